From an optimization exercise on the open Yosys and OpenROAD flow, aimed at small area, a short achievable clock period and few clock cycles per item; shortcuts taken in it are not production practice. RTL that was checked went through simulation tests only; none was proved equivalent to the original. Order is by start time. A run may have started before the one above it ended, and the first run may already hold edits. Not every run is shown, and edits may drop behaviour that the tests do not exercise. For run 2, only the layout was checked, not whether the RTL still works. Power and IR drop assume default switching activity.

==> flow/config.mk <==
export PLATFORM = sky130hd
export DESIGN_NAME = fft16_digit_reverse_buf
export DESIGN_NICKNAME = fft16_digit_reverse_buf
export VERILOG_FILES = /design/flow/design.v
export SDC_FILE = /design/flow/constraint.sdc
export NUM_CORES = 4
export LEC_CHECK = 0
export CAP_MARGIN = 20
export CORE_MARGIN = 2
export CORE_UTILIZATION = 40
export SLEW_MARGIN = 20
==> flow/constraint.sdc <==
create_clock -name core_clock -period 4.0 [get_ports {clk}]
set_input_delay 0.8000 -clock core_clock [delete_from_list [all_inputs] [get_ports {clk}]]
set_output_delay 0.8000 -clock core_clock [all_outputs]
set_load 0.01 [all_outputs]
==> flow/design.v <==
package fft16_pkg;
    localparam int DATA_W = 32;
    localparam int N      = 16;
    typedef struct packed {
        logic signed [DATA_W-1:0] re;
        logic signed [DATA_W-1:0] im;
    } cplx_t;
    typedef enum logic {
        RD_IDLE   = 1'b0,
        RD_STREAM = 1'b1
    } rd_state_e;
    function automatic logic [3:0] digit_rev4(input logic [3:0] idx);
        digit_rev4 = {idx[1:0], idx[3:2]};
    endfunction
endpackage
module fft16_bank_ram #(
    parameter int W     = 2 * fft16_pkg::DATA_W,
    parameter int DEPTH = fft16_pkg::N
) (
    input  logic                     clk,
    input  logic                     we,
    input  logic [$clog2(DEPTH)-1:0] waddr,
    input  logic [W-1:0]             wdata,
    input  logic [$clog2(DEPTH)-1:0] raddr,
    output logic [W-1:0]             rdata
);
    logic [W-1:0] mem_q [DEPTH];
    always_ff @(posedge clk) begin
        if (we) begin
            mem_q[waddr] <= wdata;
        end
    end
    assign rdata = mem_q[raddr];
endmodule
module fft16_digit_reverse_buf #(
    parameter int DATA_W = 32,
    parameter int N      = 16
) (
    input  logic                  clk,
    input  logic                  rst_n,
    input  logic                  in_valid,
    output logic                  in_ready,
    input  logic [DATA_W-1:0]     in_re,
    input  logic [DATA_W-1:0]     in_im,
    output logic                  out_valid,
    input  logic                  out_ready,
    output logic [DATA_W-1:0]     out_re,
    output logic [DATA_W-1:0]     out_im,
    output logic [3:0]            out_idx,
    output logic                  out_last
);
    fft16_pkg::rd_state_e state_q, state_d;
    logic [1:0]        full_q, full_d;
    logic              wb_q, wb_d, rb_q, rb_d;
    logic [3:0]        wcnt_q, wcnt_d, rcnt_q, rcnt_d;
    fft16_pkg::cplx_t  out_q, out_d;
    logic              out_valid_q, out_valid_d;
    logic [3:0]        out_idx_q, out_idx_d;
    logic              out_last_q, out_last_d;
    logic              wr_fire, wr_last;
    logic              rd_active, rd_load, rd_last;
    logic [3:0]        rd_addr;
    logic [1:0]        bank_we;
    fft16_pkg::cplx_t  wr_data, rd_data, rd_data_0, rd_data_1;
    assign in_ready = !full_q[wb_q];
    assign wr_fire  = in_valid && in_ready;
    assign wr_last  = wr_fire && (wcnt_q == 4'(N - 1));
    assign wr_data  = {in_re, in_im};
    assign bank_we  = {wr_fire && wb_q, wr_fire && !wb_q};
    assign rd_addr   = fft16_pkg::digit_rev4(rcnt_q);
    assign rd_data   = rb_q ? rd_data_1 : rd_data_0;
    assign rd_active = (state_q == fft16_pkg::RD_STREAM) || full_q[rb_q];
    assign rd_load   = rd_active && (!out_valid_q || out_ready);
    assign rd_last   = rd_load && (rcnt_q == 4'(N - 1));
    fft16_bank_ram #(.W(2 * DATA_W), .DEPTH(N)) u_bank_0 (
        .clk   (clk),
        .we    (bank_we[0]),
        .waddr (wcnt_q),
        .wdata (wr_data),
        .raddr (rd_addr),
        .rdata (rd_data_0)
    );
    fft16_bank_ram #(.W(2 * DATA_W), .DEPTH(N)) u_bank_1 (
        .clk   (clk),
        .we    (bank_we[1]),
        .waddr (wcnt_q),
        .wdata (wr_data),
        .raddr (rd_addr),
        .rdata (rd_data_1)
    );
    always_comb begin
        wcnt_d = wcnt_q;
        wb_d   = wb_q ^ wr_last;
        rcnt_d = rd_load ? rcnt_q + 4'd1 : rcnt_q;
        rb_d   = rb_q ^ rd_last;
        if (wr_fire) begin
            wcnt_d = wcnt_q + 4'd1;
        end
        for (int b = 0; b < 2; b++) begin
            full_d[b] = full_q[b];
            if (wr_last && (wb_q == 1'(b))) full_d[b] = 1'b1;
            if (rd_last && (rb_q == 1'(b))) full_d[b] = 1'b0;
        end
    end
    always_ff @(posedge clk or negedge rst_n) begin
        if (!rst_n) state_q <= fft16_pkg::RD_IDLE;
        else        state_q <= state_d;
    end
    always_comb begin
        state_d = state_q;
        case (state_q)
            fft16_pkg::RD_IDLE: begin
                if (full_q[rb_q]) state_d = fft16_pkg::RD_STREAM;
            end
            fft16_pkg::RD_STREAM: begin
                if (rd_last) begin
                    state_d = full_q[!rb_q] ? fft16_pkg::RD_STREAM : fft16_pkg::RD_IDLE;
                end
            end
            default: state_d = fft16_pkg::RD_IDLE;
        endcase
    end
    always_comb begin
        out_d       = out_q;
        out_valid_d = out_valid_q;
        out_idx_d   = out_idx_q;
        out_last_d  = out_last_q;
        if (rd_load) begin
            out_d       = rd_data;
            out_valid_d = 1'b1;
            out_idx_d   = rd_addr;
            out_last_d  = (rcnt_q == 4'(N - 1));
        end else if (out_ready) begin
            out_valid_d = 1'b0;
        end
    end
    always_ff @(posedge clk or negedge rst_n) begin
        if (!rst_n) begin
            full_q      <= '0;
            wb_q        <= 1'b0;
            rb_q        <= 1'b0;
            wcnt_q      <= '0;
            rcnt_q      <= '0;
            out_q       <= '0;
            out_valid_q <= 1'b0;
            out_idx_q   <= '0;
            out_last_q  <= 1'b0;
        end else begin
            full_q      <= full_d;
            wb_q        <= wb_d;
            rb_q        <= rb_d;
            wcnt_q      <= wcnt_d;
            rcnt_q      <= rcnt_d;
            out_q       <= out_d;
            out_valid_q <= out_valid_d;
            out_idx_q   <= out_idx_d;
            out_last_q  <= out_last_d;
        end
    end
    assign out_valid    = out_valid_q;
    assign out_re       = out_q.re;
    assign out_im       = out_q.im;
    assign out_idx      = out_idx_q;
    assign out_last     = out_last_q;
endmodule
==> flow/run.sh <==
#!/bin/bash
# synth_recipe.tcl (not shown) runs the flow's synth.tcl, then flattens the netlist and writes it again
# the make line also repeats each setting of config.mk as NAME=value (left out here)
make -C /OpenROAD-flow-scripts/flow DESIGN_CONFIG=/design/flow/config.mk WORK_HOME=/design/flow/orfs CLKGATE_MAP_FILE= SYNTH_SCRIPT=/design/flow/synth_recipe.tcl finish
==> results of run 1 <==
==> power by group <==
part / internal [mW] / leakage [nW] / switching (mW)
clock network: 11.0 / 3.32 / 8.30
registers: 26.0 / 19.4 / 1.13
logic: 8.47 / 6.67 / 9.39
total: 45.5 / 29.4 / 18.8
==> final cells by class <==
class                      instances  area share
antenna                            1   0.0000267
clock buffer                     282      0.0609
clock inverter                   114      0.0118
inverter                           6    0.000240
multi-input combinational       1158       0.178
sequential                      2131       0.679
tap                             2672      0.0357
timing repair buffer             298      0.0347
==> cell families (layout without fill, tap and decap cells) <==
group                      count (synthesis)  count (layout)  synth area share
DFF                                     2131            2131             0.785
adders and majority gates                  9               9           0.00139
other                                      0               1                 0
muxes                                    690             690             0.166
xor gates and xnor gates                   6               6          0.000649
AOI/OAI and AO/OA                        238             238            0.0220
and+or+nand+nor                          215             215            0.0124
buffers and inverters                    197             700            0.0131
==> synth_stat cells, types with 3 or more instances <==
library cell  instances  area, um2
o21ai_0              11       55.1
buf_6                15        169
o211ai_1             18        135
nand2b_1              6       37.5
clkbuf_1             50        188
nor2_1               46        173
o221ai_1              7       61.3
or2_2                 3       18.8
ha_1                  9        113
edfxtp_1           2048      61500
a32oi_1               8       70.1
xnor2_1               4       35.0
a211oi_1             32        240
dfrtp_1              83       2080
a21oi_1              35        175
buf_4                29        218
and2_1                3       18.8
a22oi_1               6       45.0
mux2_2              105       1180
nand2_1              86        323
o22ai_1              43        269
a22o_1               37        324
mux2i_1              74        741
buf_2                77        385
a221o_1              35        350
nand3_1              15       75.1
buf_1                19       71.3
nor2b_1              37        231
nor3_1                5       25.0
or4_1                 9       67.6
inv_1                 6       22.5
o41ai_1               3       26.3
mux4_2              511      11500
==> layer usage <==
metal  vias to the layer above  global-route usage  part of all wire
li1                      15500                   -                 -
met2                      1074               0.324              0.51
met3                       242              0.0255             0.047
met4                         0              0.0465             0.021
met1                     20500               0.258              0.42
met5                         -                   0                 0
==> critical path, stage by stage (launching register included) <==
cell             delay (ps)
dfrtp_1                 440
mux2i_1                 680
clkdlybuf4s50_1         690
==> through the flow <==
| step | hold WS, ps | utilization | instance area (um2) | worst slack (ps) |
|---|---|---|---|---|
| after CTS | 478 | 0.465 | 93800 | 454 |
| after floorplan | 488 | - | 81000 | -514 |
| after global placement | 464 | 0.431 | 87000 | 564 |
| after global routing | 465 | 0.464 | 93700 | 496 |
| final | 476 | 0.464 | 93700 | 561 |
| after detailed placement | 465 | 0.431 | 87000 | 588 |
==> final timing paths <==
check                                         startpoint                       end  slack, ps  depth (start not counted)
worst min register to register  out_idx_q[0]$_DFFE_PN0P_  out_idx_q[0]$_DFFE_PN0P_        480                          2
worst max register to register     rcnt_q[2]$_DFFE_PN0P_     out_q[59]$_DFFE_PN0P_       1120                          7
worst min-delay path            out_idx_q[0]$_DFFE_PN0P_  out_idx_q[0]$_DFFE_PN0P_        480                          2
min in group asynchronous                          rst_n  out_idx_q[2]$_DFFE_PN0P_        550                          2
worst max-delay path                      wb_q$_DFF_PN0_                  in_ready        560                          2
max in group asynchronous                          rst_n      out_q[4]$_DFFE_PN0P_       2600                          3
==> sequential cells by signal, indices dropped and copies added, names as in the netlist <==
name,count
full_q,2
wb_q,1
rcnt_q,4
out_valid_q,1
u_bank_1.mem_q,1024
out_q,64
out_idx_q,4
u_bank_0.mem_q,1024
wcnt_q,4
out_last_q,1
state_q,1
rb_q,1
==> flow_metrics.py, run 1 <==
metrics = {
    "synth": {
        "synth_edf_count": 2048,
        "synth-main-ff-cell": "edfxtp_1",
        "synth.distinct_cells": 41,
        "ys_warn_count": 2,
        "syn_area_per_cell_um2": 23.2,
        "syn_area_mm2": 0.0810,
        "ys_seq_area_frac": 0.785,
        "synthesis.nets": 3563,
        "synth-seq-cells": 2131,
        "synth_cells": 3486,
        "async_flop_share": 0.0389,
    },
    "power_and_ir_drop": {
        "leakage_nw": 29.4,
        "vdd_drop_max_uv": 447,
        "p_total_mw": 64.3,
        "power_density_mw_per_mm2": 687,
    },
    "layout": {
        "post_route_cells_drive_above_1_share": 0.289,
        "final_cell_mix": "edfxtp_1 (2,048), mux4_2 (511), clkbuf_16 (211)",
        "seq_area_mm2": 0.0636,
        "final_common_cell": "edfxtp_1",
        "final_nets": 3881,
        "fillCellCount": 16500,
        "instances_no_fill": 6662,
        "areaGrowthSynthToFinish_pct": 15.6,
        "multi_input_area_mm2": 0.0167,
    },
    "worst_setup_path": {
        "critPathKind": "flop to primary output",
        "critPathLaunchType": "flop",
        "arrival_ps": 2640,
        "critPathCaptureType": "primary output",
        "crit_required_ps": 3200,
        "worstPathMaxFanout": 5,
    },
    "place": {
        "portBuffers": 138,
        "dpl.cell_count": 6262,
        "place.gp.congestion": 0.762,
        "dpl.hpwl_mm": 111,
    },
    "timing": {
        "rsz0062_at_grt": "no",
        "setup_viol": 0,
        "fmax_ghz": 0.291,
        "timing.final.crit_share": 0.860,
        "maxSlewViolCount": 0,
        "min_period_ps": 3440,
        "fin_setup_tns_ps": 0,
        "worstMarginPinSlew_ps": 1110,
        "maxSlewHeadroom": 0.255,
        "skew_ps": 40.6,
        "timing.final.hold_violations": 0,
    },
    "drt": {
        "ant_nets": 0,
        "drt-total-wl_mm": 196,
        "drc": 0,
        "drt_pass1_iterations": 5,
        "drtIter0Drc": 3730,
        "vias": 37400,
        "viasPerCell": 5.61,
        "routedWlPerCell_um": 29.4,
    },
    "floorplan": {
        "io-pin-count": 139,
        "core_mm2": 0.202,
        "die_x_um": 454,
        "start_util": 0.402,
        "rows": 165,
        "die_height_um": 454,
        "die_area_mm2": 0.206,
    },
    "cts": {
        "clk_latency_ps": 830,
        "cts_tree": "done",
        "htreeDepth": 4,
        "clkSlewWorstSetupHoldPaths_ps": 60,
        "clockBufferDepth": 3,
        "hold_buffers": 1,
        "cts_sinks": 2131,
        "ctsResizeCount": 0,
        "root_buffer": "clkbuf_16",
        "cts-buffers-inserted": 209,
        "post_cts_buffers": 0,
    },
    "global_routing": {
        "grt_pass1_vias": 38200,
        "grt_start_max_net_pins": 77,
        "grt_usage": 0.190,
        "antenna_found_initial": 3,
        "grt_overflow": 0,
        "grt_pass1_wl_mm": 281,
    },
    "hold_path": {
        "hold_class": "flop to flop",
    },
    "run": {
        "maxCapViolCount": 0,
    },
    "outcome": {
        "status": "finished clean",
    },
}
Testbench counts, summed over its fixed seeds: cycles 7,258, items 6,144.
==> inputs of run 2 (changes only) <==
==> flow/design.v (replaced) <==
package fft16_pkg;
    localparam int DATA_W = 32;
    localparam int N      = 16;
    typedef struct packed {
        logic signed [DATA_W-1:0] re;
        logic signed [DATA_W-1:0] im;
    } cplx_t;
    typedef enum logic {
        RD_IDLE   = 1'b0,
        RD_STREAM = 1'b1
    } rd_state_e;
    function automatic logic [3:0] digit_rev4(input logic [3:0] idx);
        digit_rev4 = {idx[1:0], idx[3:2]};
    endfunction
endpackage
module fft16_bank_ram #(
    parameter int W  = 2 * fft16_pkg::DATA_W,
    parameter int NS = 12
) (
    input  logic          clk,
    input  logic [NS-1:0] wsel,
    input  logic [W-1:0]  wdata,
    input  logic [NS-1:0] rsel,
    output logic [W-1:0]  rdata
);
    logic [W-1:0] mem_q [NS];
    always_ff @(posedge clk) begin
        for (int i = 0; i < NS; i++) begin
            if (wsel[i]) mem_q[i] <= wdata;
        end
    end
    always_comb begin
        rdata = '0;
        for (int i = 0; i < NS; i++) begin
            rdata = rdata | (mem_q[i] & {W{rsel[i]}});
        end
    end
endmodule
module fft16_digit_reverse_buf #(
    parameter int DATA_W = 32,
    parameter int N      = 16
) (
    input  logic                  clk,
    input  logic                  rst_n,
    input  logic                  in_valid,
    output logic                  in_ready,
    input  logic [DATA_W-1:0]     in_re,
    input  logic [DATA_W-1:0]     in_im,
    output logic                  out_valid,
    input  logic                  out_ready,
    output logic [DATA_W-1:0]     out_re,
    output logic [DATA_W-1:0]     out_im,
    output logic [3:0]            out_idx,
    output logic                  out_last
);
    localparam int NS = 12;
    logic [NS-1:0]     vld_q, vld_d;      
    logic [NS-1:0]     wsel_q, wsel_d;    
    logic [4:0]        tag_q [NS];        
    logic [3:0]        wcnt_q, rcnt_q;
    logic              wfrm_q, rfrm_q;
    logic [NS-1:0]     match;
    logic              avail, wr_fire, rd_load;
    logic [2*DATA_W-1:0] rd_data, out_q;
    logic              out_valid_q;
    logic [3:0]        out_idx_q;
    logic              out_last_q;
    assign in_ready = |wsel_q;
    assign wr_fire  = in_valid && in_ready;
    always_comb begin
        for (int i = 0; i < NS; i++) begin
            match[i] = vld_q[i] && (tag_q[i] == {rfrm_q, rcnt_q});
        end
    end
    assign avail   = |match;
    assign rd_load = avail && (!out_valid_q || out_ready);
    fft16_bank_ram #(.W(2 * DATA_W), .NS(NS)) u_pool (
        .clk   (clk),
        .wsel  (wsel_q),
        .wdata ({in_re, in_im}),
        .rsel  (match),
        .rdata (rd_data)
    );
    always_ff @(posedge clk) begin
        for (int i = 0; i < NS; i++) begin
            if (wsel_q[i]) tag_q[i] <= {wfrm_q, fft16_pkg::digit_rev4(wcnt_q)};
        end
    end
    always_comb begin
        vld_d = vld_q;
        if (wr_fire) vld_d = vld_d | wsel_q;
        if (rd_load) vld_d = vld_d & ~match;
        wsel_d = '0;
        for (int i = NS - 1; i >= 0; i--) begin
            if (!vld_d[i]) wsel_d = NS'(1) << i;
        end
    end
    always_ff @(posedge clk or negedge rst_n) begin
        if (!rst_n) begin
            vld_q       <= '0;
            wsel_q      <= NS'(1);
            wcnt_q      <= '0;
            wfrm_q      <= 1'b0;
            rcnt_q      <= '0;
            rfrm_q      <= 1'b0;
            out_valid_q <= 1'b0;
            out_idx_q   <= '0;
            out_last_q  <= 1'b0;
        end else begin
            vld_q  <= vld_d;
            wsel_q <= wsel_d;
            if (wr_fire) begin
                wcnt_q <= wcnt_q + 4'd1;
                if (wcnt_q == 4'(N - 1)) wfrm_q <= !wfrm_q;
            end
            if (rd_load) begin
                rcnt_q <= rcnt_q + 4'd1;
                if (rcnt_q == 4'(N - 1)) rfrm_q <= !rfrm_q;
                out_valid_q <= 1'b1;
                out_idx_q   <= fft16_pkg::digit_rev4(rcnt_q);
                out_last_q  <= (rcnt_q == 4'(N - 1));
            end else if (out_ready) begin
                out_valid_q <= 1'b0;
            end
        end
    end
    always_ff @(posedge clk) begin
        if (rd_load) out_q <= rd_data;
    end
    assign out_valid = out_valid_q;
    assign out_re    = out_q[2*DATA_W-1:DATA_W];
    assign out_im    = out_q[DATA_W-1:0];
    assign out_idx   = out_idx_q;
    assign out_last  = out_last_q;
endmodule
--- a/flow/config.mk
+++ b/flow/config.mk
@@ -10,2 +10,3 @@
 export CORE_UTILIZATION = 40
+export SETUP_SLACK_MARGIN = 2.0
 export SLEW_MARGIN = 20
==> run 2 against run 1 <==
  * Still clean
  * Critical path type is now flop to flop
  * Synthesized cell count decreased by 51%
  * Utilization up 6.1 points
  * Hold slack lost 160 ps
  * Clock power decreased by 57%
  * Highest routed layer is now met5
  * Routed wire length decreased by 45%
  * Non-clock buffer count grew 60
  * Via count shrank 48%
  * Power decreased by 52%
  * Clock skew decreased by 5.7 ps
  * Area after synthesis fell by 59%
==> flow_metrics.py, run 2 <==
metrics = {
    "outcome": {
        "status": "finished clean",
    },
    "timing": {
        "worstMarginPinSlew_ps": 1060,
        "maxSlewViolCount": 0,
        "timing.final.hold_violations": 0,
        "rsz0062_at_grt": "yes",
        "skew_ps": 34.9,
        "timing.final.crit_share": 0.672,
        "setup_viol": 0,
        "fin_setup_tns_ps": 0,
        "maxSlewHeadroom": 0.293,
        "min_period_ps": 2690,
        "fmax_ghz": 0.372,
        "hold_ws_ps": 315,
    },
    "synth": {
        "synth_cells": 1714,
        "syn_area_mm2": 0.0331,
        "synthTopCellsByArea": "edfxtp_1 (81%), a22oi_1 (4.8%), dfrtp_1 (2.9%)",
        "yosysMostFrequentCell": "edfxtp_1",
        "syn_area_per_cell_um2": 19.3,
        "synth-main-ff-cell": "edfxtp_1",
        "async_flop_share": 0.0429,
        "synth_top_area_share": 0.809,
        "ys_seq_area_frac": 0.840,
        "synth_largest_area_cell": "edfxtp_1",
        "ys_warn_count": 4,
        "synth.distinct_cells": 43,
        "synthesis.nets": 1784,
        "synth-seq-cells": 932,
        "synth.top_cells.by_count": "edfxtp_1 (892), a22oi_1 (210), a21oi_1 (84)",
        "synth_edf_count": 892,
    },
    "worst_setup_path": {
        "arrival_ps": 3230,
        "critPathLaunchType": "flop",
        "r2r-end": "wsel_q[9]$_DFF_PN0_",
        "crit_required_ps": 4550,
        "worstRegToRegCells": 11,
        "worstPathMaxFanout": 8,
        "r2r-start": "rfrm_q$_DFFE_PN0P_",
        "rrSetupSlack_ps": 1310,
        "critPathCaptureType": "flop",
        "critPathKind": "flop to flop",
    },
    "floorplan": {
        "die_height_um": 292,
        "io-pin-count": 139,
        "core_mm2": 0.0820,
        "die_area_mm2": 0.0851,
        "start_util": 0.404,
        "die_x_um": 292,
        "rows": 105,
    },
    "global_routing": {
        "grt_start_max_net_pins": 54,
        "grt_pass1_wl_mm": 144,
        "grt_pass1_vias": 18800,
        "grt_usage": 0.242,
        "grt_overflow": 0,
        "antenna_found_initial": 10,
    },
    "layout": {
        "final_cell_mix": "edfxtp_1 (892), a22oi_1 (160), clkbuf_16 (94)",
        "final_common_cell": "edfxtp_1",
        "largest_reg_flops": 768,
        "fin_util": 0.525,
        "top_register": "u_pool.mem_q",
        "final_nets": 2134,
        "post_route_cells_drive_above_1_share": 0.293,
        "reg.largest.list": "u_pool.mem_q x768, out_q x64, tag_q x60",
        "areaGrowthSynthToFinish_pct": 30.1,
    },
    "cts": {
        "cts-buffers-inserted": 86,
        "cts_sinks": 932,
        "clockBufferDepth": 3,
        "hold_buffers": 0,
        "clkSlewWorstSetupHoldPaths_ps": 60,
        "root_buffer": "clkbuf_16",
        "htreeDepth": 3,
        "clk_latency_ps": 660,
        "cts_tree": "done",
    },
    "hold_path": {
        "hold_class": "primary input to async pin",
    },
    "drt": {
        "viasPerCell": 6.12,
        "ant_nets": 0,
        "drt-total-wl_mm": 107,
        "drtIter0Drc": 3040,
        "drc": 0,
        "routedWlPerCell_um": 33.6,
        "vias": 19600,
        "drt_pass1_iterations": 6,
    },
    "power_and_ir_drop": {
        "leakage_nw": 14.4,
        "p_total_mw": 31.1,
        "power_density_mw_per_mm2": 723,
        "vdd_drop_max_uv": 415,
    },
    "run": {
        "maxCapViolCount": 0,
    },
    "place": {
        "place.gp.congestion": 0.782,
        "dpl.hpwl_mm": 40.3,
        "portBuffers": 138,
    },
}
run 2: through the flow:
stage	instance area, um2	std cells	setup WS (ps)
2_1_floorplan	33300	1714	1040
3_3_place_gp	35900	2862	512
6_report	43100	3203	1310
3_5_place_dp	35900	2862	510
5_1_grt	43100	3201	1210
4_1_cts	41900	3159	1390
run 2: where the power goes:
group	internal, mW	switching, mW	leakage (nW)
clock	4.79	3.53	1.37
sequential	13.3	0.917	8.63
combinational	3.46	5.11	4.41
total	21.6	9.56	14.4
run 2: worst max-delay path, stage by stage, from the launching register on:
cell	delay (ps)
dfrtp_2	510
buf_6	180
xor2_1	170
nor4_1	70
and3_4	180
buf_6	130
buf_16	130
o21ai_2	140
or4b_4	510
or2_4	320
buf_4	150
nor4_4	110
run 2: per-layer routing:
metal  GRT usage  vias to the layer above  part of all wire
li1            -                     7864                 -
met1       0.314                    10200              0.37
met2       0.391                     1323              0.48
met3      0.0652                      250              0.11
met4      0.0899                       16             0.039
met5           0                        -           0.00082
run 2: timing repair:
action                                  CTS  global route
pin swaps                                67           108
setup buffers                            85            35
endpoints found under the setup margin  448           285
cloned                                   58             6
resized for setup                       538           129
run 2: worst max-delay path by stage:
stage                     slack (ps)                   end                  start  depth (start not counted)
final                           1310   wsel_q[9]$_DFF_PN0_     rfrm_q$_DFFE_PN0P_                         11
after global routing            1210  wsel_q[11]$_DFF_PN0_     rfrm_q$_DFFE_PN0P_                         11
after CTS                       1390              in_ready    wsel_q[3]$_DFF_PN0_                          3
after detailed placement         510   out_q[33]$_DFFE_PN_     rfrm_q$_DFFE_PN0P_                          9
after global placement           510   out_q[31]$_DFFE_PN_     rfrm_q$_DFFE_PN0P_                          9
after floorplan                 1040    out_q[0]$_DFFE_PN_  rcnt_q[1]$_DFFE_PN0N_                          9
run 2: area by class of cell:
cell class / count / area, um2
sequential: 932 / 27800
multi-input combinational: 682 / 5980
clock inverter: 45 / 522
antenna: 3 / 7.51
timing repair buffer: 358 / 5050
tap: 1070 / 1340
inverter: 4 / 18.8
fill: 6282 / 38900
clock buffer: 109 / 2300
run 2: cells by family after synthesis:
family,share of synthesized area
AO/OA/AOI/OAI,0.0937
adder cells (fa/ha/maj),0.000756
XOR/XNOR,0.0187
flip-flops,0.840
multiplexers,0.00204
buffers and inverters,0.0140
AND/OR/NAND/NOR,0.0313
==> inputs of run 3 (changes only) <==
==> flow/design.v (replaced) <==
package fft16_pkg;
    localparam int DATA_W = 32;
    localparam int N      = 16;
    typedef struct packed {
        logic signed [DATA_W-1:0] re;
        logic signed [DATA_W-1:0] im;
    } cplx_t;
    typedef enum logic {
        RD_IDLE   = 1'b0,
        RD_STREAM = 1'b1
    } rd_state_e;
    function automatic logic [3:0] digit_rev4(input logic [3:0] idx);
        digit_rev4 = {idx[1:0], idx[3:2]};
    endfunction
endpackage
module fft16_bank_ram #(
    parameter int W  = 2 * fft16_pkg::DATA_W,
    parameter int NS = 12
) (
    input  logic          clk,
    input  logic [NS-1:0] wsel,
    input  logic [W-1:0]  wdata,
    input  logic [NS-1:0] rsel,
    output logic [W-1:0]  rdata
);
    logic [W-1:0] mem_q [NS];
    always_ff @(posedge clk) begin
        for (int i = 0; i < NS; i++) begin
            if (wsel[i]) mem_q[i] <= wdata;
        end
    end
    always_comb begin
        rdata = '0;
        for (int i = 0; i < NS; i++) begin
            rdata = rdata | (mem_q[i] & {W{rsel[i]}});
        end
    end
endmodule
module fft16_digit_reverse_buf #(
    parameter int DATA_W = 32,
    parameter int N      = 16
) (
    input  logic                  clk,
    input  logic                  rst_n,
    input  logic                  in_valid,
    output logic                  in_ready,
    input  logic [DATA_W-1:0]     in_re,
    input  logic [DATA_W-1:0]     in_im,
    output logic                  out_valid,
    input  logic                  out_ready,
    output logic [DATA_W-1:0]     out_re,
    output logic [DATA_W-1:0]     out_im,
    output logic [3:0]            out_idx,
    output logic                  out_last
);
    localparam int NS = 10;
    localparam int DW = 2 * DATA_W;
    logic [NS-1:0] vld_q, vld_d;        
    logic [NS-1:0] wsel_q, wsel_d;      
    logic [NS-1:0] rsel_q, rsel_d;      
    logic [4:0]    tag_q [NS];          
    logic [4:0]    wtag_q, rtag_q;      
    logic [4:0]    wtag_inc, rtag_inc;
    logic          byp_q, byp_d;        
    logic          in_ready_q, in_ready_d;
    logic          out_valid_q;
    logic [3:0]    out_idx_q;
    logic          out_last_q;
    logic [DW-1:0] out_q, rd_data;
    logic [NS-1:0] free_o, wnew, m_inc;
    logic          wr_fire, can_load, rd_load, pool_wr, pool_rd;
    logic          w_eq_rinc, winc_eq_r, winc_eq_rinc;
    function automatic logic [4:0] wtag_next(input logic [4:0] t);
        logic [3:0] idx;
        idx = fft16_pkg::digit_rev4(t[3:0]) + 4'd1;
        wtag_next = {t[4] ^ (t[3:0] == 4'hf), fft16_pkg::digit_rev4(idx)};
    endfunction
    assign wtag_inc  = wtag_next(wtag_q);
    assign rtag_inc  = {rtag_q[4] ^ (rtag_q[3:0] == 4'hf), rtag_q[3:0] + 4'd1};
    assign w_eq_rinc = (wtag_q == rtag_inc);
    assign winc_eq_r = (wtag_inc == rtag_q);
    assign winc_eq_rinc = (wtag_inc == rtag_inc);
    assign wr_fire  = in_valid && in_ready_q;
    assign can_load = !out_valid_q || out_ready;
    assign rd_load  = can_load && ((|rsel_q) || (byp_q && wr_fire));
    assign pool_wr  = wr_fire && !(byp_q && can_load);
    assign pool_rd  = can_load && (|rsel_q);
    always_comb begin
        for (int i = 0; i < NS; i++) begin
            m_inc[i] = vld_q[i] && (tag_q[i] == rtag_inc);
        end
        free_o = ~vld_q & ~wsel_q;
        wnew = '0;
        for (int i = NS - 1; i >= 0; i--) begin
            if (free_o[i]) wnew = NS'(1) << i;
        end
    end
    always_comb begin
        vld_d = vld_q;
        if (pool_wr) vld_d = vld_d | wsel_q;
        if (pool_rd) vld_d = vld_d & ~rsel_q;
        if (pool_wr) wsel_d = (|free_o) ? wnew : (pool_rd ? rsel_q : '0);
        else         wsel_d = (|wsel_q) ? wsel_q : (pool_rd ? rsel_q : '0);
        if (rd_load) rsel_d = m_inc  | (wsel_q & {NS{pool_wr && w_eq_rinc}});
        else         rsel_d = rsel_q | (wsel_q & {NS{pool_wr && byp_q}});
        case ({wr_fire, rd_load})
            2'b10:   byp_d = winc_eq_r;
            2'b01:   byp_d = w_eq_rinc;
            2'b11:   byp_d = winc_eq_rinc;
            default: byp_d = byp_q;
        endcase
        in_ready_d = (|wsel_d) || (byp_d && !(out_valid_q ? !out_ready || rd_load : rd_load));
    end
    fft16_bank_ram #(.W(DW), .NS(NS)) u_pool (
        .clk   (clk),
        .wsel  (wsel_q),
        .wdata ({in_re, in_im}),
        .rsel  (rsel_q),
        .rdata (rd_data)
    );
    always_ff @(posedge clk) begin
        for (int i = 0; i < NS; i++) begin
            if (wsel_q[i]) tag_q[i] <= wtag_q;
        end
    end
    always_ff @(posedge clk or negedge rst_n) begin
        if (!rst_n) begin
            vld_q       <= '0;
            wsel_q      <= NS'(1);
            rsel_q      <= '0;
            wtag_q      <= '0;
            rtag_q      <= '0;
            byp_q       <= 1'b1;
            in_ready_q  <= 1'b1;
            out_valid_q <= 1'b0;
            out_idx_q   <= '0;
            out_last_q  <= 1'b0;
        end else begin
            vld_q      <= vld_d;
            wsel_q     <= wsel_d;
            rsel_q     <= rsel_d;
            byp_q      <= byp_d;
            in_ready_q <= in_ready_d;
            if (wr_fire) wtag_q <= wtag_inc;
            if (rd_load) begin
                rtag_q      <= rtag_inc;
                out_valid_q <= 1'b1;
                out_idx_q   <= fft16_pkg::digit_rev4(rtag_q[3:0]);
                out_last_q  <= (rtag_q[3:0] == 4'hf);
            end else if (out_ready) begin
                out_valid_q <= 1'b0;
            end
        end
    end
    always_ff @(posedge clk) begin
        if (rd_load) out_q <= rd_data | ({DW{byp_q}} & {in_re, in_im});
    end
    assign in_ready  = in_ready_q;
    assign out_valid = out_valid_q;
    assign out_re    = out_q[DW-1:DATA_W];
    assign out_im    = out_q[DATA_W-1:0];
    assign out_idx   = out_idx_q;
    assign out_last  = out_last_q;
endmodule
==> run 3 against run 2 <==
  * Area after synthesis decreased by 12%
  * Clock power is 14% lower
  * Global-route usage decreased by 3.9 points
  * Setup slack better by 250 ps
  * Combinational power rose by 25%
  * Synthesized cell count is 9.6% lower
  * Non-clock buffer count is 103 lower
  * Clock skew is 8.4 ps lower
  * Critical endpoint is now in_ready_q$_DFF_PN1_
  * Largest cell class unchanged
==> flow_metrics.py, run 3 <==
metrics = {
    "outcome": {
        "status": "finished clean",
    },
    "synth": {
        "synth.top_cells.by_count": "edfxtp_1 (754), a221oi_1 (128), a22o_1 (128)",
        "syn_area_per_cell_um2": 18.9,
        "synthTopCellsByArea": "edfxtp_1 (77%), dfrtp_1 (3.9%), a221oi_1 (3.8%)",
        "synth_cells": 1549,
        "ys_warn_count": 4,
        "synth_edf_count": 754,
        "yosysMostFrequentCell": "edfxtp_1",
        "syn_area_mm2": 0.0292,
        "synth.distinct_cells": 53,
        "synth_largest_area_cell": "edfxtp_1",
        "synth_top_area_share": 0.775,
        "async_flop_share": 0.0599,
        "synth-main-ff-cell": "edfxtp_1",
        "synthesis.nets": 1619,
        "ys_seq_area_frac": 0.816,
        "synth-seq-cells": 802,
    },
    "timing": {
        "maxSlewViolCount": 0,
        "setup_ws_ps": 1570,
        "min_period_ps": 2430,
        "setup_viol": 0,
        "fmax_ghz": 0.411,
        "fin_setup_tns_ps": 0,
        "timing.final.hold_violations": 0,
        "timing.final.crit_share": 0.608,
        "worstMarginPinSlew_ps": 1040,
        "rsz0062_at_grt": "yes",
        "skew_ps": 26.5,
        "maxSlewHeadroom": 0.310,
    },
    "cts": {
        "cts-buffers-inserted": 78,
        "htreeDepth": 3,
        "root_buffer": "clkbuf_16",
        "hold_buffers": 0,
        "clkSlewWorstSetupHoldPaths_ps": 60,
        "cts_sinks": 802,
        "cts_tree": "done",
        "clockBufferDepth": 3,
        "clk_latency_ps": 630,
    },
    "worst_setup_path": {
        "worstPathMaxFanout": 3,
        "r2r-start": "wsel_q[0]$_DFF_PN1_",
        "critPathKind": "flop to flop",
        "critPathLaunchType": "flop",
        "crit_required_ps": 4520,
        "worstSetupEndpoint": "in_ready_q$_DFF_PN1_",
        "rrSetupSlack_ps": 1570,
        "r2r-end": "in_ready_q$_DFF_PN1_",
        "critPathCaptureType": "flop",
        "worstRegToRegCells": 8,
        "arrival_ps": 2950,
        "critPathLaunch": "wsel_q[0]$_DFF_PN1_",
    },
    "power_and_ir_drop": {
        "vdd_drop_max_uv": 527,
        "leakage_nw": 11.8,
        "power_density_mw_per_mm2": 902,
    },
    "layout": {
        "reg.largest.list": "u_pool.mem_q x640, out_q x64, tag_q x50",
        "top_register": "u_pool.mem_q",
        "final_nets": 1850,
        "post_route_cells_drive_above_1_share": 0.201,
        "largest_reg_flops": 640,
        "areaGrowthSynthToFinish_pct": 21.1,
        "final_cell_mix": "edfxtp_1 (754), a22o_1 (128), a221oi_1 (128)",
        "final_common_cell": "edfxtp_1",
    },
    "global_routing": {
        "antenna_found_initial": 8,
        "grt_usage": 0.203,
        "grt_start_max_net_pins": 69,
        "grt_overflow": 0,
        "grt_pass1_wl_mm": 112,
        "grt_pass1_vias": 16800,
    },
    "floorplan": {
        "rows": 99,
        "die_height_um": 274,
        "io-pin-count": 139,
        "core_mm2": 0.0727,
        "start_util": 0.402,
        "die_area_mm2": 0.0753,
        "die_x_um": 274,
    },
    "drt": {
        "drc": 0,
        "drtIter0Drc": 1968,
        "ant_nets": 0,
        "viasPerCell": 5.93,
        "vias": 16600,
        "drt-total-wl_mm": 77.9,
        "routedWlPerCell_um": 27.8,
        "drt_pass1_iterations": 5,
    },
    "place": {
        "place.gp.congestion": 0.801,
        "dpl.hpwl_mm": 35.8,
        "portBuffers": 138,
        "place_ws_ps": 561,
    },
    "hold_path": {
        "hold_class": "primary input to async pin",
    },
    "run": {
        "maxCapViolCount": 0,
    },
}
-- run 3: worst min-delay path by stage --
stage,startpoint,end,slack [ps],depth (start not counted)
2_1_floorplan,rtag_q[4]$_DFFE_PN0N_,rtag_q[4]$_DFFE_PN0N_,490,1
3_3_place_gp,out_idx_q[0]$_DFFE_PN0N_,out_idx_q[0]$_DFFE_PN0N_,470,2
3_5_place_dp,out_idx_q[1]$_DFFE_PN0N_,out_idx_q[1]$_DFFE_PN0N_,470,2
4_1_cts,rst_n,rsel_q[3]$_DFF_PN0_,410,1
5_1_grt,rst_n,out_idx_q[2]$_DFFE_PN0N_,250,1
6_report,rst_n,out_idx_q[2]$_DFFE_PN0N_,210,1
-- run 3: kinds of logic after synthesis --
family / count (synthesis) / share of synthesized area
buffers and inverters: 107 / 0.0140
DFF: 802 / 0.816
xor gates and xnor gates: 74 / 0.0222
AOI/OAI and AO/OA: 399 / 0.116
muxes: 2 / 0.000728
adders and majority gates: 2 / 0.000856
and+or+nand+nor: 163 / 0.0299
-- run 3: worst max-delay path, stage by stage (launching register included) --
cell	delay, ps
dfstp_4	630
or4_4	140
nor4_4	40
buf_4	160
a311oi_2	290
a21oi_2	70
or4_4	550
nor4_4	300
o311ai_2	140
-- run 3: area by class of cell --
type	count	area, um2
well taps	959	1200
multi-input cells	641	5260
diodes	2	5.00
clock inverters	47	420
repair buffers	255	2550
clock buffers	96	2040
inverters	2	11.3
fillers	5887	37300
flip-flops and latches	802	23900
-- run 3: per-stage QoR --
stage                     instances  cell area (um2)  total power [mW]  hold WS (ps)  utilization
after global placement         2576            31800              22.7           473        0.437
after floorplan                1549            29300              18.9           493            -
final                          2804            35400              31.9           209        0.487
after detailed placement       2576            31800              22.9           466        0.437
after CTS                      2784            35000              31.3           410        0.481
after global routing           2802            35400              33.3           246        0.487
-- run 3: what timing repair did --
| action | 4_1_cts | 5_1_grt |
|---|---|---|
| setup endpoints to repair | 406 | 169 |
| resized for setup | 362 | 35 |
| gates cloned | 4 | 6 |
| pin swaps | 19 | 23 |
| setup buffers | 61 | 12 |
-- run 3: layer usage --
layer	part of all wire	vias up	GRT usage	wire length (um)
li1	-	7094	-	-
met1	0.41	8649	0.272	32300
met2	0.48	727	0.335	37600
met3	0.080	138	0.0430	6260
met4	0.022	12	0.0549	1690
met5	0.00095	-	0	74
-- run 3: power breakdown --
| part | internal, mW | switching, mW |
|---|---|---|
| registers | 13.0 | 1.09 |
| logic | 4.23 | 6.50 |
| clock network | 4.04 | 3.09 |
Testbench counts for the RTL of run 3, summed over its fixed seeds: cycles 7,318, items 6,144.
==> inputs of run 4 (changes only) <==
==> flow/design.v (replaced) <==
package fft16_pkg;
    localparam int DATA_W = 32;
    localparam int N      = 16;
    localparam int NSLOT  = 10;    
    localparam int NPH    = 6;     
    localparam int PHW    = 3;
    typedef struct packed {
        logic signed [DATA_W-1:0] re;
        logic signed [DATA_W-1:0] im;
    } cplx_t;
    function automatic logic [3:0] digit_rev4(input logic [3:0] idx);
        digit_rev4 = {idx[1:0], idx[3:2]};
    endfunction
    function automatic logic [NSLOT-1:0] wr_slot(input logic [PHW-1:0] ph, input logic [3:0] k);
        case ({ph, k})
            {3'd0, 4'd0}: wr_slot = 10'b0000000001;
            {3'd0, 4'd1}: wr_slot = 10'b0000000010;
            {3'd0, 4'd2}: wr_slot = 10'b0000000100;
            {3'd0, 4'd3}: wr_slot = 10'b0000001000;
            {3'd0, 4'd4}: wr_slot = 10'b0000010000;
            {3'd0, 4'd5}: wr_slot = 10'b0000100000;
            {3'd0, 4'd6}: wr_slot = 10'b0001000000;
            {3'd0, 4'd7}: wr_slot = 10'b0010000000;
            {3'd0, 4'd8}: wr_slot = 10'b0100000000;
            {3'd0, 4'd9}: wr_slot = 10'b1000000000;
            {3'd0, 4'd10}: wr_slot = 10'b0000000001;
            {3'd0, 4'd11}: wr_slot = 10'b0000010000;
            {3'd0, 4'd12}: wr_slot = 10'b0100000000;
            {3'd0, 4'd13}: wr_slot = 10'b0100000000;
            {3'd0, 4'd14}: wr_slot = 10'b0000000010;
            {3'd0, 4'd15}: wr_slot = 10'b0000100000;
            {3'd1, 4'd0}: wr_slot = 10'b1000000000;
            {3'd1, 4'd1}: wr_slot = 10'b0100000000;
            {3'd1, 4'd2}: wr_slot = 10'b0000000100;
            {3'd1, 4'd3}: wr_slot = 10'b0001000000;
            {3'd1, 4'd4}: wr_slot = 10'b0000000001;
            {3'd1, 4'd5}: wr_slot = 10'b0000000010;
            {3'd1, 4'd6}: wr_slot = 10'b0000001000;
            {3'd1, 4'd7}: wr_slot = 10'b0010000000;
            {3'd1, 4'd8}: wr_slot = 10'b0000010000;
            {3'd1, 4'd9}: wr_slot = 10'b0000100000;
            {3'd1, 4'd10}: wr_slot = 10'b1000000000;
            {3'd1, 4'd11}: wr_slot = 10'b0000000001;
            {3'd1, 4'd12}: wr_slot = 10'b0000010000;
            {3'd1, 4'd13}: wr_slot = 10'b0000010000;
            {3'd1, 4'd14}: wr_slot = 10'b0100000000;
            {3'd1, 4'd15}: wr_slot = 10'b0000000010;
            {3'd2, 4'd0}: wr_slot = 10'b0000100000;
            {3'd2, 4'd1}: wr_slot = 10'b0000010000;
            {3'd2, 4'd2}: wr_slot = 10'b0000000100;
            {3'd2, 4'd3}: wr_slot = 10'b0000001000;
            {3'd2, 4'd4}: wr_slot = 10'b1000000000;
            {3'd2, 4'd5}: wr_slot = 10'b0100000000;
            {3'd2, 4'd6}: wr_slot = 10'b0001000000;
            {3'd2, 4'd7}: wr_slot = 10'b0010000000;
            {3'd2, 4'd8}: wr_slot = 10'b0000000001;
            {3'd2, 4'd9}: wr_slot = 10'b0000000010;
            {3'd2, 4'd10}: wr_slot = 10'b0000100000;
            {3'd2, 4'd11}: wr_slot = 10'b1000000000;
            {3'd2, 4'd12}: wr_slot = 10'b0000000001;
            {3'd2, 4'd13}: wr_slot = 10'b0000000001;
            {3'd2, 4'd14}: wr_slot = 10'b0000010000;
            {3'd2, 4'd15}: wr_slot = 10'b0100000000;
            {3'd3, 4'd0}: wr_slot = 10'b0000000010;
            {3'd3, 4'd1}: wr_slot = 10'b0000000001;
            {3'd3, 4'd2}: wr_slot = 10'b0000000100;
            {3'd3, 4'd3}: wr_slot = 10'b0001000000;
            {3'd3, 4'd4}: wr_slot = 10'b0000100000;
            {3'd3, 4'd5}: wr_slot = 10'b0000010000;
            {3'd3, 4'd6}: wr_slot = 10'b0000001000;
            {3'd3, 4'd7}: wr_slot = 10'b0010000000;
            {3'd3, 4'd8}: wr_slot = 10'b1000000000;
            {3'd3, 4'd9}: wr_slot = 10'b0100000000;
            {3'd3, 4'd10}: wr_slot = 10'b0000000010;
            {3'd3, 4'd11}: wr_slot = 10'b0000100000;
            {3'd3, 4'd12}: wr_slot = 10'b1000000000;
            {3'd3, 4'd13}: wr_slot = 10'b1000000000;
            {3'd3, 4'd14}: wr_slot = 10'b0000000001;
            {3'd3, 4'd15}: wr_slot = 10'b0000010000;
            {3'd4, 4'd0}: wr_slot = 10'b0100000000;
            {3'd4, 4'd1}: wr_slot = 10'b1000000000;
            {3'd4, 4'd2}: wr_slot = 10'b0000000100;
            {3'd4, 4'd3}: wr_slot = 10'b0000001000;
            {3'd4, 4'd4}: wr_slot = 10'b0000000010;
            {3'd4, 4'd5}: wr_slot = 10'b0000000001;
            {3'd4, 4'd6}: wr_slot = 10'b0001000000;
            {3'd4, 4'd7}: wr_slot = 10'b0010000000;
            {3'd4, 4'd8}: wr_slot = 10'b0000100000;
            {3'd4, 4'd9}: wr_slot = 10'b0000010000;
            {3'd4, 4'd10}: wr_slot = 10'b0100000000;
            {3'd4, 4'd11}: wr_slot = 10'b0000000010;
            {3'd4, 4'd12}: wr_slot = 10'b0000100000;
            {3'd4, 4'd13}: wr_slot = 10'b0000100000;
            {3'd4, 4'd14}: wr_slot = 10'b1000000000;
            {3'd4, 4'd15}: wr_slot = 10'b0000000001;
            {3'd5, 4'd0}: wr_slot = 10'b0000010000;
            {3'd5, 4'd1}: wr_slot = 10'b0000100000;
            {3'd5, 4'd2}: wr_slot = 10'b0000000100;
            {3'd5, 4'd3}: wr_slot = 10'b0001000000;
            {3'd5, 4'd4}: wr_slot = 10'b0100000000;
            {3'd5, 4'd5}: wr_slot = 10'b1000000000;
            {3'd5, 4'd6}: wr_slot = 10'b0000001000;
            {3'd5, 4'd7}: wr_slot = 10'b0010000000;
            {3'd5, 4'd8}: wr_slot = 10'b0000000010;
            {3'd5, 4'd9}: wr_slot = 10'b0000000001;
            {3'd5, 4'd10}: wr_slot = 10'b0000010000;
            {3'd5, 4'd11}: wr_slot = 10'b0100000000;
            {3'd5, 4'd12}: wr_slot = 10'b0000000010;
            {3'd5, 4'd13}: wr_slot = 10'b0000000010;
            {3'd5, 4'd14}: wr_slot = 10'b0000100000;
            {3'd5, 4'd15}: wr_slot = 10'b1000000000;
            default: wr_slot = '0;
        endcase
    endfunction
    function automatic logic [NSLOT-1:0] wr_slot_nxt(input logic [PHW-1:0] ph, input logic [3:0] k);
        case ({ph, k})
            {3'd0, 4'd0}: wr_slot_nxt = 10'b0000000010;
            {3'd0, 4'd1}: wr_slot_nxt = 10'b0000000100;
            {3'd0, 4'd2}: wr_slot_nxt = 10'b0000001000;
            {3'd0, 4'd3}: wr_slot_nxt = 10'b0000010000;
            {3'd0, 4'd4}: wr_slot_nxt = 10'b0000100000;
            {3'd0, 4'd5}: wr_slot_nxt = 10'b0001000000;
            {3'd0, 4'd6}: wr_slot_nxt = 10'b0010000000;
            {3'd0, 4'd7}: wr_slot_nxt = 10'b0100000000;
            {3'd0, 4'd8}: wr_slot_nxt = 10'b1000000000;
            {3'd0, 4'd9}: wr_slot_nxt = 10'b0000000001;
            {3'd0, 4'd10}: wr_slot_nxt = 10'b0000010000;
            {3'd0, 4'd11}: wr_slot_nxt = 10'b0100000000;
            {3'd0, 4'd12}: wr_slot_nxt = 10'b0100000000;
            {3'd0, 4'd13}: wr_slot_nxt = 10'b0000000010;
            {3'd0, 4'd14}: wr_slot_nxt = 10'b0000100000;
            {3'd0, 4'd15}: wr_slot_nxt = 10'b1000000000;
            {3'd1, 4'd0}: wr_slot_nxt = 10'b0100000000;
            {3'd1, 4'd1}: wr_slot_nxt = 10'b0000000100;
            {3'd1, 4'd2}: wr_slot_nxt = 10'b0001000000;
            {3'd1, 4'd3}: wr_slot_nxt = 10'b0000000001;
            {3'd1, 4'd4}: wr_slot_nxt = 10'b0000000010;
            {3'd1, 4'd5}: wr_slot_nxt = 10'b0000001000;
            {3'd1, 4'd6}: wr_slot_nxt = 10'b0010000000;
            {3'd1, 4'd7}: wr_slot_nxt = 10'b0000010000;
            {3'd1, 4'd8}: wr_slot_nxt = 10'b0000100000;
            {3'd1, 4'd9}: wr_slot_nxt = 10'b1000000000;
            {3'd1, 4'd10}: wr_slot_nxt = 10'b0000000001;
            {3'd1, 4'd11}: wr_slot_nxt = 10'b0000010000;
            {3'd1, 4'd12}: wr_slot_nxt = 10'b0000010000;
            {3'd1, 4'd13}: wr_slot_nxt = 10'b0100000000;
            {3'd1, 4'd14}: wr_slot_nxt = 10'b0000000010;
            {3'd1, 4'd15}: wr_slot_nxt = 10'b0000100000;
            {3'd2, 4'd0}: wr_slot_nxt = 10'b0000010000;
            {3'd2, 4'd1}: wr_slot_nxt = 10'b0000000100;
            {3'd2, 4'd2}: wr_slot_nxt = 10'b0000001000;
            {3'd2, 4'd3}: wr_slot_nxt = 10'b1000000000;
            {3'd2, 4'd4}: wr_slot_nxt = 10'b0100000000;
            {3'd2, 4'd5}: wr_slot_nxt = 10'b0001000000;
            {3'd2, 4'd6}: wr_slot_nxt = 10'b0010000000;
            {3'd2, 4'd7}: wr_slot_nxt = 10'b0000000001;
            {3'd2, 4'd8}: wr_slot_nxt = 10'b0000000010;
            {3'd2, 4'd9}: wr_slot_nxt = 10'b0000100000;
            {3'd2, 4'd10}: wr_slot_nxt = 10'b1000000000;
            {3'd2, 4'd11}: wr_slot_nxt = 10'b0000000001;
            {3'd2, 4'd12}: wr_slot_nxt = 10'b0000000001;
            {3'd2, 4'd13}: wr_slot_nxt = 10'b0000010000;
            {3'd2, 4'd14}: wr_slot_nxt = 10'b0100000000;
            {3'd2, 4'd15}: wr_slot_nxt = 10'b0000000010;
            {3'd3, 4'd0}: wr_slot_nxt = 10'b0000000001;
            {3'd3, 4'd1}: wr_slot_nxt = 10'b0000000100;
            {3'd3, 4'd2}: wr_slot_nxt = 10'b0001000000;
            {3'd3, 4'd3}: wr_slot_nxt = 10'b0000100000;
            {3'd3, 4'd4}: wr_slot_nxt = 10'b0000010000;
            {3'd3, 4'd5}: wr_slot_nxt = 10'b0000001000;
            {3'd3, 4'd6}: wr_slot_nxt = 10'b0010000000;
            {3'd3, 4'd7}: wr_slot_nxt = 10'b1000000000;
            {3'd3, 4'd8}: wr_slot_nxt = 10'b0100000000;
            {3'd3, 4'd9}: wr_slot_nxt = 10'b0000000010;
            {3'd3, 4'd10}: wr_slot_nxt = 10'b0000100000;
            {3'd3, 4'd11}: wr_slot_nxt = 10'b1000000000;
            {3'd3, 4'd12}: wr_slot_nxt = 10'b1000000000;
            {3'd3, 4'd13}: wr_slot_nxt = 10'b0000000001;
            {3'd3, 4'd14}: wr_slot_nxt = 10'b0000010000;
            {3'd3, 4'd15}: wr_slot_nxt = 10'b0100000000;
            {3'd4, 4'd0}: wr_slot_nxt = 10'b1000000000;
            {3'd4, 4'd1}: wr_slot_nxt = 10'b0000000100;
            {3'd4, 4'd2}: wr_slot_nxt = 10'b0000001000;
            {3'd4, 4'd3}: wr_slot_nxt = 10'b0000000010;
            {3'd4, 4'd4}: wr_slot_nxt = 10'b0000000001;
            {3'd4, 4'd5}: wr_slot_nxt = 10'b0001000000;
            {3'd4, 4'd6}: wr_slot_nxt = 10'b0010000000;
            {3'd4, 4'd7}: wr_slot_nxt = 10'b0000100000;
            {3'd4, 4'd8}: wr_slot_nxt = 10'b0000010000;
            {3'd4, 4'd9}: wr_slot_nxt = 10'b0100000000;
            {3'd4, 4'd10}: wr_slot_nxt = 10'b0000000010;
            {3'd4, 4'd11}: wr_slot_nxt = 10'b0000100000;
            {3'd4, 4'd12}: wr_slot_nxt = 10'b0000100000;
            {3'd4, 4'd13}: wr_slot_nxt = 10'b1000000000;
            {3'd4, 4'd14}: wr_slot_nxt = 10'b0000000001;
            {3'd4, 4'd15}: wr_slot_nxt = 10'b0000010000;
            {3'd5, 4'd0}: wr_slot_nxt = 10'b0000100000;
            {3'd5, 4'd1}: wr_slot_nxt = 10'b0000000100;
            {3'd5, 4'd2}: wr_slot_nxt = 10'b0001000000;
            {3'd5, 4'd3}: wr_slot_nxt = 10'b0100000000;
            {3'd5, 4'd4}: wr_slot_nxt = 10'b1000000000;
            {3'd5, 4'd5}: wr_slot_nxt = 10'b0000001000;
            {3'd5, 4'd6}: wr_slot_nxt = 10'b0010000000;
            {3'd5, 4'd7}: wr_slot_nxt = 10'b0000000010;
            {3'd5, 4'd8}: wr_slot_nxt = 10'b0000000001;
            {3'd5, 4'd9}: wr_slot_nxt = 10'b0000010000;
            {3'd5, 4'd10}: wr_slot_nxt = 10'b0100000000;
            {3'd5, 4'd11}: wr_slot_nxt = 10'b0000000010;
            {3'd5, 4'd12}: wr_slot_nxt = 10'b0000000010;
            {3'd5, 4'd13}: wr_slot_nxt = 10'b0000100000;
            {3'd5, 4'd14}: wr_slot_nxt = 10'b1000000000;
            {3'd5, 4'd15}: wr_slot_nxt = 10'b0000000001;
            default: wr_slot_nxt = '0;
        endcase
    endfunction
    function automatic logic [NSLOT-1:0] rd_slot(input logic [PHW-1:0] ph, input logic [3:0] k);
        case ({ph, k})
            {3'd0, 4'd0}: rd_slot = 10'b0000000001;
            {3'd0, 4'd1}: rd_slot = 10'b0000010000;
            {3'd0, 4'd2}: rd_slot = 10'b0100000000;
            {3'd0, 4'd3}: rd_slot = 10'b0100000000;
            {3'd0, 4'd4}: rd_slot = 10'b0000000010;
            {3'd0, 4'd5}: rd_slot = 10'b0000100000;
            {3'd0, 4'd6}: rd_slot = 10'b1000000000;
            {3'd0, 4'd7}: rd_slot = 10'b0100000000;
            {3'd0, 4'd8}: rd_slot = 10'b0000000100;
            {3'd0, 4'd9}: rd_slot = 10'b0001000000;
            {3'd0, 4'd10}: rd_slot = 10'b0000000001;
            {3'd0, 4'd11}: rd_slot = 10'b0000000010;
            {3'd0, 4'd12}: rd_slot = 10'b0000001000;
            {3'd0, 4'd13}: rd_slot = 10'b0010000000;
            {3'd0, 4'd14}: rd_slot = 10'b0000010000;
            {3'd0, 4'd15}: rd_slot = 10'b0000100000;
            {3'd1, 4'd0}: rd_slot = 10'b1000000000;
            {3'd1, 4'd1}: rd_slot = 10'b0000000001;
            {3'd1, 4'd2}: rd_slot = 10'b0000010000;
            {3'd1, 4'd3}: rd_slot = 10'b0000010000;
            {3'd1, 4'd4}: rd_slot = 10'b0100000000;
            {3'd1, 4'd5}: rd_slot = 10'b0000000010;
            {3'd1, 4'd6}: rd_slot = 10'b0000100000;
            {3'd1, 4'd7}: rd_slot = 10'b0000010000;
            {3'd1, 4'd8}: rd_slot = 10'b0000000100;
            {3'd1, 4'd9}: rd_slot = 10'b0000001000;
            {3'd1, 4'd10}: rd_slot = 10'b1000000000;
            {3'd1, 4'd11}: rd_slot = 10'b0100000000;
            {3'd1, 4'd12}: rd_slot = 10'b0001000000;
            {3'd1, 4'd13}: rd_slot = 10'b0010000000;
            {3'd1, 4'd14}: rd_slot = 10'b0000000001;
            {3'd1, 4'd15}: rd_slot = 10'b0000000010;
            {3'd2, 4'd0}: rd_slot = 10'b0000100000;
            {3'd2, 4'd1}: rd_slot = 10'b1000000000;
            {3'd2, 4'd2}: rd_slot = 10'b0000000001;
            {3'd2, 4'd3}: rd_slot = 10'b0000000001;
            {3'd2, 4'd4}: rd_slot = 10'b0000010000;
            {3'd2, 4'd5}: rd_slot = 10'b0100000000;
            {3'd2, 4'd6}: rd_slot = 10'b0000000010;
            {3'd2, 4'd7}: rd_slot = 10'b0000000001;
            {3'd2, 4'd8}: rd_slot = 10'b0000000100;
            {3'd2, 4'd9}: rd_slot = 10'b0001000000;
            {3'd2, 4'd10}: rd_slot = 10'b0000100000;
            {3'd2, 4'd11}: rd_slot = 10'b0000010000;
            {3'd2, 4'd12}: rd_slot = 10'b0000001000;
            {3'd2, 4'd13}: rd_slot = 10'b0010000000;
            {3'd2, 4'd14}: rd_slot = 10'b1000000000;
            {3'd2, 4'd15}: rd_slot = 10'b0100000000;
            {3'd3, 4'd0}: rd_slot = 10'b0000000010;
            {3'd3, 4'd1}: rd_slot = 10'b0000100000;
            {3'd3, 4'd2}: rd_slot = 10'b1000000000;
            {3'd3, 4'd3}: rd_slot = 10'b1000000000;
            {3'd3, 4'd4}: rd_slot = 10'b0000000001;
            {3'd3, 4'd5}: rd_slot = 10'b0000010000;
            {3'd3, 4'd6}: rd_slot = 10'b0100000000;
            {3'd3, 4'd7}: rd_slot = 10'b1000000000;
            {3'd3, 4'd8}: rd_slot = 10'b0000000100;
            {3'd3, 4'd9}: rd_slot = 10'b0000001000;
            {3'd3, 4'd10}: rd_slot = 10'b0000000010;
            {3'd3, 4'd11}: rd_slot = 10'b0000000001;
            {3'd3, 4'd12}: rd_slot = 10'b0001000000;
            {3'd3, 4'd13}: rd_slot = 10'b0010000000;
            {3'd3, 4'd14}: rd_slot = 10'b0000100000;
            {3'd3, 4'd15}: rd_slot = 10'b0000010000;
            {3'd4, 4'd0}: rd_slot = 10'b0100000000;
            {3'd4, 4'd1}: rd_slot = 10'b0000000010;
            {3'd4, 4'd2}: rd_slot = 10'b0000100000;
            {3'd4, 4'd3}: rd_slot = 10'b0000100000;
            {3'd4, 4'd4}: rd_slot = 10'b1000000000;
            {3'd4, 4'd5}: rd_slot = 10'b0000000001;
            {3'd4, 4'd6}: rd_slot = 10'b0000010000;
            {3'd4, 4'd7}: rd_slot = 10'b0000100000;
            {3'd4, 4'd8}: rd_slot = 10'b0000000100;
            {3'd4, 4'd9}: rd_slot = 10'b0001000000;
            {3'd4, 4'd10}: rd_slot = 10'b0100000000;
            {3'd4, 4'd11}: rd_slot = 10'b1000000000;
            {3'd4, 4'd12}: rd_slot = 10'b0000001000;
            {3'd4, 4'd13}: rd_slot = 10'b0010000000;
            {3'd4, 4'd14}: rd_slot = 10'b0000000010;
            {3'd4, 4'd15}: rd_slot = 10'b0000000001;
            {3'd5, 4'd0}: rd_slot = 10'b0000010000;
            {3'd5, 4'd1}: rd_slot = 10'b0100000000;
            {3'd5, 4'd2}: rd_slot = 10'b0000000010;
            {3'd5, 4'd3}: rd_slot = 10'b0000000010;
            {3'd5, 4'd4}: rd_slot = 10'b0000100000;
            {3'd5, 4'd5}: rd_slot = 10'b1000000000;
            {3'd5, 4'd6}: rd_slot = 10'b0000000001;
            {3'd5, 4'd7}: rd_slot = 10'b0000000010;
            {3'd5, 4'd8}: rd_slot = 10'b0000000100;
            {3'd5, 4'd9}: rd_slot = 10'b0000001000;
            {3'd5, 4'd10}: rd_slot = 10'b0000010000;
            {3'd5, 4'd11}: rd_slot = 10'b0000100000;
            {3'd5, 4'd12}: rd_slot = 10'b0001000000;
            {3'd5, 4'd13}: rd_slot = 10'b0010000000;
            {3'd5, 4'd14}: rd_slot = 10'b0100000000;
            {3'd5, 4'd15}: rd_slot = 10'b1000000000;
            default: rd_slot = '0;
        endcase
    endfunction
    function automatic logic [NSLOT-1:0] rd_slot_nxt(input logic [PHW-1:0] ph, input logic [3:0] k);
        case ({ph, k})
            {3'd0, 4'd0}: rd_slot_nxt = 10'b0000010000;
            {3'd0, 4'd1}: rd_slot_nxt = 10'b0100000000;
            {3'd0, 4'd2}: rd_slot_nxt = 10'b0100000000;
            {3'd0, 4'd3}: rd_slot_nxt = 10'b0000000010;
            {3'd0, 4'd4}: rd_slot_nxt = 10'b0000100000;
            {3'd0, 4'd5}: rd_slot_nxt = 10'b1000000000;
            {3'd0, 4'd6}: rd_slot_nxt = 10'b0100000000;
            {3'd0, 4'd7}: rd_slot_nxt = 10'b0000000100;
            {3'd0, 4'd8}: rd_slot_nxt = 10'b0001000000;
            {3'd0, 4'd9}: rd_slot_nxt = 10'b0000000001;
            {3'd0, 4'd10}: rd_slot_nxt = 10'b0000000010;
            {3'd0, 4'd11}: rd_slot_nxt = 10'b0000001000;
            {3'd0, 4'd12}: rd_slot_nxt = 10'b0010000000;
            {3'd0, 4'd13}: rd_slot_nxt = 10'b0000010000;
            {3'd0, 4'd14}: rd_slot_nxt = 10'b0000100000;
            {3'd0, 4'd15}: rd_slot_nxt = 10'b1000000000;
            {3'd1, 4'd0}: rd_slot_nxt = 10'b0000000001;
            {3'd1, 4'd1}: rd_slot_nxt = 10'b0000010000;
            {3'd1, 4'd2}: rd_slot_nxt = 10'b0000010000;
            {3'd1, 4'd3}: rd_slot_nxt = 10'b0100000000;
            {3'd1, 4'd4}: rd_slot_nxt = 10'b0000000010;
            {3'd1, 4'd5}: rd_slot_nxt = 10'b0000100000;
            {3'd1, 4'd6}: rd_slot_nxt = 10'b0000010000;
            {3'd1, 4'd7}: rd_slot_nxt = 10'b0000000100;
            {3'd1, 4'd8}: rd_slot_nxt = 10'b0000001000;
            {3'd1, 4'd9}: rd_slot_nxt = 10'b1000000000;
            {3'd1, 4'd10}: rd_slot_nxt = 10'b0100000000;
            {3'd1, 4'd11}: rd_slot_nxt = 10'b0001000000;
            {3'd1, 4'd12}: rd_slot_nxt = 10'b0010000000;
            {3'd1, 4'd13}: rd_slot_nxt = 10'b0000000001;
            {3'd1, 4'd14}: rd_slot_nxt = 10'b0000000010;
            {3'd1, 4'd15}: rd_slot_nxt = 10'b0000100000;
            {3'd2, 4'd0}: rd_slot_nxt = 10'b1000000000;
            {3'd2, 4'd1}: rd_slot_nxt = 10'b0000000001;
            {3'd2, 4'd2}: rd_slot_nxt = 10'b0000000001;
            {3'd2, 4'd3}: rd_slot_nxt = 10'b0000010000;
            {3'd2, 4'd4}: rd_slot_nxt = 10'b0100000000;
            {3'd2, 4'd5}: rd_slot_nxt = 10'b0000000010;
            {3'd2, 4'd6}: rd_slot_nxt = 10'b0000000001;
            {3'd2, 4'd7}: rd_slot_nxt = 10'b0000000100;
            {3'd2, 4'd8}: rd_slot_nxt = 10'b0001000000;
            {3'd2, 4'd9}: rd_slot_nxt = 10'b0000100000;
            {3'd2, 4'd10}: rd_slot_nxt = 10'b0000010000;
            {3'd2, 4'd11}: rd_slot_nxt = 10'b0000001000;
            {3'd2, 4'd12}: rd_slot_nxt = 10'b0010000000;
            {3'd2, 4'd13}: rd_slot_nxt = 10'b1000000000;
            {3'd2, 4'd14}: rd_slot_nxt = 10'b0100000000;
            {3'd2, 4'd15}: rd_slot_nxt = 10'b0000000010;
            {3'd3, 4'd0}: rd_slot_nxt = 10'b0000100000;
            {3'd3, 4'd1}: rd_slot_nxt = 10'b1000000000;
            {3'd3, 4'd2}: rd_slot_nxt = 10'b1000000000;
            {3'd3, 4'd3}: rd_slot_nxt = 10'b0000000001;
            {3'd3, 4'd4}: rd_slot_nxt = 10'b0000010000;
            {3'd3, 4'd5}: rd_slot_nxt = 10'b0100000000;
            {3'd3, 4'd6}: rd_slot_nxt = 10'b1000000000;
            {3'd3, 4'd7}: rd_slot_nxt = 10'b0000000100;
            {3'd3, 4'd8}: rd_slot_nxt = 10'b0000001000;
            {3'd3, 4'd9}: rd_slot_nxt = 10'b0000000010;
            {3'd3, 4'd10}: rd_slot_nxt = 10'b0000000001;
            {3'd3, 4'd11}: rd_slot_nxt = 10'b0001000000;
            {3'd3, 4'd12}: rd_slot_nxt = 10'b0010000000;
            {3'd3, 4'd13}: rd_slot_nxt = 10'b0000100000;
            {3'd3, 4'd14}: rd_slot_nxt = 10'b0000010000;
            {3'd3, 4'd15}: rd_slot_nxt = 10'b0100000000;
            {3'd4, 4'd0}: rd_slot_nxt = 10'b0000000010;
            {3'd4, 4'd1}: rd_slot_nxt = 10'b0000100000;
            {3'd4, 4'd2}: rd_slot_nxt = 10'b0000100000;
            {3'd4, 4'd3}: rd_slot_nxt = 10'b1000000000;
            {3'd4, 4'd4}: rd_slot_nxt = 10'b0000000001;
            {3'd4, 4'd5}: rd_slot_nxt = 10'b0000010000;
            {3'd4, 4'd6}: rd_slot_nxt = 10'b0000100000;
            {3'd4, 4'd7}: rd_slot_nxt = 10'b0000000100;
            {3'd4, 4'd8}: rd_slot_nxt = 10'b0001000000;
            {3'd4, 4'd9}: rd_slot_nxt = 10'b0100000000;
            {3'd4, 4'd10}: rd_slot_nxt = 10'b1000000000;
            {3'd4, 4'd11}: rd_slot_nxt = 10'b0000001000;
            {3'd4, 4'd12}: rd_slot_nxt = 10'b0010000000;
            {3'd4, 4'd13}: rd_slot_nxt = 10'b0000000010;
            {3'd4, 4'd14}: rd_slot_nxt = 10'b0000000001;
            {3'd4, 4'd15}: rd_slot_nxt = 10'b0000010000;
            {3'd5, 4'd0}: rd_slot_nxt = 10'b0100000000;
            {3'd5, 4'd1}: rd_slot_nxt = 10'b0000000010;
            {3'd5, 4'd2}: rd_slot_nxt = 10'b0000000010;
            {3'd5, 4'd3}: rd_slot_nxt = 10'b0000100000;
            {3'd5, 4'd4}: rd_slot_nxt = 10'b1000000000;
            {3'd5, 4'd5}: rd_slot_nxt = 10'b0000000001;
            {3'd5, 4'd6}: rd_slot_nxt = 10'b0000000010;
            {3'd5, 4'd7}: rd_slot_nxt = 10'b0000000100;
            {3'd5, 4'd8}: rd_slot_nxt = 10'b0000001000;
            {3'd5, 4'd9}: rd_slot_nxt = 10'b0000010000;
            {3'd5, 4'd10}: rd_slot_nxt = 10'b0000100000;
            {3'd5, 4'd11}: rd_slot_nxt = 10'b0001000000;
            {3'd5, 4'd12}: rd_slot_nxt = 10'b0010000000;
            {3'd5, 4'd13}: rd_slot_nxt = 10'b0100000000;
            {3'd5, 4'd14}: rd_slot_nxt = 10'b1000000000;
            {3'd5, 4'd15}: rd_slot_nxt = 10'b0000000001;
            default: rd_slot_nxt = '0;
        endcase
    endfunction
    localparam int HW = 4;
    function automatic logic avail_w(input logic [HW-1:0] h, input logic [3:0] k);
        case ({h, k})
            {4'd0, 4'd0}: avail_w = 1'b1;
            {4'd0, 4'd4}: avail_w = 1'b1;
            {4'd0, 4'd5}: avail_w = 1'b1;
            {4'd0, 4'd8}: avail_w = 1'b1;
            {4'd0, 4'd9}: avail_w = 1'b1;
            {4'd0, 4'd10}: avail_w = 1'b1;
            {4'd0, 4'd12}: avail_w = 1'b1;
            {4'd0, 4'd13}: avail_w = 1'b1;
            {4'd0, 4'd14}: avail_w = 1'b1;
            {4'd0, 4'd15}: avail_w = 1'b1;
            {4'd1, 4'd0}: avail_w = 1'b1;
            {4'd1, 4'd4}: avail_w = 1'b1;
            {4'd1, 4'd5}: avail_w = 1'b1;
            {4'd1, 4'd8}: avail_w = 1'b1;
            {4'd1, 4'd9}: avail_w = 1'b1;
            {4'd1, 4'd10}: avail_w = 1'b1;
            {4'd1, 4'd12}: avail_w = 1'b1;
            {4'd1, 4'd13}: avail_w = 1'b1;
            {4'd1, 4'd14}: avail_w = 1'b1;
            {4'd1, 4'd15}: avail_w = 1'b1;
            {4'd2, 4'd0}: avail_w = 1'b1;
            {4'd2, 4'd4}: avail_w = 1'b1;
            {4'd2, 4'd5}: avail_w = 1'b1;
            {4'd2, 4'd8}: avail_w = 1'b1;
            {4'd2, 4'd9}: avail_w = 1'b1;
            {4'd2, 4'd10}: avail_w = 1'b1;
            {4'd2, 4'd12}: avail_w = 1'b1;
            {4'd2, 4'd13}: avail_w = 1'b1;
            {4'd2, 4'd14}: avail_w = 1'b1;
            {4'd2, 4'd15}: avail_w = 1'b1;
            {4'd3, 4'd0}: avail_w = 1'b1;
            {4'd3, 4'd1}: avail_w = 1'b1;
            {4'd3, 4'd4}: avail_w = 1'b1;
            {4'd3, 4'd5}: avail_w = 1'b1;
            {4'd3, 4'd6}: avail_w = 1'b1;
            {4'd3, 4'd8}: avail_w = 1'b1;
            {4'd3, 4'd9}: avail_w = 1'b1;
            {4'd3, 4'd10}: avail_w = 1'b1;
            {4'd3, 4'd11}: avail_w = 1'b1;
            {4'd3, 4'd12}: avail_w = 1'b1;
            {4'd3, 4'd13}: avail_w = 1'b1;
            {4'd3, 4'd14}: avail_w = 1'b1;
            {4'd3, 4'd15}: avail_w = 1'b1;
            {4'd4, 4'd0}: avail_w = 1'b1;
            {4'd4, 4'd1}: avail_w = 1'b1;
            {4'd4, 4'd4}: avail_w = 1'b1;
            {4'd4, 4'd5}: avail_w = 1'b1;
            {4'd4, 4'd6}: avail_w = 1'b1;
            {4'd4, 4'd8}: avail_w = 1'b1;
            {4'd4, 4'd9}: avail_w = 1'b1;
            {4'd4, 4'd10}: avail_w = 1'b1;
            {4'd4, 4'd11}: avail_w = 1'b1;
            {4'd4, 4'd12}: avail_w = 1'b1;
            {4'd4, 4'd13}: avail_w = 1'b1;
            {4'd4, 4'd14}: avail_w = 1'b1;
            {4'd4, 4'd15}: avail_w = 1'b1;
            {4'd5, 4'd0}: avail_w = 1'b1;
            {4'd5, 4'd1}: avail_w = 1'b1;
            {4'd5, 4'd4}: avail_w = 1'b1;
            {4'd5, 4'd5}: avail_w = 1'b1;
            {4'd5, 4'd6}: avail_w = 1'b1;
            {4'd5, 4'd8}: avail_w = 1'b1;
            {4'd5, 4'd9}: avail_w = 1'b1;
            {4'd5, 4'd10}: avail_w = 1'b1;
            {4'd5, 4'd11}: avail_w = 1'b1;
            {4'd5, 4'd12}: avail_w = 1'b1;
            {4'd5, 4'd13}: avail_w = 1'b1;
            {4'd5, 4'd14}: avail_w = 1'b1;
            {4'd5, 4'd15}: avail_w = 1'b1;
            {4'd6, 4'd0}: avail_w = 1'b1;
            {4'd6, 4'd1}: avail_w = 1'b1;
            {4'd6, 4'd2}: avail_w = 1'b1;
            {4'd6, 4'd4}: avail_w = 1'b1;
            {4'd6, 4'd5}: avail_w = 1'b1;
            {4'd6, 4'd6}: avail_w = 1'b1;
            {4'd6, 4'd7}: avail_w = 1'b1;
            {4'd6, 4'd8}: avail_w = 1'b1;
            {4'd6, 4'd9}: avail_w = 1'b1;
            {4'd6, 4'd10}: avail_w = 1'b1;
            {4'd6, 4'd11}: avail_w = 1'b1;
            {4'd6, 4'd12}: avail_w = 1'b1;
            {4'd6, 4'd13}: avail_w = 1'b1;
            {4'd6, 4'd14}: avail_w = 1'b1;
            {4'd6, 4'd15}: avail_w = 1'b1;
            {4'd7, 4'd0}: avail_w = 1'b1;
            {4'd7, 4'd1}: avail_w = 1'b1;
            {4'd7, 4'd2}: avail_w = 1'b1;
            {4'd7, 4'd4}: avail_w = 1'b1;
            {4'd7, 4'd5}: avail_w = 1'b1;
            {4'd7, 4'd6}: avail_w = 1'b1;
            {4'd7, 4'd7}: avail_w = 1'b1;
            {4'd7, 4'd8}: avail_w = 1'b1;
            {4'd7, 4'd9}: avail_w = 1'b1;
            {4'd7, 4'd10}: avail_w = 1'b1;
            {4'd7, 4'd11}: avail_w = 1'b1;
            {4'd7, 4'd12}: avail_w = 1'b1;
            {4'd7, 4'd13}: avail_w = 1'b1;
            {4'd7, 4'd14}: avail_w = 1'b1;
            {4'd7, 4'd15}: avail_w = 1'b1;
            {4'd8, 4'd0}: avail_w = 1'b1;
            {4'd8, 4'd1}: avail_w = 1'b1;
            {4'd8, 4'd2}: avail_w = 1'b1;
            {4'd8, 4'd4}: avail_w = 1'b1;
            {4'd8, 4'd5}: avail_w = 1'b1;
            {4'd8, 4'd6}: avail_w = 1'b1;
            {4'd8, 4'd7}: avail_w = 1'b1;
            {4'd8, 4'd8}: avail_w = 1'b1;
            {4'd8, 4'd9}: avail_w = 1'b1;
            {4'd8, 4'd10}: avail_w = 1'b1;
            {4'd8, 4'd11}: avail_w = 1'b1;
            {4'd8, 4'd12}: avail_w = 1'b1;
            {4'd8, 4'd13}: avail_w = 1'b1;
            {4'd8, 4'd14}: avail_w = 1'b1;
            {4'd8, 4'd15}: avail_w = 1'b1;
            {4'd9, 4'd0}: avail_w = 1'b1;
            {4'd9, 4'd1}: avail_w = 1'b1;
            {4'd9, 4'd2}: avail_w = 1'b1;
            {4'd9, 4'd3}: avail_w = 1'b1;
            {4'd9, 4'd4}: avail_w = 1'b1;
            {4'd9, 4'd5}: avail_w = 1'b1;
            {4'd9, 4'd6}: avail_w = 1'b1;
            {4'd9, 4'd7}: avail_w = 1'b1;
            {4'd9, 4'd8}: avail_w = 1'b1;
            {4'd9, 4'd9}: avail_w = 1'b1;
            {4'd9, 4'd10}: avail_w = 1'b1;
            {4'd9, 4'd11}: avail_w = 1'b1;
            {4'd9, 4'd12}: avail_w = 1'b1;
            {4'd9, 4'd13}: avail_w = 1'b1;
            {4'd9, 4'd14}: avail_w = 1'b1;
            {4'd9, 4'd15}: avail_w = 1'b1;
            {4'd10, 4'd0}: avail_w = 1'b1;
            {4'd10, 4'd1}: avail_w = 1'b1;
            {4'd10, 4'd2}: avail_w = 1'b1;
            {4'd10, 4'd3}: avail_w = 1'b1;
            {4'd10, 4'd4}: avail_w = 1'b1;
            {4'd10, 4'd5}: avail_w = 1'b1;
            {4'd10, 4'd6}: avail_w = 1'b1;
            {4'd10, 4'd7}: avail_w = 1'b1;
            {4'd10, 4'd8}: avail_w = 1'b1;
            {4'd10, 4'd9}: avail_w = 1'b1;
            {4'd10, 4'd10}: avail_w = 1'b1;
            {4'd10, 4'd11}: avail_w = 1'b1;
            {4'd10, 4'd12}: avail_w = 1'b1;
            {4'd10, 4'd13}: avail_w = 1'b1;
            {4'd10, 4'd14}: avail_w = 1'b1;
            {4'd10, 4'd15}: avail_w = 1'b1;
            default: avail_w = 1'b0;
        endcase
    endfunction
    function automatic logic avail_r(input logic [HW-1:0] h, input logic [3:0] k);
        case ({h, k})
            {4'd0, 4'd3}: avail_r = 1'b1;
            {4'd0, 4'd7}: avail_r = 1'b1;
            {4'd0, 4'd8}: avail_r = 1'b1;
            {4'd0, 4'd11}: avail_r = 1'b1;
            {4'd0, 4'd12}: avail_r = 1'b1;
            {4'd0, 4'd13}: avail_r = 1'b1;
            {4'd1, 4'd3}: avail_r = 1'b1;
            {4'd1, 4'd7}: avail_r = 1'b1;
            {4'd1, 4'd8}: avail_r = 1'b1;
            {4'd1, 4'd11}: avail_r = 1'b1;
            {4'd1, 4'd12}: avail_r = 1'b1;
            {4'd1, 4'd13}: avail_r = 1'b1;
            {4'd2, 4'd3}: avail_r = 1'b1;
            {4'd2, 4'd4}: avail_r = 1'b1;
            {4'd2, 4'd7}: avail_r = 1'b1;
            {4'd2, 4'd8}: avail_r = 1'b1;
            {4'd2, 4'd9}: avail_r = 1'b1;
            {4'd2, 4'd11}: avail_r = 1'b1;
            {4'd2, 4'd12}: avail_r = 1'b1;
            {4'd2, 4'd13}: avail_r = 1'b1;
            {4'd2, 4'd14}: avail_r = 1'b1;
            {4'd2, 4'd15}: avail_r = 1'b1;
            {4'd3, 4'd3}: avail_r = 1'b1;
            {4'd3, 4'd4}: avail_r = 1'b1;
            {4'd3, 4'd7}: avail_r = 1'b1;
            {4'd3, 4'd8}: avail_r = 1'b1;
            {4'd3, 4'd9}: avail_r = 1'b1;
            {4'd3, 4'd11}: avail_r = 1'b1;
            {4'd3, 4'd12}: avail_r = 1'b1;
            {4'd3, 4'd13}: avail_r = 1'b1;
            {4'd3, 4'd14}: avail_r = 1'b1;
            {4'd3, 4'd15}: avail_r = 1'b1;
            {4'd4, 4'd3}: avail_r = 1'b1;
            {4'd4, 4'd4}: avail_r = 1'b1;
            {4'd4, 4'd7}: avail_r = 1'b1;
            {4'd4, 4'd8}: avail_r = 1'b1;
            {4'd4, 4'd9}: avail_r = 1'b1;
            {4'd4, 4'd11}: avail_r = 1'b1;
            {4'd4, 4'd12}: avail_r = 1'b1;
            {4'd4, 4'd13}: avail_r = 1'b1;
            {4'd4, 4'd14}: avail_r = 1'b1;
            {4'd4, 4'd15}: avail_r = 1'b1;
            {4'd5, 4'd0}: avail_r = 1'b1;
            {4'd5, 4'd3}: avail_r = 1'b1;
            {4'd5, 4'd4}: avail_r = 1'b1;
            {4'd5, 4'd5}: avail_r = 1'b1;
            {4'd5, 4'd7}: avail_r = 1'b1;
            {4'd5, 4'd8}: avail_r = 1'b1;
            {4'd5, 4'd9}: avail_r = 1'b1;
            {4'd5, 4'd10}: avail_r = 1'b1;
            {4'd5, 4'd11}: avail_r = 1'b1;
            {4'd5, 4'd12}: avail_r = 1'b1;
            {4'd5, 4'd13}: avail_r = 1'b1;
            {4'd5, 4'd14}: avail_r = 1'b1;
            {4'd5, 4'd15}: avail_r = 1'b1;
            {4'd6, 4'd0}: avail_r = 1'b1;
            {4'd6, 4'd3}: avail_r = 1'b1;
            {4'd6, 4'd4}: avail_r = 1'b1;
            {4'd6, 4'd5}: avail_r = 1'b1;
            {4'd6, 4'd7}: avail_r = 1'b1;
            {4'd6, 4'd8}: avail_r = 1'b1;
            {4'd6, 4'd9}: avail_r = 1'b1;
            {4'd6, 4'd10}: avail_r = 1'b1;
            {4'd6, 4'd11}: avail_r = 1'b1;
            {4'd6, 4'd12}: avail_r = 1'b1;
            {4'd6, 4'd13}: avail_r = 1'b1;
            {4'd6, 4'd14}: avail_r = 1'b1;
            {4'd6, 4'd15}: avail_r = 1'b1;
            {4'd7, 4'd0}: avail_r = 1'b1;
            {4'd7, 4'd3}: avail_r = 1'b1;
            {4'd7, 4'd4}: avail_r = 1'b1;
            {4'd7, 4'd5}: avail_r = 1'b1;
            {4'd7, 4'd7}: avail_r = 1'b1;
            {4'd7, 4'd8}: avail_r = 1'b1;
            {4'd7, 4'd9}: avail_r = 1'b1;
            {4'd7, 4'd10}: avail_r = 1'b1;
            {4'd7, 4'd11}: avail_r = 1'b1;
            {4'd7, 4'd12}: avail_r = 1'b1;
            {4'd7, 4'd13}: avail_r = 1'b1;
            {4'd7, 4'd14}: avail_r = 1'b1;
            {4'd7, 4'd15}: avail_r = 1'b1;
            {4'd8, 4'd0}: avail_r = 1'b1;
            {4'd8, 4'd1}: avail_r = 1'b1;
            {4'd8, 4'd3}: avail_r = 1'b1;
            {4'd8, 4'd4}: avail_r = 1'b1;
            {4'd8, 4'd5}: avail_r = 1'b1;
            {4'd8, 4'd6}: avail_r = 1'b1;
            {4'd8, 4'd7}: avail_r = 1'b1;
            {4'd8, 4'd8}: avail_r = 1'b1;
            {4'd8, 4'd9}: avail_r = 1'b1;
            {4'd8, 4'd10}: avail_r = 1'b1;
            {4'd8, 4'd11}: avail_r = 1'b1;
            {4'd8, 4'd12}: avail_r = 1'b1;
            {4'd8, 4'd13}: avail_r = 1'b1;
            {4'd8, 4'd14}: avail_r = 1'b1;
            {4'd8, 4'd15}: avail_r = 1'b1;
            {4'd9, 4'd0}: avail_r = 1'b1;
            {4'd9, 4'd1}: avail_r = 1'b1;
            {4'd9, 4'd3}: avail_r = 1'b1;
            {4'd9, 4'd4}: avail_r = 1'b1;
            {4'd9, 4'd5}: avail_r = 1'b1;
            {4'd9, 4'd6}: avail_r = 1'b1;
            {4'd9, 4'd7}: avail_r = 1'b1;
            {4'd9, 4'd8}: avail_r = 1'b1;
            {4'd9, 4'd9}: avail_r = 1'b1;
            {4'd9, 4'd10}: avail_r = 1'b1;
            {4'd9, 4'd11}: avail_r = 1'b1;
            {4'd9, 4'd12}: avail_r = 1'b1;
            {4'd9, 4'd13}: avail_r = 1'b1;
            {4'd9, 4'd14}: avail_r = 1'b1;
            {4'd9, 4'd15}: avail_r = 1'b1;
            {4'd10, 4'd0}: avail_r = 1'b1;
            {4'd10, 4'd1}: avail_r = 1'b1;
            {4'd10, 4'd3}: avail_r = 1'b1;
            {4'd10, 4'd4}: avail_r = 1'b1;
            {4'd10, 4'd5}: avail_r = 1'b1;
            {4'd10, 4'd6}: avail_r = 1'b1;
            {4'd10, 4'd7}: avail_r = 1'b1;
            {4'd10, 4'd8}: avail_r = 1'b1;
            {4'd10, 4'd9}: avail_r = 1'b1;
            {4'd10, 4'd10}: avail_r = 1'b1;
            {4'd10, 4'd11}: avail_r = 1'b1;
            {4'd10, 4'd12}: avail_r = 1'b1;
            {4'd10, 4'd13}: avail_r = 1'b1;
            {4'd10, 4'd14}: avail_r = 1'b1;
            {4'd10, 4'd15}: avail_r = 1'b1;
            default: avail_r = 1'b0;
        endcase
    endfunction
    function automatic logic avail_wr(input logic [HW-1:0] h, input logic [3:0] k);
        case ({h, k})
            {4'd0, 4'd3}: avail_wr = 1'b1;
            {4'd0, 4'd7}: avail_wr = 1'b1;
            {4'd0, 4'd8}: avail_wr = 1'b1;
            {4'd0, 4'd11}: avail_wr = 1'b1;
            {4'd0, 4'd12}: avail_wr = 1'b1;
            {4'd0, 4'd13}: avail_wr = 1'b1;
            {4'd1, 4'd3}: avail_wr = 1'b1;
            {4'd1, 4'd4}: avail_wr = 1'b1;
            {4'd1, 4'd7}: avail_wr = 1'b1;
            {4'd1, 4'd8}: avail_wr = 1'b1;
            {4'd1, 4'd9}: avail_wr = 1'b1;
            {4'd1, 4'd11}: avail_wr = 1'b1;
            {4'd1, 4'd12}: avail_wr = 1'b1;
            {4'd1, 4'd13}: avail_wr = 1'b1;
            {4'd1, 4'd14}: avail_wr = 1'b1;
            {4'd1, 4'd15}: avail_wr = 1'b1;
            {4'd2, 4'd3}: avail_wr = 1'b1;
            {4'd2, 4'd4}: avail_wr = 1'b1;
            {4'd2, 4'd7}: avail_wr = 1'b1;
            {4'd2, 4'd8}: avail_wr = 1'b1;
            {4'd2, 4'd9}: avail_wr = 1'b1;
            {4'd2, 4'd11}: avail_wr = 1'b1;
            {4'd2, 4'd12}: avail_wr = 1'b1;
            {4'd2, 4'd13}: avail_wr = 1'b1;
            {4'd2, 4'd14}: avail_wr = 1'b1;
            {4'd2, 4'd15}: avail_wr = 1'b1;
            {4'd3, 4'd3}: avail_wr = 1'b1;
            {4'd3, 4'd4}: avail_wr = 1'b1;
            {4'd3, 4'd7}: avail_wr = 1'b1;
            {4'd3, 4'd8}: avail_wr = 1'b1;
            {4'd3, 4'd9}: avail_wr = 1'b1;
            {4'd3, 4'd11}: avail_wr = 1'b1;
            {4'd3, 4'd12}: avail_wr = 1'b1;
            {4'd3, 4'd13}: avail_wr = 1'b1;
            {4'd3, 4'd14}: avail_wr = 1'b1;
            {4'd3, 4'd15}: avail_wr = 1'b1;
            {4'd4, 4'd0}: avail_wr = 1'b1;
            {4'd4, 4'd3}: avail_wr = 1'b1;
            {4'd4, 4'd4}: avail_wr = 1'b1;
            {4'd4, 4'd5}: avail_wr = 1'b1;
            {4'd4, 4'd7}: avail_wr = 1'b1;
            {4'd4, 4'd8}: avail_wr = 1'b1;
            {4'd4, 4'd9}: avail_wr = 1'b1;
            {4'd4, 4'd10}: avail_wr = 1'b1;
            {4'd4, 4'd11}: avail_wr = 1'b1;
            {4'd4, 4'd12}: avail_wr = 1'b1;
            {4'd4, 4'd13}: avail_wr = 1'b1;
            {4'd4, 4'd14}: avail_wr = 1'b1;
            {4'd4, 4'd15}: avail_wr = 1'b1;
            {4'd5, 4'd0}: avail_wr = 1'b1;
            {4'd5, 4'd3}: avail_wr = 1'b1;
            {4'd5, 4'd4}: avail_wr = 1'b1;
            {4'd5, 4'd5}: avail_wr = 1'b1;
            {4'd5, 4'd7}: avail_wr = 1'b1;
            {4'd5, 4'd8}: avail_wr = 1'b1;
            {4'd5, 4'd9}: avail_wr = 1'b1;
            {4'd5, 4'd10}: avail_wr = 1'b1;
            {4'd5, 4'd11}: avail_wr = 1'b1;
            {4'd5, 4'd12}: avail_wr = 1'b1;
            {4'd5, 4'd13}: avail_wr = 1'b1;
            {4'd5, 4'd14}: avail_wr = 1'b1;
            {4'd5, 4'd15}: avail_wr = 1'b1;
            {4'd6, 4'd0}: avail_wr = 1'b1;
            {4'd6, 4'd3}: avail_wr = 1'b1;
            {4'd6, 4'd4}: avail_wr = 1'b1;
            {4'd6, 4'd5}: avail_wr = 1'b1;
            {4'd6, 4'd7}: avail_wr = 1'b1;
            {4'd6, 4'd8}: avail_wr = 1'b1;
            {4'd6, 4'd9}: avail_wr = 1'b1;
            {4'd6, 4'd10}: avail_wr = 1'b1;
            {4'd6, 4'd11}: avail_wr = 1'b1;
            {4'd6, 4'd12}: avail_wr = 1'b1;
            {4'd6, 4'd13}: avail_wr = 1'b1;
            {4'd6, 4'd14}: avail_wr = 1'b1;
            {4'd6, 4'd15}: avail_wr = 1'b1;
            {4'd7, 4'd0}: avail_wr = 1'b1;
            {4'd7, 4'd1}: avail_wr = 1'b1;
            {4'd7, 4'd3}: avail_wr = 1'b1;
            {4'd7, 4'd4}: avail_wr = 1'b1;
            {4'd7, 4'd5}: avail_wr = 1'b1;
            {4'd7, 4'd6}: avail_wr = 1'b1;
            {4'd7, 4'd7}: avail_wr = 1'b1;
            {4'd7, 4'd8}: avail_wr = 1'b1;
            {4'd7, 4'd9}: avail_wr = 1'b1;
            {4'd7, 4'd10}: avail_wr = 1'b1;
            {4'd7, 4'd11}: avail_wr = 1'b1;
            {4'd7, 4'd12}: avail_wr = 1'b1;
            {4'd7, 4'd13}: avail_wr = 1'b1;
            {4'd7, 4'd14}: avail_wr = 1'b1;
            {4'd7, 4'd15}: avail_wr = 1'b1;
            {4'd8, 4'd0}: avail_wr = 1'b1;
            {4'd8, 4'd1}: avail_wr = 1'b1;
            {4'd8, 4'd3}: avail_wr = 1'b1;
            {4'd8, 4'd4}: avail_wr = 1'b1;
            {4'd8, 4'd5}: avail_wr = 1'b1;
            {4'd8, 4'd6}: avail_wr = 1'b1;
            {4'd8, 4'd7}: avail_wr = 1'b1;
            {4'd8, 4'd8}: avail_wr = 1'b1;
            {4'd8, 4'd9}: avail_wr = 1'b1;
            {4'd8, 4'd10}: avail_wr = 1'b1;
            {4'd8, 4'd11}: avail_wr = 1'b1;
            {4'd8, 4'd12}: avail_wr = 1'b1;
            {4'd8, 4'd13}: avail_wr = 1'b1;
            {4'd8, 4'd14}: avail_wr = 1'b1;
            {4'd8, 4'd15}: avail_wr = 1'b1;
            {4'd9, 4'd0}: avail_wr = 1'b1;
            {4'd9, 4'd1}: avail_wr = 1'b1;
            {4'd9, 4'd3}: avail_wr = 1'b1;
            {4'd9, 4'd4}: avail_wr = 1'b1;
            {4'd9, 4'd5}: avail_wr = 1'b1;
            {4'd9, 4'd6}: avail_wr = 1'b1;
            {4'd9, 4'd7}: avail_wr = 1'b1;
            {4'd9, 4'd8}: avail_wr = 1'b1;
            {4'd9, 4'd9}: avail_wr = 1'b1;
            {4'd9, 4'd10}: avail_wr = 1'b1;
            {4'd9, 4'd11}: avail_wr = 1'b1;
            {4'd9, 4'd12}: avail_wr = 1'b1;
            {4'd9, 4'd13}: avail_wr = 1'b1;
            {4'd9, 4'd14}: avail_wr = 1'b1;
            {4'd9, 4'd15}: avail_wr = 1'b1;
            {4'd10, 4'd0}: avail_wr = 1'b1;
            {4'd10, 4'd1}: avail_wr = 1'b1;
            {4'd10, 4'd2}: avail_wr = 1'b1;
            {4'd10, 4'd3}: avail_wr = 1'b1;
            {4'd10, 4'd4}: avail_wr = 1'b1;
            {4'd10, 4'd5}: avail_wr = 1'b1;
            {4'd10, 4'd6}: avail_wr = 1'b1;
            {4'd10, 4'd7}: avail_wr = 1'b1;
            {4'd10, 4'd8}: avail_wr = 1'b1;
            {4'd10, 4'd9}: avail_wr = 1'b1;
            {4'd10, 4'd10}: avail_wr = 1'b1;
            {4'd10, 4'd11}: avail_wr = 1'b1;
            {4'd10, 4'd12}: avail_wr = 1'b1;
            {4'd10, 4'd13}: avail_wr = 1'b1;
            {4'd10, 4'd14}: avail_wr = 1'b1;
            {4'd10, 4'd15}: avail_wr = 1'b1;
            default: avail_wr = 1'b0;
        endcase
    endfunction
    function automatic logic byp_w(input logic [HW-1:0] h, input logic [3:0] k);
        case ({h, k})
            {4'd2, 4'd1}: byp_w = 1'b1;
            {4'd2, 4'd6}: byp_w = 1'b1;
            {4'd2, 4'd11}: byp_w = 1'b1;
            {4'd5, 4'd2}: byp_w = 1'b1;
            {4'd5, 4'd7}: byp_w = 1'b1;
            {4'd8, 4'd3}: byp_w = 1'b1;
            default: byp_w = 1'b0;
        endcase
    endfunction
    function automatic logic byp_r(input logic [HW-1:0] h, input logic [3:0] k);
        case ({h, k})
            {4'd1, 4'd4}: byp_r = 1'b1;
            {4'd1, 4'd9}: byp_r = 1'b1;
            {4'd1, 4'd14}: byp_r = 1'b1;
            {4'd1, 4'd15}: byp_r = 1'b1;
            {4'd4, 4'd0}: byp_r = 1'b1;
            {4'd4, 4'd5}: byp_r = 1'b1;
            {4'd4, 4'd10}: byp_r = 1'b1;
            {4'd7, 4'd1}: byp_r = 1'b1;
            {4'd7, 4'd6}: byp_r = 1'b1;
            {4'd10, 4'd2}: byp_r = 1'b1;
            default: byp_r = 1'b0;
        endcase
    endfunction
    function automatic logic byp_wr(input logic [HW-1:0] h, input logic [3:0] k);
        case ({h, k})
            {4'd0, 4'd4}: byp_wr = 1'b1;
            {4'd0, 4'd9}: byp_wr = 1'b1;
            {4'd0, 4'd14}: byp_wr = 1'b1;
            {4'd0, 4'd15}: byp_wr = 1'b1;
            {4'd3, 4'd0}: byp_wr = 1'b1;
            {4'd3, 4'd5}: byp_wr = 1'b1;
            {4'd3, 4'd10}: byp_wr = 1'b1;
            {4'd6, 4'd1}: byp_wr = 1'b1;
            {4'd6, 4'd6}: byp_wr = 1'b1;
            {4'd9, 4'd2}: byp_wr = 1'b1;
            default: byp_wr = 1'b0;
        endcase
    endfunction
endpackage
module fft16_bank_ram #(
    parameter int W  = 2 * fft16_pkg::DATA_W,
    parameter int NS = fft16_pkg::NSLOT
) (
    input  logic          clk,
    input  logic [NS-1:0] wsel,
    input  logic [W-1:0]  wdata,
    input  logic [NS-1:0] rsel,
    output logic [W-1:0]  rdata
);
    logic [W-1:0] mem_q [NS];
    always_ff @(posedge clk) begin
        for (int i = 0; i < NS; i++) begin
            if (wsel[i]) mem_q[i] <= wdata;
        end
    end
    always_comb begin
        rdata = '0;
        for (int i = 0; i < NS; i++) begin
            rdata = rdata | (mem_q[i] & {W{rsel[i]}});
        end
    end
endmodule
module fft16_digit_reverse_buf #(
    parameter int DATA_W = 32,
    parameter int N      = 16
) (
    input  logic                  clk,
    input  logic                  rst_n,
    input  logic                  in_valid,
    output logic                  in_ready,
    input  logic [DATA_W-1:0]     in_re,
    input  logic [DATA_W-1:0]     in_im,
    output logic                  out_valid,
    input  logic                  out_ready,
    output logic [DATA_W-1:0]     out_re,
    output logic [DATA_W-1:0]     out_im,
    output logic [3:0]            out_idx,
    output logic                  out_last
);
    localparam int NS  = fft16_pkg::NSLOT;
    localparam int PHW = fft16_pkg::PHW;
    localparam int DW  = 2 * DATA_W;
    localparam int HW  = fft16_pkg::HW;
    logic [PHW-1:0] wph_q, rph_q, wph_inc, rph_inc;    
    logic [3:0]     wcnt_q, rcnt_q, wcnt_inc, rcnt_inc;
    logic [HW-1:0]  h_q, h_d;                           
    logic [NS-1:0]  wsel_q, wsel_d, rsel_q, rsel_d;
    logic           avail_q, avail_d;                   
    logic           byp_q, byp_d;                       
    logic           in_ready_q, in_ready_d, full_q;
    logic           out_valid_q;
    logic [3:0]     out_idx_q;
    logic           out_last_q;
    logic [DW-1:0]  out_q, rd_data;
    logic           wr_fire, can_load, rd_load;
    assign in_ready_q = !full_q;
    assign wr_fire  = in_valid && in_ready_q;
    assign can_load = !out_valid_q || out_ready;
    assign rd_load  = can_load && (avail_q || (byp_q && wr_fire));
    assign wcnt_inc = wcnt_q + 4'd1;
    assign rcnt_inc = rcnt_q + 4'd1;
    assign wph_inc  = (wcnt_q != 4'(N - 1)) ? wph_q : (wph_q == PHW'(fft16_pkg::NPH - 1)) ? '0 : wph_q + 1'b1;
    assign rph_inc  = (rcnt_q != 4'(N - 1)) ? rph_q : (rph_q == PHW'(fft16_pkg::NPH - 1)) ? '0 : rph_q + 1'b1;
    always_comb begin
        h_d        = h_q;
        in_ready_d = in_ready_q;
        avail_d    = avail_q;
        byp_d      = byp_q;
        case ({wr_fire, rd_load})
            2'b10: begin
                h_d        = h_q + 1'b1;
                in_ready_d = (h_q < HW'(NS - 1));
                avail_d    = fft16_pkg::avail_w(h_q, rcnt_q);
                byp_d      = fft16_pkg::byp_w(h_q, rcnt_q);
            end
            2'b01: begin
                h_d        = h_q - 1'b1;
                in_ready_d = 1'b1;
                avail_d    = fft16_pkg::avail_r(h_q, rcnt_q);
                byp_d      = fft16_pkg::byp_r(h_q, rcnt_q);
            end
            2'b11: begin
                avail_d    = fft16_pkg::avail_wr(h_q, rcnt_q);
                byp_d      = fft16_pkg::byp_wr(h_q, rcnt_q);
            end
            default: ;
        endcase
        wsel_d = wr_fire ? fft16_pkg::wr_slot_nxt(wph_q, wcnt_q) : fft16_pkg::wr_slot(wph_q, wcnt_q);
        if (!in_ready_d) wsel_d = '0;
        rsel_d = rd_load ? fft16_pkg::rd_slot_nxt(rph_q, rcnt_q) : fft16_pkg::rd_slot(rph_q, rcnt_q);
    end
    fft16_bank_ram #(.W(DW), .NS(NS)) u_pool (
        .clk   (clk),
        .wsel  (wsel_q),
        .wdata ({in_re, in_im}),
        .rsel  (rsel_q),
        .rdata (rd_data)
    );
    always_ff @(posedge clk or negedge rst_n) begin
        if (!rst_n) begin
            wph_q       <= '0;
            wcnt_q      <= '0;
            rph_q       <= '0;
            rcnt_q      <= '0;
            h_q         <= '0;
            wsel_q      <= NS'(1);
            rsel_q      <= fft16_pkg::rd_slot('0, '0);
            avail_q     <= 1'b0;
            byp_q       <= 1'b1;
            full_q      <= 1'b0;
            out_valid_q <= 1'b0;
        end else begin
            h_q        <= h_d;
            wsel_q     <= wsel_d;
            rsel_q     <= rsel_d;
            avail_q    <= avail_d;
            byp_q      <= byp_d;
            full_q     <= !in_ready_d;
            if (wr_fire) begin
                wcnt_q <= wcnt_inc;
                wph_q  <= wph_inc;
            end
            if (rd_load) begin
                rcnt_q      <= rcnt_inc;
                rph_q       <= rph_inc;
                out_valid_q <= 1'b1;
            end else if (out_ready) begin
                out_valid_q <= 1'b0;
            end
        end
    end
    always_ff @(posedge clk) begin
        if (rd_load) out_q <= byp_q ? {in_re, in_im} : rd_data;
    end
    always_ff @(posedge clk) begin
        if (rd_load) begin
            out_idx_q  <= fft16_pkg::digit_rev4(rcnt_q);
            out_last_q <= (rcnt_q == 4'(N - 1));
        end
    end
    assign in_ready  = in_ready_q;
    assign out_valid = out_valid_q;
    assign out_re    = out_q[DW-1:DATA_W];
    assign out_im    = out_q[DATA_W-1:0];
    assign out_idx   = out_idx_q;
    assign out_last  = out_last_q;
endmodule
--- a/flow/config.mk
+++ b/flow/config.mk
@@ -9,3 +9,5 @@
 export CORE_MARGIN = 2
-export CORE_UTILIZATION = 40
+export CORE_UTILIZATION = 65
+export CTS_CLUSTER_DIAMETER = 80
+export CTS_CLUSTER_SIZE = 25
 export SETUP_SLACK_MARGIN = 2.0
==> run 4 against run 3 <==
  * Flip-flop and latch count is 51 lower
  * Clock skew down 12 ps
  * Utilization increased by 25 points
  * Global-route usage up 10 points
  * Power shrank 25%
  * Critical path type unchanged
==> flow_metrics.py, run 4 <==
metrics = {
    "synth": {
        "synth.mux.area_fraction": 0.0107,
        "synthesis.nets": 1776,
        "synth-main-ff-cell": "edfxtp_1",
        "yosys.area_share.adder": 0.00781,
        "async_flop_share": 0.0559,
        "synth-seq-cells": 751,
        "synth.top_cells.by_count": "edfxtp_1 (709), a221oi_1 (131), a22o_1 (131)",
        "yosysMostFrequentCell": "edfxtp_1",
        "synth_comb_area_leader": "compound AO/OA/AOI/OAI gates",
        "ys_seq_area_frac": 0.775,
        "syn_area_per_cell_um2": 17.1,
        "ys_warn_count": 3,
        "syn_area_mm2": 0.0288,
        "synth_top_area_share": 0.739,
        "synth_largest_area_cell": "edfxtp_1",
        "synth_edf_count": 709,
        "synth-xor-area-share": 0.00425,
        "synthSimpleGateAreaFrac": 0.0368,
        "synth_cells": 1690,
        "synth.distinct_cells": 69,
        "synth_compound_area_frac": 0.145,
        "synthTopCellsByArea": "edfxtp_1 (74%), a221oi_1 (4.0%), a22o_1 (4.0%)",
    },
    "timing": {
        "worstMarginPinSlew_ps": 1160,
        "setup_ws_ps": 1710,
        "maxSlewViolCount": 0,
        "timing.final.crit_share": 0.573,
        "rsz0062_at_grt": "yes",
        "fmax_ghz": 0.436,
        "skew_ps": 14.4,
        "setup_viol": 0,
        "fin_setup_tns_ps": 0,
        "hold_ws_ps": 366,
        "timing.final.hold_violations": 0,
        "maxSlewHeadroom": 0.226,
        "min_period_ps": 2290,
    },
    "place": {
        "portBuffers": 138,
        "place_ws_ps": 900,
        "dpl.cell_count": 2330,
        "postPlaceCellArea_mm2": 0.0308,
        "dpl.hpwl_mm": 34.1,
        "place.gp.congestion": 0.928,
    },
    "power_and_ir_drop": {
        "vdd_drop_max_uv": 545,
        "power_density_mw_per_mm2": 742,
        "p_total_mw": 24.0,
        "leakage_nw": 10.3,
    },
    "global_routing": {
        "grt_start_max_net_pins": 67,
        "grt_usage": 0.302,
        "grt_overflow": 0,
        "grt_pass1_wl_mm": 104,
        "grt_pass1_vias": 16400,
        "antenna_found_initial": 4,
    },
    "floorplan": {
        "die_x_um": 215,
        "rows": 77,
        "die_height_um": 215,
        "die_area_mm2": 0.0460,
        "start_util": 0.655,
        "core_mm2": 0.0440,
        "io-pin-count": 139,
    },
    "cts": {
        "cts-buffers-inserted": 36,
        "clockBufferDepth": 3,
        "htreeDepth": 2,
        "cts_tree": "done",
        "root_buffer": "clkbuf_16",
        "clkSlewWorstSetupHoldPaths_ps": 90,
        "clk_latency_ps": 590,
        "cts_sinks": 751,
        "hold_buffers": 0,
    },
    "layout": {
        "reg.largest.list": "u_pool.mem_q x640, out_q x64",
        "instances_no_fill": 2429,
        "postLayoutCellArea_mm2": 0.0324,
        "fin_util": 0.736,
        "post_route_cells_drive_above_1_share": 0.156,
        "final_common_cell": "edfxtp_1",
        "final_nets": 1906,
        "areaGrowthSynthToFinish_pct": 12.4,
        "top_register": "u_pool.mem_q",
        "final_cell_mix": "edfxtp_1 (709), a22o_1 (131), a221oi_1 (130)",
        "largest_reg_flops": 640,
    },
    "worst_setup_path": {
        "crit_slowest_cell": "dfrtp_1",
        "rrSetupSlack_ps": 1710,
        "r2r-end": "h_q[3]$_DFFE_PN0N_",
        "crit_chain": "buf_6, nand3b_4, a21boi_4, buf_6, buf_6, ha_4, buf_4, a21oi_1, a211oi_2, a21oi_1, nor2_1, xnor2_1",
        "crit_required_ps": 4500,
        "arrival_ps": 2800,
        "worstRegToRegCells": 12,
        "r2r-start": "full_q$_DFF_PN0_",
        "worstPathMaxFanout": 7,
        "cp_common_cell": "buf_6",
        "critPathKind": "flop to flop",
        "critPathMaxStageDelay_ps": 400,
        "critPathCaptureType": "flop",
        "critPathLaunchType": "flop",
    },
    "drt": {
        "drt-total-wl_mm": 70.7,
        "drc": 0,
        "drtIter0Drc": 1975,
        "vias": 16900,
        "routedWlPerCell_um": 29.1,
        "drt_pass1_iterations": 5,
        "ant_nets": 0,
        "viasPerCell": 6.97,
    },
    "hold_path": {
        "hold_class": "primary input to async pin",
    },
    "outcome": {
        "status": "finished clean",
    },
    "run": {
        "maxCapViolCount": 0,
    },
}
==> run 4: layout make-up <==
cell class,count,area (um2)
Sequential cell,751,22400
Inverter,21,98.8
Clock buffer,49,971
Antenna cell,2,5.00
Tap cell,592,741
Clock inverter,4,28.8
Fill cell,2705,11600
Multi-Input combinational cell,798,6180
Timing Repair Buffer,212,1920
==> run 4: cell families after synthesis <==
group,Yosys count
AO/OA/AOI/OAI,511
buffers and inverters,141
multiplexers,27
AND/OR/NAND/NOR,228
flip-flops,751
XOR/XNOR,14
adder cells (fa/ha/maj),18
==> run 4: worst max-delay path by stage <==
stage	from	to	cells after the start
final	full_q$_DFF_PN0_	h_q[3]$_DFFE_PN0N_	12
after global routing	byp_q$_DFFE_PN1P_	h_q[3]$_DFFE_PN0N_	11
after CTS	byp_q$_DFFE_PN1P_	h_q[2]$_DFFE_PN0N_	10
after detailed placement	in_valid	byp_q$_DFFE_PN1P_	9
after global placement	in_valid	wsel_q[9]$_DFF_PN0_	8
after floorplan	out_ready	h_q[2]$_DFFE_PN0N_	11
==> run 4: critical path, delay by kind of cell (launching register included) <==
family / cells / cell delay [ps]
compound gates: 4 / 630
buf+inv: 4 / 530
fa+ha+maj: 1 / 140
xor+xnor: 1 / 160
flops: 1 / 400
simple gates: 2 / 360
==> run 4: report_power, final <==
| group | total [mW] | internal, mW | switching, mW |
|---|---|---|---|
| Sequential | 12.8 | 10.9 | 1.84 |
| Clock | 4.02 | 1.72 | 2.29 |
| Combinational | 7.25 | 3.17 | 4.08 |
==> run 4: what timing repair did <==
action                     CTS  global route
setup endpoints to repair  238           107
resized for setup          334            49
setup buffers               20            19
pin swaps                    8            15
gates cloned                 2             3
==> run 4: metal layers <==
metal,track usage,up-vias,routed length [um],share of wire
met5,0,-,23,0.00033
met4,0.0743,4,1310,0.018
met3,0.0457,91,6740,0.095
met2,0.486,907,34400,0.49
met1,0.445,8684,28200,0.40
li1,-,7250,-,-
Testbench counts for the RTL of run 4, summed over its fixed seeds: cycles 7,318, items 6,144.
==> inputs of run 5 (changes only) <==
--- a/flow/config.mk
+++ b/flow/config.mk
@@ -10,4 +10,4 @@
 export CORE_UTILIZATION = 65
-export CTS_CLUSTER_DIAMETER = 80
-export CTS_CLUSTER_SIZE = 25
+export CTS_CLUSTER_DIAMETER = 100
+export CTS_CLUSTER_SIZE = 30
 export SETUP_SLACK_MARGIN = 2.0
==> run 5 against run 4 <==
  * Still clean on timing, DRC and antenna
  * Non-clock buffer count is 19 higher
  * Power is 0.52% lower
  * Global-route usage is 0.25 points lower
  * Count of clock-buffer cells in the layout is 2 higher
  * Final area is 0.28% higher
  * First-iteration DRC count is 2.7% higher
  * Via count is 0.15% higher
  * Fmax is 5.8% higher
  * Sequential share of layout area is 0.19 points lower
  * Largest cell class unchanged
  * Highest routed layer unchanged
==> flow_metrics.py, run 5 <==
metrics = {
    "drt": {
        "routedWlPerCell_um": 28.7,
        "ant_nets": 0,
        "drtIter0Drc": 2028,
        "viasPerCell": 6.93,
        "drt_pass1_iterations": 5,
        "drt-total-wl_mm": 70.2,
        "vias": 17000,
        "drc": 0,
    },
    "synth": {
        "synthesis.nets": 1776,
        "synth_edf_count": 709,
        "synth_largest_area_cell": "edfxtp_1",
        "synth-main-ff-cell": "edfxtp_1",
        "syn_area_mm2": 0.0288,
        "synthTopCellsByArea": "edfxtp_1 (74%), a221oi_1 (4.0%), a22o_1 (4.0%)",
        "syn_area_per_cell_um2": 17.1,
        "synth_cells": 1690,
        "synth-seq-cells": 751,
        "synth_top_area_share": 0.739,
        "yosysMostFrequentCell": "edfxtp_1",
        "async_flop_share": 0.0559,
        "synth.top_cells.by_count": "edfxtp_1 (709), a221oi_1 (131), a22o_1 (131)",
        "ys_warn_count": 3,
        "ys_seq_area_frac": 0.775,
        "synth.distinct_cells": 69,
    },
    "place": {
        "dpl.hpwl_mm": 34.1,
        "place.gp.congestion": 0.928,
        "portBuffers": 138,
    },
    "cts": {
        "hold_buffers": 0,
        "cts_sinks": 751,
        "cts_tree": "done",
        "clockBufferDepth": 3,
        "root_buffer": "clkbuf_16",
        "htreeDepth": 1,
        "clkSlewWorstSetupHoldPaths_ps": 120,
        "clk_latency_ps": 610,
        "cts-buffers-inserted": 29,
    },
    "worst_setup_path": {
        "worstPathMaxFanout": 5,
        "crit_family": "compound AO/OA/AOI/OAI gates",
        "r2r-start": "full_q$_DFF_PN0_",
        "critPathKind": "flop to flop",
        "cp_common_cell": "buf_6",
        "rrSetupSlack_ps": 1830,
        "path_buf_inv": 4,
        "crit_chain": "buf_6, nand3b_4, a21boi_4, buf_6, ha_4, buf_6, a211oi_4, a21oi_4, inv_2, a2111o_1, o31ai_1",
        "arrival_ps": 2670,
        "worstRegToRegCells": 11,
        "critPathLaunchType": "flop",
        "crit_slowest_cell": "dfrtp_1",
        "critPathMaxStageDelay_ps": 420,
        "r2r-end": "wsel_q[9]$_DFF_PN0_",
        "crit_required_ps": 4500,
        "critPathCaptureType": "flop",
    },
    "timing": {
        "maxSlewHeadroom": 0.220,
        "timing.final.hold_violations": 0,
        "skew_ps": 21.4,
        "rsz0062_at_grt": "yes",
        "maxSlewViolCount": 0,
        "setup_viol": 0,
        "fin_setup_tns_ps": 0,
        "fmax_ghz": 0.462,
        "worstMarginPinSlew_ps": 1170,
        "min_period_ps": 2170,
        "timing.final.crit_share": 0.542,
    },
    "power_and_ir_drop": {
        "power_density_mw_per_mm2": 736,
        "p_sw_mw": 8.25,
        "seqPwrFrac": 0.535,
        "swShare": 0.345,
        "combPwrFrac": 0.313,
        "p_total_mw": 23.9,
        "p_int_mw": 15.7,
        "vdd_drop_max_uv": 582,
        "p_clk_frac": 0.153,
        "leakage_nw": 10.4,
    },
    "run": {
        "maxCapViolCount": 0,
    },
    "hold_path": {
        "hold_class": "primary input to async pin",
    },
    "layout": {
        "seq_area_mm2": 0.0224,
        "reg.largest.list": "u_pool.mem_q x640, out_q x64",
        "final_cell_mix": "edfxtp_1 (709), a22o_1 (131), a221oi_1 (129)",
        "post_route_cells_drive_above_1_share": 0.169,
        "final_common_cell": "edfxtp_1",
        "final_nets": 1918,
        "areaGrowthSynthToFinish_pct": 12.7,
        "multi_input_area_mm2": 0.00633,
        "largest_reg_flops": 640,
        "top_register": "u_pool.mem_q",
        "fillCellCount": 2677,
    },
    "floorplan": {
        "die_height_um": 215,
        "start_util": 0.655,
        "io-pin-count": 139,
        "rows": 77,
        "core_mm2": 0.0440,
        "die_x_um": 215,
        "die_area_mm2": 0.0460,
    },
    "global_routing": {
        "antenna_found_initial": 4,
        "grt_usage": 0.300,
        "grt_pass1_wl_mm": 103,
        "grt_pass1_vias": 16300,
        "grt_start_max_net_pins": 67,
        "grt_overflow": 0,
    },
    "outcome": {
        "status": "finished clean",
    },
}
-- run 5: worst reg2reg max path, cell delays in order, from the launching register on --
cell,delay [ps]
dfrtp_1,420
buf_6,130
nand3b_4,160
a21boi_4,250
buf_6,150
ha_4,150
buf_6,110
a211oi_4,40
a21oi_4,170
inv_2,90
a2111o_1,300
o31ai_1,80
-- run 5: power groups by stage --
| stage | sequential (mW) | clock, mW | combinational [mW] |
|---|---|---|---|
| after floorplan | 12.1 | 0 | 4.26 |
| after global placement | 12.9 | 0 | 6.30 |
| after detailed placement | 13.0 | 0 | 6.42 |
| after CTS | 12.8 | 3.67 | 6.76 |
| after global routing | 13.0 | 3.92 | 8.06 |
| final | 12.8 | 3.65 | 7.48 |
-- run 5: logic make-up after synthesis --
| logic type | share of synthesized area |
|---|---|
| flip-flops | 0.775 |
| AO/OA/AOI/OAI | 0.145 |
| AND/OR/NAND/NOR | 0.0368 |
| buffers and inverters | 0.0206 |
| multiplexers | 0.0107 |
| adder cells (fa/ha/maj) | 0.00781 |
| XOR/XNOR | 0.00425 |
-- run 5: layer usage --
layer  wire length [um]  track usage  vias up
met3               6130       0.0394       87
met5                 37            0        -
li1                   -            -     7264
met2              34600        0.492      846
met4               1040       0.0456        6
met1              28400        0.449     8758
-- run 5: worst max-delay path by stage --
stage / slack (ps) / cells past startpoint / startpoint / endpoint
2_1_floorplan: 1340 / 11 / out_ready / h_q[2]$_DFFE_PN0N_
3_3_place_gp: 960 / 8 / in_valid / wsel_q[9]$_DFF_PN0_
3_5_place_dp: 900 / 9 / in_valid / byp_q$_DFFE_PN1P_
4_1_cts: 1930 / 9 / full_q$_DFF_PN0_ / avail_q$_DFFE_PN0P_
5_1_grt: 1750 / 11 / full_q$_DFF_PN0_ / h_q[2]$_DFFE_PN0N_
6_report: 1830 / 11 / full_q$_DFF_PN0_ / wsel_q[9]$_DFF_PN0_
-- run 5: area by class of cell --
type                    instances  area share
diodes                          1   0.0000771
clock inverters                 2    0.000963
multi-input cells             798       0.195
well taps                     592      0.0228
flip-flops and latches        751       0.691
inverters                      21     0.00297
clock buffers                  51      0.0249
repair buffers                231      0.0625
-- run 5: repair_timing --
action / CTS / global route
resized for setup: 354 / 70
setup endpoints to repair: 235 / 97
pin swaps: 7 / 24
gates cloned: 3 / 0
setup buffers: 23 / 37
-- run 5: metrics by stage --
| stage | cell area [um2] | hold WS [ps] | util | instances | setup slack [ps] |
|---|---|---|---|---|---|
| final | 32500 | 325 | 0.738 | 2447 | 1830 |
| after global routing | 32500 | 394 | 0.738 | 2446 | 1750 |
| after CTS | 31900 | 361 | 0.723 | 2409 | 1930 |
| after detailed placement | 30800 | 498 | 0.700 | 2330 | 900 |
| after global placement | 30800 | 499 | 0.700 | 2330 | 962 |
| after floorplan | 28900 | 420 | - | 1690 | 1340 |
==> inputs of run 6 (changes only) <==
==> flow/design.v (replaced) <==
package fft16_pkg;
    localparam int DATA_W = 32;
    localparam int N      = 16;
    localparam int NSLOT  = 9;    
    localparam int NPH    = 6;     
    localparam int PHW    = 3;
    typedef struct packed {
        logic signed [DATA_W-1:0] re;
        logic signed [DATA_W-1:0] im;
    } cplx_t;
    function automatic logic [3:0] digit_rev4(input logic [3:0] idx);
        digit_rev4 = {idx[1:0], idx[3:2]};
    endfunction
    function automatic logic [NSLOT-1:0] wr_slot(input logic [PHW-1:0] ph, input logic [3:0] k);
        case ({ph, k})
            {3'd0, 4'd0}: wr_slot = 9'b000000001;
            {3'd0, 4'd1}: wr_slot = 9'b000000010;
            {3'd0, 4'd2}: wr_slot = 9'b000000100;
            {3'd0, 4'd3}: wr_slot = 9'b000001000;
            {3'd0, 4'd4}: wr_slot = 9'b000010000;
            {3'd0, 4'd5}: wr_slot = 9'b000100000;
            {3'd0, 4'd6}: wr_slot = 9'b001000000;
            {3'd0, 4'd7}: wr_slot = 9'b010000000;
            {3'd0, 4'd8}: wr_slot = 9'b100000000;
            {3'd0, 4'd9}: wr_slot = 9'b000000001;
            {3'd0, 4'd10}: wr_slot = 9'b000010000;
            {3'd0, 4'd11}: wr_slot = 9'b100000000;
            {3'd0, 4'd12}: wr_slot = 9'b000000000;
            {3'd0, 4'd13}: wr_slot = 9'b000000010;
            {3'd0, 4'd14}: wr_slot = 9'b000100000;
            {3'd0, 4'd15}: wr_slot = 9'b000000001;
            {3'd1, 4'd0}: wr_slot = 9'b000000010;
            {3'd1, 4'd1}: wr_slot = 9'b000000100;
            {3'd1, 4'd2}: wr_slot = 9'b001000000;
            {3'd1, 4'd3}: wr_slot = 9'b000010000;
            {3'd1, 4'd4}: wr_slot = 9'b000100000;
            {3'd1, 4'd5}: wr_slot = 9'b000001000;
            {3'd1, 4'd6}: wr_slot = 9'b010000000;
            {3'd1, 4'd7}: wr_slot = 9'b100000000;
            {3'd1, 4'd8}: wr_slot = 9'b000000001;
            {3'd1, 4'd9}: wr_slot = 9'b000000010;
            {3'd1, 4'd10}: wr_slot = 9'b000100000;
            {3'd1, 4'd11}: wr_slot = 9'b000000001;
            {3'd1, 4'd12}: wr_slot = 9'b000000000;
            {3'd1, 4'd13}: wr_slot = 9'b000000100;
            {3'd1, 4'd14}: wr_slot = 9'b000001000;
            {3'd1, 4'd15}: wr_slot = 9'b000000010;
            {3'd2, 4'd0}: wr_slot = 9'b000000100;
            {3'd2, 4'd1}: wr_slot = 9'b001000000;
            {3'd2, 4'd2}: wr_slot = 9'b010000000;
            {3'd2, 4'd3}: wr_slot = 9'b000100000;
            {3'd2, 4'd4}: wr_slot = 9'b000001000;
            {3'd2, 4'd5}: wr_slot = 9'b000010000;
            {3'd2, 4'd6}: wr_slot = 9'b100000000;
            {3'd2, 4'd7}: wr_slot = 9'b000000001;
            {3'd2, 4'd8}: wr_slot = 9'b000000010;
            {3'd2, 4'd9}: wr_slot = 9'b000000100;
            {3'd2, 4'd10}: wr_slot = 9'b000001000;
            {3'd2, 4'd11}: wr_slot = 9'b000000010;
            {3'd2, 4'd12}: wr_slot = 9'b000000000;
            {3'd2, 4'd13}: wr_slot = 9'b001000000;
            {3'd2, 4'd14}: wr_slot = 9'b000010000;
            {3'd2, 4'd15}: wr_slot = 9'b000000100;
            {3'd3, 4'd0}: wr_slot = 9'b001000000;
            {3'd3, 4'd1}: wr_slot = 9'b010000000;
            {3'd3, 4'd2}: wr_slot = 9'b100000000;
            {3'd3, 4'd3}: wr_slot = 9'b000001000;
            {3'd3, 4'd4}: wr_slot = 9'b000010000;
            {3'd3, 4'd5}: wr_slot = 9'b000100000;
            {3'd3, 4'd6}: wr_slot = 9'b000000001;
            {3'd3, 4'd7}: wr_slot = 9'b000000010;
            {3'd3, 4'd8}: wr_slot = 9'b000000100;
            {3'd3, 4'd9}: wr_slot = 9'b001000000;
            {3'd3, 4'd10}: wr_slot = 9'b000010000;
            {3'd3, 4'd11}: wr_slot = 9'b000000100;
            {3'd3, 4'd12}: wr_slot = 9'b000000000;
            {3'd3, 4'd13}: wr_slot = 9'b010000000;
            {3'd3, 4'd14}: wr_slot = 9'b000100000;
            {3'd3, 4'd15}: wr_slot = 9'b001000000;
            {3'd4, 4'd0}: wr_slot = 9'b010000000;
            {3'd4, 4'd1}: wr_slot = 9'b100000000;
            {3'd4, 4'd2}: wr_slot = 9'b000000001;
            {3'd4, 4'd3}: wr_slot = 9'b000010000;
            {3'd4, 4'd4}: wr_slot = 9'b000100000;
            {3'd4, 4'd5}: wr_slot = 9'b000001000;
            {3'd4, 4'd6}: wr_slot = 9'b000000010;
            {3'd4, 4'd7}: wr_slot = 9'b000000100;
            {3'd4, 4'd8}: wr_slot = 9'b001000000;
            {3'd4, 4'd9}: wr_slot = 9'b010000000;
            {3'd4, 4'd10}: wr_slot = 9'b000100000;
            {3'd4, 4'd11}: wr_slot = 9'b001000000;
            {3'd4, 4'd12}: wr_slot = 9'b000000000;
            {3'd4, 4'd13}: wr_slot = 9'b100000000;
            {3'd4, 4'd14}: wr_slot = 9'b000001000;
            {3'd4, 4'd15}: wr_slot = 9'b010000000;
            {3'd5, 4'd0}: wr_slot = 9'b100000000;
            {3'd5, 4'd1}: wr_slot = 9'b000000001;
            {3'd5, 4'd2}: wr_slot = 9'b000000010;
            {3'd5, 4'd3}: wr_slot = 9'b000100000;
            {3'd5, 4'd4}: wr_slot = 9'b000001000;
            {3'd5, 4'd5}: wr_slot = 9'b000010000;
            {3'd5, 4'd6}: wr_slot = 9'b000000100;
            {3'd5, 4'd7}: wr_slot = 9'b001000000;
            {3'd5, 4'd8}: wr_slot = 9'b010000000;
            {3'd5, 4'd9}: wr_slot = 9'b100000000;
            {3'd5, 4'd10}: wr_slot = 9'b000001000;
            {3'd5, 4'd11}: wr_slot = 9'b010000000;
            {3'd5, 4'd12}: wr_slot = 9'b000000000;
            {3'd5, 4'd13}: wr_slot = 9'b000000001;
            {3'd5, 4'd14}: wr_slot = 9'b000010000;
            {3'd5, 4'd15}: wr_slot = 9'b100000000;
            default: wr_slot = '0;
        endcase
    endfunction
    function automatic logic [NSLOT-1:0] wr_slot_nxt(input logic [PHW-1:0] ph, input logic [3:0] k);
        case ({ph, k})
            {3'd0, 4'd0}: wr_slot_nxt = 9'b000000010;
            {3'd0, 4'd1}: wr_slot_nxt = 9'b000000100;
            {3'd0, 4'd2}: wr_slot_nxt = 9'b000001000;
            {3'd0, 4'd3}: wr_slot_nxt = 9'b000010000;
            {3'd0, 4'd4}: wr_slot_nxt = 9'b000100000;
            {3'd0, 4'd5}: wr_slot_nxt = 9'b001000000;
            {3'd0, 4'd6}: wr_slot_nxt = 9'b010000000;
            {3'd0, 4'd7}: wr_slot_nxt = 9'b100000000;
            {3'd0, 4'd8}: wr_slot_nxt = 9'b000000001;
            {3'd0, 4'd9}: wr_slot_nxt = 9'b000010000;
            {3'd0, 4'd10}: wr_slot_nxt = 9'b100000000;
            {3'd0, 4'd11}: wr_slot_nxt = 9'b000000000;
            {3'd0, 4'd12}: wr_slot_nxt = 9'b000000010;
            {3'd0, 4'd13}: wr_slot_nxt = 9'b000100000;
            {3'd0, 4'd14}: wr_slot_nxt = 9'b000000001;
            {3'd0, 4'd15}: wr_slot_nxt = 9'b000000010;
            {3'd1, 4'd0}: wr_slot_nxt = 9'b000000100;
            {3'd1, 4'd1}: wr_slot_nxt = 9'b001000000;
            {3'd1, 4'd2}: wr_slot_nxt = 9'b000010000;
            {3'd1, 4'd3}: wr_slot_nxt = 9'b000100000;
            {3'd1, 4'd4}: wr_slot_nxt = 9'b000001000;
            {3'd1, 4'd5}: wr_slot_nxt = 9'b010000000;
            {3'd1, 4'd6}: wr_slot_nxt = 9'b100000000;
            {3'd1, 4'd7}: wr_slot_nxt = 9'b000000001;
            {3'd1, 4'd8}: wr_slot_nxt = 9'b000000010;
            {3'd1, 4'd9}: wr_slot_nxt = 9'b000100000;
            {3'd1, 4'd10}: wr_slot_nxt = 9'b000000001;
            {3'd1, 4'd11}: wr_slot_nxt = 9'b000000000;
            {3'd1, 4'd12}: wr_slot_nxt = 9'b000000100;
            {3'd1, 4'd13}: wr_slot_nxt = 9'b000001000;
            {3'd1, 4'd14}: wr_slot_nxt = 9'b000000010;
            {3'd1, 4'd15}: wr_slot_nxt = 9'b000000100;
            {3'd2, 4'd0}: wr_slot_nxt = 9'b001000000;
            {3'd2, 4'd1}: wr_slot_nxt = 9'b010000000;
            {3'd2, 4'd2}: wr_slot_nxt = 9'b000100000;
            {3'd2, 4'd3}: wr_slot_nxt = 9'b000001000;
            {3'd2, 4'd4}: wr_slot_nxt = 9'b000010000;
            {3'd2, 4'd5}: wr_slot_nxt = 9'b100000000;
            {3'd2, 4'd6}: wr_slot_nxt = 9'b000000001;
            {3'd2, 4'd7}: wr_slot_nxt = 9'b000000010;
            {3'd2, 4'd8}: wr_slot_nxt = 9'b000000100;
            {3'd2, 4'd9}: wr_slot_nxt = 9'b000001000;
            {3'd2, 4'd10}: wr_slot_nxt = 9'b000000010;
            {3'd2, 4'd11}: wr_slot_nxt = 9'b000000000;
            {3'd2, 4'd12}: wr_slot_nxt = 9'b001000000;
            {3'd2, 4'd13}: wr_slot_nxt = 9'b000010000;
            {3'd2, 4'd14}: wr_slot_nxt = 9'b000000100;
            {3'd2, 4'd15}: wr_slot_nxt = 9'b001000000;
            {3'd3, 4'd0}: wr_slot_nxt = 9'b010000000;
            {3'd3, 4'd1}: wr_slot_nxt = 9'b100000000;
            {3'd3, 4'd2}: wr_slot_nxt = 9'b000001000;
            {3'd3, 4'd3}: wr_slot_nxt = 9'b000010000;
            {3'd3, 4'd4}: wr_slot_nxt = 9'b000100000;
            {3'd3, 4'd5}: wr_slot_nxt = 9'b000000001;
            {3'd3, 4'd6}: wr_slot_nxt = 9'b000000010;
            {3'd3, 4'd7}: wr_slot_nxt = 9'b000000100;
            {3'd3, 4'd8}: wr_slot_nxt = 9'b001000000;
            {3'd3, 4'd9}: wr_slot_nxt = 9'b000010000;
            {3'd3, 4'd10}: wr_slot_nxt = 9'b000000100;
            {3'd3, 4'd11}: wr_slot_nxt = 9'b000000000;
            {3'd3, 4'd12}: wr_slot_nxt = 9'b010000000;
            {3'd3, 4'd13}: wr_slot_nxt = 9'b000100000;
            {3'd3, 4'd14}: wr_slot_nxt = 9'b001000000;
            {3'd3, 4'd15}: wr_slot_nxt = 9'b010000000;
            {3'd4, 4'd0}: wr_slot_nxt = 9'b100000000;
            {3'd4, 4'd1}: wr_slot_nxt = 9'b000000001;
            {3'd4, 4'd2}: wr_slot_nxt = 9'b000010000;
            {3'd4, 4'd3}: wr_slot_nxt = 9'b000100000;
            {3'd4, 4'd4}: wr_slot_nxt = 9'b000001000;
            {3'd4, 4'd5}: wr_slot_nxt = 9'b000000010;
            {3'd4, 4'd6}: wr_slot_nxt = 9'b000000100;
            {3'd4, 4'd7}: wr_slot_nxt = 9'b001000000;
            {3'd4, 4'd8}: wr_slot_nxt = 9'b010000000;
            {3'd4, 4'd9}: wr_slot_nxt = 9'b000100000;
            {3'd4, 4'd10}: wr_slot_nxt = 9'b001000000;
            {3'd4, 4'd11}: wr_slot_nxt = 9'b000000000;
            {3'd4, 4'd12}: wr_slot_nxt = 9'b100000000;
            {3'd4, 4'd13}: wr_slot_nxt = 9'b000001000;
            {3'd4, 4'd14}: wr_slot_nxt = 9'b010000000;
            {3'd4, 4'd15}: wr_slot_nxt = 9'b100000000;
            {3'd5, 4'd0}: wr_slot_nxt = 9'b000000001;
            {3'd5, 4'd1}: wr_slot_nxt = 9'b000000010;
            {3'd5, 4'd2}: wr_slot_nxt = 9'b000100000;
            {3'd5, 4'd3}: wr_slot_nxt = 9'b000001000;
            {3'd5, 4'd4}: wr_slot_nxt = 9'b000010000;
            {3'd5, 4'd5}: wr_slot_nxt = 9'b000000100;
            {3'd5, 4'd6}: wr_slot_nxt = 9'b001000000;
            {3'd5, 4'd7}: wr_slot_nxt = 9'b010000000;
            {3'd5, 4'd8}: wr_slot_nxt = 9'b100000000;
            {3'd5, 4'd9}: wr_slot_nxt = 9'b000001000;
            {3'd5, 4'd10}: wr_slot_nxt = 9'b010000000;
            {3'd5, 4'd11}: wr_slot_nxt = 9'b000000000;
            {3'd5, 4'd12}: wr_slot_nxt = 9'b000000001;
            {3'd5, 4'd13}: wr_slot_nxt = 9'b000010000;
            {3'd5, 4'd14}: wr_slot_nxt = 9'b100000000;
            {3'd5, 4'd15}: wr_slot_nxt = 9'b000000001;
            default: wr_slot_nxt = '0;
        endcase
    endfunction
    function automatic logic [NSLOT-1:0] rd_slot(input logic [PHW-1:0] ph, input logic [3:0] k);
        case ({ph, k})
            {3'd0, 4'd0}: rd_slot = 9'b000000001;
            {3'd0, 4'd1}: rd_slot = 9'b000010000;
            {3'd0, 4'd2}: rd_slot = 9'b100000000;
            {3'd0, 4'd3}: rd_slot = 9'b000000000;
            {3'd0, 4'd4}: rd_slot = 9'b000000010;
            {3'd0, 4'd5}: rd_slot = 9'b000100000;
            {3'd0, 4'd6}: rd_slot = 9'b000000001;
            {3'd0, 4'd7}: rd_slot = 9'b000000010;
            {3'd0, 4'd8}: rd_slot = 9'b000000100;
            {3'd0, 4'd9}: rd_slot = 9'b001000000;
            {3'd0, 4'd10}: rd_slot = 9'b000010000;
            {3'd0, 4'd11}: rd_slot = 9'b000100000;
            {3'd0, 4'd12}: rd_slot = 9'b000001000;
            {3'd0, 4'd13}: rd_slot = 9'b010000000;
            {3'd0, 4'd14}: rd_slot = 9'b100000000;
            {3'd0, 4'd15}: rd_slot = 9'b000000001;
            {3'd1, 4'd0}: rd_slot = 9'b000000010;
            {3'd1, 4'd1}: rd_slot = 9'b000100000;
            {3'd1, 4'd2}: rd_slot = 9'b000000001;
            {3'd1, 4'd3}: rd_slot = 9'b000000000;
            {3'd1, 4'd4}: rd_slot = 9'b000000100;
            {3'd1, 4'd5}: rd_slot = 9'b000001000;
            {3'd1, 4'd6}: rd_slot = 9'b000000010;
            {3'd1, 4'd7}: rd_slot = 9'b000000100;
            {3'd1, 4'd8}: rd_slot = 9'b001000000;
            {3'd1, 4'd9}: rd_slot = 9'b010000000;
            {3'd1, 4'd10}: rd_slot = 9'b000100000;
            {3'd1, 4'd11}: rd_slot = 9'b000001000;
            {3'd1, 4'd12}: rd_slot = 9'b000010000;
            {3'd1, 4'd13}: rd_slot = 9'b100000000;
            {3'd1, 4'd14}: rd_slot = 9'b000000001;
            {3'd1, 4'd15}: rd_slot = 9'b000000010;
            {3'd2, 4'd0}: rd_slot = 9'b000000100;
            {3'd2, 4'd1}: rd_slot = 9'b000001000;
            {3'd2, 4'd2}: rd_slot = 9'b000000010;
            {3'd2, 4'd3}: rd_slot = 9'b000000000;
            {3'd2, 4'd4}: rd_slot = 9'b001000000;
            {3'd2, 4'd5}: rd_slot = 9'b000010000;
            {3'd2, 4'd6}: rd_slot = 9'b000000100;
            {3'd2, 4'd7}: rd_slot = 9'b001000000;
            {3'd2, 4'd8}: rd_slot = 9'b010000000;
            {3'd2, 4'd9}: rd_slot = 9'b100000000;
            {3'd2, 4'd10}: rd_slot = 9'b000001000;
            {3'd2, 4'd11}: rd_slot = 9'b000010000;
            {3'd2, 4'd12}: rd_slot = 9'b000100000;
            {3'd2, 4'd13}: rd_slot = 9'b000000001;
            {3'd2, 4'd14}: rd_slot = 9'b000000010;
            {3'd2, 4'd15}: rd_slot = 9'b000000100;
            {3'd3, 4'd0}: rd_slot = 9'b001000000;
            {3'd3, 4'd1}: rd_slot = 9'b000010000;
            {3'd3, 4'd2}: rd_slot = 9'b000000100;
            {3'd3, 4'd3}: rd_slot = 9'b000000000;
            {3'd3, 4'd4}: rd_slot = 9'b010000000;
            {3'd3, 4'd5}: rd_slot = 9'b000100000;
            {3'd3, 4'd6}: rd_slot = 9'b001000000;
            {3'd3, 4'd7}: rd_slot = 9'b010000000;
            {3'd3, 4'd8}: rd_slot = 9'b100000000;
            {3'd3, 4'd9}: rd_slot = 9'b000000001;
            {3'd3, 4'd10}: rd_slot = 9'b000010000;
            {3'd3, 4'd11}: rd_slot = 9'b000100000;
            {3'd3, 4'd12}: rd_slot = 9'b000001000;
            {3'd3, 4'd13}: rd_slot = 9'b000000010;
            {3'd3, 4'd14}: rd_slot = 9'b000000100;
            {3'd3, 4'd15}: rd_slot = 9'b001000000;
            {3'd4, 4'd0}: rd_slot = 9'b010000000;
            {3'd4, 4'd1}: rd_slot = 9'b000100000;
            {3'd4, 4'd2}: rd_slot = 9'b001000000;
            {3'd4, 4'd3}: rd_slot = 9'b000000000;
            {3'd4, 4'd4}: rd_slot = 9'b100000000;
            {3'd4, 4'd5}: rd_slot = 9'b000001000;
            {3'd4, 4'd6}: rd_slot = 9'b010000000;
            {3'd4, 4'd7}: rd_slot = 9'b100000000;
            {3'd4, 4'd8}: rd_slot = 9'b000000001;
            {3'd4, 4'd9}: rd_slot = 9'b000000010;
            {3'd4, 4'd10}: rd_slot = 9'b000100000;
            {3'd4, 4'd11}: rd_slot = 9'b000001000;
            {3'd4, 4'd12}: rd_slot = 9'b000010000;
            {3'd4, 4'd13}: rd_slot = 9'b000000100;
            {3'd4, 4'd14}: rd_slot = 9'b001000000;
            {3'd4, 4'd15}: rd_slot = 9'b010000000;
            {3'd5, 4'd0}: rd_slot = 9'b100000000;
            {3'd5, 4'd1}: rd_slot = 9'b000001000;
            {3'd5, 4'd2}: rd_slot = 9'b010000000;
            {3'd5, 4'd3}: rd_slot = 9'b000000000;
            {3'd5, 4'd4}: rd_slot = 9'b000000001;
            {3'd5, 4'd5}: rd_slot = 9'b000010000;
            {3'd5, 4'd6}: rd_slot = 9'b100000000;
            {3'd5, 4'd7}: rd_slot = 9'b000000001;
            {3'd5, 4'd8}: rd_slot = 9'b000000010;
            {3'd5, 4'd9}: rd_slot = 9'b000000100;
            {3'd5, 4'd10}: rd_slot = 9'b000001000;
            {3'd5, 4'd11}: rd_slot = 9'b000010000;
            {3'd5, 4'd12}: rd_slot = 9'b000100000;
            {3'd5, 4'd13}: rd_slot = 9'b001000000;
            {3'd5, 4'd14}: rd_slot = 9'b010000000;
            {3'd5, 4'd15}: rd_slot = 9'b100000000;
            default: rd_slot = '0;
        endcase
    endfunction
    function automatic logic [NSLOT-1:0] rd_slot_nxt(input logic [PHW-1:0] ph, input logic [3:0] k);
        case ({ph, k})
            {3'd0, 4'd0}: rd_slot_nxt = 9'b000010000;
            {3'd0, 4'd1}: rd_slot_nxt = 9'b100000000;
            {3'd0, 4'd2}: rd_slot_nxt = 9'b000000000;
            {3'd0, 4'd3}: rd_slot_nxt = 9'b000000010;
            {3'd0, 4'd4}: rd_slot_nxt = 9'b000100000;
            {3'd0, 4'd5}: rd_slot_nxt = 9'b000000001;
            {3'd0, 4'd6}: rd_slot_nxt = 9'b000000010;
            {3'd0, 4'd7}: rd_slot_nxt = 9'b000000100;
            {3'd0, 4'd8}: rd_slot_nxt = 9'b001000000;
            {3'd0, 4'd9}: rd_slot_nxt = 9'b000010000;
            {3'd0, 4'd10}: rd_slot_nxt = 9'b000100000;
            {3'd0, 4'd11}: rd_slot_nxt = 9'b000001000;
            {3'd0, 4'd12}: rd_slot_nxt = 9'b010000000;
            {3'd0, 4'd13}: rd_slot_nxt = 9'b100000000;
            {3'd0, 4'd14}: rd_slot_nxt = 9'b000000001;
            {3'd0, 4'd15}: rd_slot_nxt = 9'b000000010;
            {3'd1, 4'd0}: rd_slot_nxt = 9'b000100000;
            {3'd1, 4'd1}: rd_slot_nxt = 9'b000000001;
            {3'd1, 4'd2}: rd_slot_nxt = 9'b000000000;
            {3'd1, 4'd3}: rd_slot_nxt = 9'b000000100;
            {3'd1, 4'd4}: rd_slot_nxt = 9'b000001000;
            {3'd1, 4'd5}: rd_slot_nxt = 9'b000000010;
            {3'd1, 4'd6}: rd_slot_nxt = 9'b000000100;
            {3'd1, 4'd7}: rd_slot_nxt = 9'b001000000;
            {3'd1, 4'd8}: rd_slot_nxt = 9'b010000000;
            {3'd1, 4'd9}: rd_slot_nxt = 9'b000100000;
            {3'd1, 4'd10}: rd_slot_nxt = 9'b000001000;
            {3'd1, 4'd11}: rd_slot_nxt = 9'b000010000;
            {3'd1, 4'd12}: rd_slot_nxt = 9'b100000000;
            {3'd1, 4'd13}: rd_slot_nxt = 9'b000000001;
            {3'd1, 4'd14}: rd_slot_nxt = 9'b000000010;
            {3'd1, 4'd15}: rd_slot_nxt = 9'b000000100;
            {3'd2, 4'd0}: rd_slot_nxt = 9'b000001000;
            {3'd2, 4'd1}: rd_slot_nxt = 9'b000000010;
            {3'd2, 4'd2}: rd_slot_nxt = 9'b000000000;
            {3'd2, 4'd3}: rd_slot_nxt = 9'b001000000;
            {3'd2, 4'd4}: rd_slot_nxt = 9'b000010000;
            {3'd2, 4'd5}: rd_slot_nxt = 9'b000000100;
            {3'd2, 4'd6}: rd_slot_nxt = 9'b001000000;
            {3'd2, 4'd7}: rd_slot_nxt = 9'b010000000;
            {3'd2, 4'd8}: rd_slot_nxt = 9'b100000000;
            {3'd2, 4'd9}: rd_slot_nxt = 9'b000001000;
            {3'd2, 4'd10}: rd_slot_nxt = 9'b000010000;
            {3'd2, 4'd11}: rd_slot_nxt = 9'b000100000;
            {3'd2, 4'd12}: rd_slot_nxt = 9'b000000001;
            {3'd2, 4'd13}: rd_slot_nxt = 9'b000000010;
            {3'd2, 4'd14}: rd_slot_nxt = 9'b000000100;
            {3'd2, 4'd15}: rd_slot_nxt = 9'b001000000;
            {3'd3, 4'd0}: rd_slot_nxt = 9'b000010000;
            {3'd3, 4'd1}: rd_slot_nxt = 9'b000000100;
            {3'd3, 4'd2}: rd_slot_nxt = 9'b000000000;
            {3'd3, 4'd3}: rd_slot_nxt = 9'b010000000;
            {3'd3, 4'd4}: rd_slot_nxt = 9'b000100000;
            {3'd3, 4'd5}: rd_slot_nxt = 9'b001000000;
            {3'd3, 4'd6}: rd_slot_nxt = 9'b010000000;
            {3'd3, 4'd7}: rd_slot_nxt = 9'b100000000;
            {3'd3, 4'd8}: rd_slot_nxt = 9'b000000001;
            {3'd3, 4'd9}: rd_slot_nxt = 9'b000010000;
            {3'd3, 4'd10}: rd_slot_nxt = 9'b000100000;
            {3'd3, 4'd11}: rd_slot_nxt = 9'b000001000;
            {3'd3, 4'd12}: rd_slot_nxt = 9'b000000010;
            {3'd3, 4'd13}: rd_slot_nxt = 9'b000000100;
            {3'd3, 4'd14}: rd_slot_nxt = 9'b001000000;
            {3'd3, 4'd15}: rd_slot_nxt = 9'b010000000;
            {3'd4, 4'd0}: rd_slot_nxt = 9'b000100000;
            {3'd4, 4'd1}: rd_slot_nxt = 9'b001000000;
            {3'd4, 4'd2}: rd_slot_nxt = 9'b000000000;
            {3'd4, 4'd3}: rd_slot_nxt = 9'b100000000;
            {3'd4, 4'd4}: rd_slot_nxt = 9'b000001000;
            {3'd4, 4'd5}: rd_slot_nxt = 9'b010000000;
            {3'd4, 4'd6}: rd_slot_nxt = 9'b100000000;
            {3'd4, 4'd7}: rd_slot_nxt = 9'b000000001;
            {3'd4, 4'd8}: rd_slot_nxt = 9'b000000010;
            {3'd4, 4'd9}: rd_slot_nxt = 9'b000100000;
            {3'd4, 4'd10}: rd_slot_nxt = 9'b000001000;
            {3'd4, 4'd11}: rd_slot_nxt = 9'b000010000;
            {3'd4, 4'd12}: rd_slot_nxt = 9'b000000100;
            {3'd4, 4'd13}: rd_slot_nxt = 9'b001000000;
            {3'd4, 4'd14}: rd_slot_nxt = 9'b010000000;
            {3'd4, 4'd15}: rd_slot_nxt = 9'b100000000;
            {3'd5, 4'd0}: rd_slot_nxt = 9'b000001000;
            {3'd5, 4'd1}: rd_slot_nxt = 9'b010000000;
            {3'd5, 4'd2}: rd_slot_nxt = 9'b000000000;
            {3'd5, 4'd3}: rd_slot_nxt = 9'b000000001;
            {3'd5, 4'd4}: rd_slot_nxt = 9'b000010000;
            {3'd5, 4'd5}: rd_slot_nxt = 9'b100000000;
            {3'd5, 4'd6}: rd_slot_nxt = 9'b000000001;
            {3'd5, 4'd7}: rd_slot_nxt = 9'b000000010;
            {3'd5, 4'd8}: rd_slot_nxt = 9'b000000100;
            {3'd5, 4'd9}: rd_slot_nxt = 9'b000001000;
            {3'd5, 4'd10}: rd_slot_nxt = 9'b000010000;
            {3'd5, 4'd11}: rd_slot_nxt = 9'b000100000;
            {3'd5, 4'd12}: rd_slot_nxt = 9'b001000000;
            {3'd5, 4'd13}: rd_slot_nxt = 9'b010000000;
            {3'd5, 4'd14}: rd_slot_nxt = 9'b100000000;
            {3'd5, 4'd15}: rd_slot_nxt = 9'b000000001;
            default: rd_slot_nxt = '0;
        endcase
    endfunction
    function automatic logic avail_w(input logic [NSLOT-1:0] t, input logic [3:0] k);
        case (k)
            4'd0: avail_w = 1'b1;
            4'd1: avail_w = t[2];
            4'd2: avail_w = t[5];
            4'd3: avail_w = t[8];
            4'd4: avail_w = 1'b1;
            4'd5: avail_w = 1'b1;
            4'd6: avail_w = t[2];
            4'd7: avail_w = t[5];
            4'd8: avail_w = 1'b1;
            4'd9: avail_w = 1'b1;
            4'd10: avail_w = 1'b1;
            4'd11: avail_w = t[2];
            4'd12: avail_w = 1'b1;
            4'd13: avail_w = 1'b1;
            4'd14: avail_w = 1'b1;
            4'd15: avail_w = 1'b1;
            default: avail_w = 1'b0;
        endcase
    endfunction
    function automatic logic avail_r(input logic [NSLOT-1:0] t, input logic [3:0] k);
        case (k)
            4'd0: avail_r = t[4];
            4'd1: avail_r = t[7];
            4'd2: avail_r = 1'b0;
            4'd3: avail_r = 1'b1;
            4'd4: avail_r = t[1];
            4'd5: avail_r = t[4];
            4'd6: avail_r = t[7];
            4'd7: avail_r = 1'b1;
            4'd8: avail_r = 1'b1;
            4'd9: avail_r = t[1];
            4'd10: avail_r = t[4];
            4'd11: avail_r = 1'b1;
            4'd12: avail_r = 1'b1;
            4'd13: avail_r = 1'b1;
            4'd14: avail_r = t[1];
            4'd15: avail_r = t[1];
            default: avail_r = 1'b0;
        endcase
    endfunction
    function automatic logic avail_wr(input logic [NSLOT-1:0] t, input logic [3:0] k);
        case (k)
            4'd0: avail_wr = t[3];
            4'd1: avail_wr = t[6];
            4'd2: avail_wr = 1'b0;
            4'd3: avail_wr = 1'b1;
            4'd4: avail_wr = t[0];
            4'd5: avail_wr = t[3];
            4'd6: avail_wr = t[6];
            4'd7: avail_wr = 1'b1;
            4'd8: avail_wr = 1'b1;
            4'd9: avail_wr = t[0];
            4'd10: avail_wr = t[3];
            4'd11: avail_wr = 1'b1;
            4'd12: avail_wr = 1'b1;
            4'd13: avail_wr = 1'b1;
            4'd14: avail_wr = t[0];
            4'd15: avail_wr = t[0];
            default: avail_wr = 1'b0;
        endcase
    endfunction
    function automatic logic byp_w(input logic [NSLOT-1:0] t, input logic [3:0] k);
        case (k)
            4'd0: byp_w = 1'b0;
            4'd1: byp_w = (t[1] && !t[2]);
            4'd2: byp_w = (t[4] && !t[5]);
            4'd3: byp_w = (t[7] && !t[8]);
            4'd4: byp_w = 1'b0;
            4'd5: byp_w = 1'b0;
            4'd6: byp_w = (t[1] && !t[2]);
            4'd7: byp_w = (t[4] && !t[5]);
            4'd8: byp_w = 1'b0;
            4'd9: byp_w = 1'b0;
            4'd10: byp_w = 1'b0;
            4'd11: byp_w = (t[1] && !t[2]);
            4'd12: byp_w = 1'b0;
            4'd13: byp_w = 1'b0;
            4'd14: byp_w = 1'b0;
            4'd15: byp_w = 1'b0;
            default: byp_w = 1'b0;
        endcase
    endfunction
    function automatic logic byp_r(input logic [NSLOT-1:0] t, input logic [3:0] k);
        case (k)
            4'd0: byp_r = (t[3] && !t[4]);
            4'd1: byp_r = (t[6] && !t[7]);
            4'd2: byp_r = 1'b0;
            4'd3: byp_r = 1'b0;
            4'd4: byp_r = (t[0] && !t[1]);
            4'd5: byp_r = (t[3] && !t[4]);
            4'd6: byp_r = (t[6] && !t[7]);
            4'd7: byp_r = 1'b0;
            4'd8: byp_r = 1'b0;
            4'd9: byp_r = (t[0] && !t[1]);
            4'd10: byp_r = (t[3] && !t[4]);
            4'd11: byp_r = 1'b0;
            4'd12: byp_r = 1'b0;
            4'd13: byp_r = 1'b0;
            4'd14: byp_r = (t[0] && !t[1]);
            4'd15: byp_r = (t[0] && !t[1]);
            default: byp_r = 1'b0;
        endcase
    endfunction
    function automatic logic byp_wr(input logic [NSLOT-1:0] t, input logic [3:0] k);
        case (k)
            4'd0: byp_wr = (t[2] && !t[3]);
            4'd1: byp_wr = (t[5] && !t[6]);
            4'd2: byp_wr = t[8];
            4'd3: byp_wr = 1'b0;
            4'd4: byp_wr = !t[0];
            4'd5: byp_wr = (t[2] && !t[3]);
            4'd6: byp_wr = (t[5] && !t[6]);
            4'd7: byp_wr = 1'b0;
            4'd8: byp_wr = 1'b0;
            4'd9: byp_wr = !t[0];
            4'd10: byp_wr = (t[2] && !t[3]);
            4'd11: byp_wr = 1'b0;
            4'd12: byp_wr = 1'b0;
            4'd13: byp_wr = 1'b0;
            4'd14: byp_wr = !t[0];
            4'd15: byp_wr = !t[0];
            default: byp_wr = 1'b0;
        endcase
    endfunction
endpackage
module fft16_bank_ram #(
    parameter int W  = 2 * fft16_pkg::DATA_W,
    parameter int NS = fft16_pkg::NSLOT
) (
    input  logic          clk,
    input  logic [NS-1:0] wsel,
    input  logic [W-1:0]  wdata,
    input  logic [NS-1:0] rsel,
    output logic [W-1:0]  rdata
);
    logic [W-1:0] mem_q [NS];
    always_ff @(posedge clk) begin
        for (int i = 0; i < NS; i++) begin
            if (wsel[i]) mem_q[i] <= wdata;
        end
    end
    always_comb begin
        rdata = '0;
        for (int i = 0; i < NS; i++) begin
            rdata = rdata | (mem_q[i] & {W{rsel[i]}});
        end
    end
endmodule
module fft16_digit_reverse_buf #(
    parameter int DATA_W = 32,
    parameter int N      = 16
) (
    input  logic                  clk,
    input  logic                  rst_n,
    input  logic                  in_valid,
    output logic                  in_ready,
    input  logic [DATA_W-1:0]     in_re,
    input  logic [DATA_W-1:0]     in_im,
    output logic                  out_valid,
    input  logic                  out_ready,
    output logic [DATA_W-1:0]     out_re,
    output logic [DATA_W-1:0]     out_im,
    output logic [3:0]            out_idx,
    output logic                  out_last
);
    localparam int NS  = fft16_pkg::NSLOT;
    localparam int PHW = fft16_pkg::PHW;
    localparam int DW  = 2 * DATA_W;
    logic [PHW-1:0] wph_q, rph_q, wph_inc, rph_inc;    
    logic [3:0]     wcnt_q, rcnt_q, wcnt_inc, rcnt_inc;
    logic [NS-1:0]  t_q, t_d;                           
    logic [NS-1:0]  wsel_q, wsel_d, rsel_q, rsel_d;
    logic           fa_q;                               
    logic           avail_q, avail_d;                   
    logic           byp_q, byp_d;                       
    logic           full_q, full_d;
    logic           nq_q, np_q, nq_d, np_d, fa_d;       
    logic           aw, bw, ar, br, awr, bwr;
    logic           out_valid_q, out_valid_d;
    logic [3:0]     out_idx_q;
    logic           out_last_q;
    logic [DW-1:0]  out_q, rd_data;
    logic           wr_fire, can_load, rd_load, in_ready_c;
    assign can_load   = !out_valid_q || out_ready;
    assign in_ready_c = !np_q || (!nq_q && out_ready);
    assign wr_fire    = in_valid && in_ready_c;
    assign rd_load    = can_load && (avail_q || (byp_q && wr_fire));
    assign wcnt_inc = wcnt_q + 4'd1;
    assign rcnt_inc = rcnt_q + 4'd1;
    assign wph_inc  = (wcnt_q != 4'(N - 1)) ? wph_q : (wph_q == PHW'(fft16_pkg::NPH - 1)) ? '0 : wph_q + 1'b1;
    assign rph_inc  = (rcnt_q != 4'(N - 1)) ? rph_q : (rph_q == PHW'(fft16_pkg::NPH - 1)) ? '0 : rph_q + 1'b1;
    always_comb begin
        aw  = fft16_pkg::avail_w(t_q, rcnt_q);
        bw  = fft16_pkg::byp_w(t_q, rcnt_q);
        ar  = fft16_pkg::avail_r(t_q, rcnt_q);
        br  = fft16_pkg::byp_r(t_q, rcnt_q);
        awr = fft16_pkg::avail_wr(t_q, rcnt_q);
        bwr = fft16_pkg::byp_wr(t_q, rcnt_q);
        case ({wr_fire, rd_load})
            2'b10: begin
                t_d     = {t_q[NS-2:0], 1'b1};
                full_d  = t_q[NS-2];
                avail_d = aw;
                byp_d   = bw;
                nq_d    = !(aw || bw);
                np_d    = t_q[NS-2] && ((out_valid_q && !out_ready) || !(aw || bw));
                fa_d    = t_q[NS-2] && aw;
            end
            2'b01: begin
                t_d     = {1'b0, t_q[NS-1:1]};
                full_d  = 1'b0;
                avail_d = ar;
                byp_d   = br;
                nq_d    = !(ar || br);
                np_d    = 1'b0;
                fa_d    = 1'b0;
            end
            2'b11: begin
                t_d     = t_q;
                full_d  = full_q;
                avail_d = awr;
                byp_d   = bwr;
                nq_d    = !(awr || bwr);
                np_d    = full_q;
                fa_d    = full_q && awr;
            end
            default: begin
                t_d     = t_q;
                full_d  = full_q;
                avail_d = avail_q;
                byp_d   = byp_q;
                nq_d    = nq_q;
                np_d    = full_q && ((out_valid_q && !out_ready) || nq_q);
                fa_d    = fa_q;
            end
        endcase
        out_valid_d = can_load ? rd_load : out_valid_q;
        wsel_d = wr_fire ? fft16_pkg::wr_slot_nxt(wph_q, wcnt_q) : fft16_pkg::wr_slot(wph_q, wcnt_q);
        if (full_d) wsel_d = '0;
        rsel_d = rd_load ? fft16_pkg::rd_slot_nxt(rph_q, rcnt_q) : fft16_pkg::rd_slot(rph_q, rcnt_q);
    end
    fft16_bank_ram #(.W(DW), .NS(NS)) u_pool (
        .clk   (clk),
        .wsel  (wsel_q | (rsel_q & {NS{fa_q && can_load}})),
        .wdata ({in_re, in_im}),
        .rsel  (rsel_q),
        .rdata (rd_data)
    );
    always_ff @(posedge clk or negedge rst_n) begin
        if (!rst_n) begin
            wph_q       <= '0;
            wcnt_q      <= '0;
            rph_q       <= '0;
            rcnt_q      <= '0;
            t_q         <= '0;
            wsel_q      <= fft16_pkg::wr_slot('0, '0);
            rsel_q      <= fft16_pkg::rd_slot('0, '0);
            fa_q        <= 1'b0;
            avail_q     <= 1'b0;
            byp_q       <= 1'b1;
            full_q      <= 1'b0;
            nq_q        <= 1'b0;
            np_q        <= 1'b0;
            out_valid_q <= 1'b0;
        end else begin
            t_q         <= t_d;
            wsel_q      <= wsel_d;
            rsel_q      <= rsel_d;
            fa_q        <= fa_d;
            avail_q     <= avail_d;
            byp_q       <= byp_d;
            full_q      <= full_d;
            nq_q        <= nq_d;
            np_q        <= np_d;
            out_valid_q <= out_valid_d;
            if (wr_fire) begin
                wcnt_q <= wcnt_inc;
                wph_q  <= wph_inc;
            end
            if (rd_load) begin
                rcnt_q <= rcnt_inc;
                rph_q  <= rph_inc;
            end
        end
    end
    always_ff @(posedge clk) begin
        if (can_load) begin
            out_q      <= byp_q ? {in_re, in_im} : rd_data;
            out_idx_q  <= fft16_pkg::digit_rev4(rcnt_q);
            out_last_q <= (rcnt_q == 4'(N - 1));
        end
    end
    assign in_ready  = in_ready_c;
    assign out_valid = out_valid_q;
    assign out_re    = out_q[DW-1:DATA_W];
    assign out_im    = out_q[DATA_W-1:0];
    assign out_idx   = out_idx_q;
    assign out_last  = out_last_q;
endmodule
==> run 6 against run 5 <==
  * Power up 14%
  * Clock skew is 2.4 ps higher
  * Critical path depth decreased by 1
  * Routed wire length is 7.2% higher
  * Flip-flop and latch count is 58 lower
==> flow_metrics.py, run 6 <==
metrics = {
    "cts": {
        "cts-buffers-inserted": 27,
        "hold_buffers": 0,
        "clkSlewWorstSetupHoldPaths_ps": 110,
        "htreeDepth": 1,
        "clk_latency_ps": 610,
        "root_buffer": "clkbuf_16",
        "cts_sinks": 693,
        "cts_tree": "done",
        "clockBufferDepth": 3,
    },
    "synth": {
        "yosysMostFrequentCell": "edfxtp_1",
        "synth-main-ff-cell": "edfxtp_1",
        "syn_area_mm2": 0.0267,
        "synth_top_area_share": 0.726,
        "synth_largest_area_cell": "edfxtp_1",
        "synth_edf_count": 645,
        "ys_warn_count": 3,
        "synth.distinct_cells": 73,
        "synth.top_cells.by_count": "edfxtp_1 (645), a22oi_1 (133), nor2_1 (104)",
        "ys_seq_area_frac": 0.772,
        "synth-seq-cells": 693,
        "async_flop_share": 0.0693,
        "synthesis.nets": 1740,
        "synth_cells": 1656,
        "synthTopCellsByArea": "edfxtp_1 (73%), dfrtp_1 (4.2%), a22oi_1 (3.7%)",
        "syn_area_per_cell_um2": 16.1,
    },
    "worst_setup_path": {
        "critPathKind": "flop to flop",
        "worstPathMaxFanout": 6,
        "worstRegToRegCells": 10,
        "crit_required_ps": 4500,
        "arrival_ps": 2840,
        "critPathCaptureType": "flop",
        "critPathLaunchType": "flop",
    },
    "layout": {
        "postLayoutCellArea_mm2": 0.0324,
        "reg.largest.list": "u_pool.mem_q x576, out_q x64",
        "areaGrowthSynthToFinish_pct": 21.4,
        "instances_no_fill": 2464,
        "fillCellCount": 2185,
        "final_cell_mix": "edfxtp_1 (645), a22oi_1 (129), buf_4 (102)",
        "multi_input_area_mm2": 0.00669,
        "largest_reg_flops": 576,
        "top_register": "u_pool.mem_q",
        "seq_area_mm2": 0.0206,
        "final_common_cell": "edfxtp_1",
        "post_route_cells_drive_above_1_share": 0.264,
        "final_nets": 1995,
    },
    "timing": {
        "setup_viol": 0,
        "worstMarginPinSlew_ps": 958,
        "fmax_ghz": 0.428,
        "maxSlewHeadroom": 0.361,
        "maxSlewViolCount": 0,
        "hold_ws_ps": 317,
        "fin_setup_tns_ps": 0,
        "min_period_ps": 2340,
        "timing.final.crit_share": 0.584,
        "skew_ps": 23.8,
        "timing.final.hold_violations": 0,
        "setup_ws_ps": 1660,
        "rsz0062_at_grt": "yes",
    },
    "place": {
        "dpl.cell_count": 2249,
        "postPlaceCellArea_mm2": 0.0289,
        "portBuffers": 138,
        "place.gp.congestion": 0.883,
        "place_ws_ps": 427,
        "dpl.hpwl_mm": 34.0,
    },
    "floorplan": {
        "io-pin-count": 139,
        "die_x_um": 207,
        "start_util": 0.656,
        "rows": 74,
        "die_area_mm2": 0.0427,
        "core_mm2": 0.0406,
        "die_height_um": 207,
    },
    "global_routing": {
        "grt_pass1_wl_mm": 105,
        "grt_overflow": 0,
        "grt_start_max_net_pins": 75,
        "grt_pass1_vias": 16500,
        "grt_usage": 0.336,
        "antenna_found_initial": 2,
    },
    "outcome": {
        "status": "finished clean",
    },
    "drt": {
        "drt-total-wl_mm": 75.3,
        "ant_nets": 0,
        "routedWlPerCell_um": 30.6,
        "drtIter0Drc": 2596,
        "drc": 0,
        "viasPerCell": 7.07,
        "drt_pass1_iterations": 9,
        "vias": 17400,
    },
    "power_and_ir_drop": {
        "vdd_drop_max_uv": 596,
        "power_density_mw_per_mm2": 843,
        "leakage_nw": 11.0,
    },
    "run": {
        "maxCapViolCount": 0,
    },
    "hold_path": {
        "hold_class": "primary input to async pin",
    },
}
## run 6: changes by cell type in the layout (fill, tap and decap cells not counted), sizes merged, moves of 63 or more
cell | before | now
a21oi | 27 | 101
a221oi | 131 | 68
a222oi | 1 | 64
a22o | 131 | 0
a41oi | 66 | 2
buf | 162 | 258
edfxtp | 709 | 645
## run 6: critical path: stages, from the launching register on
cell     delay (ps)
dfrtp_2         430
buf_6           130
inv_6            40
ha_4            160
buf_12          140
mux2i_4         210
nor2_4           80
o21ai_2         210
nand3_2         110
or4_1           500
a32oi_1         210
## run 6: final timing paths
path	startpoint	slack, ps	endpoint
worst max register to register	rcnt_q[1]$_DFFE_PN0P_	1660	nq_q$_DFFE_PN0N_
worst min register to register	t_q[1]$_DFFE_PN0N_	620	t_q[1]$_DFFE_PN0N_
min in group core_clock	t_q[1]$_DFFE_PN0N_	620	t_q[1]$_DFFE_PN0N_
max in group asynchronous	rst_n	2900	t_q[1]$_DFFE_PN0N_
worst min-delay path	rst_n	320	wcnt_q[2]$_DFFE_PN0P_
worst max-delay path	rcnt_q[1]$_DFFE_PN0P_	1660	nq_q$_DFFE_PN0N_
## run 6: stage by stage
stage	total power [mW]	util
3_5_place_dp	20.4	0.710
3_3_place_gp	20.2	0.710
5_1_grt	28.3	0.796
2_1_floorplan	17.0	-
4_1_cts	25.4	0.764
6_report	27.3	0.796
## run 6: timing repair
action | 4_1_cts | 5_1_grt
setup buffers | 98 | 48
resized for setup | 432 | 147
pin swaps | 45 | 106
setup endpoints to repair | 783 | 288
hold endpoints to repair | 0 | 0
gates cloned | 10 | 9
## run 6: logic make-up after synthesis
family | share of synthesized area
AOI/OAI and AO/OA | 0.133
xor gates and xnor gates | 0.00328
adders and majority gates | 0.00751
buffers and inverters | 0.0216
DFF | 0.772
muxes | 0.0131
and+or+nand+nor | 0.0496
## run 6: area by class of cell
type / instances / share of cell area
Antenna cell: 1 / 0.0000773
Clock buffer: 47 / 0.0232
Clock inverter: 2 / 0.000889
Inverter: 30 / 0.00456
Multi-Input combinational cell: 827 / 0.207
Sequential cell: 693 / 0.638
Tap cell: 532 / 0.0206
Timing Repair Buffer: 332 / 0.106
## run 6: per-layer routing
metal / vias up / track usage / part of all wire
met5: - / 0 / 0.00017
met4: 2 / 0.101 / 0.030
met3: 139 / 0.0480 / 0.12
met2: 1240 / 0.548 / 0.49
met1: 8767 / 0.481 / 0.36
li1: 7266 / - / -
## run 6: report_power, final
group,leakage (nW),internal (mW),total [mW],switching (mW)
clock,0.371,1.31,3.39,2.08
combinational,4.05,4.81,11.8,6.97
sequential,6.61,11.0,12.1,1.13
Testbench counts for the RTL of run 6, summed over its fixed seeds: cycles 7,347, items 6,144.
==> inputs of run 7 (changes only) <==
--- a/flow/config.mk
+++ b/flow/config.mk
@@ -12,3 +12,3 @@
 export CTS_CLUSTER_SIZE = 30
-export SETUP_SLACK_MARGIN = 2.0
+export SETUP_SLACK_MARGIN = 2.2
 export SLEW_MARGIN = 20
==> run 7 against run 6 <==
  * Via count up 7.9%
  * Global-route usage up 2.4 points
  * Power up 12%
  * Count of clock-buffer cells in the layout down 11
==> flow_metrics.py, run 7 <==
metrics = {
    "drt": {
        "wl_met2_mm": 41.7,
        "top_layer": "met5",
        "drc": 0,
        "drtIter0Drc": 3161,
        "met3_length_mm": 11.2,
        "routedWlPerCell_um": 34.4,
        "drt-total-wl_mm": 87.7,
        "viasPerCell": 7.36,
        "vias": 18800,
        "ant_nets": 0,
        "met1_length_mm": 29.8,
        "drt_pass1_iterations": 9,
    },
    "timing": {
        "fin_setup_tns_ps": 0,
        "setup_ws_ps": 1610,
        "skew_ps": 36.0,
        "min_period_ps": 2390,
        "maxSlewViolCount": 0,
        "rsz0062_at_grt": "yes",
        "timing.final.hold_violations": 0,
        "worstMarginPinSlew_ps": 947,
        "setup_viol": 0,
        "fmax_ghz": 0.419,
        "timing.final.crit_share": 0.597,
        "maxSlewHeadroom": 0.369,
    },
    "hold_path": {
        "hold_class": "primary input to async pin",
    },
    "synth": {
        "synthTopCellsByArea": "edfxtp_1 (73%), dfrtp_1 (4.2%), a22oi_1 (3.7%)",
        "yosysMostFrequentCell": "edfxtp_1",
        "synth-seq-cells": 693,
        "synth_cells": 1656,
        "synthesis.nets": 1740,
        "synth_edf_count": 645,
        "synth_top_area_share": 0.726,
        "async_flop_share": 0.0693,
        "ys_seq_area_frac": 0.772,
        "synth.distinct_cells": 73,
        "syn_area_mm2": 0.0267,
        "syn_area_per_cell_um2": 16.1,
        "ys_warn_count": 3,
        "synth_largest_area_cell": "edfxtp_1",
        "synth-main-ff-cell": "edfxtp_1",
        "synth.top_cells.by_count": "edfxtp_1 (645), a22oi_1 (133), nor2_1 (104)",
    },
    "global_routing": {
        "grt_pass1_vias": 16900,
        "grt_start_max_net_pins": 80,
        "grt_overflow": 0,
        "grt_pass1_wl_mm": 111,
        "grt_usage": 0.361,
        "antenna_found_initial": 4,
    },
    "worst_setup_path": {
        "crit_family": "compound AO/OA/AOI/OAI gates",
        "cp_common_cell": "buf_12",
        "worstPathMaxFanout": 4,
        "r2r-start": "rsel_q[1]$_DFF_PN0_",
        "crit_slowest_cell": "dfrtp_4",
        "critPathMaxStageDelay_ps": 520,
        "critPathLaunchType": "flop",
        "arrival_ps": 2730,
        "crit_chain": "buf_12, buf_12, buf_16, buf_12, a222oi_1, nand3_1, a221oi_2, a21oi_1",
        "crit_required_ps": 4340,
        "critPathKind": "flop to flop",
        "critPathCaptureType": "flop",
        "path_buf_inv": 4,
        "critPathLaunch": "rsel_q[1]$_DFF_PN0_",
    },
    "layout": {
        "top_register": "u_pool.mem_q",
        "seq_area_mm2": 0.0206,
        "reg.largest.list": "u_pool.mem_q x576, out_q x64",
        "multi_input_area_mm2": 0.00670,
        "areaGrowthSynthToFinish_pct": 30.2,
        "fillCellCount": 1752,
        "fin_util": 0.854,
        "post_route_cells_drive_above_1_share": 0.299,
        "final_cell_mix": "edfxtp_1 (645), a22oi_1 (131), nor2_1 (100)",
        "final_nets": 2093,
        "largest_reg_flops": 576,
        "final_common_cell": "edfxtp_1",
    },
    "floorplan": {
        "die_height_um": 207,
        "start_util": 0.656,
        "die_x_um": 207,
        "core_mm2": 0.0406,
        "io-pin-count": 139,
        "die_area_mm2": 0.0427,
        "rows": 74,
    },
    "place": {
        "place.gp.congestion": 0.870,
        "portBuffers": 138,
        "dpl.hpwl_mm": 33.1,
        "place_ws_ps": 497,
    },
    "cts": {
        "clkSlewWorstSetupHoldPaths_ps": 120,
        "clockBufferDepth": 3,
        "cts-buffers-inserted": 27,
        "clk_latency_ps": 630,
        "root_buffer": "clkbuf_16",
        "htreeDepth": 1,
        "cts_sinks": 693,
        "cts_tree": "done",
    },
    "power_and_ir_drop": {
        "p_total_mw": 30.7,
        "vdd_drop_max_uv": 589,
        "leakage_nw": 12.1,
        "power_density_mw_per_mm2": 884,
    },
    "outcome": {
        "status": "finished clean",
    },
    "run": {
        "maxCapViolCount": 0,
    },
}
[run 7: changes by cell type in the layout (fill, tap and decap cells not counted), moves of 12 or more]
| cell | previous run | this run |
|---|---|---|
| buf_16 | 5 | 38 |
| clkbuf_16 | 35 | 61 |
| a221oi_1 | 17 | 3 |
| buf_6 | 32 | 66 |
| buf_4 | 102 | 72 |
| a221oi_2 | 51 | 63 |
| buf_12 | 44 | 76 |
[run 7: power breakdown]
group          internal (mW)  total, mW  switching (mW)
clock network           1.34       3.49            2.16
registers               11.0       12.4            1.37
logic                   6.88       14.8            7.95
total                   19.2       30.7            11.5
[run 7: final cells by class]
class                   count  share of cell area
diodes                      2            0.000144
clock buffers              36              0.0204
clock inverters             2             0.00173
inverters                  30             0.00411
multi-input cells         828               0.193
flip-flops and latches    693               0.594
well taps                 532              0.0192
repair buffers            429               0.167
[run 7: final timing paths]
check | slack [ps] | depth (start not counted) | to
hold reg to reg | 610 | 2 | fa_q$_DFFE_PN0N_
min in group core_clock | 610 | 2 | fa_q$_DFFE_PN0N_
setup reg to reg | 1610 | 8 | out_q[46]$_DFFE_PN_
max in group asynchronous | 2900 | 2 | wsel_q[0]$_DFF_PN1_
hold / removal | 280 | 1 | wph_q[0]$_DFFE_PN0P_
setup / recovery | 1610 | 8 | out_q[46]$_DFFE_PN_
[run 7: logic make-up after synthesis]
family | share of synthesized area
flip-flops | 0.772
AO/OA/AOI/OAI | 0.133
AND/OR/NAND/NOR | 0.0496
buffers and inverters | 0.0216
multiplexers | 0.0131
adder cells (fa/ha/maj) | 0.00751
XOR/XNOR | 0.00328
[run 7: worst register-to-register path, stage by stage, from the launching register on]
cell,delay (ps)
dfrtp_4,520
buf_12,160
buf_12,130
buf_16,130
buf_12,120
a222oi_1,510
nand3_1,180
a221oi_2,220
a21oi_1,130
[run 7: metal layers]
layer,vias up,track usage
met3,302,0.0656
met2,1694,0.576
li1,7464,-
met4,2,0.132
met5,-,0
met1,9332,0.506
[run 7: stage by stage]
step / cells / instance area (um2) / hold slack [ps]
floorplan: 1656 / 26900 / 463
global placement: 2248 / 28900 / 527
detailed placement: 2248 / 28900 / 534
CTS: 2463 / 32900 / 343
global route: 2550 / 34700 / 353
finish: 2552 / 34700 / 284
[run 7: timing repair]
action                     4_1_cts  5_1_grt
setup buffers                  142       46
hold buffers                     0        0
gates cloned                    35       41
setup endpoints to repair      789      746
hold endpoints to repair         0        0
pin swaps                      180      106
gates resized for setup        567      105
==> inputs of run 8 (changes only) <==
--- a/flow/design.v
+++ b/flow/design.v
@@ -674,4 +674,2 @@
             t_q         <= '0;
-            wsel_q      <= fft16_pkg::wr_slot('0, '0);
-            rsel_q      <= fft16_pkg::rd_slot('0, '0);
             fa_q        <= 1'b0;
@@ -685,4 +683,2 @@
             t_q         <= t_d;
-            wsel_q      <= wsel_d;
-            rsel_q      <= rsel_d;
             fa_q        <= fa_d;
@@ -704,2 +700,6 @@
     end
+    always_ff @(posedge clk) begin
+        wsel_q <= wsel_d;
+        rsel_q <= rsel_d;
+    end
     always_ff @(posedge clk) begin
--- a/flow/config.mk
+++ b/flow/config.mk
@@ -12,3 +12,3 @@
 export CTS_CLUSTER_SIZE = 30
-export SETUP_SLACK_MARGIN = 2.2
+export SETUP_SLACK_MARGIN = 2.0
 export SLEW_MARGIN = 20
==> run 8 against run 7 <==
  * First-iteration DRC count shrank 36%
  * Count of clock-buffer cells in the layout is the same
  * Clock skew shrank 14 ps
  * Setup slack gained 110 ps
  * Flip-flop and latch count is the same
  * Via count shrank 16%
  * Final cell count shrank 8.7%
  * Critical path depth grew 1
  * Hold slack gained 240 ps
  * Die area shrank 0.29%
  * Sequential power shrank 4%
  * Global-route usage shrank 7.1 points
  * Critical path type unchanged
  * Largest cell class unchanged
==> flow_metrics.py, run 8 <==
metrics = {
    "outcome": {
        "status": "finished clean",
    },
    "power_and_ir_drop": {
        "vdd_drop_max_uv": 897,
        "p_clk_frac": 0.139,
        "leakage_nw": 9.89,
        "p_int_mw": 15.2,
        "seqPwrFrac": 0.503,
        "combPwrFrac": 0.357,
        "power_density_mw_per_mm2": 784,
        "p_sw_mw": 8.43,
        "swShare": 0.357,
    },
    "synth": {
        "synth_largest_area_cell": "edfxtp_1",
        "async_flop_share": 0.0433,
        "synth_edf_count": 645,
        "ys_seq_area_frac": 0.770,
        "syn_area_mm2": 0.0266,
        "synthesis.nets": 1725,
        "synth_cells": 1641,
        "synth.distinct_cells": 77,
        "synth.top_cells.by_count": "edfxtp_1 (645), a22oi_1 (135), nor2_1 (100)",
        "synth_top_area_share": 0.728,
        "yosysMostFrequentCell": "edfxtp_1",
        "ys_warn_count": 3,
        "synth-main-ff-cell": "edfxtp_1",
        "synthTopCellsByArea": "edfxtp_1 (73%), a22oi_1 (3.8%), dfrtp_1 (2.7%)",
        "syn_area_per_cell_um2": 16.2,
        "synth-seq-cells": 693,
    },
    "worst_setup_path": {
        "critPathLaunchType": "flop",
        "worstPathMaxFanout": 6,
        "crit_chain": "buf_12, ha_4, buf_4, mux2i_4, a2bb2oi_2, o211ai_1, nand4b_1, o32a_1, a21oi_1",
        "critPathKind": "flop to flop",
        "crit_required_ps": 4540,
        "critPathMaxStageDelay_ps": 470,
        "crit_slowest_cell": "dfrtp_2",
        "r2r-end": "nq_q$_DFFE_PN0N_",
        "rrSetupSlack_ps": 1720,
        "r2r-start": "rcnt_q[0]$_DFFE_PN0P_",
        "critPathCaptureType": "flop",
        "arrival_ps": 2810,
        "worstRegToRegCells": 9,
    },
    "drt": {
        "viasPerCell": 6.76,
        "drt_pass1_iterations": 8,
        "vias": 15700,
        "drt-total-wl_mm": 63.1,
        "drc": 0,
        "drtIter0Drc": 2032,
        "routedWlPerCell_um": 27.1,
        "ant_nets": 0,
    },
    "hold_path": {
        "min_from": "avail_q$_DFFE_PN0N_",
        "holdPathEnd": "out_valid_q$_DFFE_PN0N_",
        "hold_class": "flop to flop",
        "whs_path_depth": 2,
    },
    "place": {
        "place.gp.congestion": 0.896,
        "postPlaceCellArea_mm2": 0.0287,
        "dpl.hpwl_mm": 34.0,
        "portBuffers": 138,
    },
    "floorplan": {
        "rows": 74,
        "die_area_mm2": 0.0425,
        "die_x_um": 206,
        "core_mm2": 0.0406,
        "io-pin-count": 139,
        "die_height_um": 206,
        "start_util": 0.654,
    },
    "global_routing": {
        "grt_overflow": 0,
        "grt_pass1_vias": 15300,
        "antenna_found_initial": 3,
        "grt_usage": 0.289,
        "grt_pass1_wl_mm": 91.5,
        "grt_start_max_net_pins": 103,
    },
    "layout": {
        "postLayoutCellArea_mm2": 0.0301,
        "final_cell_mix": "edfxtp_1 (645), a22oi_1 (135), nor2_1 (99)",
        "post_route_cells_drive_above_1_share": 0.177,
        "largest_reg_flops": 576,
        "fillCellCount": 2505,
        "final_common_cell": "edfxtp_1",
        "reg.largest.list": "u_pool.mem_q x576, out_q x64",
        "fin_util": 0.741,
        "areaGrowthSynthToFinish_pct": 13.3,
        "final_nets": 1873,
        "top_register": "u_pool.mem_q",
    },
    "cts": {
        "hold_buffers": 0,
        "clkSlewWorstSetupHoldPaths_ps": 110,
        "cts_sinks": 693,
        "cts-buffers-inserted": 27,
        "root_buffer": "clkbuf_16",
        "htreeDepth": 1,
        "clk_latency_ps": 610,
        "cts_tree": "done",
        "clockBufferDepth": 3,
    },
    "timing": {
        "skew_ps": 22.0,
        "fin_setup_tns_ps": 0,
        "hold_ws_ps": 526,
        "rsz0062_at_grt": "yes",
        "timing.final.crit_share": 0.569,
        "worstMarginPinSlew_ps": 827,
        "maxSlewViolCount": 0,
        "setup_viol": 0,
        "timing.final.hold_violations": 0,
        "min_period_ps": 2280,
        "maxSlewHeadroom": 0.449,
        "fmax_ghz": 0.439,
    },
    "run": {
        "maxCapViolCount": 0,
    },
}
## run 8: cell count changes in the layout (fill, tap and decap cells not counted), moves of 12 or more
cell       previous run  this run
a21oi_1              80        92
buf_4                72        54
buf_16               38         2
buf_12               76        14
clkbuf_16            61        27
a221oi_1              3        61
a21oi_2              19         5
a221oi_2             63         8
buf_6                66        15
## run 8: what timing repair did
| action | 4_1_cts | 5_1_grt |
|---|---|---|
| endpoints found under the setup margin | 749 | 180 |
| setup buffers | 24 | 19 |
| gates resized for setup | 355 | 72 |
| gates cloned | 5 | 3 |
| pin swaps | 7 | 20 |
## run 8: how the worst max path moves through the flow
stage	startpoint	to	slack, ps	cells after the start
2_1_floorplan	out_ready	wsel_q[2]$_SDFF_PP0_	1290	8
3_3_place_gp	out_ready	avail_q$_DFFE_PN0N_	650	9
3_5_place_dp	out_ready	avail_q$_DFFE_PN0N_	560	9
4_1_cts	nq_q$_DFFE_PN0N_	in_ready	1800	3
5_1_grt	rcnt_q[0]$_DFFE_PN0P_	nq_q$_DFFE_PN0N_	1590	9
6_report	rcnt_q[0]$_DFFE_PN0P_	nq_q$_DFFE_PN0N_	1720	9
## run 8: cells by family after synthesis
| family | synth area share |
|---|---|
| and+or+nand+nor | 0.0502 |
| adders and majority gates | 0.00753 |
| AOI/OAI and AO/OA | 0.133 |
| buffers and inverters | 0.0221 |
| DFF | 0.770 |
| muxes | 0.0140 |
| xor gates and xnor gates | 0.00296 |
## run 8: worst max-delay path: cells and delay by family, from the launching register on
kind,cells,cell delay (ps)
buffers and inverters,2,290
flip-flops,1,470
AO/OA/AOI/OAI,4,780
AND/OR/NAND/NOR,1,290
adder cells (fa/ha/maj),1,180
multiplexers,1,200
## run 8: final cells by class
| type | count | area, um2 | share of cell area |
|---|---|---|---|
| Antenna cell | 1 | 2.50 | 0.0000831 |
| Clock buffer | 36 | 709 | 0.0236 |
| Clock inverter | 2 | 28.8 | 0.000956 |
| Inverter | 25 | 111 | 0.00370 |
| Multi-Input combinational cell | 816 | 6090 | 0.202 |
| Sequential cell | 693 | 20500 | 0.682 |
| Tap cell | 532 | 666 | 0.0221 |
| Timing Repair Buffer | 226 | 1960 | 0.0652 |
## run 8: stage by stage
| stage | power [mW] | std cells | worst slack, ps |
|---|---|---|---|
| 2_1_floorplan | 16.4 | 1641 | 1290 |
| 4_1_cts | 23.0 | 2308 | 1800 |
| 6_report | 23.6 | 2331 | 1720 |
| 5_1_grt | 24.7 | 2330 | 1590 |
| 3_5_place_dp | 19.6 | 2241 | 558 |
| 3_3_place_gp | 19.3 | 2241 | 651 |
## run 8: routing by layer
metal  share of wire  global-route usage  routed length, um
met5         0.00044                   0                 28
met4           0.023              0.0679               1460
met3           0.077              0.0464               4830
met2            0.50               0.488              31600
met1            0.40               0.403              25200
## run 8: power by group through the flow
stage	sequential (mW)	combinational (mW)	clock [mW]
after floorplan	11.5	4.85	0
final	11.9	8.43	3.29
after detailed placement	12.1	7.53	0
after global routing	12.1	9.09	3.55
after global placement	12.0	7.38	0
after CTS	11.9	7.82	3.33
Testbench counts for the RTL of run 8, summed over its fixed seeds: cycles 7,347, items 6,144.
==> inputs of run 9 (changes only) <==
--- a/flow/config.mk
+++ b/flow/config.mk
@@ -12,3 +12,3 @@
 export CTS_CLUSTER_SIZE = 30
-export SETUP_SLACK_MARGIN = 2.0
+export SETUP_SLACK_MARGIN = 1.8
 export SLEW_MARGIN = 20
==> run 9 against run 8 <==
  * Register-to-register slack better by 70 ps
  * Clock skew about the same
  * Sequential power about the same
  * Sequential share of layout area increased by 0.22 points
  * Power fell by 1.7%
  * Area after synthesis unchanged
  * Combinational power shrank 5.2%
  * Routed wire length down 4.0%
  * Highest routed layer unchanged
  * Largest cell class unchanged
  * Critical endpoint is now rsel_q[0]$_DFF_P_
  * First-iteration DRC count decreased by 16%
==> flow_metrics.py, run 9 <==
metrics = {
    "timing": {
        "min_period_ps": 2210,
        "maxSlewViolCount": 0,
        "fmax_ghz": 0.452,
        "fin_setup_tns_ps": 0,
        "maxSlewHeadroom": 0.418,
        "hold_ws_ps": 523,
        "worstMarginPinSlew_ps": 874,
        "timing.final.crit_share": 0.553,
        "skew_ps": 22.4,
        "timing.final.hold_violations": 0,
        "rsz0062_at_grt": "yes",
        "setup_viol": 0,
    },
    "floorplan": {
        "io-pin-count": 139,
        "start_util": 0.654,
        "rows": 74,
        "die_height_um": 206,
        "core_mm2": 0.0406,
        "die_area_mm2": 0.0425,
        "die_x_um": 206,
    },
    "worst_setup_path": {
        "r2r-end": "rsel_q[0]$_DFF_P_",
        "critPathCaptureType": "flop",
        "crit_required_ps": 4520,
        "r2r-start": "rcnt_q[0]$_DFFE_PN0P_",
        "worstPathMaxFanout": 12,
        "critPathLaunch": "rcnt_q[0]$_DFFE_PN0P_",
        "rrSetupSlack_ps": 1790,
        "critPathKind": "flop to flop",
        "worstRegToRegCells": 8,
        "critPathLaunchType": "flop",
        "arrival_ps": 2730,
    },
    "global_routing": {
        "grt_start_max_net_pins": 103,
        "grt_usage": 0.280,
        "grt_pass1_wl_mm": 89.0,
        "grt_overflow": 0,
        "grt_pass1_vias": 15000,
        "antenna_found_initial": 3,
    },
    "synth": {
        "syn_area_mm2": 0.0266,
        "yosysMostFrequentCell": "edfxtp_1",
        "ys_warn_count": 3,
        "synth-main-ff-cell": "edfxtp_1",
        "synthesis.nets": 1725,
        "synth_compound_area_frac": 0.133,
        "synth-seq-cells": 693,
        "synth.mux.area_fraction": 0.0140,
        "synth_cells": 1641,
        "synthTopCellsByArea": "edfxtp_1 (73%), a22oi_1 (3.8%), dfrtp_1 (2.7%)",
        "synth_edf_count": 645,
        "synth.distinct_cells": 77,
        "synth.top_cells.by_count": "edfxtp_1 (645), a22oi_1 (135), nor2_1 (100)",
        "synth_largest_area_cell": "edfxtp_1",
        "synthSimpleGateAreaFrac": 0.0502,
        "async_flop_share": 0.0433,
        "synth_top_area_share": 0.728,
        "syn_area_per_cell_um2": 16.2,
        "synth_comb_area_leader": "compound AO/OA/AOI/OAI gates",
        "ys_seq_area_frac": 0.770,
        "yosys.area_share.adder": 0.00753,
        "synth-xor-area-share": 0.00296,
    },
    "layout": {
        "areaGrowthSynthToFinish_pct": 12.8,
        "final_nets": 1855,
        "postLayoutCellArea_mm2": 0.0300,
        "fillCellCount": 2545,
        "final_common_cell": "edfxtp_1",
        "final_cell_mix": "edfxtp_1 (645), a22oi_1 (135), nor2_1 (99)",
        "top_register": "u_pool.mem_q",
        "largest_reg_flops": 576,
        "reg.largest.list": "u_pool.mem_q x576, out_q x64",
        "post_route_cells_drive_above_1_share": 0.115,
    },
    "cts": {
        "clkSlewWorstSetupHoldPaths_ps": 110,
        "htreeDepth": 1,
        "cts-buffers-inserted": 27,
        "root_buffer": "clkbuf_16",
        "cts_sinks": 693,
        "clockBufferDepth": 3,
        "hold_buffers": 0,
        "cts_tree": "done",
        "clk_latency_ps": 610,
    },
    "drt": {
        "drtIter0Drc": 1701,
        "drt_pass1_iterations": 6,
        "vias": 15500,
        "routedWlPerCell_um": 26.2,
        "ant_nets": 0,
        "drc": 0,
        "viasPerCell": 6.71,
        "drt-total-wl_mm": 60.6,
    },
    "hold_path": {
        "whs_path_depth": 2,
        "min_from": "fa_q$_DFFE_PN0N_",
        "hold_class": "flop to flop",
        "holdPathEnd": "fa_q$_DFFE_PN0N_",
    },
    "place": {
        "postPlaceCellArea_mm2": 0.0287,
        "place.gp.congestion": 0.896,
        "portBuffers": 138,
        "dpl.hpwl_mm": 34.0,
    },
    "power_and_ir_drop": {
        "power_density_mw_per_mm2": 774,
        "leakage_nw": 9.81,
        "vdd_drop_max_uv": 896,
    },
    "outcome": {
        "status": "finished clean",
    },
    "run": {
        "maxCapViolCount": 0,
    },
}
-- run 9: cell types whose count changed in the layout (fill, tap and decap cells not counted), moves of 5 or more --
cell | previous run | this run
a221oi_2 | 8 | 1
buf_6 | 15 | 4
a21o_2 | 8 | 3
buf_2 | 71 | 0
o21ai_2 | 6 | 1
dlygate4sd2_1 | 1 | 70
a221oi_1 | 61 | 68
-- run 9: worst max-delay path by stage --
stage                            to  slack, ps  cells after the start
2_1_floorplan  wsel_q[2]$_SDFF_PP0_       1290                      8
3_3_place_gp    avail_q$_DFFE_PN0N_        650                      9
3_5_place_dp    avail_q$_DFFE_PN0N_        560                      9
4_1_cts                    in_ready       1800                      3
5_1_grt           rsel_q[0]$_DFF_P_       1710                      8
6_report          rsel_q[0]$_DFF_P_       1790                      8
-- run 9: cell type report --
cell class	instances	area (um2)	area share
clock buffer	36	709	0.0236
multi-input combinational	811	5930	0.198
clock inverter	2	28.8	0.000959
sequential	693	20500	0.684
antenna	1	2.50	0.0000834
timing repair buffer	213	2030	0.0677
inverter	25	109	0.00363
tap	532	666	0.0222
-- run 9: repair_timing --
item | in CTS | in global routing
endpoints found under the setup margin | 587 | 47
cloned | 2 | 1
setup buffers | 9 | 21
gates resized for setup | 108 | 59
pin swaps | 2 | 15
-- run 9: report_power, final --
part,internal [mW],total (mW),leakage (nW),switching (mW)
Sequential,10.7,11.9,6.49,1.21
Combinational,3.06,7.99,2.97,4.93
Clock,1.27,3.29,0.358,2.02
Total,15.0,23.2,9.81,8.16
-- run 9: critical path, cell delays in order, from the launching register on --
cell and delay (ps):
dfrtp_2 470, buf_4 170, ha_4 210, mux2_2 310
mux2_2 260, a32o_1 240, a211oi_2 190, a211oi_1 70
a31o_1 200
-- run 9: kinds of logic (layout without fill, tap and decap cells) --
kind of cell / count (synthesis) / after routing
flops: 693 / 693
buf+inv: 140 / 276
mux: 36 / 36
xor+xnor: 9 / 9
simple gates: 277 / 277
other cells: 0 / 1
fa+ha+maj: 16 / 16
compound gates: 470 / 473
-- run 9: through the flow --
stage	power (mW)	setup WS (ps)	std cells	utilization
4_1_cts	22.7	1800	2290	0.727
6_report	23.2	1790	2313	0.738
3_5_place_dp	19.6	558	2241	0.706
3_3_place_gp	19.3	651	2241	0.706
5_1_grt	24.3	1710	2312	0.738
2_1_floorplan	16.4	1290	1641	-
-- run 9: metal layers --
layer  global-route usage  up-vias  routed length, um
li1                     -     6954                  -
met3               0.0386       70               4620
met4               0.0617        4               1120
met1                0.394     7835              24300
met2                0.472      654              30500
met5                    0        -                 28
==> inputs of run 10 (changes only) <==
--- a/flow/config.mk
+++ b/flow/config.mk
@@ -12,3 +12,3 @@
 export CTS_CLUSTER_SIZE = 30
-export SETUP_SLACK_MARGIN = 1.8
+export SETUP_SLACK_MARGIN = 1.6
 export SLEW_MARGIN = 20
==> run 10 against run 9 <==
  * Final area shrank 1.3%
  * Critical path type is now flop to primary output
  * Critical path depth shrank 7
  * Final cell count shrank 1.2%
  * Combinational power shrank 4.5%
  * Largest power group unchanged
  * Synthesized cell count is the same
  * Area after synthesis is the same
  * Power shrank 1.6%
  * Count of clock-buffer cells in the layout is the same
  * Fmax shrank 6.5%
  * Clock power is essentially flat
  * Flip-flop and latch count is the same
==> flow_metrics.py, run 10 <==
metrics = {
    "outcome": {
        "status": "finished clean",
    },
    "timing": {
        "maxSlewViolCount": 0,
        "fin_setup_tns_ps": 0,
        "fmax_ghz": 0.423,
        "setup_viol": 0,
        "rsz0062_at_grt": "no",
        "maxSlewHeadroom": 0.347,
        "min_period_ps": 2360,
        "timing.final.hold_violations": 0,
        "skew_ps": 15.9,
        "timing.final.crit_share": 0.591,
        "worstMarginPinSlew_ps": 980,
    },
    "synth": {
        "synth.top_cells.by_count": "edfxtp_1 (645), a22oi_1 (135), nor2_1 (100)",
        "synthTopCellsByArea": "edfxtp_1 (73%), a22oi_1 (3.8%), dfrtp_1 (2.7%)",
        "syn_area_per_cell_um2": 16.2,
        "synth_largest_area_cell": "edfxtp_1",
        "synth-seq-cells": 693,
        "synth.distinct_cells": 77,
        "syn_area_mm2": 0.0266,
        "synth_top_area_share": 0.728,
        "yosysMostFrequentCell": "edfxtp_1",
        "synth-main-ff-cell": "edfxtp_1",
        "synth_edf_count": 645,
        "synth_cells": 1641,
        "ys_warn_count": 3,
        "async_flop_share": 0.0433,
        "ys_seq_area_frac": 0.770,
        "synthesis.nets": 1725,
    },
    "drt": {
        "routedWlPerCell_um": 25.5,
        "vias": 15300,
        "drtIter0Drc": 1814,
        "drc": 0,
        "drt_pass1_iterations": 6,
        "ant_nets": 0,
        "drt-total-wl_mm": 58.4,
        "viasPerCell": 6.69,
    },
    "run": {
        "maxCapViolCount": 0,
    },
    "floorplan": {
        "rows": 74,
        "start_util": 0.654,
        "core_mm2": 0.0406,
        "die_area_mm2": 0.0425,
        "io-pin-count": 139,
        "die_height_um": 206,
        "die_x_um": 206,
    },
    "cts": {
        "hold_buffers": 0,
        "cts-buffers-inserted": 27,
        "cts_tree": "done",
        "htreeDepth": 1,
        "root_buffer": "clkbuf_16",
        "clk_latency_ps": 600,
        "clockBufferDepth": 3,
        "cts_sinks": 693,
        "clkSlewWorstSetupHoldPaths_ps": 110,
    },
    "hold_path": {
        "hold_class": "flop to flop",
    },
    "layout": {
        "largest_reg_flops": 576,
        "postLayoutCellArea_mm2": 0.0296,
        "final_common_cell": "edfxtp_1",
        "top_register": "u_pool.mem_q",
        "final_cell_mix": "edfxtp_1 (645), clkdlybuf4s50_1 (136), a22oi_1 (135)",
        "fillCellCount": 2574,
        "areaGrowthSynthToFinish_pct": 11.3,
        "instances_no_fill": 2285,
        "reg.largest.list": "u_pool.mem_q x576, out_q x64",
        "final_nets": 1827,
        "post_route_cells_drive_above_1_share": 0.0833,
    },
    "power_and_ir_drop": {
        "swShare": 0.344,
        "vdd_drop_max_uv": 1010,
        "p_clk_frac": 0.143,
        "combPwrFrac": 0.334,
        "leakage_nw": 9.54,
        "seqPwrFrac": 0.523,
        "p_int_mw": 15.0,
        "p_sw_mw": 7.86,
        "power_density_mw_per_mm2": 771,
    },
    "place": {
        "place.gp.congestion": 0.896,
        "postPlaceCellArea_mm2": 0.0287,
        "dpl.hpwl_mm": 34.0,
        "dpl.cell_count": 2241,
        "portBuffers": 138,
    },
    "worst_setup_path": {
        "arrival_ps": 1560,
        "crit_slowest_cell": "clkdlybuf4s50_1",
        "crit_required_ps": 3200,
        "critPathCaptureType": "primary output",
        "crit_chain": "clkdlybuf4s50_1",
        "path_buf_inv": 1,
        "rrSetupSlack_ps": 1720,
        "worstPathMaxFanout": 1,
        "critPathMaxStageDelay_ps": 560,
        "crit_family": "buffers and inverters",
        "critPathKind": "flop to primary output",
        "critPathLaunchType": "flop",
    },
    "global_routing": {
        "grt_overflow": 0,
        "grt_usage": 0.276,
        "grt_pass1_wl_mm": 88.3,
        "grt_pass1_vias": 15000,
        "antenna_found_initial": 3,
        "grt_start_max_net_pins": 103,
    },
}
==> run 10: per-layer routing <==
metal / GRT usage / wire (um) / part of all wire
met1: 0.393 / 23900 / 0.41
met5: 0 / 30 / 0.00051
met3: 0.0364 / 4130 / 0.071
met2: 0.467 / 29200 / 0.50
met4: 0.0577 / 1120 / 0.019
==> run 10: worst paths after layout <==
kind / from / endpoint / cells past startpoint
max in group asynchronous: rst_n / rph_q[0]$_DFFE_PN0P_ / 2
min: fa_q$_DFFE_PN0N_ / fa_q$_DFFE_PN0N_ / 2
min in group asynchronous: rst_n / wcnt_q[3]$_DFFE_PN0P_ / 2
max reg2reg: rcnt_q[1]$_DFFE_PN0P_ / avail_q$_DFFE_PN0N_ / 8
min reg2reg: fa_q$_DFFE_PN0N_ / fa_q$_DFFE_PN0N_ / 2
max: out_q[26]$_DFFE_PN_ / out_im[26] / 1
==> run 10: repair_timing <==
item / CTS / global route
setup endpoints to repair: 144 / 27
cloned: 0 / 0
setup buffers: 1 / 4
gates resized for setup: 14 / 23
pin swaps: 0 / 2
==> run 10: power by group through the flow <==
stage | registers [mW] | clock network, mW | logic (mW)
finish | 11.9 | 3.27 | 7.63
global route | 12.1 | 3.55 | 8.32
CTS | 11.9 | 3.33 | 7.59
detailed placement | 12.1 | 0 | 7.53
global placement | 12.0 | 0 | 7.38
floorplan | 11.5 | 0 | 4.85
==> run 10: cell families (layout without fill, tap and decap cells) <==
group,after synthesis,count (layout),share of synthesized area
fa+ha+maj,16,16,0.00753
buf+inv,140,251,0.0221
xor+xnor,9,9,0.00296
simple gates,277,277,0.0502
compound gates,470,470,0.133
other cells,0,1,0
flops,693,693,0.770
mux,36,36,0.0140
==> run 10: layout make-up <==
cell class	instances	area, um2	share of cell area
clock inverter	2	28.8	0.000972
sequential	693	20500	0.693
timing repair buffer	188	1870	0.0632
inverter	25	106	0.00359
multi-input combinational	808	5700	0.193
antenna	1	2.50	0.0000846
clock buffer	36	709	0.0240
tap	532	666	0.0225
==> run 10: per-stage QoR <==
step	hold WS (ps)	util	total power [mW]	setup WS [ps]
2_1_floorplan	447	-	16.4	1290
3_5_place_dp	500	0.706	19.6	558
6_report	529	0.728	22.8	1640
4_1_cts	532	0.726	22.8	1600
5_1_grt	575	0.728	24.0	1580
3_3_place_gp	509	0.706	19.3	651
==> run 10: worst reg2reg max path: cells and delay by family (launching register included) <==
| family | cells | cell delay [ps] |
|---|---|---|
| buf+inv | 1 | 130 |
| fa+ha+maj | 1 | 250 |
| flops | 1 | 460 |
| compound gates | 2 | 560 |
| simple gates | 3 | 460 |
| mux | 1 | 290 |
==> inputs of run 11 (changes only) <==
--- a/flow/design.v
+++ b/flow/design.v
@@ -592,8 +592,8 @@
     logic           fa_q;                               
-    logic           avail_q, avail_d;                   
-    logic           byp_q, byp_d;                       
-    logic           full_q, full_d;
-    logic           nq_q, np_q, nq_d, np_d, fa_d;       
-    logic           aw, bw, ar, br, awr, bwr;
-    logic           out_valid_q, out_valid_d;
+    logic           avail_q;                            
+    logic           byp_q;                              
+    logic           full_q;
+    logic           nq_q, np_q;                         
+    logic [3:0]     rl_q, rl_d;                         
+    logic           out_valid_q;
     logic [3:0]     out_idx_q;
@@ -605,3 +605,3 @@
     assign wr_fire    = in_valid && in_ready_c;
-    assign rd_load    = can_load && (avail_q || (byp_q && wr_fire));
+    assign rd_load    = rl_q[{in_valid, out_ready}];
     assign wcnt_inc = wcnt_q + 4'd1;
@@ -610,50 +610,40 @@
     assign rph_inc  = (rcnt_q != 4'(N - 1)) ? rph_q : (rph_q == PHW'(fft16_pkg::NPH - 1)) ? '0 : rph_q + 1'b1;
+    localparam int F_AV = 0, F_BY = 1, F_FULL = 2, F_NQ = 3, F_NP = 4, F_FA = 5, F_OV = 6;
+    function automatic logic [6:0] mk(input logic av, input logic by, input logic full,
+                                      input logic ov);
+        mk[F_AV]   = av;
+        mk[F_BY]   = by;
+        mk[F_FULL] = full;
+        mk[F_NQ]   = !(av || by);
+        mk[F_NP]   = full && (ov || !(av || by));
+        mk[F_FA]   = full && av;
+        mk[F_OV]   = ov;
+    endfunction
+    function automatic logic [3:0] rl_of(input logic [6:0] f);
+        rl_of[0] = !f[F_OV] && f[F_AV];
+        rl_of[1] = f[F_AV];
+        rl_of[2] = !f[F_OV] && (f[F_AV] || (f[F_BY] && !f[F_NP]));
+        rl_of[3] = f[F_AV] || (f[F_BY] && (!f[F_NP] || !f[F_NQ]));
+    endfunction
+    logic [6:0] f_w, f_r, f_wr, f_0, f_d;
     always_comb begin
-        aw  = fft16_pkg::avail_w(t_q, rcnt_q);
-        bw  = fft16_pkg::byp_w(t_q, rcnt_q);
-        ar  = fft16_pkg::avail_r(t_q, rcnt_q);
-        br  = fft16_pkg::byp_r(t_q, rcnt_q);
-        awr = fft16_pkg::avail_wr(t_q, rcnt_q);
-        bwr = fft16_pkg::byp_wr(t_q, rcnt_q);
+        f_w  = mk(fft16_pkg::avail_w(t_q, rcnt_q), fft16_pkg::byp_w(t_q, rcnt_q), t_q[NS-2],
+                  out_valid_q && !out_ready);
+        f_r  = mk(fft16_pkg::avail_r(t_q, rcnt_q), fft16_pkg::byp_r(t_q, rcnt_q), 1'b0, 1'b1);
+        f_wr = mk(fft16_pkg::avail_wr(t_q, rcnt_q), fft16_pkg::byp_wr(t_q, rcnt_q), full_q, 1'b1);
+        f_0  = mk(avail_q, byp_q, full_q, out_valid_q && !out_ready);
         case ({wr_fire, rd_load})
-            2'b10: begin
-                t_d     = {t_q[NS-2:0], 1'b1};
-                full_d  = t_q[NS-2];
-                avail_d = aw;
-                byp_d   = bw;
-                nq_d    = !(aw || bw);
-                np_d    = t_q[NS-2] && ((out_valid_q && !out_ready) || !(aw || bw));
-                fa_d    = t_q[NS-2] && aw;
-            end
-            2'b01: begin
-                t_d     = {1'b0, t_q[NS-1:1]};
-                full_d  = 1'b0;
-                avail_d = ar;
-                byp_d   = br;
-                nq_d    = !(ar || br);
-                np_d    = 1'b0;
-                fa_d    = 1'b0;
-            end
-            2'b11: begin
-                t_d     = t_q;
-                full_d  = full_q;
-                avail_d = awr;
-                byp_d   = bwr;
-                nq_d    = !(awr || bwr);
-                np_d    = full_q;
-                fa_d    = full_q && awr;
-            end
-            default: begin
-                t_d     = t_q;
-                full_d  = full_q;
-                avail_d = avail_q;
-                byp_d   = byp_q;
-                nq_d    = nq_q;
-                np_d    = full_q && ((out_valid_q && !out_ready) || nq_q);
-                fa_d    = fa_q;
-            end
+            2'b10:   begin f_d = f_w;  t_d = {t_q[NS-2:0], 1'b1}; end
+            2'b01:   begin f_d = f_r;  t_d = {1'b0, t_q[NS-1:1]}; end
+            2'b11:   begin f_d = f_wr; t_d = t_q; end
+            default: begin f_d = f_0;  t_d = t_q; end
+        endcase
+        case ({wr_fire, rd_load})
+            2'b10:   rl_d = rl_of(f_w);
+            2'b01:   rl_d = rl_of(f_r);
+            2'b11:   rl_d = rl_of(f_wr);
+            default: rl_d = rl_of(f_0);
         endcase
-        out_valid_d = can_load ? rd_load : out_valid_q;
         wsel_d = wr_fire ? fft16_pkg::wr_slot_nxt(wph_q, wcnt_q) : fft16_pkg::wr_slot(wph_q, wcnt_q);
-        if (full_d) wsel_d = '0;
+        if (f_d[F_FULL]) wsel_d = '0;
         rsel_d = rd_load ? fft16_pkg::rd_slot_nxt(rph_q, rcnt_q) : fft16_pkg::rd_slot(rph_q, rcnt_q);
@@ -681,11 +671,13 @@
             out_valid_q <= 1'b0;
+            rl_q        <= 4'b1100;
         end else begin
             t_q         <= t_d;
-            fa_q        <= fa_d;
-            avail_q     <= avail_d;
-            byp_q       <= byp_d;
-            full_q      <= full_d;
-            nq_q        <= nq_d;
-            np_q        <= np_d;
-            out_valid_q <= out_valid_d;
+            fa_q        <= f_d[F_FA];
+            avail_q     <= f_d[F_AV];
+            byp_q       <= f_d[F_BY];
+            full_q      <= f_d[F_FULL];
+            nq_q        <= f_d[F_NQ];
+            np_q        <= f_d[F_NP];
+            out_valid_q <= f_d[F_OV];
+            rl_q        <= rl_d;
             if (wr_fire) begin
--- a/flow/config.mk
+++ b/flow/config.mk
@@ -12,3 +12,3 @@
 export CTS_CLUSTER_SIZE = 30
-export SETUP_SLACK_MARGIN = 1.6
+export SETUP_SLACK_MARGIN = 1.8
 export SLEW_MARGIN = 20
==> run 11 against run 10 <==
  * Still clean on timing, DRC and antenna
  * Clock skew is 16 ps higher
  * Routed wire length is 3.3% higher
  * Setup slack better by 130 ps
  * Final area is 1.6% higher
  * Critical path depth is 7 higher
  * Count of clock-buffer cells in the layout stayed put
  * Die area is 0.41% higher
  * Register-to-register slack better by 50 ps
  * Non-clock buffer count is 14 higher
  * Critical path type is now flop to flop
  * Highest routed layer unchanged
==> flow_metrics.py, run 11 <==
metrics = {
    "outcome": {
        "status": "finished clean",
    },
    "floorplan": {
        "die_area_mm2": 0.0427,
        "die_height_um": 207,
        "rows": 74,
        "io-pin-count": 139,
        "die_x_um": 207,
        "core_mm2": 0.0406,
        "start_util": 0.657,
    },
    "synth": {
        "ys_warn_count": 3,
        "async_flop_share": 0.0488,
        "synthesis.nets": 1744,
        "synth-xor-area-share": 0.00328,
        "synth_top_area_share": 0.725,
        "synth_comb_area_leader": "compound AO/OA/AOI/OAI gates",
        "syn_area_per_cell_um2": 16.1,
        "synth_edf_count": 645,
        "synth.top_cells.by_count": "edfxtp_1 (645), a22oi_1 (129), a21oi_1 (105)",
        "synth_cells": 1660,
        "synth-main-ff-cell": "edfxtp_1",
        "synth-seq-cells": 697,
        "yosys.area_share.adder": 0.00792,
        "synthSimpleGateAreaFrac": 0.0503,
        "yosysMostFrequentCell": "edfxtp_1",
        "synthTopCellsByArea": "edfxtp_1 (73%), a22oi_1 (3.6%), dfrtp_1 (2.9%)",
        "synth_largest_area_cell": "edfxtp_1",
        "synth.mux.area_fraction": 0.0129,
        "ys_seq_area_frac": 0.771,
        "syn_area_mm2": 0.0267,
        "synth.distinct_cells": 70,
        "synth_compound_area_frac": 0.132,
    },
    "timing": {
        "timing.final.crit_share": 0.558,
        "min_period_ps": 2230,
        "timing.final.hold_violations": 0,
        "fin_setup_tns_ps": 0,
        "maxSlewHeadroom": 0.486,
        "setup_viol": 0,
        "worstMarginPinSlew_ps": 771,
        "skew_ps": 31.7,
        "rsz0062_at_grt": "yes",
        "fmax_ghz": 0.448,
        "maxSlewViolCount": 0,
    },
    "layout": {
        "post_route_cells_drive_above_1_share": 0.112,
        "top_register": "u_pool.mem_q",
        "areaGrowthSynthToFinish_pct": 12.7,
        "reg.largest.list": "u_pool.mem_q x576, out_q x64",
        "seq_area_mm2": 0.0206,
        "fillCellCount": 2522,
        "largest_reg_flops": 576,
        "instances_no_fill": 2317,
        "final_cell_mix": "edfxtp_1 (645), a22oi_1 (129), a21oi_1 (98)",
        "final_nets": 1859,
        "final_common_cell": "edfxtp_1",
        "multi_input_area_mm2": 0.00591,
    },
    "worst_setup_path": {
        "critPathKind": "flop to flop",
        "r2r-start": "rcnt_q[0]$_DFFE_PN0P_",
        "r2r-end": "byp_q$_DFFE_PN1N_",
        "arrival_ps": 2750,
        "worstPathMaxFanout": 6,
        "crit_required_ps": 4520,
        "critPathLaunchType": "flop",
        "worstRegToRegCells": 8,
        "critPathCaptureType": "flop",
        "rrSetupSlack_ps": 1770,
    },
    "hold_path": {
        "hold_class": "flop to flop",
        "holdPathEnd": "t_q[1]$_DFFE_PN0P_",
        "min_from": "t_q[1]$_DFFE_PN0P_",
        "whs_path_depth": 2,
    },
    "global_routing": {
        "grt_overflow": 0,
        "grt_pass1_wl_mm": 89.5,
        "antenna_found_initial": 3,
        "grt_start_max_net_pins": 96,
        "grt_pass1_vias": 15200,
        "grt_usage": 0.278,
    },
    "cts": {
        "htreeDepth": 1,
        "cts_tree": "done",
        "clk_latency_ps": 620,
        "cts-buffers-inserted": 27,
        "clkSlewWorstSetupHoldPaths_ps": 120,
        "cts_sinks": 697,
        "root_buffer": "clkbuf_16",
        "clockBufferDepth": 3,
    },
    "drt": {
        "viasPerCell": 6.75,
        "drt-total-wl_mm": 60.3,
        "routedWlPerCell_um": 26.0,
        "drt_pass1_iterations": 6,
        "drtIter0Drc": 1977,
        "vias": 15600,
        "drc": 0,
        "ant_nets": 0,
    },
    "power_and_ir_drop": {
        "power_density_mw_per_mm2": 753,
        "leakage_nw": 9.79,
        "p_total_mw": 22.6,
        "vdd_drop_max_uv": 828,
    },
    "place": {
        "dpl.cell_count": 2247,
        "place.gp.congestion": 0.881,
        "dpl.hpwl_mm": 32.3,
        "portBuffers": 138,
    },
    "run": {
        "maxCapViolCount": 0,
    },
}
## run 11: changes by cell type after synthesis, moves of 5 or more
cell / delta
clkbuf_1: +14
a21oi_1: +8
buf_1: -7
mux2i_1: -7
nor2_1: -7
a221oi_1: +6
a22oi_1: -6
nand2b_1: +6
o21ai_1: +5
## run 11: kinds of logic (layout without fill, tap and decap cells)
logic type,Yosys count,in the layout
muxes,30,30
adders and majority gates,17,17
AOI/OAI and AO/OA,481,481
other,0,1
and+or+nand+nor,277,278
xor gates and xnor gates,10,10
buffers and inverters,148,271
DFF,697,697
## run 11: power by group
part / switching [mW] / internal, mW
logic: 4.74 / 3.05
clock network: 2.04 / 1.27
registers: 1.12 / 10.4
total: 7.89 / 14.8
## run 11: cell type report
type                            instances  area share
Multi-Input combinational cell        816       0.196
Inverter                               30     0.00453
Antenna cell                            1   0.0000832
Timing Repair inverter                  1    0.000250
Clock buffer                           36      0.0236
Timing Repair Buffer                  202      0.0666
Sequential cell                       697       0.686
Tap cell                              532      0.0221
Clock inverter                          2    0.000790
## run 11: stage by stage
step,hold WS [ps],utilization,area (um2),worst slack [ps]
CTS,575,0.730,29700,1620
global placement,542,0.708,28800,726
detailed placement,554,0.708,28800,702
global route,618,0.740,30100,1700
floorplan,420,-,26800,1510
finish,566,0.740,30100,1770
## run 11: metal layers
metal,up-vias,track usage,part of all wire
met2,705,0.456,0.48
met4,4,0.0589,0.021
met3,84,0.0347,0.080
met5,-,0,0.00038
li1,6963,-,-
met1,7880,0.409,0.41
## run 11: critical path, cell delays in order, from the launching register on
cell      delay [ps]
dfrtp_2          450
buf_6            140
ha_4             190
buf_6            130
or4_4            520
a21oi_2          130
a21oi_2           70
a222oi_1         400
mux2i_1          130
## run 11: worst max-delay path by stage
stage | endpoint | start | cells past startpoint
6_report | byp_q$_DFFE_PN1N_ | rcnt_q[0]$_DFFE_PN0P_ | 8
5_1_grt | nq_q$_DFF_PN0_ | rcnt_q[1]$_DFFE_PN0P_ | 8
4_1_cts | in_ready | out_ready | 4
3_5_place_dp | u_pool.mem_q[6][49]$_DFFE_PP_ | out_ready | 5
3_3_place_gp | u_pool.mem_q[6][44]$_DFFE_PP_ | out_ready | 5
2_1_floorplan | np_q$_DFF_PN0_ | out_ready | 9
## run 11: timing repair
action / in CTS / in global routing
pin swaps: 3 / 13
resized for setup: 112 / 68
cloned: 1 / 1
hold buffers: 0 / 0
setup buffers: 16 / 13
endpoints found under the hold margin: 0 / 0
endpoints found under the setup margin: 757 / 286
Testbench counts for the RTL of run 11, summed over its fixed seeds: cycles 7,347, items 6,144.
==> inputs of run 12 (changes only) <==
==> flow/design.v: back to that of run 8 <==
==> flow/flow/run.sh (new file) <==
#!/bin/bash
# The standard layout (standard.sh: ORFS synthesis to final layout), with one change:
# the input and output port buffers are plain sky130_fd_sc_hd__buf_2 cells instead of the
# delay cells buffer_ports picks by default. Every port still gets its own buffer.
# make's full output goes to standard.log in the work folder; ORFS's per-step logs stay under
# orfs/logs/.
set -euo pipefail
export BUFFER_PORTS_ARGS="-buffer_cell sky130_fd_sc_hd__buf_2"
bash standard.sh finish > standard.log 2>&1
==> flow/standard.sh (new file) <==
#!/bin/bash
# synth_recipe.tcl (not shown) runs the flow's synth.tcl, then flattens the netlist and writes it again
# the make line also repeats each setting of config.mk as NAME=value (left out here)
make -C /OpenROAD-flow-scripts/flow DESIGN_CONFIG=/design/flow/config.mk WORK_HOME=/design/flow/orfs CLKGATE_MAP_FILE= SYNTH_SCRIPT=/design/flow/synth_recipe.tcl "${@:-finish}"
removed: flow/run.sh
==> run 12 against run 11 <==
  * Synthesized cell count down 1.1%
  * Combinational power down 2%
  * Clock skew down 8.1 ps
  * Utilization down 2.1 points
  * Hold slack worse by 300 ps
  * Power up 0.97%
  * Flip-flop and latch count down 4
  * Via count down 0.81%
  * Final area down 2.8%
  * Largest cell class unchanged
==> flow_metrics.py, run 12 <==
metrics = {
    "outcome": {
        "status": "finished clean",
    },
    "cts": {
        "cts_tree": "done",
        "cts-buffers-inserted": 27,
        "htreeDepth": 1,
        "clk_latency_ps": 600,
        "clkSlewWorstSetupHoldPaths_ps": 110,
        "root_buffer": "clkbuf_16",
        "clockBufferDepth": 3,
        "cts_sinks": 693,
    },
    "timing": {
        "setup_viol": 0,
        "maxSlewViolCount": 0,
        "worstMarginPinSlew_ps": 1100,
        "timing.final.crit_share": 0.546,
        "hold_ws_ps": 266,
        "setup_ws_ps": 1820,
        "skew_ps": 23.6,
        "min_period_ps": 2180,
        "rsz0062_at_grt": "yes",
        "maxSlewHeadroom": 0.264,
        "timing.final.hold_violations": 0,
        "fmax_ghz": 0.458,
        "fin_setup_tns_ps": 0,
    },
    "global_routing": {
        "grt_pass1_wl_mm": 90.4,
        "grt_start_max_net_pins": 91,
        "grt_usage": 0.287,
        "grt_pass1_vias": 14900,
        "grt_overflow": 0,
        "antenna_found_initial": 4,
    },
    "worst_setup_path": {
        "crit_family": "compound AO/OA/AOI/OAI gates",
        "r2r-end": "rsel_q[0]$_DFF_P_",
        "worstRegToRegCells": 8,
        "crit_chain": "inv_2, ha_4, mux2_2, mux2_2, a32o_1, a211oi_2, a211oi_1, a31o_1",
        "critPathLaunchType": "flop",
        "cp.depth": 8,
        "worstPathMaxFanout": 10,
        "critPathKind": "flop to flop",
        "arrival_ps": 2690,
        "critPathCaptureType": "flop",
        "cp_common_cell": "mux2_2",
        "r2r-start": "rcnt_q[1]$_DFFE_PN0P_",
        "crit_required_ps": 4510,
        "critPathMaxStageDelay_ps": 460,
        "rrSetupSlack_ps": 1820,
        "crit_slowest_cell": "dfrtp_2",
        "path_buf_inv": 1,
    },
    "power_and_ir_drop": {
        "leakage_nw": 9.65,
        "power_density_mw_per_mm2": 782,
        "vdd_drop_max_uv": 785,
    },
    "drt": {
        "drc": 0,
        "drt_pass1_iterations": 6,
        "vias": 15500,
        "drtIter0Drc": 1799,
        "ant_nets": 0,
        "drt-total-wl_mm": 61.3,
        "routedWlPerCell_um": 26.7,
        "viasPerCell": 6.75,
    },
    "synth": {
        "synth_top_area_share": 0.728,
        "synth-main-ff-cell": "edfxtp_1",
        "yosysMostFrequentCell": "edfxtp_1",
        "synth.distinct_cells": 77,
        "synth.top_cells.by_count": "edfxtp_1 (645), a22oi_1 (135), nor2_1 (100)",
        "synth_edf_count": 645,
        "ys_seq_area_frac": 0.770,
        "syn_area_per_cell_um2": 16.2,
        "synth_largest_area_cell": "edfxtp_1",
        "async_flop_share": 0.0433,
        "syn_area_mm2": 0.0266,
        "synth_cells": 1641,
        "synth-seq-cells": 693,
        "synthesis.nets": 1725,
        "ys_warn_count": 3,
        "synthTopCellsByArea": "edfxtp_1 (73%), a22oi_1 (3.8%), dfrtp_1 (2.7%)",
    },
    "floorplan": {
        "io-pin-count": 139,
        "core_mm2": 0.0406,
        "die_area_mm2": 0.0425,
        "die_height_um": 206,
        "start_util": 0.654,
        "rows": 74,
        "die_x_um": 206,
    },
    "layout": {
        "final_common_cell": "edfxtp_1",
        "areaGrowthSynthToFinish_pct": 9.92,
        "final_nets": 1841,
        "final_cell_mix": "edfxtp_1 (645), buf_2 (137), a22oi_1 (135)",
        "reg.largest.list": "u_pool.mem_q x576, out_q x64",
        "fillCellCount": 2566,
        "top_register": "u_pool.mem_q",
        "post_route_cells_drive_above_1_share": 0.179,
        "largest_reg_flops": 576,
        "instances_no_fill": 2299,
    },
    "run": {
        "maxCapViolCount": 0,
    },
    "place": {
        "dpl.cell_count": 2226,
        "dpl.hpwl_mm": 31.7,
        "place_ws_ps": 841,
        "place.gp.congestion": 0.850,
        "portBuffers": 138,
    },
    "hold_path": {
        "hold_class": "primary input to async pin",
    },
}
## run 12: cell types whose count changed after synthesis, moves of 5 or more
cell | before | now
a221oi_1 | 75 | 69
o21ai_1 | 10 | 5
a22oi_1 | 129 | 135
nand2b_1 | 17 | 11
mux2i_1 | 22 | 29
a21oi_1 | 105 | 97
buf_1 | 13 | 20
nor2_1 | 93 | 100
clkbuf_1 | 83 | 69
## run 12: how the worst max path moves through the flow
stage	endpoint	slack [ps]	from
after CTS	in_ready	1790	nq_q$_DFFE_PN0N_
after global routing	byp_q$_DFFE_PN1N_	1730	rcnt_q[1]$_DFFE_PN0P_
final	rsel_q[0]$_DFF_P_	1820	rcnt_q[1]$_DFFE_PN0P_
after global placement	nq_q$_DFFE_PN0N_	870	out_ready
after detailed placement	nq_q$_DFFE_PN0N_	840	out_ready
after floorplan	wsel_q[2]$_SDFF_PP0_	1290	out_ready
## run 12: routing by layer
layer  GRT usage  part of all wire
met2       0.471              0.49
met3      0.0348             0.078
met5           0           0.00072
met1       0.426              0.41
met4      0.0551             0.014
## run 12: what timing repair did
item                                    4_1_cts  5_1_grt
setup buffers                                10       14
endpoints found under the setup margin      577      243
cloned                                       10        0
pin swaps                                     0        3
hold buffers                                  0        0
resized for setup                            34       37
## run 12: where the power goes
group | switching, mW | total (mW) | internal (mW)
clock | 2.01 | 3.28 | 1.27
sequential | 1.22 | 11.9 | 10.7
combinational | 4.84 | 7.65 | 2.81
total | 8.07 | 22.9 | 14.8
## run 12: worst register-to-register path: stages, from the launching register on
cell and delay [ps]:
dfrtp_2 460, inv_2 90, ha_4 210, mux2_2 310, mux2_2 270, a32o_1 240
a211oi_2 240, a211oi_1 70, a31o_1 200
## run 12: area by class of cell
type	instances	area [um2]	area share
repair buffers	192	1280	0.0437
clock buffers	36	709	0.0243
inverters	25	106	0.00364
diodes	1	2.50	0.0000856
clock inverters	2	28.8	0.000985
flip-flops and latches	693	20500	0.702
well taps	532	666	0.0228
multi-input cells	818	5910	0.202
## run 12: kinds of logic (layout without fill, tap and decap cells)
logic type,Yosys count,count (layout),synth area share
other,0,1,0
multiplexers,36,36,0.0140
XOR/XNOR,9,9,0.00296
flip-flops,693,693,0.770
AND/OR/NAND/NOR,277,278,0.0502
buffers and inverters,140,255,0.0221
AO/OA/AOI/OAI,470,479,0.133
adder cells (fa/ha/maj),16,16,0.00753
## run 12: metrics by stage
step	area, um2	utilization	power (mW)
3_3_place_gp	27900	0.687	18.9
6_report	29200	0.719	22.9
5_1_grt	29200	0.719	24.0
2_1_floorplan	26700	-	16.4
3_5_place_dp	27900	0.687	19.1
4_1_cts	29000	0.712	22.6
Testbench counts for the RTL of run 12, summed over its fixed seeds: cycles 7,347, items 6,144.
==> inputs of run 13 (changes only) <==
==> flow/design.v: back to that of run 11 <==
==> run 13 against run 12 <==
  * Largest power group unchanged
  * Count of clock-buffer cells in the layout is 1 lower
  * Routed wire length is 0.22% lower
  * Still clean
  * Critical path depth is 1 higher
  * Final area is 0.58% higher
  * Critical path type unchanged
  * Hold slack better by 13 ps
  * Synthesized cell count is 1.2% higher
  * First-iteration DRC count is 16% higher
  * Final cell count is 0.61% higher
  * Sequential power hardly changed
  * Global-route usage is 0.11 points lower
  * Fmax is 4.9% lower
==> flow_metrics.py, run 13 <==
metrics = {
    "power_and_ir_drop": {
        "vdd_drop_max_uv": 727,
        "leakage_nw": 9.69,
        "p_int_mw": 14.5,
        "swShare": 0.352,
        "combPwrFrac": 0.334,
        "p_sw_mw": 7.89,
        "seqPwrFrac": 0.519,
        "power_density_mw_per_mm2": 763,
        "p_clk_frac": 0.147,
    },
    "floorplan": {
        "start_util": 0.657,
        "die_x_um": 207,
        "rows": 74,
        "die_height_um": 207,
        "die_area_mm2": 0.0427,
        "io-pin-count": 139,
        "core_mm2": 0.0406,
    },
    "synth": {
        "synth.top_cells.by_count": "edfxtp_1 (645), a22oi_1 (129), a21oi_1 (105)",
        "synth_top_area_share": 0.725,
        "syn_area_mm2": 0.0267,
        "ys_seq_area_frac": 0.771,
        "syn_area_per_cell_um2": 16.1,
        "yosysMostFrequentCell": "edfxtp_1",
        "synth-seq-cells": 697,
        "synthTopCellsByArea": "edfxtp_1 (73%), a22oi_1 (3.6%), dfrtp_1 (2.9%)",
        "ys_warn_count": 3,
        "async_flop_share": 0.0488,
        "synthesis.nets": 1744,
        "synth.distinct_cells": 70,
        "synth_edf_count": 645,
        "synth_largest_area_cell": "edfxtp_1",
        "synth-main-ff-cell": "edfxtp_1",
        "synth_cells": 1660,
    },
    "layout": {
        "fillCellCount": 2569,
        "post_route_cells_drive_above_1_share": 0.183,
        "multi_input_area_mm2": 0.00592,
        "postLayoutCellArea_mm2": 0.0294,
        "fin_util": 0.723,
        "final_cell_mix": "edfxtp_1 (645), buf_2 (138), a22oi_1 (129)",
        "reg.largest.list": "u_pool.mem_q x576, out_q x64",
        "final_common_cell": "edfxtp_1",
        "areaGrowthSynthToFinish_pct": 10.1,
        "seq_area_mm2": 0.0206,
        "final_nets": 1853,
        "largest_reg_flops": 576,
        "top_register": "u_pool.mem_q",
    },
    "run": {
        "maxCapViolCount": 0,
    },
    "drt": {
        "drt_pass1_iterations": 7,
        "routedWlPerCell_um": 26.5,
        "ant_nets": 0,
        "vias": 15800,
        "drt-total-wl_mm": 61.2,
        "drtIter0Drc": 2090,
        "viasPerCell": 6.82,
        "drc": 0,
    },
    "global_routing": {
        "antenna_found_initial": 7,
        "grt_usage": 0.286,
        "grt_overflow": 0,
        "grt_pass1_vias": 15300,
        "grt_start_max_net_pins": 67,
        "grt_pass1_wl_mm": 91.2,
    },
    "cts": {
        "clk_latency_ps": 600,
        "root_buffer": "clkbuf_16",
        "cts_tree": "done",
        "clkSlewWorstSetupHoldPaths_ps": 120,
        "cts-buffers-inserted": 27,
        "htreeDepth": 1,
        "clockBufferDepth": 3,
        "cts_sinks": 697,
    },
    "place": {
        "place.gp.congestion": 0.853,
        "dpl.hpwl_mm": 32.3,
        "postPlaceCellArea_mm2": 0.0281,
        "portBuffers": 138,
    },
    "worst_setup_path": {
        "worstPathMaxFanout": 6,
        "arrival_ps": 2780,
        "crit_slowest_cell": "dfrtp_2",
        "critPathLaunch": "rcnt_q[1]$_DFFE_PN0P_",
        "critPathKind": "flop to flop",
        "critPathLaunchType": "flop",
        "path_buf_inv": 2,
        "critPathCaptureType": "flop",
        "critPathMaxStageDelay_ps": 480,
        "crit_family": "compound AO/OA/AOI/OAI gates",
        "crit_required_ps": 4480,
        "r2r-start": "rcnt_q[1]$_DFFE_PN0P_",
        "crit_chain": "inv_2, ha_4, buf_6, nor4_1, a211o_1, a2111o_1, a21o_1, a211oi_2, a21oi_1",
    },
    "timing": {
        "maxSlewHeadroom": 0.454,
        "timing.final.crit_share": 0.574,
        "worstMarginPinSlew_ps": 819,
        "skew_ps": 17.3,
        "timing.final.hold_violations": 0,
        "fin_setup_tns_ps": 0,
        "rsz0062_at_grt": "yes",
        "hold_ws_ps": 279,
        "setup_viol": 0,
        "fmax_ghz": 0.435,
        "maxSlewViolCount": 0,
        "min_period_ps": 2300,
    },
    "outcome": {
        "status": "finished clean",
    },
    "hold_path": {
        "hold_class": "primary input to async pin",
    },
}
run 13: changes by cell type in the layout (fill, tap and decap cells not counted), sizes merged, moves of 4 or more:
cell and delta:
a21oi +9, mux2i -8, nor2 -7, o21ai +7
a221oi +6, a22oi -6, inv +6, a311oi -5
nand2b +5, mux4 +4, nor4 +4
run 13: power by group through the flow:
stage	logic, mW	registers [mW]	clock network (mW)
after floorplan	4.75	11.2	0
after global placement	6.74	11.7	0
after detailed placement	6.84	11.8	0
after CTS	7.28	11.6	3.35
after global routing	8.15	11.8	3.59
final	7.49	11.6	3.31
run 13: worst register-to-register path: cells and delay by family (launching register included):
kind / cells / cell delay [ps]
simple gates: 1 / 50
compound gates: 5 / 1200
flops: 1 / 480
fa+ha+maj: 1 / 190
buf+inv: 2 / 250
run 13: cells by family after synthesis:
logic type	Yosys count	share of synthesized area
AO/OA/AOI/OAI	481	0.132
buffers and inverters	148	0.0223
AND/OR/NAND/NOR	277	0.0503
flip-flops	697	0.771
multiplexers	30	0.0129
adder cells (fa/ha/maj)	17	0.00792
XOR/XNOR	10	0.00328
run 13: cell type report:
type                       instances  share of cell area
antenna                            3            0.000255
clock buffer                      35              0.0240
clock inverter                     3             0.00123
inverter                          30             0.00430
multi-input combinational        819               0.201
sequential                       697               0.702
tap                              532              0.0226
timing repair buffer             194              0.0443
run 13: worst paths after layout:
kind / slack, ps / end / depth (start not counted)
max: 1700 / avail_q$_DFFE_PN0N_ / 9
min: 280 / rph_q[2]$_DFFE_PN0P_ / 1
max reg2reg: 1700 / avail_q$_DFFE_PN0N_ / 9
min reg2reg: 570 / t_q[1]$_DFFE_PN0P_ / 2
max in group asynchronous: 3110 / wcnt_q[3]$_DFFE_PN0P_ / 1
min in group core_clock: 490 / u_pool.mem_q[1][12]$_DFFE_PP_ / 1
run 13: metal layers:
layer,part of all wire,global-route usage
met1,0.41,0.408
met2,0.49,0.477
met3,0.081,0.0383
met4,0.019,0.0694
met5,0.00082,0
run 13: per-stage QoR:
stage          instances  setup WS, ps  power [mW]
2_1_floorplan       1660          1510        15.9
3_3_place_gp        2245           988        18.4
3_5_place_dp        2245           968        18.6
4_1_cts             2307          1740        22.2
5_1_grt             2312          1590        23.6
6_report            2313          1700        22.4
run 13: repair_timing:
action,in CTS,in global routing
pin swaps,9,7
setup buffers,21,2
cloned,3,1
hold buffers,0,0
resized for setup,45,42
setup endpoints to repair,563,131
Testbench counts for the RTL of run 13, summed over its fixed seeds: cycles 7,347, items 6,144.
==> inputs of run 14 (changes only) <==
==> flow/design.v: back to that of run 8 <==
==> flow/flow/run.sh (replaced) <==
#!/bin/bash
# The standard layout (standard.sh: ORFS synthesis to final layout), with one change:
# the input and output port buffers are plain sky130_fd_sc_hd__buf_1 cells instead of the
# delay cells buffer_ports picks by default. Every port still gets its own buffer.
# make's full output goes to standard.log in the work folder; ORFS's per-step logs stay under
# orfs/logs/.
set -euo pipefail
export BUFFER_PORTS_ARGS="-buffer_cell sky130_fd_sc_hd__buf_1"
bash standard.sh finish > standard.log 2>&1
==> run 14 against run 13 <==
  * Still clean
  * Critical endpoint is now wsel_q[8]$_SDFF_PP0_
  * Routed wire length increased by 2.4%
  * First-iteration DRC count decreased by 0.33%
  * Critical path depth decreased by 1
==> flow_metrics.py, run 14 <==
metrics = {
    "timing": {
        "fin_setup_tns_ps": 0,
        "setup_viol": 0,
        "timing.final.crit_share": 0.555,
        "setup_ws_ps": 1780,
        "rsz0062_at_grt": "yes",
        "skew_ps": 18.9,
        "worstMarginPinSlew_ps": 978,
        "maxSlewViolCount": 0,
        "fmax_ghz": 0.450,
        "min_period_ps": 2220,
        "timing.final.hold_violations": 0,
        "hold_ws_ps": 270,
        "maxSlewHeadroom": 0.348,
    },
    "synth": {
        "synth.mux.area_fraction": 0.0140,
        "synth_largest_area_cell": "edfxtp_1",
        "synth_compound_area_frac": 0.133,
        "synth_cells": 1641,
        "ys_warn_count": 3,
        "async_flop_share": 0.0433,
        "synth-seq-cells": 693,
        "yosys.area_share.adder": 0.00753,
        "synthSimpleGateAreaFrac": 0.0502,
        "synth_top_area_share": 0.728,
        "yosysMostFrequentCell": "edfxtp_1",
        "synth-main-ff-cell": "edfxtp_1",
        "synthTopCellsByArea": "edfxtp_1 (73%), a22oi_1 (3.8%), dfrtp_1 (2.7%)",
        "synth-xor-area-share": 0.00296,
        "syn_area_mm2": 0.0266,
        "synthesis.nets": 1725,
        "synth.top_cells.by_count": "edfxtp_1 (645), a22oi_1 (135), nor2_1 (100)",
        "syn_area_per_cell_um2": 16.2,
        "synth_edf_count": 645,
        "ys_seq_area_frac": 0.770,
        "synth.distinct_cells": 77,
        "synth_comb_area_leader": "compound AO/OA/AOI/OAI gates",
    },
    "worst_setup_path": {
        "arrival_ps": 2720,
        "critPathLaunch": "wcnt_q[1]$_DFFE_PN0P_",
        "crit_required_ps": 4500,
        "critPathCaptureType": "flop",
        "critPathLaunchType": "flop",
        "worstPathMaxFanout": 4,
        "r2r-start": "wcnt_q[1]$_DFFE_PN0P_",
        "critPathKind": "flop to flop",
    },
    "global_routing": {
        "antenna_found_initial": 3,
        "grt_usage": 0.293,
        "grt_start_max_net_pins": 78,
        "grt_pass1_vias": 15300,
        "grt_overflow": 0,
        "grt_pass1_wl_mm": 92.3,
    },
    "floorplan": {
        "start_util": 0.654,
        "core_mm2": 0.0406,
        "die_height_um": 206,
        "io-pin-count": 139,
        "die_area_mm2": 0.0425,
        "rows": 74,
        "die_x_um": 206,
    },
    "place": {
        "dpl.cell_count": 2226,
        "postPlaceCellArea_mm2": 0.0278,
        "dpl.hpwl_mm": 32.8,
        "place.gp.congestion": 0.837,
        "portBuffers": 138,
        "place_ws_ps": 865,
    },
    "power_and_ir_drop": {
        "vdd_drop_max_uv": 887,
        "leakage_nw": 9.36,
        "p_total_mw": 23.0,
        "power_density_mw_per_mm2": 788,
    },
    "cts": {
        "htreeDepth": 1,
        "clockBufferDepth": 3,
        "root_buffer": "clkbuf_16",
        "clkSlewWorstSetupHoldPaths_ps": 110,
        "clk_latency_ps": 600,
        "cts_sinks": 693,
        "cts-buffers-inserted": 27,
        "cts_tree": "done",
    },
    "drt": {
        "ant_nets": 0,
        "vias": 15800,
        "routedWlPerCell_um": 27.0,
        "drtIter0Drc": 2083,
        "drt_pass1_iterations": 9,
        "drt-total-wl_mm": 62.7,
        "viasPerCell": 6.81,
        "drc": 0,
    },
    "layout": {
        "areaGrowthSynthToFinish_pct": 9.67,
        "fin_util": 0.717,
        "final_nets": 1852,
        "instances_no_fill": 2320,
        "final_common_cell": "edfxtp_1",
        "post_route_cells_drive_above_1_share": 0.106,
        "reg.largest.list": "u_pool.mem_q x576, out_q x64",
        "largest_reg_flops": 576,
        "final_cell_mix": "edfxtp_1 (645), a22oi_1 (135), buf_1 (135)",
        "postLayoutCellArea_mm2": 0.0292,
        "antenna_cells": 0,
        "top_register": "u_pool.mem_q",
        "fillCellCount": 2602,
    },
    "run": {
        "maxCapViolCount": 0,
    },
    "outcome": {
        "status": "finished clean",
    },
    "hold_path": {
        "hold_class": "primary input to async pin",
    },
}
run 14: changes by cell type in the layout (fill, tap and decap cells not counted), sizes merged, moves of 6 or more:
cell,delta
clkbuf,+14
inv,-6
nor2,+7
mux2i,+8
a21oi,-9
a221oi,-6
a22oi,+6
buf,+7
o21ai,-7
run 14: logic make-up after synthesis:
group	Yosys count
buf+inv	140
compound gates	470
xor+xnor	9
flops	693
mux	36
fa+ha+maj	16
simple gates	277
run 14: final timing paths:
check                      slack, ps  depth (start not counted)                 endpoint
max in group asynchronous       3130                          1    rcnt_q[3]$_DFFE_PN0P_
min in group core_clock          510                          2  out_valid_q$_DFFE_PN0N_
hold / removal                   270                          1    wcnt_q[2]$_DFFE_PN0P_
setup / recovery                1780                          8     wsel_q[8]$_SDFF_PP0_
setup reg to reg                1780                          8     wsel_q[8]$_SDFF_PP0_
hold reg to reg                  510                          2  out_valid_q$_DFFE_PN0N_
run 14: layout make-up:
type                       count  area (um2)  area share
clock buffer                  47         751      0.0257
inverter                      25         104     0.00356
timing repair buffer         203        1210      0.0415
clock inverter                 2        28.8    0.000987
sequential                   693       20500       0.704
tap                          532         666      0.0228
multi-input combinational    818        5870       0.201
run 14: what timing repair did:
action                                  CTS  global route
hold buffers                              0             0
resized for setup                        40            29
pin swaps                                 5             4
setup buffers                            18            17
endpoints found under the setup margin  606           293
cloned                                    9             1
run 14: per-layer routing:
metal  track usage  part of all wire  routed length, um
met5             0           0.00061                 38
met2         0.481              0.49              30500
met1         0.424              0.41              25500
met3        0.0410             0.086               5400
met4        0.0666             0.020               1230
run 14: critical path, cell delays in order, from the launching register on:
cell and delay (ps):
dfrtp_1 430, inv_2 70, ha_1 300, or2_2 290
a311oi_2 240, a311oi_1 90, a21oi_1 250, nand2_1 160
a221oi_2 300
run 14: report_power, final:
part / switching [mW] / leakage, nW / internal, mW / total [mW]
Combinational: 4.87 / 2.50 / 2.75 / 7.62
Clock: 2.06 / 0.371 / 1.31 / 3.38
Sequential: 1.27 / 6.49 / 10.7 / 12.0
Total: 8.21 / 9.36 / 14.8 / 23.0
Testbench counts for the RTL of run 14, summed over its fixed seeds: cycles 7,347, items 6,144.
==> inputs of run 15 (changes only) <==
==> flow/flow/run.sh (replaced) <==
#!/bin/bash
# The standard layout (standard.sh: ORFS synthesis to final layout), with one change:
# the input and output port buffers are plain sky130_fd_sc_hd__buf_2 cells instead of the
# delay cells buffer_ports picks by default. Every port still gets its own buffer.
# make's full output goes to standard.log in the work folder; ORFS's per-step logs stay under
# orfs/logs/.
set -euo pipefail
export BUFFER_PORTS_ARGS="-buffer_cell sky130_fd_sc_hd__buf_2"
bash standard.sh finish > standard.log 2>&1
--- a/flow/config.mk
+++ b/flow/config.mk
@@ -12,3 +12,3 @@
 export CTS_CLUSTER_SIZE = 30
-export SETUP_SLACK_MARGIN = 1.8
+export SETUP_SLACK_MARGIN = 1.9
 export SLEW_MARGIN = 20
==> run 15 against run 14 <==
  * Setup slack better by 53 ps
  * Hold slack worse by 1.0 ps
  * First-iteration DRC count is 9.5% lower
  * Register-to-register slack better by 50 ps
  * Clock power is 3% lower
  * Area after synthesis stayed put
  * Combinational power is 8.3% higher
  * Final cell count is 0.22% higher
  * Routed wire length is 0.16% lower
  * Flip-flop and latch count stayed put
  * Critical path type unchanged
  * Critical endpoint is now rsel_q[0]$_DFF_P_
  * Largest cell class unchanged
  * Largest power group unchanged
==> flow_metrics.py, run 15 <==
metrics = {
    "layout": {
        "postLayoutCellArea_mm2": 0.0296,
        "multi_input_area_mm2": 0.00598,
        "final_nets": 1867,
        "post_route_cells_drive_above_1_share": 0.196,
        "areaGrowthSynthToFinish_pct": 11.5,
        "fillCellCount": 2510,
        "final_common_cell": "edfxtp_1",
        "seq_area_mm2": 0.0205,
        "final_cell_mix": "edfxtp_1 (645), buf_2 (137), a22oi_1 (134)",
        "reg.largest.list": "u_pool.mem_q x576, out_q x64",
        "instances_no_fill": 2325,
        "largest_reg_flops": 576,
        "top_register": "u_pool.mem_q",
    },
    "synth": {
        "synth_cells": 1641,
        "ys_seq_area_frac": 0.770,
        "synth.top_cells.by_count": "edfxtp_1 (645), a22oi_1 (135), nor2_1 (100)",
        "yosysMostFrequentCell": "edfxtp_1",
        "synth_top_area_share": 0.728,
        "syn_area_mm2": 0.0266,
        "synth_largest_area_cell": "edfxtp_1",
        "syn_area_per_cell_um2": 16.2,
        "synth.distinct_cells": 77,
        "synth-main-ff-cell": "edfxtp_1",
        "synthTopCellsByArea": "edfxtp_1 (73%), a22oi_1 (3.8%), dfrtp_1 (2.7%)",
        "async_flop_share": 0.0433,
        "synthesis.nets": 1725,
        "synth-seq-cells": 693,
        "synth_edf_count": 645,
        "ys_warn_count": 3,
    },
    "timing": {
        "fin_setup_tns_ps": 0,
        "skew_ps": 30.2,
        "setup_viol": 0,
        "timing.final.crit_share": 0.542,
        "maxSlewViolCount": 0,
        "rsz0062_at_grt": "yes",
        "min_period_ps": 2170,
        "timing.final.hold_violations": 0,
        "worstMarginPinSlew_ps": 786,
        "hold_ws_ps": 269,
        "fmax_ghz": 0.461,
        "maxSlewHeadroom": 0.476,
    },
    "global_routing": {
        "use_met3": 0.0306,
        "grt_pass1_vias": 15000,
        "grt_overflow": 0,
        "use_met1": 0.434,
        "top_usage_layer": "met2",
        "antenna_found_initial": 4,
        "grt_usage": 0.291,
        "use_met2": 0.477,
        "grt_start_max_net_pins": 91,
        "grt_pass1_wl_mm": 91.5,
    },
    "cts": {
        "cts-buffers-inserted": 27,
        "clk_latency_ps": 600,
        "cts_sinks": 693,
        "clkSlewWorstSetupHoldPaths_ps": 110,
        "htreeDepth": 1,
        "root_buffer": "clkbuf_16",
        "cts_tree": "done",
        "clockBufferDepth": 3,
        "hold_buffers": 0,
    },
    "power_and_ir_drop": {
        "combPwrFrac": 0.353,
        "swShare": 0.354,
        "p_int_mw": 15.1,
        "power_density_mw_per_mm2": 789,
        "leakage_nw": 9.84,
        "seqPwrFrac": 0.507,
        "vdd_drop_max_uv": 706,
        "p_clk_frac": 0.141,
        "p_sw_mw": 8.28,
    },
    "drt": {
        "drt-total-wl_mm": 62.6,
        "drtIter0Drc": 1886,
        "vias": 15800,
        "routedWlPerCell_um": 26.9,
        "drc": 0,
        "ant_nets": 0,
        "viasPerCell": 6.78,
        "drt_pass1_iterations": 6,
    },
    "place": {
        "place.gp.congestion": 0.850,
        "postPlaceCellArea_mm2": 0.0279,
        "dpl.hpwl_mm": 31.7,
        "portBuffers": 138,
        "dpl.cell_count": 2226,
    },
    "floorplan": {
        "start_util": 0.654,
        "die_x_um": 206,
        "rows": 74,
        "die_area_mm2": 0.0425,
        "core_mm2": 0.0406,
        "io-pin-count": 139,
        "die_height_um": 206,
    },
    "worst_setup_path": {
        "worstPathMaxFanout": 7,
        "critPathLaunchType": "flop",
        "crit_required_ps": 4500,
        "critPathKind": "flop to flop",
        "arrival_ps": 2670,
        "critPathCaptureType": "flop",
    },
    "hold_path": {
        "hold_class": "primary input to async pin",
    },
    "run": {
        "maxCapViolCount": 0,
    },
    "outcome": {
        "status": "finished clean",
    },
}
[run 15: cell counts after synthesis]
No cell type changed its count.
[run 15: cell type report]
type,count,area share
Antenna cell,1,0.0000844
Clock buffer,36,0.0239
Clock inverter,2,0.000971
Inverter,25,0.00367
Multi-Input combinational cell,818,0.202
Sequential cell,693,0.693
Tap cell,532,0.0225
Timing Repair Buffer,218,0.0546
[run 15: worst paths after layout]
path	startpoint	cells past startpoint	slack, ps	endpoint
max in group asynchronous	rst_n	1	3160	wph_q[0]$_DFFE_PN0P_
worst max-delay path	rcnt_q[1]$_DFFE_PN0P_	8	1830	rsel_q[0]$_DFF_P_
worst min-delay path	rst_n	1	270	wcnt_q[2]$_DFFE_PN0P_
min in group core_clock	in_im[12]	1	490	u_pool.mem_q[8][12]$_DFFE_PP_
worst min register to register	avail_q$_DFFE_PN0N_	2	540	out_valid_q$_DFFE_PN0N_
worst max register to register	rcnt_q[1]$_DFFE_PN0P_	8	1830	rsel_q[0]$_DFF_P_
[run 15: stage by stage]
stage	setup WS [ps]	utilization	total power [mW]
6_report	1830	0.729	23.4
3_5_place_dp	841	0.687	19.1
5_1_grt	1740	0.729	24.5
4_1_cts	1820	0.720	22.9
2_1_floorplan	1290	-	16.4
3_3_place_gp	869	0.687	18.9
[run 15: power by group through the flow]
stage | clock network (mW) | logic [mW] | registers (mW)
after global routing | 3.56 | 8.90 | 12.0
after detailed placement | 0 | 7.04 | 12.0
final | 3.29 | 8.25 | 11.9
after global placement | 0 | 6.93 | 11.9
after CTS | 3.35 | 7.72 | 11.9
after floorplan | 0 | 4.85 | 11.5
[run 15: worst max-delay path, stage by stage (launching register included)]
cell	delay, ps
dfrtp_2	460
buf_12	140
ha_4	190
mux2_4	290
mux2_2	270
a32o_2	240
a211oi_2	200
a211oi_1	70
a31o_1	200
[run 15: logic make-up after synthesis]
kind of cell / after synthesis / share of synthesized area
flops: 693 / 0.770
buf+inv: 140 / 0.0221
xor+xnor: 9 / 0.00296
compound gates: 470 / 0.133
simple gates: 277 / 0.0502
mux: 36 / 0.0140
fa+ha+maj: 16 / 0.00753
[run 15: timing repair]
action                                  4_1_cts  5_1_grt
gates cloned                                 10        0
gates resized for setup                      49       49
setup buffers                                31       19
endpoints found under the setup margin      675      121
pin swaps                                     6       13
[run 15: metal layers]
metal / wire length [um] / vias up
met5: 58 / -
met3: 4980 / 86
met1: 25700 / 7964
met2: 30700 / 719
li1: - / 6976
met4: 1040 / 8
==> inputs of run 16 (changes only) <==
==> flow/design.v (replaced) <==
package fft16_pkg;
    localparam int DATA_W = 32;
    localparam int N      = 16;
    localparam int NSLOT  = 9;    
    localparam int NPH    = 6;     
    localparam int PHW    = 3;
    typedef struct packed {
        logic signed [DATA_W-1:0] re;
        logic signed [DATA_W-1:0] im;
    } cplx_t;
    function automatic logic [3:0] digit_rev4(input logic [3:0] idx);
        digit_rev4 = {idx[1:0], idx[3:2]};
    endfunction
    function automatic logic [NSLOT-1:0] wr_slot(input logic [NPH-1:0] ph, input logic [15:0] k);
        wr_slot[0] = (ph[0] && (k[0] || k[9] || k[15])) || (ph[1] && (k[8] || k[11])) || (ph[2] && (k[7])) || (ph[3] && (k[6])) || (ph[4] && (k[2])) || (ph[5] && (k[1] || k[13]));
        wr_slot[1] = (ph[0] && (k[1] || k[13])) || (ph[1] && (k[0] || k[9] || k[15])) || (ph[2] && (k[8] || k[11])) || (ph[3] && (k[7])) || (ph[4] && (k[6])) || (ph[5] && (k[2]));
        wr_slot[2] = (ph[0] && (k[2])) || (ph[1] && (k[1] || k[13])) || (ph[2] && (k[0] || k[9] || k[15])) || (ph[3] && (k[8] || k[11])) || (ph[4] && (k[7])) || (ph[5] && (k[6]));
        wr_slot[3] = (ph[0] && (k[3])) || (ph[1] && (k[5] || k[14])) || (ph[2] && (k[4] || k[10])) || (ph[3] && (k[3])) || (ph[4] && (k[5] || k[14])) || (ph[5] && (k[4] || k[10]));
        wr_slot[4] = (ph[0] && (k[4] || k[10])) || (ph[1] && (k[3])) || (ph[2] && (k[5] || k[14])) || (ph[3] && (k[4] || k[10])) || (ph[4] && (k[3])) || (ph[5] && (k[5] || k[14]));
        wr_slot[5] = (ph[0] && (k[5] || k[14])) || (ph[1] && (k[4] || k[10])) || (ph[2] && (k[3])) || (ph[3] && (k[5] || k[14])) || (ph[4] && (k[4] || k[10])) || (ph[5] && (k[3]));
        wr_slot[6] = (ph[0] && (k[6])) || (ph[1] && (k[2])) || (ph[2] && (k[1] || k[13])) || (ph[3] && (k[0] || k[9] || k[15])) || (ph[4] && (k[8] || k[11])) || (ph[5] && (k[7]));
        wr_slot[7] = (ph[0] && (k[7])) || (ph[1] && (k[6])) || (ph[2] && (k[2])) || (ph[3] && (k[1] || k[13])) || (ph[4] && (k[0] || k[9] || k[15])) || (ph[5] && (k[8] || k[11]));
        wr_slot[8] = (ph[0] && (k[8] || k[11])) || (ph[1] && (k[7])) || (ph[2] && (k[6])) || (ph[3] && (k[2])) || (ph[4] && (k[1] || k[13])) || (ph[5] && (k[0] || k[9] || k[15]));
    endfunction
    function automatic logic [NSLOT-1:0] wr_slot_nxt(input logic [NPH-1:0] ph, input logic [15:0] k);
        wr_slot_nxt[0] = (ph[0] && (k[8] || k[14])) || (ph[1] && (k[7] || k[10])) || (ph[2] && (k[6])) || (ph[3] && (k[5])) || (ph[4] && (k[1])) || (ph[5] && (k[0] || k[12] || k[15]));
        wr_slot_nxt[1] = (ph[0] && (k[0] || k[12] || k[15])) || (ph[1] && (k[8] || k[14])) || (ph[2] && (k[7] || k[10])) || (ph[3] && (k[6])) || (ph[4] && (k[5])) || (ph[5] && (k[1]));
        wr_slot_nxt[2] = (ph[0] && (k[1])) || (ph[1] && (k[0] || k[12] || k[15])) || (ph[2] && (k[8] || k[14])) || (ph[3] && (k[7] || k[10])) || (ph[4] && (k[6])) || (ph[5] && (k[5]));
        wr_slot_nxt[3] = (ph[0] && (k[2])) || (ph[1] && (k[4] || k[13])) || (ph[2] && (k[3] || k[9])) || (ph[3] && (k[2])) || (ph[4] && (k[4] || k[13])) || (ph[5] && (k[3] || k[9]));
        wr_slot_nxt[4] = (ph[0] && (k[3] || k[9])) || (ph[1] && (k[2])) || (ph[2] && (k[4] || k[13])) || (ph[3] && (k[3] || k[9])) || (ph[4] && (k[2])) || (ph[5] && (k[4] || k[13]));
        wr_slot_nxt[5] = (ph[0] && (k[4] || k[13])) || (ph[1] && (k[3] || k[9])) || (ph[2] && (k[2])) || (ph[3] && (k[4] || k[13])) || (ph[4] && (k[3] || k[9])) || (ph[5] && (k[2]));
        wr_slot_nxt[6] = (ph[0] && (k[5])) || (ph[1] && (k[1])) || (ph[2] && (k[0] || k[12] || k[15])) || (ph[3] && (k[8] || k[14])) || (ph[4] && (k[7] || k[10])) || (ph[5] && (k[6]));
        wr_slot_nxt[7] = (ph[0] && (k[6])) || (ph[1] && (k[5])) || (ph[2] && (k[1])) || (ph[3] && (k[0] || k[12] || k[15])) || (ph[4] && (k[8] || k[14])) || (ph[5] && (k[7] || k[10]));
        wr_slot_nxt[8] = (ph[0] && (k[7] || k[10])) || (ph[1] && (k[6])) || (ph[2] && (k[5])) || (ph[3] && (k[1])) || (ph[4] && (k[0] || k[12] || k[15])) || (ph[5] && (k[8] || k[14]));
    endfunction
    function automatic logic [NSLOT-1:0] rd_slot(input logic [NPH-1:0] ph, input logic [15:0] k);
        rd_slot[0] = (ph[0] && (k[0] || k[6] || k[15])) || (ph[1] && (k[2] || k[14])) || (ph[2] && (k[13])) || (ph[3] && (k[9])) || (ph[4] && (k[8])) || (ph[5] && (k[4] || k[7]));
        rd_slot[1] = (ph[0] && (k[4] || k[7])) || (ph[1] && (k[0] || k[6] || k[15])) || (ph[2] && (k[2] || k[14])) || (ph[3] && (k[13])) || (ph[4] && (k[9])) || (ph[5] && (k[8]));
        rd_slot[2] = (ph[0] && (k[8])) || (ph[1] && (k[4] || k[7])) || (ph[2] && (k[0] || k[6] || k[15])) || (ph[3] && (k[2] || k[14])) || (ph[4] && (k[13])) || (ph[5] && (k[9]));
        rd_slot[3] = (ph[0] && (k[12])) || (ph[1] && (k[5] || k[11])) || (ph[2] && (k[1] || k[10])) || (ph[3] && (k[12])) || (ph[4] && (k[5] || k[11])) || (ph[5] && (k[1] || k[10]));
        rd_slot[4] = (ph[0] && (k[1] || k[10])) || (ph[1] && (k[12])) || (ph[2] && (k[5] || k[11])) || (ph[3] && (k[1] || k[10])) || (ph[4] && (k[12])) || (ph[5] && (k[5] || k[11]));
        rd_slot[5] = (ph[0] && (k[5] || k[11])) || (ph[1] && (k[1] || k[10])) || (ph[2] && (k[12])) || (ph[3] && (k[5] || k[11])) || (ph[4] && (k[1] || k[10])) || (ph[5] && (k[12]));
        rd_slot[6] = (ph[0] && (k[9])) || (ph[1] && (k[8])) || (ph[2] && (k[4] || k[7])) || (ph[3] && (k[0] || k[6] || k[15])) || (ph[4] && (k[2] || k[14])) || (ph[5] && (k[13]));
        rd_slot[7] = (ph[0] && (k[13])) || (ph[1] && (k[9])) || (ph[2] && (k[8])) || (ph[3] && (k[4] || k[7])) || (ph[4] && (k[0] || k[6] || k[15])) || (ph[5] && (k[2] || k[14]));
        rd_slot[8] = (ph[0] && (k[2] || k[14])) || (ph[1] && (k[13])) || (ph[2] && (k[9])) || (ph[3] && (k[8])) || (ph[4] && (k[4] || k[7])) || (ph[5] && (k[0] || k[6] || k[15]));
    endfunction
    function automatic logic [NSLOT-1:0] rd_slot_nxt(input logic [NPH-1:0] ph, input logic [15:0] k);
        rd_slot_nxt[0] = (ph[0] && (k[5] || k[14])) || (ph[1] && (k[1] || k[13])) || (ph[2] && (k[12])) || (ph[3] && (k[8])) || (ph[4] && (k[7])) || (ph[5] && (k[3] || k[6] || k[15]));
        rd_slot_nxt[1] = (ph[0] && (k[3] || k[6] || k[15])) || (ph[1] && (k[5] || k[14])) || (ph[2] && (k[1] || k[13])) || (ph[3] && (k[12])) || (ph[4] && (k[8])) || (ph[5] && (k[7]));
        rd_slot_nxt[2] = (ph[0] && (k[7])) || (ph[1] && (k[3] || k[6] || k[15])) || (ph[2] && (k[5] || k[14])) || (ph[3] && (k[1] || k[13])) || (ph[4] && (k[12])) || (ph[5] && (k[8]));
        rd_slot_nxt[3] = (ph[0] && (k[11])) || (ph[1] && (k[4] || k[10])) || (ph[2] && (k[0] || k[9])) || (ph[3] && (k[11])) || (ph[4] && (k[4] || k[10])) || (ph[5] && (k[0] || k[9]));
        rd_slot_nxt[4] = (ph[0] && (k[0] || k[9])) || (ph[1] && (k[11])) || (ph[2] && (k[4] || k[10])) || (ph[3] && (k[0] || k[9])) || (ph[4] && (k[11])) || (ph[5] && (k[4] || k[10]));
        rd_slot_nxt[5] = (ph[0] && (k[4] || k[10])) || (ph[1] && (k[0] || k[9])) || (ph[2] && (k[11])) || (ph[3] && (k[4] || k[10])) || (ph[4] && (k[0] || k[9])) || (ph[5] && (k[11]));
        rd_slot_nxt[6] = (ph[0] && (k[8])) || (ph[1] && (k[7])) || (ph[2] && (k[3] || k[6] || k[15])) || (ph[3] && (k[5] || k[14])) || (ph[4] && (k[1] || k[13])) || (ph[5] && (k[12]));
        rd_slot_nxt[7] = (ph[0] && (k[12])) || (ph[1] && (k[8])) || (ph[2] && (k[7])) || (ph[3] && (k[3] || k[6] || k[15])) || (ph[4] && (k[5] || k[14])) || (ph[5] && (k[1] || k[13]));
        rd_slot_nxt[8] = (ph[0] && (k[1] || k[13])) || (ph[1] && (k[12])) || (ph[2] && (k[8])) || (ph[3] && (k[7])) || (ph[4] && (k[3] || k[6] || k[15])) || (ph[5] && (k[5] || k[14]));
    endfunction
    function automatic logic avail_w(input logic [NSLOT-1:0] t, input logic [15:0] k);
        avail_w = k[0] || (k[1] && t[2]) || (k[2] && t[5]) || (k[3] && t[8]) || k[4] || k[5] || (k[6] && t[2]) || (k[7] && t[5]) || k[8] || k[9] || k[10] || (k[11] && t[2]) || k[12] || k[13] || k[14] || k[15];
    endfunction
    function automatic logic avail_r(input logic [NSLOT-1:0] t, input logic [15:0] k);
        avail_r = (k[0] && t[4]) || (k[1] && t[7]) || k[3] || (k[4] && t[1]) || (k[5] && t[4]) || (k[6] && t[7]) || k[7] || k[8] || (k[9] && t[1]) || (k[10] && t[4]) || k[11] || k[12] || k[13] || (k[14] && t[1]) || (k[15] && t[1]);
    endfunction
    function automatic logic avail_wr(input logic [NSLOT-1:0] t, input logic [15:0] k);
        avail_wr = (k[0] && t[3]) || (k[1] && t[6]) || k[3] || (k[4] && t[0]) || (k[5] && t[3]) || (k[6] && t[6]) || k[7] || k[8] || (k[9] && t[0]) || (k[10] && t[3]) || k[11] || k[12] || k[13] || (k[14] && t[0]) || (k[15] && t[0]);
    endfunction
    function automatic logic byp_w(input logic [NSLOT-1:0] t, input logic [15:0] k);
        byp_w = (k[1] && (t[1] && !t[2])) || (k[2] && (t[4] && !t[5])) || (k[3] && (t[7] && !t[8])) || (k[6] && (t[1] && !t[2])) || (k[7] && (t[4] && !t[5])) || (k[11] && (t[1] && !t[2]));
    endfunction
    function automatic logic byp_r(input logic [NSLOT-1:0] t, input logic [15:0] k);
        byp_r = (k[0] && (t[3] && !t[4])) || (k[1] && (t[6] && !t[7])) || (k[4] && (t[0] && !t[1])) || (k[5] && (t[3] && !t[4])) || (k[6] && (t[6] && !t[7])) || (k[9] && (t[0] && !t[1])) || (k[10] && (t[3] && !t[4])) || (k[14] && (t[0] && !t[1])) || (k[15] && (t[0] && !t[1]));
    endfunction
    function automatic logic byp_wr(input logic [NSLOT-1:0] t, input logic [15:0] k);
        byp_wr = (k[0] && (t[2] && !t[3])) || (k[1] && (t[5] && !t[6])) || (k[2] && t[8]) || (k[4] && !t[0]) || (k[5] && (t[2] && !t[3])) || (k[6] && (t[5] && !t[6])) || (k[9] && !t[0]) || (k[10] && (t[2] && !t[3])) || (k[14] && !t[0]) || (k[15] && !t[0]);
    endfunction
    function automatic logic [3:0] digit_rev4_oh(input logic [15:0] k);
        digit_rev4_oh[0] = k[4] || k[5] || k[6] || k[7] || k[12] || k[13] || k[14] || k[15];
        digit_rev4_oh[1] = k[8] || k[9] || k[10] || k[11] || k[12] || k[13] || k[14] || k[15];
        digit_rev4_oh[2] = k[1] || k[3] || k[5] || k[7] || k[9] || k[11] || k[13] || k[15];
        digit_rev4_oh[3] = k[2] || k[3] || k[6] || k[7] || k[10] || k[11] || k[14] || k[15];
    endfunction
endpackage
module fft16_bank_ram #(
    parameter int W  = 2 * fft16_pkg::DATA_W,
    parameter int NS = fft16_pkg::NSLOT
) (
    input  logic          clk,
    input  logic [NS-1:0] wsel,
    input  logic [W-1:0]  wdata,
    input  logic [NS-1:0] rsel,
    output logic [W-1:0]  rdata
);
    logic [W-1:0] mem_q [NS];
    always_ff @(posedge clk) begin
        for (int i = 0; i < NS; i++) begin
            if (wsel[i]) mem_q[i] <= wdata;
        end
    end
    always_comb begin
        rdata = '0;
        for (int i = 0; i < NS; i++) begin
            rdata = rdata | (mem_q[i] & {W{rsel[i]}});
        end
    end
endmodule
module fft16_digit_reverse_buf #(
    parameter int DATA_W = 32,
    parameter int N      = 16
) (
    input  logic                  clk,
    input  logic                  rst_n,
    input  logic                  in_valid,
    output logic                  in_ready,
    input  logic [DATA_W-1:0]     in_re,
    input  logic [DATA_W-1:0]     in_im,
    output logic                  out_valid,
    input  logic                  out_ready,
    output logic [DATA_W-1:0]     out_re,
    output logic [DATA_W-1:0]     out_im,
    output logic [3:0]            out_idx,
    output logic                  out_last
);
    localparam int NS  = fft16_pkg::NSLOT;
    localparam int DW  = 2 * DATA_W;
    localparam int NPH = fft16_pkg::NPH;
    logic [NPH-1:0] wphx_q, rphx_q, wph, rph, wph_inc, rph_inc;
    logic [15:0]    wkx_q, rkx_q, wk, rk, wk_inc, rk_inc;
    logic [NS-1:0]  t_q, t_d;                           
    logic [NS-1:0]  wsel_q, wsel_d, rsel_q, rsel_d;
    logic           fa_q;                               
    logic           avail_q, avail_d;                   
    logic           byp_q, byp_d;                       
    logic           full_q, full_d;
    logic           nq_q, np_q, nq_d, np_d, fa_d;       
    logic           aw, bw, ar, br, awr, bwr;
    logic           out_valid_q, out_valid_d;
    logic [3:0]     out_idx_q;
    logic           out_last_q;
    logic [DW-1:0]  out_q, rd_data;
    logic           wr_fire, can_load, rd_load, in_ready_c;
    assign can_load   = !out_valid_q || out_ready;
    assign in_ready_c = !np_q || (!nq_q && out_ready);
    assign wr_fire    = in_valid && in_ready_c;
    assign rd_load    = can_load && (avail_q || (byp_q && wr_fire));
    assign wph     = wphx_q ^ NPH'(1);
    assign rph     = rphx_q ^ NPH'(1);
    assign wk      = wkx_q ^ 16'd1;
    assign rk      = rkx_q ^ 16'd1;
    assign wk_inc  = {wk[14:0], wk[15]};
    assign rk_inc  = {rk[14:0], rk[15]};
    assign wph_inc = wk[15] ? {wph[NPH-2:0], wph[NPH-1]} : wph;
    assign rph_inc = rk[15] ? {rph[NPH-2:0], rph[NPH-1]} : rph;
    always_comb begin
        aw  = fft16_pkg::avail_w(t_q, rk);
        bw  = fft16_pkg::byp_w(t_q, rk);
        ar  = fft16_pkg::avail_r(t_q, rk);
        br  = fft16_pkg::byp_r(t_q, rk);
        awr = fft16_pkg::avail_wr(t_q, rk);
        bwr = fft16_pkg::byp_wr(t_q, rk);
        case ({wr_fire, rd_load})
            2'b10: begin
                t_d     = {t_q[NS-2:0], 1'b1};
                full_d  = t_q[NS-2];
                avail_d = aw;
                byp_d   = bw;
                nq_d    = !(aw || bw);
                np_d    = t_q[NS-2] && ((out_valid_q && !out_ready) || !(aw || bw));
                fa_d    = t_q[NS-2] && aw;
            end
            2'b01: begin
                t_d     = {1'b0, t_q[NS-1:1]};
                full_d  = 1'b0;
                avail_d = ar;
                byp_d   = br;
                nq_d    = !(ar || br);
                np_d    = 1'b0;
                fa_d    = 1'b0;
            end
            2'b11: begin
                t_d     = t_q;
                full_d  = full_q;
                avail_d = awr;
                byp_d   = bwr;
                nq_d    = !(awr || bwr);
                np_d    = full_q;
                fa_d    = full_q && awr;
            end
            default: begin
                t_d     = t_q;
                full_d  = full_q;
                avail_d = avail_q;
                byp_d   = byp_q;
                nq_d    = nq_q;
                np_d    = full_q && ((out_valid_q && !out_ready) || nq_q);
                fa_d    = fa_q;
            end
        endcase
        out_valid_d = can_load ? rd_load : out_valid_q;
        wsel_d = wr_fire ? fft16_pkg::wr_slot_nxt(wph, wk) : fft16_pkg::wr_slot(wph, wk);
        if (full_d) wsel_d = '0;
        rsel_d = rd_load ? fft16_pkg::rd_slot_nxt(rph, rk) : fft16_pkg::rd_slot(rph, rk);
    end
    fft16_bank_ram #(.W(DW), .NS(NS)) u_pool (
        .clk   (clk),
        .wsel  (wsel_q | (rsel_q & {NS{fa_q && can_load}})),
        .wdata ({in_re, in_im}),
        .rsel  (rsel_q),
        .rdata (rd_data)
    );
    always_ff @(posedge clk or negedge rst_n) begin
        if (!rst_n) begin
            wphx_q      <= '0;
            wkx_q       <= '0;
            rphx_q      <= '0;
            rkx_q       <= '0;
            t_q         <= '0;
            fa_q        <= 1'b0;
            avail_q     <= 1'b0;
            byp_q       <= 1'b1;
            full_q      <= 1'b0;
            nq_q        <= 1'b0;
            np_q        <= 1'b0;
            out_valid_q <= 1'b0;
        end else begin
            t_q         <= t_d;
            fa_q        <= fa_d;
            avail_q     <= avail_d;
            byp_q       <= byp_d;
            full_q      <= full_d;
            nq_q        <= nq_d;
            np_q        <= np_d;
            out_valid_q <= out_valid_d;
            if (wr_fire) begin
                wkx_q  <= wk_inc ^ 16'd1;
                wphx_q <= wph_inc ^ NPH'(1);
            end
            if (rd_load) begin
                rkx_q  <= rk_inc ^ 16'd1;
                rphx_q <= rph_inc ^ NPH'(1);
            end
        end
    end
    always_ff @(posedge clk) begin
        wsel_q <= wsel_d;
        rsel_q <= rsel_d;
    end
    always_ff @(posedge clk) begin
        if (can_load) begin
            out_q      <= byp_q ? {in_re, in_im} : rd_data;
            out_idx_q  <= fft16_pkg::digit_rev4_oh(rk);
            out_last_q <= rk[N-1];
        end
    end
    assign in_ready  = in_ready_c;
    assign out_valid = out_valid_q;
    assign out_re    = out_q[DW-1:DATA_W];
    assign out_im    = out_q[DATA_W-1:0];
    assign out_idx   = out_idx_q;
    assign out_last  = out_last_q;
endmodule
--- a/flow/config.mk
+++ b/flow/config.mk
@@ -12,3 +12,3 @@
 export CTS_CLUSTER_SIZE = 30
-export SETUP_SLACK_MARGIN = 1.9
+export SETUP_SLACK_MARGIN = 1.8
 export SLEW_MARGIN = 20
==> run 16 against run 15 <==
  * Non-clock buffer count decreased by 45
  * Largest power group unchanged
  * Largest cell class unchanged
  * Sequential power increased by 16%
  * Clock power increased by 6.7%
  * Power increased by 8.3%
  * Flip-flop and latch count increased by 30
  * Utilization decreased by 0.77 points
  * Routed wire length increased by 4.0%
  * Final cell count increased by 1.4%
  * Final area about the same
  * Hold slack got worse by 82 ps
  * Synthesized cell count increased by 4.8%
  * Global-route usage increased by 0.74 points
==> flow_metrics.py, run 16 <==
metrics = {
    "outcome": {
        "status": "finished clean",
    },
    "synth": {
        "synth.distinct_cells": 56,
        "synthesis.nets": 1791,
        "ys_warn_count": 3,
        "synth_comb_area_leader": "compound AO/OA/AOI/OAI gates",
        "synthTopCellsByArea": "edfxtp_1 (71%), dfrtp_1 (5.4%), a22oi_1 (3.9%)",
        "synth_compound_area_frac": 0.137,
        "syn_area_mm2": 0.0272,
        "ys_seq_area_frac": 0.780,
        "synthSimpleGateAreaFrac": 0.0536,
        "synth.top_cells.by_count": "edfxtp_1 (645), a22oi_1 (142), nand2_1 (125)",
        "synth_edf_count": 645,
        "synth-main-ff-cell": "edfxtp_1",
        "synth_cells": 1719,
        "synth-seq-cells": 723,
        "async_flop_share": 0.0830,
        "synth_largest_area_cell": "edfxtp_1",
        "yosys.area_share.adder": 0.00184,
        "syn_area_per_cell_um2": 15.8,
        "yosysMostFrequentCell": "edfxtp_1",
        "synth-xor-area-share": 0,
        "synth.mux.area_fraction": 0.00588,
        "synth_top_area_share": 0.711,
    },
    "power_and_ir_drop": {
        "vdd_drop_max_uv": 482,
        "seqPwrFrac": 0.546,
        "combPwrFrac": 0.316,
        "swShare": 0.371,
        "p_int_mw": 15.9,
        "leakage_nw": 10.2,
        "p_clk_frac": 0.139,
        "p_sw_mw": 9.40,
        "power_density_mw_per_mm2": 854,
    },
    "hold_path": {
        "hold_class": "primary input to async pin",
    },
    "drt": {
        "ant_nets": 0,
        "drt-total-wl_mm": 65.0,
        "drt_pass1_iterations": 7,
        "routedWlPerCell_um": 27.6,
        "met1_length_mm": 26.1,
        "vias": 16500,
        "drtIter0Drc": 2572,
        "met3_length_mm": 6.28,
        "drc": 0,
        "viasPerCell": 6.99,
        "top_layer": "met5",
        "wl_met2_mm": 31.4,
    },
    "global_routing": {
        "grt_overflow": 0,
        "grt_pass1_vias": 15800,
        "antenna_found_initial": 6,
        "grt_start_max_net_pins": 82,
        "grt_pass1_wl_mm": 98.3,
        "grt_usage": 0.298,
    },
    "worst_setup_path": {
        "worstRegToRegCells": 6,
        "critPathLaunchType": "flop",
        "r2r-start": "byp_q$_DFFE_PN1N_",
        "worstSetupEndpoint": "in_ready",
        "arrival_ps": 1390,
        "critPathCaptureType": "primary output",
        "critPathKind": "flop to primary output",
        "rrSetupSlack_ps": 1870,
        "crit_required_ps": 3200,
        "r2r-end": "byp_q$_DFFE_PN1N_",
        "critPathLaunch": "nq_q$_DFFE_PN0N_",
        "worstPathMaxFanout": 3,
    },
    "cts": {
        "root_buffer": "clkbuf_16",
        "cts_sinks": 723,
        "cts_tree": "done",
        "clk_latency_ps": 620,
        "clockBufferDepth": 3,
        "cts-buffers-inserted": 28,
        "htreeDepth": 1,
        "clkSlewWorstSetupHoldPaths_ps": 120,
    },
    "place": {
        "portBuffers": 138,
        "place.gp.congestion": 0.876,
        "dpl.hpwl_mm": 35.2,
    },
    "floorplan": {
        "die_height_um": 209,
        "start_util": 0.662,
        "io-pin-count": 139,
        "rows": 74,
        "die_area_mm2": 0.0435,
        "die_x_um": 209,
        "core_mm2": 0.0411,
    },
    "layout": {
        "top_register": "u_pool.mem_q",
        "final_common_cell": "edfxtp_1",
        "final_nets": 1873,
        "areaGrowthSynthToFinish_pct": 8.96,
        "reg.largest.list": "u_pool.mem_q x576, out_q x64",
        "fin_util": 0.722,
        "final_cell_mix": "edfxtp_1 (645), a22oi_1 (142), buf_2 (137)",
        "largest_reg_flops": 576,
        "post_route_cells_drive_above_1_share": 0.152,
        "fillCellCount": 2655,
    },
    "timing": {
        "setup_viol": 0,
        "timing.final.crit_share": 0.548,
        "timing.final.hold_violations": 0,
        "fmax_ghz": 0.456,
        "skew_ps": 37.5,
        "rsz0062_at_grt": "yes",
        "fin_setup_tns_ps": 0,
        "min_period_ps": 2190,
        "maxSlewViolCount": 0,
        "worstMarginPinSlew_ps": 833,
        "maxSlewHeadroom": 0.442,
    },
    "run": {
        "maxCapViolCount": 0,
    },
}
run 16: critical path, cell delays in order, from the launching register on:
cell      delay [ps]
dfrtp_1          450
nand2b_4         170
nand2_4           60
buf_6            100
run 16: logic make-up (layout without fill, tap and decap cells):
| logic type | Yosys count | in the layout |
|---|---|---|
| flops | 723 | 723 |
| compound gates | 494 | 504 |
| simple gates | 334 | 335 |
| buf+inv | 149 | 242 |
| mux | 15 | 15 |
| fa+ha+maj | 4 | 4 |
| other cells | 0 | 3 |
run 16: worst min path at each step:
stage                              start                    end  slack [ps]  cells past startpoint
floorplan           wkx_q[0]$_DFFE_PN0P_   wkx_q[1]$_DFFE_PN0P_         450                      1
global placement    wkx_q[0]$_DFFE_PN0P_   wkx_q[1]$_DFFE_PN0P_         460                      1
detailed placement  wkx_q[0]$_DFFE_PN0P_   wkx_q[1]$_DFFE_PN0P_         480                      1
CTS                                rst_n  wkx_q[10]$_DFFE_PN0P_         190                      1
global route                       rst_n  wphx_q[5]$_DFFE_PN0P_         220                      1
finish                             rst_n  wkx_q[10]$_DFFE_PN0P_         190                      1
run 16: what timing repair did:
action                                  CTS  global route
setup buffers                             6             1
cloned                                   11             0
gates resized for setup                  15            16
hold buffers                              0             0
endpoints found under the setup margin  525            32
pin swaps                                 3             3
run 16: area by class of cell:
type | instances | area [um2] | share of cell area
Multi-Input combinational cell | 858 | 5730 | 0.193
Clock inverter | 1 | 30.0 | 0.00101
Clock buffer | 51 | 808 | 0.0272
Antenna cell | 3 | 7.51 | 0.000253
Timing Repair Buffer | 173 | 1080 | 0.0365
Sequential cell | 723 | 21300 | 0.717
Inverter | 17 | 75.1 | 0.00253
Tap cell | 532 | 666 | 0.0224
run 16: per-layer routing:
metal  vias up  track usage
met1      8305        0.443
met2       941        0.481
met4         6       0.0601
met3        80       0.0457
li1       7142            -
met5         -            0
run 16: power groups by stage:
stage | Sequential (mW) | Clock, mW | Combinational, mW
after CTS | 13.8 | 3.57 | 7.87
after floorplan | 12.8 | 0 | 5.43
final | 13.8 | 3.51 | 7.99
after detailed placement | 13.9 | 0 | 7.53
after global routing | 14.1 | 3.82 | 8.66
after global placement | 13.8 | 0 | 7.42
run 16: metrics by stage:
stage	setup slack (ps)	instance area, um2	power, mW	std cells	hold slack (ps)
floorplan	1570	27500	18.3	1719	446
global placement	645	28500	21.2	2285	458
detailed placement	617	28500	21.4	2285	475
CTS	1770	29600	25.2	2354	195
global route	1750	29700	26.5	2356	225
finish	1810	29700	25.3	2358	187
Testbench counts for the RTL of run 16, summed over its fixed seeds: cycles 7,347, items 6,144.
==> inputs of run 17 (changes only) <==
--- a/flow/config.mk
+++ b/flow/config.mk
@@ -12,3 +12,3 @@
 export CTS_CLUSTER_SIZE = 30
-export SETUP_SLACK_MARGIN = 1.8
+export SETUP_SLACK_MARGIN = 1.9
 export SLEW_MARGIN = 20
==> run 17 against run 16 <==
  * Clock power shrank 2%
  * First-iteration DRC count is 14% lower
  * Synthesized cell count is the same
  * Setup slack worse by 4.1 ps
  * Utilization is essentially flat
  * Critical endpoint is now u_pool.mem_q[5][23]$_DFFE_PP_
==> flow_metrics.py, run 17 <==
metrics = {
    "power_and_ir_drop": {
        "p_int_mw": 15.9,
        "leakage_nw": 10.2,
        "vdd_drop_max_uv": 729,
        "swShare": 0.372,
        "p_clk_frac": 0.136,
        "p_total_mw": 25.3,
        "power_density_mw_per_mm2": 853,
        "seqPwrFrac": 0.541,
        "p_sw_mw": 9.40,
        "combPwrFrac": 0.322,
    },
    "synth": {
        "async_flop_share": 0.0830,
        "synth_largest_area_cell": "edfxtp_1",
        "synth.top_cells.by_count": "edfxtp_1 (645), a22oi_1 (142), nand2_1 (125)",
        "synth_edf_count": 645,
        "synth.distinct_cells": 56,
        "synth-main-ff-cell": "edfxtp_1",
        "synth-seq-cells": 723,
        "syn_area_per_cell_um2": 15.8,
        "yosysMostFrequentCell": "edfxtp_1",
        "ys_warn_count": 3,
        "synth_cells": 1719,
        "synth_top_area_share": 0.711,
        "syn_area_mm2": 0.0272,
        "synthesis.nets": 1791,
        "synthTopCellsByArea": "edfxtp_1 (71%), dfrtp_1 (5.4%), a22oi_1 (3.9%)",
        "ys_seq_area_frac": 0.780,
    },
    "cts": {
        "cts_sinks": 723,
        "cts-buffers-inserted": 28,
        "htreeDepth": 1,
        "root_buffer": "clkbuf_16",
        "cts_tree": "done",
        "clkSlewWorstSetupHoldPaths_ps": 110,
        "clockBufferDepth": 3,
        "clk_latency_ps": 610,
    },
    "worst_setup_path": {
        "critPathKind": "flop to flop",
        "arrival_ps": 2450,
        "crit_slowest_cell": "a21o_4",
        "crit_required_ps": 4250,
        "crit_chain": "nand2b_4, and2_4, a21o_4",
        "critPathMaxStageDelay_ps": 910,
        "critPathLaunchType": "flop",
        "path_buf_inv": 0,
        "crit_family": "compound AO/OA/AOI/OAI gates",
        "worstPathMaxFanout": 64,
        "critPathCaptureType": "flop",
    },
    "timing": {
        "worstMarginPinSlew_ps": 1130,
        "setup_viol": 0,
        "maxSlewHeadroom": 0.247,
        "maxSlewViolCount": 0,
        "fin_setup_tns_ps": 0,
        "timing.final.hold_violations": 0,
        "min_period_ps": 2200,
        "rsz0062_at_grt": "yes",
        "skew_ps": 37.8,
        "fmax_ghz": 0.455,
        "timing.final.crit_share": 0.549,
    },
    "floorplan": {
        "die_area_mm2": 0.0435,
        "start_util": 0.662,
        "core_mm2": 0.0411,
        "die_x_um": 209,
        "rows": 74,
        "io-pin-count": 139,
        "die_height_um": 209,
    },
    "hold_path": {
        "hold_class": "primary input to async pin",
    },
    "layout": {
        "fillCellCount": 2613,
        "post_route_cells_drive_above_1_share": 0.157,
        "top_register": "u_pool.mem_q",
        "reg.largest.list": "u_pool.mem_q x576, out_q x64",
        "largest_reg_flops": 576,
        "areaGrowthSynthToFinish_pct": 8.91,
        "final_common_cell": "edfxtp_1",
        "final_cell_mix": "edfxtp_1 (645), a22oi_1 (140), buf_2 (137)",
        "final_nets": 1869,
    },
    "drt": {
        "drt-total-wl_mm": 63.7,
        "drt_pass1_iterations": 8,
        "drtIter0Drc": 2205,
        "vias": 16300,
        "viasPerCell": 6.96,
        "drc": 0,
        "routedWlPerCell_um": 27.2,
        "ant_nets": 0,
    },
    "outcome": {
        "status": "finished clean",
    },
    "global_routing": {
        "grt_overflow": 0,
        "antenna_found_initial": 7,
        "grt_pass1_wl_mm": 96.2,
        "grt_start_max_net_pins": 87,
        "grt_usage": 0.290,
        "grt_pass1_vias": 15700,
    },
    "place": {
        "portBuffers": 138,
        "place.gp.congestion": 0.856,
        "dpl.hpwl_mm": 33.8,
    },
    "run": {
        "maxCapViolCount": 0,
    },
}
[run 17: cell count changes in the layout (fill, tap and decap cells not counted), sizes merged]
cell | previous run | this run
clkinvlp | 1 | 0
buf | 173 | 174
inv | 16 | 17
a21o | 19 | 15
bufbuf | 0 | 1
nand2b | 9 | 8
o21ai | 37 | 36
clkbuf | 51 | 37
clkinv | 1 | 2
[run 17: worst paths after layout]
check                                        start                            end  slack [ps]  cells after the start
min in group core_clock                  in_re[16]  u_pool.mem_q[0][48]$_DFFE_PP_         460                      1
setup reg to reg           out_valid_q$_DFFE_PN0N_  u_pool.mem_q[5][23]$_DFFE_PP_        1800                      3
setup / recovery           out_valid_q$_DFFE_PN0N_  u_pool.mem_q[5][23]$_DFFE_PP_        1800                      3
hold reg to reg              wkx_q[12]$_DFFE_PN0P_          wkx_q[12]$_DFFE_PN0P_         510                      2
max in group asynchronous                    rst_n           rkx_q[4]$_DFFE_PN0P_        2850                      2
hold / removal                               rst_n          wkx_q[15]$_DFFE_PN0P_         270                      1
[run 17: cell families after synthesis]
group,Yosys count,share of synthesized area
fa+ha+maj,4,0.00184
buf+inv,149,0.0213
simple gates,334,0.0536
compound gates,494,0.137
flops,723,0.780
mux,15,0.00588
[run 17: layout make-up]
class,count,area [um2],share of cell area
Clock buffer,37,734,0.0248
Multi-Input combinational cell,852,5730,0.193
Inverter,17,78.8,0.00266
Antenna cell,3,7.51,0.000253
Clock inverter,2,46.3,0.00156
Timing Repair Buffer,175,1130,0.0380
Sequential cell,723,21300,0.717
Tap cell,532,666,0.0225
[run 17: through the flow]
stage,instances,worst slack (ps),hold WS [ps],util,instance area (um2)
2_1_floorplan,1719,1570,446,-,27500
3_3_place_gp,2281,1090,468,0.692,28500
3_5_place_dp,2282,1020,488,0.693,28500
4_1_cts,2331,1810,288,0.717,29500
5_1_grt,2339,1780,327,0.721,29600
6_report,2341,1800,269,0.721,29600
[run 17: repair_timing]
item | 4_1_cts | 5_1_grt
gates cloned | 6 | 0
endpoints found under the setup margin | 541 | 330
hold buffers | 0 | 0
pin swaps | 4 | 4
gates resized for setup | 26 | 20
setup buffers | 4 | 7
[run 17: power by group through the flow]
| stage | Combinational [mW] | Sequential (mW) | Clock (mW) |
|---|---|---|---|
| after detailed placement | 7.65 | 13.8 | 0 |
| after global routing | 8.84 | 14.0 | 3.72 |
| after CTS | 7.86 | 13.7 | 3.49 |
| after floorplan | 5.44 | 12.8 | 0 |
| after global placement | 7.45 | 13.7 | 0 |
| final | 8.15 | 13.7 | 3.45 |
[run 17: layer usage]
| metal | global-route usage | wire length [um] | vias to the layer above | share of wire |
|---|---|---|---|---|
| met3 | 0.0434 | 5840 | 89 | 0.092 |
| met2 | 0.478 | 31200 | 843 | 0.49 |
| met4 | 0.0493 | 1040 | 8 | 0.016 |
| met1 | 0.425 | 25600 | 8243 | 0.40 |
| met5 | 0 | 57 | - | 0.00089 |
| li1 | - | - | 7118 | - |
==> inputs of run 18 (changes only) <==
==> flow/design.v: back to that of run 8 <==
--- a/flow/config.mk
+++ b/flow/config.mk
@@ -10,5 +10,5 @@
 export CORE_UTILIZATION = 65
-export CTS_CLUSTER_DIAMETER = 100
-export CTS_CLUSTER_SIZE = 30
-export SETUP_SLACK_MARGIN = 1.9
+export CTS_CLUSTER_DIAMETER = 80
+export CTS_CLUSTER_SIZE = 25
+export SETUP_SLACK_MARGIN = 1.8
 export SLEW_MARGIN = 20
==> run 18 against run 17 <==
  * Still clean
  * Via count fell by 4.0%
  * Global-route usage rose by 0.31 points
  * Synthesized cell count fell by 4.5%
  * Final cell count fell by 1.2%
  * Register-to-register slack barely moved
  * Flip-flop and latch count fell by 30
  * Count of clock-buffer cells in the layout rose by 2
  * Final area fell by 0.53%
  * Critical endpoint is now rsel_q[0]$_DFF_P_
  * Largest cell class unchanged
==> flow_metrics.py, run 18 <==
metrics = {
    "outcome": {
        "status": "finished clean",
    },
    "floorplan": {
        "start_util": 0.654,
        "core_mm2": 0.0406,
        "die_height_um": 206,
        "die_area_mm2": 0.0425,
        "io-pin-count": 139,
        "die_x_um": 206,
        "rows": 74,
    },
    "synth": {
        "synth.distinct_cells": 77,
        "synth_edf_count": 645,
        "yosysMostFrequentCell": "edfxtp_1",
        "synth.top_cells.by_count": "edfxtp_1 (645), a22oi_1 (135), nor2_1 (100)",
        "synth_top_area_share": 0.728,
        "synth_largest_area_cell": "edfxtp_1",
        "synthesis.nets": 1725,
        "ys_warn_count": 3,
        "synth-seq-cells": 693,
        "syn_area_mm2": 0.0266,
        "synth-main-ff-cell": "edfxtp_1",
        "ys_seq_area_frac": 0.770,
        "syn_area_per_cell_um2": 16.2,
        "synthTopCellsByArea": "edfxtp_1 (73%), a22oi_1 (3.8%), dfrtp_1 (2.7%)",
        "synth_cells": 1641,
        "async_flop_share": 0.0433,
    },
    "worst_setup_path": {
        "r2r-end": "rsel_q[0]$_DFF_P_",
        "worstRegToRegCells": 8,
        "rrSetupSlack_ps": 1800,
        "r2r-start": "rcnt_q[0]$_DFFE_PN0P_",
        "critPathKind": "flop to flop",
        "critPathCaptureType": "flop",
        "critPathLaunchType": "flop",
        "crit_required_ps": 4460,
        "worstPathMaxFanout": 11,
        "arrival_ps": 2670,
    },
    "timing": {
        "rsz0062_at_grt": "yes",
        "skew_ps": 16.2,
        "setup_ws_ps": 1800,
        "min_period_ps": 2200,
        "maxSlewHeadroom": 0.281,
        "timing.final.crit_share": 0.551,
        "maxSlewViolCount": 0,
        "timing.final.hold_violations": 0,
        "fmax_ghz": 0.454,
        "worstMarginPinSlew_ps": 1080,
        "setup_viol": 0,
        "fin_setup_tns_ps": 0,
    },
    "layout": {
        "postLayoutCellArea_mm2": 0.0295,
        "final_nets": 1854,
        "final_cell_mix": "edfxtp_1 (645), buf_2 (138), a22oi_1 (135)",
        "final_common_cell": "edfxtp_1",
        "fillCellCount": 2538,
        "largest_reg_flops": 576,
        "reg.largest.list": "u_pool.mem_q x576, out_q x64",
        "areaGrowthSynthToFinish_pct": 10.9,
        "top_register": "u_pool.mem_q",
        "post_route_cells_drive_above_1_share": 0.188,
    },
    "global_routing": {
        "use_met1": 0.430,
        "grt_usage": 0.293,
        "use_met2": 0.460,
        "antenna_found_initial": 9,
        "grt_overflow": 0,
        "grt_pass1_vias": 15000,
        "grt_start_max_net_pins": 91,
        "grt_pass1_wl_mm": 91.3,
        "use_met3": 0.0490,
        "top_usage_layer": "met2",
    },
    "drt": {
        "drt_pass1_iterations": 5,
        "drc": 0,
        "drtIter0Drc": 1809,
        "vias": 15600,
        "ant_nets": 0,
        "drt-total-wl_mm": 62.0,
        "viasPerCell": 6.76,
        "routedWlPerCell_um": 26.8,
    },
    "power_and_ir_drop": {
        "power_density_mw_per_mm2": 795,
        "vdd_drop_max_uv": 797,
        "leakage_nw": 9.80,
    },
    "place": {
        "place_ws_ps": 841,
        "portBuffers": 138,
        "postPlaceCellArea_mm2": 0.0279,
        "place.gp.congestion": 0.850,
        "dpl.hpwl_mm": 31.7,
    },
    "cts": {
        "cts-buffers-inserted": 35,
        "htreeDepth": 2,
        "clk_latency_ps": 570,
        "hold_buffers": 0,
        "clkSlewWorstSetupHoldPaths_ps": 90,
        "cts_tree": "done",
        "root_buffer": "clkbuf_16",
        "cts_sinks": 693,
        "clockBufferDepth": 3,
    },
    "run": {
        "maxCapViolCount": 0,
    },
    "hold_path": {
        "hold_class": "primary input to async pin",
    },
}
## run 18: cell count changes after synthesis, sizes merged, moves of 9 or more
cell,previous run,this run
ha,4,16
buf,24,46
mux2i,7,30
xnor2,0,9
a21oi,81,97
a211oi,24,9
a222oi,86,64
clkbuf,108,69
dfrtp,59,29
nand2,125,38
## run 18: metrics by stage
step                      power, mW  cells  hold slack, ps  utilization
after floorplan                16.4   1641             447            -
final                          23.4   2314             288        0.726
after detailed placement       19.1   2226             504        0.687
after global routing           24.6   2313             327        0.725
after CTS                      23.2   2299             294        0.719
after global placement         18.9   2226             514        0.687
## run 18: power breakdown
group / total [mW] / switching, mW / internal [mW]
logic: 7.65 / 4.83 / 2.82
registers: 12.0 / 1.24 / 10.7
clock network: 3.82 / 2.15 / 1.67
total: 23.4 / 8.23 / 15.2
## run 18: layer usage
layer,share of wire,routed length [um]
met1,0.41,25500
met2,0.48,29700
met3,0.088,5450
met4,0.023,1420
met5,0.00085,53
## run 18: layout make-up
type,instances,area [um2],share of cell area
antenna,2,5.00,0.000170
clock buffer,39,912,0.0309
clock inverter,8,76.3,0.00259
inverter,25,106,0.00361
multi-input combinational,818,5890,0.200
sequential,693,20500,0.696
tap,532,666,0.0226
timing repair buffer,197,1310,0.0443
## run 18: kinds of logic (layout without fill, tap and decap cells)
logic type,after synthesis,in the layout,share of synthesized area
AOI/OAI and AO/OA,470,479,0.133
xor gates and xnor gates,9,9,0.00296
adders and majority gates,16,16,0.00753
buffers and inverters,140,269,0.0221
DFF,693,693,0.770
muxes,36,36,0.0140
other,0,2,0
and+or+nand+nor,277,278,0.0502
## run 18: how the worst max path moves through the flow
stage          cells after the start             startpoint                   end  slack [ps]
5_1_grt                            8  wcnt_q[1]$_DFFE_PN0P_  wsel_q[7]$_SDFF_PP0_        1700
4_1_cts                            8  rcnt_q[0]$_DFFE_PN0P_     byp_q$_DFFE_PN1N_        1800
2_1_floorplan                      8              out_ready  wsel_q[2]$_SDFF_PP0_        1290
3_3_place_gp                       8              out_ready      nq_q$_DFFE_PN0N_         870
6_report                           8  rcnt_q[0]$_DFFE_PN0P_     rsel_q[0]$_DFF_P_        1800
3_5_place_dp                       8              out_ready      nq_q$_DFFE_PN0N_         840
## run 18: critical path: stages, from the launching register on
cell      delay, ps
dfrtp_2         480
inv_2           110
ha_4            230
mux2_2          310
mux2_2          270
a32o_2          240
a211oi_2        200
a211oi_1         70
a31o_1          200
## run 18: what timing repair did
action | in CTS | in global routing
endpoints found under the setup margin | 565 | 31
gates cloned | 10 | 0
setup buffers | 16 | 13
pin swaps | 1 | 4
resized for setup | 34 | 32
Testbench counts for the RTL of run 18, summed over its fixed seeds: cycles 7,347, items 6,144.
==> inputs of run 19 (changes only) <==
--- a/flow/config.mk
+++ b/flow/config.mk
@@ -9,5 +9,5 @@
 export CORE_MARGIN = 2
-export CORE_UTILIZATION = 65
-export CTS_CLUSTER_DIAMETER = 80
-export CTS_CLUSTER_SIZE = 25
+export CORE_UTILIZATION = 70
+export CTS_CLUSTER_DIAMETER = 100
+export CTS_CLUSTER_SIZE = 30
 export SETUP_SLACK_MARGIN = 1.8
==> run 19 against run 18 <==
  * Hold slack got worse by 25 ps
  * First-iteration DRC count grew 1.6%
  * Combinational power fell by 2%
  * Sequential power hardly changed
  * Clock skew increased by 26 ps
  * Fmax down 1.2%
  * Final area down 1.5%
  * Die area decreased by 7.0%
  * Flip-flop and latch count stayed put
  * Utilization increased by 4.8 points
  * Count of clock-buffer cells in the layout shrank 4
  * Area after synthesis unchanged
  * Critical path type unchanged
  * Critical endpoint is now u_pool.mem_q[2][0]$_DFFE_PP_
==> flow_metrics.py, run 19 <==
metrics = {
    "synth": {
        "synthTopCellsByArea": "edfxtp_1 (73%), a22oi_1 (3.8%), dfrtp_1 (2.7%)",
        "synth-main-ff-cell": "edfxtp_1",
        "synth_edf_count": 645,
        "syn_area_mm2": 0.0266,
        "synth_cells": 1641,
        "synth.top_cells.by_count": "edfxtp_1 (645), a22oi_1 (135), nor2_1 (100)",
        "ys_warn_count": 3,
        "synth-seq-cells": 693,
        "synth_top_area_share": 0.728,
        "synthesis.nets": 1725,
        "synth.distinct_cells": 77,
        "synth_largest_area_cell": "edfxtp_1",
        "syn_area_per_cell_um2": 16.2,
        "yosysMostFrequentCell": "edfxtp_1",
        "ys_seq_area_frac": 0.770,
        "async_flop_share": 0.0433,
    },
    "layout": {
        "final_nets": 1835,
        "fin_util": 0.773,
        "postLayoutCellArea_mm2": 0.0291,
        "largest_reg_flops": 576,
        "areaGrowthSynthToFinish_pct": 9.29,
        "instances_no_fill": 2274,
        "reg.largest.list": "u_pool.mem_q x576, out_q x64",
        "final_common_cell": "edfxtp_1",
        "post_route_cells_drive_above_1_share": 0.173,
        "top_register": "u_pool.mem_q",
        "final_cell_mix": "edfxtp_1 (645), buf_2 (138), a22oi_1 (135)",
        "fillCellCount": 2196,
    },
    "power_and_ir_drop": {
        "power_density_mw_per_mm2": 783,
        "p_sw_mw": 8.01,
        "p_int_mw": 14.7,
        "leakage_nw": 9.60,
        "combPwrFrac": 0.331,
        "seqPwrFrac": 0.525,
        "p_clk_frac": 0.144,
        "swShare": 0.352,
        "vdd_drop_max_uv": 821,
    },
    "hold_path": {
        "hold_class": "primary input to async pin",
    },
    "worst_setup_path": {
        "crit_chain": "nand2b_4, and2_2, a21o_4, buf_12",
        "critPathLaunchType": "flop",
        "arrival_ps": 2520,
        "r2r-end": "u_pool.mem_q[2][0]$_DFFE_PP_",
        "critPathMaxStageDelay_ps": 650,
        "r2r-start": "out_valid_q$_DFFE_PN0N_",
        "rrSetupSlack_ps": 1770,
        "worstRegToRegCells": 4,
        "crit_slowest_cell": "a21o_4",
        "crit_required_ps": 4290,
        "critPathCaptureType": "flop",
        "worstPathMaxFanout": 36,
        "critPathKind": "flop to flop",
    },
    "run": {
        "maxCapViolCount": 0,
    },
    "global_routing": {
        "antenna_found_initial": 7,
        "grt_overflow": 0,
        "grt_pass1_wl_mm": 87.8,
        "grt_usage": 0.299,
        "grt_start_max_net_pins": 85,
        "grt_pass1_vias": 15100,
    },
    "drt": {
        "drt-total-wl_mm": 59.6,
        "vias": 15700,
        "ant_nets": 0,
        "drt_pass1_iterations": 8,
        "viasPerCell": 6.89,
        "drc": 0,
        "routedWlPerCell_um": 26.2,
        "drtIter0Drc": 1838,
    },
    "floorplan": {
        "die_x_um": 199,
        "die_area_mm2": 0.0396,
        "core_mm2": 0.0376,
        "start_util": 0.708,
        "rows": 71,
        "io-pin-count": 139,
        "die_height_um": 199,
    },
    "timing": {
        "skew_ps": 42.3,
        "rsz0062_at_grt": "yes",
        "fin_setup_tns_ps": 0,
        "timing.final.crit_share": 0.557,
        "fmax_ghz": 0.449,
        "min_period_ps": 2230,
        "worstMarginPinSlew_ps": 1020,
        "maxSlewHeadroom": 0.322,
        "hold_ws_ps": 263,
        "maxSlewViolCount": 0,
        "setup_viol": 0,
        "timing.final.hold_violations": 0,
    },
    "place": {
        "postPlaceCellArea_mm2": 0.0279,
        "portBuffers": 138,
        "place.gp.congestion": 0.855,
        "dpl.hpwl_mm": 31.5,
        "dpl.cell_count": 2206,
    },
    "cts": {
        "cts_sinks": 693,
        "clockBufferDepth": 3,
        "root_buffer": "clkbuf_16",
        "clk_latency_ps": 610,
        "cts_tree": "done",
        "clkSlewWorstSetupHoldPaths_ps": 110,
        "cts-buffers-inserted": 27,
        "htreeDepth": 1,
    },
    "outcome": {
        "status": "finished clean",
    },
}
[run 19: metrics by stage]
stage,power (mW),worst slack [ps]
after global placement,18.8,1040
after CTS,22.4,1780
after detailed placement,19.1,1020
final,22.7,1770
after global routing,23.8,1710
after floorplan,16.4,1290
[run 19: timing repair]
action / in CTS / in global routing
setup endpoints to repair: 295 / 180
pin swaps: 1 / 10
gates cloned: 1 / 1
hold buffers: 0 / 0
resized for setup: 33 / 31
setup buffers: 2 / 23
[run 19: logic make-up after synthesis]
kind of cell,synth area share
buffers and inverters,0.0221
AOI/OAI and AO/OA,0.133
DFF,0.770
xor gates and xnor gates,0.00296
muxes,0.0140
adders and majority gates,0.00753
and+or+nand+nor,0.0502
[run 19: worst max-delay path by stage]
| stage | start | endpoint | cells past startpoint |
|---|---|---|---|
| detailed placement | out_ready | nq_q$_DFFE_PN0N_ | 9 |
| floorplan | out_ready | wsel_q[2]$_SDFF_PP0_ | 8 |
| finish | out_valid_q$_DFFE_PN0N_ | u_pool.mem_q[2][0]$_DFFE_PP_ | 4 |
| global placement | out_ready | nq_q$_DFFE_PN0N_ | 9 |
| CTS | nq_q$_DFFE_PN0N_ | in_ready | 3 |
| global route | rcnt_q[1]$_DFFE_PN0P_ | nq_q$_DFFE_PN0N_ | 9 |
[run 19: metal layers]
| layer | global-route usage | up-vias | routed length (um) |
|---|---|---|---|
| li1 | - | 6901 | - |
| met1 | 0.429 | 7862 | 23300 |
| met2 | 0.494 | 813 | 29600 |
| met3 | 0.0397 | 81 | 5560 |
| met4 | 0.0766 | 8 | 1080 |
| met5 | 0 | - | 46 |
[run 19: worst max-delay path, delay by kind of cell, from the launching register on]
family | cells | cell delay, ps
compound gates | 1 | 650
buf+inv | 1 | 300
flops | 1 | 420
simple gates | 2 | 510
[run 19: power groups by stage]
stage	Clock, mW	Sequential [mW]	Combinational (mW)
after floorplan	0	11.5	4.85
after global placement	0	11.9	6.89
after detailed placement	0	12.0	7.03
after CTS	3.32	11.9	7.17
after global routing	3.54	12.1	8.19
final	3.28	11.9	7.53
[run 19: layout make-up]
cell class,count,area (um2),area share
Sequential cell,693,20500,0.706
Multi-Input combinational cell,810,5800,0.199
Timing Repair Buffer,194,1240,0.0428
Clock buffer,35,706,0.0243
Tap cell,511,639,0.0220
Inverter,25,106,0.00366
Clock inverter,3,37.5,0.00129
Antenna cell,3,7.51,0.000258
==> inputs of run 20 (changes only) <==
--- a/flow/design.v
+++ b/flow/design.v
@@ -483,4 +483,4 @@
             4'd0: byp_w = 1'b0;
-            4'd1: byp_w = (t[1] && !t[2]);
-            4'd2: byp_w = (t[4] && !t[5]);
+            4'd1: byp_w = 1'b0;
+            4'd2: byp_w = 1'b0;
             4'd3: byp_w = (t[7] && !t[8]);
@@ -488,4 +488,4 @@
             4'd5: byp_w = 1'b0;
-            4'd6: byp_w = (t[1] && !t[2]);
-            4'd7: byp_w = (t[4] && !t[5]);
+            4'd6: byp_w = 1'b0;
+            4'd7: byp_w = 1'b0;
             4'd8: byp_w = 1'b0;
@@ -493,3 +493,3 @@
             4'd10: byp_w = 1'b0;
-            4'd11: byp_w = (t[1] && !t[2]);
+            4'd11: byp_w = 1'b0;
             4'd12: byp_w = 1'b0;
@@ -503,13 +503,13 @@
         case (k)
-            4'd0: byp_r = (t[3] && !t[4]);
-            4'd1: byp_r = (t[6] && !t[7]);
+            4'd0: byp_r = 1'b0;
+            4'd1: byp_r = 1'b0;
             4'd2: byp_r = 1'b0;
             4'd3: byp_r = 1'b0;
-            4'd4: byp_r = (t[0] && !t[1]);
-            4'd5: byp_r = (t[3] && !t[4]);
-            4'd6: byp_r = (t[6] && !t[7]);
+            4'd4: byp_r = 1'b0;
+            4'd5: byp_r = 1'b0;
+            4'd6: byp_r = 1'b0;
             4'd7: byp_r = 1'b0;
             4'd8: byp_r = 1'b0;
-            4'd9: byp_r = (t[0] && !t[1]);
-            4'd10: byp_r = (t[3] && !t[4]);
+            4'd9: byp_r = 1'b0;
+            4'd10: byp_r = 1'b0;
             4'd11: byp_r = 1'b0;
@@ -517,4 +517,4 @@
             4'd13: byp_r = 1'b0;
-            4'd14: byp_r = (t[0] && !t[1]);
-            4'd15: byp_r = (t[0] && !t[1]);
+            4'd14: byp_r = 1'b0;
+            4'd15: byp_r = 1'b0;
             default: byp_r = 1'b0;
@@ -524,13 +524,13 @@
         case (k)
-            4'd0: byp_wr = (t[2] && !t[3]);
-            4'd1: byp_wr = (t[5] && !t[6]);
+            4'd0: byp_wr = 1'b0;
+            4'd1: byp_wr = 1'b0;
             4'd2: byp_wr = t[8];
             4'd3: byp_wr = 1'b0;
-            4'd4: byp_wr = !t[0];
-            4'd5: byp_wr = (t[2] && !t[3]);
-            4'd6: byp_wr = (t[5] && !t[6]);
+            4'd4: byp_wr = 1'b0;
+            4'd5: byp_wr = 1'b0;
+            4'd6: byp_wr = 1'b0;
             4'd7: byp_wr = 1'b0;
             4'd8: byp_wr = 1'b0;
-            4'd9: byp_wr = !t[0];
-            4'd10: byp_wr = (t[2] && !t[3]);
+            4'd9: byp_wr = 1'b0;
+            4'd10: byp_wr = 1'b0;
             4'd11: byp_wr = 1'b0;
@@ -538,4 +538,4 @@
             4'd13: byp_wr = 1'b0;
-            4'd14: byp_wr = !t[0];
-            4'd15: byp_wr = !t[0];
+            4'd14: byp_wr = 1'b0;
+            4'd15: byp_wr = 1'b0;
             default: byp_wr = 1'b0;
@@ -676,5 +676,5 @@
             avail_q     <= 1'b0;
-            byp_q       <= 1'b1;
+            byp_q       <= 1'b0;
             full_q      <= 1'b0;
-            nq_q        <= 1'b0;
+            nq_q        <= 1'b1;
             np_q        <= 1'b0;
@@ -706,3 +706,3 @@
         if (can_load) begin
-            out_q      <= byp_q ? {in_re, in_im} : rd_data;
+            out_q      <= rd_data | ({DW{byp_q}} & {in_re, in_im});
             out_idx_q  <= fft16_pkg::digit_rev4(rcnt_q);
--- a/flow/config.mk
+++ b/flow/config.mk
@@ -9,3 +9,3 @@
 export CORE_MARGIN = 2
-export CORE_UTILIZATION = 70
+export CORE_UTILIZATION = 65
 export CTS_CLUSTER_DIAMETER = 100
==> run 20 against run 19 <==
  * Largest power group unchanged
  * Power down 4.1%
  * Highest routed layer unchanged
  * Setup slack worse by 52 ps
  * Routed wire length up 4.9%
  * Count of clock-buffer cells in the layout up 12
  * Global-route usage down 0.94 points
  * Non-clock buffer count down 6
  * Area after synthesis down 0.69%
  * Via count down 0.51%
  * Critical path depth down 1
==> flow_metrics.py, run 20 <==
metrics = {
    "outcome": {
        "status": "finished clean",
    },
    "cts": {
        "root_buffer": "clkbuf_16",
        "cts_tree": "done",
        "clk_latency_ps": 610,
        "cts_sinks": 693,
        "cts-buffers-inserted": 27,
        "clkSlewWorstSetupHoldPaths_ps": 120,
        "htreeDepth": 1,
        "clockBufferDepth": 3,
        "hold_buffers": 0,
    },
    "layout": {
        "largest_reg_flops": 576,
        "final_common_cell": "edfxtp_1",
        "final_nets": 1773,
        "areaGrowthSynthToFinish_pct": 9.78,
        "final_cell_mix": "edfxtp_1 (645), a22oi_1 (197), buf_2 (137)",
        "reg.largest.list": "u_pool.mem_q x576, out_q x64",
        "post_route_cells_drive_above_1_share": 0.181,
        "fin_util": 0.726,
        "top_register": "u_pool.mem_q",
    },
    "worst_setup_path": {
        "worstPathMaxFanout": 4,
        "rrSetupSlack_ps": 1750,
        "worstRegToRegCells": 8,
        "arrival_ps": 1480,
        "critPathCaptureType": "primary output",
        "r2r-start": "nq_q$_DFFE_PN1N_",
        "crit_required_ps": 3200,
        "critPathLaunchType": "flop",
        "critPathKind": "flop to primary output",
        "r2r-end": "byp_q$_DFFE_PN0N_",
    },
    "drt": {
        "routedWlPerCell_um": 27.9,
        "drc": 0,
        "drtIter0Drc": 1937,
        "vias": 15600,
        "viasPerCell": 6.96,
        "drt_pass1_iterations": 6,
        "ant_nets": 0,
        "drt-total-wl_mm": 62.5,
    },
    "timing": {
        "maxSlewHeadroom": 0.251,
        "maxSlewViolCount": 0,
        "timing.final.hold_violations": 0,
        "fin_setup_tns_ps": 0,
        "fmax_ghz": 0.438,
        "min_period_ps": 2280,
        "rsz0062_at_grt": "yes",
        "setup_ws_ps": 1720,
        "setup_viol": 0,
        "timing.final.crit_share": 0.570,
        "worstMarginPinSlew_ps": 1120,
        "skew_ps": 28.5,
    },
    "synth": {
        "synthesis.nets": 1650,
        "syn_area_per_cell_um2": 16.9,
        "synth_top_area_share": 0.734,
        "yosysMostFrequentCell": "edfxtp_1",
        "synth_largest_area_cell": "edfxtp_1",
        "synth.distinct_cells": 69,
        "synth_cells": 1566,
        "synthTopCellsByArea": "edfxtp_1 (73%), a22oi_1 (5.6%), dfrtp_1 (2.7%)",
        "syn_area_mm2": 0.0264,
        "ys_warn_count": 3,
        "synth.top_cells.by_count": "edfxtp_1 (645), a22oi_1 (197), a22o_1 (67), nand4_1 (67), a221oi_1 (65)",
        "synth_edf_count": 645,
        "ys_seq_area_frac": 0.776,
        "synth-main-ff-cell": "edfxtp_1",
        "async_flop_share": 0.0433,
        "synth-seq-cells": 693,
    },
    "global_routing": {
        "antenna_found_initial": 8,
        "grt_overflow": 0,
        "grt_pass1_wl_mm": 91.3,
        "grt_start_max_net_pins": 67,
        "grt_usage": 0.289,
        "grt_pass1_vias": 15100,
    },
    "floorplan": {
        "die_area_mm2": 0.0423,
        "rows": 73,
        "start_util": 0.662,
        "core_mm2": 0.0399,
        "io-pin-count": 139,
        "die_x_um": 206,
        "die_height_um": 206,
    },
    "power_and_ir_drop": {
        "power_density_mw_per_mm2": 752,
        "vdd_drop_max_uv": 516,
        "leakage_nw": 9.63,
    },
    "place": {
        "place.gp.congestion": 0.897,
        "place_ws_ps": 1010,
        "portBuffers": 138,
        "dpl.hpwl_mm": 33.1,
    },
    "run": {
        "maxCapViolCount": 0,
    },
    "hold_path": {
        "hold_class": "primary input to async pin",
    },
}
[run 20: layer usage]
metal,vias to the layer above,share of wire,track usage
met4,6,0.015,0.0588
met2,766,0.49,0.469
li1,6717,-,-
met1,8022,0.41,0.426
met5,-,0.00072,0
met3,74,0.086,0.0437
[run 20: worst max path at each step]
stage | from | to | slack (ps) | cells after the start
after floorplan | out_ready | wsel_q[7]$_SDFF_PP0_ | 200 | 12
after global placement | out_ready | byp_q$_DFFE_PN0N_ | 1060 | 9
after detailed placement | out_ready | fa_q$_DFFE_PN0N_ | 1010 | 8
after CTS | out_valid_q$_DFFE_PN0N_ | u_pool.mem_q[3][9]$_DFFE_PP_ | 1670 | 5
after global routing | nq_q$_DFFE_PN1N_ | wsel_q[8]$_SDFF_PP0_ | 1660 | 12
final | nq_q$_DFFE_PN1N_ | in_ready | 1720 | 3
[run 20: report_power, final]
| part | switching, mW | internal, mW | total [mW] |
|---|---|---|---|
| clock network | 2.06 | 1.32 | 3.38 |
| registers | 1.16 | 10.7 | 11.8 |
| logic | 4.25 | 2.34 | 6.59 |
| total | 7.46 | 14.3 | 21.8 |
[run 20: final cells by class]
cell class / count / area [um2]
clock buffer: 47 / 751
fill: 2453 / 10900
clock inverter: 3 / 37.5
sequential: 693 / 20500
antenna: 4 / 10.0
inverter: 22 / 95.1
tap: 525 / 657
timing repair buffer: 188 / 1180
multi-input combinational: 757 / 5750
[run 20: kinds of logic after synthesis]
group                    synth area share
adder cells (fa/ha/maj)           0.00758
multiplexers                       0.0158
flip-flops                          0.776
XOR/XNOR                          0.00265
buffers and inverters              0.0205
AO/OA/AOI/OAI                       0.134
AND/OR/NAND/NOR                    0.0435
[run 20: per-stage QoR]
step | total power [mW] | instances | hold slack [ps] | instance area [um2]
2_1_floorplan | 15.6 | 1566 | 460 | 26500
3_3_place_gp | 17.8 | 2156 | 505 | 27700
5_1_grt | 22.8 | 2237 | 294 | 29000
3_5_place_dp | 18.0 | 2156 | 500 | 27700
4_1_cts | 21.5 | 2219 | 273 | 28700
6_report | 21.8 | 2239 | 249 | 29000
[run 20: what timing repair did]
action / CTS / global route
resized for setup: 22 / 39
gates cloned: 5 / 6
endpoints found under the setup margin: 466 / 212
setup buffers: 8 / 10
pin swaps: 5 / 10
[run 20: worst max-delay path, cell delays in order (launching register included)]
cell      delay (ps)
dfstp_2          550
nand2b_4         130
nand2_2           50
buf_6            130
Testbench counts for the RTL of run 20, summed over its fixed seeds: cycles 7,347, items 6,144.
==> inputs of run 21 (changes only) <==
==> flow/design.v: back to that of run 8 <==
--- a/flow/config.mk
+++ b/flow/config.mk
@@ -12,3 +12,3 @@
 export CTS_CLUSTER_SIZE = 30
-export SETUP_SLACK_MARGIN = 1.8
+export SETUP_SLACK_MARGIN = 1.75
 export SLEW_MARGIN = 20
==> run 21 against run 20 <==
  * Still clean
  * Setup slack improved by 76 ps
  * Via count shrank 1.3%
  * Sequential share of layout area is 0.16 points lower
  * Fmax rose by 3.5%
  * Critical path depth rose by 5
  * Clock skew fell by 8.1 ps
  * Power grew 3.9%
  * Hold slack better by 9.7 ps
  * Die area rose by 0.69%
  * Clock power down 3%
==> flow_metrics.py, run 21 <==
metrics = {
    "place": {
        "place_ws_ps": 841,
        "dpl.cell_count": 2226,
        "portBuffers": 138,
        "place.gp.congestion": 0.850,
        "dpl.hpwl_mm": 31.7,
    },
    "cts": {
        "clockBufferDepth": 3,
        "cts-buffers-inserted": 27,
        "hold_buffers": 0,
        "cts_tree": "done",
        "root_buffer": "clkbuf_16",
        "clk_latency_ps": 600,
        "cts_sinks": 693,
        "clkSlewWorstSetupHoldPaths_ps": 110,
        "htreeDepth": 1,
    },
    "synth": {
        "syn_area_mm2": 0.0266,
        "ys_seq_area_frac": 0.770,
        "synth_cells": 1641,
        "async_flop_share": 0.0433,
        "yosysMostFrequentCell": "edfxtp_1",
        "synth.distinct_cells": 77,
        "syn_area_per_cell_um2": 16.2,
        "synth-main-ff-cell": "edfxtp_1",
        "synth.top_cells.by_count": "edfxtp_1 (645), a22oi_1 (135), nor2_1 (100)",
        "ys_warn_count": 3,
        "synth_largest_area_cell": "edfxtp_1",
        "synthesis.nets": 1725,
        "synth_top_area_share": 0.728,
        "synthTopCellsByArea": "edfxtp_1 (73%), a22oi_1 (3.8%), dfrtp_1 (2.7%)",
        "synth_edf_count": 645,
        "synth-seq-cells": 693,
    },
    "worst_setup_path": {
        "crit_required_ps": 4500,
        "worstRegToRegCells": 8,
        "critPathMaxStageDelay_ps": 470,
        "critPathCaptureType": "flop",
        "crit_slowest_cell": "dfrtp_2",
        "arrival_ps": 2710,
        "worstPathMaxFanout": 11,
        "crit_chain": "inv_2, ha_4, mux2_2, mux2_2, a32o_1, a211oi_2, a211oi_1, a31o_1",
        "critPathLaunchType": "flop",
        "critPathKind": "flop to flop",
        "cp_common_cell": "mux2_2",
    },
    "timing": {
        "setup_ws_ps": 1790,
        "maxSlewHeadroom": 0.272,
        "rsz0062_at_grt": "yes",
        "worstMarginPinSlew_ps": 1090,
        "timing.final.crit_share": 0.551,
        "skew_ps": 20.4,
        "fmax_ghz": 0.453,
        "fin_setup_tns_ps": 0,
        "timing.final.hold_violations": 0,
        "min_period_ps": 2210,
        "maxSlewViolCount": 0,
        "setup_viol": 0,
    },
    "drt": {
        "drc": 0,
        "viasPerCell": 6.72,
        "met1_length_mm": 24.9,
        "drt-total-wl_mm": 60.6,
        "drt_pass1_iterations": 6,
        "drtIter0Drc": 1829,
        "ant_nets": 0,
        "top_layer": "met5",
        "routedWlPerCell_um": 26.5,
        "met3_length_mm": 4.91,
        "vias": 15400,
        "wl_met2_mm": 29.8,
    },
    "floorplan": {
        "die_height_um": 206,
        "start_util": 0.654,
        "io-pin-count": 139,
        "core_mm2": 0.0406,
        "die_area_mm2": 0.0425,
        "rows": 74,
        "die_x_um": 206,
    },
    "global_routing": {
        "grt_pass1_wl_mm": 89.4,
        "grt_usage": 0.283,
        "grt_pass1_vias": 14900,
        "antenna_found_initial": 3,
        "grt_overflow": 0,
        "grt_start_max_net_pins": 91,
    },
    "hold_path": {
        "hold_class": "primary input to async pin",
    },
    "layout": {
        "antenna_cells": 0,
        "largest_reg_flops": 576,
        "seq_area_mm2": 0.0205,
        "fillCellCount": 2575,
        "multi_input_area_mm2": 0.00585,
        "fin_util": 0.715,
        "post_route_cells_drive_above_1_share": 0.170,
        "top_register": "u_pool.mem_q",
        "final_cell_mix": "edfxtp_1 (645), buf_2 (138), a22oi_1 (135)",
        "final_nets": 1832,
        "reg.largest.list": "u_pool.mem_q x576, out_q x64",
        "final_common_cell": "edfxtp_1",
        "instances_no_fill": 2289,
        "areaGrowthSynthToFinish_pct": 9.31,
    },
    "power_and_ir_drop": {
        "power_density_mw_per_mm2": 780,
        "leakage_nw": 9.59,
        "vdd_drop_max_uv": 786,
    },
    "outcome": {
        "status": "finished clean",
    },
    "run": {
        "maxCapViolCount": 0,
    },
}
run 21: cell types whose count changed in the layout (fill, tap and decap cells not counted), moves of 57 or more:
| cell | delta |
|---|---|
| a22oi_1 | -62 |
| a21oi_1 | +59 |
| nor2_1 | +64 |
| a22o_1 | -66 |
| nand3_1 | +57 |
| nand4_1 | -64 |
| a222oi_1 | +64 |
run 21: final cells by class:
cell class | instances | area share
Sequential cell | 693 | 0.706
Multi-Input combinational cell | 818 | 0.201
Timing Repair Buffer | 183 | 0.0409
Clock buffer | 36 | 0.0244
Tap cell | 532 | 0.0229
Inverter | 25 | 0.00357
Clock inverter | 2 | 0.000990
run 21: worst paths after layout:
path | start | endpoint | slack, ps
setup / recovery | rcnt_q[0]$_DFFE_PN0P_ | rsel_q[0]$_DFF_P_ | 1790
hold / removal | rst_n | np_q$_DFF_PN0_ | 260
setup reg to reg | rcnt_q[0]$_DFFE_PN0P_ | rsel_q[0]$_DFF_P_ | 1790
hold reg to reg | avail_q$_DFFE_PN0N_ | out_valid_q$_DFFE_PN0N_ | 540
max in group asynchronous | rst_n | rph_q[0]$_DFFE_PN0P_ | 3190
min in group core_clock | in_im[12] | u_pool.mem_q[7][12]$_DFFE_PP_ | 500
run 21: per-layer routing:
| metal | track usage | vias to the layer above |
|---|---|---|
| met3 | 0.0331 | 74 |
| li1 | - | 6914 |
| met2 | 0.468 | 678 |
| met4 | 0.0571 | 6 |
| met5 | 0 | - |
| met1 | 0.417 | 7715 |
run 21: logic make-up after synthesis:
kind of cell | Yosys count | synth area share
AO/OA/AOI/OAI | 470 | 0.133
XOR/XNOR | 9 | 0.00296
adder cells (fa/ha/maj) | 16 | 0.00753
buffers and inverters | 140 | 0.0221
flip-flops | 693 | 0.770
multiplexers | 36 | 0.0140
AND/OR/NAND/NOR | 277 | 0.0502
run 21: report_power, final:
| group | leakage (nW) | switching (mW) | internal (mW) | total (mW) |
|---|---|---|---|---|
| logic | 2.74 | 4.75 | 2.70 | 7.45 |
| registers | 6.49 | 1.21 | 10.7 | 11.9 |
| clock network | 0.358 | 2.01 | 1.27 | 3.28 |
| total | 9.59 | 7.98 | 14.7 | 22.7 |
run 21: what timing repair did:
item	in CTS	in global routing
endpoints found under the setup margin	452	329
setup buffers	4	11
resized for setup	25	28
pin swaps	0	2
endpoints found under the hold margin	0	0
cloned	8	2
run 21: metrics by stage:
step	area (um2)	total power [mW]	hold slack, ps
floorplan	26700	16.4	447
global placement	27900	18.9	514
detailed placement	27900	19.1	504
CTS	28900	22.5	263
global route	29100	23.8	298
finish	29100	22.7	259
run 21: worst max-delay path: cells and delay by family, from the launching register on:
family	cells	cell delay, ps
mux	2	570
fa+ha+maj	1	220
compound gates	4	750
buf+inv	1	100
flops	1	470
Testbench counts for the RTL of run 21, summed over its fixed seeds: cycles 7,347, items 6,144.
==> inputs of run 22 (changes only) <==
--- a/flow/design.v
+++ b/flow/design.v
@@ -483,4 +483,4 @@
             4'd0: byp_w = 1'b0;
-            4'd1: byp_w = (t[1] && !t[2]);
-            4'd2: byp_w = (t[4] && !t[5]);
+            4'd1: byp_w = 1'b0;
+            4'd2: byp_w = 1'b0;
             4'd3: byp_w = (t[7] && !t[8]);
@@ -488,4 +488,4 @@
             4'd5: byp_w = 1'b0;
-            4'd6: byp_w = (t[1] && !t[2]);
-            4'd7: byp_w = (t[4] && !t[5]);
+            4'd6: byp_w = 1'b0;
+            4'd7: byp_w = 1'b0;
             4'd8: byp_w = 1'b0;
@@ -493,3 +493,3 @@
             4'd10: byp_w = 1'b0;
-            4'd11: byp_w = (t[1] && !t[2]);
+            4'd11: byp_w = 1'b0;
             4'd12: byp_w = 1'b0;
@@ -503,13 +503,13 @@
         case (k)
-            4'd0: byp_r = (t[3] && !t[4]);
-            4'd1: byp_r = (t[6] && !t[7]);
+            4'd0: byp_r = 1'b0;
+            4'd1: byp_r = 1'b0;
             4'd2: byp_r = 1'b0;
             4'd3: byp_r = 1'b0;
-            4'd4: byp_r = (t[0] && !t[1]);
-            4'd5: byp_r = (t[3] && !t[4]);
-            4'd6: byp_r = (t[6] && !t[7]);
+            4'd4: byp_r = 1'b0;
+            4'd5: byp_r = 1'b0;
+            4'd6: byp_r = 1'b0;
             4'd7: byp_r = 1'b0;
             4'd8: byp_r = 1'b0;
-            4'd9: byp_r = (t[0] && !t[1]);
-            4'd10: byp_r = (t[3] && !t[4]);
+            4'd9: byp_r = 1'b0;
+            4'd10: byp_r = 1'b0;
             4'd11: byp_r = 1'b0;
@@ -517,4 +517,4 @@
             4'd13: byp_r = 1'b0;
-            4'd14: byp_r = (t[0] && !t[1]);
-            4'd15: byp_r = (t[0] && !t[1]);
+            4'd14: byp_r = 1'b0;
+            4'd15: byp_r = 1'b0;
             default: byp_r = 1'b0;
@@ -524,13 +524,13 @@
         case (k)
-            4'd0: byp_wr = (t[2] && !t[3]);
-            4'd1: byp_wr = (t[5] && !t[6]);
+            4'd0: byp_wr = 1'b0;
+            4'd1: byp_wr = 1'b0;
             4'd2: byp_wr = t[8];
             4'd3: byp_wr = 1'b0;
-            4'd4: byp_wr = !t[0];
-            4'd5: byp_wr = (t[2] && !t[3]);
-            4'd6: byp_wr = (t[5] && !t[6]);
+            4'd4: byp_wr = 1'b0;
+            4'd5: byp_wr = 1'b0;
+            4'd6: byp_wr = 1'b0;
             4'd7: byp_wr = 1'b0;
             4'd8: byp_wr = 1'b0;
-            4'd9: byp_wr = !t[0];
-            4'd10: byp_wr = (t[2] && !t[3]);
+            4'd9: byp_wr = 1'b0;
+            4'd10: byp_wr = 1'b0;
             4'd11: byp_wr = 1'b0;
@@ -538,4 +538,4 @@
             4'd13: byp_wr = 1'b0;
-            4'd14: byp_wr = !t[0];
-            4'd15: byp_wr = !t[0];
+            4'd14: byp_wr = 1'b0;
+            4'd15: byp_wr = 1'b0;
             default: byp_wr = 1'b0;
@@ -674,7 +674,9 @@
             t_q         <= '0;
+            wsel_q      <= fft16_pkg::wr_slot('0, '0);
+            rsel_q      <= fft16_pkg::rd_slot('0, '0);
             fa_q        <= 1'b0;
             avail_q     <= 1'b0;
-            byp_q       <= 1'b1;
+            byp_q       <= 1'b0;
             full_q      <= 1'b0;
-            nq_q        <= 1'b0;
+            nq_q        <= 1'b1;
             np_q        <= 1'b0;
@@ -683,2 +685,4 @@
             t_q         <= t_d;
+            wsel_q      <= wsel_d;
+            rsel_q      <= rsel_d;
             fa_q        <= fa_d;
@@ -701,8 +705,4 @@
     always_ff @(posedge clk) begin
-        wsel_q <= wsel_d;
-        rsel_q <= rsel_d;
-    end
-    always_ff @(posedge clk) begin
         if (can_load) begin
-            out_q      <= byp_q ? {in_re, in_im} : rd_data;
+            out_q      <= rd_data | ({DW{byp_q}} & {in_re, in_im});
             out_idx_q  <= fft16_pkg::digit_rev4(rcnt_q);
--- a/flow/config.mk
+++ b/flow/config.mk
@@ -12,3 +12,3 @@
 export CTS_CLUSTER_SIZE = 30
-export SETUP_SLACK_MARGIN = 1.75
+export SETUP_SLACK_MARGIN = 1.8
 export SLEW_MARGIN = 20
==> run 22 against run 21 <==
  * Still clean
  * Flip-flop and latch count is the same
  * Synthesized cell count shrank 3.4%
  * First-iteration DRC count shrank 13%
  * Clock power grew 2%
  * Critical path depth shrank 3
  * Non-clock buffer count grew 6
  * Hold slack gained 14 ps
  * Critical endpoint is now u_pool.mem_q[4][25]$_DFFE_PP_
==> flow_metrics.py, run 22 <==
metrics = {
    "outcome": {
        "status": "finished clean",
    },
    "floorplan": {
        "core_mm2": 0.0406,
        "start_util": 0.655,
        "die_area_mm2": 0.0425,
        "die_height_um": 206,
        "rows": 74,
        "io-pin-count": 139,
        "die_x_um": 206,
    },
    "timing": {
        "fmax_ghz": 0.455,
        "timing.final.crit_share": 0.549,
        "maxSlewHeadroom": 0.244,
        "skew_ps": 38.2,
        "timing.final.hold_violations": 0,
        "fin_setup_tns_ps": 0,
        "worstMarginPinSlew_ps": 1130,
        "maxSlewViolCount": 0,
        "min_period_ps": 2200,
        "rsz0062_at_grt": "yes",
        "setup_viol": 0,
    },
    "synth": {
        "synthesis.nets": 1670,
        "synth_top_area_share": 0.729,
        "synth_cells": 1586,
        "synth-seq-cells": 693,
        "synthTopCellsByArea": "edfxtp_1 (73%), a22oi_1 (5.6%), dfrtp_1 (4.2%)",
        "ys_seq_area_frac": 0.774,
        "synth_edf_count": 645,
        "syn_area_mm2": 0.0266,
        "ys_warn_count": 3,
        "syn_area_per_cell_um2": 16.8,
        "synth_largest_area_cell": "edfxtp_1",
        "synth.top_cells.by_count": "edfxtp_1 (645), a22oi_1 (199), clkbuf_1 (69), nand4_1 (69), a221oi_1 (67)",
        "async_flop_share": 0.0693,
        "synth-main-ff-cell": "edfxtp_1",
        "yosysMostFrequentCell": "edfxtp_1",
        "synth.distinct_cells": 67,
    },
    "worst_setup_path": {
        "critPathCaptureType": "flop",
        "critPathLaunchType": "flop",
        "arrival_ps": 2490,
        "crit_chain": "nor2b_4, nor2b_1, buf_4, a21o_4, buf_12",
        "critPathMaxStageDelay_ps": 630,
        "crit_slowest_cell": "a21o_4",
        "worstPathMaxFanout": 36,
        "crit_required_ps": 4290,
        "critPathKind": "flop to flop",
    },
    "power_and_ir_drop": {
        "power_density_mw_per_mm2": 776,
        "vdd_drop_max_uv": 688,
        "p_clk_frac": 0.149,
        "p_sw_mw": 7.88,
        "swShare": 0.349,
        "leakage_nw": 9.61,
        "seqPwrFrac": 0.529,
        "p_total_mw": 22.6,
        "p_int_mw": 14.7,
        "combPwrFrac": 0.322,
    },
    "layout": {
        "largest_reg_flops": 576,
        "final_nets": 1779,
        "fin_util": 0.717,
        "seq_area_mm2": 0.0206,
        "reg.largest.list": "u_pool.mem_q x576, out_q x64",
        "post_route_cells_drive_above_1_share": 0.177,
        "top_register": "u_pool.mem_q",
        "final_cell_mix": "edfxtp_1 (645), a22oi_1 (199), buf_2 (139)",
        "final_common_cell": "edfxtp_1",
        "areaGrowthSynthToFinish_pct": 9.44,
        "fillCellCount": 2563,
        "multi_input_area_mm2": 0.00569,
        "instances_no_fill": 2252,
    },
    "global_routing": {
        "antenna_found_initial": 10,
        "grt_pass1_vias": 15000,
        "grt_usage": 0.289,
        "grt_start_max_net_pins": 67,
        "grt_pass1_wl_mm": 91.1,
        "grt_overflow": 0,
    },
    "drt": {
        "viasPerCell": 6.87,
        "vias": 15500,
        "drtIter0Drc": 1586,
        "routedWlPerCell_um": 27.3,
        "drc": 0,
        "ant_nets": 0,
        "drt-total-wl_mm": 61.6,
        "drt_pass1_iterations": 5,
    },
    "cts": {
        "cts-buffers-inserted": 27,
        "cts_sinks": 693,
        "clkSlewWorstSetupHoldPaths_ps": 110,
        "root_buffer": "clkbuf_16",
        "clockBufferDepth": 3,
        "hold_buffers": 0,
        "clk_latency_ps": 600,
        "htreeDepth": 1,
        "cts_tree": "done",
    },
    "hold_path": {
        "hold_class": "primary input to async pin",
    },
    "run": {
        "maxCapViolCount": 0,
    },
    "place": {
        "dpl.hpwl_mm": 32.6,
        "place.gp.congestion": 0.928,
        "portBuffers": 138,
        "dpl.cell_count": 2176,
    },
}
run 22: cell count changes in the layout (fill, tap and decap cells not counted), sizes merged, moves of 13 or more:
cell and change:
a222oi -64, a22o +63, a22oi +64, a21oi -64, nand4 +66, nand3 -56, dfrtp +16, dfxtp -18
nor2 -69, clkbuf +13
run 22: worst max-delay path, delay by kind of cell (launching register included):
family          cells  cell delay, ps
compound gates      1             630
buf+inv             2             530
flops               1             420
simple gates        2             280
run 22: routing by layer:
| layer | part of all wire | up-vias | track usage |
|---|---|---|---|
| met2 | 0.50 | 703 | 0.476 |
| met5 | 0.0012 | - | 0 |
| met3 | 0.081 | 80 | 0.0399 |
| li1 | - | 6732 | - |
| met4 | 0.017 | 10 | 0.0651 |
| met1 | 0.41 | 7953 | 0.420 |
run 22: logic make-up after synthesis:
kind of cell,count (synthesis),synth area share
buffers and inverters,138,0.0222
AOI/OAI and AO/OA,478,0.136
adders and majority gates,16,0.00753
xor gates and xnor gates,10,0.00330
and+or+nand+nor,219,0.0441
DFF,693,0.774
muxes,32,0.0130
run 22: path summary, 6_finish.rpt:
| check | cells after the start | to | slack [ps] | from |
|---|---|---|---|---|
| setup reg to reg | 5 | u_pool.mem_q[4][25]$_DFFE_PP_ | 1800 | out_valid_q$_DFFE_PN0N_ |
| hold reg to reg | 1 | fa_q$_DFFE_PN0N_ | 540 | fa_q$_DFFE_PN0N_ |
| setup / recovery | 5 | u_pool.mem_q[4][25]$_DFFE_PP_ | 1800 | out_valid_q$_DFFE_PN0N_ |
| max in group asynchronous | 2 | rsel_q[0]$_DFF_PN1_ | 2900 | rst_n |
| hold / removal | 1 | wcnt_q[0]$_DFFE_PN0P_ | 270 | rst_n |
| min in group core_clock | 1 | u_pool.mem_q[1][52]$_DFFE_PP_ | 490 | in_re[20] |
run 22: final cells by class:
class                           count  area share
Inverter                           29     0.00439
Timing Repair Buffer              189      0.0414
Multi-Input combinational cell    755       0.196
Antenna cell                        5    0.000430
Clock inverter                      1     0.00103
Clock buffer                       48      0.0259
Sequential cell                   693       0.708
Tap cell                          532      0.0229
run 22: stage by stage:
step	setup slack (ps)	hold slack, ps	instance area (um2)
CTS	1790	306	28800
detailed placement	942	501	28000
finish	1800	273	29100
global route	1710	331	29100
global placement	986	509	28000
floorplan	1550	426	26700
run 22: repair_timing:
item / in CTS / in global routing
resized for setup: 19 / 28
cloned: 0 / 0
setup buffers: 6 / 16
endpoints found under the setup margin: 64 / 224
pin swaps: 5 / 11
run 22: power by group through the flow:
stage / Sequential, mW / Clock, mW / Combinational, mW
after global placement: 12.0 / 0 / 6.89
after detailed placement: 12.1 / 0 / 6.97
after floorplan: 11.7 / 0 / 4.54
after CTS: 11.9 / 3.39 / 7.08
final: 11.9 / 3.36 / 7.27
after global routing: 12.1 / 3.63 / 7.90
Testbench counts for the RTL of run 22, summed over its fixed seeds: cycles 7,347, items 6,144.
==> inputs of run 23 (changes only) <==
==> flow/design.v: back to that of run 6 <==
==> run 23 against run 22 <==
  * Still clean
  * Final cell count is 3.1% higher
  * Sequential share of layout area is 1.1 points lower
  * Hold slack worse by 83 ps
  * Count of clock-buffer cells in the layout is 13 lower
  * Die area is 0.34% higher
  * Clock skew is 6.8 ps higher
  * Synthesized cell count is 4.4% higher
  * Global-route usage is 0.11 points higher
  * Final area is 1.7% higher
  * Flip-flop and latch count stayed put
  * Critical endpoint is now nq_q$_DFFE_PN0N_
  * Largest power group unchanged
==> flow_metrics.py, run 23 <==
metrics = {
    "outcome": {
        "status": "finished clean",
    },
    "worst_setup_path": {
        "arrival_ps": 2870,
        "critPathCaptureType": "flop",
        "worstRegToRegCells": 9,
        "critPathLaunch": "rcnt_q[1]$_DFFE_PN0P_",
        "worstSetupEndpoint": "nq_q$_DFFE_PN0N_",
        "r2r-start": "rcnt_q[1]$_DFFE_PN0P_",
        "critPathLaunchType": "flop",
        "rrSetupSlack_ps": 1630,
        "r2r-end": "nq_q$_DFFE_PN0N_",
        "critPathKind": "flop to flop",
        "crit_required_ps": 4500,
        "worstPathMaxFanout": 8,
    },
    "power_and_ir_drop": {
        "swShare": 0.361,
        "p_int_mw": 15.4,
        "vdd_drop_max_uv": 600,
        "combPwrFrac": 0.352,
        "leakage_nw": 9.92,
        "p_sw_mw": 8.69,
        "seqPwrFrac": 0.509,
        "p_clk_frac": 0.138,
        "p_total_mw": 24.1,
        "power_density_mw_per_mm2": 814,
    },
    "layout": {
        "largest_reg_flops": 576,
        "final_nets": 1862,
        "final_cell_mix": "edfxtp_1 (645), buf_2 (138), a22oi_1 (132)",
        "final_common_cell": "edfxtp_1",
        "post_route_cells_drive_above_1_share": 0.188,
        "postLayoutCellArea_mm2": 0.0296,
        "reg.largest.list": "u_pool.mem_q x576, out_q x64",
        "top_register": "u_pool.mem_q",
        "areaGrowthSynthToFinish_pct": 10.9,
    },
    "cts": {
        "clkSlewWorstSetupHoldPaths_ps": 120,
        "hold_buffers": 0,
        "cts_tree": "done",
        "cts_sinks": 693,
        "root_buffer": "clkbuf_16",
        "cts-buffers-inserted": 27,
        "clk_latency_ps": 630,
        "clockBufferDepth": 3,
        "htreeDepth": 1,
    },
    "synth": {
        "synth.distinct_cells": 73,
        "ys_warn_count": 3,
        "synth_largest_area_cell": "edfxtp_1",
        "synth_comb_area_leader": "compound AO/OA/AOI/OAI gates",
        "synth.mux.area_fraction": 0.0131,
        "synth_cells": 1656,
        "ys_seq_area_frac": 0.772,
        "synthSimpleGateAreaFrac": 0.0496,
        "synth_top_area_share": 0.726,
        "syn_area_mm2": 0.0267,
        "synth-main-ff-cell": "edfxtp_1",
        "yosysMostFrequentCell": "edfxtp_1",
        "synthTopCellsByArea": "edfxtp_1 (73%), dfrtp_1 (4.2%), a22oi_1 (3.7%)",
        "synth-xor-area-share": 0.00328,
        "yosys.area_share.adder": 0.00751,
        "syn_area_per_cell_um2": 16.1,
        "synth-seq-cells": 693,
        "async_flop_share": 0.0693,
        "synth_edf_count": 645,
        "synth_compound_area_frac": 0.133,
        "synth.top_cells.by_count": "edfxtp_1 (645), a22oi_1 (133), nor2_1 (104)",
        "synthesis.nets": 1740,
    },
    "drt": {
        "vias": 15700,
        "drc": 0,
        "drt_pass1_iterations": 7,
        "routedWlPerCell_um": 27.1,
        "drtIter0Drc": 1895,
        "viasPerCell": 6.77,
        "ant_nets": 0,
        "drt-total-wl_mm": 62.9,
    },
    "global_routing": {
        "grt_pass1_vias": 15100,
        "use_met1": 0.430,
        "top_usage_layer": "met2",
        "grt_start_max_net_pins": 87,
        "use_met2": 0.481,
        "use_met3": 0.0322,
        "antenna_found_initial": 5,
        "grt_pass1_wl_mm": 92.1,
        "grt_overflow": 0,
        "grt_usage": 0.291,
    },
    "timing": {
        "skew_ps": 44.9,
        "min_period_ps": 2370,
        "fmax_ghz": 0.423,
        "setup_viol": 0,
        "worstMarginPinSlew_ps": 725,
        "timing.final.crit_share": 0.591,
        "setup_ws_ps": 1630,
        "rsz0062_at_grt": "yes",
        "fin_setup_tns_ps": 0,
        "maxSlewViolCount": 0,
        "maxSlewHeadroom": 0.517,
        "hold_ws_ps": 191,
        "timing.final.hold_violations": 0,
    },
    "floorplan": {
        "core_mm2": 0.0406,
        "io-pin-count": 139,
        "rows": 74,
        "die_height_um": 207,
        "start_util": 0.656,
        "die_x_um": 207,
        "die_area_mm2": 0.0427,
    },
    "run": {
        "maxCapViolCount": 0,
    },
    "place": {
        "postPlaceCellArea_mm2": 0.0281,
        "dpl.hpwl_mm": 33.4,
        "place_ws_ps": 1050,
        "portBuffers": 138,
        "place.gp.congestion": 0.857,
    },
    "hold_path": {
        "hold_class": "primary input to async pin",
    },
}
[run 23: what timing repair did]
action / in CTS / in global routing
setup endpoints to repair: 282 / 252
resized for setup: 41 / 55
cloned: 2 / 1
pin swaps: 6 / 17
setup buffers: 12 / 21
[run 23: power groups by stage]
stage                     clock network (mW)  registers (mW)  logic [mW]
after global routing                    3.59            12.5        9.19
after global placement                     0            12.4        7.36
after CTS                               3.36            12.3        7.89
after detailed placement                   0            12.5        7.49
final                                   3.33            12.3        8.48
after floorplan                            0            11.8        5.16
[run 23: worst min path at each step]
stage / start / endpoint / cells past startpoint
after floorplan: rcnt_q[3]$_DFFE_PN0P_ / out_idx_q[1]$_DFFE_PN_ / 0
after global placement: rcnt_q[1]$_DFFE_PN0P_ / out_idx_q[3]$_DFFE_PN_ / 0
after detailed placement: rcnt_q[0]$_DFFE_PN0P_ / out_idx_q[2]$_DFFE_PN_ / 0
after CTS: rst_n / wsel_q[6]$_DFF_PN0_ / 1
after global routing: rst_n / wcnt_q[1]$_DFFE_PN0P_ / 1
final: rst_n / fa_q$_DFFE_PN0N_ / 1
[run 23: logic make-up after synthesis]
kind of cell,count (synthesis)
buffers and inverters,145
DFF,693
adders and majority gates,16
muxes,33
AOI/OAI and AO/OA,481
and+or+nand+nor,278
xor gates and xnor gates,10
[run 23: metrics by stage]
step / utilization / instances
final: 0.727 / 2322
after global routing: 0.727 / 2319
after CTS: 0.716 / 2295
after detailed placement: 0.691 / 2244
after global placement: 0.691 / 2244
after floorplan: - / 1656
[run 23: per-layer routing]
layer	vias to the layer above	wire [um]
met4	2	927
met3	60	5050
met2	732	31200
met5	-	16
li1	6950	-
met1	7974	25700
[run 23: critical path, stage by stage (launching register included)]
cell,delay (ps)
dfrtp_2,470
inv_4,70
ha_4,210
buf_6,130
nor3_2,150
o21bai_1,130
a21oi_2,200
nand3_1,150
or4_1,520
a32oi_1,200
[run 23: cell type report]
cell class / count / area (um2)
flip-flops and latches: 693 / 20600
fillers: 2572 / 11100
multi-input cells: 820 / 5920
repair buffers: 206 / 1460
clock buffers: 35 / 706
well taps: 532 / 666
inverters: 30 / 125
clock inverters: 2 / 50.0
diodes: 4 / 10.0
Testbench counts for the RTL of run 23, summed over its fixed seeds: cycles 7,347, items 6,144.
==> inputs of run 24 (changes only) <==
==> flow/design.v: back to that of run 22 <==
--- a/flow/config.mk
+++ b/flow/config.mk
@@ -12,3 +12,3 @@
 export CTS_CLUSTER_SIZE = 30
-export SETUP_SLACK_MARGIN = 1.8
+export SETUP_SLACK_MARGIN = 1.75
 export SLEW_MARGIN = 20
==> run 24 against run 23 <==
  * Critical path type unchanged
  * Final area is 2.3% lower
  * First-iteration DRC count is 2.1% higher
  * Sequential power hardly changed
  * Register-to-register slack better by 90 ps
  * Clock skew is 7.0 ps lower
  * Utilization is 1.5 points lower
  * Clock power hardly changed
  * Fmax is 4.1% higher
==> flow_metrics.py, run 24 <==
metrics = {
    "cts": {
        "clockBufferDepth": 3,
        "hold_buffers": 0,
        "clk_latency_ps": 620,
        "root_buffer": "clkbuf_16",
        "cts_tree": "done",
        "htreeDepth": 1,
        "cts_sinks": 693,
        "clkSlewWorstSetupHoldPaths_ps": 110,
        "cts-buffers-inserted": 27,
    },
    "timing": {
        "maxSlewViolCount": 0,
        "worstMarginPinSlew_ps": 1090,
        "maxSlewHeadroom": 0.274,
        "setup_ws_ps": 1730,
        "fin_setup_tns_ps": 0,
        "min_period_ps": 2270,
        "skew_ps": 37.9,
        "setup_viol": 0,
        "timing.final.hold_violations": 0,
        "rsz0062_at_grt": "yes",
        "timing.final.crit_share": 0.568,
        "fmax_ghz": 0.440,
    },
    "layout": {
        "post_route_cells_drive_above_1_share": 0.164,
        "final_cell_mix": "edfxtp_1 (645), a22oi_1 (198), buf_2 (139)",
        "postLayoutCellArea_mm2": 0.0289,
        "largest_reg_flops": 576,
        "reg.largest.list": "u_pool.mem_q x576, out_q x64",
        "top_register": "u_pool.mem_q",
        "areaGrowthSynthToFinish_pct": 8.73,
        "instances_no_fill": 2237,
        "final_common_cell": "edfxtp_1",
        "final_nets": 1765,
        "fin_util": 0.713,
    },
    "synth": {
        "syn_area_per_cell_um2": 16.8,
        "syn_area_mm2": 0.0266,
        "ys_warn_count": 3,
        "synthesis.nets": 1670,
        "ys_seq_area_frac": 0.774,
        "synth_largest_area_cell": "edfxtp_1",
        "synth_edf_count": 645,
        "synth-seq-cells": 693,
        "yosysMostFrequentCell": "edfxtp_1",
        "synth.distinct_cells": 67,
        "synth_top_area_share": 0.729,
        "synth-main-ff-cell": "edfxtp_1",
        "async_flop_share": 0.0693,
        "synthTopCellsByArea": "edfxtp_1 (73%), a22oi_1 (5.6%), dfrtp_1 (4.2%)",
        "synth_cells": 1586,
        "synth.top_cells.by_count": "edfxtp_1 (645), a22oi_1 (199), clkbuf_1 (69), nand4_1 (69), a221oi_1 (67)",
    },
    "power_and_ir_drop": {
        "leakage_nw": 9.53,
        "vdd_drop_max_uv": 482,
        "power_density_mw_per_mm2": 776,
    },
    "drt": {
        "drt-total-wl_mm": 61.4,
        "ant_nets": 0,
        "vias": 15400,
        "viasPerCell": 6.87,
        "drc": 0,
        "drtIter0Drc": 1934,
        "drt_pass1_iterations": 6,
        "routedWlPerCell_um": 27.5,
    },
    "worst_setup_path": {
        "crit_slowest_cell": "a21o_4",
        "worstRegToRegCells": 5,
        "r2r-end": "u_pool.mem_q[0][40]$_DFFE_PP_",
        "critPathLaunchType": "flop",
        "crit_chain": "nor2b_4, nor2b_1, buf_4, a21o_4, buf_12",
        "arrival_ps": 2560,
        "r2r-start": "out_valid_q$_DFFE_PN0N_",
        "critPathKind": "flop to flop",
        "critPathMaxStageDelay_ps": 640,
        "rrSetupSlack_ps": 1730,
        "critPathCaptureType": "flop",
        "worstPathMaxFanout": 36,
        "crit_required_ps": 4290,
        "worstSetupEndpoint": "u_pool.mem_q[0][40]$_DFFE_PP_",
        "critPathLaunch": "out_valid_q$_DFFE_PN0N_",
    },
    "place": {
        "portBuffers": 138,
        "place.gp.congestion": 0.914,
        "place_ws_ps": 1150,
        "dpl.cell_count": 2174,
        "postPlaceCellArea_mm2": 0.0279,
        "dpl.hpwl_mm": 32.7,
    },
    "global_routing": {
        "grt_usage": 0.289,
        "grt_start_max_net_pins": 70,
        "grt_pass1_vias": 14900,
        "antenna_found_initial": 8,
        "grt_pass1_wl_mm": 91.3,
        "grt_overflow": 0,
    },
    "floorplan": {
        "rows": 74,
        "die_x_um": 206,
        "io-pin-count": 139,
        "die_area_mm2": 0.0425,
        "die_height_um": 206,
        "core_mm2": 0.0406,
        "start_util": 0.655,
    },
    "hold_path": {
        "hold_class": "primary input to async pin",
    },
    "run": {
        "maxCapViolCount": 0,
    },
    "outcome": {
        "status": "finished clean",
    },
}
-- run 24: changes by cell type after synthesis, moves of 12 or more --
| cell | change |
|---|---|
| clkbuf_1 | -12 |
| nand4_1 | +67 |
| nand2_1 | +16 |
| nor2_1 | -74 |
| nand3_1 | -65 |
| a21oi_1 | -68 |
| a222oi_1 | -64 |
| a22oi_1 | +66 |
| a22o_1 | +64 |
-- run 24: layout make-up --
class                      count  area [um2]
antenna                        3        7.51
clock buffer                  48         754
clock inverter                 2        38.8
fill                        2543       11700
inverter                      29         128
multi-input combinational    757        5650
sequential                   693       20600
tap                          532         666
timing repair buffer         173        1050
-- run 24: where the power goes --
part           total (mW)  switching (mW)  internal, mW
sequential           12.1            1.22          10.9
combinational        6.97            4.59          2.38
clock                3.36            2.04          1.32
-- run 24: what timing repair did --
item                                    4_1_cts  5_1_grt
cloned                                        2        0
pin swaps                                     5        3
setup buffers                                 6        2
resized for setup                             8       29
endpoints found under the setup margin       83      231
-- run 24: per-stage QoR --
step | total power [mW] | hold slack, ps
2_1_floorplan | 16.2 | 426
3_3_place_gp | 18.8 | 502
3_5_place_dp | 19.0 | 504
4_1_cts | 22.3 | 236
5_1_grt | 23.5 | 259
6_report | 22.4 | 232
-- run 24: cell families (layout without fill, tap and decap cells) --
| logic type | Yosys count | count (layout) | share of synthesized area |
|---|---|---|---|
| mux | 32 | 32 | 0.0130 |
| buf+inv | 138 | 252 | 0.0222 |
| fa+ha+maj | 16 | 16 | 0.00753 |
| simple gates | 219 | 219 | 0.0441 |
| xor+xnor | 10 | 10 | 0.00330 |
| flops | 693 | 693 | 0.774 |
| other cells | 0 | 3 | 0 |
| compound gates | 478 | 480 | 0.136 |
-- run 24: how the worst min path moves through the flow --
stage	from	end	cells after the start
floorplan	rcnt_q[3]$_DFFE_PN0P_	out_idx_q[1]$_DFFE_PN_	0
global placement	fa_q$_DFFE_PN0N_	fa_q$_DFFE_PN0N_	1
detailed placement	fa_q$_DFFE_PN0N_	fa_q$_DFFE_PN0N_	1
CTS	rst_n	t_q[0]$_DFFE_PN0N_	1
global route	rst_n	t_q[0]$_DFFE_PN0N_	1
finish	rst_n	wcnt_q[1]$_DFFE_PN0P_	1
-- run 24: metal layers --
| metal | wire length, um | global-route usage |
|---|---|---|
| met3 | 5230 | 0.0415 |
| met4 | 958 | 0.0579 |
| met5 | 53 | 0 |
| met1 | 24800 | 0.423 |
| met2 | 30400 | 0.475 |
-- run 24: critical path, delay by kind of cell, from the launching register on --
family,cells,cell delay (ps)
AOI/OAI and AO/OA,1,640
buffers and inverters,2,590
DFF,1,410
and+or+nand+nor,2,270
Testbench counts for the RTL of run 24, summed over its fixed seeds: cycles 7,347, items 6,144.
==> inputs of run 25 (changes only) <==
--- a/flow/config.mk
+++ b/flow/config.mk
@@ -12,3 +12,3 @@
 export CTS_CLUSTER_SIZE = 30
-export SETUP_SLACK_MARGIN = 1.75
+export SETUP_SLACK_MARGIN = 1.85
 export SLEW_MARGIN = 20
==> run 25 against run 24 <==
  * Final cell count increased by 1.5%
  * Largest cell class unchanged
  * Clock power about the same
  * Die area unchanged
  * Critical path type is now flop to primary output
  * Clock skew decreased by 17 ps
  * Combinational power increased by 7.6%
  * Power increased by 2.1%
  * Critical path depth decreased by 3
  * Utilization increased by 0.85 points
  * Flip-flop and latch count unchanged
==> flow_metrics.py, run 25 <==
metrics = {
    "worst_setup_path": {
        "r2r-end": "wsel_q[4]$_DFF_PN0_",
        "rrSetupSlack_ps": 1870,
        "critPathLaunchType": "flop",
        "worstPathMaxFanout": 4,
        "worstRegToRegCells": 10,
        "critPathCaptureType": "primary output",
        "crit_required_ps": 3200,
        "crit_slowest_cell": "dfstp_2",
        "critPathKind": "flop to primary output",
        "critPathMaxStageDelay_ps": 620,
        "path_buf_inv": 1,
        "arrival_ps": 1410,
        "crit_family": "flip-flops",
        "r2r-start": "np_q$_DFF_PN0_",
        "crit_chain": "o21ai_2, buf_2",
    },
    "cts": {
        "cts_tree": "done",
        "clk_latency_ps": 600,
        "root_buffer": "clkbuf_16",
        "clockBufferDepth": 3,
        "cts-buffers-inserted": 27,
        "htreeDepth": 1,
        "cts_sinks": 693,
        "hold_buffers": 0,
        "clkSlewWorstSetupHoldPaths_ps": 110,
    },
    "outcome": {
        "status": "finished clean",
    },
    "place": {
        "dpl.hpwl_mm": 34.3,
        "portBuffers": 138,
        "place_ws_ps": 1180,
        "dpl.cell_count": 2182,
        "place.gp.congestion": 0.921,
        "postPlaceCellArea_mm2": 0.0280,
    },
    "global_routing": {
        "antenna_found_initial": 9,
        "grt_start_max_net_pins": 67,
        "grt_usage": 0.296,
        "grt_pass1_vias": 15100,
        "grt_pass1_wl_mm": 93.1,
        "grt_overflow": 0,
    },
    "timing": {
        "maxSlewViolCount": 0,
        "worstMarginPinSlew_ps": 1070,
        "maxSlewHeadroom": 0.287,
        "timing.final.crit_share": 0.552,
        "timing.final.hold_violations": 0,
        "rsz0062_at_grt": "yes",
        "setup_ws_ps": 1790,
        "fmax_ghz": 0.453,
        "min_period_ps": 2210,
        "skew_ps": 21.0,
        "fin_setup_tns_ps": 0,
        "setup_viol": 0,
    },
    "drt": {
        "vias": 15700,
        "routedWlPerCell_um": 28.2,
        "drt_pass1_iterations": 5,
        "drt-total-wl_mm": 64.1,
        "drc": 0,
        "viasPerCell": 6.92,
        "drtIter0Drc": 1891,
        "ant_nets": 0,
    },
    "synth": {
        "synth_cells": 1586,
        "ys_warn_count": 3,
        "yosysMostFrequentCell": "edfxtp_1",
        "synth-main-ff-cell": "edfxtp_1",
        "syn_area_per_cell_um2": 16.8,
        "async_flop_share": 0.0693,
        "synth.distinct_cells": 67,
        "synth_top_area_share": 0.729,
        "synth_edf_count": 645,
        "synth_largest_area_cell": "edfxtp_1",
        "synthesis.nets": 1670,
        "syn_area_mm2": 0.0266,
        "ys_seq_area_frac": 0.774,
        "synth-seq-cells": 693,
        "synth.top_cells.by_count": "edfxtp_1 (645), a22oi_1 (199), clkbuf_1 (69), nand4_1 (69), a221oi_1 (67)",
        "synthTopCellsByArea": "edfxtp_1 (73%), a22oi_1 (5.6%), dfrtp_1 (4.2%)",
    },
    "layout": {
        "seq_area_mm2": 0.0206,
        "fillCellCount": 2552,
        "areaGrowthSynthToFinish_pct": 10.0,
        "multi_input_area_mm2": 0.00580,
        "final_nets": 1797,
        "final_cell_mix": "edfxtp_1 (645), a22oi_1 (199), buf_2 (138)",
        "largest_reg_flops": 576,
        "reg.largest.list": "u_pool.mem_q x576, out_q x64",
        "post_route_cells_drive_above_1_share": 0.191,
        "postLayoutCellArea_mm2": 0.0292,
        "final_common_cell": "edfxtp_1",
        "instances_no_fill": 2270,
        "top_register": "u_pool.mem_q",
    },
    "power_and_ir_drop": {
        "p_total_mw": 22.9,
        "vdd_drop_max_uv": 480,
        "leakage_nw": 9.71,
        "power_density_mw_per_mm2": 783,
    },
    "floorplan": {
        "rows": 74,
        "die_area_mm2": 0.0425,
        "die_x_um": 206,
        "io-pin-count": 139,
        "die_height_um": 206,
        "core_mm2": 0.0406,
        "start_util": 0.655,
    },
    "hold_path": {
        "hold_class": "primary input to async pin",
    },
    "run": {
        "maxCapViolCount": 0,
    },
}
[run 25: cell count changes in the layout (fill, tap and decap cells not counted), moves of 3 or more]
cell | previous run | this run
a21o_2 | 1 | 9
inv_1 | 20 | 17
buf_4 | 26 | 48
buf_6 | 0 | 6
[run 25: cell families after synthesis]
kind of cell	after synthesis	share of synthesized area
XOR/XNOR	10	0.00330
adder cells (fa/ha/maj)	16	0.00753
buffers and inverters	138	0.0222
multiplexers	32	0.0130
AO/OA/AOI/OAI	478	0.136
flip-flops	693	0.774
AND/OR/NAND/NOR	219	0.0441
[run 25: power by group]
part / leakage, nW / total (mW) / switching (mW) / internal (mW)
sequential: 6.63 / 12.0 / 1.16 / 10.9
combinational: 2.71 / 7.50 / 4.91 / 2.58
clock: 0.371 / 3.37 / 2.05 / 1.31
[run 25: what timing repair did]
item                                    in CTS  in global routing
endpoints found under the setup margin     170                193
gates resized for setup                     31                 37
pin swaps                                    9                 12
cloned                                       4                  5
setup buffers                                8                 17
[run 25: worst max-delay path by stage]
stage | slack, ps | cells after the start | from | to
after floorplan | 1550 | 4 | out_ready | u_pool.mem_q[1][0]$_DFFE_PP_
after global placement | 1210 | 10 | out_ready | fa_q$_DFFE_PN0N_
after detailed placement | 1180 | 11 | out_ready | wsel_q[4]$_DFF_PN0_
after CTS | 1750 | 2 | nq_q$_DFFE_PN1N_ | in_ready
after global routing | 1740 | 2 | nq_q$_DFFE_PN1N_ | in_ready
final | 1790 | 2 | nq_q$_DFFE_PN1N_ | in_ready
[run 25: cell type report]
| cell class | count | share of cell area |
|---|---|---|
| timing repair buffer | 198 | 0.0424 |
| multi-input combinational | 764 | 0.198 |
| sequential | 693 | 0.705 |
| tap | 532 | 0.0228 |
| clock buffer | 47 | 0.0257 |
| clock inverter | 2 | 0.000984 |
| antenna | 5 | 0.000428 |
| inverter | 29 | 0.00462 |
[run 25: through the flow]
stage	util	hold slack (ps)
after CTS	0.714	110
after detailed placement	0.689	506
after global routing	0.721	127
after floorplan	-	426
after global placement	0.689	509
final	0.721	115
[run 25: routing by layer]
layer,wire (um),vias up,GRT usage
li1,-,6782,-
met5,51,-,0
met4,1120,8,0.0620
met1,25200,8003,0.429
met3,6110,87,0.0462
met2,31700,827,0.483
==> inputs of run 26 (changes only) <==
--- a/flow/config.mk
+++ b/flow/config.mk
@@ -12,3 +12,3 @@
 export CTS_CLUSTER_SIZE = 30
-export SETUP_SLACK_MARGIN = 1.85
+export SETUP_SLACK_MARGIN = 1.9
 export SLEW_MARGIN = 20
==> run 26 against run 25 <==
  * Largest power group unchanged
  * Final cell count is the same
  * Synthesized cell count is the same
  * Critical path depth grew 3
  * First-iteration DRC count shrank 15%
  * Sequential power is essentially flat
  * Still clean on timing, DRC and antenna
  * Die area is the same
  * Clock power is essentially flat
==> flow_metrics.py, run 26 <==
metrics = {
    "synth": {
        "ys_seq_area_frac": 0.774,
        "yosysMostFrequentCell": "edfxtp_1",
        "synthesis.nets": 1670,
        "syn_area_per_cell_um2": 16.8,
        "synth.top_cells.by_count": "edfxtp_1 (645), a22oi_1 (199), clkbuf_1 (69), nand4_1 (69), a221oi_1 (67)",
        "async_flop_share": 0.0693,
        "synth-main-ff-cell": "edfxtp_1",
        "synth-seq-cells": 693,
        "syn_area_mm2": 0.0266,
        "synth_edf_count": 645,
        "synth_cells": 1586,
        "synth.distinct_cells": 67,
        "synth_top_area_share": 0.729,
        "ys_warn_count": 3,
        "synthTopCellsByArea": "edfxtp_1 (73%), a22oi_1 (5.6%), dfrtp_1 (4.2%)",
        "synth_largest_area_cell": "edfxtp_1",
    },
    "global_routing": {
        "grt_start_max_net_pins": 67,
        "use_met2": 0.477,
        "grt_pass1_vias": 15000,
        "use_met1": 0.416,
        "antenna_found_initial": 7,
        "grt_usage": 0.289,
        "use_met3": 0.0412,
        "grt_pass1_wl_mm": 90.9,
        "top_usage_layer": "met2",
        "grt_overflow": 0,
    },
    "layout": {
        "areaGrowthSynthToFinish_pct": 11.2,
        "largest_reg_flops": 576,
        "top_register": "u_pool.mem_q",
        "reg.largest.list": "u_pool.mem_q x576, out_q x64",
        "final_nets": 1798,
        "post_route_cells_drive_above_1_share": 0.206,
        "final_cell_mix": "edfxtp_1 (645), a22oi_1 (195), buf_2 (138)",
        "final_common_cell": "edfxtp_1",
    },
    "worst_setup_path": {
        "crit_chain": "nor2b_4, nor2b_1, buf_4, a21o_4, buf_4",
        "critPathCaptureType": "flop",
        "r2r-end": "u_pool.mem_q[0][38]$_DFFE_PP_",
        "crit_slowest_cell": "a21o_4",
        "worstPathMaxFanout": 39,
        "critPathMaxStageDelay_ps": 620,
        "path_buf_inv": 2,
        "crit_required_ps": 4290,
        "rrSetupSlack_ps": 1720,
        "critPathKind": "flop to flop",
        "worstRegToRegCells": 5,
        "critPathLaunch": "out_valid_q$_DFFE_PN0N_",
        "crit_family": "compound AO/OA/AOI/OAI gates",
        "arrival_ps": 2570,
        "critPathLaunchType": "flop",
        "r2r-start": "out_valid_q$_DFFE_PN0N_",
        "cp_common_cell": "buf_4",
    },
    "cts": {
        "root_buffer": "clkbuf_16",
        "cts_sinks": 693,
        "clk_latency_ps": 600,
        "cts-buffers-inserted": 27,
        "clockBufferDepth": 3,
        "htreeDepth": 1,
        "cts_tree": "done",
        "clkSlewWorstSetupHoldPaths_ps": 120,
    },
    "floorplan": {
        "io-pin-count": 139,
        "die_x_um": 206,
        "rows": 74,
        "die_area_mm2": 0.0425,
        "start_util": 0.655,
        "die_height_um": 206,
        "core_mm2": 0.0406,
    },
    "timing": {
        "maxSlewViolCount": 0,
        "fin_setup_tns_ps": 0,
        "setup_viol": 0,
        "timing.final.hold_violations": 0,
        "min_period_ps": 2280,
        "rsz0062_at_grt": "yes",
        "hold_ws_ps": 344,
        "skew_ps": 39.2,
        "maxSlewHeadroom": 0.289,
        "fmax_ghz": 0.438,
        "timing.final.crit_share": 0.570,
        "worstMarginPinSlew_ps": 1070,
    },
    "power_and_ir_drop": {
        "power_density_mw_per_mm2": 781,
        "swShare": 0.350,
        "p_sw_mw": 8.08,
        "leakage_nw": 9.78,
        "p_clk_frac": 0.145,
        "combPwrFrac": 0.333,
        "p_int_mw": 15.0,
        "vdd_drop_max_uv": 631,
        "seqPwrFrac": 0.522,
    },
    "drt": {
        "drt-total-wl_mm": 62.1,
        "drc": 0,
        "drtIter0Drc": 1601,
        "ant_nets": 0,
        "vias": 15500,
        "viasPerCell": 6.85,
        "routedWlPerCell_um": 27.4,
        "drt_pass1_iterations": 5,
    },
    "run": {
        "maxCapViolCount": 0,
    },
    "place": {
        "portBuffers": 138,
        "place.gp.congestion": 0.909,
        "dpl.hpwl_mm": 33.4,
    },
    "outcome": {
        "status": "finished clean",
    },
    "hold_path": {
        "hold_class": "primary input to async pin",
    },
}
## run 26: cell counts after synthesis
No cell type changed its count.
## run 26: worst max path at each step
stage                                          to  slack (ps)  cells after the start
floorplan                          np_q$_DFF_PN0_        1600                      4
global placement              wsel_q[4]$_DFF_PN0_        1190                     11
detailed placement            wsel_q[4]$_DFF_PN0_        1100                      9
CTS                 u_pool.mem_q[0][38]$_DFFE_PP_        1740                      5
global route        u_pool.mem_q[5][16]$_DFFE_PP_        1630                      5
finish              u_pool.mem_q[0][38]$_DFFE_PP_        1720                      5
## run 26: what timing repair did
action / 4_1_cts / 5_1_grt
hold buffers: 0 / 0
resized for setup: 34 / 83
setup endpoints to repair: 222 / 277
pin swaps: 8 / 28
gates cloned: 1 / 2
setup buffers: 14 / 19
endpoints found under the hold margin: 0 / 0
## run 26: metrics by stage
| step | setup slack, ps | cells | power (mW) | instance area, um2 | utilization |
|---|---|---|---|---|---|
| 2_1_floorplan | 1600 | 1586 | 16.3 | 26800 | - |
| 3_3_place_gp | 1190 | 2181 | 18.8 | 28000 | 0.689 |
| 3_5_place_dp | 1100 | 2181 | 19.0 | 28000 | 0.689 |
| 4_1_cts | 1740 | 2245 | 22.5 | 29000 | 0.715 |
| 5_1_grt | 1630 | 2267 | 24.1 | 29500 | 0.728 |
| 6_report | 1720 | 2270 | 23.1 | 29500 | 0.728 |
## run 26: power by group through the flow
| stage | registers [mW] | logic, mW | clock network [mW] |
|---|---|---|---|
| 4_1_cts | 12.0 | 7.14 | 3.38 |
| 3_5_place_dp | 12.1 | 6.88 | 0 |
| 5_1_grt | 12.2 | 8.28 | 3.61 |
| 6_report | 12.0 | 7.68 | 3.34 |
| 3_3_place_gp | 12.0 | 6.80 | 0 |
| 2_1_floorplan | 11.7 | 4.62 | 0 |
## run 26: routing by layer
layer  part of all wire  vias up
met2               0.50      690
li1                   -     6767
met3              0.077       96
met1               0.40     7985
met5            0.00060        -
met4              0.023        6
## run 26: cells by family after synthesis
kind of cell / Yosys count / share of synthesized area
mux: 32 / 0.0130
xor+xnor: 10 / 0.00330
compound gates: 478 / 0.136
fa+ha+maj: 16 / 0.00753
buf+inv: 138 / 0.0222
flops: 693 / 0.774
simple gates: 219 / 0.0441
## run 26: cell type report
class | instances | area, um2
Timing Repair Buffer | 207 | 1390
Antenna cell | 4 | 10.0
Clock inverter | 1 | 30.0
Inverter | 29 | 154
Sequential cell | 693 | 20600
Multi-Input combinational cell | 756 | 5930
Tap cell | 532 | 666
Clock buffer | 48 | 754
Fill cell | 2547 | 11000
==> inputs of run 27 (changes only) <==
==> flow/design.v: back to that of run 8 <==
--- a/flow/config.mk
+++ b/flow/config.mk
@@ -12,3 +12,3 @@
 export CTS_CLUSTER_SIZE = 30
-export SETUP_SLACK_MARGIN = 1.9
+export SETUP_SLACK_MARGIN = 1.85
 export SLEW_MARGIN = 20
==> run 27 against run 26 <==
  * Still clean
  * First-iteration DRC count grew 19%
  * Via count grew 0.78%
  * Count of clock-buffer cells in the layout is 12 lower
  * Sequential share of layout area shrank 0.17 points
  * Final cell count increased by 2.0%
  * Critical path type unchanged
  * Largest cell class unchanged
==> flow_metrics.py, run 27 <==
metrics = {
    "layout": {
        "final_common_cell": "edfxtp_1",
        "top_register": "u_pool.mem_q",
        "seq_area_mm2": 0.0205,
        "final_cell_mix": "edfxtp_1 (645), buf_2 (137), a22oi_1 (133)",
        "post_route_cells_drive_above_1_share": 0.194,
        "largest_reg_flops": 576,
        "final_nets": 1859,
        "reg.largest.list": "u_pool.mem_q x576, out_q x64",
        "antenna_cells": 0,
        "multi_input_area_mm2": 0.00596,
        "fillCellCount": 2530,
        "areaGrowthSynthToFinish_pct": 11.0,
        "postLayoutCellArea_mm2": 0.0295,
    },
    "timing": {
        "fmax_ghz": 0.462,
        "maxSlewHeadroom": 0.474,
        "worstMarginPinSlew_ps": 790,
        "fin_setup_tns_ps": 0,
        "timing.final.crit_share": 0.542,
        "skew_ps": 31.2,
        "setup_ws_ps": 1830,
        "setup_viol": 0,
        "timing.final.hold_violations": 0,
        "min_period_ps": 2170,
        "maxSlewViolCount": 0,
        "rsz0062_at_grt": "yes",
    },
    "global_routing": {
        "grt_pass1_vias": 15000,
        "grt_usage": 0.290,
        "use_met3": 0.0352,
        "use_met2": 0.473,
        "top_usage_layer": "met2",
        "grt_overflow": 0,
        "grt_start_max_net_pins": 91,
        "grt_pass1_wl_mm": 90.9,
        "use_met1": 0.429,
        "antenna_found_initial": 4,
    },
    "synth": {
        "synth_edf_count": 645,
        "syn_area_mm2": 0.0266,
        "synthesis.nets": 1725,
        "synth_cells": 1641,
        "syn_area_per_cell_um2": 16.2,
        "ys_seq_area_frac": 0.770,
        "ys_warn_count": 3,
        "synth.top_cells.by_count": "edfxtp_1 (645), a22oi_1 (135), nor2_1 (100)",
        "synth_largest_area_cell": "edfxtp_1",
        "yosysMostFrequentCell": "edfxtp_1",
        "async_flop_share": 0.0433,
        "synthTopCellsByArea": "edfxtp_1 (73%), a22oi_1 (3.8%), dfrtp_1 (2.7%)",
        "synth_top_area_share": 0.728,
        "synth.distinct_cells": 77,
        "synth-main-ff-cell": "edfxtp_1",
        "synth-seq-cells": 693,
    },
    "floorplan": {
        "io-pin-count": 139,
        "die_height_um": 206,
        "core_mm2": 0.0406,
        "rows": 74,
        "die_area_mm2": 0.0425,
        "start_util": 0.654,
        "die_x_um": 206,
    },
    "drt": {
        "ant_nets": 0,
        "drtIter0Drc": 1905,
        "drt_pass1_iterations": 6,
        "drt-total-wl_mm": 62.3,
        "viasPerCell": 6.76,
        "routedWlPerCell_um": 26.9,
        "vias": 15700,
        "drc": 0,
    },
    "power_and_ir_drop": {
        "p_total_mw": 23.2,
        "p_clk_frac": 0.141,
        "p_sw_mw": 8.20,
        "seqPwrFrac": 0.512,
        "combPwrFrac": 0.347,
        "leakage_nw": 9.78,
        "vdd_drop_max_uv": 737,
        "p_int_mw": 15.0,
        "power_density_mw_per_mm2": 786,
        "swShare": 0.354,
    },
    "cts": {
        "hold_buffers": 0,
        "htreeDepth": 1,
        "cts_sinks": 693,
        "cts_tree": "done",
        "clockBufferDepth": 3,
        "cts-buffers-inserted": 27,
        "clk_latency_ps": 600,
        "root_buffer": "clkbuf_16",
        "clkSlewWorstSetupHoldPaths_ps": 110,
    },
    "worst_setup_path": {
        "crit_slowest_cell": "dfrtp_2",
        "worstRegToRegCells": 8,
        "path_buf_inv": 1,
        "critPathKind": "flop to flop",
        "worstPathMaxFanout": 10,
        "crit_chain": "buf_4, ha_4, ha_2, a22o_1, a32o_1, mux2i_2, nor3_1, a221o_1",
        "critPathCaptureType": "flop",
        "arrival_ps": 2660,
        "cp.depth": 8,
        "crit_family": "compound AO/OA/AOI/OAI gates",
        "critPathMaxStageDelay_ps": 480,
        "crit_required_ps": 4500,
        "critPathLaunchType": "flop",
    },
    "place": {
        "portBuffers": 138,
        "place_ws_ps": 841,
        "postPlaceCellArea_mm2": 0.0279,
        "place.gp.congestion": 0.850,
        "dpl.hpwl_mm": 31.7,
    },
    "hold_path": {
        "hold_class": "primary input to async pin",
    },
    "run": {
        "maxCapViolCount": 0,
    },
    "outcome": {
        "status": "finished clean",
    },
}
-- run 27: cell count changes in the layout (fill, tap and decap cells not counted), moves of 12 or more --
cell	previous run	this run
nor2_1	28	99
a21oi_1	29	96
nand4_1	69	3
a222oi_1	0	64
a22o_1	64	1
a22oi_1	195	133
nand3_1	14	71
clkbuf_1	21	9
nand2_1	48	36
-- run 27: cells by family (layout without fill, tap and decap cells) --
kind of cell / Yosys count / in the layout / synth area share
buffers and inverters: 140 / 273 / 0.0221
adders and majority gates: 16 / 16 / 0.00753
DFF: 693 / 693 / 0.770
muxes: 36 / 36 / 0.0140
AOI/OAI and AO/OA: 470 / 479 / 0.133
xor gates and xnor gates: 9 / 9 / 0.00296
and+or+nand+nor: 277 / 278 / 0.0502
-- run 27: timing repair --
item,in CTS,in global routing
cloned,10,0
gates resized for setup,42,56
setup buffers,26,16
setup endpoints to repair,631,33
pin swaps,4,12
-- run 27: worst reg2reg max path: cells and delay by family, from the launching register on --
family | cells | cell delay [ps]
fa+ha+maj | 2 | 390
simple gates | 1 | 80
mux | 1 | 210
compound gates | 3 | 740
flops | 1 | 480
buf+inv | 1 | 160
-- run 27: metrics by stage --
| stage | utilization | cells | hold WS, ps |
|---|---|---|---|
| after CTS | 0.717 | 2300 | 262 |
| after floorplan | - | 1641 | 447 |
| after global placement | 0.687 | 2226 | 514 |
| after detailed placement | 0.687 | 2226 | 504 |
| after global routing | 0.726 | 2316 | 300 |
| final | 0.726 | 2316 | 263 |
-- run 27: final timing paths --
path                                           endpoint                  start  slack (ps)
min in group core_clock    u_pool.mem_q[1][1]$_DFFE_PP_               in_im[1]         500
max in group asynchronous          wph_q[0]$_DFFE_PN0P_                  rst_n        3160
hold / removal                    wcnt_q[2]$_DFFE_PN0P_                  rst_n         260
setup / recovery                      rsel_q[3]$_DFF_P_  rcnt_q[1]$_DFFE_PN0P_        1830
setup reg to reg                      rsel_q[3]$_DFF_P_  rcnt_q[1]$_DFFE_PN0P_        1830
hold reg to reg                 out_valid_q$_DFFE_PN0N_    avail_q$_DFFE_PN0N_         540
-- run 27: final cells by class --
class,count,share of cell area
Clock inverter,2,0.000975
Inverter,25,0.00377
Sequential cell,693,0.696
Timing Repair Buffer,210,0.0509
Clock buffer,36,0.0240
Tap cell,532,0.0226
Multi-Input combinational cell,818,0.202
-- run 27: power by group through the flow --
stage	Sequential (mW)	Clock, mW	Combinational [mW]
after detailed placement	12.0	0	7.04
after global routing	12.1	3.56	8.72
final	11.9	3.28	8.04
after global placement	11.9	0	6.93
after CTS	11.9	3.35	7.60
after floorplan	11.5	0	4.85
-- run 27: layer usage --
layer  vias up  part of all wire
li1       6966                 -
met1      7871              0.41
met2       733              0.49
met3        89             0.082
met4         6             0.019
met5         -           0.00071
Testbench counts for the RTL of run 27, summed over its fixed seeds: cycles 7,347, items 6,144.
==> inputs of run 28 (changes only) <==
==> flow/design.v: back to that of run 22 <==
--- a/flow/config.mk
+++ b/flow/config.mk
@@ -9,3 +9,3 @@
 export CORE_MARGIN = 2
-export CORE_UTILIZATION = 65
+export CORE_UTILIZATION = 60
 export CTS_CLUSTER_DIAMETER = 100
==> run 28 against run 27 <==
  * Clock skew fell by 11 ps
  * Global-route usage fell by 1.4 points
  * Count of clock-buffer cells in the layout rose by 11
  * Fmax fell by 3.0%
  * Critical path depth did not move
  * Area after synthesis barely moved
  * Final cell count rose by 0.99%
  * Power fell by 1.2%
  * Die area rose by 8.1%
  * Via count fell by 0.71%
  * Critical path type unchanged
  * Largest power group unchanged
  * Highest routed layer unchanged
==> flow_metrics.py, run 28 <==
metrics = {
    "outcome": {
        "status": "finished clean",
    },
    "synth": {
        "synth_top_area_share": 0.729,
        "synth_largest_area_cell": "edfxtp_1",
        "synth-main-ff-cell": "edfxtp_1",
        "synth.top_cells.by_count": "edfxtp_1 (645), a22oi_1 (199), clkbuf_1 (69), nand4_1 (69), a221oi_1 (67)",
        "synthesis.nets": 1670,
        "synth-seq-cells": 693,
        "ys_warn_count": 3,
        "synth.distinct_cells": 67,
        "async_flop_share": 0.0693,
        "ys_seq_area_frac": 0.774,
        "synth_edf_count": 645,
        "synth_cells": 1586,
        "synthTopCellsByArea": "edfxtp_1 (73%), a22oi_1 (5.6%), dfrtp_1 (4.2%)",
        "syn_area_per_cell_um2": 16.8,
        "yosysMostFrequentCell": "edfxtp_1",
        "syn_area_mm2": 0.0266,
    },
    "layout": {
        "final_cell_mix": "edfxtp_1 (645), a22oi_1 (198), buf_2 (139)",
        "postLayoutCellArea_mm2": 0.0294,
        "seq_area_mm2": 0.0206,
        "largest_reg_flops": 576,
        "post_route_cells_drive_above_1_share": 0.193,
        "reg.largest.list": "u_pool.mem_q x576, out_q x64",
        "fin_util": 0.670,
        "areaGrowthSynthToFinish_pct": 10.7,
        "final_nets": 1808,
        "multi_input_area_mm2": 0.00578,
        "final_common_cell": "edfxtp_1",
        "top_register": "u_pool.mem_q",
        "fillCellCount": 3041,
    },
    "global_routing": {
        "grt_pass1_wl_mm": 95.2,
        "grt_start_max_net_pins": 67,
        "grt_overflow": 0,
        "antenna_found_initial": 9,
        "grt_usage": 0.276,
        "grt_pass1_vias": 15200,
    },
    "place": {
        "dpl.hpwl_mm": 34.2,
        "portBuffers": 138,
        "postPlaceCellArea_mm2": 0.0280,
        "place.gp.congestion": 0.888,
    },
    "worst_setup_path": {
        "r2r-start": "nq_q$_DFFE_PN1N_",
        "critPathMaxStageDelay_ps": 590,
        "rrSetupSlack_ps": 1770,
        "crit_required_ps": 4510,
        "critPathCaptureType": "flop",
        "crit_slowest_cell": "dfstp_2",
        "r2r-end": "rsel_q[4]$_DFF_PN0_",
        "worstPathMaxFanout": 10,
        "crit_chain": "buf_6, nand2_1, a31oi_1, or2_4, buf_6, mux2_4, mux2_2, o22ai_1",
        "critPathKind": "flop to flop",
        "critPathLaunchType": "flop",
        "arrival_ps": 2740,
        "cp_common_cell": "buf_6",
        "worstRegToRegCells": 8,
    },
    "cts": {
        "cts_sinks": 693,
        "clockBufferDepth": 3,
        "root_buffer": "clkbuf_16",
        "hold_buffers": 0,
        "cts-buffers-inserted": 27,
        "clkSlewWorstSetupHoldPaths_ps": 110,
        "cts_tree": "done",
        "clk_latency_ps": 600,
        "htreeDepth": 1,
    },
    "floorplan": {
        "core_mm2": 0.0439,
        "die_height_um": 214,
        "die_x_um": 214,
        "rows": 77,
        "start_util": 0.605,
        "io-pin-count": 139,
        "die_area_mm2": 0.0460,
    },
    "power_and_ir_drop": {
        "power_density_mw_per_mm2": 780,
        "vdd_drop_max_uv": 505,
        "p_total_mw": 22.9,
        "leakage_nw": 9.77,
    },
    "timing": {
        "maxSlewHeadroom": 0.276,
        "skew_ps": 20.6,
        "hold_ws_ps": 138,
        "fmax_ghz": 0.448,
        "rsz0062_at_grt": "yes",
        "min_period_ps": 2230,
        "worstMarginPinSlew_ps": 1090,
        "timing.final.crit_share": 0.559,
        "maxSlewViolCount": 0,
        "fin_setup_tns_ps": 0,
        "setup_viol": 0,
        "timing.final.hold_violations": 0,
    },
    "drt": {
        "drt-total-wl_mm": 65.0,
        "ant_nets": 0,
        "drc": 0,
        "drt_pass1_iterations": 5,
        "drtIter0Drc": 1753,
        "viasPerCell": 6.65,
        "vias": 15600,
        "routedWlPerCell_um": 27.8,
    },
    "run": {
        "maxCapViolCount": 0,
    },
    "hold_path": {
        "hold_class": "primary input to async pin",
    },
}
-- run 28: power by group --
part,internal (mW),switching [mW]
registers,10.9,1.16
clock network,1.31,2.06
logic,2.63,4.91
-- run 28: logic make-up after synthesis --
family / synth area share
flip-flops: 0.774
multiplexers: 0.0130
XOR/XNOR: 0.00330
AO/OA/AOI/OAI: 0.136
buffers and inverters: 0.0222
adder cells (fa/ha/maj): 0.00753
AND/OR/NAND/NOR: 0.0441
-- run 28: worst max path at each step --
stage                     start                           end  slack, ps  cells after the start
4_1_cts        nq_q$_DFFE_PN1N_           wsel_q[5]$_DFF_PN0_       1770                     12
6_report       nq_q$_DFFE_PN1N_           rsel_q[4]$_DFF_PN0_       1770                      8
3_3_place_gp          out_ready           wsel_q[5]$_DFF_PN0_       1180                     11
5_1_grt        nq_q$_DFFE_PN1N_           rsel_q[4]$_DFF_PN0_       1690                      8
2_1_floorplan         out_ready  u_pool.mem_q[1][0]$_DFFE_PP_       1550                      4
3_5_place_dp          out_ready           wsel_q[5]$_DFF_PN0_       1140                     11
-- run 28: through the flow --
step	instances	worst slack, ps
after floorplan	1586	1550
after global placement	2242	1180
after detailed placement	2242	1140
after CTS	2317	1770
after global routing	2338	1690
final	2339	1770
-- run 28: layer usage --
layer / global-route usage / share of wire
met4: 0.0632 / 0.021
met3: 0.0427 / 0.082
met1: 0.398 / 0.41
met5: 0 / 0.0011
met2: 0.452 / 0.48
-- run 28: worst max-delay path, delay by kind of cell (launching register included) --
| kind | cells | cell delay (ps) |
|---|---|---|
| multiplexers | 2 | 590 |
| flip-flops | 1 | 590 |
| AO/OA/AOI/OAI | 2 | 370 |
| buffers and inverters | 2 | 300 |
| AND/OR/NAND/NOR | 2 | 290 |
-- run 28: repair_timing --
item                                    CTS  global route
pin swaps                                12            10
cloned                                    5             4
endpoints found under the setup margin  231           140
setup buffers                            21            15
resized for setup                        27            32
-- run 28: area by class of cell --
class                           instances  area share
Clock buffer                           47      0.0255
Antenna cell                            3    0.000255
Timing Repair Buffer                  209      0.0461
Sequential cell                       693       0.701
Inverter                               29     0.00459
Multi-Input combinational cell        763       0.196
Tap cell                              592      0.0252
Timing Repair inverter                  1    0.000170
Clock inverter                          2     0.00132
Testbench counts for the RTL of run 28, summed over its fixed seeds: cycles 7,347, items 6,144.
==> inputs of run 29 (changes only) <==
--- a/flow/config.mk
+++ b/flow/config.mk
@@ -9,5 +9,5 @@
 export CORE_MARGIN = 2
-export CORE_UTILIZATION = 60
-export CTS_CLUSTER_DIAMETER = 100
-export CTS_CLUSTER_SIZE = 30
+export CORE_UTILIZATION = 65
+export CTS_CLUSTER_DIAMETER = 90
+export CTS_CLUSTER_SIZE = 28
 export SETUP_SLACK_MARGIN = 1.85
==> run 29 against run 28 <==
  * Utilization increased by 5.4 points
  * Highest routed layer unchanged
  * Hold slack worse by 23 ps
  * Largest power group unchanged
  * Die area fell by 7.6%
  * First-iteration DRC count is 3.5% higher
==> flow_metrics.py, run 29 <==
metrics = {
    "timing": {
        "timing.final.hold_violations": 0,
        "rsz0062_at_grt": "yes",
        "worstMarginPinSlew_ps": 1070,
        "fin_setup_tns_ps": 0,
        "maxSlewViolCount": 0,
        "timing.final.crit_share": 0.552,
        "maxSlewHeadroom": 0.289,
        "skew_ps": 16.7,
        "setup_viol": 0,
        "min_period_ps": 2210,
        "fmax_ghz": 0.453,
    },
    "synth": {
        "synthesis.nets": 1670,
        "synth.distinct_cells": 67,
        "synthTopCellsByArea": "edfxtp_1 (73%), a22oi_1 (5.6%), dfrtp_1 (4.2%)",
        "synth_largest_area_cell": "edfxtp_1",
        "synth_cells": 1586,
        "synth_edf_count": 645,
        "yosysMostFrequentCell": "edfxtp_1",
        "synth_top_area_share": 0.729,
        "syn_area_mm2": 0.0266,
        "synth-main-ff-cell": "edfxtp_1",
        "synth.top_cells.by_count": "edfxtp_1 (645), a22oi_1 (199), clkbuf_1 (69), nand4_1 (69), a221oi_1 (67)",
        "ys_warn_count": 3,
        "syn_area_per_cell_um2": 16.8,
        "ys_seq_area_frac": 0.774,
        "async_flop_share": 0.0693,
        "synth-seq-cells": 693,
    },
    "cts": {
        "hold_buffers": 0,
        "clockBufferDepth": 3,
        "clkSlewWorstSetupHoldPaths_ps": 110,
        "clk_latency_ps": 600,
        "root_buffer": "clkbuf_16",
        "cts-buffers-inserted": 29,
        "htreeDepth": 1,
        "cts_tree": "done",
        "cts_sinks": 693,
    },
    "power_and_ir_drop": {
        "vdd_drop_max_uv": 544,
        "p_total_mw": 23.1,
        "leakage_nw": 9.77,
        "power_density_mw_per_mm2": 787,
    },
    "floorplan": {
        "core_mm2": 0.0406,
        "die_area_mm2": 0.0425,
        "io-pin-count": 139,
        "die_height_um": 206,
        "die_x_um": 206,
        "rows": 74,
        "start_util": 0.655,
    },
    "worst_setup_path": {
        "arrival_ps": 1410,
        "critPathCaptureType": "primary output",
        "crit_required_ps": 3200,
        "critPathKind": "flop to primary output",
        "worstRegToRegCells": 5,
        "worstPathMaxFanout": 4,
        "critPathLaunchType": "flop",
    },
    "layout": {
        "areaGrowthSynthToFinish_pct": 10.4,
        "final_common_cell": "edfxtp_1",
        "fillCellCount": 2525,
        "reg.largest.list": "u_pool.mem_q x576, out_q x64",
        "largest_reg_flops": 576,
        "seq_area_mm2": 0.0206,
        "final_nets": 1804,
        "multi_input_area_mm2": 0.00580,
        "post_route_cells_drive_above_1_share": 0.193,
        "top_register": "u_pool.mem_q",
        "final_cell_mix": "edfxtp_1 (645), a22oi_1 (199), buf_2 (138)",
    },
    "drt": {
        "routedWlPerCell_um": 28.2,
        "drc": 0,
        "ant_nets": 0,
        "drt-total-wl_mm": 64.4,
        "drtIter0Drc": 1814,
        "drt_pass1_iterations": 8,
        "vias": 15800,
        "viasPerCell": 6.90,
    },
    "global_routing": {
        "grt_pass1_wl_mm": 92.9,
        "grt_pass1_vias": 15100,
        "antenna_found_initial": 9,
        "grt_overflow": 0,
        "grt_usage": 0.295,
        "grt_start_max_net_pins": 67,
    },
    "place": {
        "portBuffers": 138,
        "dpl.hpwl_mm": 34.3,
        "place.gp.congestion": 0.921,
    },
    "run": {
        "maxCapViolCount": 0,
    },
    "outcome": {
        "status": "finished clean",
    },
    "hold_path": {
        "hold_class": "primary input to async pin",
    },
}
==> run 29: cell count changes in the layout (fill, tap and decap cells not counted), sizes merged <==
cell    delta
diode      +5
a21o       +1
clkbuf     +3
buf        -6
inv        +2
clkinv     -2
==> run 29: cells by family after synthesis <==
family | count (synthesis) | synth area share
simple gates | 219 | 0.0441
mux | 32 | 0.0130
buf+inv | 138 | 0.0222
fa+ha+maj | 16 | 0.00753
xor+xnor | 10 | 0.00330
flops | 693 | 0.774
compound gates | 478 | 0.136
==> run 29: worst paths after layout <==
path | start | slack (ps) | endpoint
setup / recovery | nq_q$_DFFE_PN1N_ | 1790 | in_ready
hold / removal | rst_n | 120 | wcnt_q[2]$_DFFE_PN0P_
setup reg to reg | out_valid_q$_DFFE_PN0N_ | 1880 | u_pool.mem_q[4][59]$_DFFE_PP_
hold reg to reg | fa_q$_DFFE_PN0N_ | 530 | fa_q$_DFFE_PN0N_
max in group asynchronous | rst_n | 3050 | rsel_q[7]$_DFF_PN0_
min in group core_clock | in_re[15] | 490 | u_pool.mem_q[3][47]$_DFFE_PP_
==> run 29: report_power, final <==
group | leakage [nW] | internal, mW | switching, mW
Sequential | 6.63 | 10.9 | 1.16
Clock | 0.402 | 1.40 | 2.09
Combinational | 2.73 | 2.60 | 4.94
==> run 29: metal layers <==
metal | up-vias | part of all wire | routed length (um) | track usage
li1 | 6795 | - | - | -
met1 | 8052 | 0.39 | 25200 | 0.424
met2 | 806 | 0.49 | 31500 | 0.481
met3 | 98 | 0.10 | 6470 | 0.0560
met4 | 6 | 0.019 | 1200 | 0.0610
met5 | - | 0.00057 | 37 | 0
==> run 29: critical path: stages (launching register included) <==
cell	delay, ps
dfstp_2	620
o21ai_2	60
buf_2	130
==> run 29: per-stage QoR <==
step | setup WS, ps | hold slack, ps | cell area [um2] | util | cells
CTS | 1760 | 118 | 29000 | 0.715 | 2247
detailed placement | 1180 | 506 | 28000 | 0.689 | 2182
finish | 1790 | 115 | 29300 | 0.723 | 2282
global placement | 1210 | 509 | 28000 | 0.689 | 2182
floorplan | 1550 | 426 | 26700 | - | 1586
global route | 1730 | 125 | 29300 | 0.723 | 2276
==> run 29: layout make-up <==
cell class              instances  area share
diodes                          8    0.000682
clock buffers                  50      0.0274
clock inverters                 3     0.00149
inverters                      29     0.00444
multi-input cells             764       0.198
flip-flops and latches        693       0.702
well taps                     532      0.0227
repair buffers                203      0.0434
==> run 29: repair_timing <==
action,4_1_cts,5_1_grt
gates cloned,4,5
gates resized for setup,25,32
setup buffers,8,22
endpoints found under the setup margin,183,188
hold endpoints to repair,0,0
pin swaps,6,14

==> separate check: timing with driven ports <==
The results above use ideal ports. As a check the final layouts listed here were re-extracted and re-timed, cells and wires unchanged. Step 1 sets driving cells, clkbuf_16 on the clock port and buf_2 on the other inputs (assumed; they add their load-dependent delay and slew). Step 2 also shifts input and output timing later by t, the mid clock arrival at the registers, as if the neighbouring blocks saw the same clock. Slacks: ideal ports / drivers / drivers and shift; pairs: ideal ports / drivers.
| run | t, ns | slack for setup (ns) | worst setup path after step 2 | clock arrival spread, ns |
|---|---|---|---|---|
| run 1 | 0.899 | 0.561 / 0.480 / 0.580 | input to register | 0.051 / 0.051 |
| run 2 | 0.712 | 1.313 / 1.313 / 0.730 | input to register | 0.038 / 0.038 |
| run 3 | 0.685 | 1.567 / 1.567 / 0.968 | input to register | 0.028 / 0.028 |
| run 4 | 0.640 | 1.707 / 1.707 / 1.154 | input to register | 0.017 / 0.016 |
| run 5 | 0.665 | 1.833 / 1.808 / 1.292 | input to register | 0.022 / 0.021 |
| run 6 | 0.653 | 1.662 / 1.662 / 1.190 | input to register | 0.025 / 0.025 |
| run 7 | 0.682 | 1.611 / 1.611 / 1.333 | input to register | 0.036 / 0.036 |
| run 8 | 0.659 | 1.723 / 1.723 / 1.415 | input to register | 0.024 / 0.023 |
| run 9 | 0.655 | 1.790 / 1.765 / 1.376 | input to register | 0.028 / 0.028 |
| run 10 | 0.650 | 1.636 / 1.580 / 1.154 | input to register | 0.016 / 0.016 |
| run 11 | 0.657 | 1.767 / 1.764 / 1.326 | input to register | 0.037 / 0.036 |
| run 12 | 0.644 | 1.815 / 1.800 / 1.289 | input to register | 0.023 / 0.024 |
| run 13 | 0.657 | 1.702 / 1.702 / 1.248 | input to register | 0.018 / 0.017 |
| run 14 | 0.647 | 1.779 / 1.774 / 1.229 | input to register | 0.019 / 0.019 |
| run 15 | 0.648 | 1.832 / 1.800 / 1.316 | input to register | 0.031 / 0.032 |
| run 16 | 0.658 | 1.808 / 1.747 / 1.295 | input to register | 0.038 / 0.038 |
| run 17 | 0.658 | 1.804 / 1.768 / 1.227 | input to register | 0.054 / 0.054 |
| run 18 | 0.619 | 1.797 / 1.797 / 1.244 | input to register | 0.019 / 0.019 |
| run 19 | 0.645 | 1.770 / 1.770 / 1.194 | input to register | 0.043 / 0.042 |
| run 20 | 0.650 | 1.718 / 1.661 / 1.285 | input to register | 0.029 / 0.028 |
| run 21 | 0.646 | 1.794 / 1.781 / 1.293 | input to register | 0.021 / 0.020 |
| run 22 | 0.643 | 1.802 / 1.771 / 1.316 | input to register | 0.039 / 0.039 |
| run 23 | 0.660 | 1.634 / 1.634 / 1.258 | input to register | 0.045 / 0.044 |
| run 24 | 0.658 | 1.727 / 1.727 / 1.216 | input to register | 0.039 / 0.038 |
| run 25 | 0.655 | 1.791 / 1.731 / 1.414 | input to register | 0.021 / 0.021 |
| run 26 | 0.641 | 1.719 / 1.719 / 1.240 | input to register | 0.039 / 0.039 |
| run 27 | 0.647 | 1.834 / 1.806 / 1.252 | input to register | 0.031 / 0.031 |
| run 28 | 0.649 | 1.766 / 1.744 / 1.400 | input to register | 0.020 / 0.021 |
| run 29 | 0.655 | 1.791 / 1.731 / 1.372 | input to register | 0.021 / 0.021 |
After both steps setup and hold are still met in every run listed. The setup slack of run 3, which loses most, moves by 0.000 ns with the drivers and by -0.599 ns with both steps.
